Background: an optimization exercise with open tools, aiming at small area, a short achievable clock period and few clock cycles per item. Do not read the settings as production practice. Where RTL was checked, it was by simulation tests only, not by an equivalence proof against the original. Runs are listed by start time; runs that overlapped did not see each other's results, and the first one shown may already differ from the original design. Not every run is shown, and edits may drop behaviour that the tests do not exercise. The RTL of runs 3 to 8, 10, 11, 14 to 19 and 21 was laid out without a check of its function.

[design/flow/design.v]
`timescale 1ns / 1ps
package pfp_pkg;
   localparam int CHANNEL_COUNT = 8;
   localparam int FRAME_BYTES   = 21;
   localparam int QUEUE_DEPTH = 2;
   localparam logic [7:0] SOF_A     = 8'hAA;
   localparam logic [7:0] SOF_B     = 8'h55;
   localparam logic [7:0] HEADER_ID = 8'h01;
   localparam logic [15:0] DUTY_CENTER = 16'd5000;
   localparam logic [15:0] DUTY_FULL   = 16'd10000;
   localparam logic [24:0] ROUND_BIAS  = 25'd312;
   localparam logic [25:0] DUTY_RECIP  = 26'd54975582;
   localparam int          RECIP_SHIFT = 35;
   localparam logic [15:0] DUTY_MAX    = 16'h7FFF;
   localparam logic [15:0] DUTY_MIN    = 16'h8000;
   typedef struct packed {
      logic [7:0] data_byte;
      logic       burst_end;
   } req_type;
   typedef struct packed {
      logic [2:0]         channel_index;
      logic [15:0]        raw_value;
      logic signed [15:0] duty_q15;
      logic               last_channel;
   } rsp_type;
endpackage
`timescale 1ns / 1ps
module pfp_front #(
   parameter int CHANNEL_COUNT = pfp_pkg::CHANNEL_COUNT,
   parameter int FRAME_BYTES   = pfp_pkg::FRAME_BYTES
) (
   input  logic                            clock,
   input  logic                            reset,
   input  logic                            accept,
   input  pfp_pkg::req_type                req_data,
   output logic                            push,
   output logic [CHANNEL_COUNT-1:0][15:0]  frame
);
   localparam int         WIN_DEPTH = FRAME_BYTES - 1;
   localparam int         FILL_W    = $clog2(FRAME_BYTES);
   localparam logic [7:0] LEN_BYTE  = 8'(2 * CHANNEL_COUNT);
   logic [WIN_DEPTH-1:0][7:0] win_ff;
   logic [WIN_DEPTH-1:0][7:0] win_in;
   logic [7:0]        sum_ff;
   logic [7:0]        sum_in;
   logic [FILL_W-1:0] fill_ff;
   logic [FILL_W-1:0] fill_in;
   logic              win_full;
   logic              hit;
   assign win_full = (fill_ff == FILL_W'(WIN_DEPTH));
   assign hit = win_full
             && (win_ff[0] == pfp_pkg::SOF_A)
             && (win_ff[1] == pfp_pkg::SOF_B)
             && (win_ff[2] == pfp_pkg::HEADER_ID)
             && (win_ff[3] == LEN_BYTE)
             && (sum_ff == req_data.data_byte);
   assign push = accept && hit;
   always_comb begin
      for (int i = 0; i < WIN_DEPTH - 1; i++) begin
         win_in[i] = win_ff[i+1];
      end
      win_in[WIN_DEPTH-1] = req_data.data_byte;
   end
   always_comb begin
      priority if (fill_ff == '0) begin
         sum_in = req_data.data_byte;
      end else if (win_full) begin
         sum_in = sum_ff - win_ff[0] + req_data.data_byte;
      end else begin
         sum_in = sum_ff + req_data.data_byte;
      end
   end
   always_comb begin
      priority if (req_data.burst_end || hit) begin
         fill_in = '0;
      end else if (win_full) begin
         fill_in = fill_ff;
      end else begin
         fill_in = fill_ff + 1'b1;
      end
   end
   always_ff @(posedge clock) begin
      if (reset) begin
         fill_ff <= '0;
      end else if (accept) begin
         fill_ff <= fill_in;
      end
   end
   always_ff @(posedge clock) begin
      if (accept) begin
         win_ff <= win_in;
         sum_ff <= sum_in;
      end
   end
   for (genvar c = 0; c < CHANNEL_COUNT; c++) begin : g_chan
      localparam int HI = 4 + 2 * c;
      localparam int LO = 5 + 2 * c;
      if (HI < WIN_DEPTH) begin : g_hi
         assign frame[c][15:8] = win_ff[HI];
      end else begin : g_hi_zero
         assign frame[c][15:8] = '0;
      end
      if (LO < WIN_DEPTH) begin : g_lo
         assign frame[c][7:0] = win_ff[LO];
      end else begin : g_lo_zero
         assign frame[c][7:0] = '0;
      end
   end
endmodule
`timescale 1ns / 1ps
module pfp_queue #(
   parameter int CHANNEL_COUNT = pfp_pkg::CHANNEL_COUNT
) (
   input  logic                            clock,
   input  logic                            reset,
   input  logic                            push,
   input  logic [CHANNEL_COUNT-1:0][15:0]  push_frame,
   input  logic                            pop,
   output logic                            head_valid,
   output logic [CHANNEL_COUNT-1:0][15:0]  head_frame,
   output logic                            full
);
   localparam int DEPTH = pfp_pkg::QUEUE_DEPTH;
   localparam int PTR_W = (DEPTH > 1) ? $clog2(DEPTH) : 1;
   localparam int CNT_W = $clog2(DEPTH + 1);
   logic [CHANNEL_COUNT-1:0][15:0] slot_ff [DEPTH];
   logic [PTR_W-1:0]               wr_ptr_ff;
   logic [PTR_W-1:0]               rd_ptr_ff;
   logic [CNT_W-1:0]               count_ff;
   logic [CNT_W-1:0]               count_in;
   assign head_valid = (count_ff != '0);
   assign full       = (count_ff == CNT_W'(DEPTH));
   assign head_frame = slot_ff[rd_ptr_ff];
   always_comb begin
      unique case ({push, pop})
         2'b10:   count_in = count_ff + 1'b1;
         2'b01:   count_in = count_ff - 1'b1;
         default: count_in = count_ff;
      endcase
   end
   always_ff @(posedge clock) begin
      if (reset) begin
         wr_ptr_ff <= '0;
         rd_ptr_ff <= '0;
         count_ff  <= '0;
      end else begin
         count_ff <= count_in;
         if (push) begin
            wr_ptr_ff <= (wr_ptr_ff == PTR_W'(DEPTH - 1)) ? '0 : wr_ptr_ff + 1'b1;
         end
         if (pop) begin
            rd_ptr_ff <= (rd_ptr_ff == PTR_W'(DEPTH - 1)) ? '0 : rd_ptr_ff + 1'b1;
         end
      end
   end
   always_ff @(posedge clock) begin
      if (push) begin
         slot_ff[wr_ptr_ff] <= push_frame;
      end
   end
endmodule
`timescale 1ns / 1ps
module pfp_back #(
   parameter int CHANNEL_COUNT = pfp_pkg::CHANNEL_COUNT
) (
   input  logic                            clock,
   input  logic                            reset,
   input  logic                            q_valid,
   input  logic [CHANNEL_COUNT-1:0][15:0]  q_frame,
   output logic                            q_pop,
   output logic                            rsp_valid,
   input  logic                            rsp_ready,
   output pfp_pkg::rsp_type                rsp_data
);
   localparam int CH_W   = (CHANNEL_COUNT > 1) ? $clog2(CHANNEL_COUNT) : 1;
   localparam int X_W    = 25;
   localparam int PROD_W = 51;
   typedef struct packed {
      logic [2:0]  idx;
      logic        last;
      logic [15:0] raw;
      logic        neg;
      logic        sat_hi;
      logic        sat_lo;
   } tag_type;
   logic [CH_W-1:0]   ch_ff;
   logic              last_ch;
   logic              advance;
   logic              a_valid_ff;
   tag_type           a_tag_ff;
   tag_type           a_tag_in;
   logic [X_W-1:0]    a_x_ff;
   logic [X_W-1:0]    a_x_in;
   logic              b_valid_ff;
   tag_type           b_tag_ff;
   logic [PROD_W-1:0] b_prod_ff;
   logic [PROD_W-1:0] b_prod_in;
   logic              rsp_valid_ff;
   pfp_pkg::rsp_type  rsp_ff;
   pfp_pkg::rsp_type  rsp_in;
   logic [15:0]       raw;
   logic [15:0]       diff_hi;
   logic [15:0]       diff_lo;
   logic [12:0]       mag;
   logic [14:0]       quot;
   assign advance = !rsp_valid_ff || rsp_ready;
   assign last_ch = (ch_ff == CH_W'(CHANNEL_COUNT - 1));
   assign q_pop   = advance && q_valid && last_ch;
   assign raw     = q_frame[ch_ff];
   assign diff_hi = raw - pfp_pkg::DUTY_CENTER;
   assign diff_lo = pfp_pkg::DUTY_CENTER - raw;
   always_comb begin
      a_tag_in.idx    = 3'(ch_ff);
      a_tag_in.last   = last_ch;
      a_tag_in.raw    = raw;
      a_tag_in.neg    = (raw < pfp_pkg::DUTY_CENTER);
      a_tag_in.sat_hi = (raw >= pfp_pkg::DUTY_FULL);
      a_tag_in.sat_lo = (raw == '0);
      mag             = a_tag_in.neg ? diff_lo[12:0] : diff_hi[12:0];
      a_x_in          = {mag, 12'b0} + pfp_pkg::ROUND_BIAS;
   end
   assign b_prod_in = a_x_ff * pfp_pkg::DUTY_RECIP;
   assign quot = b_prod_ff[pfp_pkg::RECIP_SHIFT +: 15];
   always_comb begin
      rsp_in.channel_index = b_tag_ff.idx;
      rsp_in.raw_value     = b_tag_ff.raw;
      rsp_in.last_channel  = b_tag_ff.last;
      priority if (b_tag_ff.sat_hi) begin
         rsp_in.duty_q15 = pfp_pkg::DUTY_MAX;
      end else if (b_tag_ff.sat_lo) begin
         rsp_in.duty_q15 = pfp_pkg::DUTY_MIN;
      end else if (b_tag_ff.neg) begin
         rsp_in.duty_q15 = 16'(16'd0 - {1'b0, quot});
      end else begin
         rsp_in.duty_q15 = {1'b0, quot};
      end
   end
   always_ff @(posedge clock) begin
      if (reset) begin
         ch_ff        <= '0;
         a_valid_ff   <= 1'b0;
         b_valid_ff   <= 1'b0;
         rsp_valid_ff <= 1'b0;
      end else if (advance) begin
         if (q_valid) begin
            ch_ff <= last_ch ? '0 : ch_ff + 1'b1;
         end
         a_valid_ff   <= q_valid;
         b_valid_ff   <= a_valid_ff;
         rsp_valid_ff <= b_valid_ff;
      end
   end
   always_ff @(posedge clock) begin
      if (advance) begin
         a_tag_ff  <= a_tag_in;
         a_x_ff    <= a_x_in;
         b_tag_ff  <= a_tag_ff;
         b_prod_ff <= b_prod_in;
         rsp_ff    <= rsp_in;
      end
   end
   assign rsp_valid = rsp_valid_ff;
   assign rsp_data  = rsp_ff;
endmodule
`timescale 1ns / 1ps
module pwm_frame_parser #(
   parameter int CHANNEL_COUNT = pfp_pkg::CHANNEL_COUNT,
   parameter int FRAME_BYTES   = pfp_pkg::FRAME_BYTES
) (
   input  logic             clock,
   input  logic             reset,
   input  logic             req_valid,
   output logic             req_ready,
   input  logic [8:0]       req_data,
   output logic             rsp_valid,
   input  logic             rsp_ready,
   output logic [35:0]      rsp_data
);
   logic                           accept;
   logic                           push;
   logic [CHANNEL_COUNT-1:0][15:0] push_frame;
   logic                           pop;
   logic                           head_valid;
   logic [CHANNEL_COUNT-1:0][15:0] head_frame;
   logic                           q_full;
   assign req_ready = !q_full;
   assign accept    = req_valid && req_ready;
   pfp_front #(
      .CHANNEL_COUNT (CHANNEL_COUNT),
      .FRAME_BYTES   (FRAME_BYTES)
   ) u_front (
      .clock    (clock),
      .reset    (reset),
      .accept   (accept),
      .req_data (req_data),
      .push     (push),
      .frame    (push_frame)
   );
   pfp_queue #(
      .CHANNEL_COUNT (CHANNEL_COUNT)
   ) u_queue (
      .clock      (clock),
      .reset      (reset),
      .push       (push),
      .push_frame (push_frame),
      .pop        (pop),
      .head_valid (head_valid),
      .head_frame (head_frame),
      .full       (q_full)
   );
   pfp_back #(
      .CHANNEL_COUNT (CHANNEL_COUNT)
   ) u_back (
      .clock     (clock),
      .reset     (reset),
      .q_valid   (head_valid),
      .q_frame   (head_frame),
      .q_pop     (pop),
      .rsp_valid (rsp_valid),
      .rsp_ready (rsp_ready),
      .rsp_data  (rsp_data)
   );
endmodule
[design/flow/run.sh]
#!/bin/bash
# synth_recipe.tcl (not shown) runs the flow's synth.tcl, then flattens the netlist and writes it again
# the make line also repeats each setting of config.mk as NAME=value (left out here)
make -C /OpenROAD-flow-scripts/flow DESIGN_CONFIG=/design/flow/config.mk WORK_HOME=/design/flow/orfs CLKGATE_MAP_FILE= SYNTH_SCRIPT=/design/flow/synth_recipe.tcl finish
[design/flow/config.mk]
export PLATFORM = sky130hd
export DESIGN_NAME = pwm_frame_parser
export DESIGN_NICKNAME = pwm_frame_parser
export VERILOG_FILES = /design/flow/design.v
export SDC_FILE = /design/flow/constraint.sdc
export NUM_CORES = 4
export LEC_CHECK = 0
export CAP_MARGIN = 20
export CORE_MARGIN = 2
export CORE_UTILIZATION = 40
export SLEW_MARGIN = 20
[design/flow/constraint.sdc]
create_clock -name core_clock -period 7.0 [get_ports {clock}]
set_input_delay 1.4000 -clock core_clock [delete_from_list [all_inputs] [get_ports {clock}]]
set_output_delay 1.4000 -clock core_clock [all_outputs]
set_load 0.01 [all_outputs]
==> metrics.csv, run 1 <==
metric,value,unit
WS Path Type,reg2reg,
All-Layer GR Usage,15.3,%
FP Rows,95,
Max Cap Viol,0,
vias in the first global route,14611,
CP startpoint,u_back.a_x_ff[15]$_DFFE_PP_,
status,"complete, no violations",
period utilisation layout,93.8,%
synthesized area,0.0274,sq mm
drt first pass iters,5,
post-DR wirelength/cell,19.2,um
"EDFF count, synth",533,
Final Hold Violating Endpoints,0,
Final #Nets,2193,
Worst Skew,0.0375,ns
# DRC,0,
hold_buf cts,0,
CP max FO,11,
"Req. time, crit path",7.35,ns
crit start category,register,
sequence of cells on the critical path,"ha_1, xnor2_1, inv_1, ha_1, ha_1, fa_1, fa_1, fa_1, inv_1, fa_1, inv_1, ha_1, o21a_1, o21ai_0, nand2_1, o211ai_1, a21oi_1, o2111ai_1, or3b_2",
Post-Route WL,52900,um
Num CTS Buffers,56,
remaining antenna violation count,0,
Setup TNS Final,0,ns
vias,13897,
ANT cells,0,
HP Start,u_back.a_tag_ff[11]$_DFFE_PP_,
most frequent cells in the layout,"edfxtp_1, inv_1, ha_1, fa_1, mux4_2",
worst r2r src,u_back.a_x_ff[15]$_DFFE_PP_,
"FF+latch count, synth",549,
sequential area share after synthesis,59.7,%
Crit path arrival time,6.91,ns
YS warnings,3,
Area Growth Syn to Fin,13.2,%
Via density,5.04,
metal2 WL,25800,um
most common library cell in the layout ignoring fill and taps,edfxtp_1,
"Net Count, Synth",2098,
root buffer cell,clkbuf_16,
Initial Util,40.6,%
HPWL Detailed,37400,um
Die Area,0.0705,sq mm
drt first-iter violations,997,
Tmin final,6.57,ns
Met1 Wirelength,23800,um
CTS tree,done,
worst path bufs/invs,3,
die width,266,um
GPL Wtd Cong,0.918,
relative slew slack,32.7,%
Port Buffers,50,
share of layout cells above drive strength 1,9.81,%
first-pass GRT wire length,83600,um
synthesized area per cell,15.7,sq um
endpoint class of the critical path,register,
Synth Instances,1743,
Netlist cell types,70,
Slew Limit Fails,0,
async set-reset flop share out of synthesis,0,%
initial antenna violation count,1,
Die Y,266,um
Crit path largest cell delay,0.69,ns
RSZ-0062 raised after global routing,no,
CTS Sinks,549,
largest net degree at the start of global routing,152,
DR top layer,met4,
Crit path max-delay family,adder cells,
"CTS clk-pin slew, worst paths",0.07,ns
Final setup viols,0,
HP Class,reg2reg,
wire length on met3,2010,um
worst slew pin tran,1.01,ns
total gr overflow,0,
maximum root-to-sink buffer count,3,
Core Area,0.0674,sq mm
H-Tree Depth,2,
Fmax,0.152,GHz
# IOs,51,
Worst-Skew Late Latency,0.62,ns
Slowest cell on crit path,edfxtp_1,
predominant post-synthesis flop cell,edfxtp_1,
-- area by class of cell --
cell class / count / area [sq um]
Inverter: 270 / 1020
Timing Repair Buffer: 71 / 708
Multi-Input combinational cell: 890 / 9840
Tap cell: 873 / 1090
Sequential cell: 549 / 16300
Clock inverter: 41 / 512
Clock buffer: 65 / 1460
Fill cell: 5744 / 36400
-- synth_stat cells, drive strengths merged (4+ instances only) --
| library cell | instances | area, sq um |
|---|---|---|
| mux2i | 31 | 310 |
| xnor2 | 45 | 394 |
| nand2 | 50 | 188 |
| fa | 134 | 2680 |
| mux4 | 58 | 1310 |
| o211ai | 7 | 52.6 |
| and2 | 9 | 56.3 |
| nor4 | 5 | 31.3 |
| or4 | 5 | 37.5 |
| dfxtp | 16 | 320 |
| nand2b | 10 | 62.6 |
| ha | 208 | 2600 |
| o21ai | 28 | 140 |
| nand3 | 9 | 45.0 |
| xor2 | 31 | 272 |
| inv | 270 | 1010 |
| a22oi | 12 | 90.1 |
| o21a | 4 | 30.0 |
| a21o | 17 | 128 |
| a221oi | 8 | 87.6 |
| a22o | 4 | 35.0 |
| buf | 19 | 138 |
| o21bai | 21 | 158 |
| o31ai | 5 | 37.5 |
| or3 | 9 | 56.3 |
| nor2b | 9 | 56.3 |
| nor2 | 54 | 205 |
| edfxtp | 533 | 16000 |
| a21oi | 49 | 245 |
| clkbuf | 15 | 56.3 |
| nand4 | 7 | 43.8 |
| nor3 | 12 | 60.1 |
-- registers in the layout, indices dropped and copies added, names as in the netlist, named ones only --
register / flops
u_back.b_tag_ff: 23
u_front.fill_ff: 5
u_back.a_tag_ff: 23
u_back.b_prod_ff: 15
u_front.win_ff: 160
u_back.a_valid_ff: 1
u_queue.rd_ptr_ff: 1
u_back.b_valid_ff: 1
u_front.sum_ff: 8
u_queue.slot_ff: 256
u_queue.count_ff: 2
u_queue.wr_ptr_ff: 1
u_back.rsp_ff: 36
u_back.a_x_ff: 12
u_back.ch_ff: 3
u_back.rsp_valid_ff: 1
-- what timing repair did --
action / 4_1_cts / 5_1_grt
endpoints found under the setup margin: 0 / 1
gates resized for setup: 0 / 1
setup buffers: 0 / 0
-- worst paths after layout --
kind	to	slack, ns	cells past startpoint
setup / recovery	u_back.b_prod_ff[49]$_DFFE_PP_	0.43	19
hold / removal	u_back.b_tag_ff[11]$_DFFE_PP_	0.40	0
setup reg to reg	u_back.b_prod_ff[49]$_DFFE_PP_	0.43	19
hold reg to reg	u_back.b_tag_ff[11]$_DFFE_PP_	0.40	0
-- logic make-up after synthesis --
family | synth area share [%]
AOI/OAI and AO/OA | 4.47
xor gates and xnor gates | 2.43
adders and majority gates | 19.3
buffers and inverters | 4.41
DFF | 59.7
muxes | 6.03
and+or+nand+nor | 3.65
-- per-stage QoR --
step	instance area (sq um)	std cells	setup slack, ns	hold WS (ns)	util [%]
after global routing	31000	2759	0.0794	0.413	45.9
final	31000	2759	0.434	0.401	45.9
after floorplan	27400	1743	0.472	0.400	-
after detailed placement	29000	2653	0.352	0.405	43.0
after global placement	29000	2653	0.454	0.401	43.0
after CTS	31000	2759	0.326	0.403	45.9
-- routing by layer --
metal | GRT usage, % | up-vias
li1 | - | 6505
met5 | 0 | -
met1 | 20.7 | 7036
met4 | 4.57 | 0
met3 | 2.26 | 79
met2 | 25.7 | 277
Testbench counts, summed over its fixed seeds: cycles 23,670, items 8,120.
Power of run 1 is not shown: the default activity estimate is doubtful for this run.
==> inputs of run 2 (changes only) <==
==> design/flow/design.v (replaced) <==
`timescale 1ns / 1ps
package pfp_pkg;
   localparam int CHANNEL_COUNT = 8;
   localparam int FRAME_BYTES   = 21;
   localparam logic [7:0] SOF_A     = 8'hAA;
   localparam logic [7:0] SOF_B     = 8'h55;
   localparam logic [7:0] HEADER_ID = 8'h01;
   localparam logic [7:0] LEN_BYTE  = 8'h10;
   localparam logic [7:0] HDR_SUM   = 8'h10;
   localparam int          DUTY_S     = 18;
   localparam logic [33:0] DUTY_K     = 34'd1717987;
   localparam logic [33:0] DUTY_C_POS = 34'h20001FD9A;
   localparam logic [33:0] DUTY_C_NEG = 34'h20001FF35;
   localparam logic [15:0] DUTY_MAX   = 16'h7FFF;
endpackage
`timescale 1ns / 1ps
module pfp_front (
   input  logic                 clock,
   input  logic                 reset,
   input  logic                 in_v,
   input  logic [7:0]           in_b,
   input  logic                 in_be,
   output logic                 hit,
   output logic                 wr,
   output logic [4:0]           fill,
   output logic [15:0][7:0]     win
);
   logic [15:0]       tag;
   logic [7:0]        tsum;      
   logic [3:0]        pf;        
   logic              full;
   logic              restart;
   assign full    = fill[4] & fill[2];    
   assign hit     = in_v && full && tag[0] && (tsum == in_b);
   assign restart = hit || in_be;
   assign wr      = in_v && !restart && (fill >= 5'd4);
   always_ff @(posedge clock) begin
      if (reset) begin
         fill <= '0;
         tsum <= pfp_pkg::HDR_SUM;
         pf   <= '0;
      end else if (in_v) begin
         if (restart) begin
            fill <= '0;
            tsum <= pfp_pkg::HDR_SUM;
            pf   <= '0;
         end else begin
            if (!full) fill <= fill + 1'b1;
            if (wr) tsum <= tsum + in_b - (full ? win[0] : 8'd0);
            pf[0] <= (in_b == pfp_pkg::SOF_A);
            pf[1] <= pf[0] && (in_b == pfp_pkg::SOF_B);
            pf[2] <= pf[1] && (in_b == pfp_pkg::HEADER_ID);
            pf[3] <= pf[2] && (in_b == pfp_pkg::LEN_BYTE);
         end
      end
   end
   always_ff @(posedge clock) begin
      if (wr) begin
         win <= {in_b, win[15:1]};
         tag <= {pf[3], tag[15:1]};
      end
   end
endmodule
`timescale 1ns / 1ps
module pfp_queue (
   input  logic                 clock,
   input  logic                 reset,
   input  logic                 hit,
   input  logic                 wr,
   input  logic                 take,
   input  logic [15:0][7:0]     win,
   output logic                 pend,
   output logic [3:0]           rd_pos,
   output logic [2:0]           rd_ch,
   output logic [15:0]          rd_raw
);
   logic read;
   assign read = take && pend;
   always_ff @(posedge clock) begin
      if (reset) begin
         pend <= 1'b0;
      end else if (hit) begin
         pend <= 1'b1;
      end else if (read && rd_ch == 3'd7) begin
         pend <= 1'b0;
      end
   end
   always_ff @(posedge clock) begin
      if (hit) begin
         rd_ch  <= '0;
         rd_pos <= '0;
      end else begin
         if (read) rd_ch <= rd_ch + 1'b1;
         rd_pos <= rd_pos + (read ? 4'd2 : 4'd0) - (wr ? 4'd1 : 4'd0);
      end
   end
   logic [16:0][7:0] winx;
   assign winx = {8'd0, win};
   assign rd_raw = {winx[rd_pos], winx[5'(rd_pos) + 5'd1]};
endmodule
`timescale 1ns / 1ps
module pfp_back (
   input  logic                 clock,
   input  logic                 reset,
   input  logic                 pend,
   input  logic [2:0]           rd_ch,
   input  logic [15:0]          rd_raw,
   output logic                 take,
   output logic                 rsp_valid,
   input  logic                 rsp_ready,
   output logic [35:0]          rsp_data
);
   logic        adv;
   logic        a_v;
   logic [2:0]  a_ch;
   logic [15:0] a_raw;
   logic        o_v;
   logic [35:0] o_data;
   logic [33:0] prod;
   logic [15:0] duty;
   assign adv  = !o_v || rsp_ready;
   assign take = !a_v || adv;
   always_ff @(posedge clock) begin
      if (reset) begin
         a_v <= 1'b0;
         o_v <= 1'b0;
      end else begin
         if (take) a_v <= pend;
         if (adv)  o_v <= a_v;
      end
   end
   always_comb begin
      prod = a_raw * pfp_pkg::DUTY_K
           + ((a_raw < 16'd5000) ? pfp_pkg::DUTY_C_NEG : pfp_pkg::DUTY_C_POS);
      duty = (a_raw >= 16'd10000) ? pfp_pkg::DUTY_MAX : prod[pfp_pkg::DUTY_S +: 16];
   end
   always_ff @(posedge clock) begin
      if (take) begin
         a_ch  <= rd_ch;
         a_raw <= rd_raw;
      end
      if (adv) begin
         o_data <= {a_ch, a_raw, duty, a_ch == 3'd7};
      end
   end
   assign rsp_valid = o_v;
   assign rsp_data  = o_data;
endmodule
`timescale 1ns / 1ps
module pwm_frame_parser (
   input  logic             clock,
   input  logic             reset,
   input  logic             req_valid,
   output logic             req_ready,
   input  logic [8:0]       req_data,
   output logic             rsp_valid,
   input  logic             rsp_ready,
   output logic [35:0]      rsp_data
);
   logic             in_v;
   logic [7:0]       in_b;
   logic             in_be;
   logic             hit;
   logic             wr;
   logic [4:0]       fill;
   logic [15:0][7:0] win;
   logic             take;
   logic             pend;
   logic [3:0]       rd_pos;
   logic [2:0]       rd_ch;
   logic [15:0]      rd_raw;
   logic             w_cur;
   always_ff @(posedge clock) begin
      in_v  <= !reset && req_valid && req_ready;
      in_b  <= req_data[8:1];
      in_be <= req_data[0];
   end
   assign w_cur     = in_v && (fill >= 5'd4);
   assign req_ready = !pend || (fill + 5'(in_v) < 5'd4) || (rd_pos > 4'(w_cur));
   pfp_front u_front (
      .clock (clock),
      .reset (reset),
      .in_v  (in_v),
      .in_b  (in_b),
      .in_be (in_be),
      .hit   (hit),
      .wr    (wr),
      .fill  (fill),
      .win   (win)
   );
   pfp_queue u_queue (
      .clock  (clock),
      .reset  (reset),
      .hit    (hit),
      .wr     (wr),
      .take   (take),
      .win    (win),
      .pend   (pend),
      .rd_pos (rd_pos),
      .rd_ch  (rd_ch),
      .rd_raw (rd_raw)
   );
   pfp_back u_back (
      .clock     (clock),
      .reset     (reset),
      .pend      (pend),
      .rd_ch     (rd_ch),
      .rd_raw    (rd_raw),
      .take      (take),
      .rsp_valid (rsp_valid),
      .rsp_ready (rsp_ready),
      .rsp_data  (rsp_data)
   );
endmodule
==> run 2 against run 1 <==
Against the previous run:
- fmax increased by 2.0%
- hold slack better by 0.020 ns
- setup slack better by 0.13 ns
- via count is 29% lower
- sequential cell count shrank 313
- synthesized cell count down 27%
- routed wire length fell by 30%
- highest routed layer unchanged
- non-clock buffer count down 8
- critical path depth is the same
- count of clock-buffer cells in the layout fell by 18
- global-route usage increased by 2.0 points
==> metrics.csv, run 2 <==
metric,value,unit
predominant post-synthesis flop cell,edfxtp_1,
Crit path top cell by count,inv_1,
Worst Skew,0.0424,ns
initial antenna violation count,0,
# DRC,0,
vias in the first global route,10385,
Core Area,0.0410,sq mm
biggest regs,"u_front.win (128), u_back.o_data (36)",
worst path bufs/invs,7,
"CTS clk-pin slew, worst paths",0.06,ns
YS warnings,4,
most common library cell in the layout ignoring fill and taps,inv_1,
total gr overflow,0,
Port Buffers,50,
synthesized area,0.0167,sq mm
worst slew pin tran,1.07,ns
WS Path Type,reg2reg,
Setup TNS Final,0,ns
most common cell in the netlist,inv_1,
CP max FO,10,
Slew Limit Fails,0,
Num CTS Buffers,28,
period utilisation layout,91.9,%
Netlist cell types,66,
FP Rows,74,
Fmax,0.155,GHz
Register Area,0.00672,sq mm
most frequent cells in the layout,"inv_1, edfxtp_1, ha_1, fa_1, mux4_2",
Via density,5.22,
share of layout cells above drive strength 1,10.8,%
Final setup viols,0,
"Net Count, Synth",1603,
hold_buf cts,0,
Final #Nets,1670,
first-pass GRT wire length,58900,um
H-Tree Depth,1,
synthesized area per cell,13.0,sq um
Initial Util,40.7,%
Crit path max-delay family,adder cells,
drt first pass iters,5,
Largest Register,u_front.win,
Die Area,0.0434,sq mm
die width,208,um
"FF+latch count, synth",236,
async set-reset flop share out of synthesis,0,%
remaining antenna violation count,0,
Synth Instances,1280,
"Req. time, crit path",7.27,ns
Die Y,208,um
All-Layer GR Usage,17.3,%
fill cell count,3641,
Crit path largest cell delay,0.65,ns
HP Class,reg2reg,
top post-synthesis cells by count,"inv_1, edfxtp_1, ha_1",
HPWL Detailed,28700,um
Crit path arrival time,6.70,ns
Max Cap Viol,0,
post-CTS resize count,0,
# IOs,51,
vias,9928,
Final Hold Violating Endpoints,0,
endpoint class of the critical path,register,
sequence of cells on the critical path,"inv_1, ha_1, inv_1, fa_1, inv_1, fa_1, inv_1, fa_1, inv_1, fa_1, inv_1, fa_1, inv_1, ha_1, and2_1, nand4_1, a311oi_1, o21a_1, o21ai_0",
"EDFF count, synth",199,
CTS tree,done,
CTS Sinks,236,
Tmin final,6.44,ns
GPL Wtd Cong,0.910,
status,"complete, no violations",
multi-input logic area,0.00890,sq mm
RSZ-0062 raised after global routing,no,
sequential area share after synthesis,40.3,%
Post-Route WL,37100,um
Area Growth Syn to Fin,12.6,%
post-DR wirelength/cell,19.5,um
Largest register FFs,128,
Worst-Skew Late Latency,0.58,ns
top-area cell type share of the netlist area,35.8,%
cell taking the most area after synthesis,edfxtp_1,
largest net degree at the start of global routing,85,
crit start category,register,
Post-CTS Repair Setup Buffers,0,
ranking of synthesized cells by area,"edfxtp_1, fa_1, ha_1",
maximum root-to-sink buffer count,3,
drt first-iter violations,621,
root buffer cell,clkbuf_16,
ANT cells,0,
relative slew slack,28.6,%
Slowest cell on crit path,edfxtp_1,
-- run 2: changes by cell type in the layout (fill, tap and decap cells not counted), sizes merged, moves of 19 or more --
cell and delta:
dfxtp +21, xnor2 -22, ha -31, edfxtp -334, xor2 -19
-- run 2: cells by family after synthesis --
family	Yosys count	share of synthesized area (%)
DFF	236	40.3
AOI/OAI and AO/OA	162	6.62
xor gates and xnor gates	35	1.84
and+or+nand+nor	167	5.06
buffers and inverters	284	6.43
muxes	86	10.6
adders and majority gates	310	29.2
-- run 2: cell type report --
| class | instances | share of cell area [%] |
|---|---|---|
| clock buffers | 47 | 4.55 |
| inverters | 258 | 5.16 |
| clock inverters | 5 | 0.286 |
| multi-input cells | 760 | 47.4 |
| repair buffers | 63 | 3.29 |
| flip-flops and latches | 236 | 35.8 |
| well taps | 532 | 3.54 |
-- run 2: worst reg2reg max path: cells and delay by family (launching register included) --
kind | cells | cell delay (ns)
AOI/OAI and AO/OA | 3 | 0.78
adders and majority gates | 7 | 3.59
buffers and inverters | 7 | 0.62
DFF | 1 | 0.65
and+or+nand+nor | 2 | 0.49
-- run 2: metal layers --
metal | wire [um] | global-route usage (%)
met1 | 16700 | 23.4
met2 | 18300 | 30.0
met3 | 1210 | 1.98
met4 | 849 | 4.17
met5 | 0 | 0
-- run 2: path summary, 6_finish.rpt --
check	cells past startpoint	end	startpoint	slack (ns)
setup / recovery	19	u_back.o_data[15]$_SDFFCE_PP1P_	u_back.a_raw[11]$_DFFE_PN_	0.56
hold / removal	0	u_front.tag[7]$_DFFE_PP_	u_front.tag[8]$_DFFE_PP_	0.42
setup reg to reg	19	u_back.o_data[15]$_SDFFCE_PP1P_	u_back.a_raw[11]$_DFFE_PN_	0.56
hold reg to reg	0	u_front.tag[7]$_DFFE_PP_	u_front.tag[8]$_DFFE_PP_	0.42
-- run 2: stage by stage --
| stage | hold slack (ns) | worst slack (ns) | std cells | cell area (sq um) | util, % |
|---|---|---|---|---|---|
| global placement | 0.401 | 0.591 | 1848 | 17800 | 43.5 |
| global route | 0.422 | 0.176 | 1901 | 18800 | 45.8 |
| detailed placement | 0.405 | 0.543 | 1848 | 17800 | 43.5 |
| finish | 0.421 | 0.564 | 1901 | 18800 | 45.8 |
| CTS | 0.419 | 0.497 | 1900 | 18800 | 45.7 |
| floorplan | 0.400 | 1.11 | 1280 | 16700 | - |
Testbench counts for the RTL of run 2, summed over its fixed seeds: cycles 23,790, items 8,120.
Power of run 2 is left out: the tool's default activity adds up to more than one toggle a clock period on the data nets, which glitch-free logic cannot reach.
==> inputs of run 3 (changes only) <==
--- a/design/flow/design.v
+++ b/design/flow/design.v
@@ -119,2 +119,4 @@
    logic [33:0] prod;
+   logic [33:0] r;
+   logic [33:0] rn;
    logic [15:0] duty;
@@ -132,4 +134,7 @@
    always_comb begin
-      prod = a_raw * pfp_pkg::DUTY_K
-           + ((a_raw < 16'd5000) ? pfp_pkg::DUTY_C_NEG : pfp_pkg::DUTY_C_POS);
+      r    = {20'd0, a_raw[13:0]};
+      rn   = {20'd0, ~a_raw[13:0]};
+      prod = (r << 21) + (r << 17) + (r << 14) + (r << 2)
+           + (rn << 19) + (rn << 11) + (rn << 8) + (rn << 5) + rn
+           + ((a_raw < 16'd5000) ? 34'h3FDC1C856 : 34'h3FDC1C6BB);
       duty = (a_raw >= 16'd10000) ? pfp_pkg::DUTY_MAX : prod[pfp_pkg::DUTY_S +: 16];
--- a/design/flow/config.mk
+++ b/design/flow/config.mk
@@ -7,2 +7,3 @@
 export LEC_CHECK = 0
+export ABC_CLOCK_PERIOD_IN_PS = 3000
 export CAP_MARGIN = 20
@@ -10,2 +11,3 @@
 export CORE_UTILIZATION = 40
+export SETUP_SLACK_MARGIN = 3.5
 export SLEW_MARGIN = 20
==> run 3 against run 2 <==
Against the previous run:
- still clean on timing, DRC and antenna
- clock skew is 0.032 ns lower
- critical endpoint is now u_back.o_data[14]$_SDFFCE_PP1P_
- fmax is 40% higher
- sequential cell count stayed put
- synthesized cell count is 22% lower
- final area is 9.3% lower
==> metrics.csv, run 3 <==
metric,value,unit
cell taking the most area after synthesis,edfxtp_1,
Die Area,0.0361,sq mm
async set-reset flop share out of synthesis,0,%
root buffer cell,clkbuf_16,
first-pass GRT wire length,50700,um
predominant post-synthesis flop cell,edfxtp_1,
Max Cap Viol,0,
total gr overflow,0,
maximum root-to-sink buffer count,3,
CP max FO,6,
met3 global-route usage,2.84,%
All-Layer GR Usage,18.2,%
top post-synthesis cells by count,"edfxtp_1, inv_1, ha_1",
Fmax,0.218,GHz
Slew Limit Fails,0,
busiest grt layer,met2,
Slowest cell on crit path,fa_1,
YS warnings,4,
"EDFF count, synth",199,
cell area after layout,0.0170,sq mm
GPL Wtd Cong,0.871,
remaining antenna violation count,0,
"Net Count, Synth",1181,
CTS Sinks,236,
HPWL Detailed,21700,um
top-area cell type share of the netlist area,43.2,%
Final #Nets,1316,
GRT met1 Usage,24.0,%
Final Hold Violating Endpoints,0,
sequence of cells on the critical path,"inv_4, nand3_4, o2111ai_2, and3_4, o21ai_4, fa_2, fa_2, fa_1, inv_2, ha_4, a211oi_2, nor2_1, or4_1, a211o_1, a31oi_1, xnor2_1, nand2_1",
ranking of synthesized cells by area,"edfxtp_1, mux4_2, fa_1",
Hold WS,0.421,ns
Initial Util,40.3,%
period utilisation layout,65.5,%
Core Area,0.0343,sq mm
"Req. time, crit path",7.30,ns
Final setup viols,0,
relative slew slack,22.0,%
endpoint class of the critical path,register,
most common library cell in the layout ignoring fill and taps,edfxtp_1,
post-DR wirelength/cell,20.3,um
synthesized area per cell,13.8,sq um
drt first-iter violations,606,
Netlist cell types,58,
RSZ-0062 raised after global routing,yes,
die width,190,um
most common cell in the netlist,edfxtp_1,
synthesized area,0.0138,sq mm
crit start category,register,
biggest regs,"u_front.win (128), u_back.o_data (36)",
"CTS clk-pin slew, worst paths",0.06,ns
Area Growth Syn to Fin,23.3,%
vias,8689,
# IOs,51,
status,"complete, no violations",
Post-Route WL,32700,um
WS Path Type,reg2reg,
drt first pass iters,4,
Crit path largest cell delay,0.56,ns
Setup TNS Final,0,ns
FP Rows,68,
Crit path top cell by count,fa_2,
H-Tree Depth,1,
initial antenna violation count,0,
CTS tree,done,
Synth Instances,1000,
Num CTS Buffers,27,
Worst-Skew Late Latency,0.56,ns
Worst Skew,0.0105,ns
vias in the first global route,8901,
Crit path arrival time,4.89,ns
hold_buf cts,0,
Port Buffers,50,
Largest register FFs,128,
sequential area share after synthesis,48.6,%
"FF+latch count, synth",236,
worst slew pin tran,1.16,ns
ANT cells,0,
Tmin final,4.59,ns
# DRC,0,
Largest Register,u_front.win,
Via density,5.39,
share of layout cells above drive strength 1,27.1,%
"Cell Area, Placed",0.0149,sq mm
met2 Resource Use GR,30.6,%
most frequent cells in the layout,"edfxtp_1, inv_1, ha_1, mux4_2, fa_1",
HP Class,reg2reg,
Die Y,190,um
largest net degree at the start of global routing,93,
## run 3: worst paths after layout
check	endpoint	startpoint	cells past startpoint	slack (ns)
max	u_back.o_data[14]$_SDFFCE_PP1P_	u_back.a_raw[6]$_DFFE_PN_	17	2.41
max reg2reg	u_back.o_data[14]$_SDFFCE_PP1P_	u_back.a_raw[6]$_DFFE_PN_	17	2.41
min	u_front.tag[1]$_DFFE_PP_	u_front.tag[2]$_DFFE_PP_	0	0.42
min reg2reg	u_front.tag[1]$_DFFE_PP_	u_front.tag[2]$_DFFE_PP_	0	0.42
## run 3: per-stage QoR
step | util, % | setup slack [ns] | std cells
after floorplan | - | 2.48 | 1000
after global placement | 43.6 | 1.75 | 1481
after detailed placement | 43.6 | 1.73 | 1481
after CTS | 48.8 | 2.46 | 1598
after global routing | 49.7 | 2.26 | 1611
final | 49.7 | 2.41 | 1611
## run 3: cells by family (layout without fill, tap and decap cells)
logic type / Yosys count / after routing / share of synthesized area (%)
AO/OA/AOI/OAI: 150 / 151 / 7.03
buffers and inverters: 153 / 308 / 4.18
XOR/XNOR: 31 / 31 / 1.96
multiplexers: 82 / 82 / 12.5
AND/OR/NAND/NOR: 180 / 180 / 6.44
flip-flops: 236 / 236 / 48.6
adder cells (fa/ha/maj): 168 / 168 / 19.3
## run 3: cell type report
cell class | instances | area [sq um]
Sequential cell | 236 | 6740
Clock inverter | 10 | 126
Timing Repair Buffer | 136 | 1200
Multi-Input combinational cell | 612 | 7140
Clock buffer | 40 | 796
Tap cell | 455 | 569
Inverter | 122 | 472
Fill cell | 2904 | 17200
## run 3: metal layers
layer | wire (um) | share of wire, %
met4 | 1260 | 3.9
met5 | 0 | 0
met2 | 15800 | 48
met3 | 1500 | 4.6
met1 | 14100 | 43
## run 3: critical path, delay by kind of cell, from the launching register on
kind | cells | cell delay, ns
flops | 1 | 0.46
fa+ha+maj | 4 | 1.66
compound gates | 5 | 1.15
simple gates | 5 | 0.81
xor+xnor | 1 | 0.14
buf+inv | 2 | 0.12
## run 3: what timing repair did
item                       in CTS  in global routing
resized for setup              82                 44
setup buffers                  67                 12
pin swaps                      38                 31
setup endpoints to repair      23                 19
gates cloned                    0                  1
Power of run 3 is left out for the same reason.
==> inputs of run 4 (changes only) <==
--- a/design/flow/design.v
+++ b/design/flow/design.v
@@ -25,2 +25,3 @@
    output logic [4:0]           fill,
+   output logic [4:0]           fill_n,
    output logic [15:0][7:0]     win
@@ -36,5 +37,10 @@
    assign wr      = in_v && !restart && (fill >= 5'd4);
+   always_comb begin
+      if (reset || (in_v && restart)) fill_n = '0;
+      else if (in_v && !full)         fill_n = fill + 1'b1;
+      else                            fill_n = fill;
+   end
+   always_ff @(posedge clock) fill <= fill_n;
    always_ff @(posedge clock) begin
       if (reset) begin
-         fill <= '0;
          tsum <= pfp_pkg::HDR_SUM;
@@ -43,3 +49,2 @@
          if (restart) begin
-            fill <= '0;
             tsum <= pfp_pkg::HDR_SUM;
@@ -47,3 +52,2 @@
          end else begin
-            if (!full) fill <= fill + 1'b1;
             if (wr) tsum <= tsum + in_b - (full ? win[0] : 8'd0);
@@ -73,24 +77,22 @@
    output logic [3:0]           rd_pos,
-   output logic [2:0]           rd_ch,
+   output logic                 pend_n,
+   output logic [3:0]           rd_pos_n,
    output logic [15:0]          rd_raw
 );
-   logic read;
+   logic       read;
+   logic [2:0] rd_ch;
    assign read = take && pend;
-   always_ff @(posedge clock) begin
-      if (reset) begin
-         pend <= 1'b0;
-      end else if (hit) begin
-         pend <= 1'b1;
-      end else if (read && rd_ch == 3'd7) begin
-         pend <= 1'b0;
-      end
-   end
-   always_ff @(posedge clock) begin
-      if (hit) begin
-         rd_ch  <= '0;
-         rd_pos <= '0;
-      end else begin
-         if (read) rd_ch <= rd_ch + 1'b1;
-         rd_pos <= rd_pos + (read ? 4'd2 : 4'd0) - (wr ? 4'd1 : 4'd0);
-      end
+   always_comb begin
+      if (reset)                          pend_n = 1'b0;
+      else if (hit)                       pend_n = 1'b1;
+      else if (read && rd_ch == 3'd7)     pend_n = 1'b0;
+      else                                pend_n = pend;
+      if (hit) rd_pos_n = '0;
+      else     rd_pos_n = rd_pos + (read ? 4'd2 : 4'd0) - (wr ? 4'd1 : 4'd0);
+   end
+   always_ff @(posedge clock) begin
+      pend   <= pend_n;
+      rd_pos <= rd_pos_n;
+      if (hit)       rd_ch <= '0;
+      else if (read) rd_ch <= rd_ch + 1'b1;
    end
@@ -105,3 +107,2 @@
    input  logic                 pend,
-   input  logic [2:0]           rd_ch,
    input  logic [15:0]          rd_raw,
@@ -114,6 +115,10 @@
    logic        a_v;
-   logic [2:0]  a_ch;
    logic [15:0] a_raw;
+   logic        a_neg;
+   logic        a_sat;
    logic        o_v;
-   logic [35:0] o_data;
+   logic [2:0]  o_ch;
+   logic        o_last;
+   logic [15:0] o_raw;
+   logic [15:0] o_duty;
    logic [33:0] prod;
@@ -122,8 +127,12 @@
    logic [15:0] duty;
+   logic        sent;
    assign adv  = !o_v || rsp_ready;
    assign take = !a_v || adv;
+   assign sent = o_v && rsp_ready;
    always_ff @(posedge clock) begin
       if (reset) begin
-         a_v <= 1'b0;
-         o_v <= 1'b0;
+         a_v    <= 1'b0;
+         o_v    <= 1'b0;
+         o_ch   <= '0;
+         o_last <= 1'b0;
       end else begin
@@ -131,2 +140,6 @@
          if (adv)  o_v <= a_v;
+         if (sent) begin
+            o_ch   <= o_ch + 1'b1;
+            o_last <= (o_ch == 3'd6);
+         end
       end
@@ -138,4 +151,4 @@
            + (rn << 19) + (rn << 11) + (rn << 8) + (rn << 5) + rn
-           + ((a_raw < 16'd5000) ? 34'h3FDC1C856 : 34'h3FDC1C6BB);
-      duty = (a_raw >= 16'd10000) ? pfp_pkg::DUTY_MAX : prod[pfp_pkg::DUTY_S +: 16];
+           + (a_neg ? 34'h3FDC1C856 : 34'h3FDC1C6BB);
+      duty = a_sat ? pfp_pkg::DUTY_MAX : prod[pfp_pkg::DUTY_S +: 16];
    end
@@ -143,7 +156,9 @@
       if (take) begin
-         a_ch  <= rd_ch;
          a_raw <= rd_raw;
+         a_neg <= (rd_raw < 16'd5000);
+         a_sat <= (rd_raw >= 16'd10000);
       end
       if (adv) begin
-         o_data <= {a_ch, a_raw, duty, a_ch == 3'd7};
+         o_raw  <= a_raw;
+         o_duty <= duty;
       end
@@ -151,3 +166,3 @@
    assign rsp_valid = o_v;
-   assign rsp_data  = o_data;
+   assign rsp_data  = {o_ch, o_raw, o_duty, o_last};
 endmodule
@@ -174,7 +189,5 @@
    logic [3:0]       rd_pos;
-   logic [2:0]       rd_ch;
    logic [15:0]      rd_raw;
-   logic             w_cur;
-   always_ff @(posedge clock) begin
-      in_v  <= !reset && req_valid && req_ready;
+   always_ff @(posedge clock) begin
+      in_v  <= in_v_n;
       in_b  <= req_data[8:1];
@@ -182,4 +195,13 @@
    end
-   assign w_cur     = in_v && (fill >= 5'd4);
-   assign req_ready = !pend || (fill + 5'(in_v) < 5'd4) || (rd_pos > 4'(w_cur));
+   logic             in_v_n;
+   logic             pend_n;
+   logic [4:0]       fill_n;
+   logic [3:0]       rd_pos_n;
+   logic             rr_n;
+   assign in_v_n = !reset && req_valid && req_ready;
+   assign rr_n   = !pend_n || (fill_n + 5'(in_v_n) < 5'd4)
+                || (rd_pos_n > 4'(in_v_n && (fill_n >= 5'd4)));
+   always_ff @(posedge clock) begin
+      req_ready <= reset || rr_n;
+   end
    pfp_front u_front (
@@ -193,2 +215,3 @@
       .fill  (fill),
+      .fill_n (fill_n),
       .win   (win)
@@ -204,3 +227,4 @@
       .rd_pos (rd_pos),
-      .rd_ch  (rd_ch),
+      .pend_n (pend_n),
+      .rd_pos_n (rd_pos_n),
       .rd_raw (rd_raw)
@@ -211,3 +235,2 @@
       .pend      (pend),
-      .rd_ch     (rd_ch),
       .rd_raw    (rd_raw),
--- a/design/flow/config.mk
+++ b/design/flow/config.mk
@@ -7,3 +7,3 @@
 export LEC_CHECK = 0
-export ABC_CLOCK_PERIOD_IN_PS = 3000
+export ABC_CLOCK_PERIOD_IN_PS = 2500
 export CAP_MARGIN = 20
@@ -11,3 +11,3 @@
 export CORE_UTILIZATION = 40
-export SETUP_SLACK_MARGIN = 3.5
+export SETUP_SLACK_MARGIN = 4.2
 export SLEW_MARGIN = 20
==> run 4 against run 3 <==
Against the previous run:
- critical endpoint is now u_back.o_duty[13]$_SDFFCE_PP1P_
- still clean
- routed wire length fell by 3.3%
- utilization increased by 0.91 points
- fmax increased by 10%
- register-to-register slack better by 0.43 ns
- final cell count grew 1.5%
==> metrics.csv, run 4 <==
metric,value,unit
met2 Resource Use GR,29.5,%
endpoint class of the critical path,register,
Netlist cell types,55,
worst hold path stage count,0,
Tmin final,4.16,ns
Num CTS Buffers,27,
predominant post-synthesis flop cell,edfxtp_1,
Final setup viols,0,
Via density,5.26,
Reg2Reg Capture Point,u_back.o_duty[13]$_SDFFCE_PP1P_,
All-Layer GR Usage,17.6,%
Final #Nets,1340,
Worst-Skew Late Latency,0.56,ns
sequential area share after synthesis,48.2,%
die width,190,um
Final Hold Violating Endpoints,0,
ranking of synthesized cells by area,"edfxtp_1, mux4_2, fa_1",
Core Area,0.0343,sq mm
top-area cell type share of the netlist area,42.1,%
Max Cap Viol,0,
most frequent cells in the layout,"edfxtp_1, inv_1, ha_1, fa_1, mux4_2",
Setup TNS Final,0,ns
worst slew pin tran,0.954,ns
initial antenna violation count,0,
post-DR wirelength/cell,19.3,um
vias in the first global route,8872,
Largest Register,u_front.win,
FF-to-FF setup slack,2.84,ns
worst r2r src,u_back.a_raw[0]$_DFFE_PN_,
Die Y,190,um
total gr overflow,0,
crit start category,register,
HP Class,reg2reg,
Hold Crit Endpoint,u_back.o_raw[15]$_DFFE_PP_,
Crit path arrival time,4.57,ns
Die Area,0.0361,sq mm
status,"complete, no violations",
"CTS clk-pin slew, worst paths",0.06,ns
YS warnings,4,
Area Growth Syn to Fin,25.3,%
GRT met1 Usage,22.9,%
# DRC,0,
FP Rows,68,
vias,8605,
CTS tree,done,
Worst Skew,0.0191,ns
Fmax,0.240,GHz
Synth Instances,1023,
Initial Util,40.4,%
synthesized area per cell,13.5,sq um
maximum root-to-sink buffer count,3,
"Net Count, Synth",1204,
relative slew slack,35.9,%
HPWL Detailed,20800,um
H-Tree Depth,1,
Port Buffers,50,
async set-reset flop share out of synthesis,0,%
top post-synthesis cells by count,"edfxtp_1, inv_1, ha_1",
drt first pass iters,5,
CP max FO,3,
"EDFF count, synth",194,
share of layout cells above drive strength 1,28.9,%
ANT cells,0,
period utilisation layout,59.4,%
WS Path Type,reg2reg,
Slew Limit Fails,0,
Worst R2R Path Depth,14,
GPL Wtd Cong,0.875,
first-pass GRT wire length,49300,um
CTS Sinks,236,
most common cell in the netlist,edfxtp_1,
root buffer cell,clkbuf_16,
synthesized area,0.0138,sq mm
Largest register FFs,128,
busiest grt layer,met2,
HP Start,u_back.a_raw[15]$_DFFE_PN_,
met3 global-route usage,2.34,%
most common library cell in the layout ignoring fill and taps,edfxtp_1,
cell taking the most area after synthesis,edfxtp_1,
"FF+latch count, synth",236,
# IOs,51,
"Req. time, crit path",7.41,ns
drt first-iter violations,491,
Post-Route WL,31600,um
RSZ-0062 raised after global routing,yes,
remaining antenna violation count,0,
largest net degree at the start of global routing,83,
run 4: layer usage:
metal / vias up / share of wire [%]
met2: 216 / 49
li1: 3988 / -
met1: 4337 / 43
met4: 0 / 4.1
met5: - / 0
met3: 64 / 4.0
run 4: final cells by class:
| type | count | area [sq um] |
|---|---|---|
| well taps | 455 | 569 |
| flip-flops and latches | 236 | 6720 |
| clock inverters | 14 | 218 |
| clock buffers | 36 | 781 |
| multi-input cells | 590 | 6980 |
| repair buffers | 140 | 1430 |
| inverters | 164 | 639 |
| fillers | 2878 | 16900 |
run 4: kinds of logic after synthesis:
family          share of synthesized area (%)
buf+inv                                  5.62
compound gates                           6.75
simple gates                             5.50
mux                                      12.5
fa+ha+maj                                19.3
flops                                    48.2
xor+xnor                                 2.15
run 4: how the worst max path moves through the flow:
stage | startpoint | endpoint | slack [ns]
6_report | u_back.a_raw[0]$_DFFE_PN_ | u_back.o_duty[13]$_SDFFCE_PP1P_ | 2.84
2_1_floorplan | in_b[7]$_DFF_P_ | req_ready$_DFF_P_ | 2.30
3_3_place_gp | rsp_ready | req_ready$_DFF_P_ | 2.29
5_1_grt | u_back.a_raw[0]$_DFFE_PN_ | u_back.o_duty[14]$_SDFFCE_PP1P_ | 2.70
3_5_place_dp | rsp_ready | req_ready$_DFF_P_ | 2.16
4_1_cts | u_back.a_neg$_DFFE_PN_ | u_back.o_duty[13]$_SDFFCE_PP1P_ | 2.84
run 4: stage by stage:
step / util, % / cells / instance area [sq um] / worst slack [ns] / hold WS (ns)
final: 50.6 / 1635 / 17300 / 2.84 / 0.417
after global routing: 50.6 / 1635 / 17300 / 2.70 / 0.430
after CTS: 49.4 / 1615 / 16900 / 2.84 / 0.418
after detailed placement: 44.0 / 1501 / 15100 / 2.16 / 0.405
after global placement: 44.0 / 1501 / 15100 / 2.29 / 0.401
after floorplan: - / 1023 / 14200 / 2.30 / 0.400
run 4: timing repair:
item	4_1_cts	5_1_grt
gates cloned	5	3
resized for setup	109	59
pin swaps	30	30
setup endpoints to repair	145	117
hold buffers	0	0
setup buffers	59	17
run 4: worst max-delay path: stages, from the launching register on:
cell and delay [ns]:
edfxtp_1 0.43, buf_6 0.15, fa_1 0.49, fa_1 0.52, inv_2 0.04, fa_1 0.55
inv_2 0.05, ha_4 0.28, nand2_4 0.05, o211ai_1 0.29, a311oi_2 0.09, o41ai_4 0.49
a21boi_2 0.15, o311ai_1 0.28, a21o_1 0.16
Power of run 4 is left out for the same reason.
==> inputs of run 5 (changes only) <==
--- a/design/flow/design.v
+++ b/design/flow/design.v
@@ -98,5 +98,11 @@
    end
-   logic [16:0][7:0] winx;
-   assign winx = {8'd0, win};
-   assign rd_raw = {winx[rd_pos], winx[5'(rd_pos) + 5'd1]};
+   logic [15:0] sel;
+   always_comb begin
+      for (int i = 0; i < 16; i++) sel[i] = (rd_pos == 4'(i));
+      rd_raw = '0;
+      for (int i = 0; i < 15; i++) begin
+         rd_raw[15:8] |= {8{sel[i]}} & win[i];
+         rd_raw[7:0]  |= {8{sel[i]}} & win[i+1];
+      end
+   end
 endmodule
@@ -114,2 +120,3 @@
    logic        adv;
+   logic        take_b;
    logic        a_v;
@@ -118,2 +125,8 @@
    logic        a_sat;
+   logic        b_v;
+   logic [15:0] b_raw;
+   logic        b_sat;
+   logic [15:0] b_x;
+   logic [15:0] b_y;
+   logic        b_c;
    logic        o_v;
@@ -123,10 +136,10 @@
    logic [15:0] o_duty;
-   logic [33:0] prod;
-   logic [33:0] r;
-   logic [33:0] rn;
-   logic [15:0] duty;
+   logic [33:0] mx;
+   logic [33:0] my;
+   logic [18:0] lo;
    logic        sent;
-   assign adv  = !o_v || rsp_ready;
-   assign take = !a_v || adv;
-   assign sent = o_v && rsp_ready;
+   assign adv    = !o_v || rsp_ready;
+   assign take_b = !b_v || adv;
+   assign take   = !a_v || take_b;
+   assign sent   = o_v && rsp_ready;
    always_ff @(posedge clock) begin
@@ -134,2 +147,3 @@
          a_v    <= 1'b0;
+         b_v    <= 1'b0;
          o_v    <= 1'b0;
@@ -138,4 +152,5 @@
       end else begin
-         if (take) a_v <= pend;
-         if (adv)  o_v <= a_v;
+         if (take)   a_v <= pend;
+         if (take_b) b_v <= a_v;
+         if (adv)    o_v <= b_v;
          if (sent) begin
@@ -146,10 +161,4 @@
    end
-   always_comb begin
-      r    = {20'd0, a_raw[13:0]};
-      rn   = {20'd0, ~a_raw[13:0]};
-      prod = (r << 21) + (r << 17) + (r << 14) + (r << 2)
-           + (rn << 19) + (rn << 11) + (rn << 8) + (rn << 5) + rn
-           + (a_neg ? 34'h3FDC1C856 : 34'h3FDC1C6BB);
-      duty = a_sat ? pfp_pkg::DUTY_MAX : prod[pfp_pkg::DUTY_S +: 16];
-   end
+   pfp_mul u_mul (.r(a_raw[13:0]), .neg(a_neg), .x(mx), .y(my));
+   assign lo = {1'b0, mx[17:0]} + {1'b0, my[17:0]};
    always_ff @(posedge clock) begin
@@ -160,5 +169,12 @@
       end
+      if (take_b) begin
+         b_raw <= a_raw;
+         b_sat <= a_sat;
+         b_x   <= mx[33:18];
+         b_y   <= my[33:18];
+         b_c   <= lo[18];
+      end
       if (adv) begin
-         o_raw  <= a_raw;
-         o_duty <= duty;
+         o_raw  <= b_raw;
+         o_duty <= b_sat ? pfp_pkg::DUTY_MAX : (b_x + b_y + 16'(b_c));
       end
@@ -168,2 +184,465 @@
 endmodule
+module pfp_mul (
+   input  logic [13:0] r,
+   input  logic        neg,
+   output logic [33:0] x,
+   output logic [33:0] y
+);
+   logic [13:0] rn;
+   logic        pos;
+   assign rn  = ~r;
+   assign pos = ~neg;
+   logic s1;
+   logic c2;
+   logic s3;
+   logic c4;
+   logic s5;
+   logic c6;
+   logic s7;
+   logic c8;
+   logic s9;
+   logic c10;
+   logic s11;
+   logic c12;
+   logic s13;
+   logic c14;
+   logic s15;
+   logic c16;
+   logic s17;
+   logic c18;
+   logic s19;
+   logic c20;
+   logic s21;
+   logic c22;
+   logic s23;
+   logic c24;
+   logic s25;
+   logic c26;
+   logic s27;
+   logic c28;
+   logic s29;
+   logic c30;
+   logic s31;
+   logic c32;
+   logic s33;
+   logic c34;
+   logic s35;
+   logic c36;
+   logic s37;
+   logic c38;
+   logic s39;
+   logic c40;
+   logic s41;
+   logic c42;
+   logic s43;
+   logic c44;
+   logic s45;
+   logic c46;
+   logic s47;
+   logic c48;
+   logic s49;
+   logic c50;
+   logic s51;
+   logic c52;
+   logic s53;
+   logic c54;
+   logic s55;
+   logic c56;
+   logic s57;
+   logic c58;
+   logic s59;
+   logic c60;
+   logic s61;
+   logic c62;
+   logic s63;
+   logic c64;
+   logic s65;
+   logic c66;
+   logic s67;
+   logic c68;
+   logic s69;
+   logic c70;
+   logic s71;
+   logic c72;
+   logic s73;
+   logic c74;
+   logic s75;
+   logic c76;
+   logic s77;
+   logic c78;
+   logic s79;
+   logic c80;
+   logic s81;
+   logic c82;
+   logic s83;
+   logic c84;
+   logic s85;
+   logic c86;
+   logic s87;
+   logic c88;
+   logic s89;
+   logic c90;
+   logic s91;
+   logic c92;
+   logic s93;
+   logic c94;
+   logic s95;
+   logic c96;
+   logic s97;
+   logic c98;
+   logic s99;
+   logic c100;
+   logic s101;
+   logic c102;
+   logic s103;
+   logic c104;
+   logic s105;
+   logic c106;
+   logic s107;
+   logic c108;
+   logic s109;
+   logic c110;
+   logic s111;
+   logic c112;
+   logic s113;
+   logic c114;
+   logic s115;
+   logic c116;
+   logic s117;
+   logic c118;
+   logic s119;
+   logic c120;
+   logic s121;
+   logic c122;
+   logic s123;
+   logic c124;
+   logic s125;
+   logic c126;
+   logic s127;
+   logic c128;
+   logic s129;
+   logic c130;
+   logic s131;
+   logic c132;
+   logic s133;
+   logic c134;
+   logic s135;
+   logic c136;
+   logic s137;
+   logic c138;
+   logic s139;
+   logic c140;
+   logic s141;
+   logic c142;
+   logic s143;
+   logic c144;
+   logic s145;
+   logic c146;
+   logic s147;
+   logic c148;
+   logic s149;
+   logic c150;
+   logic s151;
+   logic c152;
+   logic s153;
+   logic c154;
+   logic s155;
+   logic c156;
+   logic s157;
+   logic c158;
+   logic s159;
+   logic c160;
+   logic s161;
+   logic c162;
+   logic s163;
+   logic c164;
+   logic s165;
+   logic c166;
+   logic s167;
+   logic c168;
+   logic s169;
+   logic c170;
+   logic s171;
+   logic c172;
+   logic s173;
+   logic c174;
+   logic s175;
+   logic c176;
+   logic s177;
+   logic c178;
+   logic s179;
+   logic c180;
+   logic s181;
+   logic c182;
+   logic s183;
+   logic c184;
+   logic s185;
+   logic c186;
+   logic s187;
+   logic c188;
+   logic s189;
+   logic c190;
+   logic s191;
+   logic c192;
+   assign s1 = r[7] ^ rn[1];
+   assign c2 = r[7] & rn[1];
+   assign s3 = r[8] ^ rn[2] ^ rn[5];
+   assign c4 = (r[8] & rn[2]) | (r[8] & rn[5]) | (rn[2] & rn[5]);
+   assign s5 = r[9] ^ rn[0] ^ rn[3];
+   assign c6 = (r[9] & rn[0]) | (r[9] & rn[3]) | (rn[0] & rn[3]);
+   assign s7 = rn[6] ^ rn[11];
+   assign c8 = rn[6] & rn[11];
+   assign s9 = r[10] ^ rn[1] ^ rn[4];
+   assign c10 = (r[10] & rn[1]) | (r[10] & rn[4]) | (rn[1] & rn[4]);
+   assign s11 = rn[7] ^ rn[12];
+   assign c12 = rn[7] & rn[12];
+   assign s13 = r[11] ^ rn[2] ^ rn[5];
+   assign c14 = (r[11] & rn[2]) | (r[11] & rn[5]) | (rn[2] & rn[5]);
+   assign s15 = rn[8] ^ rn[13];
+   assign c16 = rn[8] & rn[13];
+   assign s17 = r[0] ^ r[12] ^ rn[3];
+   assign c18 = (r[0] & r[12]) | (r[0] & rn[3]) | (r[12] & rn[3]);
+   assign s19 = rn[6] ^ rn[9] ^ 1'b1;
+   assign c20 = (rn[6] & rn[9]) | (rn[6] & 1'b1) | (rn[9] & 1'b1);
+   assign s21 = r[1] ^ r[13] ^ rn[4];
+   assign c22 = (r[1] & r[13]) | (r[1] & rn[4]) | (r[13] & rn[4]);
+   assign s23 = rn[7] ^ rn[10] ^ 1'b1;
+   assign c24 = (rn[7] & rn[10]) | (rn[7] & 1'b1) | (rn[10] & 1'b1);
+   assign s25 = r[2] ^ rn[5] ^ rn[8];
+   assign c26 = (r[2] & rn[5]) | (r[2] & rn[8]) | (rn[5] & rn[8]);
+   assign s27 = rn[11] ^ 1'b1;
+   assign c28 = rn[11] & 1'b1;
+   assign s29 = r[0] ^ r[3] ^ rn[6];
+   assign c30 = (r[0] & r[3]) | (r[0] & rn[6]) | (r[3] & rn[6]);
+   assign s31 = rn[9] ^ rn[12];
+   assign c32 = rn[9] & rn[12];
+   assign s33 = r[1] ^ r[4] ^ rn[7];
+   assign c34 = (r[1] & r[4]) | (r[1] & rn[7]) | (r[4] & rn[7]);
+   assign s35 = rn[10] ^ rn[13];
+   assign c36 = rn[10] & rn[13];
+   assign s37 = r[2] ^ r[5] ^ rn[0];
+   assign c38 = (r[2] & r[5]) | (r[2] & rn[0]) | (r[5] & rn[0]);
+   assign s39 = rn[8] ^ rn[11];
+   assign c40 = rn[8] & rn[11];
+   assign s41 = r[3] ^ r[6] ^ rn[1];
+   assign c42 = (r[3] & r[6]) | (r[3] & rn[1]) | (r[6] & rn[1]);
+   assign s43 = rn[9] ^ rn[12];
+   assign c44 = rn[9] & rn[12];
+   assign s45 = r[0] ^ r[4] ^ r[7];
+   assign c46 = (r[0] & r[4]) | (r[0] & r[7]) | (r[4] & r[7]);
+   assign s47 = rn[2] ^ rn[10] ^ rn[13];
+   assign c48 = (rn[2] & rn[10]) | (rn[2] & rn[13]) | (rn[10] & rn[13]);
+   assign s49 = r[1] ^ r[5] ^ r[8];
+   assign c50 = (r[1] & r[5]) | (r[1] & r[8]) | (r[5] & r[8]);
+   assign s51 = rn[3] ^ rn[11] ^ 1'b1;
+   assign c52 = (rn[3] & rn[11]) | (rn[3] & 1'b1) | (rn[11] & 1'b1);
+   assign s53 = r[2] ^ r[6] ^ r[9];
+   assign c54 = (r[2] & r[6]) | (r[2] & r[9]) | (r[6] & r[9]);
+   assign s55 = rn[4] ^ rn[12] ^ 1'b1;
+   assign c56 = (rn[4] & rn[12]) | (rn[4] & 1'b1) | (rn[12] & 1'b1);
+   assign s57 = r[3] ^ r[7] ^ r[10];
+   assign c58 = (r[3] & r[7]) | (r[3] & r[10]) | (r[7] & r[10]);
+   assign s59 = rn[5] ^ rn[13] ^ 1'b1;
+   assign c60 = (rn[5] & rn[13]) | (rn[5] & 1'b1) | (rn[13] & 1'b1);
+   assign s61 = r[4] ^ r[8] ^ r[11];
+   assign c62 = (r[4] & r[8]) | (r[4] & r[11]) | (r[8] & r[11]);
+   assign s63 = r[5] ^ r[9] ^ r[12];
+   assign c64 = (r[5] & r[9]) | (r[5] & r[12]) | (r[9] & r[12]);
+   assign s65 = r[6] ^ r[10] ^ r[13];
+   assign c66 = (r[6] & r[10]) | (r[6] & r[13]) | (r[10] & r[13]);
+   assign s67 = r[7] ^ r[11];
+   assign c68 = r[7] & r[11];
+   assign s69 = r[8] ^ r[12];
+   assign c70 = r[8] & r[12];
+   assign s71 = r[9] ^ r[13];
+   assign c72 = r[9] & r[13];
+   assign s73 = r[3] ^ rn[0];
+   assign c74 = r[3] & rn[0];
+   assign s75 = r[4] ^ rn[1] ^ rn[6];
+   assign c76 = (r[4] & rn[1]) | (r[4] & rn[6]) | (rn[1] & rn[6]);
+   assign s77 = r[5] ^ rn[2] ^ rn[7];
+   assign c78 = (r[5] & rn[2]) | (r[5] & rn[7]) | (rn[2] & rn[7]);
+   assign s79 = r[6] ^ rn[0] ^ rn[3];
+   assign c80 = (r[6] & rn[0]) | (r[6] & rn[3]) | (rn[0] & rn[3]);
+   assign s81 = s1 ^ rn[4] ^ rn[9];
+   assign c82 = (s1 & rn[4]) | (s1 & rn[9]) | (rn[4] & rn[9]);
+   assign s83 = s3 ^ rn[10] ^ pos;
+   assign c84 = (s3 & rn[10]) | (s3 & pos) | (rn[10] & pos);
+   assign s85 = s5 ^ s7 ^ neg;
+   assign c86 = (s5 & s7) | (s5 & neg) | (s7 & neg);
+   assign s87 = s9 ^ s11 ^ c6;
+   assign c88 = (s9 & s11) | (s9 & c6) | (s11 & c6);
+   assign s89 = s13 ^ s15 ^ c10;
+   assign c90 = (s13 & s15) | (s13 & c10) | (s15 & c10);
+   assign s91 = s17 ^ s19 ^ c14;
+   assign c92 = (s17 & s19) | (s17 & c14) | (s19 & c14);
+   assign s93 = s21 ^ s23 ^ c18;
+   assign c94 = (s21 & s23) | (s21 & c18) | (s23 & c18);
+   assign s95 = s25 ^ s27 ^ c22;
+   assign c96 = (s25 & s27) | (s25 & c22) | (s27 & c22);
+   assign s97 = s29 ^ s31 ^ c26;
+   assign c98 = (s29 & s31) | (s29 & c26) | (s31 & c26);
+   assign s99 = s33 ^ s35 ^ c30;
+   assign c100 = (s33 & s35) | (s33 & c30) | (s35 & c30);
+   assign s101 = s37 ^ s39 ^ c34;
+   assign c102 = (s37 & s39) | (s37 & c34) | (s39 & c34);
+   assign s103 = s41 ^ s43 ^ c38;
+   assign c104 = (s41 & s43) | (s41 & c38) | (s43 & c38);
+   assign s105 = s45 ^ s47 ^ c42;
+   assign c106 = (s45 & s47) | (s45 & c42) | (s47 & c42);
+   assign s107 = s49 ^ s51 ^ c46;
+   assign c108 = (s49 & s51) | (s49 & c46) | (s51 & c46);
+   assign s109 = s53 ^ s55 ^ c50;
+   assign c110 = (s53 & s55) | (s53 & c50) | (s55 & c50);
+   assign s111 = s57 ^ s59 ^ c54;
+   assign c112 = (s57 & s59) | (s57 & c54) | (s59 & c54);
+   assign s113 = s61 ^ rn[6] ^ c58;
+   assign c114 = (s61 & rn[6]) | (s61 & c58) | (rn[6] & c58);
+   assign s115 = s63 ^ rn[7] ^ 1'b1;
+   assign c116 = (s63 & rn[7]) | (s63 & 1'b1) | (rn[7] & 1'b1);
+   assign s117 = s65 ^ rn[8] ^ 1'b1;
+   assign c118 = (s65 & rn[8]) | (s65 & 1'b1) | (rn[8] & 1'b1);
+   assign s119 = s67 ^ rn[9] ^ 1'b1;
+   assign c120 = (s67 & rn[9]) | (s67 & 1'b1) | (rn[9] & 1'b1);
+   assign s121 = s69 ^ rn[10] ^ 1'b1;
+   assign c122 = (s69 & rn[10]) | (s69 & 1'b1) | (rn[10] & 1'b1);
+   assign s123 = s71 ^ rn[11] ^ 1'b1;
+   assign c124 = (s71 & rn[11]) | (s71 & 1'b1) | (rn[11] & 1'b1);
+   assign s125 = r[10] ^ rn[12] ^ 1'b1;
+   assign c126 = (r[10] & rn[12]) | (r[10] & 1'b1) | (rn[12] & 1'b1);
+   assign s127 = r[11] ^ rn[13];
+   assign c128 = r[11] & rn[13];
+   assign s129 = r[0] ^ rn[2];
+   assign c130 = r[0] & rn[2];
+   assign s131 = r[1] ^ rn[3] ^ pos;
+   assign c132 = (r[1] & rn[3]) | (r[1] & pos) | (rn[3] & pos);
+   assign s133 = r[2] ^ rn[4] ^ 1'b1;
+   assign c134 = (r[2] & rn[4]) | (r[2] & 1'b1) | (rn[4] & 1'b1);
+   assign s135 = s73 ^ rn[5] ^ pos;
+   assign c136 = (s73 & rn[5]) | (s73 & pos) | (rn[5] & pos);
+   assign s137 = s75 ^ neg ^ c74;
+   assign c138 = (s75 & neg) | (s75 & c74) | (neg & c74);
+   assign s139 = s77 ^ pos ^ c76;
+   assign c140 = (s77 & pos) | (s77 & c76) | (pos & c76);
+   assign s141 = s79 ^ rn[8] ^ c78;
+   assign c142 = (s79 & rn[8]) | (s79 & c78) | (rn[8] & c78);
+   assign s143 = s81 ^ pos ^ c80;
+   assign c144 = (s81 & pos) | (s81 & c80) | (pos & c80);
+   assign s145 = s83 ^ c2 ^ c82;
+   assign c146 = (s83 & c2) | (s83 & c82) | (c2 & c82);
+   assign s147 = s85 ^ c4 ^ c84;
+   assign c148 = (s85 & c4) | (s85 & c84) | (c4 & c84);
+   assign s149 = s87 ^ c8 ^ c86;
+   assign c150 = (s87 & c8) | (s87 & c86) | (c8 & c86);
+   assign s151 = s89 ^ c12 ^ c88;
+   assign c152 = (s89 & c12) | (s89 & c88) | (c12 & c88);
+   assign s153 = s91 ^ c16 ^ c90;
+   assign c154 = (s91 & c16) | (s91 & c90) | (c16 & c90);
+   assign s155 = s93 ^ c20 ^ c92;
+   assign c156 = (s93 & c20) | (s93 & c92) | (c20 & c92);
+   assign s157 = s95 ^ c24 ^ c94;
+   assign c158 = (s95 & c24) | (s95 & c94) | (c24 & c94);
+   assign s159 = s97 ^ c28 ^ c96;
+   assign c160 = (s97 & c28) | (s97 & c96) | (c28 & c96);
+   assign s161 = s99 ^ c32 ^ c98;
+   assign c162 = (s99 & c32) | (s99 & c98) | (c32 & c98);
+   assign s163 = s101 ^ c36 ^ c100;
+   assign c164 = (s101 & c36) | (s101 & c100) | (c36 & c100);
+   assign s165 = s103 ^ c40 ^ c102;
+   assign c166 = (s103 & c40) | (s103 & c102) | (c40 & c102);
+   assign s167 = s105 ^ c44 ^ c104;
+   assign c168 = (s105 & c44) | (s105 & c104) | (c44 & c104);
+   assign s169 = s107 ^ c48 ^ c106;
+   assign c170 = (s107 & c48) | (s107 & c106) | (c48 & c106);
+   assign s171 = s109 ^ c52 ^ c108;
+   assign c172 = (s109 & c52) | (s109 & c108) | (c52 & c108);
+   assign s173 = s111 ^ c56 ^ c110;
+   assign c174 = (s111 & c56) | (s111 & c110) | (c56 & c110);
+   assign s175 = s113 ^ c60 ^ c112;
+   assign c176 = (s113 & c60) | (s113 & c112) | (c60 & c112);
+   assign s177 = s115 ^ c62 ^ c114;
+   assign c178 = (s115 & c62) | (s115 & c114) | (c62 & c114);
+   assign s179 = s117 ^ c64 ^ c116;
+   assign c180 = (s117 & c64) | (s117 & c116) | (c64 & c116);
+   assign s181 = s119 ^ c66 ^ c118;
+   assign c182 = (s119 & c66) | (s119 & c118) | (c66 & c118);
+   assign s183 = s121 ^ c68 ^ c120;
+   assign c184 = (s121 & c68) | (s121 & c120) | (c68 & c120);
+   assign s185 = s123 ^ c70 ^ c122;
+   assign c186 = (s123 & c70) | (s123 & c122) | (c70 & c122);
+   assign s187 = s125 ^ c72 ^ c124;
+   assign c188 = (s125 & c72) | (s125 & c124) | (c72 & c124);
+   assign s189 = s127 ^ 1'b1 ^ c126;
+   assign c190 = (s127 & 1'b1) | (s127 & c126) | (1'b1 & c126);
+   assign s191 = r[12] ^ 1'b1 ^ c128;
+   assign c192 = (r[12] & 1'b1) | (r[12] & c128) | (1'b1 & c128);
+   assign x[0] = rn[0];
+   assign y[0] = pos;
+   assign x[1] = rn[1];
+   assign y[1] = 1'b1;
+   assign x[2] = s129;
+   assign y[2] = neg;
+   assign x[3] = s131;
+   assign y[3] = c130;
+   assign x[4] = s133;
+   assign y[4] = c132;
+   assign x[5] = s135;
+   assign y[5] = c134;
+   assign x[6] = s137;
+   assign y[6] = c136;
+   assign x[7] = s139;
+   assign y[7] = c138;
+   assign x[8] = s141;
+   assign y[8] = c140;
+   assign x[9] = s143;
+   assign y[9] = c142;
+   assign x[10] = s145;
+   assign y[10] = c144;
+   assign x[11] = s147;
+   assign y[11] = c146;
+   assign x[12] = s149;
+   assign y[12] = c148;
+   assign x[13] = s151;
+   assign y[13] = c150;
+   assign x[14] = s153;
+   assign y[14] = c152;
+   assign x[15] = s155;
+   assign y[15] = c154;
+   assign x[16] = s157;
+   assign y[16] = c156;
+   assign x[17] = s159;
+   assign y[17] = c158;
+   assign x[18] = s161;
+   assign y[18] = c160;
+   assign x[19] = s163;
+   assign y[19] = c162;
+   assign x[20] = s165;
+   assign y[20] = c164;
+   assign x[21] = s167;
+   assign y[21] = c166;
+   assign x[22] = s169;
+   assign y[22] = c168;
+   assign x[23] = s171;
+   assign y[23] = c170;
+   assign x[24] = s173;
+   assign y[24] = c172;
+   assign x[25] = s175;
+   assign y[25] = c174;
+   assign x[26] = s177;
+   assign y[26] = c176;
+   assign x[27] = s179;
+   assign y[27] = c178;
+   assign x[28] = s181;
+   assign y[28] = c180;
+   assign x[29] = s183;
+   assign y[29] = c182;
+   assign x[30] = s185;
+   assign y[30] = c184;
+   assign x[31] = s187;
+   assign y[31] = c186;
+   assign x[32] = s189;
+   assign y[32] = c188;
+   assign x[33] = s191;
+   assign y[33] = c190;
+endmodule
 `timescale 1ns / 1ps
--- a/design/flow/config.mk
+++ b/design/flow/config.mk
@@ -11,3 +11,3 @@
 export CORE_UTILIZATION = 40
-export SETUP_SLACK_MARGIN = 4.2
+export SETUP_SLACK_MARGIN = 4.3
 export SLEW_MARGIN = 20
==> run 5 against run 4 <==
Against the previous run:
- sequential share of layout area increased by 8.5 points
- clock skew decreased by 0.0045 ns
- final area increased by 0.33%
- critical path depth decreased by 1
- via count increased by 7.0%
- global-route usage decreased by 1.6 points
- utilization decreased by 2.8 points
- final cell count increased by 6.8%
- setup slack improved by 0.81 ns
- critical path type unchanged
==> metrics.csv, run 5 <==
metric,value,unit
Post-Route WL,31600,um
Largest Register,u_front.win,
Final Hold Violating Endpoints,0,
Crit path arrival time,3.65,ns
Port Buffers,50,
YS warnings,4,
most common library cell in the layout ignoring fill and taps,edfxtp_1,
largest net degree at the start of global routing,77,
CTS tree,done,
initial antenna violation count,0,
predominant post-synthesis flop cell,edfxtp_1,
CP startpoint,u_back.a_raw[5]$_DFFE_PN_,
Slowest cell on crit path,fa_2,
root buffer cell,clkbuf_16,
vias in the first global route,8971,
Fmax,0.299,GHz
cell taking the most area after synthesis,edfxtp_1,
first-pass GRT wire length,48800,um
synthesized area,0.0148,sq mm
drt first pass iters,5,
"Net Count, Synth",1323,
"Req. time, crit path",7.30,ns
Worst R2R Path Depth,13,
Reg2Reg Capture Point,u_back.b_c$_DFFE_PP_,
worst slew pin tran,0.970,ns
RSZ-0062 raised after global routing,yes,
worst r2r src,u_back.a_raw[5]$_DFFE_PN_,
die width,196,um
H-Tree Depth,1,
Die Area,0.0384,sq mm
period utilisation layout,47.8,%
Worst-Skew Late Latency,0.56,ns
sequence of cells on the critical path,"inv_2, fa_2, inv_1, fa_1, fa_1, inv_2, ha_4, a21o_1, a21o_1, a21oi_2, o21ai_1, a31oi_1, o21ai_1",
Slew Limit Fails,0,
Core Area,0.0364,sq mm
# IOs,51,
HP Class,reg2reg,
fill cell count,3214,
Largest register FFs,128,
Setup TNS Final,0,ns
top post-synthesis cells by count,"edfxtp_1, inv_1, ha_1",
Initial Util,40.5,%
GPL Wtd Cong,0.841,
Final setup viols,0,
Worst Skew,0.0146,ns
# DRC,0,
"FF+latch count, synth",287,
vias,9210,
share of layout cells above drive strength 1,15.8,%
sequential area share after synthesis,55.5,%
All-Layer GR Usage,16.0,%
ranking of synthesized cells by area,"edfxtp_1, fa_1, ha_1",
maximum root-to-sink buffer count,3,
drt first-iter violations,646,
post-DR wirelength/cell,18.1,um
Tmin final,3.35,ns
endpoint class of the critical path,register,
crit path capture,u_back.b_c$_DFFE_PP_,
relative slew slack,35.3,%
Netlist cell types,74,
Max Cap Viol,0,
"CTS clk-pin slew, worst paths",0.06,ns
FP Rows,70,
Via density,5.27,
ANT cells,0,
Synth Instances,1154,
Die Y,196,um
status,"complete, no violations",
async set-reset flop share out of synthesis,0,%
CTS Sinks,287,
"EDFF count, synth",244,
Area Growth Syn to Fin,18.0,%
HPWL Detailed,19700,um
Final #Nets,1423,
Num CTS Buffers,30,
remaining antenna violation count,0,
total gr overflow,0,
CP max FO,4,
hold_buf cts,0,
synthesized area per cell,12.8,sq um
FF-to-FF setup slack,3.65,ns
Crit path largest cell delay,0.59,ns
most frequent cells in the layout,"edfxtp_1, inv_1, fa_1, ha_1, nand2_1",
top-area cell type share of the netlist area,49.7,%
most common cell in the netlist,edfxtp_1,
WS Path Type,reg2reg,
crit start category,register,
run 5: changes by cell type in the layout (fill, tap and decap cells not counted), sizes merged, moves of 22 or more:
cell / previous run / this run
edfxtp: 194 / 244
mux4: 72 / 3
nand3: 13 / 43
a22oi: 0 / 33
buf: 84 / 59
nand2: 48 / 70
run 5: through the flow:
stage	utilization (%)	instance area (sq um)	instances	hold WS (ns)	setup slack, ns
floorplan	-	14800	1154	0.400	3.55
global placement	43.2	15700	1636	0.403	2.83
detailed placement	43.2	15700	1636	0.405	2.77
CTS	46.8	17100	1724	0.415	3.67
global route	47.8	17400	1746	0.425	3.52
finish	47.8	17400	1746	0.414	3.65
run 5: logic make-up after synthesis:
group                      share of synthesized area, %
AOI/OAI and AO/OA                                  10.3
muxes                                              1.46
buffers and inverters                              6.22
adders and majority gates                          17.1
and+or+nand+nor                                    7.45
DFF                                                55.5
xor gates and xnor gates                           1.94
run 5: worst max-delay path, delay by kind of cell (launching register included):
kind | cells | cell delay (ns)
adders and majority gates | 4 | 1.74
DFF | 1 | 0.41
buffers and inverters | 3 | 0.21
AOI/OAI and AO/OA | 6 | 0.76
run 5: routing by layer:
layer | track usage (%) | routed length, um | vias to the layer above
li1 | - | - | 4341
met1 | 21.5 | 13800 | 4548
met2 | 27.2 | 15300 | 259
met3 | 2.27 | 1470 | 62
met4 | 4.71 | 959 | 0
met5 | 0 | 0 | -
run 5: how the worst min path moves through the flow:
stage | from | endpoint | slack (ns) | cells past startpoint
floorplan | u_back.a_raw[14]$_DFFE_PN_ | u_back.b_raw[14]$_DFFE_PP_ | 0.40 | 0
global placement | u_back.b_raw[11]$_DFFE_PP_ | u_back.o_raw[11]$_DFFE_PP_ | 0.40 | 0
detailed placement | u_back.b_raw[9]$_DFFE_PP_ | u_back.o_raw[9]$_DFFE_PP_ | 0.41 | 0
CTS | u_back.b_raw[9]$_DFFE_PP_ | u_back.o_raw[9]$_DFFE_PP_ | 0.42 | 0
global route | u_back.b_raw[9]$_DFFE_PP_ | u_back.o_raw[9]$_DFFE_PP_ | 0.43 | 0
finish | u_back.b_raw[9]$_DFFE_PP_ | u_back.o_raw[9]$_DFFE_PP_ | 0.41 | 0
run 5: final cells by class:
class / instances / area [sq um] / area share [%]
multi-input cells: 654 / 5930 / 34.1
repair buffers: 110 / 988 / 5.68
clock buffers: 41 / 842 / 4.84
well taps: 468 / 586 / 3.36
flip-flops and latches: 287 / 8220 / 47.2
inverters: 171 / 656 / 3.77
clock inverters: 15 / 189 / 1.09
run 5: timing repair:
action | CTS | global route
resized for setup | 71 | 48
setup endpoints to repair | 204 | 127
pin swaps | 27 | 29
setup buffers | 28 | 20
cloned | 4 | 2
Power of run 5 is not shown: the default activity estimate is doubtful for this run.
==> inputs of run 6 (changes only) <==
==> design/flow/design.v (replaced) <==
`timescale 1ns / 1ps
package pfp_pkg;
   localparam int CHANNEL_COUNT = 8;
   localparam int FRAME_BYTES   = 21;
   localparam logic [7:0] SOF_A     = 8'hAA;
   localparam logic [7:0] SOF_B     = 8'h55;
   localparam logic [7:0] HEADER_ID = 8'h01;
   localparam logic [7:0] LEN_BYTE  = 8'h10;
   localparam logic [7:0] HDR_SUM   = 8'h10;
   localparam logic [15:0] DUTY_MAX   = 16'h7FFF;
endpackage
`timescale 1ns / 1ps
module pfp_front (
   input  logic                 clock,
   input  logic                 reset,
   input  logic                 in_v,
   input  logic [7:0]           in_b,
   input  logic                 in_be,
   output logic                 hit,
   output logic                 wr,
   output logic [4:0]           fill,
   output logic [4:0]           fill_n,
   output logic [15:0][7:0]     win
);
   logic [15:0]       tag;
   logic [7:0]        tsum;      
   logic [3:0]        pf;        
   logic              full;
   logic              restart;
   assign full    = fill[4] & fill[2];    
   assign hit     = in_v && full && tag[0] && (tsum == in_b);
   assign restart = hit || in_be;
   assign wr      = in_v && !restart && (fill >= 5'd4);
   always_comb begin
      if (reset || (in_v && restart)) fill_n = '0;
      else if (in_v && !full)         fill_n = fill + 1'b1;
      else                            fill_n = fill;
   end
   always_ff @(posedge clock) fill <= fill_n;
   always_ff @(posedge clock) begin
      if (reset) begin
         tsum <= pfp_pkg::HDR_SUM;
         pf   <= '0;
      end else if (in_v) begin
         if (restart) begin
            tsum <= pfp_pkg::HDR_SUM;
            pf   <= '0;
         end else begin
            if (wr) tsum <= tsum + in_b - (full ? win[0] : 8'd0);
            pf[0] <= (in_b == pfp_pkg::SOF_A);
            pf[1] <= pf[0] && (in_b == pfp_pkg::SOF_B);
            pf[2] <= pf[1] && (in_b == pfp_pkg::HEADER_ID);
            pf[3] <= pf[2] && (in_b == pfp_pkg::LEN_BYTE);
         end
      end
   end
   always_ff @(posedge clock) begin
      if (wr) begin
         win <= {in_b, win[15:1]};
         tag <= {pf[3], tag[15:1]};
      end
   end
endmodule
`timescale 1ns / 1ps
module pfp_queue (
   input  logic                 clock,
   input  logic                 reset,
   input  logic                 hit,
   input  logic                 wr,
   input  logic                 take,
   input  logic [4:0]           fill_n,
   input  logic [15:0][7:0]     win,
   output logic                 pend,
   output logic                 req_ready,
   output logic [15:0]          rd_raw
);
   logic       read;
   logic [2:0] rd_ch;
   logic [3:0] rd_pos;
   logic       pend_r;      
   logic       pend_s;      
   logic [3:0] pos_r;
   logic [3:0] pos_s;
   logic       rr_r;
   logic       rr_s;
   logic       nw;          
   logic       wn;          
   assign read = take && pend;
   assign pend_s = hit || pend;
   assign pos_s  = hit ? 4'd0 : rd_pos - 4'(wr);
   assign pend_r = (rd_ch != 3'd7);
   assign pos_r  = rd_pos + 4'd2 - 4'(wr);
   assign nw     = (fill_n + 5'(req_ready) < 5'd4);
   assign wn     = req_ready && (fill_n >= 5'd4);
   assign rr_s   = !pend_s || nw || (pos_s > 4'(wn));
   assign rr_r   = !pend_r || nw || (pos_r > 4'(wn));
   always_ff @(posedge clock) begin
      if (reset) begin
         pend      <= 1'b0;
         req_ready <= 1'b1;
      end else begin
         pend      <= read ? pend_r : pend_s;
         req_ready <= read ? rr_r : rr_s;
      end
      rd_pos <= read ? pos_r : pos_s;
      if (hit)       rd_ch <= '0;
      else if (read) rd_ch <= rd_ch + 1'b1;
   end
   logic [15:0] sel;
   always_comb begin
      for (int i = 0; i < 16; i++) sel[i] = (rd_pos == 4'(i));
      rd_raw = '0;
      for (int i = 0; i < 15; i++) begin
         rd_raw[15:8] |= {8{sel[i]}} & win[i];
         rd_raw[7:0]  |= {8{sel[i]}} & win[i+1];
      end
   end
endmodule
`timescale 1ns / 1ps
module pfp_back (
   input  logic                 clock,
   input  logic                 reset,
   input  logic                 pend,
   input  logic [15:0]          rd_raw,
   output logic                 take,
   output logic                 rsp_valid,
   input  logic                 rsp_ready,
   output logic [35:0]          rsp_data
);
   logic        adv;
   logic        take_b;
   logic        a_v;
   logic [15:0] a_raw;
   logic        a_neg;
   logic        a_sat;
   logic [15:0] a_t3;
   logic [17:0] a_t9;
   logic        b_v;
   logic [15:0] b_raw;
   logic        b_sat;
   logic [15:0] b_x;
   logic [15:0] b_y;
   logic        b_c;
   logic        o_v;
   logic [2:0]  o_ch;
   logic        o_last;
   logic [15:0] o_raw;
   logic [15:0] o_duty;
   logic [33:0] mx;
   logic [33:0] my;
   logic [18:0] lo;
   logic        sent;
   assign adv    = !o_v || rsp_ready;
   assign take_b = !b_v || adv;
   assign take   = !a_v || take_b;
   assign sent   = o_v && rsp_ready;
   always_ff @(posedge clock) begin
      if (reset) begin
         a_v    <= 1'b0;
         b_v    <= 1'b0;
         o_v    <= 1'b0;
         o_ch   <= '0;
         o_last <= 1'b0;
      end else begin
         if (take)   a_v <= pend;
         if (take_b) b_v <= a_v;
         if (adv)    o_v <= b_v;
         if (sent) begin
            o_ch   <= o_ch + 1'b1;
            o_last <= (o_ch == 3'd6);
         end
      end
   end
   pfp_mul u_mul (.r(a_raw[13:0]), .t3(a_t3), .t9(a_t9), .neg(a_neg), .x(mx), .y(my));
   assign lo = {1'b0, mx[17:0]} + {1'b0, my[17:0]};
   always_ff @(posedge clock) begin
      if (take) begin
         a_raw <= rd_raw;
         a_neg <= (rd_raw < 16'd5000);
         a_sat <= (rd_raw >= 16'd10000);
         a_t3  <= {2'd0, rd_raw[13:0]} + {1'd0, rd_raw[13:0], 1'd0} + 16'd59;
         a_t9  <= {4'd0, rd_raw[13:0]} + {1'd0, rd_raw[13:0], 3'd0} + 18'd130;
      end
      if (take_b) begin
         b_raw <= a_raw;
         b_sat <= a_sat;
         b_x   <= mx[33:18];
         b_y   <= my[33:18];
         b_c   <= lo[18];
      end
      if (adv) begin
         o_raw  <= b_raw;
         o_duty <= b_sat ? pfp_pkg::DUTY_MAX : (b_x + b_y + 16'(b_c));
      end
   end
   assign rsp_valid = o_v;
   assign rsp_data  = {o_ch, o_raw, o_duty, o_last};
endmodule
module pfp_mul (
   input  logic [13:0] r,
   input  logic [15:0] t3,
   input  logic [17:0] t9,
   input  logic        neg,
   output logic [33:0] x,
   output logic [33:0] y
);
   logic [13:0] rn;
   logic [17:0] t9n;
   logic        pos;
   assign rn  = ~r;
   assign t9n = ~t9;
   assign pos = ~neg;
   logic s1;
   logic c2;
   logic s3;
   logic c4;
   logic s5;
   logic c6;
   logic s7;
   logic c8;
   logic s9;
   logic c10;
   logic s11;
   logic c12;
   logic s13;
   logic c14;
   logic s15;
   logic c16;
   logic s17;
   logic c18;
   logic s19;
   logic c20;
   logic s21;
   logic c22;
   logic s23;
   logic c24;
   logic s25;
   logic c26;
   logic s27;
   logic c28;
   logic s29;
   logic c30;
   logic s31;
   logic c32;
   logic s33;
   logic c34;
   logic s35;
   logic c36;
   logic s37;
   logic c38;
   logic s39;
   logic c40;
   logic s41;
   logic c42;
   logic s43;
   logic c44;
   logic s45;
   logic c46;
   logic s47;
   logic c48;
   logic s49;
   logic c50;
   logic s51;
   logic c52;
   logic s53;
   logic c54;
   logic s55;
   logic c56;
   logic s57;
   logic c58;
   logic s59;
   logic c60;
   logic s61;
   logic c62;
   logic s63;
   logic c64;
   logic s65;
   logic c66;
   logic s67;
   logic c68;
   logic s69;
   logic c70;
   logic s71;
   logic c72;
   logic s73;
   logic c74;
   logic s75;
   logic c76;
   logic s77;
   logic c78;
   logic s79;
   logic c80;
   logic s81;
   logic c82;
   logic s83;
   logic c84;
   logic s85;
   logic c86;
   assign s1 = t9n[1] ^ rn[4];
   assign c2 = t9n[1] & rn[4];
   assign s3 = t9n[2] ^ rn[5];
   assign c4 = t9n[2] & rn[5];
   assign s5 = t9n[3] ^ rn[6];
   assign c6 = t9n[3] & rn[6];
   assign s7 = t9n[4] ^ rn[7];
   assign c8 = t9n[4] & rn[7];
   assign s9 = t9n[5] ^ rn[8];
   assign c10 = t9n[5] & rn[8];
   assign s11 = t9[0] ^ t9n[6] ^ rn[9];
   assign c12 = (t9[0] & t9n[6]) | (t9[0] & rn[9]) | (t9n[6] & rn[9]);
   assign s13 = t9[1] ^ t9n[7] ^ rn[10];
   assign c14 = (t9[1] & t9n[7]) | (t9[1] & rn[10]) | (t9n[7] & rn[10]);
   assign s15 = t9[2] ^ t9n[8];
   assign c16 = t9[2] & t9n[8];
   assign s17 = t9[3] ^ t9n[9] ^ rn[12];
   assign c18 = (t9[3] & t9n[9]) | (t9[3] & rn[12]) | (t9n[9] & rn[12]);
   assign s19 = t9[4] ^ t9n[10];
   assign c20 = t9[4] & t9n[10];
   assign s21 = t3[0] ^ t9[5];
   assign c22 = t3[0] & t9[5];
   assign s23 = t3[1] ^ t9[6];
   assign c24 = t3[1] & t9[6];
   assign s25 = t3[2] ^ t9[7];
   assign c26 = t3[2] & t9[7];
   assign s27 = t3[3] ^ t9[8];
   assign c28 = t3[3] & t9[8];
   assign s29 = t3[4] ^ t9[9];
   assign c30 = t3[4] & t9[9];
   assign s31 = t3[5] ^ t9[10];
   assign c32 = t3[5] & t9[10];
   assign s33 = t3[6] ^ t9[11] ^ t9n[17];
   assign c34 = (t3[6] & t9[11]) | (t3[6] & t9n[17]) | (t9[11] & t9n[17]);
   assign s35 = rn[2] ^ t3[7];
   assign c36 = rn[2] & t3[7];
   assign s37 = t9n[0] ^ rn[3] ^ t3[8];
   assign c38 = (t9n[0] & rn[3]) | (t9n[0] & t3[8]) | (rn[3] & t3[8]);
   assign s39 = s1 ^ t3[9] ^ neg;
   assign c40 = (s1 & t3[9]) | (s1 & neg) | (t3[9] & neg);
   assign s41 = s3 ^ t3[10] ^ c2;
   assign c42 = (s3 & t3[10]) | (s3 & c2) | (t3[10] & c2);
   assign s43 = s5 ^ t3[11] ^ c4;
   assign c44 = (s5 & t3[11]) | (s5 & c4) | (t3[11] & c4);
   assign s45 = s7 ^ t3[12] ^ c6;
   assign c46 = (s7 & t3[12]) | (s7 & c6) | (t3[12] & c6);
   assign s47 = s9 ^ t3[13] ^ c8;
   assign c48 = (s9 & t3[13]) | (s9 & c8) | (t3[13] & c8);
   assign s49 = s11 ^ t3[14] ^ c10;
   assign c50 = (s11 & t3[14]) | (s11 & c10) | (t3[14] & c10);
   assign s51 = s13 ^ t3[15] ^ c12;
   assign c52 = (s13 & t3[15]) | (s13 & c12) | (t3[15] & c12);
   assign s53 = s15 ^ rn[11] ^ c14;
   assign c54 = (s15 & rn[11]) | (s15 & c14) | (rn[11] & c14);
   assign s55 = s17 ^ 1'b1 ^ c16;
   assign c56 = (s17 & 1'b1) | (s17 & c16) | (1'b1 & c16);
   assign s57 = s19 ^ rn[13] ^ c18;
   assign c58 = (s19 & rn[13]) | (s19 & c18) | (rn[13] & c18);
   assign s59 = s21 ^ t9n[11] ^ c20;
   assign c60 = (s21 & t9n[11]) | (s21 & c20) | (t9n[11] & c20);
   assign s61 = s23 ^ t9n[12] ^ c22;
   assign c62 = (s23 & t9n[12]) | (s23 & c22) | (t9n[12] & c22);
   assign s63 = s25 ^ t9n[13] ^ c24;
   assign c64 = (s25 & t9n[13]) | (s25 & c24) | (t9n[13] & c24);
   assign s65 = s27 ^ t9n[14] ^ c26;
   assign c66 = (s27 & t9n[14]) | (s27 & c26) | (t9n[14] & c26);
   assign s67 = s29 ^ t9n[15] ^ c28;
   assign c68 = (s29 & t9n[15]) | (s29 & c28) | (t9n[15] & c28);
   assign s69 = s31 ^ t9n[16] ^ c30;
   assign c70 = (s31 & t9n[16]) | (s31 & c30) | (t9n[16] & c30);
   assign s71 = s33 ^ 1'b1 ^ c32;
   assign c72 = (s33 & 1'b1) | (s33 & c32) | (1'b1 & c32);
   assign s73 = t3[7] ^ t9[12] ^ c34;
   assign c74 = (t3[7] & t9[12]) | (t3[7] & c34) | (t9[12] & c34);
   assign s75 = t3[8] ^ t9[13] ^ 1'b1;
   assign c76 = (t3[8] & t9[13]) | (t3[8] & 1'b1) | (t9[13] & 1'b1);
   assign s77 = t3[9] ^ t9[14] ^ 1'b1;
   assign c78 = (t3[9] & t9[14]) | (t3[9] & 1'b1) | (t9[14] & 1'b1);
   assign s79 = t3[10] ^ t9[15] ^ 1'b1;
   assign c80 = (t3[10] & t9[15]) | (t3[10] & 1'b1) | (t9[15] & 1'b1);
   assign s81 = t3[11] ^ t9[16] ^ 1'b1;
   assign c82 = (t3[11] & t9[16]) | (t3[11] & 1'b1) | (t9[16] & 1'b1);
   assign s83 = t3[12] ^ t9[17] ^ 1'b1;
   assign c84 = (t3[12] & t9[17]) | (t3[12] & 1'b1) | (t9[17] & 1'b1);
   assign s85 = t3[13] ^ 1'b1;
   assign c86 = t3[13] & 1'b1;
   assign x[0] = t3[0];
   assign y[0] = neg;
   assign x[1] = t3[1];
   assign y[1] = 1'b0;
   assign x[2] = t3[2];
   assign y[2] = 1'b0;
   assign x[3] = t3[3];
   assign y[3] = neg;
   assign x[4] = t3[4];
   assign y[4] = neg;
   assign x[5] = rn[0];
   assign y[5] = t3[5];
   assign x[6] = rn[1];
   assign y[6] = t3[6];
   assign x[7] = s35;
   assign y[7] = pos;
   assign x[8] = s37;
   assign y[8] = c36;
   assign x[9] = s39;
   assign y[9] = c38;
   assign x[10] = s41;
   assign y[10] = c40;
   assign x[11] = s43;
   assign y[11] = c42;
   assign x[12] = s45;
   assign y[12] = c44;
   assign x[13] = s47;
   assign y[13] = c46;
   assign x[14] = s49;
   assign y[14] = c48;
   assign x[15] = s51;
   assign y[15] = c50;
   assign x[16] = s53;
   assign y[16] = c52;
   assign x[17] = s55;
   assign y[17] = c54;
   assign x[18] = s57;
   assign y[18] = c56;
   assign x[19] = s59;
   assign y[19] = c58;
   assign x[20] = s61;
   assign y[20] = c60;
   assign x[21] = s63;
   assign y[21] = c62;
   assign x[22] = s65;
   assign y[22] = c64;
   assign x[23] = s67;
   assign y[23] = c66;
   assign x[24] = s69;
   assign y[24] = c68;
   assign x[25] = s71;
   assign y[25] = c70;
   assign x[26] = s73;
   assign y[26] = c72;
   assign x[27] = s75;
   assign y[27] = c74;
   assign x[28] = s77;
   assign y[28] = c76;
   assign x[29] = s79;
   assign y[29] = c78;
   assign x[30] = s81;
   assign y[30] = c80;
   assign x[31] = s83;
   assign y[31] = c82;
   assign x[32] = s85;
   assign y[32] = c84;
   assign x[33] = t3[14];
   assign y[33] = c86;
endmodule
`timescale 1ns / 1ps
module pwm_frame_parser (
   input  logic             clock,
   input  logic             reset,
   input  logic             req_valid,
   output logic             req_ready,
   input  logic [8:0]       req_data,
   output logic             rsp_valid,
   input  logic             rsp_ready,
   output logic [35:0]      rsp_data
);
   logic             in_v;
   logic [7:0]       in_b;
   logic             in_be;
   logic             hit;
   logic             wr;
   logic [4:0]       fill;
   logic [15:0][7:0] win;
   logic             take;
   logic             pend;
   logic             in_v_n;
   logic [4:0]       fill_n;
   logic [15:0]      rd_raw;
   always_ff @(posedge clock) begin
      in_v  <= in_v_n;
      in_b  <= req_data[8:1];
      in_be <= req_data[0];
   end
   assign in_v_n = !reset && req_valid && req_ready;
   pfp_front u_front (
      .clock (clock),
      .reset (reset),
      .in_v  (in_v),
      .in_b  (in_b),
      .in_be (in_be),
      .hit   (hit),
      .wr    (wr),
      .fill  (fill),
      .fill_n (fill_n),
      .win   (win)
   );
   pfp_queue u_queue (
      .clock  (clock),
      .reset  (reset),
      .hit    (hit),
      .wr     (wr),
      .take   (take),
      .win    (win),
      .pend   (pend),
      .fill_n (fill_n),
      .req_ready (req_ready),
      .rd_raw (rd_raw)
   );
   pfp_back u_back (
      .clock     (clock),
      .reset     (reset),
      .pend      (pend),
      .rd_raw    (rd_raw),
      .take      (take),
      .rsp_valid (rsp_valid),
      .rsp_ready (rsp_ready),
      .rsp_data  (rsp_data)
   );
endmodule
==> run 6 against run 5 <==
Against the previous run:
- via count is 24% higher
- synthesized cell count is 16% higher
- critical path depth up 2
- first-iteration DRC count grew 71%
- still clean on timing, DRC and antenna
- non-clock buffer count grew 75
- fmax down 12%
- sequential share of layout area shrank 3.7 points
- count of clock-buffer cells in the layout grew 3
- global-route usage up 3.7 points
- area after synthesis grew 11%
==> metrics.csv, run 6 <==
metric,value,unit
status,"complete, no violations",
CTS tree,done,
Via density,5.48,
FF-to-FF setup slack,3.20,ns
Post-Route WL,41700,um
worst hold path stage count,0,
CTS Sinks,319,
ranking of synthesized cells by area,"edfxtp_1, ha_1, dfxtp_1",
crit start category,register,
worst r2r src,u_queue.rd_pos[2]$_DFF_P_,
HPWL Detailed,26700,um
Crit path arrival time,4.08,ns
Reg2Reg Capture Point,u_back.a_t3[14]$_DFFE_PN_,
Die Area,0.0427,sq mm
"EDFF count, synth",276,
drt first-iter violations,1104,
Hold Crit Endpoint,u_back.o_raw[10]$_DFFE_PP_,
# DRC,0,
CP max FO,8,
WS Path Type,reg2reg,
Largest Register,u_front.win,
top post-synthesis cells by count,"edfxtp_1, inv_1, ha_1",
"CTS clk-pin slew, worst paths",0.05,ns
root buffer cell,clkbuf_16,
initial antenna violation count,1,
Largest register FFs,128,
Netlist cell types,81,
sequential area share after synthesis,55.7,%
total gr overflow,0,
RSZ-0062 raised after global routing,yes,
Fmax,0.263,GHz
post-DR wirelength/cell,20.0,um
cell taking the most area after synthesis,edfxtp_1,
Synth Instances,1337,
top-area cell type share of the netlist area,50.4,%
most frequent cells in the layout,"edfxtp_1, inv_1, buf_4, ha_1, nand2_1",
Port Buffers,50,
relative slew slack,49.1,%
Worst R2R Path Depth,15,
fill cell count,3425,
Max Cap Viol,0,
Slew Limit Fails,0,
Area Growth Syn to Fin,28.9,%
Initial Util,40.4,%
largest net degree at the start of global routing,87,
endpoint class of the critical path,register,
"Net Count, Synth",1512,
All-Layer GR Usage,19.7,%
maximum root-to-sink buffer count,3,
vias,11403,
cell area after layout,0.0212,sq mm
Tmin final,3.80,ns
hold_buf cts,0,
worst slew pin tran,0.763,ns
drt first pass iters,6,
HP Start,u_back.b_raw[10]$_DFFE_PP_,
synthesized area,0.0164,sq mm
YS warnings,4,
Worst-Skew Late Latency,0.55,ns
Die Y,207,um
FP Rows,74,
predominant post-synthesis flop cell,edfxtp_1,
period utilisation layout,54.4,%
share of layout cells above drive strength 1,27.1,%
"FF+latch count, synth",319,
first-pass GRT wire length,64200,um
most common cell in the netlist,edfxtp_1,
die width,207,um
Core Area,0.0406,sq mm
async set-reset flop share out of synthesis,0,%
"Req. time, crit path",7.28,ns
vias in the first global route,11353,
biggest regs,"u_front.win (128), u_back.a_t9 (18)",
"Cell Area, Placed",0.0179,sq mm
Num CTS Buffers,37,
Final Hold Violating Endpoints,0,
remaining antenna violation count,0,
Final setup viols,0,
Final #Nets,1697,
GPL Wtd Cong,0.895,
Setup TNS Final,0,ns
most common library cell in the layout ignoring fill and taps,edfxtp_1,
H-Tree Depth,2,
Worst Skew,0.0229,ns
# IOs,51,
synthesized area per cell,12.3,sq um
HP Class,reg2reg,
## run 6: cell count changes after synthesis, sizes merged, moves of 10 or more
cell / before / now
ha: 80 / 132
nand3: 42 / 20
mux2i: 8 / 19
edfxtp: 244 / 276
o21bai: 0 / 10
nor2: 44 / 58
a21oi: 61 / 49
inv: 171 / 199
and2: 2 / 14
xnor2: 25 / 41
a22oi: 33 / 50
nand4: 8 / 22
fa: 76 / 30
## run 6: how the worst max path moves through the flow
stage                     slack (ns)                            to  cells after the start                       from
after floorplan                 2.37  u_queue.req_ready$_SDFF_PP1_                     14            in_b[7]$_DFF_P_
after global placement          2.45     u_back.a_t3[14]$_DFFE_PN_                     15  u_queue.rd_pos[0]$_DFF_P_
after detailed placement        2.25     u_back.a_t3[14]$_DFFE_PN_                     15  u_queue.rd_pos[0]$_DFF_P_
after CTS                       3.19     u_back.a_t3[14]$_DFFE_PN_                     17  u_queue.rd_pos[3]$_DFF_P_
after global routing            3.08     u_back.a_t9[16]$_DFFE_PN_                     17  u_queue.rd_pos[3]$_DFF_P_
final                           3.20     u_back.a_t3[14]$_DFFE_PN_                     15  u_queue.rd_pos[2]$_DFF_P_
## run 6: worst max-delay path: stages, from the launching register on
cell and delay (ns):
dfxtp_4 0.37, buf_6 0.12, ha_4 0.18, and3b_2 0.29, a22o_1 0.20, or4_4 0.65
ha_4 0.29, ha_4 0.24, a21o_1 0.16, a21o_1 0.17, a21oi_2 0.13, o21bai_1 0.10
a21oi_2 0.19, a2bb2oi_2 0.17, o311ai_2 0.12, xor2_1 0.16
## run 6: area by class of cell
| cell class | count | area (sq um) | area share (%) |
|---|---|---|---|
| clock buffers | 44 | 952 | 4.50 |
| clock inverters | 22 | 246 | 1.16 |
| repair buffers | 185 | 1710 | 8.09 |
| well taps | 532 | 666 | 3.14 |
| flip-flops and latches | 319 | 9210 | 43.5 |
| inverters | 199 | 767 | 3.62 |
| multi-input cells | 780 | 7620 | 36.0 |
| diodes | 1 | 2.50 | 0.0118 |
## run 6: metal layers
metal	vias up	GRT usage [%]	routed length, um
met5	-	0	0
met1	5529	26.1	17800
li1	5262	-	-
met2	497	31.4	19100
met3	115	4.21	3200
met4	0	8.74	1630
## run 6: cell families (layout without fill, tap and decap cells)
group / count (synthesis) / after routing / share of synthesized area (%)
flops: 319 / 319 / 55.7
compound gates: 275 / 275 / 12.1
simple gates: 266 / 268 / 8.30
buf+inv: 240 / 450 / 5.85
fa+ha+maj: 162 / 162 / 13.7
xor+xnor: 54 / 54 / 2.97
mux: 21 / 21 / 1.36
other cells: 0 / 1 / 0
## run 6: what timing repair did
| action | CTS | global route |
|---|---|---|
| setup buffers | 89 | 33 |
| endpoints found under the setup margin | 235 | 43 |
| pin swaps | 101 | 78 |
| cloned | 5 | 0 |
| resized for setup | 208 | 81 |
## run 6: through the flow
step | instances | hold slack (ns) | setup slack [ns] | utilization (%)
global placement | 1888 | 0.401 | 2.45 | 44.0
detailed placement | 1888 | 0.405 | 2.25 | 44.0
finish | 2082 | 0.418 | 3.20 | 52.1
global route | 2081 | 0.426 | 3.08 | 52.1
CTS | 2048 | 0.418 | 3.19 | 50.6
floorplan | 1337 | 0.400 | 2.37 | -
Power of run 6 is not shown: the default activity estimate is doubtful for this run.
==> inputs of run 7 (changes only) <==
--- a/design/flow/design.v
+++ b/design/flow/design.v
@@ -9,2 +9,6 @@
    localparam logic [7:0] HDR_SUM   = 8'h10;
+   localparam int          DUTY_S     = 18;
+   localparam logic [33:0] DUTY_K     = 34'd1717987;
+   localparam logic [33:0] DUTY_C_POS = 34'h20001FD9A;
+   localparam logic [33:0] DUTY_C_NEG = 34'h20001FF35;
    localparam logic [15:0] DUTY_MAX   = 16'h7FFF;
@@ -135,4 +139,2 @@
    logic        a_sat;
-   logic [15:0] a_t3;
-   logic [17:0] a_t9;
    logic        b_v;
@@ -173,3 +175,3 @@
    end
-   pfp_mul u_mul (.r(a_raw[13:0]), .t3(a_t3), .t9(a_t9), .neg(a_neg), .x(mx), .y(my));
+   pfp_mul u_mul (.r(a_raw[13:0]), .neg(a_neg), .x(mx), .y(my));
    assign lo = {1'b0, mx[17:0]} + {1'b0, my[17:0]};
@@ -180,4 +182,2 @@
          a_sat <= (rd_raw >= 16'd10000);
-         a_t3  <= {2'd0, rd_raw[13:0]} + {1'd0, rd_raw[13:0], 1'd0} + 16'd59;
-         a_t9  <= {4'd0, rd_raw[13:0]} + {1'd0, rd_raw[13:0], 3'd0} + 18'd130;
       end
@@ -200,4 +200,2 @@
    input  logic [13:0] r,
-   input  logic [15:0] t3,
-   input  logic [17:0] t9,
    input  logic        neg,
@@ -207,6 +205,4 @@
    logic [13:0] rn;
-   logic [17:0] t9n;
    logic        pos;
    assign rn  = ~r;
-   assign t9n = ~t9;
    assign pos = ~neg;
@@ -298,156 +294,368 @@
    logic c86;
-   assign s1 = t9n[1] ^ rn[4];
-   assign c2 = t9n[1] & rn[4];
-   assign s3 = t9n[2] ^ rn[5];
-   assign c4 = t9n[2] & rn[5];
-   assign s5 = t9n[3] ^ rn[6];
-   assign c6 = t9n[3] & rn[6];
-   assign s7 = t9n[4] ^ rn[7];
-   assign c8 = t9n[4] & rn[7];
-   assign s9 = t9n[5] ^ rn[8];
-   assign c10 = t9n[5] & rn[8];
-   assign s11 = t9[0] ^ t9n[6] ^ rn[9];
-   assign c12 = (t9[0] & t9n[6]) | (t9[0] & rn[9]) | (t9n[6] & rn[9]);
-   assign s13 = t9[1] ^ t9n[7] ^ rn[10];
-   assign c14 = (t9[1] & t9n[7]) | (t9[1] & rn[10]) | (t9n[7] & rn[10]);
-   assign s15 = t9[2] ^ t9n[8];
-   assign c16 = t9[2] & t9n[8];
-   assign s17 = t9[3] ^ t9n[9] ^ rn[12];
-   assign c18 = (t9[3] & t9n[9]) | (t9[3] & rn[12]) | (t9n[9] & rn[12]);
-   assign s19 = t9[4] ^ t9n[10];
-   assign c20 = t9[4] & t9n[10];
-   assign s21 = t3[0] ^ t9[5];
-   assign c22 = t3[0] & t9[5];
-   assign s23 = t3[1] ^ t9[6];
-   assign c24 = t3[1] & t9[6];
-   assign s25 = t3[2] ^ t9[7];
-   assign c26 = t3[2] & t9[7];
-   assign s27 = t3[3] ^ t9[8];
-   assign c28 = t3[3] & t9[8];
-   assign s29 = t3[4] ^ t9[9];
-   assign c30 = t3[4] & t9[9];
-   assign s31 = t3[5] ^ t9[10];
-   assign c32 = t3[5] & t9[10];
-   assign s33 = t3[6] ^ t9[11] ^ t9n[17];
-   assign c34 = (t3[6] & t9[11]) | (t3[6] & t9n[17]) | (t9[11] & t9n[17]);
-   assign s35 = rn[2] ^ t3[7];
-   assign c36 = rn[2] & t3[7];
-   assign s37 = t9n[0] ^ rn[3] ^ t3[8];
-   assign c38 = (t9n[0] & rn[3]) | (t9n[0] & t3[8]) | (rn[3] & t3[8]);
-   assign s39 = s1 ^ t3[9] ^ neg;
-   assign c40 = (s1 & t3[9]) | (s1 & neg) | (t3[9] & neg);
-   assign s41 = s3 ^ t3[10] ^ c2;
-   assign c42 = (s3 & t3[10]) | (s3 & c2) | (t3[10] & c2);
-   assign s43 = s5 ^ t3[11] ^ c4;
-   assign c44 = (s5 & t3[11]) | (s5 & c4) | (t3[11] & c4);
-   assign s45 = s7 ^ t3[12] ^ c6;
-   assign c46 = (s7 & t3[12]) | (s7 & c6) | (t3[12] & c6);
-   assign s47 = s9 ^ t3[13] ^ c8;
-   assign c48 = (s9 & t3[13]) | (s9 & c8) | (t3[13] & c8);
-   assign s49 = s11 ^ t3[14] ^ c10;
-   assign c50 = (s11 & t3[14]) | (s11 & c10) | (t3[14] & c10);
-   assign s51 = s13 ^ t3[15] ^ c12;
-   assign c52 = (s13 & t3[15]) | (s13 & c12) | (t3[15] & c12);
-   assign s53 = s15 ^ rn[11] ^ c14;
-   assign c54 = (s15 & rn[11]) | (s15 & c14) | (rn[11] & c14);
-   assign s55 = s17 ^ 1'b1 ^ c16;
-   assign c56 = (s17 & 1'b1) | (s17 & c16) | (1'b1 & c16);
-   assign s57 = s19 ^ rn[13] ^ c18;
-   assign c58 = (s19 & rn[13]) | (s19 & c18) | (rn[13] & c18);
-   assign s59 = s21 ^ t9n[11] ^ c20;
-   assign c60 = (s21 & t9n[11]) | (s21 & c20) | (t9n[11] & c20);
-   assign s61 = s23 ^ t9n[12] ^ c22;
-   assign c62 = (s23 & t9n[12]) | (s23 & c22) | (t9n[12] & c22);
-   assign s63 = s25 ^ t9n[13] ^ c24;
-   assign c64 = (s25 & t9n[13]) | (s25 & c24) | (t9n[13] & c24);
-   assign s65 = s27 ^ t9n[14] ^ c26;
-   assign c66 = (s27 & t9n[14]) | (s27 & c26) | (t9n[14] & c26);
-   assign s67 = s29 ^ t9n[15] ^ c28;
-   assign c68 = (s29 & t9n[15]) | (s29 & c28) | (t9n[15] & c28);
-   assign s69 = s31 ^ t9n[16] ^ c30;
-   assign c70 = (s31 & t9n[16]) | (s31 & c30) | (t9n[16] & c30);
-   assign s71 = s33 ^ 1'b1 ^ c32;
-   assign c72 = (s33 & 1'b1) | (s33 & c32) | (1'b1 & c32);
-   assign s73 = t3[7] ^ t9[12] ^ c34;
-   assign c74 = (t3[7] & t9[12]) | (t3[7] & c34) | (t9[12] & c34);
-   assign s75 = t3[8] ^ t9[13] ^ 1'b1;
-   assign c76 = (t3[8] & t9[13]) | (t3[8] & 1'b1) | (t9[13] & 1'b1);
-   assign s77 = t3[9] ^ t9[14] ^ 1'b1;
-   assign c78 = (t3[9] & t9[14]) | (t3[9] & 1'b1) | (t9[14] & 1'b1);
-   assign s79 = t3[10] ^ t9[15] ^ 1'b1;
-   assign c80 = (t3[10] & t9[15]) | (t3[10] & 1'b1) | (t9[15] & 1'b1);
-   assign s81 = t3[11] ^ t9[16] ^ 1'b1;
-   assign c82 = (t3[11] & t9[16]) | (t3[11] & 1'b1) | (t9[16] & 1'b1);
-   assign s83 = t3[12] ^ t9[17] ^ 1'b1;
-   assign c84 = (t3[12] & t9[17]) | (t3[12] & 1'b1) | (t9[17] & 1'b1);
-   assign s85 = t3[13] ^ 1'b1;
-   assign c86 = t3[13] & 1'b1;
-   assign x[0] = t3[0];
-   assign y[0] = neg;
-   assign x[1] = t3[1];
-   assign y[1] = 1'b0;
-   assign x[2] = t3[2];
-   assign y[2] = 1'b0;
-   assign x[3] = t3[3];
-   assign y[3] = neg;
-   assign x[4] = t3[4];
-   assign y[4] = neg;
-   assign x[5] = rn[0];
-   assign y[5] = t3[5];
-   assign x[6] = rn[1];
-   assign y[6] = t3[6];
-   assign x[7] = s35;
-   assign y[7] = pos;
-   assign x[8] = s37;
-   assign y[8] = c36;
-   assign x[9] = s39;
-   assign y[9] = c38;
-   assign x[10] = s41;
-   assign y[10] = c40;
-   assign x[11] = s43;
-   assign y[11] = c42;
-   assign x[12] = s45;
-   assign y[12] = c44;
-   assign x[13] = s47;
-   assign y[13] = c46;
-   assign x[14] = s49;
-   assign y[14] = c48;
-   assign x[15] = s51;
-   assign y[15] = c50;
-   assign x[16] = s53;
-   assign y[16] = c52;
-   assign x[17] = s55;
-   assign y[17] = c54;
-   assign x[18] = s57;
-   assign y[18] = c56;
-   assign x[19] = s59;
-   assign y[19] = c58;
-   assign x[20] = s61;
-   assign y[20] = c60;
-   assign x[21] = s63;
-   assign y[21] = c62;
-   assign x[22] = s65;
-   assign y[22] = c64;
-   assign x[23] = s67;
-   assign y[23] = c66;
-   assign x[24] = s69;
-   assign y[24] = c68;
-   assign x[25] = s71;
-   assign y[25] = c70;
-   assign x[26] = s73;
-   assign y[26] = c72;
-   assign x[27] = s75;
-   assign y[27] = c74;
-   assign x[28] = s77;
-   assign y[28] = c76;
-   assign x[29] = s79;
-   assign y[29] = c78;
-   assign x[30] = s81;
-   assign y[30] = c80;
-   assign x[31] = s83;
-   assign y[31] = c82;
-   assign x[32] = s85;
-   assign y[32] = c84;
-   assign x[33] = t3[14];
-   assign y[33] = c86;
+   logic s87;
+   logic c88;
+   logic s89;
+   logic c90;
+   logic s91;
+   logic c92;
+   logic s93;
+   logic c94;
+   logic s95;
+   logic c96;
+   logic s97;
+   logic c98;
+   logic s99;
+   logic c100;
+   logic s101;
+   logic c102;
+   logic s103;
+   logic c104;
+   logic s105;
+   logic c106;
+   logic s107;
+   logic c108;
+   logic s109;
+   logic c110;
+   logic s111;
+   logic c112;
+   logic s113;
+   logic c114;
+   logic s115;
+   logic c116;
+   logic s117;
+   logic c118;
+   logic s119;
+   logic c120;
+   logic s121;
+   logic c122;
+   logic s123;
+   logic c124;
+   logic s125;
+   logic c126;
+   logic s127;
+   logic c128;
+   logic s129;
+   logic c130;
+   logic s131;
+   logic c132;
+   logic s133;
+   logic c134;
+   logic s135;
+   logic c136;
+   logic s137;
+   logic c138;
+   logic s139;
+   logic c140;
+   logic s141;
+   logic c142;
+   logic s143;
+   logic c144;
+   logic s145;
+   logic c146;
+   logic s147;
+   logic c148;
+   logic s149;
+   logic c150;
+   logic s151;
+   logic c152;
+   logic s153;
+   logic c154;
+   logic s155;
+   logic c156;
+   logic s157;
+   logic c158;
+   logic s159;
+   logic c160;
+   logic s161;
+   logic c162;
+   logic s163;
+   logic c164;
+   logic s165;
+   logic c166;
+   logic s167;
+   logic c168;
+   logic s169;
+   logic c170;
+   logic s171;
+   logic c172;
+   logic s173;
+   logic c174;
+   logic s175;
+   logic c176;
+   logic s177;
+   logic c178;
+   logic s179;
+   logic c180;
+   logic s181;
+   logic c182;
+   logic s183;
+   logic c184;
+   logic s185;
+   logic c186;
+   logic s187;
+   logic c188;
+   logic s189;
+   logic c190;
+   logic s191;
+   logic c192;
+   assign s1 = r[7] ^ rn[1];
+   assign c2 = r[7] & rn[1];
+   assign s3 = r[8] ^ rn[2] ^ rn[5];
+   assign c4 = (r[8] & rn[2]) | (r[8] & rn[5]) | (rn[2] & rn[5]);
+   assign s5 = r[9] ^ rn[0] ^ rn[3];
+   assign c6 = (r[9] & rn[0]) | (r[9] & rn[3]) | (rn[0] & rn[3]);
+   assign s7 = rn[6] ^ rn[11];
+   assign c8 = rn[6] & rn[11];
+   assign s9 = r[10] ^ rn[1] ^ rn[4];
+   assign c10 = (r[10] & rn[1]) | (r[10] & rn[4]) | (rn[1] & rn[4]);
+   assign s11 = rn[7] ^ rn[12];
+   assign c12 = rn[7] & rn[12];
+   assign s13 = r[11] ^ rn[2] ^ rn[5];
+   assign c14 = (r[11] & rn[2]) | (r[11] & rn[5]) | (rn[2] & rn[5]);
+   assign s15 = rn[8] ^ rn[13];
+   assign c16 = rn[8] & rn[13];
+   assign s17 = r[0] ^ r[12] ^ rn[3];
+   assign c18 = (r[0] & r[12]) | (r[0] & rn[3]) | (r[12] & rn[3]);
+   assign s19 = rn[6] ^ rn[9] ^ 1'b1;
+   assign c20 = (rn[6] & rn[9]) | (rn[6] & 1'b1) | (rn[9] & 1'b1);
+   assign s21 = r[1] ^ r[13] ^ rn[4];
+   assign c22 = (r[1] & r[13]) | (r[1] & rn[4]) | (r[13] & rn[4]);
+   assign s23 = rn[7] ^ rn[10] ^ 1'b1;
+   assign c24 = (rn[7] & rn[10]) | (rn[7] & 1'b1) | (rn[10] & 1'b1);
+   assign s25 = r[2] ^ rn[5] ^ rn[8];
+   assign c26 = (r[2] & rn[5]) | (r[2] & rn[8]) | (rn[5] & rn[8]);
+   assign s27 = rn[11] ^ 1'b1;
+   assign c28 = rn[11] & 1'b1;
+   assign s29 = r[0] ^ r[3] ^ rn[6];
+   assign c30 = (r[0] & r[3]) | (r[0] & rn[6]) | (r[3] & rn[6]);
+   assign s31 = rn[9] ^ rn[12];
+   assign c32 = rn[9] & rn[12];
+   assign s33 = r[1] ^ r[4] ^ rn[7];
+   assign c34 = (r[1] & r[4]) | (r[1] & rn[7]) | (r[4] & rn[7]);
+   assign s35 = rn[10] ^ rn[13];
+   assign c36 = rn[10] & rn[13];
+   assign s37 = r[2] ^ r[5] ^ rn[0];
+   assign c38 = (r[2] & r[5]) | (r[2] & rn[0]) | (r[5] & rn[0]);
+   assign s39 = rn[8] ^ rn[11];
+   assign c40 = rn[8] & rn[11];
+   assign s41 = r[3] ^ r[6] ^ rn[1];
+   assign c42 = (r[3] & r[6]) | (r[3] & rn[1]) | (r[6] & rn[1]);
+   assign s43 = rn[9] ^ rn[12];
+   assign c44 = rn[9] & rn[12];
+   assign s45 = r[0] ^ r[4] ^ r[7];
+   assign c46 = (r[0] & r[4]) | (r[0] & r[7]) | (r[4] & r[7]);
+   assign s47 = rn[2] ^ rn[10] ^ rn[13];
+   assign c48 = (rn[2] & rn[10]) | (rn[2] & rn[13]) | (rn[10] & rn[13]);
+   assign s49 = r[1] ^ r[5] ^ r[8];
+   assign c50 = (r[1] & r[5]) | (r[1] & r[8]) | (r[5] & r[8]);
+   assign s51 = rn[3] ^ rn[11] ^ 1'b1;
+   assign c52 = (rn[3] & rn[11]) | (rn[3] & 1'b1) | (rn[11] & 1'b1);
+   assign s53 = r[2] ^ r[6] ^ r[9];
+   assign c54 = (r[2] & r[6]) | (r[2] & r[9]) | (r[6] & r[9]);
+   assign s55 = rn[4] ^ rn[12] ^ 1'b1;
+   assign c56 = (rn[4] & rn[12]) | (rn[4] & 1'b1) | (rn[12] & 1'b1);
+   assign s57 = r[3] ^ r[7] ^ r[10];
+   assign c58 = (r[3] & r[7]) | (r[3] & r[10]) | (r[7] & r[10]);
+   assign s59 = rn[5] ^ rn[13] ^ 1'b1;
+   assign c60 = (rn[5] & rn[13]) | (rn[5] & 1'b1) | (rn[13] & 1'b1);
+   assign s61 = r[4] ^ r[8] ^ r[11];
+   assign c62 = (r[4] & r[8]) | (r[4] & r[11]) | (r[8] & r[11]);
+   assign s63 = r[5] ^ r[9] ^ r[12];
+   assign c64 = (r[5] & r[9]) | (r[5] & r[12]) | (r[9] & r[12]);
+   assign s65 = r[6] ^ r[10] ^ r[13];
+   assign c66 = (r[6] & r[10]) | (r[6] & r[13]) | (r[10] & r[13]);
+   assign s67 = r[7] ^ r[11];
+   assign c68 = r[7] & r[11];
+   assign s69 = r[8] ^ r[12];
+   assign c70 = r[8] & r[12];
+   assign s71 = r[9] ^ r[13];
+   assign c72 = r[9] & r[13];
+   assign s73 = r[3] ^ rn[0];
+   assign c74 = r[3] & rn[0];
+   assign s75 = r[4] ^ rn[1] ^ rn[6];
+   assign c76 = (r[4] & rn[1]) | (r[4] & rn[6]) | (rn[1] & rn[6]);
+   assign s77 = r[5] ^ rn[2] ^ rn[7];
+   assign c78 = (r[5] & rn[2]) | (r[5] & rn[7]) | (rn[2] & rn[7]);
+   assign s79 = r[6] ^ rn[0] ^ rn[3];
+   assign c80 = (r[6] & rn[0]) | (r[6] & rn[3]) | (rn[0] & rn[3]);
+   assign s81 = s1 ^ rn[4] ^ rn[9];
+   assign c82 = (s1 & rn[4]) | (s1 & rn[9]) | (rn[4] & rn[9]);
+   assign s83 = s3 ^ rn[10] ^ pos;
+   assign c84 = (s3 & rn[10]) | (s3 & pos) | (rn[10] & pos);
+   assign s85 = s5 ^ s7 ^ neg;
+   assign c86 = (s5 & s7) | (s5 & neg) | (s7 & neg);
+   assign s87 = s9 ^ s11 ^ c6;
+   assign c88 = (s9 & s11) | (s9 & c6) | (s11 & c6);
+   assign s89 = s13 ^ s15 ^ c10;
+   assign c90 = (s13 & s15) | (s13 & c10) | (s15 & c10);
+   assign s91 = s17 ^ s19 ^ c14;
+   assign c92 = (s17 & s19) | (s17 & c14) | (s19 & c14);
+   assign s93 = s21 ^ s23 ^ c18;
+   assign c94 = (s21 & s23) | (s21 & c18) | (s23 & c18);
+   assign s95 = s25 ^ s27 ^ c22;
+   assign c96 = (s25 & s27) | (s25 & c22) | (s27 & c22);
+   assign s97 = s29 ^ s31 ^ c26;
+   assign c98 = (s29 & s31) | (s29 & c26) | (s31 & c26);
+   assign s99 = s33 ^ s35 ^ c30;
+   assign c100 = (s33 & s35) | (s33 & c30) | (s35 & c30);
+   assign s101 = s37 ^ s39 ^ c34;
+   assign c102 = (s37 & s39) | (s37 & c34) | (s39 & c34);
+   assign s103 = s41 ^ s43 ^ c38;
+   assign c104 = (s41 & s43) | (s41 & c38) | (s43 & c38);
+   assign s105 = s45 ^ s47 ^ c42;
+   assign c106 = (s45 & s47) | (s45 & c42) | (s47 & c42);
+   assign s107 = s49 ^ s51 ^ c46;
+   assign c108 = (s49 & s51) | (s49 & c46) | (s51 & c46);
+   assign s109 = s53 ^ s55 ^ c50;
+   assign c110 = (s53 & s55) | (s53 & c50) | (s55 & c50);
+   assign s111 = s57 ^ s59 ^ c54;
+   assign c112 = (s57 & s59) | (s57 & c54) | (s59 & c54);
+   assign s113 = s61 ^ rn[6] ^ c58;
+   assign c114 = (s61 & rn[6]) | (s61 & c58) | (rn[6] & c58);
+   assign s115 = s63 ^ rn[7] ^ 1'b1;
+   assign c116 = (s63 & rn[7]) | (s63 & 1'b1) | (rn[7] & 1'b1);
+   assign s117 = s65 ^ rn[8] ^ 1'b1;
+   assign c118 = (s65 & rn[8]) | (s65 & 1'b1) | (rn[8] & 1'b1);
+   assign s119 = s67 ^ rn[9] ^ 1'b1;
+   assign c120 = (s67 & rn[9]) | (s67 & 1'b1) | (rn[9] & 1'b1);
+   assign s121 = s69 ^ rn[10] ^ 1'b1;
+   assign c122 = (s69 & rn[10]) | (s69 & 1'b1) | (rn[10] & 1'b1);
+   assign s123 = s71 ^ rn[11] ^ 1'b1;
+   assign c124 = (s71 & rn[11]) | (s71 & 1'b1) | (rn[11] & 1'b1);
+   assign s125 = r[10] ^ rn[12] ^ 1'b1;
+   assign c126 = (r[10] & rn[12]) | (r[10] & 1'b1) | (rn[12] & 1'b1);
+   assign s127 = r[11] ^ rn[13];
+   assign c128 = r[11] & rn[13];
+   assign s129 = r[0] ^ rn[2];
+   assign c130 = r[0] & rn[2];
+   assign s131 = r[1] ^ rn[3] ^ pos;
+   assign c132 = (r[1] & rn[3]) | (r[1] & pos) | (rn[3] & pos);
+   assign s133 = r[2] ^ rn[4] ^ 1'b1;
+   assign c134 = (r[2] & rn[4]) | (r[2] & 1'b1) | (rn[4] & 1'b1);
+   assign s135 = s73 ^ rn[5] ^ pos;
+   assign c136 = (s73 & rn[5]) | (s73 & pos) | (rn[5] & pos);
+   assign s137 = s75 ^ neg ^ c74;
+   assign c138 = (s75 & neg) | (s75 & c74) | (neg & c74);
+   assign s139 = s77 ^ pos ^ c76;
+   assign c140 = (s77 & pos) | (s77 & c76) | (pos & c76);
+   assign s141 = s79 ^ rn[8] ^ c78;
+   assign c142 = (s79 & rn[8]) | (s79 & c78) | (rn[8] & c78);
+   assign s143 = s81 ^ pos ^ c80;
+   assign c144 = (s81 & pos) | (s81 & c80) | (pos & c80);
+   assign s145 = s83 ^ c2 ^ c82;
+   assign c146 = (s83 & c2) | (s83 & c82) | (c2 & c82);
+   assign s147 = s85 ^ c4 ^ c84;
+   assign c148 = (s85 & c4) | (s85 & c84) | (c4 & c84);
+   assign s149 = s87 ^ c8 ^ c86;
+   assign c150 = (s87 & c8) | (s87 & c86) | (c8 & c86);
+   assign s151 = s89 ^ c12 ^ c88;
+   assign c152 = (s89 & c12) | (s89 & c88) | (c12 & c88);
+   assign s153 = s91 ^ c16 ^ c90;
+   assign c154 = (s91 & c16) | (s91 & c90) | (c16 & c90);
+   assign s155 = s93 ^ c20 ^ c92;
+   assign c156 = (s93 & c20) | (s93 & c92) | (c20 & c92);
+   assign s157 = s95 ^ c24 ^ c94;
+   assign c158 = (s95 & c24) | (s95 & c94) | (c24 & c94);
+   assign s159 = s97 ^ c28 ^ c96;
+   assign c160 = (s97 & c28) | (s97 & c96) | (c28 & c96);
+   assign s161 = s99 ^ c32 ^ c98;
+   assign c162 = (s99 & c32) | (s99 & c98) | (c32 & c98);
+   assign s163 = s101 ^ c36 ^ c100;
+   assign c164 = (s101 & c36) | (s101 & c100) | (c36 & c100);
+   assign s165 = s103 ^ c40 ^ c102;
+   assign c166 = (s103 & c40) | (s103 & c102) | (c40 & c102);
+   assign s167 = s105 ^ c44 ^ c104;
+   assign c168 = (s105 & c44) | (s105 & c104) | (c44 & c104);
+   assign s169 = s107 ^ c48 ^ c106;
+   assign c170 = (s107 & c48) | (s107 & c106) | (c48 & c106);
+   assign s171 = s109 ^ c52 ^ c108;
+   assign c172 = (s109 & c52) | (s109 & c108) | (c52 & c108);
+   assign s173 = s111 ^ c56 ^ c110;
+   assign c174 = (s111 & c56) | (s111 & c110) | (c56 & c110);
+   assign s175 = s113 ^ c60 ^ c112;
+   assign c176 = (s113 & c60) | (s113 & c112) | (c60 & c112);
+   assign s177 = s115 ^ c62 ^ c114;
+   assign c178 = (s115 & c62) | (s115 & c114) | (c62 & c114);
+   assign s179 = s117 ^ c64 ^ c116;
+   assign c180 = (s117 & c64) | (s117 & c116) | (c64 & c116);
+   assign s181 = s119 ^ c66 ^ c118;
+   assign c182 = (s119 & c66) | (s119 & c118) | (c66 & c118);
+   assign s183 = s121 ^ c68 ^ c120;
+   assign c184 = (s121 & c68) | (s121 & c120) | (c68 & c120);
+   assign s185 = s123 ^ c70 ^ c122;
+   assign c186 = (s123 & c70) | (s123 & c122) | (c70 & c122);
+   assign s187 = s125 ^ c72 ^ c124;
+   assign c188 = (s125 & c72) | (s125 & c124) | (c72 & c124);
+   assign s189 = s127 ^ 1'b1 ^ c126;
+   assign c190 = (s127 & 1'b1) | (s127 & c126) | (1'b1 & c126);
+   assign s191 = r[12] ^ 1'b1 ^ c128;
+   assign c192 = (r[12] & 1'b1) | (r[12] & c128) | (1'b1 & c128);
+   assign x[0] = rn[0];
+   assign y[0] = pos;
+   assign x[1] = rn[1];
+   assign y[1] = 1'b1;
+   assign x[2] = s129;
+   assign y[2] = neg;
+   assign x[3] = s131;
+   assign y[3] = c130;
+   assign x[4] = s133;
+   assign y[4] = c132;
+   assign x[5] = s135;
+   assign y[5] = c134;
+   assign x[6] = s137;
+   assign y[6] = c136;
+   assign x[7] = s139;
+   assign y[7] = c138;
+   assign x[8] = s141;
+   assign y[8] = c140;
+   assign x[9] = s143;
+   assign y[9] = c142;
+   assign x[10] = s145;
+   assign y[10] = c144;
+   assign x[11] = s147;
+   assign y[11] = c146;
+   assign x[12] = s149;
+   assign y[12] = c148;
+   assign x[13] = s151;
+   assign y[13] = c150;
+   assign x[14] = s153;
+   assign y[14] = c152;
+   assign x[15] = s155;
+   assign y[15] = c154;
+   assign x[16] = s157;
+   assign y[16] = c156;
+   assign x[17] = s159;
+   assign y[17] = c158;
+   assign x[18] = s161;
+   assign y[18] = c160;
+   assign x[19] = s163;
+   assign y[19] = c162;
+   assign x[20] = s165;
+   assign y[20] = c164;
+   assign x[21] = s167;
+   assign y[21] = c166;
+   assign x[22] = s169;
+   assign y[22] = c168;
+   assign x[23] = s171;
+   assign y[23] = c170;
+   assign x[24] = s173;
+   assign y[24] = c172;
+   assign x[25] = s175;
+   assign y[25] = c174;
+   assign x[26] = s177;
+   assign y[26] = c176;
+   assign x[27] = s179;
+   assign y[27] = c178;
+   assign x[28] = s181;
+   assign y[28] = c180;
+   assign x[29] = s183;
+   assign y[29] = c182;
+   assign x[30] = s185;
+   assign y[30] = c184;
+   assign x[31] = s187;
+   assign y[31] = c186;
+   assign x[32] = s189;
+   assign y[32] = c188;
+   assign x[33] = s191;
+   assign y[33] = c190;
 endmodule
--- a/design/flow/config.mk
+++ b/design/flow/config.mk
@@ -11,3 +11,3 @@
 export CORE_UTILIZATION = 40
-export SETUP_SLACK_MARGIN = 4.3
+export SETUP_SLACK_MARGIN = 3.8
 export SLEW_MARGIN = 20
==> run 7 against run 6 <==
Against the previous run:
- fmax is 6.6% higher
- sequential cell count is 32 lower
- routed wire length is 27% lower
- register-to-register slack better by 0.23 ns
- clock skew is 0.0050 ns lower
- global-route usage is 3.6 points lower
==> metrics.csv, run 7 <==
metric,value,unit
Core Area,0.0365,sq mm
dpl cells,1662,
Fmax,0.280,GHz
endpoint class of the critical path,register,
status,"complete, no violations",
vias in the first global route,9234,
multi-input logic area,0.00591,sq mm
sequence of cells on the critical path,"inv_2, fa_1, inv_2, fa_1, inv_2, fa_2, ha_4, o211ai_1, or3_1, a21oi_1, a21oi_2, nand3_1, a221o_1",
Largest Register,u_front.win,
top-area cell type share of the netlist area,49.4,%
CTS Sinks,287,
share of layout cells above drive strength 1,10.7,%
Max Cap Viol,0,
Slew Limit Fails,0,
Die Y,197,um
predominant post-synthesis flop cell,edfxtp_1,
total gr overflow,0,
CTS tree,done,
relative slew slack,41.3,%
GPL Wtd Cong,0.835,
HPWL Detailed,20300,um
Port Buffers,50,
initial antenna violation count,0,
most common library cell in the layout ignoring fill and taps,edfxtp_1,
Via density,5.27,
Die Area,0.0386,sq mm
die width,197,um
Largest register FFs,128,
ANT cells,0,
# IOs,51,
Initial Util,40.6,%
Crit path arrival time,3.88,ns
RSZ-0062 raised after global routing,yes,
H-Tree Depth,1,
Netlist cell types,63,
Crit path top cell by count,inv_2,
sequential area share after synthesis,55.2,%
root buffer cell,clkbuf_16,
"EDFF count, synth",244,
period utilisation layout,51.0,%
async set-reset flop share out of synthesis,0,%
FP Rows,70,
HP Class,reg2reg,
Register Area,0.00820,sq mm
largest net degree at the start of global routing,83,
drt first-iter violations,793,
Final Hold Violating Endpoints,0,
synthesized area per cell,12.6,sq um
Setup TNS Final,0,ns
cell taking the most area after synthesis,edfxtp_1,
YS warnings,4,
drt first pass iters,6,
Tmin final,3.57,ns
Post-Route WL,30400,um
"FF+latch count, synth",287,
"Net Count, Synth",1351,
top post-synthesis cells by count,"edfxtp_1, inv_1, ha_1, nand2_1, fa_1",
"CTS clk-pin slew, worst paths",0.06,ns
ranking of synthesized cells by area,"edfxtp_1, fa_1, ha_1",
Worst-Skew Late Latency,0.58,ns
first-pass GRT wire length,49600,um
CP max FO,4,
# DRC,0,
fill cell count,3197,
hold_buf cts,0,
"Req. time, crit path",7.31,ns
maximum root-to-sink buffer count,3,
post-DR wirelength/cell,17.3,um
Hold WS,0.419,ns
vias,9235,
Area Growth Syn to Fin,16.4,%
most common cell in the netlist,edfxtp_1,
All-Layer GR Usage,16.2,%
worst slew pin tran,0.880,ns
WS Path Type,reg2reg,
most frequent cells in the layout,"edfxtp_1, inv_1, nand2_1, ha_1, fa_1",
synthesized area,0.0148,sq mm
Worst Skew,0.0179,ns
remaining antenna violation count,0,
Final setup viols,0,
Num CTS Buffers,31,
final std cells w/o fill,1754,
Slowest cell on crit path,fa_1,
Crit path largest cell delay,0.59,ns
FF-to-FF setup slack,3.43,ns
Synth Instances,1179,
Final #Nets,1433,
crit start category,register,
-- run 7: changes by cell type in the layout (fill, tap and decap cells not counted), sizes merged, moves of 22 or more --
cell           delta
buf              -88
clkdlybuf4s50    +38
dlygate4sd2      -38
edfxtp           -32
fa               +45
ha               -48
inv              -30
nand3            +22
-- run 7: kinds of logic after synthesis --
kind of cell / after synthesis / share of synthesized area, %
xor+xnor: 32 / 1.99
simple gates: 245 / 7.95
flops: 287 / 55.2
buf+inv: 215 / 5.78
compound gates: 221 / 10.5
fa+ha+maj: 159 / 17.2
mux: 20 / 1.38
-- run 7: area by class of cell --
type                    instances  area share, %
inverters                     170           3.72
clock buffers                  35           4.58
repair buffers                 94           4.94
well taps                     468           3.39
clock inverters                23           1.56
flip-flops and latches        287           47.5
multi-input cells             677           34.3
-- run 7: worst max-delay path: cells and delay by family, from the launching register on --
family,cells,cell delay [ns]
adder cells (fa/ha/maj),4,1.87
AO/OA/AOI/OAI,4,0.58
flip-flops,1,0.43
AND/OR/NAND/NOR,2,0.22
buffers and inverters,3,0.19
-- run 7: final timing paths --
path / start / cells after the start / to
max: u_back.a_raw[5]$_DFFE_PN_ / 13 / u_back.b_c$_DFFE_PP_
min: u_back.b_raw[9]$_DFFE_PP_ / 0 / u_back.o_raw[9]$_DFFE_PP_
max reg2reg: u_back.a_raw[5]$_DFFE_PN_ / 13 / u_back.b_c$_DFFE_PP_
min reg2reg: u_back.b_raw[9]$_DFFE_PP_ / 0 / u_back.o_raw[9]$_DFFE_PP_
-- run 7: what timing repair did --
item                       CTS  global route
setup buffers               27             7
gates cloned                 0             0
gates resized for setup     10            11
setup endpoints to repair   91            87
pin swaps                    3            10
-- run 7: through the flow --
step | util [%] | worst slack [ns] | instance area [sq um]
after floorplan | - | 1.01 | 14900
after global placement | 43.4 | 2.48 | 15900
after detailed placement | 43.4 | 2.38 | 15900
after CTS | 47.0 | 3.48 | 17200
after global routing | 47.2 | 3.32 | 17300
final | 47.2 | 3.43 | 17300
-- run 7: layer usage --
metal / global-route usage [%] / routed length [um]
met5: 0 / 0
met4: 6.45 / 1150
met3: 2.74 / 1420
met2: 25.2 / 14000
met1: 22.6 / 13900
Power of run 7 is not shown: the default activity estimate is doubtful for this run.
==> inputs of run 8 (changes only) <==
==> design/flow/design.v: back to that of run 5 <==
--- a/design/flow/config.mk
+++ b/design/flow/config.mk
@@ -10,4 +10,4 @@
 export CORE_MARGIN = 2
-export CORE_UTILIZATION = 40
-export SETUP_SLACK_MARGIN = 3.8
+export CORE_UTILIZATION = 60
+export SETUP_SLACK_MARGIN = 3.7
 export SLEW_MARGIN = 20
==> run 8 against run 7 <==
Against the previous run:
- register-to-register slack improved by 0.19 ns
- sequential cell count did not move
- die area down 33%
- still clean
- global-route usage increased by 6.9 points
- fmax is 5.7% higher
- first-iteration DRC count unchanged
- utilization rose by 22 points
- final cell count decreased by 10%
- largest cell class unchanged
==> metrics.csv, run 8 <==
metric,value,unit
"Cell Area, Placed",0.0155,sq mm
Largest Register,u_front.win,
"EDFF count, synth",244,
YS warnings,4,
CTS Sinks,287,
top post-synthesis cells by count,"edfxtp_1, inv_1, ha_1",
Core Area,0.0242,sq mm
post-DR wirelength/cell,18.6,um
"Req. time, crit path",7.30,ns
remaining antenna violation count,0,
Largest register FFs,128,
Final Hold Violating Endpoints,0,
Worst Skew,0.0186,ns
Num CTS Buffers,31,
die width,161,um
total gr overflow,0,
crit start category,register,
worst slew pin tran,1.02,ns
"Net Count, Synth",1323,
Final #Nets,1396,
Netlist cell types,74,
# DRC,0,
Via density,5.77,
Port Buffers,50,
Tmin final,3.38,ns
most common library cell in the layout ignoring fill and taps,edfxtp_1,
H-Tree Depth,1,
Crit path arrival time,3.68,ns
synthesized area per cell,12.8,sq um
top-area cell type share of the netlist area,49.7,%
synthesized area,0.0148,sq mm
"CTS clk-pin slew, worst paths",0.06,ns
ranking of synthesized cells by area,"edfxtp_1, fa_1, ha_1",
GPL Wtd Cong,0.862,
CTS tree,done,
Setup TNS Final,0,ns
Max Cap Viol,0,
ANT cells,0,
async set-reset flop share out of synthesis,0,%
All-Layer GR Usage,23.1,%
Slew Limit Fails,0,
dpl cells,1491,
met2 Resource Use GR,38.1,%
busiest grt layer,met2,
utilization after layout,69.3,%
cell taking the most area after synthesis,edfxtp_1,
maximum root-to-sink buffer count,3,
largest net degree at the start of global routing,83,
WS Path Type,reg2reg,
Area Growth Syn to Fin,13.9,%
predominant post-synthesis flop cell,edfxtp_1,
endpoint class of the critical path,register,
status,"complete, no violations",
Synth Instances,1154,
Initial Util,60.8,%
GRT met1 Usage,32.5,%
Post-Route WL,29300,um
HP Class,reg2reg,
Worst-Skew Late Latency,0.55,ns
share of layout cells above drive strength 1,10.4,%
Final setup viols,0,
final std cells w/o fill,1575,
Die Y,161,um
sequential area share after synthesis,55.5,%
vias,9083,
HPWL Detailed,19000,um
hold_buf cts,0,
vias in the first global route,8851,
most frequent cells in the layout,"edfxtp_1, inv_1, ha_1, fa_1, nand2_1",
# IOs,51,
drt first-iter violations,793,
met3 global-route usage,2.87,%
initial antenna violation count,0,
most common cell in the netlist,edfxtp_1,
drt first pass iters,5,
Fmax,0.296,GHz
cell area after layout,0.0168,sq mm
relative slew slack,32.3,%
CP max FO,3,
"FF+latch count, synth",287,
Die Area,0.0259,sq mm
RSZ-0062 raised after global routing,yes,
period utilisation layout,48.2,%
FP Rows,57,
root buffer cell,clkbuf_16,
first-pass GRT wire length,47200,um
## run 8: changes by cell type after synthesis, sizes merged, moves of 8 or more
| cell | delta |
|---|---|
| nand2 | -14 |
| a21oi | +18 |
| a21o | +8 |
| o21ai | -12 |
| mux2i | -9 |
| a221oi | +8 |
## run 8: kinds of logic after synthesis
family          after synthesis  share of synthesized area, %
mux                          17                          1.46
simple gates                227                          7.45
xor+xnor                     31                          1.94
compound gates              219                          10.3
fa+ha+maj                   156                          17.1
flops                       287                          55.5
buf+inv                     217                          6.22
## run 8: repair_timing
action / 4_1_cts / 5_1_grt
pin swaps: 4 / 6
gates resized for setup: 1 / 12
gates cloned: 1 / 2
endpoints found under the setup margin: 4 / 3
setup buffers: 22 / 2
## run 8: layout make-up
class | instances | area [sq um]
timing repair buffer | 83 | 754
timing repair inverter | 1 | 5.00
tap | 324 | 405
clock buffer | 45 | 900
multi-input combinational | 652 | 5760
sequential | 287 | 8190
clock inverter | 12 | 138
fill | 1760 | 7440
inverter | 171 | 651
## run 8: worst paths after layout
check                            startpoint                     end  slack, ns  cells after the start
setup / recovery  u_back.a_raw[2]$_DFFE_PN_    u_back.b_c$_DFFE_PP_       3.62                     13
hold / removal       u_back.a_sat$_DFFE_PN_  u_back.b_sat$_DFFE_PP_       0.41                      0
setup reg to reg  u_back.a_raw[2]$_DFFE_PN_    u_back.b_c$_DFFE_PP_       3.62                     13
hold reg to reg      u_back.a_sat$_DFFE_PN_  u_back.b_sat$_DFFE_PP_       0.41                      0
## run 8: routing by layer
layer / routed length, um / vias up
met2: 14200 / 319
met1: 12500 / 4437
met5: 0 / -
met3: 1820 / 47
met4: 807 / 0
li1: - / 4280
## run 8: through the flow
stage               hold WS [ns]  worst slack, ns
finish                     0.412             3.62
CTS                        0.413             3.59
detailed placement         0.405             2.79
global route               0.420             3.57
floorplan                  0.400             3.54
global placement           0.401             2.85
## run 8: critical path, stage by stage, from the launching register on
cell	delay (ns)
edfxtp_1	0.44
buf_6	0.16
fa_1	0.57
inv_2	0.05
fa_1	0.49
inv_2	0.04
fa_2	0.48
ha_4	0.17
a21o_1	0.17
a21o_1	0.16
a21oi_2	0.10
o21ai_1	0.08
a31oi_1	0.15
o21ai_1	0.07
Power of run 8 is not shown: the default activity estimate is doubtful for this run.
==> inputs of run 9 (changes only) <==
--- a/design/flow/design.v
+++ b/design/flow/design.v
@@ -74,7 +74,6 @@
    input  logic                 take,
+   input  logic [4:0]           fill_n,
    input  logic [15:0][7:0]     win,
    output logic                 pend,
-   output logic [3:0]           rd_pos,
-   output logic                 pend_n,
-   output logic [3:0]           rd_pos_n,
+   output logic                 req_ready,
    output logic [15:0]          rd_raw
@@ -83,14 +82,29 @@
    logic [2:0] rd_ch;
+   logic [3:0] rd_pos;
+   logic       pend_r;      
+   logic       pend_s;      
+   logic [3:0] pos_r;
+   logic [3:0] pos_s;
+   logic       rr_r;
+   logic       rr_s;
+   logic       nw;          
+   logic       wn;          
    assign read = take && pend;
-   always_comb begin
-      if (reset)                          pend_n = 1'b0;
-      else if (hit)                       pend_n = 1'b1;
-      else if (read && rd_ch == 3'd7)     pend_n = 1'b0;
-      else                                pend_n = pend;
-      if (hit) rd_pos_n = '0;
-      else     rd_pos_n = rd_pos + (read ? 4'd2 : 4'd0) - (wr ? 4'd1 : 4'd0);
-   end
+   assign pend_s = hit || pend;
+   assign pos_s  = hit ? 4'd0 : rd_pos - 4'(wr);
+   assign pend_r = (rd_ch != 3'd7);
+   assign pos_r  = rd_pos + 4'd2 - 4'(wr);
+   assign nw     = (fill_n + 5'(req_ready) < 5'd4);
+   assign wn     = req_ready && (fill_n >= 5'd4);
+   assign rr_s   = !pend_s || nw || (pos_s > 4'(wn));
+   assign rr_r   = !pend_r || nw || (pos_r > 4'(wn));
    always_ff @(posedge clock) begin
-      pend   <= pend_n;
-      rd_pos <= rd_pos_n;
+      if (reset) begin
+         pend      <= 1'b0;
+         req_ready <= 1'b1;
+      end else begin
+         pend      <= read ? pend_r : pend_s;
+         req_ready <= read ? rr_r : rr_s;
+      end
+      rd_pos <= read ? pos_r : pos_s;
       if (hit)       rd_ch <= '0;
@@ -128,4 +142,5 @@
    logic        b_sat;
-   logic [15:0] b_x;
-   logic [15:0] b_y;
+   logic [21:0] b_x;
+   logic [21:0] b_y;
+   logic [21:0] b_sum;
    logic        b_c;
@@ -138,3 +153,3 @@
    logic [33:0] my;
-   logic [18:0] lo;
+   logic [12:0] lo;
    logic        sent;
@@ -162,3 +177,4 @@
    pfp_mul u_mul (.r(a_raw[13:0]), .neg(a_neg), .x(mx), .y(my));
-   assign lo = {1'b0, mx[17:0]} + {1'b0, my[17:0]};
+   assign lo    = {1'b0, mx[11:0]} + {1'b0, my[11:0]};
+   assign b_sum = b_x + b_y + 22'(b_c);
    always_ff @(posedge clock) begin
@@ -172,5 +188,5 @@
          b_sat <= a_sat;
-         b_x   <= mx[33:18];
-         b_y   <= my[33:18];
-         b_c   <= lo[18];
+         b_x   <= mx[33:12];
+         b_y   <= my[33:12];
+         b_c   <= lo[12];
       end
@@ -178,3 +194,3 @@
          o_raw  <= b_raw;
-         o_duty <= b_sat ? pfp_pkg::DUTY_MAX : (b_x + b_y + 16'(b_c));
+         o_duty <= b_sat ? pfp_pkg::DUTY_MAX : b_sum[21:6];
       end
@@ -667,3 +683,4 @@
    logic             pend;
-   logic [3:0]       rd_pos;
+   logic             in_v_n;
+   logic [4:0]       fill_n;
    logic [15:0]      rd_raw;
@@ -674,13 +691,3 @@
    end
-   logic             in_v_n;
-   logic             pend_n;
-   logic [4:0]       fill_n;
-   logic [3:0]       rd_pos_n;
-   logic             rr_n;
    assign in_v_n = !reset && req_valid && req_ready;
-   assign rr_n   = !pend_n || (fill_n + 5'(in_v_n) < 5'd4)
-                || (rd_pos_n > 4'(in_v_n && (fill_n >= 5'd4)));
-   always_ff @(posedge clock) begin
-      req_ready <= reset || rr_n;
-   end
    pfp_front u_front (
@@ -705,5 +712,4 @@
       .pend   (pend),
-      .rd_pos (rd_pos),
-      .pend_n (pend_n),
-      .rd_pos_n (rd_pos_n),
+      .fill_n (fill_n),
+      .req_ready (req_ready),
       .rd_raw (rd_raw)
--- a/design/flow/config.mk
+++ b/design/flow/config.mk
@@ -10,4 +10,4 @@
 export CORE_MARGIN = 2
-export CORE_UTILIZATION = 60
-export SETUP_SLACK_MARGIN = 3.7
+export CORE_UTILIZATION = 40
+export SETUP_SLACK_MARGIN = 4.2
 export SLEW_MARGIN = 20
==> run 9 against run 8 <==
Against the previous run:
- sequential cell count increased by 12
- fmax increased by 16%
- utilization decreased by 22 points
- largest cell class unchanged
==> metrics.csv, run 9 <==
metric,value,unit
RSZ-0062 raised after global routing,yes,
Hold WS,0.416,ns
FP Rows,71,
Max Cap Viol,0,
CTS tree,done,
hold_buf cts,0,
ranking of synthesized cells by area,"edfxtp_1, fa_1, ha_1",
Largest Register,u_front.win,
Initial Util,40.4,%
Crit path arrival time,3.16,ns
first-pass GRT wire length,50100,um
GPL Wtd Cong,0.833,
Final Hold Violating Endpoints,0,
"Net Count, Synth",1323,
maximum root-to-sink buffer count,3,
"CTS clk-pin slew, worst paths",0.06,ns
endpoint class of the critical path,register,
Core Area,0.0375,sq mm
YS warnings,4,
Synth Instances,1152,
Worst Skew,0.0152,ns
Die Y,199,um
cell taking the most area after synthesis,edfxtp_1,
remaining antenna violation count,0,
synthesized area,0.0151,sq mm
Area Growth Syn to Fin,18.3,%
"FF+latch count, synth",299,
HP Start,u_front.tag[5]$_DFFE_PP_,
Setup TNS Final,0,ns
WS Path Type,reg2reg,
async set-reset flop share out of synthesis,0,%
Port Buffers,50,
Num CTS Buffers,34,
relative slew slack,45.5,%
worst slew pin tran,0.809,ns
"Cell Area, Placed",0.0162,sq mm
most frequent cells in the layout,"edfxtp_1, inv_1, ha_1, nand2_1, fa_1",
root buffer cell,clkbuf_16,
HP Class,reg2reg,
Tmin final,2.90,ns
"EDFF count, synth",256,
Netlist cell types,74,
biggest regs,"u_front.win (128), u_back.b_x (22), u_back.b_y (22)",
post-DR wirelength/cell,17.8,um
vias,9309,
Reg2Reg Capture Point,u_back.b_c$_DFFE_PP_,
worst r2r src,u_back.a_raw[2]$_DFFE_PN_,
sequential area share after synthesis,56.5,%
CP startpoint,u_back.a_raw[2]$_DFFE_PN_,
# IOs,51,
Worst-Skew Late Latency,0.52,ns
Hold Crit Endpoint,u_front.tag[4]$_DFFE_PP_,
predominant post-synthesis flop cell,edfxtp_1,
top post-synthesis cells by count,"edfxtp_1, inv_1, ha_1",
share of layout cells above drive strength 1,14.4,%
Final #Nets,1413,
largest net degree at the start of global routing,80,
H-Tree Depth,2,
die width,199,um
CTS Sinks,299,
"Req. time, crit path",7.26,ns
top-area cell type share of the netlist area,50.8,%
Die Area,0.0394,sq mm
initial antenna violation count,0,
Final setup viols,0,
ANT cells,0,
most common library cell in the layout ignoring fill and taps,edfxtp_1,
# DRC,0,
Fmax,0.344,GHz
Post-Route WL,31700,um
crit start category,register,
most common cell in the netlist,edfxtp_1,
Slew Limit Fails,0,
Largest register FFs,128,
Worst R2R Path Depth,9,
CP max FO,2,
Via density,5.23,
All-Layer GR Usage,16.3,%
total gr overflow,0,
FF-to-FF setup slack,4.10,ns
period utilisation layout,41.5,%
synthesized area per cell,13.1,sq um
drt first pass iters,6,
HPWL Detailed,20600,um
drt first-iter violations,823,
vias in the first global route,9166,
worst hold path stage count,0,
status,"complete, no violations",
cell area after layout,0.0179,sq mm
-- run 9: per-layer routing --
metal	GRT usage [%]	vias to the layer above	part of all wire, %
met5	0	-	0
met4	5.47	0	3.0
met3	2.66	66	5.2
met2	26.8	267	48
met1	22.2	4612	44
li1	-	4364	-
-- run 9: what timing repair did --
| action | 4_1_cts | 5_1_grt |
|---|---|---|
| setup endpoints to repair | 148 | 103 |
| gates cloned | 2 | 1 |
| gates resized for setup | 41 | 45 |
| setup buffers | 30 | 7 |
| pin swaps | 5 | 18 |
-- run 9: final cells by class --
type	instances	area [sq um]
Inverter	160	616
Timing Repair inverter	2	12.5
Fill cell	3353	19600
Clock inverter	16	151
Clock buffer	46	1020
Multi-Input combinational cell	648	5940
Tap cell	511	639
Timing Repair Buffer	97	951
Sequential cell	299	8570
-- run 9: critical path, stage by stage, from the launching register on --
cell      delay, ns
edfxtp_1       0.42
buf_6          0.15
fa_1           0.55
inv_2          0.05
fa_1           0.54
inv_2          0.05
fa_2           0.58
ha_4           0.20
nand2_2        0.05
o21ai_2        0.05
-- run 9: worst max path at each step --
stage / end / slack [ns] / depth (start not counted)
after floorplan: u_queue.req_ready$_SDFF_PP1_ / 2.49 / 12
after global placement: u_queue.req_ready$_SDFF_PP1_ / 3.33 / 7
after detailed placement: u_queue.req_ready$_SDFF_PP1_ / 3.33 / 7
after CTS: u_back.b_c$_DFFE_PP_ / 4.15 / 10
after global routing: u_back.b_c$_DFFE_PP_ / 4.01 / 9
final: u_back.b_c$_DFFE_PP_ / 4.10 / 9
-- run 9: per-stage QoR --
stage / setup slack (ns) / std cells / util, %
4_1_cts: 4.15 / 1771 / 47.1
5_1_grt: 4.01 / 1779 / 47.8
3_5_place_dp: 3.33 / 1677 / 43.2
6_report: 4.10 / 1779 / 47.8
2_1_floorplan: 2.49 / 1152 / -
3_3_place_gp: 3.33 / 1677 / 43.2
-- run 9: kinds of logic after synthesis --
kind of cell	share of synthesized area [%]
muxes	1.36
DFF	56.5
AOI/OAI and AO/OA	11.0
adders and majority gates	16.7
buffers and inverters	5.70
and+or+nand+nor	6.56
xor gates and xnor gates	2.18
Testbench counts for the RTL of run 9, summed over its fixed seeds: cycles 23,733, items 8,120.
Power of run 9 is not shown: the default activity estimate is doubtful for this run.
==> inputs of run 10 (changes only) <==
--- a/design/flow/design.v
+++ b/design/flow/design.v
@@ -138,3 +138,2 @@
    logic        a_neg;
-   logic        a_sat;
    logic        b_v;
@@ -142,6 +141,9 @@
    logic        b_sat;
-   logic [21:0] b_x;
-   logic [21:0] b_y;
-   logic [21:0] b_sum;
+   logic [15:0] b_x;
+   logic [15:0] b_y;
    logic        b_c;
+   logic        b_g;
+   logic        b_p;
+   logic [6:0]  mid;
+   logic [5:0]  mid_p;
    logic        o_v;
@@ -176,5 +178,7 @@
    end
+   assign a_neg = (a_raw < 16'd5000);
    pfp_mul u_mul (.r(a_raw[13:0]), .neg(a_neg), .x(mx), .y(my));
    assign lo    = {1'b0, mx[11:0]} + {1'b0, my[11:0]};
-   assign b_sum = b_x + b_y + 22'(b_c);
+   assign mid   = {1'b0, mx[17:12]} + {1'b0, my[17:12]};
+   assign mid_p = mx[17:12] ^ my[17:12];
    always_ff @(posedge clock) begin
@@ -182,4 +186,2 @@
          a_raw <= rd_raw;
-         a_neg <= (rd_raw < 16'd5000);
-         a_sat <= (rd_raw >= 16'd10000);
       end
@@ -187,6 +189,8 @@
          b_raw <= a_raw;
-         b_sat <= a_sat;
-         b_x   <= mx[33:12];
-         b_y   <= my[33:12];
+         b_sat <= (a_raw >= 16'd10000);
+         b_x   <= mx[33:18];
+         b_y   <= my[33:18];
          b_c   <= lo[12];
+         b_g   <= mid[6];
+         b_p   <= &mid_p;
       end
@@ -194,3 +198,3 @@
          o_raw  <= b_raw;
-         o_duty <= b_sat ? pfp_pkg::DUTY_MAX : b_sum[21:6];
+         o_duty <= b_sat ? pfp_pkg::DUTY_MAX : (b_x + b_y + 16'(b_g | (b_p & b_c)));
       end
--- a/design/flow/config.mk
+++ b/design/flow/config.mk
@@ -10,3 +10,3 @@
 export CORE_MARGIN = 2
-export CORE_UTILIZATION = 40
+export CORE_UTILIZATION = 60
 export SETUP_SLACK_MARGIN = 4.2
==> run 10 against run 9 <==
Against the previous run:
- via count grew 0.78%
- hold slack lost 0.0015 ns
- critical path depth grew 5
- clock skew is 0.0073 ns higher
- count of clock-buffer cells in the layout shrank 9
- sequential share of layout area rose by 0.57 points
- die area down 35%
- critical endpoint is now u_back.b_g$_DFFE_PP_
==> metrics.csv, run 10 <==
metric,value,unit
worst slew pin tran,0.872,ns
maximum root-to-sink buffer count,3,
CTS Sinks,287,
Largest register FFs,128,
synthesized area per cell,13.0,sq um
HPWL Detailed,21200,um
Post-Route WL,31700,um
"FF+latch count, synth",287,
GPL Wtd Cong,0.885,
vias in the first global route,9352,
status,"complete, no violations",
most common cell in the netlist,edfxtp_1,
Port Buffers,50,
fill cell count,1773,
"Req. time, crit path",7.30,ns
wire length on met3,2110,um
root buffer cell,clkbuf_16,
All-Layer GR Usage,24.9,%
drt first-iter violations,1011,
"Net Count, Synth",1290,
initial antenna violation count,1,
total gr overflow,0,
Crit path max-delay family,compound AO/OA/AOI/OAI gates,
largest net degree at the start of global routing,92,
Initial Util,60.5,%
Setup TNS Final,0,ns
Slew Limit Fails,0,
top-area cell type share of the netlist area,50.2,%
# IOs,51,
# DRC,0,
RSZ-0062 raised after global routing,yes,
first-pass GRT wire length,50000,um
Worst-Skew Late Latency,0.56,ns
Die Y,160,um
endpoint class of the critical path,register,
async set-reset flop share out of synthesis,0,%
Largest Register,u_front.win,
metal2 WL,15700,um
die width,160,um
Tmin final,3.51,ns
Slowest cell on crit path,fa_2,
post-DR wirelength/cell,20.3,um
top post-synthesis cells by count,"edfxtp_1, inv_1, ha_1",
Num CTS Buffers,29,
Synth Instances,1120,
DR top layer,met5,
ranking of synthesized cells by area,"edfxtp_1, fa_1, ha_1",
CP max FO,4,
synthesized area,0.0146,sq mm
Crit path largest cell delay,0.55,ns
"CTS clk-pin slew, worst paths",0.07,ns
H-Tree Depth,1,
vias,9382,
relative slew slack,41.9,%
Via density,6.02,
cell taking the most area after synthesis,edfxtp_1,
WS Path Type,reg2reg,
Area Growth Syn to Fin,16.0,%
drt first pass iters,7,
period utilisation layout,50.2,%
FP Rows,57,
Max Cap Viol,0,
Fmax,0.285,GHz
ANT cells,0,
Core Area,0.0241,sq mm
share of layout cells above drive strength 1,13.5,%
Crit path arrival time,3.81,ns
"EDFF count, synth",244,
most frequent cells in the layout,"edfxtp_1, inv_1, ha_1, fa_1, a22oi_1",
Final #Nets,1382,
remaining antenna violation count,0,
Final setup viols,0,
Worst Skew,0.0225,ns
Final Hold Violating Endpoints,0,
most common library cell in the layout ignoring fill and taps,edfxtp_1,
worst path bufs/invs,2,
sequence of cells on the critical path,"nor4_2, o211ai_1, a2111oi_4, inv_2, fa_2, inv_2, fa_2, ha_4, a21o_1, a21o_1, a21oi_2, nor2b_1, o21ai_1, nand2b_1",
HP Class,reg2reg,
Met1 Wirelength,12700,um
CTS tree,done,
Netlist cell types,60,
predominant post-synthesis flop cell,edfxtp_1,
Die Area,0.0256,sq mm
YS warnings,4,
sequential area share after synthesis,56.1,%
crit start category,register,
## run 10: cell types whose count changed after synthesis, sizes merged, moves of 10 or more
cell	delta
a21oi	-24
a221oi	+10
a22o	+13
a22oi	+25
and3	+17
buf	-29
clkbuf	+26
edfxtp	-12
nand2	-43
o21ai	-14
## run 10: area by class of cell
| class | count | area [sq um] | share of cell area, % |
|---|---|---|---|
| tap | 324 | 405 | 2.40 |
| clock inverter | 16 | 123 | 0.724 |
| sequential | 287 | 8200 | 48.5 |
| multi-input combinational | 623 | 5910 | 34.9 |
| clock buffer | 37 | 776 | 4.58 |
| timing repair buffer | 103 | 880 | 5.20 |
| inverter | 168 | 634 | 3.75 |
## run 10: cell families (layout without fill, tap and decap cells)
family,Yosys count,count (layout),synth area share [%]
muxes,8,8,0.549
buffers and inverters,210,324,5.45
adders and majority gates,157,157,17.3
xor gates and xnor gates,31,31,1.86
DFF,287,287,56.1
AOI/OAI and AO/OA,216,216,11.0
and+or+nand+nor,211,211,7.68
## run 10: repair_timing
item | 4_1_cts | 5_1_grt
endpoints found under the setup margin | 166 | 106
hold buffers | 0 | 0
resized for setup | 63 | 36
pin swaps | 11 | 25
setup buffers | 32 | 15
## run 10: stage by stage
stage                     cell area, sq um  cells  util, %  hold slack, ns  setup WS, ns
after detailed placement             15500   1458     64.2           0.405          2.97
after global placement               15500   1458     64.2           0.401          3.04
final                                16900   1558     70.2           0.415          3.49
after floorplan                      14700   1120        -           0.400          1.24
after global routing                 16900   1558     70.2           0.427          3.36
after CTS                            16700   1543     69.1           0.417          3.54
## run 10: layer usage
layer / track usage, % / up-vias
met5: 0 / -
met1: 32.9 / 4605
met3: 3.66 / 81
li1: - / 4276
met2: 42.5 / 418
met4: 9.09 / 2
## run 10: path summary, 6_finish.rpt
path | end | depth (start not counted) | start | slack, ns
setup / recovery | u_back.b_g$_DFFE_PP_ | 14 | u_back.a_raw[5]$_DFFE_PN_ | 3.49
hold / removal | u_front.tag[1]$_DFFE_PP_ | 0 | u_front.tag[2]$_DFFE_PP_ | 0.41
setup reg to reg | u_back.b_g$_DFFE_PP_ | 14 | u_back.a_raw[5]$_DFFE_PN_ | 3.49
hold reg to reg | u_front.tag[1]$_DFFE_PP_ | 0 | u_front.tag[2]$_DFFE_PP_ | 0.41
Power of run 10 is not shown: the default activity estimate is doubtful for this run.
==> inputs of run 11 (changes only) <==
--- a/design/flow/design.v
+++ b/design/flow/design.v
@@ -138,2 +138,3 @@
    logic        a_neg;
+   logic        a_sat;
    logic        b_v;
@@ -178,3 +179,2 @@
    end
-   assign a_neg = (a_raw < 16'd5000);
    pfp_mul u_mul (.r(a_raw[13:0]), .neg(a_neg), .x(mx), .y(my));
@@ -186,2 +186,4 @@
          a_raw <= rd_raw;
+         a_neg <= (rd_raw < 16'd5000);
+         a_sat <= (rd_raw >= 16'd10000);
       end
@@ -189,3 +191,3 @@
          b_raw <= a_raw;
-         b_sat <= (a_raw >= 16'd10000);
+         b_sat <= a_sat;
          b_x   <= mx[33:18];
==> design/flow/flow/run.sh (new file) <==
#!/bin/bash
# The standard layout (standard.sh), with the port buffers made of plain buf_4 cells
# instead of the delay-cell buffers that buffer_ports picks by default.
set -euo pipefail
export BUFFER_PORTS_ARGS="-buffer_cell sky130_fd_sc_hd__buf_4"
bash standard.sh > standard.log 2>&1
==> design/flow/standard.sh (new file) <==
#!/bin/bash
# synth_recipe.tcl (not shown) runs the flow's synth.tcl, then flattens the netlist and writes it again
# the make line also repeats each setting of config.mk as NAME=value (left out here)
make -C /OpenROAD-flow-scripts/flow DESIGN_CONFIG=/design/flow/config.mk WORK_HOME=/design/flow/orfs CLKGATE_MAP_FILE= SYNTH_SCRIPT=/design/flow/synth_recipe.tcl "${@:-finish}"
removed: design/flow/run.sh
==> run 11 against run 10 <==
Against the previous run:
- area after synthesis rose by 1.8%
- final area is 2.2% higher
- utilization rose by 0.88 points
- setup slack improved by 0.45 ns
- final cell count is 3.0% higher
- register-to-register slack improved by 0.45 ns
- clock skew is 0.0057 ns lower
- hold slack worse by 0.0031 ns
- global-route usage fell by 0.79 points
- via count is 0.25% higher
- fmax is 15% higher
- die area rose by 1.7%
- critical endpoint unchanged
==> metrics.csv, run 11 <==
metric,value,unit
ranking of synthesized cells by area,"edfxtp_1, fa_1, ha_1",
Reg2Reg Capture Point,u_back.b_g$_DFFE_PP_,
top post-synthesis cells by count,"edfxtp_1, inv_1, ha_1",
initial antenna violation count,0,
WS Path Type,reg2reg,
status,"complete, no violations",
YS warnings,4,
"Req. time, crit path",7.31,ns
Largest register FFs,128,
remaining antenna violation count,0,
async set-reset flop share out of synthesis,0,%
Fmax,0.326,GHz
relative slew slack,54.5,%
crit path capture,u_back.b_g$_DFFE_PP_,
drt first-iter violations,709,
post-DR wirelength/cell,19.2,um
Setup TNS Final,0,ns
GPL Wtd Cong,0.850,
Final setup viols,0,
sequence of cells on the critical path,"inv_4, fa_2, fa_1, inv_1, fa_1, ha_1, nand4_1, nor2_1, nor2_1, nand2_1",
HPWL Detailed,20600,um
root buffer cell,clkbuf_16,
vias in the first global route,9190,
drt first pass iters,5,
synthesized area,0.0148,sq mm
total gr overflow,0,
crit start category,register,
Initial Util,61.0,%
Via density,5.86,
Worst-Skew Late Latency,0.56,ns
Core Area,0.0243,sq mm
Worst Skew,0.0167,ns
Crit path largest cell delay,0.55,ns
FF-to-FF setup slack,3.94,ns
most frequent cells in the layout,"edfxtp_1, inv_1, buf_4, ha_1, fa_1",
top-area cell type share of the netlist area,49.8,%
Slowest cell on crit path,fa_1,
vias,9405,
"Net Count, Synth",1331,
maximum root-to-sink buffer count,3,
worst slew pin tran,0.682,ns
Final #Nets,1429,
synthesized area per cell,12.8,sq um
period utilisation layout,43.8,%
H-Tree Depth,1,
ANT cells,0,
"EDFF count, synth",246,
Die Y,161,um
CTS tree,done,
Slew Limit Fails,0,
CTS Sinks,289,
Largest Register,u_front.win,
utilization after layout,71.1,%
die width,161,um
predominant post-synthesis flop cell,edfxtp_1,
Post-Route WL,30700,um
"CTS clk-pin slew, worst paths",0.06,ns
Max Cap Viol,0,
largest net degree at the start of global routing,80,
FP Rows,57,
Final Hold Violating Endpoints,0,
Synth Instances,1159,
"FF+latch count, synth",289,
RSZ-0062 raised after global routing,yes,
Worst R2R Path Depth,10,
# DRC,0,
Tmin final,3.06,ns
CP max FO,5,
Die Area,0.0260,sq mm
Port Buffers,50,
Crit path arrival time,3.37,ns
All-Layer GR Usage,24.1,%
share of layout cells above drive strength 1,19.5,%
most common cell in the netlist,edfxtp_1,
Netlist cell types,68,
Area Growth Syn to Fin,16.5,%
hold_buf cts,0,
Num CTS Buffers,30,
first-pass GRT wire length,49500,um
fill cell count,1667,
sequential area share after synthesis,55.6,%
HP Class,reg2reg,
CP startpoint,u_back.a_raw[0]$_DFFE_PN_,
endpoint class of the critical path,register,
worst r2r src,u_back.a_raw[0]$_DFFE_PN_,
cell taking the most area after synthesis,edfxtp_1,
# IOs,51,
most common library cell in the layout ignoring fill and taps,edfxtp_1,
run 11: kinds of logic (layout without fill, tap and decap cells):
kind of cell,after synthesis,in the layout,synth area share [%]
AO/OA/AOI/OAI,229,229,10.9
XOR/XNOR,32,32,1.89
adder cells (fa/ha/maj),159,159,17.2
buffers and inverters,213,334,5.45
flip-flops,289,289,55.6
multiplexers,24,24,2.00
AND/OR/NAND/NOR,213,213,6.99
run 11: worst min-delay path by stage:
stage                                    start                    endpoint  slack (ns)  cells past startpoint
finish               u_front.tag[11]$_DFFE_PP_   u_front.tag[10]$_DFFE_PP_        0.41                      0
global route         u_front.tag[11]$_DFFE_PP_   u_front.tag[10]$_DFFE_PP_        0.42                      0
CTS                 u_back.a_raw[15]$_DFFE_PN_  u_back.b_raw[15]$_DFFE_PP_        0.42                      0
detailed placement  u_back.a_raw[15]$_DFFE_PN_  u_back.b_raw[15]$_DFFE_PP_        0.40                      0
global placement    u_back.a_raw[14]$_DFFE_PN_  u_back.b_raw[14]$_DFFE_PP_        0.40                      0
floorplan           u_back.a_raw[14]$_DFFE_PN_  u_back.b_raw[14]$_DFFE_PP_        0.40                      0
run 11: worst max-delay path: cells and delay by family, from the launching register on:
| family | cells | cell delay, ns |
|---|---|---|
| buffers and inverters | 2 | 0.19 |
| DFF | 1 | 0.46 |
| adders and majority gates | 4 | 1.81 |
| and+or+nand+nor | 4 | 0.35 |
run 11: layout make-up:
type	instances	area, sq um	area share [%]
Sequential cell	289	8260	47.8
Multi-Input combinational cell	657	6140	35.5
Timing Repair Buffer	109	843	4.88
Clock buffer	43	821	4.75
Inverter	169	649	3.76
Tap cell	324	405	2.34
Clock inverter	12	160	0.926
Timing Repair inverter	1	7.51	0.0434
run 11: layer usage:
metal	vias up	share of wire (%)	GRT usage, %	wire length, um
li1	4383	-	-	-
met1	4704	43	33.5	13200
met2	268	49	40.3	15200
met3	50	4.7	3.11	1450
met4	0	2.7	7.39	834
met5	-	0	0	0
run 11: metrics by stage:
| stage | setup slack (ns) | std cells | hold slack (ns) | instance area [sq um] |
|---|---|---|---|---|
| after floorplan | 1.19 | 1159 | 0.400 | 15000 |
| after global placement | 3.75 | 1500 | 0.401 | 15700 |
| after detailed placement | 3.68 | 1500 | 0.405 | 15700 |
| after CTS | 3.94 | 1582 | 0.416 | 17000 |
| after global routing | 3.81 | 1604 | 0.419 | 17300 |
| final | 3.94 | 1604 | 0.412 | 17300 |
run 11: repair_timing:
item                                    in CTS  in global routing
gates resized for setup                     28                 43
pin swaps                                   16                 32
cloned                                       1                  0
setup buffers                               26                 22
hold endpoints to repair                     0                  0
endpoints found under the setup margin      92                 93
Power of run 11 is not shown: the default activity estimate is doubtful for this run.
==> inputs of run 12 (changes only) <==
--- a/design/flow/design.v
+++ b/design/flow/design.v
@@ -142,9 +142,6 @@
    logic        b_sat;
-   logic [15:0] b_x;
-   logic [15:0] b_y;
+   logic [21:0] b_x;
+   logic [21:0] b_y;
+   logic [21:0] b_sum;
    logic        b_c;
-   logic        b_g;
-   logic        b_p;
-   logic [6:0]  mid;
-   logic [5:0]  mid_p;
    logic        o_v;
@@ -181,4 +178,3 @@
    assign lo    = {1'b0, mx[11:0]} + {1'b0, my[11:0]};
-   assign mid   = {1'b0, mx[17:12]} + {1'b0, my[17:12]};
-   assign mid_p = mx[17:12] ^ my[17:12];
+   assign b_sum = b_x + b_y + 22'(b_c);
    always_ff @(posedge clock) begin
@@ -192,7 +188,5 @@
          b_sat <= a_sat;
-         b_x   <= mx[33:18];
-         b_y   <= my[33:18];
+         b_x   <= mx[33:12];
+         b_y   <= my[33:12];
          b_c   <= lo[12];
-         b_g   <= mid[6];
-         b_p   <= &mid_p;
       end
@@ -200,3 +194,3 @@
          o_raw  <= b_raw;
-         o_duty <= b_sat ? pfp_pkg::DUTY_MAX : (b_x + b_y + 16'(b_g | (b_p & b_c)));
+         o_duty <= b_sat ? pfp_pkg::DUTY_MAX : b_sum[21:6];
       end
==> design/flow/run.sh (new file) <==
#!/bin/bash
# synth_recipe.tcl (not shown) runs the flow's synth.tcl, then flattens the netlist and writes it again
# the make line also repeats each setting of config.mk as NAME=value (left out here)
make -C /OpenROAD-flow-scripts/flow DESIGN_CONFIG=/design/flow/config.mk WORK_HOME=/design/flow/orfs CLKGATE_MAP_FILE= SYNTH_SCRIPT=/design/flow/synth_recipe.tcl finish
--- a/design/flow/config.mk
+++ b/design/flow/config.mk
@@ -11,3 +11,5 @@
 export CORE_UTILIZATION = 60
-export SETUP_SLACK_MARGIN = 4.2
+export CTS_BUF_LIST = sky130_fd_sc_hd__clkbuf_4 sky130_fd_sc_hd__clkbuf_8
+export CTS_CLUSTER_SIZE = 30
+export SETUP_SLACK_MARGIN = 4.5
 export SLEW_MARGIN = 20
removed: design/flow/flow/run.sh
removed: design/flow/standard.sh
==> run 12 against run 11 <==
Against the previous run:
- still clean on timing, DRC and antenna
- register-to-register slack better by 0.26 ns
- hold slack better by 0.0046 ns
- count of clock-buffer cells in the layout is 25 higher
- non-clock buffer count is 43 higher
- setup slack better by 0.26 ns
- global-route usage is 1.1 points higher
- die area is 1.9% higher
- fmax is 9.2% higher
- critical endpoint is now u_back.b_c$_DFFE_PP_
==> metrics.csv, run 12 <==
metric,value,unit
status,"complete, no violations",
sequential area share after synthesis,56.5,%
WS Path Type,reg2reg,
hold_buf cts,0,
top post-synthesis cells by count,"edfxtp_1, inv_1, ha_1",
Largest register FFs,128,
synthesized area per cell,13.1,sq um
pre-CTS WS,3.36,ns
busiest grt layer,met2,
Post-Route WL,33400,um
post-DR wirelength/cell,19.9,um
biggest regs,"u_front.win (128), u_back.b_x (22), u_back.b_y (22)",
Final setup viols,0,
Final #Nets,1483,
Reg2Reg Capture Point,u_back.b_c$_DFFE_PP_,
Port Buffers,50,
Netlist cell types,74,
RSZ-0062 raised after global routing,yes,
# DRC,0,
ranking of synthesized cells by area,"edfxtp_1, fa_1, ha_1",
Num CTS Buffers,48,
"CTS clk-pin slew, worst paths",0.06,ns
Tmin final,2.81,ns
"FF+latch count, synth",299,
crit start category,register,
GPL Wtd Cong,0.872,
share of layout cells above drive strength 1,26.2,%
met2 Resource Use GR,40.9,%
Worst-Skew Late Latency,0.58,ns
ANT cells,0,
relative slew slack,51.3,%
synthesized area,0.0151,sq mm
worst r2r src,u_back.a_raw[0]$_DFFE_PN_,
CTS Sinks,299,
H-Tree Depth,2,
Worst R2R Path Depth,10,
async set-reset flop share out of synthesis,0,%
"Net Count, Synth",1323,
Die Area,0.0265,sq mm
Largest Register,u_front.win,
drt first-iter violations,979,
die width,163,um
vias,9694,
YS warnings,4,
initial antenna violation count,0,
Hold Crit Endpoint,u_front.tag[10]$_DFFE_PP_,
maximum root-to-sink buffer count,3,
All-Layer GR Usage,25.2,%
FF-to-FF setup slack,4.19,ns
most frequent cells in the layout,"edfxtp_1, inv_1, nand2_1, ha_1, buf_4",
Fmax,0.356,GHz
HP Class,reg2reg,
CP max FO,4,
worst hold path stage count,0,
cell taking the most area after synthesis,edfxtp_1,
largest net degree at the start of global routing,92,
met3 global-route usage,4.74,%
final worst setup slack,4.19,ns
Slew Limit Fails,0,
total gr overflow,0,
top-area cell type share of the netlist area,50.8,%
root buffer cell,clkbuf_8,
HP Start,u_front.tag[11]$_DFFE_PP_,
Via density,5.77,
Synth Instances,1152,
CTS tree,done,
Initial Util,60.6,%
GRT met1 Usage,34.2,%
worst slew pin tran,0.729,ns
Setup TNS Final,0,ns
HPWL Detailed,19600,um
Final Hold Violating Endpoints,0,
period utilisation layout,40.1,%
Core Area,0.0250,sq mm
predominant post-synthesis flop cell,edfxtp_1,
drt first pass iters,7,
fill cell count,1700,
Worst Skew,0.0319,ns
Die Y,163,um
Max Cap Viol,0,
"Req. time, crit path",7.30,ns
most common cell in the netlist,edfxtp_1,
Area Growth Syn to Fin,19.8,%
remaining antenna violation count,0,
vias in the first global route,9433,
FP Rows,58,
most common library cell in the layout ignoring fill and taps,edfxtp_1,
# IOs,51,
"EDFF count, synth",256,
Crit path arrival time,3.11,ns
endpoint class of the critical path,register,
first-pass GRT wire length,51100,um
-- run 12: cells by family after synthesis --
logic type / share of synthesized area [%]
compound gates: 11.0
xor+xnor: 2.18
fa+ha+maj: 16.7
buf+inv: 5.70
flops: 56.5
mux: 1.36
simple gates: 6.56
-- run 12: per-stage QoR --
stage          cells  hold slack (ns)  instance area (sq um)  utilization (%)
6_report        1679            0.416                  18100             72.6
3_5_place_dp    1496            0.405                  16000             63.9
2_1_floorplan   1152            0.400                  15300                -
4_1_cts         1648            0.416                  17700             70.7
5_1_grt         1679            0.421                  18100             72.6
3_3_place_gp    1496            0.401                  16000             63.9
-- run 12: worst max-delay path by stage --
stage	to	startpoint	slack, ns	depth (start not counted)
finish	u_back.b_c$_DFFE_PP_	u_back.a_raw[0]$_DFFE_PN_	4.19	10
global route	u_back.b_c$_DFFE_PP_	u_back.a_raw[4]$_DFFE_PN_	4.13	9
CTS	u_back.b_c$_DFFE_PP_	u_back.a_raw[8]$_DFFE_PN_	4.19	9
detailed placement	u_queue.req_ready$_SDFF_PP1_	reset	3.36	7
global placement	u_queue.req_ready$_SDFF_PP1_	reset	3.38	7
floorplan	u_queue.req_ready$_SDFF_PP1_	in_b[6]$_DFF_P_	2.49	12
-- run 12: layout make-up --
class,instances,area [sq um],share of cell area (%)
sequential,299,8590,47.4
multi-input combinational,649,6120,33.8
timing repair buffer,152,1370,7.54
clock buffer,68,855,4.72
inverter,160,627,3.46
tap,330,413,2.28
clock inverter,19,139,0.766
timing repair inverter,2,15.0,0.0828
-- run 12: timing repair --
item                                    4_1_cts  5_1_grt
cloned                                        6        2
pin swaps                                    57       40
setup buffers                                59       29
gates resized for setup                     238       63
endpoints found under the setup margin      299      201
-- run 12: per-layer routing --
metal	share of wire, %	up-vias
met5	0	-
met4	3.6	0
met3	6.7	79
met2	48	366
met1	42	4734
li1	-	4515
-- run 12: worst max-delay path: stages (launching register included) --
cell	delay, ns
edfxtp_1	0.44
inv_4	0.07
fa_1	0.55
inv_1	0.06
fa_1	0.51
inv_1	0.07
ha_4	0.23
a211oi_2	0.21
o21ai_1	0.10
a31oi_1	0.19
o21ai_1	0.10
Testbench counts for the RTL of run 12, summed over its fixed seeds: cycles 23,733, items 8,120.
Power of run 12 is not shown: the default activity estimate is doubtful for this run.
==> inputs of run 13 (changes only) <==
--- a/design/flow/config.mk
+++ b/design/flow/config.mk
@@ -13,3 +13,3 @@
 export CTS_CLUSTER_SIZE = 30
-export SETUP_SLACK_MARGIN = 4.5
+export SETUP_SLACK_MARGIN = 3.9
 export SLEW_MARGIN = 20
==> run 13 against run 12 <==
Against the previous run:
- final area fell by 5.9%
- synthesized cell count did not move
- clock skew fell by 0.0089 ns
- utilization fell by 4.3 points
- global-route usage fell by 2.2 points
- hold slack improved by 0.0019 ns
- largest cell class unchanged
- non-clock buffer count fell by 73
- count of clock-buffer cells in the layout fell by 7
==> metrics.csv, run 13 <==
metric,value,unit
status,"complete, no violations",
WS Path Type,reg2reg,
Setup TNS Final,0,ns
vias in the first global route,9050,
Register Area,0.00857,sq mm
Worst-Skew Late Latency,0.56,ns
initial antenna violation count,0,
largest net degree at the start of global routing,78,
Initial Util,60.6,%
Die Area,0.0265,sq mm
die width,163,um
Die Y,163,um
Worst R2R Path Depth,9,
HP Class,reg2reg,
# DRC,0,
YS warnings,4,
cell taking the most area after synthesis,edfxtp_1,
cell area after layout,0.0171,sq mm
Hold Crit Endpoint,u_back.o_raw[14]$_DFFE_PP_,
Final Hold Violating Endpoints,0,
Area Growth Syn to Fin,12.7,%
Largest Register,u_front.win,
relative slew slack,47.6,%
ANT cells,0,
FP Rows,58,
Core Area,0.0250,sq mm
endpoint class of the critical path,register,
total gr overflow,0,
root buffer cell,clkbuf_8,
Num CTS Buffers,48,
sequential area share after synthesis,56.5,%
async set-reset flop share out of synthesis,0,%
Largest register FFs,128,
utilization after layout,68.3,%
vias,9138,
biggest regs,"u_front.win (128), u_back.b_x (22), u_back.b_y (22)",
Port Buffers,50,
"Req. time, crit path",7.29,ns
"Cell Area, Placed",0.0159,sq mm
Via density,5.69,
HPWL Detailed,19900,um
"EDFF count, synth",256,
Final setup viols,0,
CTS tree,done,
Slew Limit Fails,0,
most frequent cells in the layout,"edfxtp_1, inv_1, ha_1, fa_1, nand2_1",
Post-Route WL,29800,um
worst hold path stage count,0,
Crit path arrival time,3.27,ns
Netlist cell types,74,
GPL Wtd Cong,0.833,
Max Cap Viol,0,
CP max FO,9,
Synth Instances,1152,
synthesized area,0.0151,sq mm
FF-to-FF setup slack,4.02,ns
"CTS clk-pin slew, worst paths",0.06,ns
period utilisation layout,42.6,%
post-DR wirelength/cell,18.6,um
Final #Nets,1409,
maximum root-to-sink buffer count,3,
worst r2r src,u_back.a_raw[4]$_DFFE_PN_,
ranking of synthesized cells by area,"edfxtp_1, fa_1, ha_1",
Worst Skew,0.0230,ns
H-Tree Depth,2,
most common cell in the netlist,edfxtp_1,
top-area cell type share of the netlist area,50.8,%
most common library cell in the layout ignoring fill and taps,edfxtp_1,
"Net Count, Synth",1323,
RSZ-0062 raised after global routing,no,
multi-input logic area,0.00581,sq mm
predominant post-synthesis flop cell,edfxtp_1,
crit start category,register,
drt first pass iters,6,
CTS Sinks,299,
fill cell count,1846,
worst slew pin tran,0.786,ns
"FF+latch count, synth",299,
top post-synthesis cells by count,"edfxtp_1, inv_1, ha_1",
first-pass GRT wire length,47400,um
remaining antenna violation count,0,
Reg2Reg Capture Point,u_back.b_c$_DFFE_PP_,
Fmax,0.335,GHz
All-Layer GR Usage,23.0,%
# IOs,51,
HP Start,u_back.b_raw[14]$_DFFE_PP_,
drt first-iter violations,648,
synthesized area per cell,13.1,sq um
share of layout cells above drive strength 1,12.3,%
Tmin final,2.98,ns
==> run 13: how the worst max path moves through the flow <==
stage               cells after the start  slack (ns)                           end                 startpoint
floorplan                              12        2.48  u_queue.req_ready$_SDFF_PP1_            in_b[6]$_DFF_P_
global placement                        7        2.95  u_queue.req_ready$_SDFF_PP1_                  rsp_ready
detailed placement                      7        2.90  u_queue.req_ready$_SDFF_PP1_                  rsp_ready
CTS                                    13        3.75  u_queue.req_ready$_SDFF_PP1_               in_v$_DFF_P_
global route                            9        3.91          u_back.b_c$_DFFE_PP_  u_back.a_raw[2]$_DFFE_PN_
finish                                  9        4.02          u_back.b_c$_DFFE_PP_  u_back.a_raw[4]$_DFFE_PN_
==> run 13: metal layers <==
| layer | up-vias | track usage (%) | part of all wire (%) |
|---|---|---|---|
| met5 | - | 0 | 0 |
| met4 | 0 | 6.76 | 2.3 |
| met3 | 50 | 3.67 | 5.0 |
| met2 | 252 | 39.1 | 49 |
| met1 | 4485 | 31.0 | 43 |
| li1 | 4351 | - | - |
==> run 13: kinds of logic after synthesis <==
logic type,after synthesis,share of synthesized area (%)
multiplexers,15,1.36
flip-flops,299,56.5
AND/OR/NAND/NOR,205,6.56
adder cells (fa/ha/maj),158,16.7
AO/OA/AOI/OAI,234,11.0
XOR/XNOR,36,2.18
buffers and inverters,205,5.70
==> run 13: area by class of cell <==
type	instances	share of cell area (%)
Timing Repair Buffer	79	4.32
Tap cell	330	2.42
Sequential cell	299	50.2
Inverter	160	3.56
Clock inverter	27	0.895
Clock buffer	61	4.48
Timing Repair inverter	2	0.0587
Multi-Input combinational cell	648	34.0
==> run 13: metrics by stage <==
| step | setup slack (ns) | cells | hold WS [ns] |
|---|---|---|---|
| 2_1_floorplan | 2.48 | 1152 | 0.400 |
| 3_3_place_gp | 2.95 | 1498 | 0.401 |
| 3_5_place_dp | 2.90 | 1498 | 0.406 |
| 4_1_cts | 3.75 | 1598 | 0.417 |
| 5_1_grt | 3.91 | 1606 | 0.423 |
| 6_report | 4.02 | 1606 | 0.418 |
==> run 13: worst max-delay path, stage by stage (launching register included) <==
cell	delay (ns)
edfxtp_1	0.66
fa_1	0.61
inv_1	0.05
fa_1	0.55
inv_1	0.05
ha_1	0.19
a211oi_1	0.20
o21ai_0	0.13
a31oi_1	0.18
o21ai_0	0.10
==> run 13: timing repair <==
action | 4_1_cts | 5_1_grt
cloned | 0 | 2
hold buffers | 0 | 0
endpoints found under the hold margin | 0 | 0
setup buffers | 12 | 6
gates resized for setup | 6 | 15
setup endpoints to repair | 83 | 84
pin swaps | 0 | 2
Power of run 13 is not shown: the default activity estimate is doubtful for this run.
==> inputs of run 14 (changes only) <==
--- a/design/flow/design.v
+++ b/design/flow/design.v
@@ -142,5 +142,5 @@
    logic        b_sat;
-   logic [21:0] b_x;
-   logic [21:0] b_y;
-   logic [21:0] b_sum;
+   logic [25:0] b_x;
+   logic [25:0] b_y;
+   logic [25:0] b_sum;
    logic        b_c;
@@ -153,3 +153,3 @@
    logic [33:0] my;
-   logic [12:0] lo;
+   logic [8:0]  lo;
    logic        sent;
@@ -177,4 +177,4 @@
    pfp_mul u_mul (.r(a_raw[13:0]), .neg(a_neg), .x(mx), .y(my));
-   assign lo    = {1'b0, mx[11:0]} + {1'b0, my[11:0]};
-   assign b_sum = b_x + b_y + 22'(b_c);
+   assign lo    = {1'b0, mx[7:0]} + {1'b0, my[7:0]};
+   assign b_sum = b_x + b_y + 26'(b_c);
    always_ff @(posedge clock) begin
@@ -188,5 +188,5 @@
          b_sat <= a_sat;
-         b_x   <= mx[33:12];
-         b_y   <= my[33:12];
-         b_c   <= lo[12];
+         b_x   <= mx[33:8];
+         b_y   <= my[33:8];
+         b_c   <= lo[8];
       end
@@ -194,3 +194,3 @@
          o_raw  <= b_raw;
-         o_duty <= b_sat ? pfp_pkg::DUTY_MAX : b_sum[21:6];
+         o_duty <= b_sat ? pfp_pkg::DUTY_MAX : b_sum[25:10];
       end
==> design/flow/flow/run.sh (new file) <==
#!/bin/bash
# The standard layout (standard.sh), with the port buffers made of plain buf_4 cells
# instead of the delay-cell buffers that buffer_ports picks by default.
set -euo pipefail
export BUFFER_PORTS_ARGS="-buffer_cell sky130_fd_sc_hd__buf_4"
bash standard.sh > standard.log 2>&1
==> design/flow/standard.sh (new file) <==
#!/bin/bash
# synth_recipe.tcl (not shown) runs the flow's synth.tcl, then flattens the netlist and writes it again
# the make line also repeats each setting of config.mk as NAME=value (left out here)
make -C /OpenROAD-flow-scripts/flow DESIGN_CONFIG=/design/flow/config.mk WORK_HOME=/design/flow/orfs CLKGATE_MAP_FILE= SYNTH_SCRIPT=/design/flow/synth_recipe.tcl "${@:-finish}"
--- a/design/flow/config.mk
+++ b/design/flow/config.mk
@@ -13,3 +13,3 @@
 export CTS_CLUSTER_SIZE = 30
-export SETUP_SLACK_MARGIN = 3.9
+export SETUP_SLACK_MARGIN = 4.2
 export SLEW_MARGIN = 20
removed: design/flow/run.sh
==> run 14 against run 13 <==
Against the previous run:
- die area rose by 3.0%
- area after synthesis rose by 3.1%
- via count rose by 9.1%
- largest cell class unchanged
- critical path depth rose by 1
- hold slack got worse by 0.0062 ns
- utilization fell by 0.13 points
- final area rose by 3.0%
- highest routed layer unchanged
- count of clock-buffer cells in the layout rose by 7
- first-iteration DRC count rose by 56%
- sequential share of layout area fell by 0.074 points
==> metrics.csv, run 14 <==
metric,value,unit
synthesized area per cell,12.7,sq um
hold_buf cts,0,
total gr overflow,0,
# IOs,51,
Reg2Reg Capture Point,u_front.tsum[7]$_SDFFE_PP0P_,
CTS Sinks,307,
GRT met1 Usage,34.3,%
largest family of logic cells by synthesized area,adder cells,
Post-Route WL,33200,um
Num CTS Buffers,49,
post-DR wirelength/cell,19.7,um
Initial Util,60.6,%
Final Hold Violating Endpoints,0,
root buffer cell,clkbuf_8,
Final #Nets,1483,
cell taking the most area after synthesis,edfxtp_1,
ranking of synthesized cells by area,"edfxtp_1, fa_1, ha_1",
Worst-Skew Late Latency,0.56,ns
status,"complete, no violations",
sequential area share after synthesis,56.3,%
FF-to-FF setup slack,4.09,ns
remaining antenna violation count,0,
Hold WS,0.412,ns
most common cell in the netlist,edfxtp_1,
Tmin final,2.91,ns
endpoint class of the critical path,register,
Synth Instances,1231,
largest net degree at the start of global routing,85,
"CTS clk-pin slew, worst paths",0.06,ns
top-area cell type share of the netlist area,50.8,%
first-pass GRT wire length,52200,um
ANT cells,0,
All-Layer GR Usage,25.0,%
Core Area,0.0258,sq mm
post-synthesis xor/xnor area fraction,1.84,%
biggest regs,"u_front.win (128), u_back.b_x (26), u_back.b_y (26)",
HPWL Detailed,22400,um
most common library cell in the layout ignoring fill and taps,edfxtp_1,
CP max FO,3,
CP startpoint,u_front.win[2]$_DFFE_PP_,
Netlist cell types,71,
Slowest cell on crit path,fa_1,
crit path capture,u_front.tsum[7]$_SDFFE_PP0P_,
Largest register FFs,128,
worst slew pin tran,0.935,ns
Crit path largest cell delay,0.53,ns
Final setup viols,0,
H-Tree Depth,2,
Area Growth Syn to Fin,12.6,%
predominant post-synthesis flop cell,edfxtp_1,
"FF+latch count, synth",307,
met3 global-route usage,3.95,%
adder-cell share of the synthesized area,16.2,%
Largest Register,u_front.win,
sequence of cells on the critical path,"and3_4, fa_1, inv_2, ha_4, a21oi_2, o21bai_2, a2111oi_2, or3_1, or3b_4, a31oi_1",
synthesized area,0.0156,sq mm
Die Area,0.0273,sq mm
async set-reset flop share out of synthesis,0,%
# DRC,0,
worst hold path stage count,0,
HP Class,reg2reg,
Worst R2R Path Depth,10,
drt first-iter violations,1012,
fill cell count,1880,
Slew Limit Fails,0,
vias,9968,
"EDFF count, synth",264,
vias in the first global route,9571,
Via density,5.92,
Worst Skew,0.0174,ns
simple-gate portion of the synthesized area,7.55,%
crit start category,register,
mux cell area share after synthesis,2.27,%
Crit path arrival time,3.39,ns
WS Path Type,reg2reg,
worst r2r src,u_front.win[2]$_DFFE_PP_,
YS warnings,4,
Die Y,165,um
"Req. time, crit path",7.48,ns
initial antenna violation count,0,
Max Cap Viol,0,
die width,165,um
period utilisation layout,41.6,%
top post-synthesis cells by count,"edfxtp_1, inv_1, ha_1",
relative slew slack,37.7,%
met2 Resource Use GR,40.4,%
FP Rows,59,
share of layout cells above drive strength 1,15.4,%
"Net Count, Synth",1402,
RSZ-0062 raised after global routing,yes,
maximum root-to-sink buffer count,3,
busiest grt layer,met2,
drt first pass iters,7,
Compound-Gate Fraction of Synth Area,10.6,%
most frequent cells in the layout,"edfxtp_1, inv_1, ha_1, nand2_1, fa_1",
GPL Wtd Cong,0.923,
Setup TNS Final,0,ns
Port Buffers,50,
Fmax,0.344,GHz
CTS tree,done,
run 14: worst min path at each step:
stage / to / start / slack, ns
2_1_floorplan: u_back.b_raw[14]$_DFFE_PP_ / u_back.a_raw[14]$_DFFE_PN_ / 0.40
3_3_place_gp: u_back.o_raw[3]$_DFFE_PP_ / u_back.b_raw[3]$_DFFE_PP_ / 0.40
3_5_place_dp: u_back.o_raw[9]$_DFFE_PP_ / u_back.b_raw[9]$_DFFE_PP_ / 0.40
4_1_cts: u_back.o_raw[15]$_DFFE_PP_ / u_back.b_raw[15]$_DFFE_PP_ / 0.41
5_1_grt: u_back.o_raw[9]$_DFFE_PP_ / u_back.b_raw[9]$_DFFE_PP_ / 0.42
6_report: u_back.o_raw[5]$_DFFE_PP_ / u_back.b_raw[5]$_DFFE_PP_ / 0.41
run 14: through the flow:
step	cells	worst slack (ns)	utilization, %	area [sq um]
after floorplan	1231	4.16	-	15700
after global placement	1576	3.65	63.3	16300
after detailed placement	1576	3.60	63.3	16300
after CTS	1672	4.06	67.4	17400
after global routing	1683	3.96	68.2	17600
final	1683	4.09	68.2	17600
run 14: cell type report:
class	instances	area (sq um)	share of cell area (%)
sequential	307	8810	50.1
multi-input combinational	714	6150	35.0
clock buffer	68	830	4.72
timing repair buffer	80	659	3.75
inverter	160	603	3.43
tap	335	419	2.39
clock inverter	19	105	0.598
run 14: kinds of logic after synthesis:
| group | after synthesis |
|---|---|
| buffers and inverters | 210 |
| XOR/XNOR | 31 |
| multiplexers | 32 |
| flip-flops | 307 |
| adder cells (fa/ha/maj) | 158 |
| AND/OR/NAND/NOR | 247 |
| AO/OA/AOI/OAI | 246 |
run 14: timing repair:
action	4_1_cts	5_1_grt
pin swaps	3	6
setup endpoints to repair	75	72
resized for setup	20	35
setup buffers	9	11
run 14: per-layer routing:
metal,vias up,wire [um]
li1,4635,-
met3,75,2070
met4,0,1190
met2,394,15800
met5,-,0
met1,4864,14100
run 14: worst max-delay path, delay by kind of cell (launching register included):
kind | cells | cell delay (ns)
buffers and inverters | 1 | 0.05
flip-flops | 1 | 0.50
AO/OA/AOI/OAI | 4 | 0.47
adder cells (fa/ha/maj) | 2 | 0.80
AND/OR/NAND/NOR | 3 | 1.01
Power of run 14 is not shown: the default activity estimate is doubtful for this run.
==> inputs of run 15 (changes only) <==
==> design/flow/run.sh (new file) <==
#!/bin/bash
# synth_recipe.tcl (not shown) runs the flow's synth.tcl, then flattens the netlist and writes it again
# the make line also repeats each setting of config.mk as NAME=value (left out here)
make -C /OpenROAD-flow-scripts/flow DESIGN_CONFIG=/design/flow/config.mk WORK_HOME=/design/flow/orfs CLKGATE_MAP_FILE= SYNTH_SCRIPT=/design/flow/synth_recipe.tcl finish
removed: design/flow/flow/run.sh
removed: design/flow/standard.sh
==> run 15 against run 14 <==
Against the previous run:
- still clean
- area after synthesis stayed put
- synthesized cell count stayed put
- first-iteration DRC count is 13% lower
- register-to-register slack better by 0.07 ns
- hold slack worse by 0.00059 ns
- count of clock-buffer cells in the layout is 2 lower
- utilization is 1.2 points higher
- sequential share of layout area is 0.88 points lower
- largest cell class unchanged
==> metrics.csv, run 15 <==
metric,value,unit
status,"complete, no violations",
die width,165,um
endpoint class of the critical path,register,
Initial Util,60.6,%
Netlist cell types,71,
Largest Register,u_front.win,
HPWL Detailed,21500,um
Core Area,0.0258,sq mm
Worst-Skew Late Latency,0.56,ns
Final #Nets,1499,
CTS Sinks,307,
most common cell in the netlist,edfxtp_1,
post-DR wirelength/cell,19.8,um
maximum root-to-sink buffer count,3,
drt first pass iters,5,
fill cell count,1934,
Worst R2R Path Depth,11,
Num CTS Buffers,49,
GPL Wtd Cong,0.868,
met2 Resource Use GR,41.4,%
CP max FO,2,
vias,9922,
All-Layer GR Usage,25.0,%
YS warnings,4,
H-Tree Depth,2,
Die Area,0.0273,sq mm
CTS tree,done,
Slew Limit Fails,0,
remaining antenna violation count,0,
FP Rows,59,
largest net degree at the start of global routing,76,
Tmin final,2.84,ns
Final setup viols,0,
drt first-iter violations,878,
FF-to-FF setup slack,4.16,ns
Largest register FFs,128,
"FF+latch count, synth",307,
first-pass GRT wire length,52000,um
Die Y,165,um
worst slew pin tran,0.973,ns
"EDFF count, synth",264,
Port Buffers,50,
WS Path Type,reg2reg,
period utilisation layout,40.6,%
vias in the first global route,9581,
async set-reset flop share out of synthesis,0,%
"CTS clk-pin slew, worst paths",0.06,ns
most frequent cells in the layout,"edfxtp_1, inv_1, ha_1, nand2_1, fa_1",
GRT met1 Usage,34.1,%
busiest grt layer,met2,
# DRC,0,
top post-synthesis cells by count,"edfxtp_1, inv_1, ha_1",
predominant post-synthesis flop cell,edfxtp_1,
Fmax,0.352,GHz
share of layout cells above drive strength 1,12.9,%
"Req. time, crit path",7.47,ns
Area Growth Syn to Fin,14.6,%
Crit path arrival time,3.31,ns
most common library cell in the layout ignoring fill and taps,edfxtp_1,
synthesized area per cell,12.7,sq um
Max Cap Viol,0,
HP Class,reg2reg,
total gr overflow,0,
sequential area share after synthesis,56.3,%
# IOs,51,
synthesized area,0.0156,sq mm
relative slew slack,35.1,%
top-area cell type share of the netlist area,50.8,%
Post-Route WL,33600,um
ranking of synthesized cells by area,"edfxtp_1, fa_1, ha_1",
Via density,5.83,
"Net Count, Synth",1402,
cell taking the most area after synthesis,edfxtp_1,
met3 global-route usage,4.07,%
Synth Instances,1231,
Final Hold Violating Endpoints,0,
Worst Skew,0.0203,ns
worst hold path stage count,0,
root buffer cell,clkbuf_8,
biggest regs,"u_front.win (128), u_back.b_x (26), u_back.b_y (26)",
initial antenna violation count,0,
RSZ-0062 raised after global routing,yes,
ANT cells,0,
Setup TNS Final,0,ns
crit start category,register,
run 15: final timing paths:
check	start	end
hold / removal	u_back.b_raw[2]$_DFFE_PP_	u_back.o_raw[2]$_DFFE_PP_
setup / recovery	u_front.win[1]$_DFFE_PP_	u_front.tsum[7]$_SDFFE_PP0P_
setup reg to reg	u_front.win[1]$_DFFE_PP_	u_front.tsum[7]$_SDFFE_PP0P_
hold reg to reg	u_back.b_raw[2]$_DFFE_PP_	u_back.o_raw[2]$_DFFE_PP_
run 15: cells by family (layout without fill, tap and decap cells):
logic type	after synthesis	in the layout	share of synthesized area [%]
AO/OA/AOI/OAI	246	246	10.6
XOR/XNOR	31	31	1.84
adder cells (fa/ha/maj)	158	158	16.2
buffers and inverters	210	344	5.28
flip-flops	307	307	56.3
multiplexers	32	32	2.27
AND/OR/NAND/NOR	247	250	7.55
run 15: critical path: stages, from the launching register on:
cell and delay (ns):
edfxtp_1 0.43, and3_4 0.18, fa_1 0.50, inv_2 0.07, ha_4 0.25, a21o_1 0.11
a21oi_2 0.08, o21bai_2 0.18, a2111oi_2 0.09, or3_1 0.37, or3b_4 0.37, a31oi_1 0.12
run 15: area by class of cell:
cell class	count	area [sq um]	share of cell area [%]
Sequential cell	307	8810	49.3
Tap cell	335	419	2.34
Inverter	160	601	3.36
Multi-Input combinational cell	717	6220	34.8
Clock buffer	66	840	4.69
Timing Repair Buffer	93	882	4.93
Clock inverter	25	115	0.644
run 15: per-layer routing:
| layer | vias to the layer above | wire [um] |
|---|---|---|
| met5 | - | 0 |
| li1 | 4675 | - |
| met2 | 335 | 16400 |
| met1 | 4849 | 14300 |
| met4 | 0 | 948 |
| met3 | 63 | 1980 |
run 15: through the flow:
stage                     hold slack (ns)  util (%)  std cells  setup slack, ns  instance area, sq um
after floorplan                     0.400         -       1231             4.16                 15700
after global placement              0.402      63.7       1576             3.39                 16400
after detailed placement            0.405      63.7       1576             3.37                 16400
after CTS                           0.412      67.9       1679             4.07                 17500
after global routing                0.417      69.4       1703             4.06                 17900
final                               0.411      69.4       1703             4.16                 17900
run 15: what timing repair did:
action	4_1_cts	5_1_grt
gates resized for setup	56	43
endpoints found under the setup margin	132	21
gates cloned	3	2
pin swaps	4	8
hold buffers	0	0
setup buffers	9	22
Power of run 15 is not shown: the default activity estimate is doubtful for this run.
==> inputs of run 16 (changes only) <==
--- a/design/flow/design.v
+++ b/design/flow/design.v
@@ -43,17 +43,18 @@
    always_ff @(posedge clock) fill <= fill_n;
+   logic [7:0] sub;
+   logic       kill;
+   logic       full_n;
+   assign kill   = reset || (in_v && restart);
+   assign full_n = !kill && (full || (in_v && fill == 5'd19));
    always_ff @(posedge clock) begin
-      if (reset) begin
-         tsum <= pfp_pkg::HDR_SUM;
-         pf   <= '0;
+      sub <= full_n ? (wr ? win[1] : win[0]) : 8'd0;
+      if (kill)    tsum <= pfp_pkg::HDR_SUM;
+      else if (wr) tsum <= tsum + in_b - sub;
+      if (kill) begin
+         pf <= '0;
       end else if (in_v) begin
-         if (restart) begin
-            tsum <= pfp_pkg::HDR_SUM;
-            pf   <= '0;
-         end else begin
-            if (wr) tsum <= tsum + in_b - (full ? win[0] : 8'd0);
-            pf[0] <= (in_b == pfp_pkg::SOF_A);
-            pf[1] <= pf[0] && (in_b == pfp_pkg::SOF_B);
-            pf[2] <= pf[1] && (in_b == pfp_pkg::HEADER_ID);
-            pf[3] <= pf[2] && (in_b == pfp_pkg::LEN_BYTE);
-         end
+         pf[0] <= (in_b == pfp_pkg::SOF_A);
+         pf[1] <= pf[0] && (in_b == pfp_pkg::SOF_B);
+         pf[2] <= pf[1] && (in_b == pfp_pkg::HEADER_ID);
+         pf[3] <= pf[2] && (in_b == pfp_pkg::LEN_BYTE);
       end
@@ -142,5 +143,5 @@
    logic        b_sat;
-   logic [25:0] b_x;
-   logic [25:0] b_y;
-   logic [25:0] b_sum;
+   logic [21:0] b_x;
+   logic [21:0] b_y;
+   logic [21:0] b_sum;
    logic        b_c;
@@ -153,3 +154,3 @@
    logic [33:0] my;
-   logic [8:0]  lo;
+   logic [12:0] lo;
    logic        sent;
@@ -177,4 +178,4 @@
    pfp_mul u_mul (.r(a_raw[13:0]), .neg(a_neg), .x(mx), .y(my));
-   assign lo    = {1'b0, mx[7:0]} + {1'b0, my[7:0]};
-   assign b_sum = b_x + b_y + 26'(b_c);
+   assign lo    = {1'b0, mx[11:0]} + {1'b0, my[11:0]};
+   assign b_sum = b_x + b_y + 22'(b_c);
    always_ff @(posedge clock) begin
@@ -188,5 +189,5 @@
          b_sat <= a_sat;
-         b_x   <= mx[33:8];
-         b_y   <= my[33:8];
-         b_c   <= lo[8];
+         b_x   <= mx[33:12];
+         b_y   <= my[33:12];
+         b_c   <= lo[12];
       end
@@ -194,3 +195,3 @@
          o_raw  <= b_raw;
-         o_duty <= b_sat ? pfp_pkg::DUTY_MAX : b_sum[25:10];
+         o_duty <= b_sat ? pfp_pkg::DUTY_MAX : b_sum[21:6];
       end
==> run 16 against run 15 <==
Against the previous run:
- global-route usage grew 0.53 points
- routed wire length shrank 1.5%
- via count shrank 3.2%
- critical path depth shrank 1
- count of clock-buffer cells in the layout shrank 4
- final cell count shrank 4.2%
- first-iteration DRC count grew 5.7%
- fmax shrank 4.2%
- area after synthesis shrank 2.6%
- die area shrank 2.5%
- clock skew grew 0.032 ns
- critical path type unchanged
==> metrics.csv, run 16 <==
metric,value,unit
status,"complete, no violations",
post-DR wirelength/cell,20.3,um
most common library cell in the layout ignoring fill and taps,edfxtp_1,
CTS tree,done,
Num CTS Buffers,48,
async set-reset flop share out of synthesis,0,%
"EDFF count, synth",256,
top post-synthesis cells by count,"edfxtp_1, inv_1, ha_1",
synthesized area,0.0152,sq mm
Crit path arrival time,3.27,ns
Synth Instances,1145,
vias in the first global route,9482,
Port Buffers,50,
maximum root-to-sink buffer count,3,
"Net Count, Synth",1315,
Core Area,0.0250,sq mm
post-synthesis xor/xnor area fraction,2.07,%
Register Area,0.00874,sq mm
Die Y,163,um
predominant post-synthesis flop cell,edfxtp_1,
Final #Nets,1432,
Via density,5.89,
worst slew pin tran,0.805,ns
Fmax,0.337,GHz
initial antenna violation count,0,
drt first pass iters,5,
endpoint class of the critical path,register,
CTS Sinks,307,
multi-input logic area,0.00593,sq mm
most frequent cells in the layout,"edfxtp_1, inv_1, ha_1, fa_1, nand2_1",
remaining antenna violation count,0,
most common cell in the netlist,edfxtp_1,
FF-to-FF setup slack,4.04,ns
sequential area share after synthesis,57.3,%
WS Path Type,reg2reg,
FP Rows,58,
cell taking the most area after synthesis,edfxtp_1,
synthesized area per cell,13.3,sq um
top-area cell type share of the netlist area,50.6,%
vias,9608,
Slew Limit Fails,0,
Worst Skew,0.0528,ns
crit start category,register,
Compound-Gate Fraction of Synth Area,10.4,%
"Req. time, crit path",7.30,ns
Largest register FFs,128,
"CTS clk-pin slew, worst paths",0.07,ns
Netlist cell types,66,
HPWL Detailed,21200,um
YS warnings,4,
Final setup viols,0,
All-Layer GR Usage,25.5,%
Worst-Skew Late Latency,0.59,ns
CP max FO,5,
largest net degree at the start of global routing,85,
fill cell count,1783,
GPL Wtd Cong,0.909,
period utilisation layout,42.4,%
Post-Route WL,33100,um
Die Area,0.0266,sq mm
relative slew slack,46.3,%
root buffer cell,clkbuf_8,
first-pass GRT wire length,51300,um
Tmin final,2.96,ns
Largest Register,u_front.win,
share of layout cells above drive strength 1,16.1,%
HP Class,reg2reg,
# DRC,0,
Max Cap Viol,0,
biggest regs,"u_front.win (128), u_back.b_x (22), u_back.b_y (22)",
Final Hold Violating Endpoints,0,
H-Tree Depth,2,
"FF+latch count, synth",307,
total gr overflow,0,
adder-cell share of the synthesized area,16.5,%
Setup TNS Final,0,ns
largest family of logic cells by synthesized area,adder cells,
mux cell area share after synthesis,1.65,%
ranking of synthesized cells by area,"edfxtp_1, fa_1, ha_1",
Area Growth Syn to Fin,15.9,%
Initial Util,60.7,%
# IOs,51,
drt first-iter violations,928,
RSZ-0062 raised after global routing,yes,
simple-gate portion of the synthesized area,6.97,%
die width,163,um
ANT cells,0,
-- run 16: cell types whose count changed in the layout (fill, tap and decap cells not counted), moves of 8 or more --
cell / before / now
a221oi_1: 3 / 24
o21ai_0: 48 / 25
nand3_1: 45 / 23
a222oi_1: 4 / 12
a22o_1: 5 / 21
inv_1: 157 / 143
a31oi_1: 17 / 3
mux2i_1: 26 / 16
nand2_1: 76 / 52
buf_4: 34 / 47
edfxtp_1: 264 / 256
o22ai_1: 11 / 1
-- run 16: routing by layer --
layer  up-vias  wire (um)  track usage [%]
met5         -          0                0
met4         0       1360             11.0
met3       100       2560             4.90
met2       420      15700             41.1
met1      4677      13500             34.1
li1       4411          -                -
-- run 16: cell families (layout without fill, tap and decap cells) --
logic type	after synthesis	in the layout
flip-flops	307	307
AO/OA/AOI/OAI	217	217
AND/OR/NAND/NOR	211	211
buffers and inverters	195	351
adder cells (fa/ha/maj)	157	157
XOR/XNOR	36	36
multiplexers	22	22
-- run 16: critical path: stages, from the launching register on --
cell	delay (ns)
edfxtp_1	0.49
fa_1	0.55
inv_2	0.05
fa_1	0.50
inv_1	0.05
fa_1	0.43
ha_1	0.29
o21ai_1	0.08
nand2b_1	0.07
a21oi_1	0.11
o31ai_1	0.08
-- run 16: timing repair --
action / CTS / global route
cloned: 4 / 0
setup endpoints to repair: 51 / 21
pin swaps: 11 / 15
hold buffers: 0 / 0
resized for setup: 76 / 41
setup buffers: 28 / 17
-- run 16: metrics by stage --
| stage | util, % | worst slack (ns) | area [sq um] | hold slack (ns) | std cells |
|---|---|---|---|---|---|
| after floorplan | - | 3.89 | 15300 | 0.400 | 1145 |
| after global placement | 64.1 | 3.51 | 16100 | 0.401 | 1493 |
| after detailed placement | 64.1 | 3.49 | 16100 | 0.405 | 1493 |
| after CTS | 69.3 | 4.04 | 17400 | 0.417 | 1614 |
| after global routing | 70.4 | 3.91 | 17600 | 0.425 | 1631 |
| final | 70.4 | 4.04 | 17600 | 0.411 | 1631 |
-- run 16: worst paths after layout --
kind / startpoint / endpoint / cells after the start
min: u_back.b_raw[12]$_DFFE_PP_ / u_back.o_raw[12]$_DFFE_PP_ / 0
min reg2reg: u_back.b_raw[12]$_DFFE_PP_ / u_back.o_raw[12]$_DFFE_PP_ / 0
max reg2reg: u_back.a_raw[2]$_DFFE_PN_ / u_back.b_c$_DFFE_PP_ / 10
max: u_back.a_raw[2]$_DFFE_PN_ / u_back.b_c$_DFFE_PP_ / 10
-- run 16: area by class of cell --
cell class / count / share of cell area (%)
Clock buffer: 62 / 4.42
Clock inverter: 27 / 1.14
Inverter: 154 / 3.34
Multi-Input combinational cell: 643 / 33.7
Sequential cell: 307 / 49.6
Tap cell: 330 / 2.34
Timing Repair Buffer: 108 / 5.52
Power of run 16 is not shown: the default activity estimate is doubtful for this run.
==> inputs of run 17 (changes only) <==
--- a/design/flow/design.v
+++ b/design/flow/design.v
@@ -143,5 +143,5 @@
    logic        b_sat;
-   logic [21:0] b_x;
-   logic [21:0] b_y;
-   logic [21:0] b_sum;
+   logic [25:0] b_x;
+   logic [25:0] b_y;
+   logic [25:0] b_sum;
    logic        b_c;
@@ -154,3 +154,3 @@
    logic [33:0] my;
-   logic [12:0] lo;
+   logic [8:0]  lo;
    logic        sent;
@@ -178,4 +178,4 @@
    pfp_mul u_mul (.r(a_raw[13:0]), .neg(a_neg), .x(mx), .y(my));
-   assign lo    = {1'b0, mx[11:0]} + {1'b0, my[11:0]};
-   assign b_sum = b_x + b_y + 22'(b_c);
+   assign lo    = {1'b0, mx[7:0]} + {1'b0, my[7:0]};
+   assign b_sum = b_x + b_y + 26'(b_c);
    always_ff @(posedge clock) begin
@@ -189,5 +189,5 @@
          b_sat <= a_sat;
-         b_x   <= mx[33:12];
-         b_y   <= my[33:12];
-         b_c   <= lo[12];
+         b_x   <= mx[33:8];
+         b_y   <= my[33:8];
+         b_c   <= lo[8];
       end
@@ -195,3 +195,3 @@
          o_raw  <= b_raw;
-         o_duty <= b_sat ? pfp_pkg::DUTY_MAX : b_sum[21:6];
+         o_duty <= b_sat ? pfp_pkg::DUTY_MAX : b_sum[25:10];
       end
==> run 17 against run 16 <==
Against the previous run:
- non-clock buffer count increased by 14
- fmax decreased by 0.35%
- routed wire length increased by 4.2%
- final cell count increased by 2.4%
- area after synthesis increased by 1.8%
- die area increased by 1.7%
- count of clock-buffer cells in the layout increased by 14
- final area increased by 3.1%
==> metrics.csv, run 17 <==
metric,value,unit
most common library cell in the layout ignoring fill and taps,edfxtp_1,
Via density,5.98,
synthesized area per cell,13.2,sq um
cell area after layout,0.0182,sq mm
top-area cell type share of the netlist area,51.2,%
most frequent cells in the layout,"edfxtp_1, inv_1, ha_1, fa_1, clkbuf_8",
GPL Wtd Cong,0.856,
Crit path arrival time,3.41,ns
Largest register FFs,128,
Tmin final,2.98,ns
drt first pass iters,7,
Die Area,0.0271,sq mm
Worst-Skew Late Latency,0.57,ns
HP Class,reg2reg,
Fmax,0.336,GHz
cell taking the most area after synthesis,edfxtp_1,
Core Area,0.0253,sq mm
Worst Skew,0.0182,ns
Setup TNS Final,0,ns
root buffer cell,clkbuf_8,
pre-CTS WS,3.14,ns
vias in the first global route,9791,
Largest Register,u_front.win,
All-Layer GR Usage,26.0,%
RSZ-0062 raised after global routing,yes,
# IOs,51,
largest net degree at the start of global routing,85,
drt first-iter violations,1011,
Final setup viols,0,
initial antenna violation count,0,
first-pass GRT wire length,53400,um
status,"complete, no violations",
total gr overflow,0,
final worst setup slack,4.02,ns
Die Y,165,um
Netlist cell types,64,
biggest regs,"u_front.win (128), u_back.b_x (26), u_back.b_y (26)",
HPWL Detailed,21700,um
top post-synthesis cells by count,"edfxtp_1, inv_1, ha_1",
crit start category,register,
hold_buf cts,0,
H-Tree Depth,2,
sequential area share after synthesis,57.8,%
endpoint class of the critical path,register,
share of layout cells above drive strength 1,16.6,%
FF-to-FF setup slack,4.02,ns
fill cell count,1760,
"Net Count, Synth",1341,
Final #Nets,1470,
"Cell Area, Placed",0.0164,sq mm
Area Growth Syn to Fin,17.5,%
Num CTS Buffers,50,
Slew Limit Fails,0,
async set-reset flop share out of synthesis,0,%
Port Buffers,50,
ranking of synthesized cells by area,"edfxtp_1, fa_1, ha_1",
remaining antenna violation count,0,
worst slew pin tran,0.788,ns
vias,9991,
WS Path Type,reg2reg,
period utilisation layout,42.5,%
ANT cells,0,
CP max FO,6,
Final Hold Violating Endpoints,0,
post-DR wirelength/cell,20.7,um
Post-Route WL,34500,um
most common cell in the netlist,edfxtp_1,
maximum root-to-sink buffer count,3,
synthesized area,0.0155,sq mm
# DRC,0,
"EDFF count, synth",264,
YS warnings,4,
FP Rows,58,
Synth Instances,1171,
Max Cap Viol,0,
CTS tree,done,
predominant post-synthesis flop cell,edfxtp_1,
Initial Util,61.3,%
"FF+latch count, synth",315,
die width,165,um
CTS Sinks,315,
"Req. time, crit path",7.43,ns
relative slew slack,47.4,%
"CTS clk-pin slew, worst paths",0.06,ns
run 17: cell count changes after synthesis, sizes merged, moves of 8 or more:
cell / previous run / this run
a22oi: 33 / 51
edfxtp: 256 / 264
a221oi: 27 / 12
a22o: 21 / 13
nor3: 7 / 16
clkbuf: 22 / 33
run 17: routing by layer:
metal	share of wire [%]	track usage, %	vias to the layer above
met5	0	0	-
li1	-	-	4558
met4	4.9	11.9	0
met3	7.5	5.05	132
met2	47	42.1	492
met1	40	34.4	4809
run 17: through the flow:
| stage | cells | hold slack, ns | utilization (%) |
|---|---|---|---|
| 6_report | 1670 | 0.415 | 72.0 |
| 3_5_place_dp | 1516 | 0.405 | 64.9 |
| 3_3_place_gp | 1515 | 0.401 | 64.8 |
| 5_1_grt | 1670 | 0.425 | 72.0 |
| 2_1_floorplan | 1171 | 0.400 | - |
| 4_1_cts | 1647 | 0.416 | 70.9 |
run 17: what timing repair did:
item,in CTS,in global routing
endpoints found under the setup margin,134,48
gates cloned,5,0
setup buffers,34,23
resized for setup,94,31
pin swaps,19,14
run 17: cells by family (layout without fill, tap and decap cells):
family,count (synthesis),after routing,synth area share [%]
flops,315,315,57.8
xor+xnor,33,33,1.87
buf+inv,199,368,4.96
fa+ha+maj,157,157,16.2
simple gates,225,225,7.46
compound gates,225,225,10.5
mux,17,17,1.16
run 17: final timing paths:
kind | from | to | cells past startpoint
worst max-delay path | u_front.fill[4]$_DFF_P_ | u_queue.req_ready$_SDFF_PP1_ | 14
worst min-delay path | u_back.a_raw[15]$_DFFE_PN_ | u_back.b_raw[15]$_DFFE_PP_ | 0
worst max register to register | u_front.fill[4]$_DFF_P_ | u_queue.req_ready$_SDFF_PP1_ | 14
worst min register to register | u_back.a_raw[15]$_DFFE_PN_ | u_back.b_raw[15]$_DFFE_PP_ | 0
run 17: critical path, stage by stage (launching register included):
cell	delay (ns)
dfxtp_4	0.35
nand4_1	0.15
or4_4	0.55
nor3_4	0.23
buf_6	0.14
o21ai_4	0.05
nand2b_4	0.12
nor2_4	0.04
o31a_1	0.34
ha_1	0.30
nor2_2	0.05
nor4b_4	0.23
a21oi_2	0.09
a21oi_2	0.10
nand4b_1	0.09
run 17: layout make-up:
| class | count | area [sq um] | area share [%] |
|---|---|---|---|
| multi-input cells | 657 | 6020 | 33.1 |
| clock buffers | 76 | 927 | 5.10 |
| inverters | 154 | 584 | 3.21 |
| repair buffers | 122 | 1120 | 6.19 |
| clock inverters | 16 | 124 | 0.681 |
| well taps | 330 | 413 | 2.27 |
| flip-flops and latches | 315 | 8980 | 49.4 |
Power of run 17 is not shown: the default activity estimate is doubtful for this run.
==> inputs of run 18 (changes only) <==
--- a/design/flow/design.v
+++ b/design/flow/design.v
@@ -73,5 +73,6 @@
    input  logic                 hit,
-   input  logic                 wr,
    input  logic                 take,
-   input  logic [4:0]           fill_n,
+   input  logic                 in_v,
+   input  logic                 in_be,
+   input  logic [4:0]           fill,
    input  logic [15:0][7:0]     win,
@@ -92,10 +93,14 @@
    logic       wn;          
+   logic       wr_nh;       
+   logic [4:0] fill_nh;
    assign read = take && pend;
+   assign wr_nh   = in_v && !in_be && (fill >= 5'd4);
+   assign fill_nh = (in_v && in_be) ? 5'd0 : (in_v && fill != 5'd20) ? fill + 5'd1 : fill;
    assign pend_s = hit || pend;
-   assign pos_s  = hit ? 4'd0 : rd_pos - 4'(wr);
+   assign pos_s  = pend ? rd_pos - 4'(wr_nh) : 4'd0;
    assign pend_r = (rd_ch != 3'd7);
-   assign pos_r  = rd_pos + 4'd2 - 4'(wr);
-   assign nw     = (fill_n + 5'(req_ready) < 5'd4);
-   assign wn     = req_ready && (fill_n >= 5'd4);
-   assign rr_s   = !pend_s || nw || (pos_s > 4'(wn));
+   assign pos_r  = rd_pos + 4'd2 - 4'(wr_nh);
+   assign nw     = (fill_nh + 5'(req_ready) < 5'd4);
+   assign wn     = req_ready && (fill_nh >= 5'd4);
+   assign rr_s   = !pend || nw || (pos_s > 4'(wn));
    assign rr_r   = !pend_r || nw || (pos_r > 4'(wn));
@@ -110,3 +115,3 @@
       rd_pos <= read ? pos_r : pos_s;
-      if (hit)       rd_ch <= '0;
+      if (!pend)     rd_ch <= '0;
       else if (read) rd_ch <= rd_ch + 1'b1;
@@ -143,5 +148,5 @@
    logic        b_sat;
-   logic [25:0] b_x;
-   logic [25:0] b_y;
-   logic [25:0] b_sum;
+   logic [21:0] b_x;
+   logic [21:0] b_y;
+   logic [21:0] b_sum;
    logic        b_c;
@@ -154,3 +159,3 @@
    logic [33:0] my;
-   logic [8:0]  lo;
+   logic [12:0] lo;
    logic        sent;
@@ -178,4 +183,4 @@
    pfp_mul u_mul (.r(a_raw[13:0]), .neg(a_neg), .x(mx), .y(my));
-   assign lo    = {1'b0, mx[7:0]} + {1'b0, my[7:0]};
-   assign b_sum = b_x + b_y + 26'(b_c);
+   assign lo    = {1'b0, mx[11:0]} + {1'b0, my[11:0]};
+   assign b_sum = b_x + b_y + 22'(b_c);
    always_ff @(posedge clock) begin
@@ -189,5 +194,5 @@
          b_sat <= a_sat;
-         b_x   <= mx[33:8];
-         b_y   <= my[33:8];
-         b_c   <= lo[8];
+         b_x   <= mx[33:12];
+         b_y   <= my[33:12];
+         b_c   <= lo[12];
       end
@@ -195,3 +200,3 @@
          o_raw  <= b_raw;
-         o_duty <= b_sat ? pfp_pkg::DUTY_MAX : b_sum[25:10];
+         o_duty <= b_sat ? pfp_pkg::DUTY_MAX : b_sum[21:6];
       end
@@ -709,3 +714,5 @@
       .hit    (hit),
-      .wr     (wr),
+      .in_v   (in_v),
+      .in_be  (in_be),
+      .fill   (fill),
       .take   (take),
@@ -713,3 +720,2 @@
       .pend   (pend),
-      .fill_n (fill_n),
       .req_ready (req_ready),
==> run 18 against run 17 <==
Against the previous run:
- non-clock buffer count decreased by 19
- sequential share of layout area down 0.35 points
- setup slack worse by 0.098 ns
- area after synthesis shrank 0.49%
- hold slack worse by 0.0014 ns
- critical path depth fell by 5
- still clean
- via count fell by 4.3%
- first-iteration DRC count decreased by 26%
==> metrics.csv, run 18 <==
metric,value,unit
Final setup viols,0,
# IOs,51,
Core Area,0.0252,sq mm
ranking of synthesized cells by area,"edfxtp_1, fa_1, ha_1",
sequential area share after synthesis,56.6,%
Crit path top cell by count,fa_1,
async set-reset flop share out of synthesis,0,%
Worst-Skew Late Latency,0.57,ns
Hold Crit Endpoint,u_front.tag[13]$_DFFE_PP_,
die width,164,um
Max Cap Viol,0,
final worst setup slack,3.93,ns
Num CTS Buffers,49,
remaining antenna violation count,0,
GPL Wtd Cong,0.830,
Fmax,0.325,GHz
synthesized area per cell,13.0,sq um
endpoint class of the critical path,register,
utilization after layout,70.7,%
Port Buffers,50,
Setup TNS Final,0,ns
initial antenna violation count,0,
Worst Skew,0.0187,ns
ANT cells,0,
Reg2Reg Capture Point,u_back.b_c$_DFFE_PP_,
WS Path Type,reg2reg,
Die Y,164,um
most common cell in the netlist,edfxtp_1,
pre-CTS WS,3.47,ns
share of layout cells above drive strength 1,14.9,%
top-area cell type share of the netlist area,49.9,%
biggest regs,"u_front.win (128), u_back.b_x (22), u_back.b_y (22)",
drt first pass iters,5,
first-pass GRT wire length,48900,um
Final #Nets,1462,
synthesized area,0.0154,sq mm
vias,9558,
YS warnings,4,
"Req. time, crit path",7.32,ns
Initial Util,61.1,%
CTS Sinks,307,
Area Growth Syn to Fin,15.6,%
Post-Route WL,31500,um
Largest register FFs,128,
Via density,5.75,
FP Rows,58,
Tmin final,3.07,ns
post-DR wirelength/cell,18.9,um
RSZ-0062 raised after global routing,yes,
"Net Count, Synth",1355,
CTS tree,done,
Crit path arrival time,3.39,ns
# DRC,0,
Largest Register,u_front.win,
predominant post-synthesis flop cell,edfxtp_1,
Die Area,0.0270,sq mm
worst slew pin tran,0.974,ns
most frequent cells in the layout,"edfxtp_1, inv_1, ha_1, fa_1, nor2_1",
Netlist cell types,79,
total gr overflow,0,
sequence of cells on the critical path,"buf_6, fa_1, inv_2, fa_1, inv_1, fa_1, ha_1, o21a_1, a21o_1",
root buffer cell,clkbuf_8,
crit start category,register,
top post-synthesis cells by count,"edfxtp_1, inv_1, ha_1",
H-Tree Depth,2,
"EDFF count, synth",256,
most common library cell in the layout ignoring fill and taps,edfxtp_1,
Final Hold Violating Endpoints,0,
period utilisation layout,43.9,%
Slowest cell on crit path,fa_1,
worst r2r src,u_back.a_raw[2]$_DFFE_PN_,
"FF+latch count, synth",307,
maximum root-to-sink buffer count,3,
All-Layer GR Usage,23.4,%
Worst R2R Path Depth,9,
FF-to-FF setup slack,3.93,ns
worst path bufs/invs,3,
HPWL Detailed,19900,um
HP Class,reg2reg,
hold_buf cts,0,
drt first-iter violations,748,
Slew Limit Fails,0,
Crit path largest cell delay,0.55,ns
relative slew slack,35.1,%
status,"complete, no violations",
Crit path max-delay family,adder cells,
HP Start,u_front.tag[14]$_DFFE_PP_,
cell taking the most area after synthesis,edfxtp_1,
vias in the first global route,9351,
CP max FO,3,
"CTS clk-pin slew, worst paths",0.06,ns
worst hold path stage count,0,
WP depth,9,
largest net degree at the start of global routing,63,
Synth Instances,1186,
run 18: final cells by class:
class                           instances  area, sq um
Clock buffer                           65          826
Clock inverter                         26          176
Fill cell                            1799         7390
Inverter                              156          596
Multi-Input combinational cell        676         6030
Sequential cell                       307         8730
Tap cell                              330          413
Timing Repair Buffer                  103         1020
run 18: how the worst max path moves through the flow:
stage / startpoint / endpoint / slack [ns]
after global routing: u_back.a_raw[2]$_DFFE_PN_ / u_back.b_c$_DFFE_PP_ / 3.85
after CTS: u_back.a_raw[2]$_DFFE_PN_ / u_back.b_c$_DFFE_PP_ / 3.91
after floorplan: u_back.a_raw[5]$_DFFE_PN_ / u_back.b_c$_DFFE_PP_ / 4.03
final: u_back.a_raw[2]$_DFFE_PN_ / u_back.b_c$_DFFE_PP_ / 3.93
after detailed placement: reset / u_front.sub[7]$_SDFF_PN0_ / 3.47
after global placement: reset / u_front.sub[3]$_SDFF_PN0_ / 3.51
run 18: layer usage:
layer / GRT usage (%) / vias up / part of all wire [%]
met5: 0 / - / 0
met4: 7.22 / 0 / 2.6
met3: 4.39 / 55 / 6.6
met2: 38.8 / 322 / 49
met1: 31.5 / 4675 / 41
li1: - / 4506 / -
run 18: cells by family (layout without fill, tap and decap cells):
| logic type | Yosys count | after routing | synth area share (%) |
|---|---|---|---|
| AOI/OAI and AO/OA | 224 | 224 | 10.5 |
| xor gates and xnor gates | 37 | 37 | 2.10 |
| adders and majority gates | 156 | 156 | 16.2 |
| buffers and inverters | 204 | 350 | 5.49 |
| DFF | 307 | 307 | 56.6 |
| muxes | 27 | 27 | 1.96 |
| and+or+nand+nor | 231 | 232 | 7.18 |
run 18: stage by stage:
stage	instances	hold WS (ns)	cell area, sq um
finish	1663	0.414	17800
global route	1663	0.427	17800
floorplan	1186	0.400	15400
CTS	1638	0.416	17300
global placement	1528	0.402	16100
detailed placement	1528	0.405	16100
run 18: worst register-to-register path: stages, from the launching register on:
cell,delay (ns)
edfxtp_1,0.46
buf_6,0.16
fa_1,0.52
inv_2,0.05
fa_1,0.55
inv_1,0.05
fa_1,0.44
ha_1,0.28
o21a_1,0.18
a21o_1,0.14
run 18: repair_timing:
item | CTS | global route
endpoints found under the setup margin | 140 | 13
endpoints found under the hold margin | 0 | 0
setup buffers | 18 | 20
cloned | 1 | 5
pin swaps | 6 | 16
resized for setup | 70 | 43
Power of run 18 is not shown: the default activity estimate is doubtful for this run.
==> inputs of run 19 (changes only) <==
--- a/design/flow/design.v
+++ b/design/flow/design.v
@@ -148,5 +148,5 @@
    logic        b_sat;
-   logic [21:0] b_x;
-   logic [21:0] b_y;
-   logic [21:0] b_sum;
+   logic [25:0] b_x;
+   logic [25:0] b_y;
+   logic [25:0] b_sum;
    logic        b_c;
@@ -159,3 +159,3 @@
    logic [33:0] my;
-   logic [12:0] lo;
+   logic [8:0]  lo;
    logic        sent;
@@ -183,4 +183,4 @@
    pfp_mul u_mul (.r(a_raw[13:0]), .neg(a_neg), .x(mx), .y(my));
-   assign lo    = {1'b0, mx[11:0]} + {1'b0, my[11:0]};
-   assign b_sum = b_x + b_y + 22'(b_c);
+   assign lo    = {1'b0, mx[7:0]} + {1'b0, my[7:0]};
+   assign b_sum = b_x + b_y + 26'(b_c);
    always_ff @(posedge clock) begin
@@ -194,5 +194,5 @@
          b_sat <= a_sat;
-         b_x   <= mx[33:12];
-         b_y   <= my[33:12];
-         b_c   <= lo[12];
+         b_x   <= mx[33:8];
+         b_y   <= my[33:8];
+         b_c   <= lo[8];
       end
@@ -200,3 +200,3 @@
          o_raw  <= b_raw;
-         o_duty <= b_sat ? pfp_pkg::DUTY_MAX : b_sum[21:6];
+         o_duty <= b_sat ? pfp_pkg::DUTY_MAX : b_sum[25:10];
       end
==> run 19 against run 18 <==
Against the previous run:
- still clean on timing, DRC and antenna
- fmax up 9.3%
- via count up 5.1%
- area after synthesis up 3.3%
- utilization down 1.5 points
- clock skew up 0.0035 ns
- register-to-register slack better by 0.29 ns
- sequential share of layout area up 0.69 points
- global-route usage up 0.67 points
- routed wire length up 5.8%
==> metrics.csv, run 19 <==
metric,value,unit
relative slew slack,37.8,%
drt first pass iters,5,
Final #Nets,1513,
vias in the first global route,9988,
final std cells w/o fill,1719,
dpl cells,1604,
total gr overflow,0,
Post-Route WL,33300,um
"CTS clk-pin slew, worst paths",0.06,ns
predominant post-synthesis flop cell,edfxtp_1,
async set-reset flop share out of synthesis,0,%
Final setup viols,0,
HP Class,reg2reg,
Slowest cell on crit path,clkdlybuf4s50_1,
Largest register FFs,128,
utilization after layout,69.1,%
Tmin final,2.81,ns
post-DR wirelength/cell,19.4,um
Worst Skew,0.0222,ns
Largest Register,u_front.win,
share of layout cells above drive strength 1,11.8,%
Worst-Skew Late Latency,0.57,ns
RSZ-0062 raised after global routing,yes,
H-Tree Depth,2,
multi-input logic area,0.00623,sq mm
"Net Count, Synth",1430,
fill cell count,1952,
top-area cell type share of the netlist area,49.9,%
FP Rows,59,
Fmax,0.356,GHz
hold_buf cts,0,
status,"complete, no violations",
crit start category,primary input,
# IOs,51,
Die Area,0.0278,sq mm
root buffer cell,clkbuf_8,
Die Y,167,um
endpoint class of the critical path,register,
cell taking the most area after synthesis,edfxtp_1,
most common cell in the netlist,edfxtp_1,
most frequent cells in the layout,"edfxtp_1, inv_1, nand2_1, ha_1, fa_1",
vias,10048,
Max Cap Viol,0,
ANT cells,0,
most common library cell in the layout ignoring fill and taps,edfxtp_1,
Setup TNS Final,0,ns
"Req. time, crit path",7.43,ns
Area Growth Syn to Fin,13.3,%
All-Layer GR Usage,24.0,%
Initial Util,61.0,%
WS Path Type,in2reg,
synthesized area,0.0159,sq mm
Via density,5.85,
largest net degree at the start of global routing,71,
HPWL Detailed,22100,um
# DRC,0,
initial antenna violation count,0,
"FF+latch count, synth",315,
biggest regs,"u_front.win (128), u_back.b_x (26), u_back.b_y (26)",
CTS Sinks,315,
Crit path arrival time,3.25,ns
Crit path largest cell delay,0.50,ns
"EDFF count, synth",264,
die width,167,um
Netlist cell types,70,
Final Hold Violating Endpoints,0,
top post-synthesis cells by count,"edfxtp_1, inv_1, nand2_1",
Register Area,0.00896,sq mm
period utilisation layout,40.2,%
Num CTS Buffers,51,
synthesized area per cell,12.6,sq um
worst slew pin tran,0.933,ns
Synth Instances,1261,
Port Buffers,50,
ranking of synthesized cells by area,"edfxtp_1, fa_1, ha_1",
YS warnings,4,
remaining antenna violation count,0,
GPL Wtd Cong,0.836,
maximum root-to-sink buffer count,3,
sequence of cells on the critical path,"clkdlybuf4s50_1, nor2b_4, nand3_1, buf_4, a2111oi_2, a31oi_1, a2111o_1",
CTS tree,done,
sequential area share after synthesis,56.3,%
Core Area,0.0261,sq mm
CP max FO,30,
first-pass GRT wire length,53000,um
drt first-iter violations,782,
Slew Limit Fails,0,
[run 19: cell count changes after synthesis, sizes merged, moves of 8 or more]
cell	before	now
a21oi	44	67
a22oi	31	23
o22ai	2	12
edfxtp	256	264
a221oi	17	9
nor2	65	48
nand2	65	107
[run 19: metrics by stage]
stage / cell area [sq um] / hold slack (ns) / worst slack (ns)
4_1_cts: 17800 / 0.418 / 4.09
2_1_floorplan: 15900 / 0.400 / 4.25
5_1_grt: 18000 / 0.434 / 4.08
3_5_place_dp: 16600 / 0.405 / 3.25
6_report: 18000 / 0.417 / 4.19
3_3_place_gp: 16600 / 0.401 / 3.36
[run 19: worst max-delay path: cells and delay by family]
kind / cells / cell delay [ns]
AO/OA/AOI/OAI: 3 / 0.76
buffers and inverters: 2 / 0.76
AND/OR/NAND/NOR: 2 / 0.32
[run 19: cell type report]
cell class	count	area share (%)
Clock buffer	74	4.96
Clock inverter	19	0.903
Inverter	152	3.34
Multi-Input combinational cell	742	34.6
Sequential cell	315	49.8
Tap cell	335	2.33
Timing Repair Buffer	81	4.06
Timing Repair inverter	1	0.0486
[run 19: what timing repair did]
item / CTS / global route
gates cloned: 1 / 0
pin swaps: 0 / 6
gates resized for setup: 56 / 35
setup buffers: 8 / 13
setup endpoints to repair: 209 / 66
[run 19: cell families after synthesis]
logic type | count (synthesis) | share of synthesized area, %
simple gates | 268 | 7.96
mux | 28 | 1.94
compound gates | 252 | 10.8
fa+ha+maj | 156 | 15.7
flops | 315 | 56.3
buf+inv | 204 | 5.22
xor+xnor | 38 | 2.09
[run 19: worst paths after layout]
check,start,end,slack (ns),cells past startpoint
setup / recovery,rsp_ready,u_queue.req_ready$_SDFF_PP1_,4.19,7
hold / removal,u_back.b_raw[14]$_DFFE_PP_,u_back.o_raw[14]$_DFFE_PP_,0.42,0
setup reg to reg,u_front.fill[4]$_SDFFE_PN0P_,u_queue.req_ready$_SDFF_PP1_,4.22,9
hold reg to reg,u_back.b_raw[14]$_DFFE_PP_,u_back.o_raw[14]$_DFFE_PP_,0.42,0
[run 19: metal layers]
| layer | GRT usage (%) | vias up | share of wire [%] |
|---|---|---|---|
| met1 | 32.0 | 4873 | 42 |
| met4 | 11.1 | 0 | 4.1 |
| met3 | 4.44 | 79 | 6.1 |
| met5 | 0 | - | 0 |
| met2 | 38.8 | 352 | 48 |
| li1 | - | 4744 | - |
Power of run 19 is not shown: the default activity estimate is doubtful for this run.
==> inputs of run 20 (changes only) <==
==> design/flow/design.v: back to that of run 9 <==
==> run 20 against run 19 <==
Against the previous run:
- utilization is 0.52 points higher
- sequential cell count is 16 lower
- clock skew is 0.0084 ns higher
- synthesized cell count is 8.6% lower
- via count is 7.2% lower
- area after synthesis is 4.8% lower
- global-route usage is 0.15 points lower
- hold slack worse by 0.0069 ns
- final cell count is 5.4% lower
- routed wire length is 6.5% lower
- critical path depth is 2 higher
- critical endpoint is now u_back.b_c$_DFFE_PP_
==> metrics.csv, run 20 <==
metric,value,unit
pre-CTS WS,3.30,ns
vias,9321,
cell taking the most area after synthesis,edfxtp_1,
most common library cell in the layout ignoring fill and taps,edfxtp_1,
Initial Util,60.6,%
Max Cap Viol,0,
Tmin final,2.85,ns
HP Class,reg2reg,
FP Rows,58,
"Req. time, crit path",7.30,ns
synthesized area,0.0151,sq mm
predominant post-synthesis flop cell,edfxtp_1,
ANT cells,0,
# IOs,51,
period utilisation layout,40.8,%
most common cell in the netlist,edfxtp_1,
CTS Sinks,299,
wire length on met3,1990,um
initial antenna violation count,0,
Largest register FFs,128,
Fmax,0.350,GHz
sequential area share after synthesis,56.5,%
Crit path arrival time,3.16,ns
share of layout cells above drive strength 1,16.2,%
"FF+latch count, synth",299,
maximum root-to-sink buffer count,3,
Final Hold Violating Endpoints,0,
"CTS clk-pin slew, worst paths",0.06,ns
Worst-Skew Late Latency,0.58,ns
"EDFF count, synth",256,
Netlist cell types,74,
worst slew pin tran,0.770,ns
WS Path Type,reg2reg,
drt first-iter violations,707,
Die Y,163,um
CP max FO,2,
Met1 Wirelength,13200,um
post-DR wirelength/cell,19.2,um
largest net degree at the start of global routing,92,
status,"complete, no violations",
HPWL Detailed,20200,um
root buffer cell,clkbuf_8,
utilization after layout,69.7,%
Slew Limit Fails,0,
Area Growth Syn to Fin,14.9,%
biggest regs,"u_front.win (128), u_back.b_x (22), u_back.b_y (22)",
DR top layer,met4,
Final #Nets,1429,
Die Area,0.0265,sq mm
crit start category,register,
GPL Wtd Cong,0.858,
synthesized area per cell,13.1,sq um
Port Buffers,50,
relative slew slack,48.7,%
drt first pass iters,8,
Via density,5.73,
vias in the first global route,9137,
Hold WS,0.410,ns
All-Layer GR Usage,23.9,%
# DRC,0,
ranking of synthesized cells by area,"edfxtp_1, fa_1, ha_1",
Post-Route WL,31200,um
remaining antenna violation count,0,
die width,163,um
top-area cell type share of the netlist area,50.8,%
RSZ-0062 raised after global routing,yes,
fill cell count,1838,
most frequent cells in the layout,"edfxtp_1, inv_1, ha_1, nand2_1, fa_1",
async set-reset flop share out of synthesis,0,%
final worst setup slack,4.15,ns
Synth Instances,1152,
H-Tree Depth,2,
Num CTS Buffers,48,
Largest Register,u_front.win,
top post-synthesis cells by count,"edfxtp_1, inv_1, ha_1",
metal2 WL,15100,um
"Net Count, Synth",1323,
Worst Skew,0.0306,ns
CTS tree,done,
first-pass GRT wire length,48900,um
endpoint class of the critical path,register,
hold_buf cts,0,
YS warnings,4,
total gr overflow,0,
Final setup viols,0,
Setup TNS Final,0,ns
Core Area,0.0250,sq mm
-- run 20: cell types whose count changed after synthesis, sizes merged, moves of 7 or more --
cell | previous run | this run
a21oi | 67 | 59
a22oi | 23 | 34
dfxtp | 51 | 43
edfxtp | 264 | 256
inv | 151 | 160
mux2i | 23 | 6
nand2 | 107 | 74
nor3 | 14 | 5
o21ai | 39 | 31
o22ai | 12 | 5
-- run 20: worst paths after layout --
path	startpoint	endpoint	slack, ns	depth (start not counted)
worst max register to register	u_back.a_raw[2]$_DFFE_PN_	u_back.b_c$_DFFE_PP_	4.15	9
worst min-delay path	u_front.tag[2]$_DFFE_PP_	u_front.tag[1]$_DFFE_PP_	0.41	0
worst min register to register	u_front.tag[2]$_DFFE_PP_	u_front.tag[1]$_DFFE_PP_	0.41	0
worst max-delay path	u_back.a_raw[2]$_DFFE_PN_	u_back.b_c$_DFFE_PP_	4.15	9
-- run 20: logic make-up after synthesis --
family | after synthesis | share of synthesized area [%]
multiplexers | 15 | 1.36
XOR/XNOR | 36 | 2.18
AND/OR/NAND/NOR | 205 | 6.56
buffers and inverters | 205 | 5.70
adder cells (fa/ha/maj) | 158 | 16.7
flip-flops | 299 | 56.5
AO/OA/AOI/OAI | 234 | 11.0
-- run 20: per-layer routing --
metal	global-route usage, %	vias up
li1	-	4387
met1	32.7	4596
met2	39.2	284
met3	4.51	54
met4	7.24	0
met5	0	-
-- run 20: area by class of cell --
type	count	area (sq um)	area share, %
Sequential cell	299	8570	49.3
Multi-Input combinational cell	648	5940	34.2
Timing Repair Buffer	99	895	5.14
Clock buffer	63	792	4.55
Inverter	160	617	3.55
Tap cell	330	413	2.37
Clock inverter	25	143	0.820
Timing Repair inverter	2	12.5	0.0720
-- run 20: what timing repair did --
action | 4_1_cts | 5_1_grt
resized for setup | 67 | 37
cloned | 2 | 1
setup endpoints to repair | 205 | 68
pin swaps | 15 | 22
setup buffers | 24 | 15
endpoints found under the hold margin | 0 | 0
-- run 20: metrics by stage --
stage | cell area [sq um] | std cells
after floorplan | 15300 | 1152
after global placement | 16000 | 1496
after detailed placement | 16000 | 1496
after CTS | 17100 | 1610
after global routing | 17400 | 1626
final | 17400 | 1626
-- run 20: critical path: stages, from the launching register on --
cell and delay, ns:
edfxtp_1 0.45, buf_6 0.15, fa_1 0.54, inv_2 0.05
fa_1 0.52, inv_2 0.04, fa_2 0.54, ha_4 0.20
nand2_2 0.05, o21ai_1 0.06
Testbench counts for the RTL of run 20, summed over its fixed seeds: cycles 23,733, items 8,120.
Power of run 20 is not shown: the default activity estimate is doubtful for this run.
==> inputs of run 21 (changes only) <==
--- a/design/flow/design.v
+++ b/design/flow/design.v
@@ -43,17 +43,18 @@
    always_ff @(posedge clock) fill <= fill_n;
+   logic [7:0] sub;
+   logic       kill;
+   logic       full_n;
+   assign kill   = reset || (in_v && restart);
+   assign full_n = !kill && (full || (in_v && fill == 5'd19));
    always_ff @(posedge clock) begin
-      if (reset) begin
-         tsum <= pfp_pkg::HDR_SUM;
-         pf   <= '0;
+      sub <= full_n ? (wr ? win[1] : win[0]) : 8'd0;
+      if (kill)    tsum <= pfp_pkg::HDR_SUM;
+      else if (wr) tsum <= tsum + in_b - sub;
+      if (kill) begin
+         pf <= '0;
       end else if (in_v) begin
-         if (restart) begin
-            tsum <= pfp_pkg::HDR_SUM;
-            pf   <= '0;
-         end else begin
-            if (wr) tsum <= tsum + in_b - (full ? win[0] : 8'd0);
-            pf[0] <= (in_b == pfp_pkg::SOF_A);
-            pf[1] <= pf[0] && (in_b == pfp_pkg::SOF_B);
-            pf[2] <= pf[1] && (in_b == pfp_pkg::HEADER_ID);
-            pf[3] <= pf[2] && (in_b == pfp_pkg::LEN_BYTE);
-         end
+         pf[0] <= (in_b == pfp_pkg::SOF_A);
+         pf[1] <= pf[0] && (in_b == pfp_pkg::SOF_B);
+         pf[2] <= pf[1] && (in_b == pfp_pkg::HEADER_ID);
+         pf[3] <= pf[2] && (in_b == pfp_pkg::LEN_BYTE);
       end
@@ -72,5 +73,6 @@
    input  logic                 hit,
-   input  logic                 wr,
    input  logic                 take,
-   input  logic [4:0]           fill_n,
+   input  logic                 in_v,
+   input  logic                 in_be,
+   input  logic [4:0]           fill,
    input  logic [15:0][7:0]     win,
@@ -91,10 +93,14 @@
    logic       wn;          
+   logic       wr_nh;       
+   logic [4:0] fill_nh;
    assign read = take && pend;
+   assign wr_nh   = in_v && !in_be && (fill >= 5'd4);
+   assign fill_nh = (in_v && in_be) ? 5'd0 : (in_v && fill != 5'd20) ? fill + 5'd1 : fill;
    assign pend_s = hit || pend;
-   assign pos_s  = hit ? 4'd0 : rd_pos - 4'(wr);
+   assign pos_s  = pend ? rd_pos - 4'(wr_nh) : 4'd0;
    assign pend_r = (rd_ch != 3'd7);
-   assign pos_r  = rd_pos + 4'd2 - 4'(wr);
-   assign nw     = (fill_n + 5'(req_ready) < 5'd4);
-   assign wn     = req_ready && (fill_n >= 5'd4);
-   assign rr_s   = !pend_s || nw || (pos_s > 4'(wn));
+   assign pos_r  = rd_pos + 4'd2 - 4'(wr_nh);
+   assign nw     = (fill_nh + 5'(req_ready) < 5'd4);
+   assign wn     = req_ready && (fill_nh >= 5'd4);
+   assign rr_s   = !pend || nw || (pos_s > 4'(wn));
    assign rr_r   = !pend_r || nw || (pos_r > 4'(wn));
@@ -109,3 +115,3 @@
       rd_pos <= read ? pos_r : pos_s;
-      if (hit)       rd_ch <= '0;
+      if (!pend)     rd_ch <= '0;
       else if (read) rd_ch <= rd_ch + 1'b1;
@@ -138,3 +144,2 @@
    logic        a_neg;
-   logic        a_sat;
    logic        b_v;
@@ -183,3 +188,2 @@
          a_neg <= (rd_raw < 16'd5000);
-         a_sat <= (rd_raw >= 16'd10000);
       end
@@ -187,3 +191,3 @@
          b_raw <= a_raw;
-         b_sat <= a_sat;
+         b_sat <= (a_raw >= 16'd10000);
          b_x   <= mx[33:12];
@@ -708,3 +712,5 @@
       .hit    (hit),
-      .wr     (wr),
+      .in_v   (in_v),
+      .in_be  (in_be),
+      .fill   (fill),
       .take   (take),
@@ -712,3 +718,2 @@
       .pend   (pend),
-      .fill_n (fill_n),
       .req_ready (req_ready),
==> design/flow/flow/run.sh (new file) <==
#!/bin/bash
# The standard layout (standard.sh), with the port buffers made of plain buf_4 cells
# instead of the delay-cell buffers that buffer_ports picks by default.
set -euo pipefail
export BUFFER_PORTS_ARGS="-buffer_cell sky130_fd_sc_hd__buf_4"
bash standard.sh > standard.log 2>&1
==> design/flow/standard.sh (new file) <==
#!/bin/bash
# synth_recipe.tcl (not shown) runs the flow's synth.tcl, then flattens the netlist and writes it again
# the make line also repeats each setting of config.mk as NAME=value (left out here)
make -C /OpenROAD-flow-scripts/flow DESIGN_CONFIG=/design/flow/config.mk WORK_HOME=/design/flow/orfs CLKGATE_MAP_FILE= SYNTH_SCRIPT=/design/flow/synth_recipe.tcl "${@:-finish}"
removed: design/flow/run.sh
==> run 21 against run 20 <==
Against the previous run:
- utilization is 1.2 points higher
- clock skew is 0.0097 ns lower
- global-route usage is 1.7 points higher
==> metrics.csv, run 21 <==
metric,value,unit
status,"complete, no violations",
HPWL Detailed,21100,um
CTS tree,done,
Slowest cell on crit path,fa_1,
Core Area,0.0252,sq mm
cell taking the most area after synthesis,edfxtp_1,
H-Tree Depth,2,
YS warnings,4,
CP startpoint,u_back.a_raw[2]$_DFFE_PN_,
Final setup viols,0,
# DRC,0,
HP Start,u_front.tag[7]$_DFFE_PP_,
drt first pass iters,8,
ranking of synthesized cells by area,"edfxtp_1, fa_1, ha_1",
WS Path Type,reg2reg,
initial antenna violation count,0,
remaining antenna violation count,0,
"Net Count, Synth",1360,
crit start category,register,
hold_buf cts,0,
synthesized area,0.0154,sq mm
"EDFF count, synth",255,
period utilisation layout,43.0,%
RSZ-0062 raised after global routing,yes,
most common cell in the netlist,edfxtp_1,
HP Class,reg2reg,
sequence of cells on the critical path,"buf_4, fa_1, inv_2, fa_1, inv_1, fa_1, ha_4, a211oi_2, o21ai_1, a21o_1",
vias,9894,
top post-synthesis cells by count,"edfxtp_1, inv_1, ha_1",
Netlist cell types,69,
maximum root-to-sink buffer count,3,
most frequent cells in the layout,"edfxtp_1, inv_1, buf_4, ha_1, nand2_1",
largest net degree at the start of global routing,74,
utilization after layout,70.8,%
fill cell count,1824,
total gr overflow,0,
Initial Util,61.0,%
Max Cap Viol,0,
sequential area share after synthesis,56.5,%
Register Area,0.00870,sq mm
most common library cell in the layout ignoring fill and taps,edfxtp_1,
All-Layer GR Usage,25.6,%
async set-reset flop share out of synthesis,0,%
worst slew pin tran,0.770,ns
Post-Route WL,33200,um
synthesized area per cell,12.9,sq um
Crit path arrival time,3.33,ns
Final #Nets,1477,
endpoint class of the critical path,register,
Area Growth Syn to Fin,16.2,%
ANT cells,0,
Synth Instances,1191,
biggest regs,"u_front.win (128), u_back.b_x (22), u_back.b_y (22)",
Largest Register,u_front.win,
Final Hold Violating Endpoints,0,
GPL Wtd Cong,0.822,
# IOs,51,
Crit path top cell by count,fa_1,
CP max FO,2,
Largest register FFs,128,
Crit path max-delay family,adder cells,
Slew Limit Fails,0,
share of layout cells above drive strength 1,19.6,%
Worst Skew,0.0208,ns
"Req. time, crit path",7.32,ns
post-DR wirelength/cell,19.8,um
CTS Sinks,306,
worst r2r src,u_back.a_raw[2]$_DFFE_PN_,
predominant post-synthesis flop cell,edfxtp_1,
Die Area,0.0269,sq mm
Port Buffers,50,
Die Y,164,um
worst path bufs/invs,3,
Via density,5.91,
Num CTS Buffers,50,
top-area cell type share of the netlist area,49.9,%
multi-input logic area,0.00612,sq mm
vias in the first global route,10039,
Fmax,0.332,GHz
root buffer cell,clkbuf_8,
Worst-Skew Late Latency,0.56,ns
first-pass GRT wire length,53000,um
relative slew slack,48.6,%
"FF+latch count, synth",306,
Crit path largest cell delay,0.54,ns
"CTS clk-pin slew, worst paths",0.06,ns
die width,164,um
drt first-iter violations,944,
Setup TNS Final,0,ns
Tmin final,3.01,ns
FP Rows,58,
run 21: metrics by stage:
stage | hold slack (ns) | setup WS (ns) | area (sq um) | instances
detailed placement | 0.405 | 2.96 | 16100 | 1537
floorplan | 0.400 | 3.25 | 15400 | 1191
global placement | 0.400 | 3.13 | 16100 | 1537
global route | 0.421 | 3.87 | 17800 | 1675
CTS | 0.416 | 3.99 | 17700 | 1672
finish | 0.417 | 3.99 | 17800 | 1675
run 21: repair_timing:
item | CTS | global route
gates resized for setup | 60 | 15
cloned | 6 | 1
setup endpoints to repair | 165 | 156
pin swaps | 15 | 12
setup buffers | 40 | 2
run 21: cells by family after synthesis:
group                      after synthesis  synth area share, %
DFF                                    306                 56.5
and+or+nand+nor                        228                 6.85
AOI/OAI and AO/OA                      231                 10.6
buffers and inverters                  200                 5.05
xor gates and xnor gates                33                 1.88
adders and majority gates              156                 16.3
muxes                                   37                 2.80
run 21: final timing paths:
kind	to	slack, ns	cells past startpoint
max	u_back.b_c$_DFFE_PP_	3.99	10
min	u_front.tag[6]$_DFFE_PP_	0.42	0
max reg2reg	u_back.b_c$_DFFE_PP_	3.99	10
min reg2reg	u_front.tag[6]$_DFFE_PP_	0.42	0
run 21: cell type report:
type | count | share of cell area [%]
multi-input combinational | 685 | 34.3
inverter | 155 | 3.35
tap | 330 | 2.31
sequential | 306 | 48.8
timing repair inverter | 2 | 0.0702
clock buffer | 79 | 5.22
timing repair buffer | 108 | 5.73
clock inverter | 10 | 0.231
run 21: routing by layer:
layer / wire [um] / vias to the layer above / GRT usage [%]
met2: 16600 / 380 / 43.4
li1: - / 4551 / -
met1: 13400 / 4879 / 32.8
met5: 0 / - / 0
met4: 1110 / 0 / 10.8
met3: 2080 / 84 / 4.34
Power of run 21 is not shown: the default activity estimate is doubtful for this run.
==> inputs of run 22 (changes only) <==
==> design/flow/design.v: back to that of run 9 <==
==> design/flow/run.sh (new file) <==
#!/bin/bash
# synth_recipe.tcl (not shown) runs the flow's synth.tcl, then flattens the netlist and writes it again
# the make line also repeats each setting of config.mk as NAME=value (left out here)
make -C /OpenROAD-flow-scripts/flow DESIGN_CONFIG=/design/flow/config.mk WORK_HOME=/design/flow/orfs CLKGATE_MAP_FILE= SYNTH_SCRIPT=/design/flow/synth_recipe.tcl finish
--- a/design/flow/config.mk
+++ b/design/flow/config.mk
@@ -7,2 +7,3 @@
 export LEC_CHECK = 0
+export ABC_AREA = 1
 export ABC_CLOCK_PERIOD_IN_PS = 2500
removed: design/flow/flow/run.sh
removed: design/flow/standard.sh
==> run 22 against run 21 <==
Against the previous run:
- sequential cell count shrank 7
- still clean on timing, DRC and antenna
- clock skew up 0.0051 ns
- critical endpoint unchanged
- via count rose by 14%
- final cell count is 23% higher
- critical path depth is 2 lower
==> metrics.csv, run 22 <==
metric,value,unit
Register Area,0.00856,sq mm
FF-to-FF setup slack,3.90,ns
most common library cell in the layout ignoring fill and taps,nand2_1,
Setup TNS Final,0,ns
Via density,5.50,
Final #Nets,1857,
ranking of synthesized cells by area,"edfxtp_1, nand2_1, fa_1",
# DRC,0,
initial antenna violation count,0,
Tmin final,3.10,ns
share of layout cells above drive strength 1,11.9,%
crit start category,register,
most common cell in the netlist,nand2_1,
"Cell Area, Placed",0.0170,sq mm
largest net degree at the start of global routing,83,
first-pass GRT wire length,58000,um
WS Path Type,reg2reg,
remaining antenna violation count,0,
Met1 Wirelength,15100,um
DR top layer,met4,
# IOs,51,
CP max FO,4,
"Net Count, Synth",1747,
"FF+latch count, synth",299,
total gr overflow,0,
Die Y,168,um
drt first pass iters,5,
Die Area,0.0281,sq mm
metal2 WL,17800,um
synthesized area,0.0161,sq mm
predominant post-synthesis flop cell,edfxtp_1,
CTS tree,done,
Core Area,0.0262,sq mm
sequential area share after synthesis,53.1,%
"CTS clk-pin slew, worst paths",0.06,ns
top post-synthesis cells by count,"nand2_1, edfxtp_1, inv_1",
RSZ-0062 raised after global routing,yes,
Num CTS Buffers,48,
relative slew slack,51.2,%
wire length on met3,2520,um
worst slew pin tran,0.732,ns
async set-reset flop share out of synthesis,0,%
Synth Instances,1576,
Final Hold Violating Endpoints,0,
top-area cell type share of the netlist area,47.8,%
Worst-Skew Late Latency,0.57,ns
root buffer cell,clkbuf_8,
Port Buffers,50,
Initial Util,61.4,%
endpoint class of the critical path,register,
drt first-iter violations,957,
die width,168,um
Fmax,0.322,GHz
HP Class,reg2reg,
post-DR wirelength/cell,17.9,um
Slew Limit Fails,0,
YS warnings,4,
biggest regs,"u_front.win (128), u_back.b_x (22), u_back.b_y (22)",
Crit path arrival time,3.49,ns
CTS Sinks,299,
utilization after layout,69.3,%
Largest register FFs,128,
vias in the first global route,11210,
H-Tree Depth,2,
vias,11323,
All-Layer GR Usage,26.3,%
maximum root-to-sink buffer count,3,
period utilisation layout,44.3,%
status,"complete, no violations",
Area Growth Syn to Fin,12.9,%
fill cell count,2037,
Max Cap Viol,0,
Largest Register,u_front.win,
FP Rows,59,
most frequent cells in the layout,"nand2_1, edfxtp_1, inv_1, nor2_1, ha_1",
Post-Route WL,36800,um
HPWL Detailed,25300,um
synthesized area per cell,10.2,sq um
Final setup viols,0,
Netlist cell types,49,
cell area after layout,0.0182,sq mm
"EDFF count, synth",256,
multi-input logic area,0.00655,sq mm
Worst Skew,0.0259,ns
GPL Wtd Cong,0.900,
cell taking the most area after synthesis,edfxtp_1,
ANT cells,0,
"Req. time, crit path",7.39,ns
run 22: layout make-up:
cell class | count | share of cell area (%)
Tap cell | 335 | 2.31
Clock buffer | 70 | 4.58
Inverter | 257 | 5.46
Multi-Input combinational cell | 1000 | 36.0
Clock inverter | 17 | 0.572
Timing Repair Buffer | 80 | 3.93
Sequential cell | 299 | 47.1
run 22: per-stage QoR:
stage / hold slack (ns) / std cells / setup slack, ns
2_1_floorplan: 0.400 / 1576 / 2.44
3_3_place_gp: 0.402 / 1942 / 2.91
3_5_place_dp: 0.405 / 1942 / 2.81
4_1_cts: 0.418 / 2048 / 3.95
5_1_grt: 0.424 / 2058 / 3.76
6_report: 0.418 / 2058 / 3.90
run 22: final timing paths:
path | end | start | depth (start not counted)
setup / recovery | u_back.b_c$_DFFE_PP_ | u_back.a_raw[6]$_DFFE_PN_ | 8
hold / removal | u_front.tag[0]$_DFFE_PP_ | u_front.tag[1]$_DFFE_PP_ | 0
setup reg to reg | u_back.b_c$_DFFE_PP_ | u_back.a_raw[6]$_DFFE_PN_ | 8
hold reg to reg | u_front.tag[0]$_DFFE_PP_ | u_front.tag[1]$_DFFE_PP_ | 0
run 22: logic make-up after synthesis:
| logic type | after synthesis | share of synthesized area (%) |
|---|---|---|
| AND/OR/NAND/NOR | 675 | 18.0 |
| flip-flops | 299 | 53.1 |
| buffers and inverters | 279 | 7.03 |
| adder cells (fa/ha/maj) | 158 | 15.7 |
| AO/OA/AOI/OAI | 155 | 5.55 |
| XOR/XNOR | 9 | 0.490 |
| multiplexers | 1 | 0.0622 |
run 22: metal layers:
| layer | global-route usage, % | up-vias |
|---|---|---|
| met2 | 45.0 | 437 |
| li1 | - | 5417 |
| met3 | 4.37 | 83 |
| met4 | 9.34 | 0 |
| met5 | 0 | - |
| met1 | 34.3 | 5386 |
run 22: worst max-delay path, stage by stage, from the launching register on:
cell and delay (ns):
edfxtp_1 0.46, inv_1 0.28, ha_1 0.32, fa_1 0.55, fa_1 0.46, ha_4 0.30, nand4_1 0.11, a2111o_1 0.32
o211ai_1 0.12
run 22: timing repair:
| item | 4_1_cts | 5_1_grt |
|---|---|---|
| setup buffers | 18 | 9 |
| gates resized for setup | 55 | 12 |
| pin swaps | 6 | 6 |
| hold buffers | 0 | 0 |
| endpoints found under the setup margin | 150 | 153 |
| cloned | 1 | 1 |
Testbench counts for the RTL of run 22, summed over its fixed seeds: cycles 23,733, items 8,120.
Power of run 22 is not shown: the default activity estimate is doubtful for this run.
==> inputs of run 23 (changes only) <==
--- a/design/flow/config.mk
+++ b/design/flow/config.mk
@@ -7,3 +7,2 @@
 export LEC_CHECK = 0
-export ABC_AREA = 1
 export ABC_CLOCK_PERIOD_IN_PS = 2500
@@ -11,3 +10,3 @@
 export CORE_MARGIN = 2
-export CORE_UTILIZATION = 60
+export CORE_UTILIZATION = 70
 export CTS_BUF_LIST = sky130_fd_sc_hd__clkbuf_4 sky130_fd_sc_hd__clkbuf_8
==> run 23 against run 22 <==
Against the previous run:
- utilization increased by 13 points
- critical path depth up 1
- still clean
- final area fell by 4.1%
- clock skew increased by 0.0023 ns
- area after synthesis down 5.9%
- highest routed layer unchanged
==> metrics.csv, run 23 <==
metric,value,unit
Max Cap Viol,0,
Post-Route WL,33200,um
largest family of logic cells by synthesized area,adder cells,
RSZ-0062 raised after global routing,yes,
Largest register FFs,128,
Via density,6.20,
CTS tree,done,
"EDFF count, synth",256,
cell taking the most area after synthesis,edfxtp_1,
FP Rows,53,
period utilisation layout,41.6,%
# IOs,51,
Fmax,0.343,GHz
Port Buffers,50,
Compound-Gate Fraction of Synth Area,11.0,%
Worst Skew,0.0282,ns
Num CTS Buffers,46,
sequence of cells on the critical path,"buf_6, fa_1, inv_2, fa_1, inv_2, fa_2, ha_4, nand2_2, o21ai_2",
endpoint class of the critical path,register,
H-Tree Depth,2,
"FF+latch count, synth",299,
mux cell area share after synthesis,1.36,%
Initial Util,71.5,%
drt first pass iters,6,
Final Hold Violating Endpoints,0,
most frequent cells in the layout,"edfxtp_1, inv_1, ha_1, nand2_1, fa_1",
"CTS clk-pin slew, worst paths",0.06,ns
worst path bufs/invs,3,
synthesized area,0.0151,sq mm
Netlist cell types,74,
most common cell in the netlist,edfxtp_1,
"Req. time, crit path",7.29,ns
die width,151,um
# DRC,0,
first-pass GRT wire length,49200,um
Slowest cell on crit path,fa_2,
Crit path largest cell delay,0.55,ns
Final #Nets,1437,
Slew Limit Fails,0,
Die Area,0.0228,sq mm
YS warnings,4,
predominant post-synthesis flop cell,edfxtp_1,
Final setup viols,0,
initial antenna violation count,0,
simple-gate portion of the synthesized area,6.56,%
Crit path max-delay family,adder cells,
relative slew slack,43.9,%
GPL Wtd Cong,0.853,
most common library cell in the layout ignoring fill and taps,edfxtp_1,
worst slew pin tran,0.841,ns
post-synthesis xor/xnor area fraction,2.18,%
Synth Instances,1152,
synthesized area per cell,13.1,sq um
share of layout cells above drive strength 1,16.0,%
ranking of synthesized cells by area,"edfxtp_1, fa_1, ha_1",
Crit path arrival time,3.21,ns
Worst-Skew Late Latency,0.56,ns
adder-cell share of the synthesized area,16.7,%
sequential area share after synthesis,56.5,%
CP max FO,2,
root buffer cell,clkbuf_8,
post-DR wirelength/cell,21.0,um
"Net Count, Synth",1323,
top-area cell type share of the netlist area,50.8,%
drt first-iter violations,1053,
async set-reset flop share out of synthesis,0,%
WS Path Type,reg2reg,
vias in the first global route,9498,
biggest regs,"u_front.win (128), u_back.b_x (22), u_back.b_y (22)",
Area Growth Syn to Fin,15.1,%
largest net degree at the start of global routing,78,
status,"complete, no violations",
Core Area,0.0212,sq mm
All-Layer GR Usage,28.4,%
CTS Sinks,299,
vias,9769,
top post-synthesis cells by count,"edfxtp_1, inv_1, ha_1",
ANT cells,0,
remaining antenna violation count,0,
HPWL Detailed,19900,um
maximum root-to-sink buffer count,3,
Die Y,151,um
FF-to-FF setup slack,4.09,ns
total gr overflow,0,
HP Class,reg2reg,
Largest Register,u_front.win,
Tmin final,2.91,ns
crit start category,register,
Setup TNS Final,0,ns
==> run 23: cell count changes in the layout (fill, tap and decap cells not counted), sizes merged, moves of 12 or more <==
cell,previous run,this run
nand2,407,74
inv,253,157
nor2,142,49
nand3,72,25
a22oi,0,34
buf,30,54
xnor2,4,26
a21oi,77,59
nand4,28,12
a222oi,0,13
and3,1,13
==> run 23: cell type report <==
class | count | area [sq um]
clock buffer | 57 | 728
clock inverter | 26 | 163
fill | 1186 | 3730
inverter | 160 | 619
multi-input combinational | 648 | 5940
sequential | 299 | 8580
tap | 275 | 344
timing repair buffer | 109 | 1040
timing repair inverter | 2 | 12.5
==> run 23: path summary, 6_finish.rpt <==
path	startpoint	to	cells past startpoint
worst max-delay path	u_back.a_raw[2]$_DFFE_PN_	u_back.b_c$_DFFE_PP_	9
worst min-delay path	u_front.tag[13]$_DFFE_PP_	u_front.tag[12]$_DFFE_PP_	0
worst max register to register	u_back.a_raw[2]$_DFFE_PN_	u_back.b_c$_DFFE_PP_	9
worst min register to register	u_front.tag[13]$_DFFE_PP_	u_front.tag[12]$_DFFE_PP_	0
==> run 23: metrics by stage <==
step / setup slack [ns] / cell area (sq um) / hold slack [ns] / utilization [%] / instances
2_1_floorplan: 2.49 / 15300 / 0.400 / - / 1152
3_3_place_gp: 3.43 / 15900 / 0.401 / 75.2 / 1441
3_5_place_dp: 3.36 / 15900 / 0.405 / 75.2 / 1441
4_1_cts: 4.10 / 17000 / 0.412 / 80.5 / 1547
5_1_grt: 4.03 / 17400 / 0.417 / 82.4 / 1576
6_report: 4.09 / 17400 / 0.406 / 82.4 / 1576
==> run 23: kinds of logic after synthesis <==
| group | after synthesis |
|---|---|
| AO/OA/AOI/OAI | 234 |
| buffers and inverters | 205 |
| AND/OR/NAND/NOR | 205 |
| XOR/XNOR | 36 |
| adder cells (fa/ha/maj) | 158 |
| flip-flops | 299 |
| multiplexers | 15 |
==> run 23: metal layers <==
layer,up-vias,routed length (um),global-route usage [%]
met5,-,0,0
met4,0,1330,11.7
met3,95,2460,6.05
met2,453,16700,47.3
met1,4807,12700,36.6
li1,4414,-,-
==> run 23: timing repair <==
item                                    in CTS  in global routing
hold buffers                                 0                  0
hold endpoints to repair                     0                  0
cloned                                       3                  4
resized for setup                           64                 40
pin swaps                                    5                 18
setup buffers                               20                 25
endpoints found under the setup margin      56                 12
==> run 23: worst reg2reg max path, stage by stage, from the launching register on <==
cell	delay (ns)
edfxtp_1	0.47
buf_6	0.17
fa_1	0.54
inv_2	0.06
fa_1	0.52
inv_2	0.04
fa_2	0.55
ha_4	0.20
nand2_2	0.06
o21ai_2	0.06
Power of run 23 is not shown: the default activity estimate is doubtful for this run.
==> inputs of run 24 (changes only) <==
--- a/design/flow/config.mk
+++ b/design/flow/config.mk
@@ -10,5 +10,6 @@
 export CORE_MARGIN = 2
-export CORE_UTILIZATION = 70
-export CTS_BUF_LIST = sky130_fd_sc_hd__clkbuf_4 sky130_fd_sc_hd__clkbuf_8
-export CTS_CLUSTER_SIZE = 30
+export CORE_UTILIZATION = 60
+export CTS_BUF_LIST = sky130_fd_sc_hd__clkbuf_8 sky130_fd_sc_hd__clkbuf_16
+export CTS_CLUSTER_DIAMETER = 60
+export CTS_CLUSTER_SIZE = 40
 export SETUP_SLACK_MARGIN = 4.2
==> run 24 against run 23 <==
Against the previous run:
- sequential cell count is the same
- setup slack improved by 0.062 ns
- utilization is 13 points lower
- final area is 0.42% lower
- fmax grew 2.2%
- final cell count grew 0.25%
- register-to-register slack better by 0.06 ns
- critical path depth unchanged
- critical endpoint unchanged
- largest cell class unchanged
==> metrics.csv, run 24 <==
metric,value,unit
Netlist cell types,74,
Crit path arrival time,3.14,ns
post-DR wirelength/cell,19.8,um
Setup TNS Final,0,ns
drt first-iter violations,829,
dpl cells,1496,
Port Buffers,50,
Worst-Skew Late Latency,0.54,ns
Via density,5.88,
endpoint class of the critical path,register,
top-area cell type share of the netlist area,50.8,%
vias,9283,
HP Start,u_back.a_raw[14]$_DFFE_PN_,
Fmax,0.351,GHz
async set-reset flop share out of synthesis,0,%
first-pass GRT wire length,48400,um
Tmin final,2.85,ns
Largest register FFs,128,
top post-synthesis cells by count,"edfxtp_1, inv_1, ha_1",
CP max FO,2,
GPL Wtd Cong,0.858,
FP Rows,58,
H-Tree Depth,1,
All-Layer GR Usage,23.6,%
Slew Limit Fails,0,
Post-Route WL,31200,um
YS warnings,4,
predominant post-synthesis flop cell,edfxtp_1,
hold_buf cts,0,
worst slew pin tran,0.759,ns
Worst R2R Path Depth,9,
Final setup viols,0,
Initial Util,60.6,%
# IOs,51,
Area Growth Syn to Fin,14.6,%
HP Class,reg2reg,
FF-to-FF setup slack,4.15,ns
ANT cells,0,
Largest Register,u_front.win,
synthesized area,0.0151,sq mm
"FF+latch count, synth",299,
remaining antenna violation count,0,
worst r2r src,u_back.a_raw[2]$_DFFE_PN_,
Hold Crit Endpoint,u_back.b_raw[14]$_DFFE_PP_,
fill cell count,1792,
CTS Sinks,299,
crit start category,register,
CTS tree,done,
largest net degree at the start of global routing,92,
total gr overflow,0,
status,"complete, no violations",
initial antenna violation count,0,
Max Cap Viol,0,
most common cell in the netlist,edfxtp_1,
Die Area,0.0265,sq mm
"CTS clk-pin slew, worst paths",0.09,ns
Hold WS,0.424,ns
most frequent cells in the layout,"edfxtp_1, inv_1, ha_1, nand2_1, fa_1",
Final #Nets,1407,
worst hold path stage count,0,
HPWL Detailed,20200,um
Num CTS Buffers,20,
most common library cell in the layout ignoring fill and taps,edfxtp_1,
Final Hold Violating Endpoints,0,
final std cells w/o fill,1580,
# DRC,0,
"Req. time, crit path",7.29,ns
relative slew slack,49.4,%
vias in the first global route,8906,
Core Area,0.0250,sq mm
"Net Count, Synth",1323,
WS Path Type,reg2reg,
Worst Skew,0.0239,ns
root buffer cell,clkbuf_16,
Die Y,163,um
Synth Instances,1152,
drt first pass iters,7,
synthesized area per cell,13.1,sq um
maximum root-to-sink buffer count,3,
ranking of synthesized cells by area,"edfxtp_1, fa_1, ha_1",
period utilisation layout,40.7,%
share of layout cells above drive strength 1,14.4,%
"EDFF count, synth",256,
Reg2Reg Capture Point,u_back.b_c$_DFFE_PP_,
sequential area share after synthesis,56.5,%
cell taking the most area after synthesis,edfxtp_1,
die width,163,um
biggest regs,"u_front.win (128), u_back.b_x (22), u_back.b_y (22)",
RSZ-0062 raised after global routing,yes,
-- run 24: repair_timing --
item	CTS	global route
setup buffers	28	16
endpoints found under the setup margin	191	88
pin swaps	18	31
cloned	2	2
gates resized for setup	56	51
-- run 24: critical path, cell delays in order (launching register included) --
cell and delay [ns]:
edfxtp_1 0.46, buf_6 0.15, fa_1 0.54, inv_2 0.05, fa_1 0.52, inv_2 0.04
fa_2 0.54, ha_4 0.20, nand2_2 0.05, o21ai_1 0.06
-- run 24: metal layers --
metal / vias to the layer above / GRT usage (%) / wire length, um
li1: 4341 / - / -
met2: 310 / 39.5 / 15300
met1: 4578 / 32.7 / 13300
met3: 54 / 2.78 / 1670
met5: - / 0 / 0
met4: 0 / 7.24 / 971
-- run 24: how the worst max path moves through the flow --
stage | start | endpoint
detailed placement | reset | u_queue.req_ready$_SDFF_PP1_
global placement | reset | u_queue.req_ready$_SDFF_PP1_
finish | u_back.a_raw[2]$_DFFE_PN_ | u_back.b_c$_DFFE_PP_
global route | u_back.a_raw[0]$_DFFE_PN_ | u_back.b_c$_DFFE_PP_
floorplan | in_b[6]$_DFF_P_ | u_queue.req_ready$_SDFF_PP1_
CTS | u_back.a_raw[3]$_DFFE_PN_ | u_back.b_c$_DFFE_PP_
-- run 24: logic make-up (layout without fill, tap and decap cells) --
| group | after synthesis | after routing | share of synthesized area (%) |
|---|---|---|---|
| multiplexers | 15 | 15 | 1.36 |
| buffers and inverters | 205 | 303 | 5.70 |
| XOR/XNOR | 36 | 36 | 2.18 |
| AO/OA/AOI/OAI | 234 | 234 | 11.0 |
| flip-flops | 299 | 299 | 56.5 |
| AND/OR/NAND/NOR | 205 | 205 | 6.56 |
| adder cells (fa/ha/maj) | 158 | 158 | 16.7 |
-- run 24: cell type report --
type,count,area (sq um),area share [%]
clock buffers,21,526,3.03
clock inverters,15,245,1.41
inverters,160,621,3.58
multi-input cells,648,5950,34.3
flip-flops and latches,299,8570,49.4
well taps,330,413,2.38
repair buffers,105,1010,5.83
repair inverters,2,12.5,0.0721
-- run 24: through the flow --
stage          area (sq um)  util (%)  setup WS [ns]
2_1_floorplan         15300         -           2.49
3_3_place_gp          16000      63.9           3.40
3_5_place_dp          16000      63.9           3.30
4_1_cts               17000      68.1           4.16
5_1_grt               17400      69.5           4.03
6_report              17400      69.5           4.15
Power of run 24 is not shown: the default activity estimate is doubtful for this run.
==> inputs of run 25 (changes only) <==
==> design/flow/config.mk (replaced) <==
export PLATFORM = sky130hd
export DESIGN_NAME = pwm_frame_parser
export DESIGN_NICKNAME = pwm_frame_parser
export VERILOG_FILES = /design/flow/design.v
export SDC_FILE = /design/flow/constraint.sdc
export NUM_CORES = 4
export LEC_CHECK = 0
export ABC_CLOCK_PERIOD_IN_PS = 2400
export CAP_MARGIN = 20
export CORE_MARGIN = 2
export CORE_UTILIZATION = 60
export CTS_BUF_LIST = sky130_fd_sc_hd__clkbuf_4 sky130_fd_sc_hd__clkbuf_8
export CTS_CLUSTER_SIZE = 30
export SETUP_SLACK_MARGIN = 4.3
export SLEW_MARGIN = 20
==> run 25 against run 24 <==
Against the previous run:
- final cell count is 3.5% higher
- clock skew is 0.010 ns higher
- global-route usage is 0.34 points higher
- non-clock buffer count is 7 higher
- utilization is 1.1 points higher
- synthesized cell count stayed put
- die area stayed put
- routed wire length is 0.74% higher
- area after synthesis stayed put
- fmax is 0.66% higher
- register-to-register slack better by 0.02 ns
- critical endpoint unchanged
- highest routed layer unchanged
==> metrics.csv, run 25 <==
metric,value,unit
Slew Limit Fails,0,
most common library cell in the layout ignoring fill and taps,edfxtp_1,
share of layout cells above drive strength 1,17.5,%
"FF+latch count, synth",299,
"CTS clk-pin slew, worst paths",0.06,ns
Die Area,0.0265,sq mm
synthesized area,0.0151,sq mm
worst slew pin tran,0.778,ns
Worst-Skew Late Latency,0.57,ns
Post-Route WL,31500,um
GPL Wtd Cong,0.809,
largest net degree at the start of global routing,87,
Crit path max-delay family,adder cells,
first-pass GRT wire length,49000,um
cell taking the most area after synthesis,edfxtp_1,
All-Layer GR Usage,23.9,%
"Net Count, Synth",1323,
Via density,5.77,
Num CTS Buffers,46,
remaining antenna violation count,0,
CTS Sinks,299,
most common cell in the netlist,edfxtp_1,
Setup TNS Final,0,ns
crit start category,register,
biggest regs,"u_front.win (128), u_back.b_x (22), u_back.b_y (22)",
YS warnings,4,
Crit path arrival time,3.13,ns
"EDFF count, synth",256,
ANT cells,0,
adder-cell share of the synthesized area,16.7,%
post-DR wirelength/cell,19.2,um
Initial Util,60.6,%
simple-gate portion of the synthesized area,6.56,%
initial antenna violation count,0,
Largest Register,u_front.win,
Worst Skew,0.0342,ns
async set-reset flop share out of synthesis,0,%
Final #Nets,1440,
Port Buffers,50,
Largest register FFs,128,
Final setup viols,0,
HP Class,reg2reg,
WS Path Type,reg2reg,
# DRC,0,
worst path bufs/invs,4,
root buffer cell,clkbuf_8,
CP max FO,2,
relative slew slack,48.1,%
top-area cell type share of the netlist area,50.8,%
# IOs,51,
Synth Instances,1152,
"Req. time, crit path",7.30,ns
Slowest cell on crit path,fa_1,
period utilisation layout,40.5,%
Crit path largest cell delay,0.55,ns
vias,9440,
H-Tree Depth,2,
predominant post-synthesis flop cell,edfxtp_1,
total gr overflow,0,
endpoint class of the critical path,register,
vias in the first global route,9178,
RSZ-0062 raised after global routing,yes,
post-synthesis xor/xnor area fraction,2.18,%
Die Y,163,um
drt first pass iters,8,
Final Hold Violating Endpoints,0,
Tmin final,2.83,ns
HPWL Detailed,20000,um
CTS tree,done,
top post-synthesis cells by count,"edfxtp_1, inv_1, ha_1",
largest family of logic cells by synthesized area,adder cells,
die width,163,um
ranking of synthesized cells by area,"edfxtp_1, fa_1, ha_1",
mux cell area share after synthesis,1.36,%
sequential area share after synthesis,56.5,%
synthesized area per cell,13.1,sq um
Area Growth Syn to Fin,16.5,%
Core Area,0.0250,sq mm
Compound-Gate Fraction of Synth Area,11.0,%
Max Cap Viol,0,
sequence of cells on the critical path,"buf_4, clkinvlp_4, fa_1, inv_1, fa_1, inv_1, ha_2, a211oi_2, o21ai_1, a31oi_1, o21ai_1",
most frequent cells in the layout,"edfxtp_1, inv_1, ha_1, nand2_1, fa_1",
maximum root-to-sink buffer count,3,
Fmax,0.353,GHz
Netlist cell types,74,
status,"complete, no violations",
drt first-iter violations,827,
FP Rows,58,
==> run 25: layer usage <==
metal	up-vias	global-route usage (%)	wire length, um
met1	4648	32.5	13400
met5	-	0	0
met2	309	39.7	15300
met3	63	4.00	1850
met4	0	7.72	983
li1	4420	-	-
==> run 25: area by class of cell <==
type,instances,area (sq um)
clock buffers,62,766
well taps,330,413
flip-flops and latches,299,8580
fillers,1836,7330
inverters,160,619
repair inverters,2,12.5
clock inverters,23,214
multi-input cells,648,5960
repair buffers,112,1070
==> run 25: cell families (layout without fill, tap and decap cells) <==
kind of cell	count (synthesis)	count (layout)
XOR/XNOR	36	36
multiplexers	15	15
AO/OA/AOI/OAI	234	234
flip-flops	299	299
buffers and inverters	205	359
adder cells (fa/ha/maj)	158	158
AND/OR/NAND/NOR	205	205
==> run 25: path summary, 6_finish.rpt <==
kind	slack, ns	from	endpoint	cells after the start
min	0.41	u_front.tag[14]$_DFFE_PP_	u_front.tag[13]$_DFFE_PP_	0
max reg2reg	4.17	u_back.a_raw[2]$_DFFE_PN_	u_back.b_c$_DFFE_PP_	11
max	4.17	u_back.a_raw[2]$_DFFE_PN_	u_back.b_c$_DFFE_PP_	11
min reg2reg	0.41	u_front.tag[14]$_DFFE_PP_	u_front.tag[13]$_DFFE_PP_	0
==> run 25: repair_timing <==
action,4_1_cts,5_1_grt
gates cloned,3,2
setup buffers,35,15
setup endpoints to repair,196,70
gates resized for setup,82,35
hold buffers,0,0
pin swaps,18,17
endpoints found under the hold margin,0,0
==> run 25: through the flow <==
stage | util [%] | setup WS [ns] | area (sq um) | instances | hold WS, ns
floorplan | - | 2.49 | 15300 | 1152 | 0.400
global placement | 63.9 | 3.38 | 16000 | 1496 | 0.400
detailed placement | 63.9 | 3.29 | 16000 | 1496 | 0.405
CTS | 69.5 | 4.18 | 17400 | 1619 | 0.410
global route | 70.6 | 4.06 | 17600 | 1636 | 0.415
finish | 70.6 | 4.17 | 17600 | 1636 | 0.411
Power of run 25 is not shown: the default activity estimate is doubtful for this run.
==> inputs of run 26 (changes only) <==
--- a/design/flow/design.v
+++ b/design/flow/design.v
@@ -43,17 +43,18 @@
    always_ff @(posedge clock) fill <= fill_n;
+   logic [7:0] sub;
+   logic       kill;
+   logic       full_n;
+   assign kill   = reset || (in_v && restart);
+   assign full_n = !kill && (full || (in_v && fill == 5'd19));
    always_ff @(posedge clock) begin
-      if (reset) begin
-         tsum <= pfp_pkg::HDR_SUM;
-         pf   <= '0;
+      sub <= full_n ? (wr ? win[1] : win[0]) : 8'd0;
+      if (kill)    tsum <= pfp_pkg::HDR_SUM;
+      else if (wr) tsum <= tsum + in_b - sub;
+      if (kill) begin
+         pf <= '0;
       end else if (in_v) begin
-         if (restart) begin
-            tsum <= pfp_pkg::HDR_SUM;
-            pf   <= '0;
-         end else begin
-            if (wr) tsum <= tsum + in_b - (full ? win[0] : 8'd0);
-            pf[0] <= (in_b == pfp_pkg::SOF_A);
-            pf[1] <= pf[0] && (in_b == pfp_pkg::SOF_B);
-            pf[2] <= pf[1] && (in_b == pfp_pkg::HEADER_ID);
-            pf[3] <= pf[2] && (in_b == pfp_pkg::LEN_BYTE);
-         end
+         pf[0] <= (in_b == pfp_pkg::SOF_A);
+         pf[1] <= pf[0] && (in_b == pfp_pkg::SOF_B);
+         pf[2] <= pf[1] && (in_b == pfp_pkg::HEADER_ID);
+         pf[3] <= pf[2] && (in_b == pfp_pkg::LEN_BYTE);
       end
@@ -72,5 +73,6 @@
    input  logic                 hit,
-   input  logic                 wr,
    input  logic                 take,
-   input  logic [4:0]           fill_n,
+   input  logic                 in_v,
+   input  logic                 in_be,
+   input  logic [4:0]           fill,
    input  logic [15:0][7:0]     win,
@@ -91,10 +93,14 @@
    logic       wn;          
+   logic       wr_nh;       
+   logic [4:0] fill_nh;
    assign read = take && pend;
+   assign wr_nh   = in_v && !in_be && (fill >= 5'd4);
+   assign fill_nh = (in_v && in_be) ? 5'd0 : (in_v && fill != 5'd20) ? fill + 5'd1 : fill;
    assign pend_s = hit || pend;
-   assign pos_s  = hit ? 4'd0 : rd_pos - 4'(wr);
+   assign pos_s  = pend ? rd_pos - 4'(wr_nh) : 4'd0;
    assign pend_r = (rd_ch != 3'd7);
-   assign pos_r  = rd_pos + 4'd2 - 4'(wr);
-   assign nw     = (fill_n + 5'(req_ready) < 5'd4);
-   assign wn     = req_ready && (fill_n >= 5'd4);
-   assign rr_s   = !pend_s || nw || (pos_s > 4'(wn));
+   assign pos_r  = rd_pos + 4'd2 - 4'(wr_nh);
+   assign nw     = (fill_nh + 5'(req_ready) < 5'd4);
+   assign wn     = req_ready && (fill_nh >= 5'd4);
+   assign rr_s   = !pend || nw || (pos_s > 4'(wn));
    assign rr_r   = !pend_r || nw || (pos_r > 4'(wn));
@@ -109,3 +115,3 @@
       rd_pos <= read ? pos_r : pos_s;
-      if (hit)       rd_ch <= '0;
+      if (!pend)     rd_ch <= '0;
       else if (read) rd_ch <= rd_ch + 1'b1;
@@ -138,3 +144,2 @@
    logic        a_neg;
-   logic        a_sat;
    logic        b_v;
@@ -142,5 +147,5 @@
    logic        b_sat;
-   logic [21:0] b_x;
-   logic [21:0] b_y;
-   logic [21:0] b_sum;
+   logic [25:0] b_x;
+   logic [25:0] b_y;
+   logic [25:0] b_sum;
    logic        b_c;
@@ -153,3 +158,3 @@
    logic [33:0] my;
-   logic [12:0] lo;
+   logic [8:0]  lo;
    logic        sent;
@@ -177,4 +182,4 @@
    pfp_mul u_mul (.r(a_raw[13:0]), .neg(a_neg), .x(mx), .y(my));
-   assign lo    = {1'b0, mx[11:0]} + {1'b0, my[11:0]};
-   assign b_sum = b_x + b_y + 22'(b_c);
+   assign lo    = {1'b0, mx[7:0]} + {1'b0, my[7:0]};
+   assign b_sum = b_x + b_y + 26'(b_c);
    always_ff @(posedge clock) begin
@@ -183,3 +188,2 @@
          a_neg <= (rd_raw < 16'd5000);
-         a_sat <= (rd_raw >= 16'd10000);
       end
@@ -187,6 +191,6 @@
          b_raw <= a_raw;
-         b_sat <= a_sat;
-         b_x   <= mx[33:12];
-         b_y   <= my[33:12];
-         b_c   <= lo[12];
+         b_sat <= (a_raw >= 16'd10000);
+         b_x   <= mx[33:8];
+         b_y   <= my[33:8];
+         b_c   <= lo[8];
       end
@@ -194,3 +198,3 @@
          o_raw  <= b_raw;
-         o_duty <= b_sat ? pfp_pkg::DUTY_MAX : b_sum[21:6];
+         o_duty <= b_sat ? pfp_pkg::DUTY_MAX : b_sum[25:10];
       end
@@ -708,3 +712,5 @@
       .hit    (hit),
-      .wr     (wr),
+      .in_v   (in_v),
+      .in_be  (in_be),
+      .fill   (fill),
       .take   (take),
@@ -712,3 +718,2 @@
       .pend   (pend),
-      .fill_n (fill_n),
       .req_ready (req_ready),
==> design/flow/flow/run.sh (new file) <==
#!/bin/bash
# The standard layout (standard.sh), with the port buffers made of plain buf_4 cells
# instead of the delay-cell buffers that buffer_ports picks by default.
set -euo pipefail
export BUFFER_PORTS_ARGS="-buffer_cell sky130_fd_sc_hd__buf_4"
bash standard.sh > standard.log 2>&1
==> design/flow/standard.sh (new file) <==
#!/bin/bash
# synth_recipe.tcl (not shown) runs the flow's synth.tcl, then flattens the netlist and writes it again
# the make line also repeats each setting of config.mk as NAME=value (left out here)
make -C /OpenROAD-flow-scripts/flow DESIGN_CONFIG=/design/flow/config.mk WORK_HOME=/design/flow/orfs CLKGATE_MAP_FILE= SYNTH_SCRIPT=/design/flow/synth_recipe.tcl "${@:-finish}"
--- a/design/flow/config.mk
+++ b/design/flow/config.mk
@@ -7,3 +7,3 @@
 export LEC_CHECK = 0
-export ABC_CLOCK_PERIOD_IN_PS = 2400
+export ABC_CLOCK_PERIOD_IN_PS = 2500
 export CAP_MARGIN = 20
@@ -13,3 +13,3 @@
 export CTS_CLUSTER_SIZE = 30
-export SETUP_SLACK_MARGIN = 4.3
+export SETUP_SLACK_MARGIN = 4.2
 export SLEW_MARGIN = 20
removed: design/flow/run.sh
==> run 26 against run 25 <==
Against the previous run:
- critical endpoint is now u_back.b_x[4]$_DFFE_PP_
- register-to-register slack better by 0.17 ns
- hold slack better by 0.0025 ns
- utilization is 1.8 points lower
- critical path depth is 6 lower
==> metrics.csv, run 26 <==
metric,value,unit
status,"complete, no violations",
Hold Crit Endpoint,u_back.o_raw[7]$_DFFE_PP_,
FP Rows,59,
drt first pass iters,8,
"EDFF count, synth",263,
H-Tree Depth,2,
GPL Wtd Cong,0.842,
HPWL Detailed,21900,um
pre-CTS WS,3.12,ns
Netlist cell types,77,
HP Class,reg2reg,
cell taking the most area after synthesis,edfxtp_1,
wire length on met3,2040,um
total gr overflow,0,
Final Hold Violating Endpoints,0,
"Net Count, Synth",1432,
Largest register FFs,128,
Worst R2R Path Depth,5,
Die Y,167,um
Met1 Wirelength,14100,um
crit start category,register,
top-area cell type share of the netlist area,49.5,%
Slew Limit Fails,0,
Post-Route WL,33100,um
simple-gate portion of the synthesized area,7.77,%
Fmax,0.376,GHz
largest net degree at the start of global routing,71,
Max Cap Viol,0,
most frequent cells in the layout,"edfxtp_1, inv_1, ha_1, nand2_1, fa_1",
first-pass GRT wire length,52900,um
Final #Nets,1516,
final worst setup slack,4.34,ns
drt first-iter violations,750,
Worst-Skew Late Latency,0.58,ns
Largest Register,u_front.win,
# DRC,0,
vias,10171,
"CTS clk-pin slew, worst paths",0.06,ns
"Req. time, crit path",7.29,ns
post-DR wirelength/cell,19.2,um
Core Area,0.0261,sq mm
Via density,5.91,
die width,167,um
biggest regs,"u_front.win (128), u_back.b_x (26), u_back.b_y (26)",
vias in the first global route,10174,
share of layout cells above drive strength 1,14.8,%
endpoint class of the critical path,register,
Worst Skew,0.0278,ns
WS Path Type,reg2reg,
post-synthesis xor/xnor area fraction,1.43,%
most common cell in the netlist,edfxtp_1,
top post-synthesis cells by count,"edfxtp_1, inv_1, ha_1",
ANT cells,0,
Tmin final,2.66,ns
metal2 WL,15800,um
remaining antenna violation count,0,
root buffer cell,clkbuf_8,
FF-to-FF setup slack,4.34,ns
maximum root-to-sink buffer count,3,
YS warnings,4,
Crit path arrival time,2.95,ns
period utilisation layout,38.0,%
DR top layer,met4,
sequential area share after synthesis,55.9,%
worst r2r src,u_back.a_raw[10]$_DFFE_PN_,
"FF+latch count, synth",314,
Port Buffers,50,
# IOs,51,
HP Start,u_back.b_raw[7]$_DFFE_PP_,
synthesized area,0.0159,sq mm
Final setup viols,0,
Initial Util,61.2,%
worst slew pin tran,1.03,ns
Compound-Gate Fraction of Synth Area,11.6,%
relative slew slack,31.2,%
mux cell area share after synthesis,2.26,%
ranking of synthesized cells by area,"edfxtp_1, fa_1, ha_1",
CTS Sinks,314,
CTS tree,done,
Synth Instances,1263,
initial antenna violation count,0,
largest family of logic cells by synthesized area,adder cells,
async set-reset flop share out of synthesis,0,%
synthesized area per cell,12.6,sq um
Die Area,0.0279,sq mm
worst hold path stage count,0,
predominant post-synthesis flop cell,edfxtp_1,
Num CTS Buffers,50,
Setup TNS Final,0,ns
adder-cell share of the synthesized area,15.7,%
Reg2Reg Capture Point,u_back.b_x[4]$_DFFE_PP_,
Area Growth Syn to Fin,12.5,%
fill cell count,1946,
All-Layer GR Usage,24.0,%
CP max FO,10,
most common library cell in the layout ignoring fill and taps,edfxtp_1,
RSZ-0062 raised after global routing,no,
run 26: cell count changes after synthesis, moves of 6 or more:
cell,change
clkbuf_1,+8
a21oi_1,+7
dfxtp_1,+8
xnor2_1,-12
or3_1,+10
nor3_1,+12
a211oi_1,+6
nor2_1,+11
a222oi_1,-8
edfxtp_1,+7
mux2i_1,+21
nand3_1,+11
run 26: critical path, stage by stage, from the launching register on:
cell and delay [ns]:
edfxtp_1 0.68, fa_1 0.60, inv_1 0.06, fa_1 0.54
inv_1 0.06, fa_1 0.47
run 26: cells by family (layout without fill, tap and decap cells):
logic type,count (synthesis),in the layout
AOI/OAI and AO/OA,266,266
xor gates and xnor gates,26,26
adders and majority gates,156,156
buffers and inverters,210,332
DFF,314,314
muxes,34,34
and+or+nand+nor,257,259
run 26: how the worst max path moves through the flow:
stage                                     from                           end  slack, ns  depth (start not counted)
floorplan                            rsp_ready          u_back.b_c$_DFFE_PP_       4.13                          2
detailed placement                in_v$_DFF_P_     u_front.sub[0]$_SDFF_PN0_       3.12                          6
global placement                  in_v$_DFF_P_     u_front.sub[5]$_SDFF_PN0_       3.26                          6
global route                      in_v$_DFF_P_  u_queue.req_ready$_SDFF_PP1_       4.18                         12
finish              u_back.a_raw[10]$_DFFE_PN_       u_back.b_x[4]$_DFFE_PP_       4.34                          5
CTS                               in_v$_DFF_P_  u_queue.req_ready$_SDFF_PP1_       4.21                         12
run 26: metrics by stage:
stage          hold slack (ns)  util (%)  instance area [sq um]  instances
3_5_place_dp             0.405      63.6                  16600       1608
3_3_place_gp             0.402      63.6                  16600       1608
2_1_floorplan            0.400         -                  16000       1263
6_report                 0.414      68.9                  17900       1722
5_1_grt                  0.429      68.9                  17900       1722
4_1_cts                  0.418      68.2                  17800       1710
run 26: final cells by class:
class                      count  area, sq um  area share, %
clock buffer                  71          877           4.89
clock inverter                21          198           1.10
inverter                     160          613           3.42
multi-input combinational    741         6250           34.8
sequential                   314         8940           49.8
tap                          335          419           2.34
timing repair buffer          79          647           3.61
timing repair inverter         1         5.00         0.0279
run 26: timing repair:
action | in CTS | in global routing
setup buffers | 8 | 11
gates resized for setup | 12 | 25
hold buffers | 0 | 0
setup endpoints to repair | 175 | 79
gates cloned | 2 | 1
pin swaps | 1 | 9
run 26: per-layer routing:
metal / vias up / GRT usage, %
met5: - / 0
met4: 0 / 9.45
met3: 82 / 4.49
met2: 328 / 39.4
met1: 4974 / 31.9
li1: 4787 / -
Testbench counts for the RTL of run 26, summed over its fixed seeds: cycles 23,733, items 8,120.
Power of run 26 is not shown: the default activity estimate is doubtful for this run.
==> inputs of run 27 (changes only) <==
--- a/design/flow/config.mk
+++ b/design/flow/config.mk
@@ -13,3 +13,3 @@
 export CTS_CLUSTER_SIZE = 30
-export SETUP_SLACK_MARGIN = 4.2
+export SETUP_SLACK_MARGIN = 4.4
 export SLEW_MARGIN = 20
==> run 27 against run 26 <==
Against the previous run:
- still clean
- count of clock-buffer cells in the layout up 10
- register-to-register slack gained 0.08 ns
- hold slack better by 0.0031 ns
- final cell count grew 2.0%
- global-route usage rose by 0.59 points
- non-clock buffer count up 32
- clock skew decreased by 0.0055 ns
- setup slack better by 0.078 ns
- area after synthesis unchanged
- sequential cell count is the same
- critical endpoint is now u_back.b_x[5]$_DFFE_PP_
==> metrics.csv, run 27 <==
metric,value,unit
synthesized area,0.0159,sq mm
HP Start,u_back.b_raw[1]$_DFFE_PP_,
Post-Route WL,35700,um
period utilisation layout,36.9,%
Tmin final,2.58,ns
"CTS clk-pin slew, worst paths",0.06,ns
top post-synthesis cells by count,"edfxtp_1, inv_1, ha_1",
biggest regs,"u_front.win (128), u_back.b_x (26), u_back.b_y (26)",
hold_buf cts,0,
Crit path top cell by count,fa_1,
Largest Register,u_front.win,
Slowest cell on crit path,fa_1,
Crit path largest cell delay,0.55,ns
Netlist cell types,77,
Crit path max-delay family,adder cells,
Port Buffers,50,
crit start category,register,
Area Growth Syn to Fin,16.8,%
vias,10546,
relative slew slack,31.2,%
Initial Util,61.2,%
share of layout cells above drive strength 1,19.8,%
drt first-iter violations,931,
Crit path arrival time,2.89,ns
first-pass GRT wire length,54600,um
HP Class,reg2reg,
Worst Skew,0.0223,ns
root buffer cell,clkbuf_8,
Largest register FFs,128,
CTS Sinks,314,
Die Y,167,um
Via density,6.01,
worst r2r src,u_back.a_raw[2]$_DFFE_PN_,
worst path bufs/invs,3,
worst hold path stage count,0,
FP Rows,59,
maximum root-to-sink buffer count,3,
cell taking the most area after synthesis,edfxtp_1,
ANT cells,0,
Synth Instances,1263,
async set-reset flop share out of synthesis,0,%
Worst-Skew Late Latency,0.58,ns
Final setup viols,0,
drt first pass iters,6,
Hold Crit Endpoint,u_back.o_raw[1]$_DFFE_PP_,
vias in the first global route,10331,
most common library cell in the layout ignoring fill and taps,edfxtp_1,
GPL Wtd Cong,0.862,
most common cell in the netlist,edfxtp_1,
Worst R2R Path Depth,6,
"Net Count, Synth",1432,
sequential area share after synthesis,55.9,%
# DRC,0,
total gr overflow,0,
CP max FO,6,
Num CTS Buffers,51,
top-area cell type share of the netlist area,49.5,%
synthesized area per cell,12.6,sq um
YS warnings,4,
die width,167,um
Final #Nets,1548,
predominant post-synthesis flop cell,edfxtp_1,
# IOs,51,
FF-to-FF setup slack,4.42,ns
most frequent cells in the layout,"edfxtp_1, inv_1, buf_4, nand2_1, fa_1",
WS Path Type,reg2reg,
All-Layer GR Usage,24.6,%
"FF+latch count, synth",314,
Setup TNS Final,0,ns
remaining antenna violation count,0,
worst slew pin tran,1.03,ns
sequence of cells on the critical path,"clkinvlp_4, fa_1, inv_1, fa_1, inv_1, fa_1",
CTS tree,done,
status,"complete, no violations",
RSZ-0062 raised after global routing,yes,
Reg2Reg Capture Point,u_back.b_x[5]$_DFFE_PP_,
post-DR wirelength/cell,20.3,um
initial antenna violation count,0,
Max Cap Viol,0,
Slew Limit Fails,0,
Fmax,0.388,GHz
H-Tree Depth,2,
HPWL Detailed,22200,um
largest net degree at the start of global routing,71,
Final Hold Violating Endpoints,0,
"EDFF count, synth",263,
Die Area,0.0279,sq mm
"Req. time, crit path",7.31,ns
ranking of synthesized cells by area,"edfxtp_1, fa_1, ha_1",
Core Area,0.0261,sq mm
endpoint class of the critical path,register,
-- run 27: cell counts after synthesis --
No cell type changed its count.
-- run 27: timing repair --
action | CTS | global route
gates resized for setup | 39 | 62
gates cloned | 1 | 7
setup endpoints to repair | 183 | 99
setup buffers | 28 | 18
pin swaps | 6 | 25
-- run 27: layout make-up --
type / instances / area, sq um
timing repair inverter: 1 / 5.00
multi-input combinational: 740 / 6460
inverter: 160 / 617
timing repair buffer: 111 / 1050
sequential: 314 / 8960
fill: 1860 / 7440
tap: 335 / 419
clock inverter: 14 / 145
clock buffer: 81 / 971
-- run 27: through the flow --
step	cell area [sq um]	hold WS, ns	worst slack, ns	utilization (%)	cells
after floorplan	16000	0.400	4.13	-	1263
after global placement	16600	0.403	3.67	63.7	1607
after detailed placement	16600	0.405	3.58	63.7	1607
after CTS	18100	0.417	4.30	69.4	1731
after global routing	18600	0.427	4.35	71.5	1756
final	18600	0.417	4.42	71.5	1756
-- run 27: layer usage --
metal,vias to the layer above,wire [um],GRT usage (%)
met1,5163,14900,33.2
met4,0,1270,9.48
met3,89,2130,3.75
met2,416,17300,40.5
li1,4878,-,-
met5,-,0,0
-- run 27: how the worst max path moves through the flow --
stage / slack, ns / end / cells after the start / from
after floorplan: 4.13 / u_back.b_c$_DFFE_PP_ / 2 / rsp_ready
after global placement: 3.67 / u_queue.req_ready$_SDFF_PP1_ / 12 / in_v$_DFF_P_
after detailed placement: 3.58 / u_queue.req_ready$_SDFF_PP1_ / 12 / in_v$_DFF_P_
after CTS: 4.30 / u_queue.req_ready$_SDFF_PP1_ / 11 / u_queue.rd_pos[0]$_DFF_P_
after global routing: 4.35 / u_back.b_x[10]$_DFFE_PP_ / 5 / u_back.a_raw[1]$_DFFE_PN_
final: 4.42 / u_back.b_x[5]$_DFFE_PP_ / 6 / u_back.a_raw[2]$_DFFE_PN_
-- run 27: kinds of logic (layout without fill, tap and decap cells) --
logic type / count (synthesis) / count (layout) / synth area share, %
AND/OR/NAND/NOR: 257 / 258 / 7.77
XOR/XNOR: 26 / 26 / 1.43
flip-flops: 314 / 314 / 55.9
multiplexers: 34 / 34 / 2.26
adder cells (fa/ha/maj): 156 / 156 / 15.7
buffers and inverters: 210 / 367 / 5.30
AO/OA/AOI/OAI: 266 / 266 / 11.6
-- run 27: worst reg2reg max path: stages (launching register included) --
cell and delay [ns]:
edfxtp_1 0.43, clkinvlp_4 0.23, fa_1 0.55, inv_1 0.05, fa_1 0.53, inv_1 0.05
fa_1 0.47
Power of run 27 is not shown: the default activity estimate is doubtful for this run.
==> inputs of run 28 (changes only) <==
--- a/design/flow/config.mk
+++ b/design/flow/config.mk
@@ -10,6 +10,6 @@
 export CORE_MARGIN = 2
-export CORE_UTILIZATION = 60
+export CORE_UTILIZATION = 65
 export CTS_BUF_LIST = sky130_fd_sc_hd__clkbuf_4 sky130_fd_sc_hd__clkbuf_8
 export CTS_CLUSTER_SIZE = 30
-export SETUP_SLACK_MARGIN = 4.4
+export SETUP_SLACK_MARGIN = 4.3
 export SLEW_MARGIN = 20
==> run 28 against run 27 <==
Against the previous run:
- fmax down 2.5%
- hold slack worse by 0.0012 ns
- global-route usage up 1.7 points
- critical path depth down 1
- via count down 2.6%
- clock skew up 0.0026 ns
- sequential cell count unchanged
- synthesized cell count unchanged
- routed wire length down 6.6%
- final area down 3.5%
- setup slack worse by 0.066 ns
==> metrics.csv, run 28 <==
metric,value,unit
status,"complete, no violations",
HPWL Detailed,21800,um
most common cell in the netlist,edfxtp_1,
initial antenna violation count,0,
"EDFF count, synth",263,
Largest register FFs,128,
"FF+latch count, synth",314,
endpoint class of the critical path,register,
share of layout cells above drive strength 1,15.6,%
hold_buf cts,0,
Final #Nets,1518,
CTS Sinks,314,
remaining antenna violation count,0,
vias,10275,
Crit path arrival time,2.94,ns
worst slew pin tran,0.952,ns
Final Hold Violating Endpoints,0,
RSZ-0062 raised after global routing,yes,
async set-reset flop share out of synthesis,0,%
vias in the first global route,10307,
# DRC,0,
Area Growth Syn to Fin,12.8,%
synthesized area,0.0159,sq mm
period utilisation layout,37.8,%
Via density,6.01,
fill cell count,1604,
die width,161,um
CP max FO,10,
Largest Register,u_front.win,
Register Area,0.00894,sq mm
FP Rows,57,
most common library cell in the layout ignoring fill and taps,edfxtp_1,
drt first pass iters,6,
"Net Count, Synth",1432,
Max Cap Viol,0,
CTS tree,done,
"CTS clk-pin slew, worst paths",0.06,ns
biggest regs,"u_front.win (128), u_back.b_x (26), u_back.b_y (26)",
multi-input logic area,0.00628,sq mm
H-Tree Depth,2,
# IOs,51,
Netlist cell types,77,
post-DR wirelength/cell,19.5,um
Final setup viols,0,
root buffer cell,clkbuf_8,
crit start category,register,
Worst Skew,0.0250,ns
Num CTS Buffers,49,
Tmin final,2.65,ns
top-area cell type share of the netlist area,49.5,%
drt first-iter violations,835,
most frequent cells in the layout,"edfxtp_1, inv_1, ha_1, nand2_1",
top post-synthesis cells by count,"edfxtp_1, inv_1, ha_1",
Post-Route WL,33300,um
Die Area,0.0258,sq mm
cell taking the most area after synthesis,edfxtp_1,
ranking of synthesized cells by area,"edfxtp_1, fa_1, ha_1",
Die Y,161,um
synthesized area per cell,12.6,sq um
Port Buffers,50,
Core Area,0.0242,sq mm
"Req. time, crit path",7.30,ns
maximum root-to-sink buffer count,3,
total gr overflow,0,
GPL Wtd Cong,0.833,
YS warnings,4,
sequential area share after synthesis,55.9,%
predominant post-synthesis flop cell,edfxtp_1,
Synth Instances,1263,
Initial Util,66.0,%
Worst-Skew Late Latency,0.57,ns
All-Layer GR Usage,26.2,%
largest net degree at the start of global routing,124,
Setup TNS Final,0,ns
HP Class,reg2reg,
Slew Limit Fails,0,
relative slew slack,36.4,%
first-pass GRT wire length,53400,um
WS Path Type,reg2reg,
Fmax,0.378,GHz
ANT cells,0,
## run 28: cell count changes in the layout (fill, tap and decap cells not counted), sizes merged
cell      change
inv           +1
buf          -24
clkinvlp      -2
clkbuf       -10
bufinv        -2
clkinv        +4
bufbuf        -1
## run 28: cell families (layout without fill, tap and decap cells)
group / after synthesis / in the layout / share of synthesized area, %
adders and majority gates: 156 / 156 / 15.7
DFF: 314 / 314 / 55.9
buffers and inverters: 210 / 333 / 5.30
muxes: 34 / 34 / 2.26
and+or+nand+nor: 257 / 258 / 7.77
xor gates and xnor gates: 26 / 26 / 1.43
AOI/OAI and AO/OA: 266 / 266 / 11.6
## run 28: worst paths after layout
check,from,end,slack (ns),cells past startpoint
hold / removal,u_back.b_raw[9]$_DFFE_PP_,u_back.o_raw[9]$_DFFE_PP_,0.42,0
setup reg to reg,u_back.a_raw[10]$_DFFE_PN_,u_back.b_x[16]$_DFFE_PP_,4.35,5
setup / recovery,u_back.a_raw[10]$_DFFE_PN_,u_back.b_x[16]$_DFFE_PP_,4.35,5
hold reg to reg,u_back.b_raw[9]$_DFFE_PP_,u_back.o_raw[9]$_DFFE_PP_,0.42,0
## run 28: timing repair
action,CTS,global route
cloned,2,2
setup buffers,15,7
pin swaps,4,9
gates resized for setup,23,32
endpoints found under the setup margin,152,62
## run 28: per-stage QoR
stage | area [sq um] | setup WS (ns) | utilization (%) | instances | hold WS [ns]
floorplan | 16000 | 4.13 | - | 1263 | 0.400
global placement | 16600 | 3.77 | 68.6 | 1596 | 0.401
detailed placement | 16600 | 3.62 | 68.6 | 1596 | 0.405
CTS | 17800 | 4.31 | 73.6 | 1702 | 0.416
global route | 18000 | 4.16 | 74.4 | 1711 | 0.422
finish | 18000 | 4.35 | 74.4 | 1711 | 0.416
## run 28: critical path, cell delays in order, from the launching register on
cell and delay (ns):
edfxtp_1 0.67, fa_1 0.60, inv_1 0.06, fa_1 0.52, inv_1 0.05, fa_1 0.48
## run 28: per-layer routing
metal / global-route usage, % / share of wire [%] / wire (um) / vias up
li1: - / - / - / 4801
met1: 35.3 / 42 / 14000 / 5021
met2: 43.2 / 49 / 16200 / 357
met3: 3.80 / 5.5 / 1830 / 96
met4: 11.5 / 4.0 / 1320 / 0
met5: 0 / 0 / 0 / -
## run 28: cell type report
type                    count  share of cell area [%]
flip-flops and latches    314                    49.7
multi-input cells         740                    34.9
clock buffers              74                    5.04
repair buffers             83                    4.11
inverters                 160                    3.39
well taps                 324                    2.25
clock inverters            15                   0.508
repair inverters            1                  0.0278
Power of run 28 is not shown: the default activity estimate is doubtful for this run.
==> inputs of run 29 (changes only) <==
--- a/design/flow/config.mk
+++ b/design/flow/config.mk
@@ -10,6 +10,7 @@
 export CORE_MARGIN = 2
-export CORE_UTILIZATION = 65
-export CTS_BUF_LIST = sky130_fd_sc_hd__clkbuf_4 sky130_fd_sc_hd__clkbuf_8
-export CTS_CLUSTER_SIZE = 30
-export SETUP_SLACK_MARGIN = 4.3
+export CORE_UTILIZATION = 60
+export CTS_BUF_LIST = sky130_fd_sc_hd__clkbuf_8 sky130_fd_sc_hd__clkbuf_16
+export CTS_CLUSTER_DIAMETER = 60
+export CTS_CLUSTER_SIZE = 40
+export SETUP_SLACK_MARGIN = 4.2
 export SLEW_MARGIN = 20
==> run 29 against run 28 <==
Against the previous run:
- final area down 1.1%
- non-clock buffer count down 5
- first-iteration DRC count is 4.4% higher
- count of clock-buffer cells in the layout decreased by 46
- critical path depth unchanged
- global-route usage down 2.8 points
- die area rose by 8.1%
- clock skew grew 0.0027 ns
- setup slack got worse by 0.044 ns
- utilization down 6.2 points
- sequential share of layout area is 0.56 points higher
- critical path type unchanged
- critical endpoint unchanged
- highest routed layer unchanged
==> metrics.csv, run 29 <==
metric,value,unit
maximum root-to-sink buffer count,3,
HP Start,u_back.b_raw[8]$_DFFE_PP_,
Num CTS Buffers,26,
synthesized area per cell,12.6,sq um
Crit path max-delay family,adder cells,
HPWL Detailed,21900,um
post-DR wirelength/cell,19.3,um
adder-cell share of the synthesized area,15.7,%
Worst R2R Path Depth,5,
FF-to-FF setup slack,4.31,ns
Netlist cell types,77,
sequence of cells on the critical path,"fa_1, inv_1, fa_1, inv_1, fa_1",
status,"complete, no violations",
first-pass GRT wire length,52300,um
"Req. time, crit path",7.28,ns
Largest Register,u_front.win,
ANT cells,0,
Fmax,0.372,GHz
# DRC,0,
CP max FO,10,
post-synthesis xor/xnor area fraction,1.43,%
Synth Instances,1263,
H-Tree Depth,1,
Crit path arrival time,2.97,ns
biggest regs,"u_front.win (128), u_back.b_x (26), u_back.b_y (26)",
Slowest cell on crit path,edfxtp_1,
Worst-Skew Late Latency,0.56,ns
largest net degree at the start of global routing,71,
utilization after layout,68.2,%
worst path bufs/invs,2,
period utilisation layout,38.4,%
ranking of synthesized cells by area,"edfxtp_1, fa_1, ha_1",
Final #Nets,1490,
CTS Sinks,314,
Core Area,0.0261,sq mm
most frequent cells in the layout,"edfxtp_1, inv_1, ha_1, nand2_1, fa_1",
Post-Route WL,32300,um
worst slew pin tran,1.02,ns
most common library cell in the layout ignoring fill and taps,edfxtp_1,
Max Cap Viol,0,
Setup TNS Final,0,ns
initial antenna violation count,0,
cell area after layout,0.0178,sq mm
HP Class,reg2reg,
worst r2r src,u_back.a_raw[10]$_DFFE_PN_,
total gr overflow,0,
"CTS clk-pin slew, worst paths",0.08,ns
cell taking the most area after synthesis,edfxtp_1,
CTS tree,done,
# IOs,51,
Tmin final,2.69,ns
endpoint class of the critical path,register,
RSZ-0062 raised after global routing,no,
GPL Wtd Cong,0.842,
Hold Crit Endpoint,u_back.o_raw[8]$_DFFE_PP_,
relative slew slack,32.2,%
most common cell in the netlist,edfxtp_1,
YS warnings,4,
"Net Count, Synth",1432,
mux cell area share after synthesis,2.26,%
Via density,5.99,
Port Buffers,50,
Reg2Reg Capture Point,u_back.b_x[16]$_DFFE_PP_,
vias in the first global route,9949,
Compound-Gate Fraction of Synth Area,11.6,%
die width,167,um
synthesized area,0.0159,sq mm
"Cell Area, Placed",0.0166,sq mm
largest family of logic cells by synthesized area,adder cells,
All-Layer GR Usage,23.5,%
share of layout cells above drive strength 1,12.3,%
sequential area share after synthesis,55.9,%
"EDFF count, synth",263,
Slew Limit Fails,0,
Crit path largest cell delay,0.70,ns
async set-reset flop share out of synthesis,0,%
"FF+latch count, synth",314,
Final setup viols,0,
drt first-iter violations,872,
Worst Skew,0.0276,ns
crit start category,register,
Crit path top cell by count,fa_1,
WS Path Type,reg2reg,
Final Hold Violating Endpoints,0,
drt first pass iters,6,
predominant post-synthesis flop cell,edfxtp_1,
worst hold path stage count,0,
FP Rows,59,
Initial Util,61.2,%
simple-gate portion of the synthesized area,7.77,%
top post-synthesis cells by count,"edfxtp_1, inv_1, ha_1",
Die Area,0.0279,sq mm
root buffer cell,clkbuf_16,
Die Y,167,um
Largest register FFs,128,
remaining antenna violation count,0,
top-area cell type share of the netlist area,49.5,%
Area Growth Syn to Fin,11.5,%
vias,10040,
-- run 29: timing repair --
| item | in CTS | in global routing |
|---|---|---|
| hold buffers | 0 | 0 |
| setup buffers | 10 | 8 |
| gates resized for setup | 10 | 26 |
| gates cloned | 2 | 0 |
| endpoints found under the setup margin | 176 | 80 |
| pin swaps | 1 | 9 |
-- run 29: area by class of cell --
type | instances | area, sq um
flip-flops and latches | 314 | 8940
repair inverters | 1 | 5.00
well taps | 335 | 419
fillers | 1934 | 8280
repair buffers | 78 | 618
multi-input cells | 740 | 6240
inverters | 160 | 609
clock buffers | 28 | 701
clock inverters | 20 | 240
-- run 29: per-layer routing --
metal | up-vias | GRT usage (%) | wire length [um]
met5 | - | 0 | 0
met4 | 0 | 7.91 | 948
met3 | 65 | 3.47 | 1820
met2 | 308 | 39.0 | 15600
met1 | 4940 | 32.1 | 13900
li1 | 4727 | - | -
-- run 29: through the flow --
stage / hold WS, ns / worst slack, ns / instances
final: 0.421 / 4.31 / 1676
after global routing: 0.435 / 4.20 / 1676
after global placement: 0.402 / 3.26 / 1608
after detailed placement: 0.405 / 3.12 / 1608
after CTS: 0.423 / 4.20 / 1668
after floorplan: 0.400 / 4.13 / 1263
-- run 29: logic make-up after synthesis --
group                      count (synthesis)
and+or+nand+nor                          257
adders and majority gates                156
DFF                                      314
xor gates and xnor gates                  26
AOI/OAI and AO/OA                        266
buffers and inverters                    210
muxes                                     34
-- run 29: worst max-delay path by stage --
stage                                 start                           end  slack (ns)  cells past startpoint
2_1_floorplan                     rsp_ready          u_back.b_c$_DFFE_PP_        4.13                      2
3_3_place_gp                   in_v$_DFF_P_     u_front.sub[5]$_SDFF_PN0_        3.26                      6
3_5_place_dp                   in_v$_DFF_P_     u_front.sub[0]$_SDFF_PN0_        3.12                      6
4_1_cts           u_queue.rd_pos[2]$_DFF_P_        u_back.a_neg$_DFFE_PN_        4.20                      9
5_1_grt        u_front.tsum[1]$_SDFFE_PN0P_  u_front.tsum[7]$_SDFFE_PN0P_        4.20                     10
6_report         u_back.a_raw[10]$_DFFE_PN_      u_back.b_x[16]$_DFFE_PP_        4.31                      5
-- run 29: worst reg2reg max path: cells and delay by family, from the launching register on --
family                     cells  cell delay (ns)
adders and majority gates      3             1.61
buffers and inverters          2             0.11
DFF                            1             0.70
Power of run 29 is not shown: the default activity estimate is doubtful for this run.

afterwards: timing with drivers on the ports:
How much do the figures lean on ideal ports? The routed layouts below were timed once more, with nothing changed but the port constraints. Step 1 assumes that a clkbuf_16 drives the clock port and a buf_2 every other input. Step 2, shift: input delay + t, output delay - t, t = (earliest + latest rising clock arrival at the registers) / 2. This alone moves slack from input paths to output paths. Three values: no drivers, after step 1, after step 2; two values: the first two.
run	shift t [ns]	slack for setup (ns)	worst data-port slew with drivers (ns)	cell pins on the clock port's net
run 1	0.659	0.433 / 0.433 / 0.433	0.04	1
run 2	0.611	0.564 / 0.564 / 0.564	0.04	1
run 3	0.603	2.412 / 2.412 / 2.412	0.03	1
run 4	0.597	2.840 / 2.840 / 2.840	0.03	1
run 5	0.601	3.651 / 3.651 / 3.552	0.04	1
run 6	0.595	3.195 / 3.195 / 3.195	0.03	1
run 7	0.621	3.430 / 3.430 / 3.008	0.03	1
run 8	0.591	3.623 / 3.623 / 3.157	0.03	1
run 9	0.563	4.095 / 4.095 / 3.782	0.04	1
run 10	0.595	3.488 / 3.488 / 3.488	0.03	1
run 11	0.601	3.936 / 3.936 / 3.924	0.03	1
run 12	0.605	4.194 / 4.194 / 3.987	0.03	1
run 13	0.594	4.018 / 4.018 / 3.658	0.04	1
run 14	0.594	4.090 / 4.090 / 3.992	0.03	1
run 15	0.597	4.160 / 4.160 / 3.652	0.04	1
run 16	0.607	4.035 / 4.035 / 3.598	0.03	1
run 17	0.605	4.025 / 4.025 / 3.562	0.03	1
run 18	0.603	3.927 / 3.927 / 3.750	0.04	1
run 19	0.599	4.188 / 4.209 / 3.610	0.04	1
run 20	0.607	4.147 / 4.147 / 3.807	0.03	1
run 21	0.595	3.989 / 3.989 / 3.905	0.04	1
run 22	0.601	3.896 / 3.896 / 3.469	0.04	1
run 23	0.587	4.087 / 4.087 / 3.638	0.04	1
run 24	0.573	4.149 / 4.149 / 3.843	0.03	1
run 25	0.598	4.167 / 4.167 / 3.823	0.04	1
run 26	0.608	4.341 / 4.341 / 4.018	0.04	1
run 27	0.617	4.420 / 4.418 / 4.014	0.04	1
run 28	0.606	4.353 / 4.353 / 4.018	0.04	1
run 29	0.589	4.310 / 4.310 / 4.010	0.04	1
After both steps setup and hold are still met in every run listed. For run 19, which loses most, drivers alone change the setup slack by +0.021 ns; drivers and shift together by -0.578 ns.
